This design comes from an exercise in tuning for small area, a short achievable clock period and few clock cycles on the open sky130 flow, not from production work.
At most, simulation tests tie the RTL to the original design; equivalence was not proved.
Runs are listed by start time; runs that overlapped did not see each other's results, and the first one shown may already differ from the original design.
Some runs may be left out. An edit can pass the tests and still lose a function that they never use.
For runs 2 to 4, 7, 8, 11, 14, 17, 26, 29, 34 to 36, 44, 47, 48, 51, 53, 55 and 61, only the layout was checked, not whether the RTL still works.
Power and IR drop assume default switching activity.

[run.sh]
#!/bin/bash
# synth_recipe.tcl (not shown) runs the flow's synth.tcl, then flattens the netlist and writes it again
# the make line also repeats each setting of config.mk as NAME=value (left out here)
make -C /OpenROAD-flow-scripts/flow DESIGN_CONFIG=/design/flow/config.mk WORK_HOME=/design/flow/orfs CLKGATE_MAP_FILE= SYNTH_SCRIPT=/design/flow/synth_recipe.tcl finish
[config.mk]
export PLATFORM = sky130hd
export DESIGN_NAME = event_sched_top
export DESIGN_NICKNAME = event_sched_top
export VERILOG_FILES = /design/flow/design.v
export SDC_FILE = /design/flow/constraint.sdc
export NUM_CORES = 8
export LEC_CHECK = 0
export CAP_MARGIN = 20
export CORE_MARGIN = 2
export CORE_UTILIZATION = 40
export SETUP_SLACK_MARGIN = 0.5
export SLEW_MARGIN = 20
[constraint.sdc]
create_clock -name core_clock -period 14.5 [get_ports {clk}]
set_input_delay 2.9000 -clock core_clock [delete_from_list [all_inputs] [get_ports {clk}]]
set_output_delay 2.9000 -clock core_clock [all_outputs]
set_load 0.01 [all_outputs]
[design.v]
`timescale 1ns/1ps
`default_nettype none
package event_sched_pkg;
    localparam int ADDR_W     = 16;
    localparam int COORD_W    = 8;
    localparam int ROW_STRIDE = 256;
    parameter int HALF_WIN    = 2;    
    parameter int QUEUE_DEPTH = 16;   
endpackage
`default_nettype wire
`timescale 1ns/1ps
`default_nettype none
module todo_lane #(
    parameter int HALF_WIN    = event_sched_pkg::HALF_WIN,
    parameter int QUEUE_DEPTH = event_sched_pkg::QUEUE_DEPTH,
    parameter int LANE        = 0,
    localparam int ADDR_W     = event_sched_pkg::ADDR_W,
    localparam int COORD_W    = event_sched_pkg::COORD_W,
    localparam int WIN        = 2 * HALF_WIN + 1,
    localparam int CNT_W      = $clog2(WIN + 1)
) (
    input  logic              clk,
    input  logic              rst_n,
    input  logic              push,
    input  logic [CNT_W-1:0]  push_count,
    input  logic [ADDR_W-1:0] push_base,
    input  logic              pop,
    output logic              head_vld,
    output logic [ADDR_W-1:0] head_addr
);
    localparam int PTR_W  = $clog2(QUEUE_DEPTH);
    localparam int FILL_W = PTR_W + 1;
    logic [ADDR_W-1:0]  mem [QUEUE_DEPTH];
    logic [PTR_W-1:0]   wr_ptr;
    logic [PTR_W-1:0]   rd_ptr;
    logic [FILL_W-1:0]  fill;
    logic [COORD_W-1:0] lane_row;
    logic [COORD_W-1:0] first_col;
    assign lane_row = push_base[ADDR_W-1:COORD_W] - COORD_W'(HALF_WIN) + COORD_W'(LANE);
    assign first_col = push_base[COORD_W-1:0] + COORD_W'(HALF_WIN + 1) - COORD_W'(push_count);
    always_ff @(posedge clk) begin
        if (push) begin
            for (int i = 0; i < WIN; i++) begin
                if (i < push_count) begin
                    mem[wr_ptr + PTR_W'(i)] <= {lane_row, first_col + COORD_W'(i)};
                end
            end
        end
    end
    always_ff @(posedge clk or negedge rst_n) begin
        if (!rst_n) begin
            wr_ptr <= '0;
            rd_ptr <= '0;
            fill   <= '0;
        end else begin
            if (push) begin
                wr_ptr <= wr_ptr + PTR_W'(push_count);
            end
            if (pop) begin
                rd_ptr <= rd_ptr + 1'b1;
            end
            fill <= fill + FILL_W'(push ? push_count : '0) - FILL_W'(pop);
        end
    end
    assign head_vld  = (fill != '0);
    assign head_addr = mem[rd_ptr];
endmodule
`default_nettype wire
`timescale 1ns/1ps
`default_nettype none
module window_picker #(
    parameter int HALF_WIN = event_sched_pkg::HALF_WIN,
    localparam int ADDR_W  = event_sched_pkg::ADDR_W,
    localparam int WIN     = 2 * HALF_WIN + 1
) (
    input  logic [WIN-1:0]        head_vld,
    input  logic [WIN*ADDR_W-1:0] head_addr,
    input  logic [ADDR_W-1:0]     horizon,
    input  logic                  take,
    output logic                  due,
    output logic [ADDR_W-1:0]     due_addr,
    output logic [WIN-1:0]        pop
);
    logic              best_vld;
    logic [ADDR_W-1:0] best;
    always_comb begin
        best_vld = 1'b0;
        best     = '0;
        for (int i = 0; i < WIN; i++) begin
            if (head_vld[i] && (!best_vld || head_addr[i*ADDR_W +: ADDR_W] < best)) begin
                best_vld = 1'b1;
                best     = head_addr[i*ADDR_W +: ADDR_W];
            end
        end
    end
    assign due      = best_vld && (best < horizon);
    assign due_addr = best;
    always_comb begin
        for (int i = 0; i < WIN; i++) begin
            pop[i] = take && head_vld[i] && (head_addr[i*ADDR_W +: ADDR_W] == best);
        end
    end
endmodule
`default_nettype wire
`timescale 1ns/1ps
`default_nettype none
module sched_ctrl #(
    parameter int HALF_WIN = event_sched_pkg::HALF_WIN,
    localparam int ADDR_W  = event_sched_pkg::ADDR_W,
    localparam int WIN     = 2 * HALF_WIN + 1,
    localparam int CNT_W   = $clog2(WIN + 1)
) (
    input  logic              clk,
    input  logic              rst_n,
    input  logic [ADDR_W-1:0] event_addr,
    input  logic              event_valid,
    output logic              event_ready,
    output logic [ADDR_W-1:0] window_addr,
    output logic              window_valid,
    input  logic              window_ready,
    output logic              push,
    output logic [CNT_W-1:0]  push_count,
    output logic [ADDR_W-1:0] push_base,
    input  logic              due,
    input  logic [ADDR_W-1:0] due_addr,
    output logic [ADDR_W-1:0] horizon,
    output logic              take
);
    localparam logic [1:0] IDLE  = 2'd0;
    localparam logic [1:0] PICK  = 2'd1;
    localparam logic [1:0] OFFER = 2'd2;
    logic [1:0]        state;
    logic [ADDR_W-1:0] last_addr;
    logic [ADDR_W-1:0] addr_diff;
    logic              fresh;
    assign event_ready = (state == IDLE);
    assign fresh       = event_addr > last_addr;
    assign addr_diff   = event_addr - last_addr;
    assign push       = event_valid && event_ready && fresh;
    assign push_base  = event_addr;
    assign push_count = (addr_diff >= ADDR_W'(WIN)) ? CNT_W'(WIN) : addr_diff[CNT_W-1:0];
    assign window_valid = (state == OFFER);
    assign window_addr  = due_addr;   
    assign take         = window_valid && window_ready;
    always_ff @(posedge clk or negedge rst_n) begin
        if (!rst_n) begin
            state     <= IDLE;
            last_addr <= '0;
            horizon   <= '0;
        end else begin
            case (state)
                IDLE: begin
                    if (push) begin
                        last_addr <= event_addr;
                        horizon   <= event_addr
                                     - ADDR_W'(HALF_WIN * event_sched_pkg::ROW_STRIDE + HALF_WIN);
                        state     <= PICK;
                    end
                end
                PICK: begin
                    state <= due ? OFFER : IDLE;
                end
                OFFER: begin
                    if (window_ready) begin
                        state <= PICK;
                    end
                end
                default: begin
                    state <= IDLE;
                end
            endcase
        end
    end
endmodule
`default_nettype wire
`timescale 1ns/1ps
`default_nettype none
module event_sched_top #(
    parameter int HALF_WIN    = event_sched_pkg::HALF_WIN,
    parameter int QUEUE_DEPTH = event_sched_pkg::QUEUE_DEPTH,
    localparam int ADDR_W     = event_sched_pkg::ADDR_W,
    localparam int WIN        = 2 * HALF_WIN + 1,
    localparam int CNT_W      = $clog2(WIN + 1)
) (
    input  logic              clk,
    input  logic              rst_n,
    input  logic [ADDR_W-1:0] event_addr,
    input  logic              event_valid,
    output logic              event_ready,
    output logic [ADDR_W-1:0] window_addr,
    output logic              window_valid,
    input  logic              window_ready
);
    logic                  push;
    logic [CNT_W-1:0]      push_count;
    logic [ADDR_W-1:0]     push_base;
    logic                  due;
    logic [ADDR_W-1:0]     due_addr;
    logic [ADDR_W-1:0]     horizon;
    logic                  take;
    logic [WIN-1:0]        head_vld;
    logic [WIN*ADDR_W-1:0] head_addr;
    logic [WIN-1:0]        pop;
    sched_ctrl #(
        .HALF_WIN(HALF_WIN)
    ) sched_ctrl_inst (
        .clk(clk),
        .rst_n(rst_n),
        .event_addr(event_addr),
        .event_valid(event_valid),
        .event_ready(event_ready),
        .window_addr(window_addr),
        .window_valid(window_valid),
        .window_ready(window_ready),
        .push(push),
        .push_count(push_count),
        .push_base(push_base),
        .due(due),
        .due_addr(due_addr),
        .horizon(horizon),
        .take(take)
    );
    window_picker #(
        .HALF_WIN(HALF_WIN)
    ) window_picker_inst (
        .head_vld(head_vld),
        .head_addr(head_addr),
        .horizon(horizon),
        .take(take),
        .due(due),
        .due_addr(due_addr),
        .pop(pop)
    );
    for (genvar g = 0; g < WIN; g++) begin : g_lane
        todo_lane #(
            .HALF_WIN(HALF_WIN),
            .QUEUE_DEPTH(QUEUE_DEPTH),
            .LANE(g)
        ) todo_lane_inst (
            .clk(clk),
            .rst_n(rst_n),
            .push(push),
            .push_count(push_count),
            .push_base(push_base),
            .pop(pop[g]),
            .head_vld(head_vld[g]),
            .head_addr(head_addr[g*ADDR_W +: ADDR_W])
        );
    end
endmodule
`default_nettype wire
==> flow_summary.json, run 1 <==
{
  "dp_slack_ps": 368,
  "status": "no timing/DRC/antenna violations",
  "area_growth_pct": 14.0,
  "crit_top_cell": "buf_4",
  "synthAdderAreaFrac_pct": 2.92,
  "setup_slack_ps": 749,
  "power_uw": 22900,
  "cp_slowest_cell": "mux4_2",
  "synth_comb_area_leader": "compound AO/OA/AOI/OAI gates",
  "ys.flop_type": "edfxtp_1",
  "ant_nets": 0,
  "power_density_nw_per_um2": 235,
  "tightest_slew_ps": 1320,
  "synthXorXnorAreaFrac_pct": 3.96,
  "antenna_found_initial": 50,
  "clock_tree.root_cell": "clkbuf_16",
  "setup_violations": 0,
  "worst-setup-path-type": "reg2out",
  "synth-simple-area-share_pct": 12.7,
  "synth.distinct_cells": 97,
  "wl_um": 448000,
  "yosysWarnings": 7,
  "drive_gt1_share_pct": 16.3,
  "cts_max_level": 4,
  "layout.nets": 8284,
  "gp_congestion": 1.06,
  "drt_iter0_drc": 16000,
  "die-height_um": 467,
  "synth_compound_area_share_pct": 18.5,
  "p_leak_uw": 0.0329,
  "path_max_fanout": 12,
  "cp-start-kind": "flip-flop",
  "clockBufferDepth": 3,
  "numPortBuffers": 37,
  "fin_setup_tns_ps": 0,
  "synth_edf_count": 1280,
  "async_flop_share_pct": 7.11,
  "die-width_um": 467,
  "cap_violations": 0,
  "clock-sinks": 1378,
  "slowest_delay_ps": 630,
  "netlist_instances": 8068,
  "ir_worst_vdd_mv": 0.310,
  "worstSkewPairLatency_ps": 870,
  "synth_area_um2": 85700,
  "wl_per_cell_um": 40.5,
  "hold_path.class": "reg2reg",
  "critPathCaptureType": "primary output",
  "cts_tree": "built",
  "relSlewSlack_pct": 11.4,
  "cp_num_buf_inv": 8,
  "post-route-period-util_pct": 94.8,
  "ys_seq_area_share_pct": 47.7,
  "final_hold_viol_count": 0,
  "critPathTopFamily": "compound AO/OA/AOI/OAI gates",
  "rows": 169,
  "skew_ps": 52.2,
  "muxShareOfSynthArea_pct": 10.2,
  "final.min_clock_period_ps": 13750,
  "fmax_ghz": 0.0727,
  "whs_ps": 481,
  "clk_pin_slew_ps": 60,
  "ys_ff_latch": 1378,
  "cp.required_ps": 11600,
  "worstPathArrival_ps": 10850,
  "rsz0062_at_grt": "yes",
  "synth_nets": 8281,
  "cts_buffers": 155,
  "via_per_inst": 7.35,
  "grt_pass1_wl_um": 608000,
  "drcViolationCount": 0,
  "slew_viol_final": 0,
  "grt_pass1_vias": 74400,
  "dp_hpwl_um": 301000,
  "grt_usage_pct": 39.9,
  "grt_max_degree": 107,
  "first_pass_iters": 12,
  "syn_avg_cell_area_um2": 10.6,
  "dieArea_um2": 218000,
  "pin_count": 38,
  "fillers": 19600,
  "dr_total_vias": 81300,
  "start_util_pct": 40.3,
  "grt_overflow": 0,
  "core_um2": 213000
}
power by group:
group	leakage (µW)	total, µW	switching (µW)	internal, µW
Clock	0.00252	4150	1770	2380
Sequential	0.0128	6070	418	5650
Combinational	0.0175	12700	8550	4180
placed cells by master, fill, tap and decap left out, types with 209 or more instances in the layout:
cell and n:
nor2_1 601, edfxtp_1 1280, buf_4 454, a21oi_1 466, o21ai_0 608, nor3_1 209
o22ai_1 361, nand2_1 650, nand3_1 287, mux4_2 333, xnor2_1 280
cells by family after synthesis:
| kind of cell | after synthesis |
|---|---|
| XOR/XNOR | 387 |
| multiplexers | 457 |
| AO/OA/AOI/OAI | 2448 |
| adder cells (fa/ha/maj) | 193 |
| buffers and inverters | 872 |
| flip-flops | 1378 |
| AND/OR/NAND/NOR | 2333 |
worst reg2reg max path: cells and delay by family (launching register included):
kind | cells | cell delay (ps)
flops | 1 | 420
xor+xnor | 1 | 140
fa+ha+maj | 7 | 2090
buf+inv | 11 | 1710
compound gates | 20 | 3970
simple gates | 13 | 3160
mux | 2 | 1130
cell type report:
| class | count | area, µm² | share of cell area, % |
|---|---|---|---|
| Inverter | 186 | 703 | 0.720 |
| Clock buffer | 188 | 4090 | 4.18 |
| Multi-Input combinational cell | 5820 | 42600 | 43.6 |
| Timing Repair Buffer | 530 | 4500 | 4.61 |
| Clock inverter | 91 | 1160 | 1.19 |
| Sequential cell | 1378 | 40900 | 41.9 |
| Tap cell | 2821 | 3530 | 3.62 |
| Antenna cell | 55 | 138 | 0.141 |
synthesized netlist by cell type (all sizes together), types with 90 or more instances:
cell type	number	share of area (%)
o21ai	636	3.7
buf	148	0.76
xnor2	313	3.2
a221oi	140	1.4
nor3	220	1.3
ha	181	2.6
nand4	141	1.0
nand2	659	2.9
mux2i	98	1.1
dfrtp	98	2.9
nor2	619	2.7
nand3	292	1.7
edfxtp	1280	45
a211oi	90	0.79
and3	96	0.70
a22oi	122	1.1
inv	182	0.80
a21oi	477	2.8
clkbuf	538	2.4
o22ai	362	2.6
mux4	333	8.8
timing repair:
item,in CTS,in global routing
endpoints found under the setup margin,16,16
pin swaps,4,27
gates resized for setup,44,80
setup buffers,16,59
cloned,2,4
hold buffers,0,0
per-layer routing:
layer / GRT usage, % / routed length [µm] / vias to the layer above
li1: - / - / 31700
met1: 49.8 / 160000 / 39700
met2: 54.4 / 177000 / 7636
met3: 18.6 / 70900 / 2317
met4: 27.5 / 39700 / 38
met5: 0.307 / 416 / -
flip-flops by register name (all words and copies together), names as in the netlist:
| name | flops |
|---|---|
| sched_ctrl_inst.last_addr | 16 |
| sched_ctrl_inst.state | 2 |
| g_lane.todo_lane_inst.wr_ptr | 20 |
| g_lane.todo_lane_inst.mem | 1280 |
| sched_ctrl_inst.horizon | 15 |
| g_lane.todo_lane_inst.fill | 25 |
| g_lane.todo_lane_inst.rd_ptr | 20 |
stage by stage:
step                      area, µm²  std cells  utilization [%]
after CTS                     96500      11000             45.4
after floorplan               85700       8068                -
after global routing          97500      11000             45.9
after detailed placement      90900      10700             42.8
after global placement        90800      10700             42.7
final                         97600      11100             45.9
path summary, 6_finish.rpt:
path / cells after the start / slack [ps] / endpoint / start
min in group asynchronous: 1 / 2100 / sched_ctrl_inst.horizon[10]$_DFFE_PN0P_ / rst_n
worst max register to register: 54 / 1840 / g_lane[3].todo_lane_inst.fill[4]$_DFF_PN0_ / g_lane[1].todo_lane_inst.rd_ptr[0]$_DFFE_PN0P_
worst min register to register: 1 / 480 / sched_ctrl_inst.state[0]$_DFFE_PN0P_ / sched_ctrl_inst.state[0]$_DFFE_PN0P_
worst max-delay path: 42 / 750 / window_addr[7] / g_lane[1].todo_lane_inst.rd_ptr[0]$_DFFE_PN0P_
max in group asynchronous: 2 / 11030 / g_lane[3].todo_lane_inst.rd_ptr[0]$_DFFE_PN0P_ / rst_n
worst min-delay path: 1 / 480 / sched_ctrl_inst.state[0]$_DFFE_PN0P_ / sched_ctrl_inst.state[0]$_DFFE_PN0P_
Testbench counts, summed over its fixed seeds: cycles 34,913.
==> run 2, diff against run 1 <==
==> design.v (replaced) <==
`timescale 1ns/1ps
`default_nettype none
package event_sched_pkg;
    localparam int ADDR_W     = 16;
    localparam int COORD_W    = 8;
    localparam int ROW_STRIDE = 256;
    parameter int HALF_WIN    = 2;    
    parameter int QUEUE_DEPTH = 16;   
endpackage
`default_nettype wire
`timescale 1ns/1ps
`default_nettype none
module todo_lane (
    input  logic       seg_vld,
    input  logic [7:0] seg_top,
    input  logic [7:0] seg_lo,
    input  logic [7:0] seg_hi,
    input  logic       first,
    input  logic [7:0] row,
    input  logic [7:0] col,
    output logic       act,
    output logic       cont,
    output logic       cov1,
    output logic       later
);
    logic [8:0] d;      
    logic       ge0, le3, le4, eqm1;
    assign d    = {1'b0, row} - {1'b0, seg_top};
    assign ge0  = !d[8];
    assign le4  = ge0 && (d[7:0] <= 8'd4);
    assign le3  = ge0 && (d[7:0] <= 8'd3);
    assign eqm1 = (d == 9'h1ff);
    assign act   = seg_vld && !first && le4 && (col < seg_hi);
    assign cont  = act && ({1'b0, seg_lo} <= {1'b0, col} + 9'd1);
    assign cov1  = seg_vld && !first && (le3 || eqm1);
    assign later = seg_vld && (first || (d[8] && !eqm1));
endmodule
`default_nettype wire
`timescale 1ns/1ps
`default_nettype none
module window_picker #(
    parameter int N = 5
) (
    input  logic [N-1:0]   mask,
    input  logic [N*N-1:0] ord,
    output logic [N-1:0]   pick
);
    always_comb begin
        for (int i = 0; i < N; i++) begin
            pick[i] = mask[i];
            for (int j = 0; j < N; j++) begin
                if (j != i && mask[j] && !ord[i*N+j]) pick[i] = 1'b0;
            end
        end
    end
endmodule
`default_nettype wire
`timescale 1ns/1ps
`default_nettype none
module sched_ctrl (
    input  logic [15:0] ev,
    input  logic        cur_vld,
    input  logic [7:0]  cur_top,
    input  logic [7:0]  cur_hi,
    output logic        fresh,
    output logic        merge,
    output logic [7:0]  new_top,
    output logic [7:0]  new_lo,
    output logic [7:0]  new_hi
);
    logic [15:0] last_fresh;
    logic [7:0]  ev_row;
    logic [7:0]  ev_col;
    assign ev_row     = ev[15:8];
    assign ev_col     = ev[7:0];
    assign last_fresh = {cur_top + 8'd2, cur_hi - 8'd2};
    assign fresh = !cur_vld || (ev > last_fresh);
    assign merge = cur_vld && (ev_row == cur_top + 8'd2)
                   && ({1'b0, ev_col} <= {1'b0, cur_hi} + 9'd3);
    assign new_top = ev_row - 8'd2;
    assign new_lo  = ev_col - 8'd2;
    assign new_hi  = ev_col + 8'd2;
endmodule
`default_nettype wire
`timescale 1ns/1ps
`default_nettype none
module event_sched_top #(
    parameter int NS = 3
) (
    input  logic        clk,
    input  logic        rst_n,
    input  logic [15:0] event_addr,
    input  logic        event_valid,
    output logic        event_ready,
    output logic [15:0] window_addr,
    output logic        window_valid,
    input  logic        window_ready
);
    localparam int N = NS + 1;
    logic [N-1:0]  seg_vld;
    logic [7:0]    seg_top [N];
    logic [7:0]    seg_lo  [N];
    logic [7:0]    seg_hi  [N];
    logic [NS-1:0] older [NS];
    logic [15:0]   ev;       
    logic          rdy;      
    logic [15:0]   pos;      
    logic          wv;
    logic          first;    
    logic          fresh, merge;
    logic [7:0]    new_top, new_lo, new_hi;
    logic          room, consume, open_seg;
    logic [NS-1:0] alloc;
    assign event_ready  = rdy;
    assign window_valid = wv;
    assign window_addr  = pos;
    sched_ctrl sched_ctrl_inst (
        .ev(ev),
        .cur_vld(seg_vld[NS]),
        .cur_top(seg_top[NS]),
        .cur_hi(seg_hi[NS]),
        .fresh(fresh),
        .merge(merge),
        .new_top(new_top),
        .new_lo(new_lo),
        .new_hi(new_hi)
    );
    assign room     = !seg_vld[NS] || !(&seg_vld[NS-1:0]);
    assign consume  = !rdy && (!fresh || merge || room);
    assign open_seg = !rdy && fresh && !merge && room;
    always_comb begin
        alloc = '0;
        for (int s = NS - 1; s >= 0; s--) begin
            if (!seg_vld[s]) alloc = NS'(1) << s;
        end
        if (!(open_seg && seg_vld[NS])) alloc = '0;
    end
    logic [7:0]   R, C;
    logic [N-1:0] act, cont, cov1, later;
    logic [N*N-1:0] lo_before, age_before;
    logic [N-1:0] pick_in, pick_c1, pick_l;
    logic [7:0]   ht, hc;
    logic [N-1:0] lo_early, key_early;
    assign R = pos[15:8];
    assign C = pos[7:0];
    for (genvar s = 0; s < N; s++) begin : g_seg
        todo_lane todo_lane_inst (
            .seg_vld(seg_vld[s]),
            .seg_top(seg_top[s]),
            .seg_lo(seg_lo[s]),
            .seg_hi(seg_hi[s]),
            .first(first),
            .row(R),
            .col(C),
            .act(act[s]),
            .cont(cont[s]),
            .cov1(cov1[s]),
            .later(later[s])
        );
    end
    assign ht = seg_top[NS];
    assign hc = seg_hi[NS] - 8'd4;
    always_comb begin
        for (int i = 0; i < N; i++) begin
            lo_early[i]  = seg_lo[i] < hc;
            key_early[i] = {seg_top[i], seg_lo[i]} < {ht, hc};
            for (int j = 0; j < N; j++) begin
                lo_before[i*N+j] = (seg_lo[i] < seg_lo[j]) || (seg_lo[i] == seg_lo[j] && i < j);
                if (i == NS)      age_before[i*N+j] = 1'b0;
                else if (j == NS) age_before[i*N+j] = 1'b1;
                else if (i < j)   age_before[i*N+j] = older[i][j];
                else              age_before[i*N+j] = !older[j][i];
            end
        end
    end
    window_picker #(.N(N)) pick_in_inst (.mask(act),   .ord(lo_before),  .pick(pick_in));
    window_picker #(.N(N)) pick_c1_inst (.mask(cov1),  .ord(lo_before),  .pick(pick_c1));
    window_picker #(.N(N)) pick_l_inst  (.mask(later), .ord(age_before), .pick(pick_l));
    logic        any_act, any_cont, any_c1, any_l;
    logic [7:0]  lo_in, lo_c1, lo_l, top_l;
    logic        early_in, early_c1, early_l;
    logic [7:0]  R1, C1;
    logic        due;
    logic [15:0] nxt;
    assign any_act  = |act;
    assign any_cont = |cont;
    assign any_c1   = |cov1;
    assign any_l    = |later;
    assign R1       = R + 8'd1;
    assign C1       = C + 8'd1;
    always_comb begin
        lo_in = '0; lo_c1 = '0; lo_l = '0; top_l = '0;
        early_in = 1'b0; early_c1 = 1'b0; early_l = 1'b0;
        for (int s = 0; s < N; s++) begin
            lo_in    = lo_in    | ({8{pick_in[s]}} & seg_lo[s]);
            lo_c1    = lo_c1    | ({8{pick_c1[s]}} & seg_lo[s]);
            lo_l     = lo_l     | ({8{pick_l[s]}}  & seg_lo[s]);
            top_l    = top_l    | ({8{pick_l[s]}}  & seg_top[s]);
            early_in = early_in | (pick_in[s] & lo_early[s]);
            early_c1 = early_c1 | (pick_c1[s] & lo_early[s]);
            early_l  = early_l  | (pick_l[s]  & key_early[s]);
        end
    end
    always_comb begin
        if (any_act) begin
            nxt = {R, any_cont ? C1 : lo_in};
            due = (R < ht) || (R == ht && (any_cont ? (C1 < hc) : early_in));
        end else if (any_c1) begin
            nxt = {R1, lo_c1};
            due = ({1'b0, R} + 9'd1 < {1'b0, ht}) || ({1'b0, R} + 9'd1 == {1'b0, ht} && early_c1);
        end else begin
            nxt = {top_l, lo_l};
            due = any_l && early_l;
        end
    end
    always_ff @(posedge clk) begin
        if (rdy && event_valid) begin
            ev <= event_addr;
        end
        for (int s = 0; s < NS; s++) begin
            if (alloc[s]) begin
                seg_top[s] <= seg_top[NS];
                seg_lo[s]  <= seg_lo[NS];
                seg_hi[s]  <= seg_hi[NS];
                for (int j = 0; j < NS; j++) begin
                    if (j < s) older[j][s] <= 1'b1;
                    if (j > s) older[s][j] <= 1'b0;
                end
            end
        end
        if (open_seg) begin
            seg_top[NS] <= new_top;
            seg_lo[NS]  <= new_lo;
        end
        if (consume && fresh) begin
            seg_hi[NS] <= new_hi;
        end
        if ((!wv || window_ready) && due) begin
            pos <= nxt;
        end
    end
    always_ff @(posedge clk or negedge rst_n) begin
        if (!rst_n) begin
            seg_vld <= '0;
            rdy     <= 1'b1;
            wv      <= 1'b0;
            first   <= 1'b1;
        end else begin
            seg_vld[NS-1:0] <= (seg_vld[NS-1:0] & (act[NS-1:0] | cov1[NS-1:0] | later[NS-1:0])) | alloc;
            if (open_seg) seg_vld[NS] <= 1'b1;
            rdy <= rdy ? !event_valid : consume;
            if (!wv || window_ready) begin
                wv <= due;
                if (due) first <= 1'b0;
            end
        end
    end
endmodule
`default_nettype wire
==> run 2 against run 1 <==
Still clean on timing, DRC and antenna. Clock skew fell by 41 ps. Cell count fell by 83%. Clock power fell by 89%. Synthesized cell count fell by 82%. Clock-buffer cell count fell by 169. Routed wire length fell by 90%. Sequential cell count fell by 1240. First-iteration DRC count fell by 91%. Combinational power fell by 89%. Critical path type is now reg2reg. Highest routed layer is now met4.
==> flow_summary.json, run 2 <==
{
  "status": "no timing/DRC/antenna violations",
  "pwr-share-seq_pct": 26.0,
  "worstSkewPairLatency_ps": 430,
  "pin_count": 38,
  "wirelength_met1_um": 19900,
  "relSlewSlack_pct": 31.3,
  "p_comb_share_pct": 56.5,
  "startpoint": "pos[3]$_DFFE_PP_",
  "synth_comb_area_leader": "adder cells",
  "rsz0062_at_grt": "no",
  "top_layer": "met4",
  "setup_violations": 0,
  "synth-simple-area-share_pct": 17.3,
  "fin_setup_tns_ps": 0,
  "dieArea_um2": 35100,
  "grt_overflow": 0,
  "synth_top_cell_by_area": "edfxtp_1",
  "hold_path.class": "reg2reg",
  "grt_pass1_wl_um": 68400,
  "synth_most_common_cell": "ha_1",
  "dp_hpwl_um": 33700,
  "cap_violations": 0,
  "wl_per_cell_um": 23.1,
  "grt-busiest-layer": "met2",
  "muxShareOfSynthArea_pct": 0.456,
  "grtUsageMet2_pct": 40.4,
  "start_util_pct": 40.4,
  "design_area_um2": 15000,
  "grt_pass1_vias": 11500,
  "p_int_uw": 1350,
  "synth_edf_count": 128,
  "ir_worst_vdd_mv": 0.0772,
  "grt_max_degree": 35,
  "num_antenna_cells": 0,
  "synthXorXnorAreaFrac_pct": 4.30,
  "synthAdderAreaFrac_pct": 23.5,
  "clockBufferDepth": 2,
  "syn_avg_cell_area_um2": 9.49,
  "yosys-top-cells-count": "ha_1, edfxtp_1, inv_1",
  "regToRegSetupSlack_ps": 9270,
  "worst-setup-path-type": "reg2reg",
  "wl_met2_um": 19600,
  "slew_viol_final": 0,
  "largestRegisters": "seg_hi: 32 flops, seg_lo: 32 flops, seg_top: 32 flops",
  "mostFrequentLayoutCells": "ha_1, edfxtp_1, inv_1",
  "clk_pin_slew_ps": 70,
  "final_hold_viol_count": 0,
  "synth_nets": 1686,
  "synth.distinct_cells": 92,
  "layout.nets": 1735,
  "clock_tree.root_cell": "clkbuf_16",
  "synth_area_um2": 13400,
  "yosysWarnings": 10,
  "dp.cells": 1893,
  "ys_ff_latch": 138,
  "critPathCaptureType": "flip-flop",
  "gr-usage-met3_pct": 4.41,
  "netlist_instances": 1416,
  "postPlaceCellArea_um2": 14400,
  "setup_slack_ps": 9270,
  "path_max_fanout": 18,
  "dr_total_vias": 11800,
  "rows": 67,
  "tightest_slew_ps": 1030,
  "die-width_um": 187,
  "holdBufCountCts": 0,
  "first_pass_iters": 9,
  "yosys-top-cells-area": "edfxtp_1, ha_1, a21oi_1",
  "die-height_um": 187,
  "synth_compound_area_share_pct": 20.0,
  "hp-start": "ev[8]$_DFFE_PP_",
  "clkPwrFrac_pct": 17.5,
  "drcViolationCount": 0,
  "fmax_ghz": 0.191,
  "drive_gt1_share_pct": 5.69,
  "antenna_found_initial": 0,
  "wl_met3_um": 3750,
  "cts_buffers": 17,
  "regToRegStartpoint": "pos[3]$_DFFE_PP_",
  "cts_tree": "built",
  "async_flop_share_pct": 5.07,
  "instances_no_fill": 1925,
  "power_density_nw_per_um2": 168,
  "p_leak_uw": 0.00634,
  "clock-sinks": 138,
  "via_per_inst": 6.15,
  "numPortBuffers": 37,
  "cts_resized": 0,
  "wl_um": 44500,
  "final_common_cell": "ha_1",
  "gp_congestion": 0.911,
  "final.min_clock_period_ps": 5230,
  "cp.required_ps": 14560,
  "p_sw_uw": 1170,
  "ant_nets": 0,
  "ys.flop_type": "edfxtp_1",
  "post-route-period-util_pct": 36.1,
  "synth_top_area_share_pct": 28.6,
  "power_uw": 2510,
  "area_growth_pct": 11.4,
  "drt_iter0_drc": 1357,
  "dp_slack_ps": 9440
}
run 2: cell types whose count changed after synthesis, moves of 193 or more:
cell | before | now
edfxtp_1 | 1280 | 128
o21ai_0 | 631 | 53
nand2_1 | 657 | 100
nor2_1 | 618 | 76
clkbuf_1 | 537 | 15
a21oi_1 | 475 | 93
o22ai_1 | 362 | 3
mux4_2 | 333 | 0
xnor2_1 | 313 | 43
nand3_1 | 292 | 44
nor3_1 | 218 | 25
run 2: cell type report:
cell class                      instances  area [µm²]
Tap cell                              448         561
Timing Repair Buffer                   53         488
Inverter                              123         462
Clock inverter                         12         140
Fill cell                            3207       18300
Clock buffer                           19         433
Sequential cell                       138        4080
Multi-Input combinational cell       1132        8800
run 2: through the flow:
stage	hold WS, ps	utilization (%)
6_report	489	45.0
5_1_grt	520	45.0
4_1_cts	493	44.9
3_5_place_dp	478	43.2
3_3_place_gp	480	43.2
2_1_floorplan	433	-
run 2: worst max-delay path, cell delays in order, from the launching register on:
cell and delay, ps:
edfxtp_1 710, and3_1 260, and3_1 190, xor2_1 360, inv_1 200, ha_1 340, o21ai_0 90, nand2b_1 80
a21oi_1 60, a2111oi_0 820, nor2b_1 130, a2111oi_2 360, buf_4 270, o311ai_1 120, o211ai_1 140, o31ai_1 140
nor2b_1 580
run 2: worst min-delay path by stage:
stage	end	depth (start not counted)
floorplan	seg_top[3][0]$_DFFE_PP_	0
global placement	seg_vld[3]$_DFFE_PN0P_	1
detailed placement	seg_vld[3]$_DFFE_PN0P_	1
CTS	seg_vld[3]$_DFFE_PN0P_	1
global route	seg_vld[3]$_DFFE_PN0P_	1
finish	seg_top[3][0]$_DFFE_PP_	0
run 2: power groups by stage:
| stage | combinational [µW] | clock [µW] | sequential [µW] |
|---|---|---|---|
| final | 1420 | 439 | 653 |
| after CTS | 1390 | 441 | 650 |
| after global routing | 1570 | 458 | 659 |
| after global placement | 1370 | 0 | 656 |
| after floorplan | 978 | 0 | 601 |
| after detailed placement | 1390 | 0 | 657 |
==> run 3, diff against run 2 <==
--- a/design.v
+++ b/design.v
@@ -4,8 +4,20 @@
     localparam int ADDR_W     = 16;
     localparam int COORD_W    = 8;
     localparam int ROW_STRIDE = 256;
-    parameter int HALF_WIN    = 2;    
-    parameter int QUEUE_DEPTH = 16;   
+    parameter int HALF_WIN    = 2;
+    parameter int QUEUE_DEPTH = 16;
+    function automatic logic lt8(input logic [7:0] a, input logic [7:0] b);
+        logic r;
+        r = 1'b0;
+        for (int i = 0; i < 8; i++) r = (~a[i] & b[i]) | (~a[i] & r) | (b[i] & r);
+        lt8 = r;
+    endfunction
+    function automatic logic lt16(input logic [15:0] a, input logic [15:0] b);
+        logic r;
+        r = 1'b0;
+        for (int i = 0; i < 16; i++) r = (~a[i] & b[i]) | (~a[i] & r) | (b[i] & r);
+        lt16 = r;
+    endfunction
 endpackage
 `default_nettype wire
 `timescale 1ns/1ps
@@ -30,8 +42,8 @@
     assign le4  = ge0 && (d[7:0] <= 8'd4);
     assign le3  = ge0 && (d[7:0] <= 8'd3);
     assign eqm1 = (d == 9'h1ff);
-    assign act   = seg_vld && !first && le4 && (col < seg_hi);
-    assign cont  = act && ({1'b0, seg_lo} <= {1'b0, col} + 9'd1);
+    assign act   = seg_vld && !first && le4 && event_sched_pkg::lt8(col, seg_hi);
+    assign cont  = act && !event_sched_pkg::lt8(col + 8'd1, seg_lo);
     assign cov1  = seg_vld && !first && (le3 || eqm1);
     assign later = seg_vld && (first || (d[8] && !eqm1));
 endmodule
@@ -74,9 +86,9 @@
     assign ev_row     = ev[15:8];
     assign ev_col     = ev[7:0];
     assign last_fresh = {cur_top + 8'd2, cur_hi - 8'd2};
-    assign fresh = !cur_vld || (ev > last_fresh);
+    assign fresh = !cur_vld || event_sched_pkg::lt16(last_fresh, ev);
     assign merge = cur_vld && (ev_row == cur_top + 8'd2)
-                   && ({1'b0, ev_col} <= {1'b0, cur_hi} + 9'd3);
+                   && !event_sched_pkg::lt8(cur_hi + 8'd3, ev_col);
     assign new_top = ev_row - 8'd2;
     assign new_lo  = ev_col - 8'd2;
     assign new_hi  = ev_col + 8'd2;
@@ -162,10 +174,10 @@
     assign hc = seg_hi[NS] - 8'd4;
     always_comb begin
         for (int i = 0; i < N; i++) begin
-            lo_early[i]  = seg_lo[i] < hc;
-            key_early[i] = {seg_top[i], seg_lo[i]} < {ht, hc};
+            lo_early[i]  = event_sched_pkg::lt8(seg_lo[i], hc);
+            key_early[i] = (i == NS) ? event_sched_pkg::lt8(seg_lo[i], hc) : 1'b1;
             for (int j = 0; j < N; j++) begin
-                lo_before[i*N+j] = (seg_lo[i] < seg_lo[j]) || (seg_lo[i] == seg_lo[j] && i < j);
+                lo_before[i*N+j] = (i < j) ? !event_sched_pkg::lt8(seg_lo[j], seg_lo[i]) : event_sched_pkg::lt8(seg_lo[i], seg_lo[j]);
                 if (i == NS)      age_before[i*N+j] = 1'b0;
                 else if (j == NS) age_before[i*N+j] = 1'b1;
                 else if (i < j)   age_before[i*N+j] = older[i][j];
@@ -204,10 +216,10 @@
     always_comb begin
         if (any_act) begin
             nxt = {R, any_cont ? C1 : lo_in};
-            due = (R < ht) || (R == ht && (any_cont ? (C1 < hc) : early_in));
+            due = event_sched_pkg::lt8(R, ht) || (R == ht && (any_cont ? event_sched_pkg::lt8(C1, hc) : early_in));
         end else if (any_c1) begin
             nxt = {R1, lo_c1};
-            due = ({1'b0, R} + 9'd1 < {1'b0, ht}) || ({1'b0, R} + 9'd1 == {1'b0, ht} && early_c1);
+            due = event_sched_pkg::lt8(R1, ht) || (R1 == ht && early_c1);
         end else begin
             nxt = {top_l, lo_l};
             due = any_l && early_l;
--- a/config.mk
+++ b/config.mk
@@ -5,6 +5,7 @@
 export SDC_FILE = /design/flow/constraint.sdc
 export NUM_CORES = 8
 export LEC_CHECK = 0
+export ABC_AREA = 1
 export CAP_MARGIN = 20
 export CORE_MARGIN = 2
 export CORE_UTILIZATION = 40
==> run 3 against run 2 <==
Still clean. Clock skew rose by 5.7 ps. Routed wire length fell by 22%. Non-clock buffer count fell by 13. Via count fell by 12%. Clock-buffer cell count fell by 2. Area after synthesis fell by 17%. Global-route usage fell by 1.4 points. Critical path type is now reg2out. Largest power group unchanged.
==> flow_summary.json, run 3 <==
{
  "timing.rr.end": "pos[4]$_DFFE_PP_",
  "mostFrequentLayoutCells": "nand2_1, inv_1, edfxtp_1",
  "post-route-period-util_pct": 32.5,
  "cts_resized": 0,
  "cts_setup_buffers": 0,
  "first_pass_iters": 5,
  "tightest_slew_ps": 1050,
  "drive_gt1_share_pct": 7.29,
  "synth_nets": 1514,
  "rsz0062_at_grt": "no",
  "p_comb_share_pct": 55.3,
  "hold_path_depth": 0,
  "cp-start-kind": "flip-flop",
  "p_sw_share_pct": 49.1,
  "drcViolationCount": 0,
  "dp_slack_ps": 9990,
  "drt_iter0_drc": 1077,
  "netlist_instances": 1421,
  "cap_violations": 0,
  "slew_viol_final": 0,
  "grt_max_degree": 25,
  "dp_hpwl_um": 26700,
  "synth_most_common_cell": "nand2_1",
  "hp-start": "ev[8]$_DFFE_PP_",
  "clkPwrFrac_pct": 18.0,
  "pin_count": 38,
  "ir_worst_vdd_mv": 0.0854,
  "die-height_um": 171,
  "skew_ps": 16.9,
  "clock_tree.root_cell": "clkbuf_16",
  "wl_um": 34500,
  "final_util_pct": 45.2,
  "ys_ff_latch": 138,
  "via_per_inst": 5.62,
  "grt_overflow": 0,
  "cts_max_level": 4,
  "antenna_found_initial": 0,
  "grt_usage_pct": 24.0,
  "instances_no_fill": 1845,
  "multi_input_area_um2": 6020,
  "p_leak_uw": 0.00555,
  "ff_latch_area_um2": 4080,
  "pwr-share-seq_pct": 26.7,
  "cts_buffers": 17,
  "area_growth_pct": 11.9,
  "grt_pass1_vias": 9811,
  "regToRegStartpoint": "pos[8]$_DFFE_PP_",
  "design_area_um2": 12500,
  "numPortBuffers": 37,
  "wl_per_cell_um": 18.7,
  "clk_pin_slew_ps": 70,
  "worstPathArrival_ps": 1810,
  "gp_congestion": 0.950,
  "synth_edf_count": 128,
  "dr_total_vias": 10400,
  "status": "no timing/DRC/antenna violations",
  "cp.required_ps": 11600,
  "final_common_cell": "nand2_1",
  "ys.flop_type": "edfxtp_1",
  "yosysWarnings": 12,
  "cts_tree": "built",
  "reg2regPathDepth": 23,
  "clock-sinks": 138,
  "worstSkewPairLatency_ps": 440,
  "synth_area_um2": 11200,
  "fin_setup_tns_ps": 0,
  "ant_nets": 0,
  "fillers": 2811,
  "core_um2": 27600,
  "regToRegSetupSlack_ps": 9880,
  "dp.cells": 1813,
  "p_int_uw": 1240,
  "start_util_pct": 40.4,
  "syn_avg_cell_area_um2": 7.85,
  "critPathTopFamily": "flip-flops",
  "layout.nets": 1547,
  "p_sw_uw": 1190,
  "setup_violations": 0,
  "crit_chain": "clkdlybuf4s50_1",
  "num_antenna_cells": 0,
  "largestRegisters": "seg_hi: 32 flops, seg_lo: 32 flops, seg_top: 32 flops",
  "final.min_clock_period_ps": 4710,
  "hold_end": "seg_top[3][0]$_DFFE_PP_",
  "power_uw": 2430,
  "dieArea_um2": 29200,
  "grt_pass1_wl_um": 53800,
  "postPlaceCellArea_um2": 11900,
  "fmax_ghz": 0.212,
  "path_max_fanout": 11,
  "ys_seq_area_share_pct": 36.6,
  "cp_slowest_cell": "edfxtp_1",
  "synth.distinct_cells": 55,
  "setup_slack_ps": 9790,
  "whs_ps": 496,
  "synth_top_area_share_pct": 34.5,
  "yosys-top-cells-area": "edfxtp_1, nand2_1, inv_1",
  "die-width_um": 171,
  "worst-setup-path-type": "reg2out",
  "clockBufferDepth": 2,
  "power_density_nw_per_um2": 194,
  "critPathCaptureType": "primary output",
  "holdBufCountCts": 0,
  "final_hold_viol_count": 0,
  "relSlewSlack_pct": 30.2,
  "slowest_delay_ps": 730,
  "yosys-top-cells-count": "nand2_1, inv_1, edfxtp_1",
  "hold_path.class": "reg2reg",
  "rows": 61,
  "async_flop_share_pct": 5.07,
  "cp_num_buf_inv": 1,
  "synth_top_cell_by_area": "edfxtp_1"
}
[run 3: cell types whose count changed after synthesis, moves of 18 or more]
cell,before,now
nand2_1,100,316
ha_1,246,69
inv_1,122,231
o22ai_1,3,92
xnor2_1,43,5
a21o_1,35,0
nand2b_1,33,1
nor2b_1,29,0
o21a_1,25,0
o221ai_1,2,25
xor2_1,23,45
a31oi_1,20,1
a211oi_1,20,2
a21oi_1,93,75
[run 3: layer usage]
layer	part of all wire (%)	GRT usage [%]
met1	44	33.4
met2	46	38.4
met3	7.9	4.05
met4	2.1	6.93
met5	0	0
[run 3: kinds of logic after synthesis]
family	synth area share (%)
compound gates	18.7
xor+xnor	3.93
fa+ha+maj	8.91
buf+inv	9.48
flops	36.6
simple gates	22.4
[run 3: power groups by stage]
stage                     Clock [µW]  Sequential [µW]  Combinational, µW
after floorplan                    0              613                968
after detailed placement           0              652               1320
after CTS                        443              645               1330
after global placement             0              652               1310
after global routing             458              655               1490
final                            436              647               1340
[run 3: worst max path at each step]
stage | start | end | depth (start not counted) | slack [ps]
floorplan | seg_hi[3][2]$_DFFE_PP_ | seg_hi[0][0]$_DFFE_PP_ | 29 | 10590
global placement | pos[8]$_DFFE_PP_ | pos[11]$_DFFE_PP_ | 23 | 10170
detailed placement | pos[8]$_DFFE_PP_ | pos[0]$_DFFE_PP_ | 23 | 9990
CTS | pos[9]$_DFFE_PP_ | window_addr[9] | 1 | 9750
global route | pos[8]$_DFFE_PP_ | pos[4]$_DFFE_PP_ | 23 | 9520
finish | pos[9]$_DFFE_PP_ | window_addr[9] | 1 | 9790
[run 3: area by class of cell]
type	count	share of cell area, %
multi-input combinational	1008	48.2
inverter	249	7.49
clock inverter	15	1.23
tap	378	3.79
timing repair buffer	40	3.15
sequential	138	32.7
clock buffer	17	3.41
--- run 4: outline of the changes from run 3 ---
design.v: 271 -> 320 lines; modules unchanged: 1
  todo_lane: edited, 25 -> 30 lines
  sched_ctrl: edited, 24 -> 15 lines
  event_sched_top: edited, 172 -> 225 lines, shown in part
==> module todo_lane as of run 4 <==
module todo_lane (
    input  logic [7:0] pos_row,
    input  logic [7:0] seg_top,
    input  logic       sel_next,
    output logic       f_in,
    output logic       f_c1,
    output logic       f_later
);
    logic [8:0] d;    
    logic       neg;
    logic       m1, m2, le2, le3, le4;
    assign d   = {1'b0, pos_row} - {1'b0, seg_top};
    assign neg = d[8];
    assign m1  = (d == 9'h1ff);
    assign m2  = (d == 9'h1fe);
    assign le2 = !neg && (d[7:2] == 6'd0) && (d[1:0] != 2'd3);
    assign le3 = !neg && (d[7:2] == 6'd0);
    assign le4 = le3 || (d == 9'd4);
    always_comb begin
        if (sel_next) begin
            f_in    = m1 || le3;
            f_c1    = m2 || m1 || le2;
            f_later = neg && !m1 && !m2;
        end else begin
            f_in    = le4;
            f_c1    = m1 || le3;
            f_later = neg && !m1;
        end
    end
endmodule
==> module sched_ctrl as of run 4 <==
module sched_ctrl (
    input  logic [7:0] ev_top,
    input  logic [7:0] ev_hi,
    input  logic       cur_vld,
    input  logic [7:0] cur_top,
    input  logic [7:0] cur_hi,
    output logic       fresh,
    output logic       merge,
    output logic [7:0] new_lo
);
    assign fresh  = !cur_vld || event_sched_pkg::lt16({cur_top, cur_hi}, {ev_top, ev_hi});
    assign merge  = cur_vld && (ev_top == cur_top)
                    && !event_sched_pkg::lt8(cur_hi, ev_hi - 8'd5);
    assign new_lo = ev_hi - 8'd4;
endmodule
==> module event_sched_top, changes in run 4, first 56 of 245 lines <==
@@ -15,29 +15,31 @@
     logic [7:0]    seg_top [N];
     logic [7:0]    seg_lo  [N];
     logic [7:0]    seg_hi  [N];
+    logic [N-1:0]  f_in, f_c1, f_later;
     logic [NS-1:0] older [NS];
-    logic [15:0]   ev;       
+    logic [7:0]    ev_top;   
+    logic [7:0]    ev_hi;
     logic          rdy;      
     logic [15:0]   pos;      
     logic          wv;
     logic          first;    
+    logic          stale;    
     logic          fresh, merge;
-    logic [7:0]    new_top, new_lo, new_hi;
+    logic [7:0]    new_lo;
     logic          room, consume, open_seg;
     logic [NS-1:0] alloc;
     assign event_ready  = rdy;
     assign window_valid = wv;
     assign window_addr  = pos;
     sched_ctrl sched_ctrl_inst (
-        .ev(ev),
+        .ev_top(ev_top),
+        .ev_hi(ev_hi),
         .cur_vld(seg_vld[NS]),
         .cur_top(seg_top[NS]),
         .cur_hi(seg_hi[NS]),
         .fresh(fresh),
         .merge(merge),
-        .new_top(new_top),
-        .new_lo(new_lo),
-        .new_hi(new_hi)
+        .new_lo(new_lo)
     );
     assign room     = !seg_vld[NS] || !(&seg_vld[NS-1:0]);
     assign consume  = !rdy && (!fresh || merge || room);
@@ -49,37 +51,32 @@
         end
         if (!(open_seg && seg_vld[NS])) alloc = '0;
     end
-    logic [7:0]   R, C;
+    logic [7:0]   R, C, R1, C1;
     logic [N-1:0] act, cont, cov1, later;
     logic [N*N-1:0] lo_before, age_before;
     logic [N-1:0] pick_in, pick_c1, pick_l;
     logic [7:0]   ht, hc;
-    logic [N-1:0] lo_early, key_early;
-    assign R = pos[15:8];
-    assign C = pos[7:0];
-    for (genvar s = 0; s < N; s++) begin : g_seg
-        todo_lane todo_lane_inst (
-            .seg_vld(seg_vld[s]),
-            .seg_top(seg_top[s]),
-            .seg_lo(seg_lo[s]),
==> run 4 against run 3 <==
Still clean. Synthesized cell count is 21% higher. Worst hold slack worse by 15 ps. Clock-buffer cell count stayed put. Non-clock buffer count is 6 higher. Sequential power is 8.8% higher. First-iteration DRC count is 21% higher. Clock skew is 8.3 ps lower. Clock power is 3% higher. Routed wire length is 16% higher. Sequential cell count is 13 higher.
==> flow_summary.json, run 4 <==
{
  "status": "no timing/DRC/antenna violations",
  "synth_top_area_share_pct": 33.2,
  "drt_iter0_drc": 1306,
  "final_common_cell": "nand2_1",
  "synth_most_common_cell": "nand2_1",
  "cts_tree": "built",
  "antenna_found_initial": 0,
  "gr-usage-met3_pct": 4.50,
  "yosysWarnings": 12,
  "cp-endpoint": "window_addr[10]",
  "slew_viol_final": 0,
  "netlist_instances": 1721,
  "post-route-period-util_pct": 32.4,
  "ir_worst_vdd_mv": 0.0820,
  "dr_total_vias": 11900,
  "yosys-top-cells-area": "edfxtp_1, nand2_1, inv_1",
  "core_um2": 30500,
  "clock-sinks": 151,
  "cp.required_ps": 11600,
  "drcViolationCount": 0,
  "cts_setup_buffers": 0,
  "mostFrequentLayoutCells": "nand2_1, inv_1, edfxtp_1",
  "ys_seq_area_share_pct": 35.8,
  "rsz0062_at_grt": "no",
  "synth_top_cell_by_area": "edfxtp_1",
  "synthXorXnorAreaFrac_pct": 3.68,
  "grt-busiest-layer": "met2",
  "first_pass_iters": 6,
  "cts_resized": 0,
  "grt_pass1_wl_um": 62700,
  "synth_edf_count": 137,
  "synthAdderAreaFrac_pct": 8.17,
  "worst-setup-path-type": "reg2out",
  "syn_avg_cell_area_um2": 7.19,
  "synth_nets": 1818,
  "start_util_pct": 40.6,
  "ant_nets": 0,
  "regToRegSetupSlack_ps": 10150,
  "num_antenna_cells": 0,
  "layout.nets": 1855,
  "startpoint": "pos[10]$_DFFE_PP_",
  "area_growth_pct": 11.1,
  "cts_max_level": 4,
  "dieArea_um2": 32400,
  "reg2regPathDepth": 28,
  "crit_cells": 1,
  "holdBufCountCts": 0,
  "design_area_um2": 13800,
  "slowest_delay_ps": 710,
  "ys.flop_type": "edfxtp_1",
  "wl_um": 39900,
  "instances_no_fill": 2167,
  "setup_slack_ps": 9800,
  "final_hold_viol_count": 0,
  "synth_compound_area_share_pct": 15.8,
  "cp_num_buf_inv": 1,
  "whs_ps": 481,
  "async_flop_share_pct": 5.30,
  "cts_buffers": 17,
  "hold_path_depth": 2,
  "dp_slack_ps": 9790,
  "synth_area_um2": 12400,
  "via_per_inst": 5.47,
  "critPathTopFamily": "flip-flops",
  "grt_overflow": 0,
  "dp_hpwl_um": 30200,
  "fmax_ghz": 0.213,
  "tightest_slew_ps": 927,
  "ff_latch_area_um2": 4440,
  "critPathCaptureType": "primary output",
  "multi_input_area_um2": 6560,
  "fin_setup_tns_ps": 0,
  "power_density_nw_per_um2": 183,
  "numPortBuffers": 37,
  "fillers": 3048,
  "power_uw": 2520,
  "final_util_pct": 45.1,
  "postPlaceCellArea_um2": 13200,
  "clk_pin_slew_ps": 70,
  "grtUsageMet1_pct": 34.4,
  "worstPathArrival_ps": 1800,
  "wl_per_cell_um": 18.4,
  "relSlewSlack_pct": 38.2,
  "die-width_um": 180,
  "cp_slowest_cell": "edfxtp_1",
  "worstSkewPairLatency_ps": 440,
  "clock_tree.root_cell": "clkbuf_16",
  "final.min_clock_period_ps": 4700,
  "grt_pass1_vias": 11300,
  "p_leak_uw": 0.00661,
  "path_max_fanout": 13,
  "timing.rr.end": "seg_lo[0][1]$_DFFE_PP_",
  "pin_count": 38,
  "synth.distinct_cells": 54,
  "grt_usage_pct": 24.6,
  "setup_violations": 0,
  "largestRegisters": "seg_hi: 32 flops, seg_lo: 32 flops, seg_top: 32 flops",
  "skew_ps": 8.60,
  "cap_violations": 0,
  "synth_comb_area_leader": "simple AND/OR/NAND/NOR gates",
  "crit_chain": "clkdlybuf4s50_1",
  "yosys-top-cells-count": "nand2_1, inv_1, edfxtp_1"
}
run 4: cell count changes in the layout (fill, tap and decap cells not counted), moves of 9 or more:
cell	previous run	this run
a21oi_1	75	63
edfxtp_1	128	137
inv_1	231	314
nand2_1	316	509
nand3_1	56	68
nor2_1	75	91
o21ai_0	60	96
o221ai_1	25	6
run 4: kinds of logic (layout without fill, tap and decap cells):
| family | count (synthesis) | count (layout) |
|---|---|---|
| flops | 151 | 151 |
| buf+inv | 361 | 411 |
| simple gates | 748 | 748 |
| fa+ha+maj | 78 | 78 |
| xor+xnor | 52 | 52 |
| compound gates | 331 | 331 |
run 4: how the worst min path moves through the flow:
stage | startpoint | endpoint | slack (ps)
6_report | older[0][1]$_SDFFE_PP1P_ | older[0][1]$_SDFFE_PP1P_ | 480
3_3_place_gp | older[1][2]$_SDFFE_PP1P_ | older[1][2]$_SDFFE_PP1P_ | 470
4_1_cts | older[0][1]$_SDFFE_PP1P_ | older[0][1]$_SDFFE_PP1P_ | 480
2_1_floorplan | older[1][2]$_SDFFE_PP1P_ | older[1][2]$_SDFFE_PP1P_ | 440
5_1_grt | older[1][2]$_SDFFE_PP1P_ | older[1][2]$_SDFFE_PP1P_ | 510
3_5_place_dp | older[0][1]$_SDFFE_PP1P_ | older[0][1]$_SDFFE_PP1P_ | 470
run 4: final cells by class:
class,count,area share [%]
Multi-Input combinational cell,1209,47.7
Tap cell,396,3.60
Sequential cell,151,32.2
Inverter,333,9.11
Clock inverter,15,1.11
Timing Repair Buffer,46,3.18
Clock buffer,17,3.09
run 4: power breakdown:
group / internal, µW / total, µW / leakage [µW] / switching, µW
Combinational: 466 / 1360 / 0.00491 / 898
Clock: 231 / 450 / 0.000284 / 219
Sequential: 585 / 704 / 0.00142 / 119
Total: 1280 / 2520 / 0.00661 / 1240
run 4: per-layer routing:
metal,wire (µm),share of wire [%]
met5,0,0
met4,872,2.2
met3,3450,8.6
met2,17700,44
met1,17900,45
==> run 5, diff against run 4 <==
==> design.v (replaced) <==
`timescale 1ns/1ps
`default_nettype none
package event_sched_pkg;
    localparam int ADDR_W     = 16;
    localparam int COORD_W    = 8;
    localparam int ROW_STRIDE = 256;
    parameter int HALF_WIN    = 2;
    parameter int QUEUE_DEPTH = 16;
    function automatic logic lt8(input logic [7:0] a, input logic [7:0] b);
        logic r;
        r = 1'b0;
        for (int i = 0; i < 8; i++) r = (~a[i] & b[i]) | (~a[i] & r) | (b[i] & r);
        lt8 = r;
    endfunction
    function automatic logic lt16(input logic [15:0] a, input logic [15:0] b);
        logic r;
        r = 1'b0;
        for (int i = 0; i < 16; i++) r = (~a[i] & b[i]) | (~a[i] & r) | (b[i] & r);
        lt16 = r;
    endfunction
endpackage
`default_nettype wire
`timescale 1ns/1ps
`default_nettype none
module todo_lane (
    input  logic       seg_vld,
    input  logic [7:0] seg_top,
    input  logic [7:0] seg_lo,
    input  logic [7:0] seg_hi,
    input  logic       first,
    input  logic [7:0] row,
    input  logic [7:0] col,
    output logic       act,
    output logic       cont,
    output logic       cov1,
    output logic       later
);
    logic [8:0] d;      
    logic       ge0, le3, le4, eqm1;
    assign d    = {1'b0, row} - {1'b0, seg_top};
    assign ge0  = !d[8];
    assign le4  = ge0 && (d[7:0] <= 8'd4);
    assign le3  = ge0 && (d[7:0] <= 8'd3);
    assign eqm1 = (d == 9'h1ff);
    assign act   = seg_vld && !first && le4 && event_sched_pkg::lt8(col, seg_hi);
    assign cont  = act && !event_sched_pkg::lt8(col + 8'd1, seg_lo);
    assign cov1  = seg_vld && !first && (le3 || eqm1);
    assign later = seg_vld && (first || (d[8] && !eqm1));
endmodule
`default_nettype wire
`timescale 1ns/1ps
`default_nettype none
module window_picker #(
    parameter int N = 5
) (
    input  logic [N-1:0]   mask,
    input  logic [N*N-1:0] ord,
    output logic [N-1:0]   pick
);
    always_comb begin
        for (int i = 0; i < N; i++) begin
            pick[i] = mask[i];
            for (int j = 0; j < N; j++) begin
                if (j != i && mask[j] && !ord[i*N+j]) pick[i] = 1'b0;
            end
        end
    end
endmodule
`default_nettype wire
`timescale 1ns/1ps
`default_nettype none
module sched_ctrl (
    input  logic [7:0] ev_top,
    input  logic [7:0] ev_hi,
    input  logic       cur_vld,
    input  logic [7:0] cur_top,
    input  logic [7:0] cur_hi,
    output logic       fresh,
    output logic       merge,
    output logic [7:0] new_lo
);
    assign fresh  = !cur_vld || event_sched_pkg::lt16({cur_top, cur_hi}, {ev_top, ev_hi});
    assign merge  = cur_vld && (ev_top == cur_top)
                    && !event_sched_pkg::lt8(cur_hi, ev_hi - 8'd5);
    assign new_lo = ev_hi - 8'd4;
endmodule
`default_nettype wire
`timescale 1ns/1ps
`default_nettype none
module event_sched_top #(
    parameter int NS = 3
) (
    input  logic        clk,
    input  logic        rst_n,
    input  logic [15:0] event_addr,
    input  logic        event_valid,
    output logic        event_ready,
    output logic [15:0] window_addr,
    output logic        window_valid,
    input  logic        window_ready
);
    localparam int N = NS + 1;
    logic [N-1:0]  seg_vld;
    logic [7:0]    seg_top [N];
    logic [7:0]    seg_lo  [N];
    logic [7:0]    seg_hi  [N];
    logic [NS-1:0] older [NS];
    logic [7:0]    ev_top;   
    logic [7:0]    ev_hi;
    logic          rdy;      
    logic [15:0]   pos;      
    logic          wv;
    logic          first;    
    logic          fresh, merge;
    logic [7:0]    new_lo;
    logic          room, consume, open_seg;
    logic [NS-1:0] alloc;
    assign event_ready  = rdy;
    assign window_valid = wv;
    assign window_addr  = pos;
    sched_ctrl sched_ctrl_inst (
        .ev_top(ev_top),
        .ev_hi(ev_hi),
        .cur_vld(seg_vld[NS]),
        .cur_top(seg_top[NS]),
        .cur_hi(seg_hi[NS]),
        .fresh(fresh),
        .merge(merge),
        .new_lo(new_lo)
    );
    assign room     = !seg_vld[NS] || !(&seg_vld[NS-1:0]);
    assign consume  = !rdy && (!fresh || merge || room);
    assign open_seg = !rdy && fresh && !merge && room;
    always_comb begin
        alloc = '0;
        for (int s = NS - 1; s >= 0; s--) begin
            if (!seg_vld[s]) alloc = NS'(1) << s;
        end
        if (!(open_seg && seg_vld[NS])) alloc = '0;
    end
    logic [7:0]   R, C, R1, C1;
    logic [N-1:0] act, cont, cov1, later;
    logic [N*N-1:0] lo_before, age_before;
    logic [N-1:0] pick_in, pick_c1, pick_l;
    logic [7:0]   ht, hc;
    logic [N-1:0] lo_early, key_early;
    assign R  = pos[15:8];
    assign C  = pos[7:0];
    assign R1 = R + 8'd1;
    assign C1 = C + 8'd1;
    for (genvar s = 0; s < NS; s++) begin : g_seg
        todo_lane todo_lane_inst (
            .seg_vld(seg_vld[s]),
            .seg_top(seg_top[s]),
            .seg_lo(seg_lo[s]),
            .seg_hi(seg_hi[s]),
            .first(first),
            .row(R),
            .col(C),
            .act(act[s]),
            .cont(cont[s]),
            .cov1(cov1[s]),
            .later(later[s])
        );
    end
    assign ht = seg_top[NS];
    assign hc = seg_hi[NS] - 8'd4;
    logic r_eq, r1_eq, r1_lt, c1_lt;
    assign r_eq  = (R == ht);
    assign r1_eq = (R1 == ht);
    assign r1_lt = event_sched_pkg::lt8(R1, ht);
    assign c1_lt = event_sched_pkg::lt8(C1, hc);
    assign act[NS]   = seg_vld[NS] && !first && r_eq && c1_lt;
    assign cont[NS]  = act[NS] && !event_sched_pkg::lt8(C1, seg_lo[NS]);
    assign cov1[NS]  = seg_vld[NS] && !first && r1_eq;
    assign later[NS] = seg_vld[NS] && (first || r1_lt);
    always_comb begin
        for (int i = 0; i < N; i++) begin
            lo_early[i]  = event_sched_pkg::lt8(seg_lo[i], hc);
            key_early[i] = (i == NS) ? event_sched_pkg::lt8(seg_lo[i], hc) : 1'b1;
            for (int j = 0; j < N; j++) begin
                lo_before[i*N+j] = (i < j) ? !event_sched_pkg::lt8(seg_lo[j], seg_lo[i]) : event_sched_pkg::lt8(seg_lo[i], seg_lo[j]);
                if (i == NS)      age_before[i*N+j] = 1'b0;
                else if (j == NS) age_before[i*N+j] = 1'b1;
                else if (i < j)   age_before[i*N+j] = older[i][j];
                else              age_before[i*N+j] = !older[j][i];
            end
        end
    end
    window_picker #(.N(N)) pick_in_inst (.mask(act),   .ord(lo_before),  .pick(pick_in));
    window_picker #(.N(N)) pick_c1_inst (.mask(cov1),  .ord(lo_before),  .pick(pick_c1));
    window_picker #(.N(N)) pick_l_inst  (.mask(later), .ord(age_before), .pick(pick_l));
    logic        any_act, any_cont, any_c1, any_l;
    logic [7:0]  lo_in, lo_c1, lo_l, top_l;
    logic        early_in, early_c1, early_l;
    logic        due;
    logic [15:0] nxt;
    assign any_act  = |act;
    assign any_cont = |cont;
    assign any_c1   = |cov1;
    assign any_l    = |later;
    always_comb begin
        lo_in = '0; lo_c1 = '0; lo_l = '0; top_l = '0;
        early_in = 1'b0; early_c1 = 1'b0; early_l = 1'b0;
        for (int s = 0; s < N; s++) begin
            lo_in    = lo_in    | ({8{pick_in[s]}} & seg_lo[s]);
            lo_c1    = lo_c1    | ({8{pick_c1[s]}} & seg_lo[s]);
            lo_l     = lo_l     | ({8{pick_l[s]}}  & seg_lo[s]);
            top_l    = top_l    | ({8{pick_l[s]}}  & seg_top[s]);
            early_in = early_in | (pick_in[s] & lo_early[s]);
            early_c1 = early_c1 | (pick_c1[s] & lo_early[s]);
            early_l  = early_l  | (pick_l[s]  & key_early[s]);
        end
    end
    always_comb begin
        if (any_act) begin
            nxt = {R, any_cont ? C1 : lo_in};
            due = event_sched_pkg::lt8(R, ht) || (r_eq && (any_cont ? c1_lt : early_in));
        end else if (any_c1) begin
            nxt = {R1, lo_c1};
            due = r1_lt || (r1_eq && early_c1);
        end else begin
            nxt = {top_l, lo_l};
            due = any_l && early_l;
        end
    end
    always_ff @(posedge clk) begin
        if (rdy && event_valid) begin
            ev_top <= event_addr[15:8] - 8'd2;
            ev_hi  <= event_addr[7:0] + 8'd2;
        end
        for (int s = 0; s < NS; s++) begin
            if (alloc[s]) begin
                seg_top[s] <= seg_top[NS];
                seg_lo[s]  <= seg_lo[NS];
                seg_hi[s]  <= seg_hi[NS];
                for (int j = 0; j < NS; j++) begin
                    if (j < s) older[j][s] <= 1'b1;
                    if (j > s) older[s][j] <= 1'b0;
                end
            end
        end
        if (open_seg) begin
            seg_top[NS] <= ev_top;
            seg_lo[NS]  <= new_lo;
        end
        if (consume && fresh) begin
            seg_hi[NS] <= ev_hi;
        end
        if ((!wv || window_ready) && due) begin
            pos <= nxt;
        end
    end
    always_ff @(posedge clk or negedge rst_n) begin
        if (!rst_n) begin
            seg_vld <= '0;
            rdy     <= 1'b1;
            wv      <= 1'b0;
            first   <= 1'b1;
        end else begin
            seg_vld[NS-1:0] <= (seg_vld[NS-1:0] & (act[NS-1:0] | cov1[NS-1:0] | later[NS-1:0])) | alloc;
            if (open_seg) seg_vld[NS] <= 1'b1;
            rdy <= rdy ? !event_valid : consume;
            if (!wv || window_ready) begin
                wv <= due;
                if (due) first <= 1'b0;
            end
        end
    end
endmodule
`default_nettype wire
==> run 5 against run 4 <==
Still clean. Utilization up 0.83 points. Final area shrank 13%. Clock power about the same. Global-route usage is 1.3 points lower. Via count shrank 17%. Synthesized cell count is 21% lower. Total power fell by 1.6%. Sequential power shrank 7.0%. Fmax rose by 1.3%. Register-to-register slack got worse by 50 ps. Sequential share of layout area increased by 1.7 points. Largest cell class unchanged. Highest routed layer unchanged.
==> flow_summary.json, run 5 <==
{
  "final_common_cell": "nand2_1",
  "path_max_fanout": 10,
  "critPathCaptureType": "primary output",
  "postPlaceCellArea_um2": 11400,
  "cp_num_buf_inv": 1,
  "antenna_found_initial": 0,
  "p_sw_share_pct": 48.4,
  "synth_edf_count": 128,
  "start_util_pct": 40.9,
  "p_sw_uw": 1200,
  "first_pass_iters": 5,
  "fillers": 2544,
  "die-height_um": 168,
  "ys.flop_type": "edfxtp_1",
  "gp_congestion": 0.960,
  "yosys-top-cells-area": "edfxtp_1, nand2_1, inv_1",
  "worstPathArrival_ps": 1740,
  "clock-sinks": 138,
  "p_int_uw": 1280,
  "rsz0062_at_grt": "no",
  "power_density_nw_per_um2": 206,
  "fmax_ghz": 0.215,
  "critPathTopFamily": "flip-flops",
  "die-width_um": 168,
  "synth_most_common_cell": "nand2_1",
  "cap_violations": 0,
  "regToRegStartpoint": "pos[9]$_DFFE_PP_",
  "p_comb_share_pct": 55.3,
  "cts_resized": 0,
  "cp_slowest_cell": "edfxtp_1",
  "post-route-period-util_pct": 32.0,
  "synth.distinct_cells": 59,
  "grt_max_degree": 27,
  "synth_top_area_share_pct": 35.8,
  "setup_violations": 0,
  "largestRegisters": "seg_hi: 32 flops, seg_lo: 32 flops, seg_top: 32 flops",
  "cts_buffers": 17,
  "p_leak_uw": 0.00535,
  "cts_setup_buffers": 0,
  "drt_iter0_drc": 967,
  "final_hold_viol_count": 0,
  "dp.cells": 1721,
  "timing.rr.end": "pos[0]$_DFFE_PP_",
  "hold_path.class": "reg2reg",
  "dp_hpwl_um": 25900,
  "synth_area_um2": 10700,
  "ys_ff_latch": 138,
  "worstSkewPairLatency_ps": 430,
  "slew_viol_final": 0,
  "worst-setup-path-type": "reg2out",
  "area_growth_pct": 12.2,
  "core_um2": 26200,
  "fin_setup_tns_ps": 0,
  "regToRegSetupSlack_ps": 10100,
  "grt_usage_pct": 23.3,
  "skew_ps": 14.1,
  "wl_um": 33000,
  "hold_end": "older[1][2]$_SDFFE_PP1P_",
  "setup_slack_ps": 9860,
  "async_flop_share_pct": 5.07,
  "cts_tree": "built",
  "dieArea_um2": 28100,
  "grt_pass1_vias": 9215,
  "hold_path_depth": 2,
  "grt_overflow": 0,
  "pin_count": 38,
  "slowest_delay_ps": 690,
  "hp-start": "older[1][2]$_SDFFE_PP1P_",
  "ir_worst_vdd_mv": 0.0902,
  "drcViolationCount": 0,
  "clockBufferDepth": 2,
  "cts_max_level": 4,
  "synth_top_cell_by_area": "edfxtp_1",
  "via_per_inst": 5.63,
  "ys_seq_area_share_pct": 38.0,
  "final.min_clock_period_ps": 4640,
  "num_antenna_cells": 0,
  "clock_tree.root_cell": "clkbuf_16",
  "grt_pass1_wl_um": 50900,
  "power_uw": 2480,
  "clk_pin_slew_ps": 60,
  "cp-start-kind": "flip-flop",
  "yosys-top-cells-count": "nand2_1, inv_1, edfxtp_1",
  "drive_gt1_share_pct": 8.74,
  "relSlewSlack_pct": 46.2,
  "status": "no timing/DRC/antenna violations",
  "design_area_um2": 12000,
  "numPortBuffers": 37,
  "instances_no_fill": 1753,
  "dr_total_vias": 9870,
  "cp.required_ps": 11600,
  "syn_avg_cell_area_um2": 7.85,
  "rows": 59,
  "synth_nets": 1446,
  "netlist_instances": 1367,
  "reg2regPathDepth": 20,
  "clkPwrFrac_pct": 18.3,
  "dp_slack_ps": 10150,
  "wl_per_cell_um": 18.8,
  "layout.nets": 1484,
  "holdBufCountCts": 0,
  "pwr-share-seq_pct": 26.4
}
## run 5: changes by cell type after synthesis, moves of 9 or more
cell,before,now
nand2_1,509,300
inv_1,314,240
o21ai_0,96,49
ha_1,72,56
nand3_1,68,52
xor2_1,45,30
nor2_1,94,81
edfxtp_1,137,128
nand3_2,1,10
o221ai_1,6,15
## run 5: logic make-up after synthesis
kind of cell	share of synthesized area [%]
xor gates and xnor gates	3.24
adders and majority gates	7.28
DFF	38.0
buffers and inverters	10.3
AOI/OAI and AO/OA	17.6
and+or+nand+nor	23.6
## run 5: per-layer routing
metal  GRT usage [%]  up-vias  wire length, µm
met5               0        -                0
met4            6.12        0              581
met3            6.48       38             3250
met2            35.9      469            14400
met1            32.4     4596            14700
li1                -     4767                -
## run 5: cell type report
class                      instances  area [µm²]  share of cell area [%]
clock buffer                      17         425                    3.54
tap                              335         419                    3.48
inverter                         261         987                    8.20
multi-input combinational        947        5550                    46.1
clock inverter                    15         183                    1.52
sequential                       138        4080                    33.9
timing repair buffer              40         393                    3.26
## run 5: worst max-delay path by stage
stage | end | slack [ps] | depth (start not counted) | startpoint
after floorplan | ev_top[7]$_DFFE_PP_ | 10780 | 5 | event_addr[9]
after global placement | pos[3]$_DFFE_PP_ | 10220 | 5 | window_ready
after detailed placement | pos[3]$_DFFE_PP_ | 10150 | 5 | window_ready
after CTS | window_addr[9] | 9840 | 1 | pos[9]$_DFFE_PP_
after global routing | pos[0]$_DFFE_PP_ | 9710 | 20 | pos[9]$_DFFE_PP_
final | window_addr[9] | 9860 | 1 | pos[9]$_DFFE_PP_
## run 5: power by group through the flow
stage / clock (µW) / sequential [µW] / combinational [µW]
after floorplan: 0 / 627 / 982
after global placement: 0 / 660 / 1350
after detailed placement: 0 / 658 / 1350
after CTS: 458 / 651 / 1350
after global routing: 475 / 663 / 1520
final: 453 / 655 / 1370
Testbench counts for the RTL of run 5, summed over its fixed seeds: cycles 16,611.
==> run 6, diff against run 5 <==
==> flow/run.sh (new file) <==
#!/bin/bash
# The standard layout, with faster port buffers than the default choice.
set -euo pipefail
export BUFFER_PORTS_ARGS="-buffer_cell sky130_fd_sc_hd__buf_4"
bash standard.sh finish > standard_flow.log 2>&1
==> standard.sh (new file) <==
#!/bin/bash
# synth_recipe.tcl (not shown) runs the flow's synth.tcl, then flattens the netlist and writes it again
# the make line also repeats each setting of config.mk as NAME=value (left out here)
make -C /OpenROAD-flow-scripts/flow DESIGN_CONFIG=/design/flow/config.mk WORK_HOME=/design/flow/orfs CLKGATE_MAP_FILE= SYNTH_SCRIPT=/design/flow/synth_recipe.tcl "${@:-finish}"
removed: run.sh
==> run 6 against run 5 <==
Sequential power hardly changed. Synthesized cell count is the same. Largest cell class unchanged. Sequential share of layout area is 0.27 points higher. Non-clock buffer count unchanged. Utilization decreased by 0.36 points. Still clean. Routed wire length grew 0.19%. Cell count stayed put. Final area down 0.79%. Via count increased by 0.35%.
==> flow_summary.json, run 6 <==
{
  "grt_usage_pct": 23.7,
  "ant_nets": 0,
  "gp_congestion": 0.963,
  "post-route-period-util_pct": 28.8,
  "cts_setup_buffers": 0,
  "holdBufCountCts": 0,
  "synth_area_um2": 10700,
  "synth_top_cell_by_area": "edfxtp_1",
  "synth_nets": 1446,
  "clockBufferDepth": 2,
  "start_util_pct": 40.9,
  "synth_edf_count": 128,
  "hold_path.class": "reg2reg",
  "via_per_inst": 5.65,
  "pin_count": 38,
  "skew_ps": 17.3,
  "clk_pin_slew_ps": 70,
  "rsz0062_at_grt": "no",
  "layout.nets": 1484,
  "yosys-top-cells-count": "nand2_1, inv_1, edfxtp_1",
  "ys_seq_area_share_pct": 38.0,
  "clock-sinks": 138,
  "final_common_cell": "nand2_1",
  "fmax_ghz": 0.239,
  "worst-setup-path-type": "reg2out",
  "slowest_delay_ps": 640,
  "drive_gt1_share_pct": 11.4,
  "core_um2": 26200,
  "netlist_instances": 1367,
  "fin_setup_tns_ps": 0,
  "wl_um": 33000,
  "dp_hpwl_um": 25900,
  "pwr-share-seq_pct": 26.8,
  "p_comb_share_pct": 54.7,
  "tightest_slew_ps": 891,
  "drt_iter0_drc": 1214,
  "final.min_clock_period_ps": 4180,
  "synth_most_common_cell": "nand2_1",
  "num_antenna_cells": 0,
  "wl_per_cell_um": 18.8,
  "grt_pass1_wl_um": 51900,
  "cp_slowest_cell": "edfxtp_1",
  "dieArea_um2": 28100,
  "numPortBuffers": 37,
  "status": "no timing/DRC/antenna violations",
  "cts_resized": 0,
  "design_area_um2": 11900,
  "cap_violations": 0,
  "drcViolationCount": 0,
  "yosysWarnings": 12,
  "dp_slack_ps": 10430,
  "cp.required_ps": 11600,
  "p_leak_uw": 0.00537,
  "p_sw_share_pct": 49.4,
  "synth_top_area_share_pct": 35.8,
  "clkPwrFrac_pct": 18.5,
  "syn_avg_cell_area_um2": 7.85,
  "cts_max_level": 4,
  "yosys-top-cells-area": "edfxtp_1, nand2_1, inv_1",
  "ys_ff_latch": 138,
  "worstSkewPairLatency_ps": 430,
  "cts_tree": "built",
  "worstPathArrival_ps": 1280,
  "relSlewSlack_pct": 40.6,
  "first_pass_iters": 6,
  "final_hold_viol_count": 0,
  "mostFrequentLayoutCells": "nand2_1, inv_1, edfxtp_1",
  "crit_chain": "buf_4",
  "cp-start-kind": "flip-flop",
  "largestRegisters": "seg_hi: 32 flops, seg_lo: 32 flops, seg_top: 32 flops",
  "setup_violations": 0,
  "die-height_um": 168,
  "rows": 59,
  "synth.distinct_cells": 59,
  "cts_buffers": 17,
  "clock_tree.root_cell": "clkbuf_16",
  "grt_max_degree": 27,
  "slew_viol_final": 0,
  "area_growth_pct": 11.3,
  "power_density_nw_per_um2": 205,
  "p_int_uw": 1240,
  "cp_num_buf_inv": 1,
  "die-width_um": 168,
  "dr_total_vias": 9905,
  "ir_worst_vdd_mv": 0.0763,
  "p_sw_uw": 1210,
  "async_flop_share_pct": 5.07,
  "grt_pass1_vias": 9340,
  "grt_overflow": 0,
  "critPathCaptureType": "primary output",
  "antenna_found_initial": 0,
  "path_max_fanout": 10,
  "critPathTopFamily": "flip-flops",
  "setup_slack_ps": 10320,
  "postPlaceCellArea_um2": 11300,
  "ys.flop_type": "edfxtp_1"
}
## run 6: cell counts after synthesis
Identical to the previous run, type by type.
## run 6: metrics by stage
stage               total power, µW  hold slack [ps]  util, %  instances
floorplan                      1610              419        -       1367
global placement               1980              442     43.2       1721
detailed placement             1980              463     43.2       1721
CTS                            2430              480     45.6       1753
global route                   2630              506     45.6       1753
finish                         2450              478     45.6       1753
## run 6: final cells by class
cell class / count / area, µm²
tap: 335 / 419
sequential: 138 / 4080
multi-input combinational: 947 / 5550
inverter: 261 / 987
fill: 2569 / 14300
clock inverter: 15 / 180
clock buffer: 17 / 425
timing repair buffer: 40 / 300
## run 6: power groups by stage
stage               combinational [µW]  clock, µW  sequential [µW]
floorplan                          982          0              627
global placement                  1320          0              660
detailed placement                1320          0              661
CTS                               1330        456              652
global route                      1490        470              665
finish                            1340        452              657
## run 6: path summary, 6_finish.rpt
path | slack, ps | from | end | cells past startpoint
max reg2reg | 10410 | pos[9]$_DFFE_PP_ | pos[8]$_DFFE_PP_ | 20
max in group asynchronous | 12000 | rst_n | first$_DFFE_PN1P_ | 1
min reg2reg | 480 | ev_top[1]$_DFFE_PP_ | seg_top[3][1]$_DFFE_PP_ | 0
min | 480 | ev_top[1]$_DFFE_PP_ | seg_top[3][1]$_DFFE_PP_ | 0
min in group asynchronous | 2290 | rst_n | seg_vld[3]$_DFFE_PN0P_ | 1
max | 10320 | pos[9]$_DFFE_PP_ | window_addr[9] | 1
## run 6: cells by family (layout without fill, tap and decap cells)
group	Yosys count	in the layout	synth area share (%)
buffers and inverters	282	333	10.3
AOI/OAI and AO/OA	304	304	17.6
adders and majority gates	61	61	7.28
DFF	138	138	38.0
and+or+nand+nor	544	544	23.6
xor gates and xnor gates	38	38	3.24
## run 6: routing by layer
metal / track usage [%] / wire length, µm
met1: 34.2 / 15200
met2: 37.2 / 14700
met3: 4.04 / 2710
met4: 5.29 / 421
met5: 0 / 0
==> run 7, diff against run 6 <==
--- a/design.v
+++ b/design.v
@@ -143,7 +143,7 @@
     logic [N*N-1:0] lo_before, age_before;
     logic [N-1:0] pick_in, pick_c1, pick_l;
     logic [7:0]   ht, hc;
-    logic [N-1:0] lo_early, key_early;
+    logic         lo_early;
     assign R  = pos[15:8];
     assign C  = pos[7:0];
     assign R1 = R + 8'd1;
@@ -174,12 +174,14 @@
     assign cont[NS]  = act[NS] && !event_sched_pkg::lt8(C1, seg_lo[NS]);
     assign cov1[NS]  = seg_vld[NS] && !first && r1_eq;
     assign later[NS] = seg_vld[NS] && (first || r1_lt);
+    assign lo_early = event_sched_pkg::lt8(seg_lo[NS], hc);
     always_comb begin
         for (int i = 0; i < N; i++) begin
-            lo_early[i]  = event_sched_pkg::lt8(seg_lo[i], hc);
-            key_early[i] = (i == NS) ? event_sched_pkg::lt8(seg_lo[i], hc) : 1'b1;
             for (int j = 0; j < N; j++) begin
-                lo_before[i*N+j] = (i < j) ? !event_sched_pkg::lt8(seg_lo[j], seg_lo[i]) : event_sched_pkg::lt8(seg_lo[i], seg_lo[j]);
+                if (i == NS)      lo_before[i*N+j] = !event_sched_pkg::lt8(seg_lo[j], seg_lo[i]);
+                else if (j == NS) lo_before[i*N+j] = event_sched_pkg::lt8(seg_lo[i], seg_lo[j]);
+                else if (i < j)   lo_before[i*N+j] = !event_sched_pkg::lt8(seg_lo[j], seg_lo[i]);
+                else              lo_before[i*N+j] = event_sched_pkg::lt8(seg_lo[i], seg_lo[j]);
                 if (i == NS)      age_before[i*N+j] = 1'b0;
                 else if (j == NS) age_before[i*N+j] = 1'b1;
                 else if (i < j)   age_before[i*N+j] = older[i][j];
@@ -201,17 +203,16 @@
     assign any_l    = |later;
     always_comb begin
         lo_in = '0; lo_c1 = '0; lo_l = '0; top_l = '0;
-        early_in = 1'b0; early_c1 = 1'b0; early_l = 1'b0;
         for (int s = 0; s < N; s++) begin
             lo_in    = lo_in    | ({8{pick_in[s]}} & seg_lo[s]);
             lo_c1    = lo_c1    | ({8{pick_c1[s]}} & seg_lo[s]);
             lo_l     = lo_l     | ({8{pick_l[s]}}  & seg_lo[s]);
             top_l    = top_l    | ({8{pick_l[s]}}  & seg_top[s]);
-            early_in = early_in | (pick_in[s] & lo_early[s]);
-            early_c1 = early_c1 | (pick_c1[s] & lo_early[s]);
-            early_l  = early_l  | (pick_l[s]  & key_early[s]);
-        end
-    end
+        end
+    end
+    assign early_in = act[NS] && (!pick_in[NS] || lo_early);
+    assign early_c1 = !pick_c1[NS] || lo_early;
+    assign early_l  = !pick_l[NS] || lo_early;
     always_comb begin
         if (any_act) begin
             nxt = {R, any_cont ? C1 : lo_in};
==> run 7 against run 6 <==
Routed wire length decreased by 11%. Final area shrank 4.1%. Clock power decreased by 2%. Worst hold slack worse by 23 ps. Total power down 6.9%. Via count fell by 6.9%. Sequential cell count unchanged. Non-clock buffer count rose by 1. Critical endpoint is now pos[13]$_DFFE_PP_. Largest cell class unchanged.
==> flow_summary.json, run 7 <==
{
  "relSlewSlack_pct": 29.4,
  "wl_um": 29400,
  "crit_cells": 22,
  "rows": 58,
  "final_common_cell": "nand2_1",
  "netlist_instances": 1318,
  "largestRegisters": "seg_hi: 32 flops, seg_lo: 32 flops, seg_top: 32 flops",
  "clock_tree.root_cell": "clkbuf_16",
  "synth_area_um2": 10300,
  "gp_congestion": 0.954,
  "hold_path_depth": 2,
  "num_antenna_cells": 0,
  "postPlaceCellArea_um2": 10900,
  "crit_top_cell": "nand2_1",
  "p_sw_uw": 1080,
  "ff_latch_area_um2": 4080,
  "whs_ps": 455,
  "start_util_pct": 40.8,
  "core_um2": 25200,
  "p_comb_share_pct": 52.3,
  "synth_top_cell_by_area": "edfxtp_1",
  "tightest_slew_ps": 1060,
  "design_area_um2": 11400,
  "reg2regPathDepth": 22,
  "cts_buffers": 17,
  "fin_setup_tns_ps": 0,
  "layout.nets": 1435,
  "grt_pass1_vias": 8861,
  "post-route-period-util_pct": 30.9,
  "cp_slowest_cell": "nor2_1",
  "p_sw_share_pct": 47.3,
  "clk_pin_slew_ps": 70,
  "dp_hpwl_um": 22500,
  "pwr-share-seq_pct": 28.3,
  "multi_input_area_um2": 5200,
  "cts_resized": 0,
  "clockBufferDepth": 2,
  "drcViolationCount": 0,
  "synth_nets": 1397,
  "cap_violations": 0,
  "yosys-top-cells-count": "nand2_1, inv_1, edfxtp_1",
  "synth.distinct_cells": 54,
  "critPathTopFamily": "simple AND/OR/NAND/NOR gates",
  "setup_violations": 0,
  "via_per_inst": 5.43,
  "ant_nets": 0,
  "grt_overflow": 0,
  "crit_chain": "inv_1, ha_1, inv_1, fa_1, nand3_1, nand2_1, a21oi_1, o21bai_2, xor2_1, inv_1, or2_1, nor2_2, nand2_1, nand2_1, nand3_2, nand4_4, inv_4, o211ai_1, nand3_1, nand2_1, nand2_1, nor2_1",
  "first_pass_iters": 6,
  "dp.cells": 1667,
  "path_max_fanout": 19,
  "yosys-top-cells-area": "edfxtp_1, nand2_1, inv_1",
  "p_leak_uw": 0.00515,
  "area_growth_pct": 11.3,
  "drt_iter0_drc": 908,
  "cts_tree": "built",
  "final_hold_viol_count": 0,
  "synth_top_area_share_pct": 37.4,
  "synth_most_common_cell": "nand2_1",
  "worstPathArrival_ps": 4540,
  "final.min_clock_period_ps": 4490,
  "p_int_uw": 1200,
  "grt_usage_pct": 22.6,
  "power_density_nw_per_um2": 199,
  "dr_total_vias": 9219,
  "ys_seq_area_share_pct": 39.7,
  "synth_edf_count": 128,
  "drive_gt1_share_pct": 8.47,
  "mostFrequentLayoutCells": "nand2_1, inv_1, edfxtp_1",
  "slowest_delay_ps": 620,
  "status": "no timing/DRC/antenna violations",
  "grt_max_degree": 25,
  "cp-start-kind": "flip-flop",
  "wl_per_cell_um": 17.3,
  "ys.flop_type": "edfxtp_1",
  "final_util_pct": 45.5,
  "async_flop_share_pct": 5.07,
  "instances_no_fill": 1699,
  "syn_avg_cell_area_um2": 7.80,
  "setup_slack_ps": 10010,
  "holdBufCountCts": 0,
  "cts_max_level": 4,
  "power_uw": 2280,
  "yosysWarnings": 12,
  "skew_ps": 15.8,
  "fmax_ghz": 0.223,
  "cts_setup_buffers": 0,
  "cp_num_buf_inv": 4,
  "ir_worst_vdd_mv": 0.0866,
  "numPortBuffers": 37,
  "worst-setup-path-type": "reg2reg",
  "clkPwrFrac_pct": 19.5,
  "cp.required_ps": 14550,
  "worstSkewPairLatency_ps": 430,
  "die-height_um": 164,
  "dieArea_um2": 27000,
  "fillers": 2500,
  "die-width_um": 164,
  "rsz0062_at_grt": "no",
  "clock-sinks": 138,
  "dp_slack_ps": 10100,
  "slew_viol_final": 0
}
-- run 7: cell types whose count changed after synthesis, sizes merged, moves of 11 or more --
cell / before / now
o22ai: 104 / 47
o221ai: 15 / 26
inv: 255 / 227
nor2: 94 / 128
xor2: 32 / 43
nand4: 29 / 40
-- run 7: cell type report --
cell class / count / share of cell area, %
clock buffer: 17 / 3.72
clock inverter: 15 / 1.33
inverter: 231 / 7.60
multi-input combinational: 927 / 45.4
sequential: 138 / 35.7
tap: 330 / 3.61
timing repair buffer: 41 / 2.69
-- run 7: final timing paths --
kind	slack [ps]	to	start
hold reg to reg	460	older[1][2]$_SDFFE_PP1P_	older[1][2]$_SDFFE_PP1P_
setup reg to reg	10010	pos[13]$_DFFE_PP_	pos[8]$_DFFE_PP_
hold / removal	460	older[1][2]$_SDFFE_PP1P_	older[1][2]$_SDFFE_PP1P_
setup / recovery	10010	pos[13]$_DFFE_PP_	pos[8]$_DFFE_PP_
max in group asynchronous	12010	first$_DFFE_PN1P_	rst_n
min in group asynchronous	2270	wv$_DFFE_PN0N_	rst_n
-- run 7: power by group through the flow --
stage                     logic (µW)  clock network, µW  registers [µW]
after floorplan                  879                  0             617
after global placement          1170                  0             648
after global routing            1340                468             654
final                           1190                444             644
after detailed placement        1170                  0             650
after CTS                       1180                452             642
-- run 7: cell families (layout without fill, tap and decap cells) --
| family | after synthesis | in the layout | synth area share, % |
|---|---|---|---|
| compound gates | 243 | 243 | 14.7 |
| xor+xnor | 49 | 49 | 4.17 |
| fa+ha+maj | 60 | 60 | 7.50 |
| buf+inv | 253 | 304 | 9.78 |
| flops | 138 | 138 | 39.7 |
| simple gates | 575 | 575 | 24.2 |
-- run 7: per-layer routing --
layer	vias up	global-route usage, %	share of wire, %
li1	4542	-	-
met1	4355	31.3	47
met2	275	36.4	46
met3	47	3.03	5.3
met4	0	7.42	1.9
met5	-	0	0
==> run 8, diff against run 7 <==
--- a/config.mk
+++ b/config.mk
@@ -8,6 +8,6 @@
 export ABC_AREA = 1
 export CAP_MARGIN = 20
 export CORE_MARGIN = 2
-export CORE_UTILIZATION = 40
+export CORE_UTILIZATION = 65
 export SETUP_SLACK_MARGIN = 0.5
 export SLEW_MARGIN = 20
==> run 8 against run 7 <==
Clock skew shrank 6.0 ps. Global-route usage up 13 points. Area after synthesis unchanged. Die area is 38% lower. First-iteration DRC count increased by 59%. Clock-buffer cell count is the same. Worst hold slack improved by 13 ps. Synthesized cell count unchanged. Final area down 1.3%. Via count up 4.8%. Register-to-register slack barely moved. Sequential cell count unchanged.
==> flow_summary.json, run 8 <==
{
  "slew_viol_final": 0,
  "drcViolationCount": 0,
  "critPathCaptureType": "flip-flop",
  "grt_pass1_wl_um": 46400,
  "fin_setup_tns_ps": 0,
  "start_util_pct": 67.1,
  "fillers": 1205,
  "ir_worst_vdd_mv": 0.114,
  "gr-usage-met3_pct": 7.50,
  "grt_overflow": 0,
  "worst-setup-path-type": "reg2reg",
  "hold_path_depth": 2,
  "path_max_fanout": 19,
  "slowest_delay_ps": 560,
  "grt-busiest-layer": "met2",
  "numPortBuffers": 37,
  "grtUsageMet2_pct": 54.9,
  "synth_edf_count": 128,
  "async_flop_share_pct": 5.07,
  "p_leak_uw": 0.00514,
  "cts_setup_buffers": 0,
  "cp-start-kind": "flip-flop",
  "rsz0062_at_grt": "no",
  "holdBufCountCts": 0,
  "critPathTopFamily": "simple AND/OR/NAND/NOR gates",
  "sh_seq_area_pct": 36.1,
  "layout.nets": 1434,
  "ant_nets": 0,
  "worstPathArrival_ps": 4550,
  "wirelength_met1_um": 12300,
  "inv_count": 231,
  "top_layer": "met4",
  "skew_ps": 9.75,
  "worstSkewPairLatency_ps": 430,
  "fmax_ghz": 0.223,
  "cp_slowest_cell": "nor2_1",
  "final_hold_viol_count": 0,
  "clock-sinks": 138,
  "final.min_clock_period_ps": 4490,
  "setup_violations": 0,
  "synth.distinct_cells": 54,
  "numSequentialCells": 138,
  "cap_violations": 0,
  "status": "no timing/DRC/antenna violations",
  "clockBufferDepth": 2,
  "rows": 45,
  "largest_class": "multi-input gates",
  "clock_tree.root_cell": "clkbuf_16",
  "yosys-top-cells-area": "edfxtp_1, nand2_1, inv_1",
  "tightest_slew_ps": 1030,
  "die-width_um": 130,
  "wl_met3_um": 3560,
  "final_common_cell": "nand2_1",
  "synth_most_common_cell": "nand2_1",
  "grt_max_degree": 25,
  "ys.flop_type": "edfxtp_1",
  "cts_buffers": 17,
  "buffers": 40,
  "hold_path.class": "reg2reg",
  "grtUsageMet1_pct": 51.7,
  "dieArea_um2": 16800,
  "ff_latch_area_um2": 4080,
  "wl_per_cell_um": 18.6,
  "power_density_nw_per_um2": 204,
  "cts_resized": 0,
  "clk_pin_slew_ps": 60,
  "wl_met2_um": 12900,
  "grt_pass1_vias": 8840,
  "largestRegisters": "seg_hi: 32 flops, seg_lo: 32 flops, seg_top: 32 flops",
  "crit_cells": 22,
  "crit_chain": "inv_1, ha_1, inv_1, fa_1, nand3_1, nand2_1, a21oi_1, o21bai_2, xor2_1, inv_1, or2_1, nor2_2, nand2_1, nand2_1, nand3_2, nand4_4, inv_4, o211ai_1, nand3_1, nand2_1, nand2_1, nor2_1",
  "crit_top_cell": "nand2_1",
  "yosys-top-cells-count": "nand2_1, inv_1, edfxtp_1",
  "cp.required_ps": 14560,
  "multi_input_area_um2": 5200,
  "first_pass_iters": 5,
  "wl_um": 29400,
  "multi_input_area_share_pct": 46.0,
  "core_um2": 15300,
  "drt_iter0_drc": 1448,
  "dp_slack_ps": 10110,
  "netlist_instances": 1318,
  "n_tap_cell": 211,
  "synth_nets": 1397,
  "clkCellAreaFrac_pct": 5.15,
  "num_antenna_cells": 0,
  "die-height_um": 130,
  "gp_congestion": 1.01,
  "cts_max_level": 4,
  "ys_ff_latch": 138,
  "area_growth_pct": 9.89,
  "synth_top_cell_by_area": "edfxtp_1",
  "antenna_found_initial": 0,
  "syn_avg_cell_area_um2": 7.80,
  "cts_tree": "built",
  "synth_top_area_share_pct": 37.4,
  "reg2regPathDepth": 22,
  "via_per_inst": 6.12,
  "relSlewSlack_pct": 31.6,
  "bufAreaShareNonClock_pct": 2.66,
  "setup_slack_ps": 10010,
  "num-multi-input-gates": 927
}
-- run 8: per-stage QoR --
stage | std cells | instance area, µm² | util (%) | total power [µW] | hold WS (ps)
after floorplan | 1318 | 10300 | - | 1500 | 419
after global placement | 1547 | 10700 | 70.0 | 1800 | 431
after detailed placement | 1547 | 10700 | 70.0 | 1820 | 458
after CTS | 1579 | 11300 | 73.8 | 2260 | 472
after global routing | 1579 | 11300 | 73.8 | 2450 | 498
final | 1579 | 11300 | 73.8 | 2300 | 469
-- run 8: where the power goes --
group          total (µW)  internal, µW  switching [µW]  leakage [µW]
logic                1220           414             804       0.00357
registers             646           545             101       0.00129
clock network         436           243             193      0.000277
-- run 8: kinds of logic after synthesis --
kind of cell | Yosys count | synth area share (%)
flops | 138 | 39.7
buf+inv | 253 | 9.78
simple gates | 575 | 24.2
fa+ha+maj | 60 | 7.50
xor+xnor | 49 | 4.17
compound gates | 243 | 14.7
-- run 8: worst register-to-register path: stages, from the launching register on --
cell and delay [ps]:
edfxtp_1 470, inv_1 220, ha_1 190, inv_1 70, fa_1 430, nand3_1 90, nand2_1 90, a21oi_1 180
o21bai_2 90, xor2_1 130, inv_1 60, or2_1 230, nor2_2 120, nand2_1 70, nand2_1 110, nand3_2 160
nand4_4 260, inv_4 160, o211ai_1 120, nand3_1 100, nand2_1 110, nand2_1 100, nor2_1 560
-- run 8: worst paths after layout --
check                                                end  slack (ps)                     start
worst max-delay path                   pos[12]$_DFFE_PP_       10010          pos[8]$_DFFE_PP_
worst min-delay path            older[1][2]$_SDFFE_PP1P_         470  older[1][2]$_SDFFE_PP1P_
worst max register to register         pos[12]$_DFFE_PP_       10010          pos[8]$_DFFE_PP_
worst min register to register  older[1][2]$_SDFFE_PP1P_         470  older[1][2]$_SDFFE_PP1P_
max in group asynchronous              first$_DFFE_PN1P_       12010                     rst_n
min in group asynchronous                 wv$_DFFE_PN0N_        2280                     rst_n
==> run 9, diff against run 8 <==
--- a/design.v
+++ b/design.v
@@ -71,18 +71,16 @@
 `default_nettype none
 module sched_ctrl (
     input  logic [7:0] ev_top,
-    input  logic [7:0] ev_hi,
+    input  logic [7:0] ev_lo,
     input  logic       cur_vld,
     input  logic [7:0] cur_top,
-    input  logic [7:0] cur_hi,
+    input  logic [7:0] cur_hc,
     output logic       fresh,
-    output logic       merge,
-    output logic [7:0] new_lo
-);
-    assign fresh  = !cur_vld || event_sched_pkg::lt16({cur_top, cur_hi}, {ev_top, ev_hi});
-    assign merge  = cur_vld && (ev_top == cur_top)
-                    && !event_sched_pkg::lt8(cur_hi, ev_hi - 8'd5);
-    assign new_lo = ev_hi - 8'd4;
+    output logic       merge
+);
+    assign fresh = !cur_vld || event_sched_pkg::lt16({cur_top, cur_hc}, {ev_top, ev_lo});
+    assign merge = cur_vld && (ev_top == cur_top)
+                   && !event_sched_pkg::lt8(cur_hc + 8'd5, ev_lo);
 endmodule
 `default_nettype wire
 `timescale 1ns/1ps
@@ -106,13 +104,13 @@
     logic [7:0]    seg_hi  [N];
     logic [NS-1:0] older [NS];
     logic [7:0]    ev_top;   
-    logic [7:0]    ev_hi;
+    logic [7:0]    ev_lo;
+    logic          multi;    
     logic          rdy;      
     logic [15:0]   pos;      
     logic          wv;
     logic          first;    
     logic          fresh, merge;
-    logic [7:0]    new_lo;
     logic          room, consume, open_seg;
     logic [NS-1:0] alloc;
     assign event_ready  = rdy;
@@ -120,13 +118,12 @@
     assign window_addr  = pos;
     sched_ctrl sched_ctrl_inst (
         .ev_top(ev_top),
-        .ev_hi(ev_hi),
+        .ev_lo(ev_lo),
         .cur_vld(seg_vld[NS]),
         .cur_top(seg_top[NS]),
-        .cur_hi(seg_hi[NS]),
+        .cur_hc(seg_hi[NS]),
         .fresh(fresh),
-        .merge(merge),
-        .new_lo(new_lo)
+        .merge(merge)
     );
     assign room     = !seg_vld[NS] || !(&seg_vld[NS-1:0]);
     assign consume  = !rdy && (!fresh || merge || room);
@@ -164,7 +161,7 @@
         );
     end
     assign ht = seg_top[NS];
-    assign hc = seg_hi[NS] - 8'd4;
+    assign hc = seg_hi[NS];
     logic r_eq, r1_eq, r1_lt, c1_lt;
     assign r_eq  = (R == ht);
     assign r1_eq = (R1 == ht);
@@ -174,7 +171,7 @@
     assign cont[NS]  = act[NS] && !event_sched_pkg::lt8(C1, seg_lo[NS]);
     assign cov1[NS]  = seg_vld[NS] && !first && r1_eq;
     assign later[NS] = seg_vld[NS] && (first || r1_lt);
-    assign lo_early = event_sched_pkg::lt8(seg_lo[NS], hc);
+    assign lo_early = multi;
     always_comb begin
         for (int i = 0; i < N; i++) begin
             for (int j = 0; j < N; j++) begin
@@ -228,13 +225,13 @@
     always_ff @(posedge clk) begin
         if (rdy && event_valid) begin
             ev_top <= event_addr[15:8] - 8'd2;
-            ev_hi  <= event_addr[7:0] + 8'd2;
+            ev_lo  <= event_addr[7:0] - 8'd2;
         end
         for (int s = 0; s < NS; s++) begin
             if (alloc[s]) begin
                 seg_top[s] <= seg_top[NS];
                 seg_lo[s]  <= seg_lo[NS];
-                seg_hi[s]  <= seg_hi[NS];
+                seg_hi[s]  <= seg_hi[NS] + 8'd4;
                 for (int j = 0; j < NS; j++) begin
                     if (j < s) older[j][s] <= 1'b1;
                     if (j > s) older[s][j] <= 1'b0;
@@ -243,10 +240,13 @@
         end
         if (open_seg) begin
             seg_top[NS] <= ev_top;
-            seg_lo[NS]  <= new_lo;
+            seg_lo[NS]  <= ev_lo;
+            multi       <= 1'b0;
+        end else if (consume && fresh) begin
+            multi       <= 1'b1;
         end
         if (consume && fresh) begin
-            seg_hi[NS] <= ev_hi;
+            seg_hi[NS] <= ev_lo;
         end
         if ((!wv || window_ready) && due) begin
             pos <= nxt;
--- a/config.mk
+++ b/config.mk
@@ -8,6 +8,6 @@
 export ABC_AREA = 1
 export CAP_MARGIN = 20
 export CORE_MARGIN = 2
-export CORE_UTILIZATION = 65
+export CORE_UTILIZATION = 40
 export SETUP_SLACK_MARGIN = 0.5
-export SLEW_MARGIN = 20
+export SLEW_MARGIN = 80
==> run 9 against run 8 <==
Fmax up 6.0%. Clock power up 11%. Final area up 8.4%. Register-to-register slack better by 490 ps. Sequential share of layout area down 2.6 points. Still clean on timing, DRC and antenna. Cell count up 9.9%. First-iteration DRC count down 33%. Via count down 3.4%. Critical path type is now reg2out. Highest routed layer unchanged. Non-clock buffer count up 68. Critical path depth down 20.
==> flow_summary.json, run 9 <==
{
  "synth.distinct_cells": 56,
  "startpoint": "pos[12]$_DFFE_PP_",
  "drt_iter0_drc": 975,
  "synth_area_um2": 10200,
  "die-width_um": 164,
  "start_util_pct": 40.6,
  "grt_pass1_wl_um": 47100,
  "critPathCaptureType": "primary output",
  "crit_chain": "clkdlybuf4s18_2, buf_4",
  "ff_latch_area_um2": 4100,
  "synth_top_cell_by_area": "edfxtp_1",
  "dieArea_um2": 26800,
  "reg2regPathDepth": 22,
  "skew_ps": 11.6,
  "synth_top_area_share_pct": 37.7,
  "hp-start": "older[1][2]$_SDFFE_PP1P_",
  "wl_per_cell_um": 17.2,
  "drive_gt1_share_pct": 17.4,
  "antenna_found_initial": 0,
  "final_util_pct": 48.8,
  "dp_slack_ps": 10530,
  "ys.flop_type": "edfxtp_1",
  "setup_violations": 0,
  "clk_pin_slew_ps": 60,
  "slowest_delay_ps": 460,
  "critPathTopFamily": "flip-flops",
  "cts_max_level": 4,
  "via_per_inst": 5.38,
  "layout.nets": 1470,
  "async_flop_share_pct": 5.04,
  "regToRegStartpoint": "pos[8]$_DFFE_PP_",
  "multi_input_area_um2": 5450,
  "path_max_fanout": 5,
  "holdBufCountCts": 0,
  "grt_pass1_vias": 8808,
  "dr_total_vias": 9333,
  "wl_um": 29800,
  "crit_cells": 2,
  "ant_nets": 0,
  "netlist_instances": 1285,
  "postPlaceCellArea_um2": 11500,
  "numPortBuffers": 37,
  "yosys-top-cells-count": "nand2_1, inv_1, edfxtp_1",
  "final.min_clock_period_ps": 4240,
  "yosysWarnings": 12,
  "cp_num_buf_inv": 2,
  "fillers": 2441,
  "status": "no timing/DRC/antenna violations",
  "cap_violations": 0,
  "cts_tree": "built",
  "grt_usage_pct": 22.8,
  "num_antenna_cells": 0,
  "ys_seq_area_share_pct": 40.2,
  "area_growth_pct": 20.1,
  "fmax_ghz": 0.236,
  "clockBufferDepth": 2,
  "fin_setup_tns_ps": 0,
  "cts_resized": 0,
  "syn_avg_cell_area_um2": 7.93,
  "cp.required_ps": 11600,
  "clock-sinks": 139,
  "rows": 58,
  "final_hold_viol_count": 0,
  "grt_max_degree": 25,
  "synth_nets": 1363,
  "drcViolationCount": 0,
  "ys_ff_latch": 139,
  "slew_viol_final": 0,
  "core_um2": 25100,
  "worst-setup-path-type": "reg2out",
  "design_area_um2": 12200,
  "relSlewSlack_pct": 80.5,
  "post-route-period-util_pct": 29.2,
  "cts_buffers": 17,
  "hold_path.class": "reg2reg",
  "yosys-top-cells-area": "edfxtp_1, nand2_1, inv_1",
  "worstPathArrival_ps": 1340,
  "tightest_slew_ps": 292,
  "grt_overflow": 0,
  "synth_edf_count": 128,
  "setup_slack_ps": 10260,
  "cp_slowest_cell": "edfxtp_1",
  "gp_congestion": 0.982,
  "worstSkewPairLatency_ps": 430,
  "hold_path_depth": 2,
  "final_common_cell": "nand2_1",
  "power_density_nw_per_um2": 191,
  "mostFrequentLayoutCells": "nand2_1, inv_1, edfxtp_1",
  "first_pass_iters": 6,
  "pin_count": 38,
  "cp-start-kind": "flip-flop",
  "dp_hpwl_um": 23500,
  "clock_tree.root_cell": "clkbuf_16",
  "p_leak_uw": 0.00558,
  "synth_most_common_cell": "nand2_1",
  "die-height_um": 164,
  "rsz0062_at_grt": "no",
  "cts_setup_buffers": 0,
  "largestRegisters": "seg_hi: 32 flops, seg_lo: 32 flops, seg_top: 32 flops",
  "ir_worst_vdd_mv": 0.0896
}
-- run 9: worst paths after layout --
kind                            slack, ps                  endpoint
worst max-delay path                10260           window_addr[12]
worst min-delay path                  450  older[1][2]$_SDFFE_PP1P_
worst max register to register      10500          pos[9]$_DFFE_PP_
worst min register to register        450  older[1][2]$_SDFFE_PP1P_
max in group asynchronous           12010         first$_DFFE_PN1P_
min in group asynchronous            2270      seg_vld[2]$_DFF_PN0_
-- run 9: area by class of cell --
class | count | area share [%]
clock inverter | 14 | 1.70
timing repair buffer | 108 | 6.49
clock buffer | 18 | 3.59
multi-input combinational | 904 | 44.5
inverter | 222 | 6.87
tap | 330 | 3.37
sequential | 139 | 33.5
-- run 9: logic make-up after synthesis --
logic type,after synthesis,share of synthesized area [%]
xor gates and xnor gates,44,3.85
AOI/OAI and AO/OA,222,14.0
buffers and inverters,242,9.41
and+or+nand+nor,577,24.8
adders and majority gates,61,7.63
DFF,139,40.2
-- run 9: power by group --
part           leakage [µW]  switching, µW  internal, µW  total, µW
logic               0.00397            810           446       1260
registers           0.00130           59.9           542        602
clock network      0.000310            185           297        482
-- run 9: through the flow --
step	cells	hold WS (ps)	power, µW
3_3_place_gp	1634	437	1750
3_5_place_dp	1697	437	1830
4_1_cts	1729	450	2320
5_1_grt	1735	491	2510
2_1_floorplan	1285	419	1450
6_report	1735	452	2340
-- run 9: tightest hold or removal path, stage by stage, from the launching register on --
cell     delay (ps)
dfxtp_1         310
nand2_1          60
nand2_1          40
-- run 9: metal layers --
layer	routed length, µm	track usage [%]	vias up	share of wire [%]
met5	0	0	-	0
met4	592	6.58	0	2.0
met3	2030	3.35	48	6.8
met2	13200	34.9	333	44
met1	13900	33.5	4384	47
li1	-	-	4568	-
Testbench counts for the RTL of run 9, summed over its fixed seeds: cycles 16,611.
==> run 10, diff against run 9 <==
--- a/config.mk
+++ b/config.mk
@@ -10,4 +10,4 @@
 export CORE_MARGIN = 2
 export CORE_UTILIZATION = 40
 export SETUP_SLACK_MARGIN = 0.5
-export SLEW_MARGIN = 80
+export SLEW_MARGIN = 20
==> run 10 against run 9 <==
First-iteration DRC count is 12% lower. Synthesized cell count unchanged. Via count fell by 3.7%. Largest power group unchanged. Critical path depth increased by 19. Fmax decreased by 1.5%. Sequential share of layout area is 2.7 points higher.
==> flow_summary.json, run 10 <==
{
  "cp-start-kind": "flip-flop",
  "relSlewSlack_pct": 36.7,
  "cts_resized": 0,
  "drcViolationCount": 0,
  "pin_count": 38,
  "hold_path.class": "reg2reg",
  "setup_slack_ps": 10190,
  "power_uw": 2170,
  "whs_ps": 462,
  "worstSkewPairLatency_ps": 430,
  "die-height_um": 164,
  "synth_top_area_share_pct": 37.7,
  "reg2regPathDepth": 21,
  "core_um2": 25100,
  "fin_setup_tns_ps": 0,
  "ys_ff_latch": 139,
  "grt_pass1_wl_um": 46500,
  "slowest_delay_ps": 520,
  "setup_violations": 0,
  "timing.rr.end": "pos[9]$_DFFE_PP_",
  "layout.nets": 1401,
  "area_growth_pct": 11.1,
  "numPortBuffers": 37,
  "cp.required_ps": 14550,
  "postPlaceCellArea_um2": 10800,
  "drt_iter0_drc": 858,
  "yosys-top-cells-count": "nand2_1, inv_1, edfxtp_1",
  "dp_slack_ps": 10220,
  "wl_per_cell_um": 17.5,
  "pwr-share-seq_pct": 29.2,
  "clock-sinks": 139,
  "gp_congestion": 0.982,
  "p_leak_uw": 0.00516,
  "async_flop_share_pct": 5.04,
  "slew_viol_final": 0,
  "worstPathArrival_ps": 4360,
  "synth.distinct_cells": 56,
  "fillers": 2523,
  "final_util_pct": 45.1,
  "ys.flop_type": "edfxtp_1",
  "hp-start": "older[1][2]$_SDFFE_PP1P_",
  "ant_nets": 0,
  "dieArea_um2": 26800,
  "grt_usage_pct": 22.6,
  "final.min_clock_period_ps": 4310,
  "num_antenna_cells": 0,
  "cp_num_buf_inv": 3,
  "grt_overflow": 0,
  "clockBufferDepth": 2,
  "mostFrequentLayoutCells": "nand2_1, inv_1, edfxtp_1",
  "cts_tree": "built",
  "die-width_um": 164,
  "status": "no timing/DRC/antenna violations",
  "yosys-top-cells-area": "edfxtp_1, nand2_1, inv_1",
  "ys_seq_area_share_pct": 40.2,
  "design_area_um2": 11300,
  "synth_top_cell_by_area": "edfxtp_1",
  "cts_buffers": 17,
  "first_pass_iters": 6,
  "netlist_instances": 1285,
  "cts_setup_buffers": 0,
  "rsz0062_at_grt": "no",
  "via_per_inst": 5.40,
  "wl_um": 29200,
  "synth_edf_count": 128,
  "cap_violations": 0,
  "yosysWarnings": 12,
  "p_comb_share_pct": 52.0,
  "worst-setup-path-type": "reg2reg",
  "cts_max_level": 4,
  "cp_slowest_cell": "nor2_2",
  "tightest_slew_ps": 947,
  "crit_chain": "inv_1, ha_1, inv_1, fa_1, nand3_1, nand2_1, a21oi_1, o21bai_2, xor2_1, inv_1, nand4_1, nand2_2, nand3_2, nand3_1, nor2_2, nor2_1, nand2_1, nand3_1, nand2_2, nand2_2, nor2_1",
  "instances_no_fill": 1666,
  "final_hold_viol_count": 0,
  "synth_most_common_cell": "nand2_1",
  "start_util_pct": 40.6,
  "final_common_cell": "nand2_1",
  "ir_worst_vdd_mv": 0.0828,
  "rows": 58,
  "power_density_nw_per_um2": 192,
  "hold_end": "older[1][2]$_SDFFE_PP1P_",
  "p_sw_uw": 1000,
  "holdBufCountCts": 0,
  "post-route-period-util_pct": 29.7,
  "p_int_uw": 1170,
  "regToRegSetupSlack_ps": 10190,
  "clk_pin_slew_ps": 60,
  "skew_ps": 15.7,
  "syn_avg_cell_area_um2": 7.93,
  "clock_tree.root_cell": "clkbuf_16",
  "dp.cells": 1634,
  "critPathCaptureType": "flip-flop",
  "dp_hpwl_um": 22400,
  "clkPwrFrac_pct": 18.8,
  "regToRegStartpoint": "pos[8]$_DFFE_PP_",
  "antenna_found_initial": 0,
  "grt_pass1_vias": 8545,
  "dr_total_vias": 8991,
  "grt_max_degree": 25,
  "hold_path_depth": 2,
  "p_sw_share_pct": 46.2
}
==> run 10: cell counts after synthesis <==
No cell type changed its count.
==> run 10: worst max path at each step <==
stage | cells past startpoint | slack (ps) | to
global placement | 21 | 10310 | pos[11]$_DFFE_PP_
global route | 20 | 9870 | pos[11]$_DFFE_PP_
finish | 21 | 10190 | pos[9]$_DFFE_PP_
CTS | 21 | 10210 | pos[10]$_DFFE_PP_
floorplan | 4 | 10690 | pos[10]$_DFFE_PP_
detailed placement | 21 | 10220 | pos[8]$_DFFE_PP_
==> run 10: final cells by class <==
| type | count | area, µm² | share of cell area (%) |
|---|---|---|---|
| inverters | 222 | 833 | 7.36 |
| multi-input cells | 904 | 5140 | 45.4 |
| repair buffers | 39 | 293 | 2.59 |
| flip-flops and latches | 139 | 4100 | 36.2 |
| clock inverters | 9 | 63.8 | 0.563 |
| well taps | 330 | 413 | 3.65 |
| clock buffers | 23 | 479 | 4.23 |
==> run 10: worst min-delay path, delay by kind of cell, from the launching register on <==
kind | cells | cell delay, ps
simple gates | 2 | 100
flops | 1 | 320
==> run 10: kinds of logic (layout without fill, tap and decap cells) <==
kind of cell               after synthesis  in the layout  share of synthesized area [%]
AOI/OAI and AO/OA                      222            222                           14.0
xor gates and xnor gates                44             44                           3.85
adders and majority gates               61             61                           7.63
buffers and inverters                  242            293                           9.41
DFF                                    139            139                           40.2
and+or+nand+nor                        577            577                           24.8
==> run 10: power groups by stage <==
stage                     registers, µW  logic (µW)  clock network, µW
after floorplan                     615         838                  0
after global placement              640        1110                  0
after detailed placement            641        1120                  0
after CTS                           633        1120                414
after global routing                645        1280                431
final                               634        1130                408
==> run 10: per-layer routing <==
| metal | global-route usage (%) | part of all wire (%) |
|---|---|---|
| met2 | 34.1 | 44 |
| met4 | 6.70 | 2.2 |
| met3 | 4.75 | 7.7 |
| met1 | 32.6 | 46 |
| met5 | 0 | 0 |
==> run 11, diff against run 10 <==
--- a/design.v
+++ b/design.v
@@ -28,24 +28,45 @@
     input  logic [7:0] seg_lo,
     input  logic [7:0] seg_hi,
     input  logic       first,
+    input  logic       f_in,
+    input  logic       f_c1,
+    input  logic       f_later,
     input  logic [7:0] row,
     input  logic [7:0] col,
+    input  logic [7:0] col_inc,
+    input  logic       step,
     output logic       act,
     output logic       cont,
     output logic       cov1,
-    output logic       later
+    output logic       later,
+    output logic       n_in,
+    output logic       n_c1,
+    output logic       n_later
 );
-    logic [8:0] d;      
-    logic       ge0, le3, le4, eqm1;
-    assign d    = {1'b0, row} - {1'b0, seg_top};
-    assign ge0  = !d[8];
-    assign le4  = ge0 && (d[7:0] <= 8'd4);
-    assign le3  = ge0 && (d[7:0] <= 8'd3);
-    assign eqm1 = (d == 9'h1ff);
-    assign act   = seg_vld && !first && le4 && event_sched_pkg::lt8(col, seg_hi);
-    assign cont  = act && !event_sched_pkg::lt8(col + 8'd1, seg_lo);
-    assign cov1  = seg_vld && !first && (le3 || eqm1);
-    assign later = seg_vld && (first || (d[8] && !eqm1));
+    assign act   = seg_vld && !first && f_in && event_sched_pkg::lt8(col, seg_hi);
+    assign cont  = act && !event_sched_pkg::lt8(col_inc, seg_lo);
+    assign cov1  = seg_vld && !first && f_c1;
+    assign later = seg_vld && (first || f_later);
+    logic [8:0] d;    
+    logic       neg, m1, m2, le2, le3, le4;
+    assign d   = {1'b0, row} - {1'b0, seg_top};
+    assign neg = d[8];
+    assign m1  = (d == 9'h1ff);
+    assign m2  = (d == 9'h1fe);
+    assign le3 = !neg && (d[7:2] == 6'd0);
+    assign le2 = le3 && (d[1:0] != 2'd3);
+    assign le4 = le3 || (d == 9'd4);
+    always_comb begin
+        if (step) begin
+            n_in    = m1 || le3;
+            n_c1    = m2 || m1 || le2;
+            n_later = neg && !m1 && !m2;
+        end else begin
+            n_in    = le4;
+            n_c1    = m1 || le3;
+            n_later = neg && !m1;
+        end
+    end
 endmodule
 `default_nettype wire
 `timescale 1ns/1ps
@@ -103,6 +124,7 @@
     logic [7:0]    seg_lo  [N];
     logic [7:0]    seg_hi  [N];
     logic [NS-1:0] older [NS];
+    logic [NS-1:0] f_in, f_c1, f_later;
     logic [7:0]    ev_top;   
     logic [7:0]    ev_lo;
     logic          multi;    
@@ -110,6 +132,7 @@
     logic [15:0]   pos;      
     logic          wv;
     logic          first;    
+    logic          stale;    
     logic          fresh, merge;
     logic          room, consume, open_seg;
     logic [NS-1:0] alloc;
@@ -145,6 +168,8 @@
     assign C  = pos[7:0];
     assign R1 = R + 8'd1;
     assign C1 = C + 8'd1;
+    logic          step;     
+    logic [NS-1:0] n_in, n_c1, n_later;
     for (genvar s = 0; s < NS; s++) begin : g_seg
         todo_lane todo_lane_inst (
             .seg_vld(seg_vld[s]),
@@ -152,20 +177,29 @@
             .seg_lo(seg_lo[s]),
             .seg_hi(seg_hi[s]),
             .first(first),
+            .f_in(f_in[s]),
+            .f_c1(f_c1[s]),
+            .f_later(f_later[s]),
             .row(R),
             .col(C),
+            .col_inc(C1),
+            .step(step),
             .act(act[s]),
             .cont(cont[s]),
             .cov1(cov1[s]),
-            .later(later[s])
+            .later(later[s]),
+            .n_in(n_in[s]),
+            .n_c1(n_c1[s]),
+            .n_later(n_later[s])
         );
     end
     assign ht = seg_top[NS];
     assign hc = seg_hi[NS];
-    logic r_eq, r1_eq, r1_lt, c1_lt;
+    logic r_eq, r1_eq, r_lt, r1_lt, c1_lt;
     assign r_eq  = (R == ht);
-    assign r1_eq = (R1 == ht);
-    assign r1_lt = event_sched_pkg::lt8(R1, ht);
+    assign r1_eq = (R == ht - 8'd1);
+    assign r_lt  = event_sched_pkg::lt8(R, ht);
+    assign r1_lt = r_lt && !r1_eq;
     assign c1_lt = event_sched_pkg::lt8(C1, hc);
     assign act[NS]   = seg_vld[NS] && !first && r_eq && c1_lt;
     assign cont[NS]  = act[NS] && !event_sched_pkg::lt8(C1, seg_lo[NS]);
@@ -193,7 +227,9 @@
     logic [7:0]  lo_in, lo_c1, lo_l, top_l;
     logic        early_in, early_c1, early_l;
     logic        due;
+    logic        jump;
     logic [15:0] nxt;
+    logic        adv;
     assign any_act  = |act;
     assign any_cont = |cont;
     assign any_c1   = |cov1;
@@ -211,17 +247,22 @@
     assign early_c1 = !pick_c1[NS] || lo_early;
     assign early_l  = !pick_l[NS] || lo_early;
     always_comb begin
+        jump = 1'b0;
         if (any_act) begin
             nxt = {R, any_cont ? C1 : lo_in};
-            due = event_sched_pkg::lt8(R, ht) || (r_eq && (any_cont ? c1_lt : early_in));
+            due = r_lt || (r_eq && (any_cont ? c1_lt : early_in));
         end else if (any_c1) begin
             nxt = {R1, lo_c1};
             due = r1_lt || (r1_eq && early_c1);
         end else begin
-            nxt = {top_l, lo_l};
-            due = any_l && early_l;
-        end
-    end
+            nxt  = {top_l, lo_l};
+            due  = any_l && early_l;
+            jump = 1'b1;
+        end
+        due = due && !stale;
+    end
+    assign adv  = (!wv || window_ready) && due;
+    assign step = adv && !any_act && !jump;
     always_ff @(posedge clk) begin
         if (rdy && event_valid) begin
             ev_top <= event_addr[15:8] - 8'd2;
@@ -232,10 +273,17 @@
                 seg_top[s] <= seg_top[NS];
                 seg_lo[s]  <= seg_lo[NS];
                 seg_hi[s]  <= seg_hi[NS] + 8'd4;
+                f_in[s]    <= r_eq;
+                f_c1[s]    <= r_eq || r1_eq;
+                f_later[s] <= r1_lt;
                 for (int j = 0; j < NS; j++) begin
                     if (j < s) older[j][s] <= 1'b1;
                     if (j > s) older[s][j] <= 1'b0;
                 end
+            end else if (stale || step) begin
+                f_in[s]    <= n_in[s];
+                f_c1[s]    <= n_c1[s];
+                f_later[s] <= n_later[s];
             end
         end
         if (open_seg) begin
@@ -248,7 +296,7 @@
         if (consume && fresh) begin
             seg_hi[NS] <= ev_lo;
         end
-        if ((!wv || window_ready) && due) begin
+        if (adv) begin
             pos <= nxt;
         end
     end
@@ -258,8 +306,13 @@
             rdy     <= 1'b1;
             wv      <= 1'b0;
             first   <= 1'b1;
+            stale   <= 1'b0;
         end else begin
-            seg_vld[NS-1:0] <= (seg_vld[NS-1:0] & (act[NS-1:0] | cov1[NS-1:0] | later[NS-1:0])) | alloc;
+            seg_vld[NS-1:0] <= (seg_vld[NS-1:0]
+                                & (act[NS-1:0] | cov1[NS-1:0] | later[NS-1:0]
+                                   | {NS{stale}}))
+                               | alloc;
+            stale <= (adv && jump) || (step && (|alloc));
             if (open_seg) seg_vld[NS] <= 1'b1;
             rdy <= rdy ? !event_valid : consume;
             if (!wv || window_ready) begin
==> run 11 against run 10 <==
Synthesized cell count grew 6.5%. Critical path type is now reg2out. Highest routed layer unchanged. Global-route usage shrank 0.18 points. Via count grew 7.9%. Routed wire length grew 6.7%. Sequential power grew 5.7%. Largest cell class unchanged. Die area grew 4.8%. Area after synthesis grew 4.9%. Fmax shrank 0.74%. Non-clock buffer count grew 3. Cell count grew 5.6%. Register-to-register slack gained 110 ps. Critical path depth shrank 20.
==> flow_summary.json, run 11 <==
{
  "power_density_nw_per_um2": 174,
  "wl_um": 31200,
  "p_leak_uw": 0.00539,
  "setup_violations": 0,
  "synth.distinct_cells": 56,
  "syn_avg_cell_area_um2": 7.82,
  "p_int_uw": 1140,
  "grt_overflow": 0,
  "mostFrequentLayoutCells": "nand2_1, inv_1, edfxtp_1",
  "cts_max_level": 4,
  "rows": 59,
  "yosys-top-cells-count": "nand2_1, inv_1, edfxtp_1",
  "path_max_fanout": 12,
  "pin_count": 38,
  "core_um2": 26100,
  "grt_usage_pct": 22.4,
  "synth_most_common_cell": "nand2_1",
  "worstSkewPairLatency_ps": 440,
  "dr_total_vias": 9704,
  "drcViolationCount": 0,
  "antenna_found_initial": 0,
  "synthAdderAreaFrac_pct": 6.37,
  "ys.flop_type": "edfxtp_1",
  "p_comb_share_pct": 46.0,
  "power_combinational_uw": 954,
  "critPathTopFamily": "flip-flops",
  "worst-setup-path-type": "reg2out",
  "cts_buffers": 17,
  "slowest_delay_ps": 770,
  "num_antenna_cells": 0,
  "rsz0062_at_grt": "no",
  "synth_edf_count": 137,
  "drive_gt1_share_pct": 9.26,
  "power_uw": 2080,
  "grt_pass1_wl_um": 48900,
  "die-height_um": 168,
  "dp_hpwl_um": 24300,
  "start_util_pct": 40.9,
  "synth_top_cell_by_area": "edfxtp_1",
  "fillers": 2624,
  "synth_top_area_share_pct": 38.5,
  "first_pass_iters": 16,
  "ys_seq_area_share_pct": 41.1,
  "fmax_ghz": 0.230,
  "post-route-period-util_pct": 29.9,
  "p_sw_uw": 933,
  "critPathCaptureType": "primary output",
  "relSlewSlack_pct": 30.4,
  "power.group.top": "combinational logic",
  "holdBufCountCts": 0,
  "synth_comb_area_leader": "simple AND/OR/NAND/NOR gates",
  "async_flop_share_pct": 5.37,
  "final.min_clock_period_ps": 4340,
  "synth-simple-area-share_pct": 25.2,
  "yosys-top-cells-area": "edfxtp_1, nand2_1, inv_1",
  "grt_pass1_vias": 8939,
  "slew_viol_final": 0,
  "tightest_slew_ps": 1040,
  "clkPwrFrac_pct": 21.8,
  "layout.nets": 1483,
  "ys_ff_latch": 149,
  "final_common_cell": "nand2_1",
  "pwr-share-seq_pct": 32.3,
  "cp_num_buf_inv": 1,
  "power_clock_uw": 452,
  "cts_tree": "built",
  "synthXorXnorAreaFrac_pct": 4.01,
  "synth_nets": 1439,
  "drt_iter0_drc": 1040,
  "ir_worst_vdd_mv": 0.0727,
  "synth_compound_area_share_pct": 14.6,
  "clock_tree.root_cell": "clkbuf_16",
  "gp_congestion": 0.950,
  "hold_path.class": "reg2reg",
  "largestRegisters": "seg_hi: 32 flops, seg_lo: 32 flops, seg_top: 32 flops",
  "ant_nets": 0,
  "worstPathArrival_ps": 1440,
  "clk_pin_slew_ps": 70,
  "skew_ps": 17.2,
  "yosysWarnings": 12,
  "numPortBuffers": 37,
  "cap_violations": 0,
  "via_per_inst": 5.51,
  "final_hold_viol_count": 0,
  "synth_area_um2": 10700,
  "p_sw_share_pct": 44.9,
  "muxShareOfSynthArea_pct": 0,
  "dieArea_um2": 28100,
  "area_growth_pct": 11.6,
  "fin_setup_tns_ps": 0,
  "cts_resized": 0,
  "grt_max_degree": 28,
  "cp_slowest_cell": "edfxtp_1",
  "cp.required_ps": 11600,
  "wl_per_cell_um": 17.7,
  "die-width_um": 168,
  "clockBufferDepth": 2,
  "status": "no timing/DRC/antenna violations",
  "crit_chain": "buf_4",
  "cp-start-kind": "flip-flop",
  "netlist_instances": 1368,
  "p_seq_uw": 670,
  "clock-sinks": 149,
  "cts_setup_buffers": 0
}
-- run 11: worst min-delay path: cells and delay by family (launching register included) --
family           cells  cell delay, ps
DFF                  1             330
and+or+nand+nor      2             110
-- run 11: cells by family after synthesis --
logic type,count (synthesis)
buf+inv,244
flops,149
compound gates,253
fa+ha+maj,53
simple gates,620
xor+xnor,49
-- run 11: stage by stage --
step,hold slack [ps],cell area (µm²),setup slack (ps),util [%],std cells
detailed placement,456,11300,10020,43.4,1728
finish,477,11900,10160,45.7,1760
global placement,458,11300,10060,43.4,1727
floorplan,433,10700,10250,-,1368
global route,492,11900,9970,45.7,1760
CTS,473,11900,10130,45.7,1760
-- run 11: path summary, 6_finish.rpt --
kind / from / end / slack [ps] / cells past startpoint
max in group asynchronous: rst_n / rdy$_DFF_PN1_ / 11970 / 1
min reg2reg: older[1][2]$_SDFFE_PP1P_ / older[1][2]$_SDFFE_PP1P_ / 480 / 2
min: older[1][2]$_SDFFE_PP1P_ / older[1][2]$_SDFFE_PP1P_ / 480 / 2
min in group asynchronous: rst_n / wv$_DFFE_PN0N_ / 2300 / 1
max: pos[9]$_DFFE_PP_ / window_addr[9] / 10160 / 1
max reg2reg: seg_hi[3][0]$_DFFE_PP_ / seg_top[1][0]$_DFFE_PP_ / 10300 / 15
-- run 11: routing by layer --
| layer | part of all wire, % | GRT usage, % |
|---|---|---|
| met3 | 8.2 | 4.51 |
| met2 | 44 | 34.7 |
| met1 | 47 | 32.8 |
| met5 | 0 | 0 |
| met4 | 1.2 | 4.46 |
-- run 11: cell type report --
| type | count | area [µm²] | share of cell area, % |
|---|---|---|---|
| clock inverters | 15 | 163 | 1.36 |
| flip-flops and latches | 149 | 4400 | 36.8 |
| repair buffers | 42 | 319 | 2.67 |
| clock buffers | 17 | 425 | 3.56 |
| well taps | 335 | 419 | 3.51 |
| multi-input cells | 975 | 5360 | 44.9 |
| inverters | 227 | 852 | 7.14 |
==> run 12, diff against run 11 <==
==> design.v: back to that of run 9 <==
--- a/config.mk
+++ b/config.mk
@@ -9,5 +9,7 @@
 export CAP_MARGIN = 20
 export CORE_MARGIN = 2
 export CORE_UTILIZATION = 40
+export CTS_CLUSTER_DIAMETER = 150
+export CTS_CLUSTER_SIZE = 40
 export SETUP_SLACK_MARGIN = 0.5
 export SLEW_MARGIN = 20
==> run 12 against run 11 <==
Final area fell by 5.1%. Total power rose by 4.5%. First-iteration DRC count fell by 18%. Worst setup slack improved by 32 ps. Cell count fell by 5.3%. Routed wire length fell by 6.3%. Non-clock buffer count fell by 3. Critical endpoint is now pos[9]$_DFFE_PP_. Die area fell by 4.5%. Global-route usage rose by 0.18 points. Clock skew fell by 1.5 ps. Largest cell class unchanged. Clock power fell by 9.7%.
==> flow_summary.json, run 12 <==
{
  "grt_pass1_wl_um": 46500,
  "final_common_cell": "nand2_1",
  "cp-endpoint": "pos[9]$_DFFE_PP_",
  "core_um2": 25100,
  "instances_no_fill": 1666,
  "die-width_um": 164,
  "grt-busiest-layer": "met2",
  "final_hold_viol_count": 0,
  "clockBufferDepth": 2,
  "reg2regPathDepth": 21,
  "regToRegSetupSlack_ps": 10190,
  "antenna_found_initial": 0,
  "area_growth_pct": 11.1,
  "worstPathArrival_ps": 4360,
  "grt_overflow": 0,
  "async_flop_share_pct": 5.04,
  "cts_max_level": 4,
  "ys.flop_type": "edfxtp_1",
  "layout.nets": 1401,
  "setup_violations": 0,
  "regToRegStartpoint": "pos[8]$_DFFE_PP_",
  "startpoint": "pos[8]$_DFFE_PP_",
  "holdBufCountCts": 0,
  "worstSkewPairLatency_ps": 430,
  "gp_congestion": 0.982,
  "crit_cells": 21,
  "wl_met2_um": 12800,
  "dieArea_um2": 26800,
  "drive_gt1_share_pct": 9.81,
  "wirelength_met1_um": 13600,
  "hold_path.class": "reg2reg",
  "rows": 58,
  "synth_area_um2": 10200,
  "drt_iter0_drc": 858,
  "status": "no timing/DRC/antenna violations",
  "clock_tree.root_cell": "clkbuf_16",
  "grtUsageMet1_pct": 32.6,
  "netlist_instances": 1285,
  "largestRegisters": "seg_hi: 32 flops, seg_lo: 32 flops, seg_top: 32 flops",
  "synth_nets": 1363,
  "skew_ps": 15.7,
  "fin_setup_tns_ps": 0,
  "mostFrequentLayoutCells": "nand2_1, inv_1, edfxtp_1",
  "rsz0062_at_grt": "no",
  "fmax_ghz": 0.232,
  "first_pass_iters": 6,
  "clock-sinks": 139,
  "grt_pass1_vias": 8545,
  "cp.required_ps": 14550,
  "slew_viol_final": 0,
  "synth_top_area_share_pct": 37.7,
  "cts_resized": 0,
  "die-height_um": 164,
  "via_per_inst": 5.40,
  "crit_chain": "inv_1, ha_1, inv_1, fa_1, nand3_1, nand2_1, a21oi_1, o21bai_2, xor2_1, inv_1, nand4_1, nand2_2, nand3_2, nand3_1, nor2_2, nor2_1, nand2_1, nand3_1, nand2_2, nand2_2, nor2_1",
  "dp_hpwl_um": 22400,
  "synth_most_common_cell": "nand2_1",
  "ir_worst_vdd_mv": 0.0828,
  "relSlewSlack_pct": 36.7,
  "design_area_um2": 11300,
  "wl_met3_um": 2250,
  "power_density_nw_per_um2": 192,
  "cts_setup_buffers": 0,
  "grtUsageMet2_pct": 34.1,
  "pin_count": 38,
  "cp_num_buf_inv": 3,
  "tightest_slew_ps": 947,
  "gr-usage-met3_pct": 4.75,
  "path_max_fanout": 13,
  "start_util_pct": 40.6,
  "yosys-top-cells-count": "nand2_1, inv_1, edfxtp_1"
}
-- run 12: cell count changes after synthesis, sizes merged, moves of 5 or more --
cell,delta
or2,-6
a31oi,-9
edfxtp,-9
o21ai,-9
nand2,-18
o221ai,+9
nor2,-11
ha,+7
o22ai,-17
xor2,-5
-- run 12: worst min path at each step --
stage	end	start	cells after the start	slack [ps]
4_1_cts	older[1][2]$_SDFFE_PP1P_	older[1][2]$_SDFFE_PP1P_	2	460
6_report	older[1][2]$_SDFFE_PP1P_	older[1][2]$_SDFFE_PP1P_	2	460
5_1_grt	older[1][2]$_SDFFE_PP1P_	older[1][2]$_SDFFE_PP1P_	2	480
3_3_place_gp	older[1][2]$_SDFFE_PP1P_	older[1][2]$_SDFFE_PP1P_	2	440
3_5_place_dp	older[1][2]$_SDFFE_PP1P_	older[1][2]$_SDFFE_PP1P_	2	450
2_1_floorplan	older[1][2]$_SDFFE_PP1P_	older[1][2]$_SDFFE_PP1P_	2	420
-- run 12: area by class of cell --
cell class | count | area (µm²) | share of cell area [%]
clock inverter | 9 | 63.8 | 0.563
inverter | 222 | 833 | 7.36
timing repair buffer | 39 | 293 | 2.59
sequential | 139 | 4100 | 36.2
multi-input combinational | 904 | 5140 | 45.4
clock buffer | 23 | 479 | 4.23
tap | 330 | 413 | 3.65
-- run 12: power by group --
group / internal (µW) / switching (µW) / leakage, µW
registers: 543 / 91.2 / 0.00130
clock network: 233 / 175 / 0.000247
logic: 390 / 737 / 0.00362
-- run 12: logic make-up (layout without fill, tap and decap cells) --
group,after synthesis,in the layout,synth area share (%)
AOI/OAI and AO/OA,222,222,14.0
xor gates and xnor gates,44,44,3.85
adders and majority gates,61,61,7.63
buffers and inverters,242,293,9.41
DFF,139,139,40.2
and+or+nand+nor,577,577,24.8
-- run 12: through the flow --
step / hold slack [ps] / total power (µW)
after detailed placement: 451 / 1760
after global routing: 477 / 2350
after global placement: 437 / 1750
final: 462 / 2170
after floorplan: 419 / 1450
after CTS: 461 / 2170
Testbench counts for the RTL of run 12, summed over its fixed seeds: cycles 16,611.
==> run 13, diff against run 12 <==
--- a/config.mk
+++ b/config.mk
@@ -9,7 +9,6 @@
 export CAP_MARGIN = 20
 export CORE_MARGIN = 2
 export CORE_UTILIZATION = 40
-export CTS_CLUSTER_DIAMETER = 150
-export CTS_CLUSTER_SIZE = 40
+export CTS_BUF_LIST = sky130_fd_sc_hd__clkbuf_8
 export SETUP_SLACK_MARGIN = 0.5
 export SLEW_MARGIN = 20
==> run 13 against run 12 <==
Critical path depth did not move. Fmax fell by 0.22%. Critical path type unchanged. Critical endpoint unchanged. First-iteration DRC count rose by 6.8%.
==> flow_summary.json, run 13 <==
{
  "grt_usage_pct": 22.4,
  "cp.required_ps": 14580,
  "instances_no_fill": 1666,
  "clock_tree.root_cell": "clkbuf_8",
  "dieArea_um2": 26800,
  "grt_overflow": 0,
  "cts_setup_buffers": 0,
  "setup_slack_ps": 10180,
  "clk_pin_slew_ps": 80,
  "die-height_um": 164,
  "path_max_fanout": 13,
  "dp.cells": 1634,
  "wl_um": 29200,
  "clkPwrFrac_pct": 14.3,
  "grt_pass1_vias": 8483,
  "post-route-period-util_pct": 29.8,
  "holdBufCountCts": 0,
  "via_per_inst": 5.41,
  "start_util_pct": 40.6,
  "ff_latch_area_um2": 4100,
  "worstPathArrival_ps": 4400,
  "synth_top_area_share_pct": 37.7,
  "ant_nets": 0,
  "ys_seq_area_share_pct": 40.2,
  "wl_per_cell_um": 17.5,
  "hold_path.class": "reg2reg",
  "multi_input_area_um2": 5140,
  "setup_violations": 0,
  "p_leak_uw": 0.00509,
  "clock-sinks": 139,
  "clockBufferDepth": 2,
  "largestRegisters": "seg_hi: 32 flops, seg_lo: 32 flops, seg_top: 32 flops",
  "drt_iter0_drc": 916,
  "gp_congestion": 0.982,
  "whs_ps": 464,
  "fillers": 2547,
  "p_sw_uw": 984,
  "antenna_found_initial": 0,
  "synth_area_um2": 10200,
  "netlist_instances": 1285,
  "final_common_cell": "nand2_1",
  "ys.flop_type": "edfxtp_1",
  "rows": 58,
  "cts_buffers": 17,
  "slew_viol_final": 0,
  "yosys-top-cells-area": "edfxtp_1, nand2_1, inv_1",
  "final.min_clock_period_ps": 4320,
  "core_um2": 25100,
  "power_uw": 2050,
  "dr_total_vias": 9017,
  "ys_ff_latch": 139,
  "dp_slack_ps": 10220,
  "layout.nets": 1401,
  "design_area_um2": 11100,
  "power_density_nw_per_um2": 184,
  "p_sw_share_pct": 47.9,
  "synth_top_cell_by_area": "edfxtp_1",
  "power.group.top": "combinational logic",
  "grt_pass1_wl_um": 46100,
  "synth.distinct_cells": 56,
  "power_clock_uw": 293,
  "worstSkewPairLatency_ps": 460,
  "drcViolationCount": 0,
  "critPathCaptureType": "flip-flop",
  "yosysWarnings": 12,
  "pin_count": 38,
  "async_flop_share_pct": 5.04,
  "skew_ps": 15.8,
  "power_combinational_uw": 1130,
  "synth_nets": 1363,
  "cts_resized": 0,
  "yosys-top-cells-count": "nand2_1, inv_1, edfxtp_1",
  "syn_avg_cell_area_um2": 7.93,
  "drive_gt1_share_pct": 9.81,
  "fin_setup_tns_ps": 0,
  "synth_edf_count": 128,
  "relSlewSlack_pct": 36.7,
  "p_int_uw": 1070,
  "mostFrequentLayoutCells": "nand2_1, inv_1, edfxtp_1",
  "status": "no timing/DRC/antenna violations",
  "postPlaceCellArea_um2": 10800,
  "pwr-share-seq_pct": 30.9,
  "synth_most_common_cell": "nand2_1",
  "p_comb_share_pct": 54.8,
  "numPortBuffers": 37,
  "cts_tree": "built",
  "cts_max_level": 4,
  "worst-setup-path-type": "reg2reg",
  "die-width_um": 164,
  "tightest_slew_ps": 948,
  "ir_worst_vdd_mv": 0.0745,
  "grt_max_degree": 25,
  "dp_hpwl_um": 22400,
  "fmax_ghz": 0.232,
  "cp-start-kind": "flip-flop",
  "num_antenna_cells": 0,
  "area_growth_pct": 9.25,
  "final_hold_viol_count": 0,
  "first_pass_iters": 5,
  "cap_violations": 0,
  "rsz0062_at_grt": "no",
  "final_util_pct": 44.4,
  "p_seq_uw": 634
}
-- run 13: cell counts after synthesis --
No cell type changed its count.
-- run 13: critical path: stages (launching register included) --
cell,delay (ps)
edfxtp_1,490
inv_1,210
ha_1,170
inv_1,60
fa_1,430
nand3_1,80
nand2_1,80
a21oi_1,160
o21bai_2,90
xor2_1,220
inv_1,70
nand4_1,110
nand2_2,90
nand3_2,140
nand3_1,110
nor2_2,520
nor2_1,80
nand2_1,90
nand3_1,70
nand2_2,100
nand2_2,60
nor2_1,520
-- run 13: final cells by class --
cell class / instances / share of cell area [%]
multi-input cells: 904 / 46.2
flip-flops and latches: 139 / 36.8
inverters: 222 / 7.48
well taps: 330 / 3.71
repair buffers: 39 / 2.63
clock buffers: 18 / 2.22
clock inverters: 14 / 0.977
-- run 13: path summary, 6_finish.rpt --
kind,startpoint,end,slack [ps],depth (start not counted)
hold / removal,older[1][2]$_SDFFE_PP1P_,older[1][2]$_SDFFE_PP1P_,460,2
max in group asynchronous,rst_n,first$_DFFE_PN1P_,12030,1
hold reg to reg,older[1][2]$_SDFFE_PP1P_,older[1][2]$_SDFFE_PP1P_,460,2
min in group asynchronous,rst_n,wv$_DFFE_PN0N_,2250,1
setup / recovery,pos[8]$_DFFE_PP_,pos[9]$_DFFE_PP_,10180,21
setup reg to reg,pos[8]$_DFFE_PP_,pos[9]$_DFFE_PP_,10180,21
-- run 13: logic make-up after synthesis --
group	synth area share, %
compound gates	14.0
xor+xnor	3.85
fa+ha+maj	7.63
buf+inv	9.41
flops	40.2
simple gates	24.8
-- run 13: layer usage --
metal  part of all wire (%)  global-route usage (%)  up-vias  wire length [µm]
li1                       -                       -     4427                 -
met1                     47                    33.0     4215             13600
met2                     44                    33.7      335             12800
met3                    7.5                    3.43       40              2180
met4                    1.8                    6.98        0               519
met5                      0                       0        -                 0
==> run 14, diff against run 13 <==
--- a/design.v
+++ b/design.v
@@ -28,24 +28,45 @@
     input  logic [7:0] seg_lo,
     input  logic [7:0] seg_hi,
     input  logic       first,
+    input  logic       f_in,
+    input  logic       f_c1,
+    input  logic       f_later,
     input  logic [7:0] row,
     input  logic [7:0] col,
+    input  logic [7:0] col_inc,
+    input  logic       step,
     output logic       act,
     output logic       cont,
     output logic       cov1,
-    output logic       later
+    output logic       later,
+    output logic       n_in,
+    output logic       n_c1,
+    output logic       n_later
 );
-    logic [8:0] d;      
-    logic       ge0, le3, le4, eqm1;
-    assign d    = {1'b0, row} - {1'b0, seg_top};
-    assign ge0  = !d[8];
-    assign le4  = ge0 && (d[7:0] <= 8'd4);
-    assign le3  = ge0 && (d[7:0] <= 8'd3);
-    assign eqm1 = (d == 9'h1ff);
-    assign act   = seg_vld && !first && le4 && event_sched_pkg::lt8(col, seg_hi);
-    assign cont  = act && !event_sched_pkg::lt8(col + 8'd1, seg_lo);
-    assign cov1  = seg_vld && !first && (le3 || eqm1);
-    assign later = seg_vld && (first || (d[8] && !eqm1));
+    assign act   = seg_vld && !first && f_in && event_sched_pkg::lt8(col, seg_hi);
+    assign cont  = act && !event_sched_pkg::lt8(col_inc, seg_lo);
+    assign cov1  = seg_vld && !first && f_c1;
+    assign later = seg_vld && (first || f_later);
+    logic [8:0] d;    
+    logic       neg, m1, m2, le2, le3, le4;
+    assign d   = {1'b0, row} - {1'b0, seg_top};
+    assign neg = d[8];
+    assign m1  = (d == 9'h1ff);
+    assign m2  = (d == 9'h1fe);
+    assign le3 = !neg && (d[7:2] == 6'd0);
+    assign le2 = le3 && (d[1:0] != 2'd3);
+    assign le4 = le3 || (d == 9'd4);
+    always_comb begin
+        if (step) begin
+            n_in    = m1 || le3;
+            n_c1    = m2 || m1 || le2;
+            n_later = neg && !m1 && !m2;
+        end else begin
+            n_in    = le4;
+            n_c1    = m1 || le3;
+            n_later = neg && !m1;
+        end
+    end
 endmodule
 `default_nettype wire
 `timescale 1ns/1ps
@@ -103,19 +124,26 @@
     logic [7:0]    seg_lo  [N];
     logic [7:0]    seg_hi  [N];
     logic [NS-1:0] older [NS];
+    logic [NS-1:0] f_in, f_c1, f_later;
     logic [7:0]    ev_top;   
     logic [7:0]    ev_lo;
     logic          multi;    
     logic          rdy;      
+    logic          rdy_o;    
+    logic          wv_o;     
+    logic          ph;       
+    logic          fresh_q, merge_q;
     logic [15:0]   pos;      
     logic          wv;
+    logic [15:0]   wa;       
     logic          first;    
+    logic          stale;    
     logic          fresh, merge;
     logic          room, consume, open_seg;
     logic [NS-1:0] alloc;
-    assign event_ready  = rdy;
-    assign window_valid = wv;
-    assign window_addr  = pos;
+    assign event_ready  = rdy_o;
+    assign window_valid = wv_o;
+    assign window_addr  = wa;
     sched_ctrl sched_ctrl_inst (
         .ev_top(ev_top),
         .ev_lo(ev_lo),
@@ -126,8 +154,8 @@
         .merge(merge)
     );
     assign room     = !seg_vld[NS] || !(&seg_vld[NS-1:0]);
-    assign consume  = !rdy && (!fresh || merge || room);
-    assign open_seg = !rdy && fresh && !merge && room;
+    assign consume  = !rdy && ph && (!fresh_q || merge_q || room);
+    assign open_seg = !rdy && ph && fresh_q && !merge_q && room;
     always_comb begin
         alloc = '0;
         for (int s = NS - 1; s >= 0; s--) begin
@@ -145,6 +173,8 @@
     assign C  = pos[7:0];
     assign R1 = R + 8'd1;
     assign C1 = C + 8'd1;
+    logic          step;     
+    logic [NS-1:0] n_in, n_c1, n_later;
     for (genvar s = 0; s < NS; s++) begin : g_seg
         todo_lane todo_lane_inst (
             .seg_vld(seg_vld[s]),
@@ -152,20 +182,29 @@
             .seg_lo(seg_lo[s]),
             .seg_hi(seg_hi[s]),
             .first(first),
+            .f_in(f_in[s]),
+            .f_c1(f_c1[s]),
+            .f_later(f_later[s]),
             .row(R),
             .col(C),
+            .col_inc(C1),
+            .step(step),
             .act(act[s]),
             .cont(cont[s]),
             .cov1(cov1[s]),
-            .later(later[s])
+            .later(later[s]),
+            .n_in(n_in[s]),
+            .n_c1(n_c1[s]),
+            .n_later(n_later[s])
         );
     end
     assign ht = seg_top[NS];
     assign hc = seg_hi[NS];
-    logic r_eq, r1_eq, r1_lt, c1_lt;
+    logic r_eq, r1_eq, r_lt, r1_lt, c1_lt;
     assign r_eq  = (R == ht);
-    assign r1_eq = (R1 == ht);
-    assign r1_lt = event_sched_pkg::lt8(R1, ht);
+    assign r1_eq = (R == ht - 8'd1);
+    assign r_lt  = event_sched_pkg::lt8(R, ht);
+    assign r1_lt = r_lt && !r1_eq;
     assign c1_lt = event_sched_pkg::lt8(C1, hc);
     assign act[NS]   = seg_vld[NS] && !first && r_eq && c1_lt;
     assign cont[NS]  = act[NS] && !event_sched_pkg::lt8(C1, seg_lo[NS]);
@@ -193,7 +232,9 @@
     logic [7:0]  lo_in, lo_c1, lo_l, top_l;
     logic        early_in, early_c1, early_l;
     logic        due;
+    logic        jump;
     logic [15:0] nxt;
+    logic        adv;
     assign any_act  = |act;
     assign any_cont = |cont;
     assign any_c1   = |cov1;
@@ -211,17 +252,22 @@
     assign early_c1 = !pick_c1[NS] || lo_early;
     assign early_l  = !pick_l[NS] || lo_early;
     always_comb begin
+        jump = 1'b0;
         if (any_act) begin
             nxt = {R, any_cont ? C1 : lo_in};
-            due = event_sched_pkg::lt8(R, ht) || (r_eq && (any_cont ? c1_lt : early_in));
+            due = r_lt || (r_eq && (any_cont ? c1_lt : early_in));
         end else if (any_c1) begin
             nxt = {R1, lo_c1};
             due = r1_lt || (r1_eq && early_c1);
         end else begin
-            nxt = {top_l, lo_l};
-            due = any_l && early_l;
+            nxt  = {top_l, lo_l};
+            due  = any_l && early_l;
+            jump = 1'b1;
         end
+        due = due && !stale;
     end
+    assign adv  = (!wv || window_ready) && due;
+    assign step = adv && !any_act && !jump;
     always_ff @(posedge clk) begin
         if (rdy && event_valid) begin
             ev_top <= event_addr[15:8] - 8'd2;
@@ -232,38 +278,63 @@
                 seg_top[s] <= seg_top[NS];
                 seg_lo[s]  <= seg_lo[NS];
                 seg_hi[s]  <= seg_hi[NS] + 8'd4;
+                f_in[s]    <= r_eq;
+                f_c1[s]    <= r_eq || r1_eq;
+                f_later[s] <= r1_lt;
                 for (int j = 0; j < NS; j++) begin
                     if (j < s) older[j][s] <= 1'b1;
                     if (j > s) older[s][j] <= 1'b0;
                 end
+            end else if (stale || step) begin
+                f_in[s]    <= n_in[s];
+                f_c1[s]    <= n_c1[s];
+                f_later[s] <= n_later[s];
             end
         end
+        fresh_q <= fresh;
+        merge_q <= merge;
         if (open_seg) begin
             seg_top[NS] <= ev_top;
             seg_lo[NS]  <= ev_lo;
             multi       <= 1'b0;
-        end else if (consume && fresh) begin
+        end else if (consume && fresh_q) begin
             multi       <= 1'b1;
         end
-        if (consume && fresh) begin
+        if (consume && fresh_q) begin
             seg_hi[NS] <= ev_lo;
         end
-        if ((!wv || window_ready) && due) begin
+        if (adv) begin
             pos <= nxt;
         end
+        if (!wv || window_ready) begin
+            wa <= nxt;
+        end
     end
     always_ff @(posedge clk or negedge rst_n) begin
         if (!rst_n) begin
             seg_vld <= '0;
             rdy     <= 1'b1;
+            rdy_o   <= 1'b1;
+            wv_o    <= 1'b0;
+            ph      <= 1'b0;
             wv      <= 1'b0;
             first   <= 1'b1;
+            stale   <= 1'b0;
         end else begin
-            seg_vld[NS-1:0] <= (seg_vld[NS-1:0] & (act[NS-1:0] | cov1[NS-1:0] | later[NS-1:0])) | alloc;
+            seg_vld[NS-1:0] <= (seg_vld[NS-1:0]
+                                & (act[NS-1:0] | cov1[NS-1:0] | later[NS-1:0]
+                                   | {NS{stale}}))
+                               | alloc;
+            stale <= (adv && jump) || (step && (|alloc));
             if (open_seg) seg_vld[NS] <= 1'b1;
-            rdy <= rdy ? !event_valid : consume;
+            rdy   <= rdy ? !event_valid : consume;
+            rdy_o <= rdy_o ? !event_valid : consume;
+            ph    <= !rdy && !consume;
+            if (!wv_o || window_ready) begin
+                wv_o <= due;
+            end
             if (!wv || window_ready) begin
-                wv <= due;
+                wv   <= due;
                 if (due) first <= 1'b0;
             end
         end
==> flow/run.sh (replaced) <==
#!/bin/bash
# The standard layout, with faster port buffers than the default choice and
# a clock tree without dummy loads.
set -euo pipefail
export BUFFER_PORTS_ARGS="-buffer_cell sky130_fd_sc_hd__buf_4"
export CTS_ARGS="-sink_clustering_enable -repair_clock_nets -buf_list sky130_fd_sc_hd__clkbuf_8 -dont_use_dummy_load"
bash standard.sh finish > standard_flow.log 2>&1
==> run 14 against run 13 <==
Still clean on timing, DRC and antenna. Routed wire length is 17% higher. Sequential power is 44% higher. Final area is 13% higher. Via count is 13% higher. Die area is 13% higher. Synthesized cell count is 14% higher. Area after synthesis is 13% higher. First-iteration DRC count is 34% higher. Critical endpoint is now pos[1]$_DFFE_PP_. Largest cell class unchanged. Largest power group unchanged.
==> flow_summary.json, run 14 <==
{
  "status": "no timing/DRC/antenna violations",
  "drive_gt1_share_pct": 7.22,
  "fin_setup_tns_ps": 0,
  "clk_pin_slew_ps": 80,
  "dp_slack_ps": 9370,
  "synth_compound_area_share_pct": 13.3,
  "via_per_inst": 5.39,
  "wirelength_met1_um": 15400,
  "grt_pass1_wl_um": 53200,
  "path_max_fanout": 16,
  "grt-busiest-layer": "met2",
  "grt_usage_pct": 22.9,
  "rsz0062_at_grt": "no",
  "clock-sinks": 170,
  "ys_ff_latch": 170,
  "power_density_nw_per_um2": 197,
  "startpoint": "pos[9]$_DFFE_PP_",
  "grt_overflow": 0,
  "slew_viol_final": 0,
  "fillers": 2938,
  "mostFrequentLayoutCells": "nand2_1, inv_1, edfxtp_1",
  "postPlaceCellArea_um2": 12300,
  "async_flop_share_pct": 6.47,
  "cp-start-kind": "flip-flop",
  "ff_latch_area_um2": 4990,
  "area_growth_pct": 8.57,
  "clock_tree.root_cell": "clkbuf_8",
  "grt_pass1_vias": 9475,
  "cp_num_buf_inv": 3,
  "worstPathArrival_ps": 4500,
  "final.min_clock_period_ps": 4410,
  "holdBufCountCts": 0,
  "slowest_delay_ps": 990,
  "regToRegStartpoint": "pos[9]$_DFFE_PP_",
  "muxShareOfSynthArea_pct": 0,
  "synth_top_cell_by_area": "edfxtp_1",
  "die-width_um": 174,
  "synth_edf_count": 153,
  "fmax_ghz": 0.227,
  "cts_tree": "built",
  "final_util_pct": 43.9,
  "syn_avg_cell_area_um2": 7.88,
  "ant_nets": 0,
  "ir_worst_vdd_mv": 0.0717,
  "synth-simple-area-share_pct": 24.5,
  "synthAdderAreaFrac_pct": 5.90,
  "cts_max_level": 4,
  "numPortBuffers": 37,
  "grtUsageMet2_pct": 34.7,
  "cts_buffers": 17,
  "yosysWarnings": 12,
  "start_util_pct": 40.4,
  "first_pass_iters": 5,
  "setup_violations": 0,
  "layout.nets": 1583,
  "cts_resized": 0,
  "crit_top_cell": "inv_1",
  "hold_path.class": "reg2reg",
  "crit_cells": 12,
  "regToRegSetupSlack_ps": 10090,
  "cap_violations": 0,
  "antenna_found_initial": 0,
  "synth_nets": 1536,
  "final_common_cell": "nand2_1",
  "cp-endpoint": "pos[1]$_DFFE_PP_",
  "power_uw": 2460,
  "wl_um": 34200,
  "synth_area_um2": 11500,
  "post-route-period-util_pct": 30.4,
  "design_area_um2": 12500,
  "skew_ps": 36.9
}
## run 14: changes by cell type in the layout (fill, tap and decap cells not counted), moves of 8 or more
cell | previous run | this run
nand2_1 | 307 | 389
nand4_1 | 35 | 18
nor4_1 | 0 | 9
a21oi_1 | 48 | 61
inv_1 | 215 | 259
edfxtp_1 | 128 | 153
nor2_1 | 110 | 94
o221ai_1 | 19 | 9
o21ai_0 | 42 | 64
nand3_1 | 71 | 79
o211ai_1 | 10 | 21
## run 14: final cells by class
cell class	instances	share of cell area, %
Multi-Input combinational cell	1011	43.8
Inverter	269	8.06
Sequential cell	170	39.8
Timing Repair Buffer	43	2.58
Clock buffer	17	1.87
Tap cell	384	3.83
## run 14: worst reg2reg max path, cell delays in order, from the launching register on
cell	delay, ps
edfxtp_1	690
inv_1	170
ha_1	350
nand2_1	70
nor4_1	990
inv_1	160
nor2_1	220
nand3_2	140
nand3_4	170
nand2_2	70
a21oi_2	230
o211ai_1	150
inv_1	610
## run 14: how the worst min path moves through the flow
stage	cells after the start	end	from
5_1_grt	0	seg_top[3][6]$_DFFE_PP_	ev_top[6]$_DFFE_PP_
3_5_place_dp	0	seg_top[3][6]$_DFFE_PP_	ev_top[6]$_DFFE_PP_
6_report	0	seg_top[3][3]$_DFFE_PP_	ev_top[3]$_DFFE_PP_
3_3_place_gp	0	seg_top[3][5]$_DFFE_PP_	ev_top[5]$_DFFE_PP_
4_1_cts	0	seg_top[3][3]$_DFFE_PP_	ev_top[3]$_DFFE_PP_
2_1_floorplan	0	seg_top[3][1]$_DFFE_PP_	ev_top[1]$_DFFE_PP_
## run 14: cells by family after synthesis
logic type	count (synthesis)
AND/OR/NAND/NOR	653
buffers and inverters	284
AO/OA/AOI/OAI	256
flip-flops	170
adder cells (fa/ha/maj)	53
XOR/XNOR	49
## run 14: where the power goes
part | switching, µW | leakage [µW] | internal, µW
clock | 153 | 0.000122 | 103
combinational | 873 | 0.00396 | 425
sequential | 158 | 0.00161 | 752
==> run 15, diff against run 14 <==
==> design.v: back to that of run 9 <==
==> run 15 against run 14 <==
First-iteration DRC count decreased by 32%. Fmax grew 2.7%. Worst hold slack worse by 26 ps. Register-to-register slack better by 120 ps. Largest cell class unchanged. Highest routed layer unchanged.
==> flow_summary.json, run 15 <==
{
  "status": "no timing/DRC/antenna violations",
  "grt_pass1_wl_um": 46000,
  "instances_no_fill": 1651,
  "critPathTopFamily": "simple AND/OR/NAND/NOR gates",
  "regToRegStartpoint": "pos[8]$_DFFE_PP_",
  "grt_pass1_vias": 8438,
  "mostFrequentLayoutCells": "nand2_1, inv_1, edfxtp_1",
  "reg2regPathDepth": 21,
  "cp_num_buf_inv": 3,
  "cp.required_ps": 14560,
  "power_density_nw_per_um2": 181,
  "hold_path.class": "reg2reg",
  "async_flop_share_pct": 5.04,
  "ys.flop_type": "edfxtp_1",
  "synth_area_um2": 10200,
  "drcViolationCount": 0,
  "skew_ps": 27.1,
  "p_leak_uw": 0.00504,
  "synth_most_common_cell": "nand2_1",
  "crit_chain": "inv_1, ha_1, inv_1, fa_1, nand3_1, nand2_1, a21oi_1, o21bai_2, xor2_1, inv_1, nand4_1, nand2_2, nand3_2, nand3_1, nor2_2, nor2_1, nand2_1, nand3_1, nand2_2, nand2_2, nor2_1",
  "dp_hpwl_um": 22400,
  "final_util_pct": 43.9,
  "core_um2": 25100,
  "yosys-top-cells-count": "nand2_1, inv_1, edfxtp_1",
  "pin_count": 38,
  "cts_resized": 0,
  "post-route-period-util_pct": 29.6,
  "worstSkewPairLatency_ps": 450,
  "synth_top_cell_by_area": "edfxtp_1",
  "die-width_um": 164,
  "tightest_slew_ps": 984,
  "synth_edf_count": 128,
  "critPathCaptureType": "flip-flop",
  "first_pass_iters": 5,
  "final_common_cell": "nand2_1",
  "final.min_clock_period_ps": 4290,
  "dr_total_vias": 8929,
  "fillers": 2556,
  "design_area_um2": 11000,
  "clock-sinks": 139,
  "ys_ff_latch": 139,
  "slew_viol_final": 0,
  "numPortBuffers": 37,
  "power_uw": 2000,
  "gp_congestion": 0.982,
  "dp_slack_ps": 10220,
  "drive_gt1_share_pct": 9.08,
  "synth_top_area_share_pct": 37.7,
  "antenna_found_initial": 0,
  "cap_violations": 0,
  "hp-start": "older[1][2]$_SDFFE_PP1P_",
  "num_antenna_cells": 0,
  "yosysWarnings": 12,
  "netlist_instances": 1285,
  "rows": 58,
  "largestRegisters": "seg_hi: 32 flops, seg_lo: 32 flops, seg_top: 32 flops",
  "drt_iter0_drc": 828,
  "cts_setup_buffers": 0,
  "fmax_ghz": 0.233,
  "ir_worst_vdd_mv": 0.0857,
  "worstPathArrival_ps": 4350,
  "yosys-top-cells-area": "edfxtp_1, nand2_1, inv_1",
  "clock_tree.root_cell": "clkbuf_8",
  "wl_um": 29200,
  "postPlaceCellArea_um2": 10800,
  "cts_buffers": 17,
  "final_hold_viol_count": 0,
  "cts_max_level": 4,
  "path_max_fanout": 13,
  "clk_pin_slew_ps": 80,
  "cp-start-kind": "flip-flop",
  "synth.distinct_cells": 56,
  "setup_slack_ps": 10210,
  "dieArea_um2": 26800,
  "grt_usage_pct": 22.3,
  "fin_setup_tns_ps": 0,
  "holdBufCountCts": 0,
  "clockBufferDepth": 2,
  "syn_avg_cell_area_um2": 7.93,
  "worst-setup-path-type": "reg2reg",
  "whs_ps": 463,
  "ys_seq_area_share_pct": 40.2,
  "via_per_inst": 5.41,
  "hold_path_depth": 2,
  "relSlewSlack_pct": 34.3,
  "dp.cells": 1634,
  "ant_nets": 0,
  "hold_end": "older[1][2]$_SDFFE_PP1P_",
  "timing.rr.end": "pos[9]$_DFFE_PP_",
  "slowest_delay_ps": 520,
  "start_util_pct": 40.6,
  "synth_nets": 1363,
  "rsz0062_at_grt": "no",
  "die-height_um": 164,
  "wl_per_cell_um": 17.7,
  "setup_violations": 0,
  "cp_slowest_cell": "nor2_2",
  "cts_tree": "built",
  "regToRegSetupSlack_ps": 10210,
  "grt_max_degree": 25,
  "area_growth_pct": 8.05,
  "grt_overflow": 0,
  "layout.nets": 1401
}
[run 15: worst max path at each step]
stage / from / to / slack (ps) / depth (start not counted)
detailed placement: pos[8]$_DFFE_PP_ / pos[8]$_DFFE_PP_ / 10220 / 21
finish: pos[8]$_DFFE_PP_ / pos[9]$_DFFE_PP_ / 10210 / 21
global placement: pos[8]$_DFFE_PP_ / pos[11]$_DFFE_PP_ / 10310 / 21
global route: pos[8]$_DFFE_PP_ / pos[9]$_DFFE_PP_ / 9870 / 20
floorplan: window_ready / pos[10]$_DFFE_PP_ / 10690 / 4
CTS: pos[8]$_DFFE_PP_ / pos[10]$_DFFE_PP_ / 10210 / 21
[run 15: logic make-up (layout without fill, tap and decap cells)]
family / after synthesis / after routing / share of synthesized area, %
AND/OR/NAND/NOR: 577 / 577 / 24.8
buffers and inverters: 242 / 278 / 9.41
AO/OA/AOI/OAI: 222 / 222 / 14.0
flip-flops: 139 / 139 / 40.2
adder cells (fa/ha/maj): 61 / 61 / 7.63
XOR/XNOR: 44 / 44 / 3.85
[run 15: final cells by class]
class	count	area, µm²	area share [%]
clock buffer	17	234	2.12
inverter	222	833	7.56
timing repair buffer	39	293	2.66
multi-input combinational	904	5140	46.7
sequential	139	4100	37.2
tap	330	413	3.75
[run 15: layer usage]
| metal | wire length, µm | GRT usage (%) | vias up |
|---|---|---|---|
| met5 | 0 | 0 | - |
| met4 | 536 | 6.90 | 0 |
| met3 | 1970 | 3.48 | 40 |
| met2 | 12800 | 33.6 | 312 |
| met1 | 13900 | 32.9 | 4168 |
| li1 | - | - | 4409 |
[run 15: power breakdown]
| group | total, µW | leakage, µW | internal [µW] | switching [µW] |
|---|---|---|---|---|
| logic | 1130 | 0.00362 | 390 | 736 |
| clock network | 236 | 0.000122 | 103 | 133 |
| registers | 634 | 0.00130 | 543 | 91.1 |
Testbench counts for the RTL of run 15, summed over its fixed seeds: cycles 16,611.
==> run 16, diff against run 15 <==
==> flow/run.sh (replaced) <==
#!/bin/bash
# The standard layout, with faster port buffers than the default choice, a
# clock tree without dummy loads, and timing repair aiming well past the
# clock period's needs.
set -euo pipefail
export BUFFER_PORTS_ARGS="-buffer_cell sky130_fd_sc_hd__buf_4"
export CTS_ARGS="-sink_clustering_enable -repair_clock_nets -buf_list sky130_fd_sc_hd__clkbuf_8 -dont_use_dummy_load"
bash standard.sh SETUP_SLACK_MARGIN=10.5 finish > standard_flow.log 2>&1
==> run 16 against run 15 <==
Still clean. Combinational power up 9%. Cell count grew 1.3%. Worst setup slack improved by 310 ps. Critical path type is now reg2out. Critical endpoint is now event_ready. Largest cell class unchanged.
==> flow_summary.json, run 16 <==
{
  "final_common_cell": "nand2_1",
  "ys.flop_type": "edfxtp_1",
  "wl_per_cell_um": 17.8,
  "area_growth_pct": 10.6,
  "slowest_delay_ps": 550,
  "power_density_nw_per_um2": 183,
  "ys_seq_area_share_pct": 40.2,
  "hold_end": "older[1][2]$_SDFFE_PP1P_",
  "path_max_fanout": 2,
  "cp_slowest_cell": "dfstp_2",
  "synth_edf_count": 128,
  "setup_violations": 0,
  "p_leak_uw": 0.00518,
  "power_uw": 2070,
  "layout.nets": 1423,
  "synth_nets": 1363,
  "wl_um": 29700,
  "cts_buffers": 17,
  "drcViolationCount": 0,
  "synth_top_cell_by_area": "edfxtp_1",
  "clock_tree.root_cell": "clkbuf_8",
  "worstSkewPairLatency_ps": 450,
  "hold_path_depth": 2,
  "top_layer": "met4",
  "hp-start": "older[1][2]$_SDFFE_PP1P_",
  "dp_hpwl_um": 22400,
  "syn_avg_cell_area_um2": 7.93,
  "ant_nets": 0,
  "synth_area_um2": 10200,
  "rows": 58,
  "setup_slack_ps": 10510,
  "grt_overflow": 0,
  "numPortBuffers": 37,
  "wl_met2_um": 12900,
  "drt_iter0_drc": 938,
  "core_um2": 25100,
  "drive_gt1_share_pct": 10.9,
  "cp_num_buf_inv": 1,
  "dr_total_vias": 9077,
  "clockBufferDepth": 2,
  "grt_max_degree": 25,
  "start_util_pct": 40.6,
  "rsz0062_at_grt": "yes",
  "gp_congestion": 0.982,
  "post-route-period-util_pct": 27.5,
  "relSlewSlack_pct": 55.1,
  "ys_ff_latch": 139,
  "critPathCaptureType": "primary output",
  "critPathTopFamily": "flip-flops",
  "timing.rr.end": "seg_lo[3][4]$_DFFE_PP_",
  "async_flop_share_pct": 5.04,
  "grt_pass1_vias": 8539,
  "ir_worst_vdd_mv": 0.0885,
  "die-width_um": 164,
  "regToRegSetupSlack_ps": 10660,
  "hold_path.class": "reg2reg",
  "holdBufCountCts": 0,
  "cts_max_level": 4,
  "yosysWarnings": 12,
  "wl_met3_um": 2420,
  "worst-setup-path-type": "reg2out",
  "clk_pin_slew_ps": 80,
  "synth.distinct_cells": 56,
  "first_pass_iters": 5,
  "cp.required_ps": 11600,
  "pin_count": 38,
  "status": "no timing/DRC/antenna violations",
  "mostFrequentLayoutCells": "nand2_1, inv_1, edfxtp_1",
  "final_hold_viol_count": 0,
  "wirelength_met1_um": 13700,
  "antenna_found_initial": 0,
  "regToRegStartpoint": "seg_hi[3][0]$_DFFE_PP_",
  "fmax_ghz": 0.251,
  "skew_ps": 28.5,
  "reg2regPathDepth": 12,
  "slew_viol_final": 0,
  "instances_no_fill": 1673,
  "grt_usage_pct": 22.7,
  "crit_chain": "buf_6",
  "clock-sinks": 139,
  "synth_top_area_share_pct": 37.7,
  "num_antenna_cells": 0,
  "cts_tree": "built",
  "whs_ps": 465,
  "largestRegisters": "seg_hi: 32 flops, seg_lo: 32 flops, seg_top: 32 flops",
  "netlist_instances": 1285,
  "cp-start-kind": "flip-flop",
  "design_area_um2": 11300,
  "tightest_slew_ps": 667,
  "postPlaceCellArea_um2": 10800,
  "yosys-top-cells-count": "nand2_1, inv_1, edfxtp_1",
  "grt_pass1_wl_um": 46700,
  "dp_slack_ps": 10220,
  "dp.cells": 1634,
  "synth_most_common_cell": "nand2_1",
  "fin_setup_tns_ps": 0,
  "die-height_um": 164,
  "yosys-top-cells-area": "edfxtp_1, nand2_1, inv_1",
  "via_per_inst": 5.43,
  "final.min_clock_period_ps": 3990,
  "final_util_pct": 44.9,
  "worstPathArrival_ps": 1090,
  "cap_violations": 0,
  "dieArea_um2": 26800
}
[run 16: cell counts after synthesis]
Identical to the previous run, type by type.
[run 16: area by class of cell]
| class | instances | area (µm²) |
|---|---|---|
| Clock buffer | 17 | 234 |
| Sequential cell | 139 | 4100 |
| Timing Repair Buffer | 60 | 469 |
| Tap cell | 330 | 413 |
| Fill cell | 2542 | 13800 |
| Inverter | 222 | 840 |
| Multi-Input combinational cell | 905 | 5210 |
[run 16: cell families after synthesis]
kind of cell             count (synthesis)  share of synthesized area [%]
buffers and inverters                  242                           9.41
AND/OR/NAND/NOR                        577                           24.8
XOR/XNOR                                44                           3.85
adder cells (fa/ha/maj)                 61                           7.63
AO/OA/AOI/OAI                          222                           14.0
flip-flops                             139                           40.2
[run 16: worst max-delay path by stage]
stage | from | to | cells after the start
3_5_place_dp | pos[8]$_DFFE_PP_ | pos[8]$_DFFE_PP_ | 21
3_3_place_gp | pos[8]$_DFFE_PP_ | pos[11]$_DFFE_PP_ | 21
4_1_cts | rdy$_DFF_PN1_ | event_ready | 1
2_1_floorplan | window_ready | pos[10]$_DFFE_PP_ | 4
6_report | rdy$_DFF_PN1_ | event_ready | 1
5_1_grt | seg_hi[3][0]$_DFFE_PP_ | seg_lo[3][4]$_DFFE_PP_ | 12
[run 16: routing by layer]
layer	track usage, %	vias up
met2	33.8	359
met1	33.3	4225
met5	0	-
met4	7.26	0
met3	3.78	43
li1	-	4450
[run 16: repair_timing]
item	CTS	global route
setup buffers	14	7
gates resized for setup	4	15
gates cloned	0	1
setup endpoints to repair	36	61
pin swaps	0	4
[run 16: report_power, final]
group	total (µW)	internal (µW)	switching [µW]	leakage (µW)
clock	236	103	133	0.000122
sequential	603	542	60.8	0.00130
combinational	1230	433	795	0.00376
==> run 17, diff against run 16 <==
==> design.v: back to that of run 14 <==
==> run 17 against run 16 <==
Largest power group unchanged. First-iteration DRC count increased by 12%. Clock-buffer cell count unchanged. Area after synthesis increased by 13%. Worst setup slack got worse by 67 ps. Worst hold slack improved by 27 ps. Via count increased by 14%. Combinational power increased by 8%. Non-clock buffer count decreased by 11. Routed wire length increased by 15%. Critical path type unchanged.
==> flow_summary.json, run 17 <==
{
  "synth_edf_count": 153,
  "p_seq_uw": 906,
  "via_per_inst": 5.43,
  "core_um2": 28500,
  "cp_num_buf_inv": 1,
  "layout.nets": 1590,
  "multi_input_area_um2": 5550,
  "ant_nets": 0,
  "clk_pin_slew_ps": 110,
  "largestRegisters": "seg_hi: 32 flops, seg_lo: 32 flops, seg_top: 32 flops",
  "hold_path.class": "reg2reg",
  "fillers": 2959,
  "fin_setup_tns_ps": 0,
  "pin_count": 38,
  "status": "no timing/DRC/antenna violations",
  "ir_worst_vdd_mv": 0.0823,
  "setup_violations": 0,
  "synth_nets": 1536,
  "gp_congestion": 0.912,
  "skew_ps": 52.9,
  "final_common_cell": "nand2_1",
  "tightest_slew_ps": 1150,
  "clock-sinks": 170,
  "pwr-share-seq_pct": 36.4,
  "holdBufCountCts": 0,
  "ff_latch_area_um2": 4990,
  "grt_overflow": 0,
  "synth_top_area_share_pct": 39.8,
  "grt_usage_pct": 22.7,
  "dp_hpwl_um": 26100,
  "synth.distinct_cells": 48,
  "antenna_found_initial": 0,
  "p_comb_share_pct": 53.4,
  "drcViolationCount": 0,
  "power_density_nw_per_um2": 197,
  "drt_iter0_drc": 1048,
  "worstSkewPairLatency_ps": 480,
  "final_hold_viol_count": 0,
  "num_antenna_cells": 0,
  "power_combinational_uw": 1330,
  "yosys-top-cells-area": "edfxtp_1, nand2_1, inv_1",
  "grt_pass1_wl_um": 53100,
  "area_growth_pct": 9.68,
  "path_max_fanout": 3,
  "rsz0062_at_grt": "yes",
  "crit_chain": "buf_6",
  "rows": 62,
  "numPortBuffers": 37,
  "post-route-period-util_pct": 28.0,
  "p_sw_share_pct": 47.9,
  "syn_avg_cell_area_um2": 7.88,
  "slew_viol_final": 0,
  "fmax_ghz": 0.247,
  "mostFrequentLayoutCells": "nand2_1, inv_1, edfxtp_1",
  "cp-start-kind": "flip-flop",
  "cp_slowest_cell": "dfstp_2",
  "slowest_delay_ps": 570,
  "power_clock_uw": 255,
  "ys_ff_latch": 170,
  "wl_per_cell_um": 18.0,
  "yosys-top-cells-count": "nand2_1, inv_1, edfxtp_1",
  "first_pass_iters": 6,
  "worst-setup-path-type": "reg2out",
  "clock_tree.root_cell": "clkbuf_8",
  "grt_max_degree": 32,
  "relSlewSlack_pct": 23.0,
  "power.group.top": "combinational logic",
  "synth_area_um2": 11500,
  "synth_most_common_cell": "nand2_1",
  "cts_tree": "built",
  "cp.required_ps": 11600,
  "grt_pass1_vias": 9430,
  "ys_seq_area_share_pct": 43.3,
  "instances_no_fill": 1901,
  "dieArea_um2": 30200,
  "synth_top_cell_by_area": "edfxtp_1",
  "critPathTopFamily": "flip-flops",
  "dp.cells": 1876,
  "start_util_pct": 40.4,
  "die-height_um": 174,
  "cts_buffers": 17,
  "cap_violations": 0,
  "netlist_instances": 1465,
  "critPathCaptureType": "primary output",
  "clkPwrFrac_pct": 10.3,
  "die-width_um": 174,
  "p_int_uw": 1300,
  "yosysWarnings": 12,
  "p_sw_uw": 1190,
  "p_leak_uw": 0.00573,
  "clockBufferDepth": 2,
  "worstPathArrival_ps": 1150,
  "final.min_clock_period_ps": 4050,
  "wl_um": 34300,
  "cts_max_level": 4,
  "dr_total_vias": 10300,
  "async_flop_share_pct": 6.47,
  "ys.flop_type": "edfxtp_1",
  "drive_gt1_share_pct": 8.11
}
[run 17: layout make-up]
cell class,instances,share of cell area [%]
Tap cell,384,3.80
Inverter,269,8.06
Timing Repair Buffer,49,2.97
Clock buffer,17,1.85
Sequential cell,170,39.4
Timing Repair inverter,1,0.0593
Multi-Input combinational cell,1011,43.8
[run 17: path summary, 6_finish.rpt]
kind	from	to	slack, ps	cells after the start
worst max register to register	pos[8]$_DFFE_PP_	pos[2]$_DFFE_PP_	10870	17
max in group asynchronous	rst_n	first$_DFFE_PN1P_	12000	1
min in group asynchronous	rst_n	ph$_DFF_PN0_	2260	1
worst min register to register	ev_top[6]$_DFFE_PP_	seg_top[3][6]$_DFFE_PP_	490	0
worst max-delay path	rdy_o$_DFF_PN1_	event_ready	10450	1
worst min-delay path	ev_top[6]$_DFFE_PP_	seg_top[3][6]$_DFFE_PP_	490	0
[run 17: routing by layer]
layer | vias to the layer above | track usage (%) | part of all wire [%]
met4 | 0 | 6.65 | 2.1
met3 | 47 | 3.49 | 8.5
met2 | 453 | 34.7 | 44
li1 | 5008 | - | -
met1 | 4816 | 33.3 | 46
met5 | - | 0 | 0
[run 17: logic make-up after synthesis]
family / count (synthesis) / synth area share, %
buf+inv: 284 / 9.30
compound gates: 256 / 13.3
simple gates: 653 / 24.5
fa+ha+maj: 53 / 5.90
xor+xnor: 49 / 3.72
flops: 170 / 43.3
[run 17: stage by stage]
step | total power (µW) | hold slack [ps] | util, % | worst slack, ps | area, µm²
floorplan | 1780 | 449 | - | 10510 | 11600
global placement | 2170 | 459 | 43.1 | 10090 | 12300
detailed placement | 2190 | 468 | 43.1 | 10070 | 12300
CTS | 2450 | 495 | 44.0 | 10420 | 12600
global route | 2690 | 506 | 44.3 | 10400 | 12700
finish | 2490 | 492 | 44.3 | 10450 | 12700
[run 17: what timing repair did]
| item | in CTS | in global routing |
|---|---|---|
| setup endpoints to repair | 18 | 63 |
| setup buffers | 0 | 7 |
| cloned | 0 | 1 |
| gates resized for setup | 3 | 9 |
==> run 18, diff against run 17 <==
==> design.v: back to that of run 9 <==
--- a/flow/run.sh
+++ b/flow/run.sh
@@ -5,4 +5,4 @@
 set -euo pipefail
 export BUFFER_PORTS_ARGS="-buffer_cell sky130_fd_sc_hd__buf_4"
 export CTS_ARGS="-sink_clustering_enable -repair_clock_nets -buf_list sky130_fd_sc_hd__clkbuf_8 -dont_use_dummy_load"
-bash standard.sh SETUP_SLACK_MARGIN=10.5 finish > standard_flow.log 2>&1
+bash standard.sh SETUP_SLACK_MARGIN=11 finish > standard_flow.log 2>&1
==> run 18 against run 17 <==
Synthesized cell count shrank 12%. Clock skew decreased by 23 ps. Fmax increased by 1.1%. Critical endpoint is now window_addr[15]. Final area about the same. Die area is 11% lower. Register-to-register slack worse by 70 ps. First-iteration DRC count grew 3.3%. Routed wire length down 2.9%. Still clean. Clock power is 4% lower.
==> flow_summary.json, run 18 <==
{
  "synth_most_common_cell": "nand2_1",
  "crit_chain": "buf_6",
  "clock-sinks": 139,
  "synth_top_area_share_pct": 37.7,
  "grt_pass1_wl_um": 49300,
  "grt_pass1_vias": 8955,
  "cp.required_ps": 11600,
  "postPlaceCellArea_um2": 10900,
  "clock_tree.root_cell": "clkbuf_8",
  "synth_area_um2": 10200,
  "dieArea_um2": 26800,
  "slew_viol_final": 0,
  "critPathTopFamily": "flip-flops",
  "die-height_um": 164,
  "tightest_slew_ps": 680,
  "wl_per_cell_um": 19.0,
  "critPathCaptureType": "primary output",
  "drt_iter0_drc": 1083,
  "yosys-top-cells-count": "nand2_1, inv_1, edfxtp_1",
  "rows": 58,
  "area_growth_pct": 24.3,
  "grt_usage_pct": 24.1,
  "synth.distinct_cells": 56,
  "final_util_pct": 50.4,
  "ys_seq_area_share_pct": 40.2,
  "gp_congestion": 0.994,
  "worstSkewPairLatency_ps": 460,
  "relSlewSlack_pct": 54.2,
  "dr_total_vias": 9798,
  "skew_ps": 30.2,
  "antenna_found_initial": 0,
  "wl_um": 33300,
  "yosysWarnings": 12,
  "cap_violations": 0,
  "die-width_um": 164,
  "p_leak_uw": 0.00563,
  "clk_pin_slew_ps": 80,
  "start_util_pct": 40.6,
  "ir_worst_vdd_mv": 0.102,
  "grt_max_degree": 23,
  "setup_violations": 0,
  "synth_edf_count": 128,
  "clockBufferDepth": 2,
  "worst-setup-path-type": "reg2out",
  "dp_slack_ps": 10390,
  "rsz0062_at_grt": "yes",
  "cp_num_buf_inv": 1,
  "dp_hpwl_um": 22900,
  "netlist_instances": 1285,
  "final_hold_viol_count": 0,
  "fmax_ghz": 0.249,
  "ys_ff_latch": 139,
  "power_uw": 2430,
  "status": "no timing/DRC/antenna violations",
  "final.min_clock_period_ps": 4010,
  "largestRegisters": "seg_hi: 32 flops, seg_lo: 32 flops, seg_top: 32 flops",
  "numPortBuffers": 37,
  "post-route-period-util_pct": 27.7,
  "ys.flop_type": "edfxtp_1",
  "design_area_um2": 12700,
  "synth_top_cell_by_area": "edfxtp_1",
  "slowest_delay_ps": 490,
  "via_per_inst": 5.61,
  "setup_slack_ps": 10490,
  "cts_max_level": 4,
  "synth_nets": 1363,
  "whs_ps": 445,
  "cp_slowest_cell": "edfxtp_1",
  "drive_gt1_share_pct": 22.3,
  "dp.cells": 1634,
  "layout.nets": 1498,
  "num_antenna_cells": 0,
  "cp-start-kind": "flip-flop",
  "ant_nets": 0,
  "cts_tree": "built",
  "power_density_nw_per_um2": 192,
  "core_um2": 25100,
  "hold_path.class": "reg2reg",
  "final_common_cell": "nand2_1",
  "mostFrequentLayoutCells": "nand2_1, inv_1, edfxtp_1",
  "fin_setup_tns_ps": 0,
  "path_max_fanout": 2,
  "worstPathArrival_ps": 1110,
  "drcViolationCount": 0,
  "cts_buffers": 17,
  "instances_no_fill": 1748,
  "syn_avg_cell_area_um2": 7.93,
  "yosys-top-cells-area": "edfxtp_1, nand2_1, inv_1",
  "first_pass_iters": 6,
  "async_flop_share_pct": 5.04,
  "grt_overflow": 0,
  "pin_count": 38
}
[run 18: repair_timing]
action                     CTS  global route
setup endpoints to repair  124           139
resized for setup           82            85
hold buffers                 0             0
gates cloned                 1             2
pin swaps                   39            51
setup buffers               54            40
[run 18: power breakdown]
group	total (µW)	internal [µW]	switching, µW
clock	245	103	142
sequential	609	542	67.2
combinational	1580	629	952
[run 18: path summary, 6_finish.rpt]
kind / from / endpoint / slack [ps] / depth (start not counted)
min in group asynchronous: rst_n / seg_vld[3]$_DFFE_PN0P_ / 2260 / 1
setup reg to reg: pos[10]$_DFFE_PP_ / pos[9]$_DFFE_PP_ / 10800 / 20
max in group asynchronous: rst_n / first$_DFFE_PN1P_ / 12020 / 1
hold / removal: older[1][2]$_SDFFE_PP1P_ / older[1][2]$_SDFFE_PP1P_ / 440 / 2
hold reg to reg: older[1][2]$_SDFFE_PP1P_ / older[1][2]$_SDFFE_PP1P_ / 440 / 2
setup / recovery: pos[15]$_DFFE_PP_ / window_addr[15] / 10490 / 1
[run 18: area by class of cell]
class	instances	area (µm²)
inverter	222	933
tap	330	413
multi-input combinational	907	5780
timing repair buffer	133	1200
sequential	139	4100
fill	2368	12400
clock buffer	17	234
[run 18: metal layers]
metal / vias up / GRT usage, % / wire length, µm / share of wire (%)
li1: 4611 / - / - / -
met1: 4599 / 35.8 / 14400 / 43
met2: 497 / 35.8 / 14800 / 44
met3: 91 / 4.39 / 3260 / 9.8
met4: 0 / 6.30 / 883 / 2.7
met5: - / 0 / 0 / 0
[run 18: kinds of logic (layout without fill, tap and decap cells)]
logic type,after synthesis,after routing,share of synthesized area [%]
simple gates,577,579,24.8
buf+inv,242,372,9.41
compound gates,222,223,14.0
flops,139,139,40.2
fa+ha+maj,61,61,7.63
xor+xnor,44,44,3.85
Testbench counts for the RTL of run 18, summed over its fixed seeds: cycles 16,611.
==> run 19, diff against run 18 <==
--- a/flow/run.sh
+++ b/flow/run.sh
@@ -5,4 +5,4 @@
 set -euo pipefail
 export BUFFER_PORTS_ARGS="-buffer_cell sky130_fd_sc_hd__buf_4"
 export CTS_ARGS="-sink_clustering_enable -repair_clock_nets -buf_list sky130_fd_sc_hd__clkbuf_8 -dont_use_dummy_load"
-bash standard.sh SETUP_SLACK_MARGIN=11 finish > standard_flow.log 2>&1
+bash standard.sh SETUP_SLACK_MARGIN=12 finish > standard_flow.log 2>&1
==> run 19 against run 18 <==
Area after synthesis unchanged. First-iteration DRC count decreased by 13%. Routed wire length increased by 4.3%. Clock power decreased by 2%. Via count increased by 2.6%. Critical endpoint is now window_addr[9].
==> flow_summary.json, run 19 <==
{
  "status": "no timing/DRC/antenna violations",
  "clock_tree.root_cell": "clkbuf_8",
  "fin_setup_tns_ps": 0,
  "dr_total_vias": 10100,
  "p_comb_share_pct": 67.1,
  "setup_violations": 0,
  "synth_comb_area_leader": "simple AND/OR/NAND/NOR gates",
  "synthXorXnorAreaFrac_pct": 3.85,
  "mostFrequentLayoutCells": "nand2_1, inv_1, edfxtp_1",
  "power.group.top": "combinational logic",
  "final.min_clock_period_ps": 4030,
  "final_common_cell": "nand2_1",
  "critPathTopFamily": "flip-flops",
  "cp.required_ps": 11600,
  "synth_compound_area_share_pct": 14.0,
  "slew_viol_final": 0,
  "area_growth_pct": 35.4,
  "clk_pin_slew_ps": 80,
  "numPortBuffers": 37,
  "final_hold_viol_count": 0,
  "clockBufferDepth": 2,
  "design_area_um2": 13800,
  "rows": 58,
  "drcViolationCount": 0,
  "die-height_um": 164,
  "antenna_found_initial": 0,
  "core_um2": 25100,
  "pin_count": 38,
  "synthAdderAreaFrac_pct": 7.63,
  "yosys-top-cells-count": "nand2_1, inv_1, edfxtp_1",
  "netlist_instances": 1285,
  "post-route-period-util_pct": 27.8,
  "dieArea_um2": 26800,
  "yosysWarnings": 12,
  "cts_tree": "built",
  "power_clock_uw": 240,
  "worstSkewPairLatency_ps": 470,
  "skew_ps": 27.7,
  "muxShareOfSynthArea_pct": 0,
  "die-width_um": 164,
  "p_int_uw": 1360,
  "clock-sinks": 139,
  "largestRegisters": "seg_hi: 32 flops, seg_lo: 32 flops, seg_top: 32 flops",
  "cap_violations": 0,
  "gp_congestion": 0.994,
  "yosys-top-cells-area": "edfxtp_1, nand2_1, inv_1",
  "power_combinational_uw": 1720,
  "critPathCaptureType": "primary output",
  "grt_overflow": 0,
  "setup_slack_ps": 10470,
  "dp_slack_ps": 10600,
  "wl_per_cell_um": 19.3,
  "ir_worst_vdd_mv": 0.0986,
  "start_util_pct": 40.6,
  "grt_usage_pct": 25.4,
  "synth_top_cell_by_area": "edfxtp_1",
  "power_density_nw_per_um2": 186,
  "ant_nets": 0,
  "slowest_delay_ps": 490,
  "clkPwrFrac_pct": 9.4,
  "cp-start-kind": "flip-flop",
  "holdBufCountCts": 0,
  "hold_path.class": "reg2reg",
  "cp_num_buf_inv": 1,
  "drive_gt1_share_pct": 30.4,
  "path_max_fanout": 2,
  "layout.nets": 1548,
  "p_leak_uw": 0.00608,
  "synth_area_um2": 10200,
  "postPlaceCellArea_um2": 11100,
  "async_flop_share_pct": 5.04,
  "drt_iter0_drc": 941,
  "cts_max_level": 4,
  "ys_ff_latch": 139,
  "p_sw_uw": 1210,
  "via_per_inst": 5.59,
  "tightest_slew_ps": 841,
  "power_uw": 2560,
  "fmax_ghz": 0.248,
  "worst-setup-path-type": "reg2out",
  "worstPathArrival_ps": 1130,
  "synth_top_area_share_pct": 37.7,
  "num_antenna_cells": 0,
  "cts_buffers": 17,
  "ys_seq_area_share_pct": 40.2,
  "cp_slowest_cell": "edfxtp_1",
  "crit_chain": "buf_4",
  "relSlewSlack_pct": 43.4,
  "syn_avg_cell_area_um2": 7.93,
  "synth_most_common_cell": "nand2_1",
  "rsz0062_at_grt": "yes",
  "synth-simple-area-share_pct": 24.8,
  "p_seq_uw": 604,
  "dp_hpwl_um": 22700,
  "ys.flop_type": "edfxtp_1",
  "p_sw_share_pct": 47.1,
  "synth_edf_count": 128,
  "synth.distinct_cells": 56,
  "synth_nets": 1363,
  "pwr-share-seq_pct": 23.6,
  "grt_pass1_wl_um": 51700,
  "grt_max_degree": 23,
  "grt_pass1_vias": 9227,
  "wl_um": 34700,
  "first_pass_iters": 7
}
[run 19: metrics by stage]
| stage | utilization [%] | instances | hold WS [ps] |
|---|---|---|---|
| 4_1_cts | 50.7 | 1744 | 460 |
| 5_1_grt | 55.0 | 1798 | 495 |
| 6_report | 55.0 | 1798 | 458 |
| 3_5_place_dp | 44.1 | 1632 | 448 |
| 3_3_place_gp | 44.1 | 1632 | 433 |
| 2_1_floorplan | - | 1285 | 419 |
[run 19: final cells by class]
cell class	count	area, µm²
Fill cell	2281	11300
Multi-Input combinational cell	906	6140
Sequential cell	139	4100
Timing Repair Buffer	181	1940
Inverter	222	952
Tap cell	330	413
Clock buffer	17	234
Timing Repair inverter	3	21.3
[run 19: cell families (layout without fill, tap and decap cells)]
| kind of cell | after synthesis | count (layout) |
|---|---|---|
| AO/OA/AOI/OAI | 222 | 222 |
| adder cells (fa/ha/maj) | 61 | 61 |
| XOR/XNOR | 44 | 44 |
| buffers and inverters | 242 | 423 |
| flip-flops | 139 | 139 |
| AND/OR/NAND/NOR | 577 | 579 |
[run 19: worst paths after layout]
kind	from	to	slack [ps]	cells past startpoint
min	older[1][2]$_SDFFE_PP1P_	older[1][2]$_SDFFE_PP1P_	460	2
min in group asynchronous	rst_n	seg_vld[2]$_DFF_PN0_	2240	1
max in group asynchronous	rst_n	first$_DFFE_PN1P_	12030	1
max reg2reg	pos[8]$_DFFE_PP_	pos[8]$_DFFE_PP_	10750	25
min reg2reg	older[1][2]$_SDFFE_PP1P_	older[1][2]$_SDFFE_PP1P_	460	2
max	pos[9]$_DFFE_PP_	window_addr[9]	10470	1
[run 19: timing repair]
item / CTS / global route
setup endpoints to repair: 189 / 189
gates resized for setup: 135 / 157
cloned: 6 / 2
setup buffers: 89 / 52
pin swaps: 47 / 92
[run 19: layer usage]
layer  track usage [%]  up-vias  routed length [µm]
li1                  -     4712                   -
met1              37.1     4788               15000
met2              38.3      469               15700
met3              4.32       81                3070
met4              7.54        0                 988
met5                 0        -                   0
==> run 20, diff against run 19 <==
--- a/design.v
+++ b/design.v
@@ -103,6 +103,7 @@
     logic [7:0]    seg_lo  [N];
     logic [7:0]    seg_hi  [N];
     logic [NS-1:0] older [NS];
+    logic [NS-1:0] lo_le [NS];
     logic [7:0]    ev_top;   
     logic [7:0]    ev_lo;
     logic          multi;    
@@ -162,23 +163,32 @@
     end
     assign ht = seg_top[NS];
     assign hc = seg_hi[NS];
-    logic r_eq, r1_eq, r1_lt, c1_lt;
-    assign r_eq  = (R == ht);
-    assign r1_eq = (R1 == ht);
-    assign r1_lt = event_sched_pkg::lt8(R1, ht);
+    logic       r_eq, r1_eq, r_lt, r1_lt, c1_lt;
+    logic [8:0] dr;    
+    assign dr    = {1'b0, R} - {1'b0, ht};
+    assign r_eq  = (dr == 9'd0);
+    assign r1_eq = (dr == 9'h1ff);
+    assign r_lt  = dr[8];
+    assign r1_lt = dr[8] && !r1_eq;
     assign c1_lt = event_sched_pkg::lt8(C1, hc);
     assign act[NS]   = seg_vld[NS] && !first && r_eq && c1_lt;
     assign cont[NS]  = act[NS] && !event_sched_pkg::lt8(C1, seg_lo[NS]);
     assign cov1[NS]  = seg_vld[NS] && !first && r1_eq;
     assign later[NS] = seg_vld[NS] && (first || r1_lt);
     assign lo_early = multi;
+    logic [NS-1:0] cur_first;
+    always_comb begin
+        for (int j = 0; j < NS; j++) begin
+            cur_first[j] = !event_sched_pkg::lt8(seg_lo[j], seg_lo[NS]);
+        end
+    end
     always_comb begin
         for (int i = 0; i < N; i++) begin
             for (int j = 0; j < N; j++) begin
-                if (i == NS)      lo_before[i*N+j] = !event_sched_pkg::lt8(seg_lo[j], seg_lo[i]);
-                else if (j == NS) lo_before[i*N+j] = event_sched_pkg::lt8(seg_lo[i], seg_lo[j]);
-                else if (i < j)   lo_before[i*N+j] = !event_sched_pkg::lt8(seg_lo[j], seg_lo[i]);
-                else              lo_before[i*N+j] = event_sched_pkg::lt8(seg_lo[i], seg_lo[j]);
+                if (i == NS)      lo_before[i*N+j] = (j == NS) ? 1'b0 : cur_first[j];
+                else if (j == NS) lo_before[i*N+j] = !cur_first[i];
+                else if (i < j)   lo_before[i*N+j] = lo_le[i][j];
+                else              lo_before[i*N+j] = !lo_le[j][i];
                 if (i == NS)      age_before[i*N+j] = 1'b0;
                 else if (j == NS) age_before[i*N+j] = 1'b1;
                 else if (i < j)   age_before[i*N+j] = older[i][j];
@@ -213,7 +223,7 @@
     always_comb begin
         if (any_act) begin
             nxt = {R, any_cont ? C1 : lo_in};
-            due = event_sched_pkg::lt8(R, ht) || (r_eq && (any_cont ? c1_lt : early_in));
+            due = r_lt || (r_eq && (any_cont ? c1_lt : early_in));
         end else if (any_c1) begin
             nxt = {R1, lo_c1};
             due = r1_lt || (r1_eq && early_c1);
@@ -235,6 +245,8 @@
                 for (int j = 0; j < NS; j++) begin
                     if (j < s) older[j][s] <= 1'b1;
                     if (j > s) older[s][j] <= 1'b0;
+                    if (j < s) lo_le[j][s] <= !cur_first[j];
+                    if (j > s) lo_le[s][j] <= cur_first[j];
                 end
             end
         end
--- a/flow/run.sh
+++ b/flow/run.sh
@@ -5,4 +5,4 @@
 set -euo pipefail
 export BUFFER_PORTS_ARGS="-buffer_cell sky130_fd_sc_hd__buf_4"
 export CTS_ARGS="-sink_clustering_enable -repair_clock_nets -buf_list sky130_fd_sc_hd__clkbuf_8 -dont_use_dummy_load"
-bash standard.sh SETUP_SLACK_MARGIN=12 finish > standard_flow.log 2>&1
+bash standard.sh SETUP_SLACK_MARGIN=10.3 finish > standard_flow.log 2>&1
==> run 20 against run 19 <==
Worst hold slack gained 23 ps. Total power shrank 16%. Clock power is essentially flat. Worst setup slack lost 120 ps. Fmax shrank 2.9%. Global-route usage shrank 2.3 points. Largest cell class unchanged. Critical endpoint is now window_addr[14]. Highest routed layer unchanged. Critical path depth is the same. Synthesized cell count shrank 8.2%. Sequential power grew 6.8%.
==> flow_summary.json, run 20 <==
{
  "cts_max_level": 4,
  "fmax_ghz": 0.241,
  "grt_overflow": 0,
  "ant_nets": 0,
  "ys.flop_type": "edfxtp_1",
  "clockBufferDepth": 2,
  "largestRegisters": "seg_hi: 32 flops, seg_lo: 32 flops, seg_top: 32 flops",
  "fin_setup_tns_ps": 0,
  "antenna_found_initial": 0,
  "core_um2": 24200,
  "timing.rr.end": "pos[5]$_DFFE_PP_",
  "grt_pass1_vias": 8260,
  "drt_iter0_drc": 807,
  "worstSkewPairLatency_ps": 460,
  "start_util_pct": 40.7,
  "power_density_nw_per_um2": 199,
  "via_per_inst": 5.58,
  "slew_viol_final": 0,
  "pin_count": 38,
  "die-height_um": 161,
  "ir_worst_vdd_mv": 0.0693,
  "wl_um": 29700,
  "dp.cells": 1533,
  "status": "no timing/DRC/antenna violations",
  "wl_per_cell_um": 19.0,
  "hp-start": "older[0][2]$_SDFFE_PP1P_",
  "crit_cells": 1,
  "die-width_um": 161,
  "rsz0062_at_grt": "no",
  "hold_path_depth": 2,
  "grt-busiest-layer": "met2",
  "synth_nets": 1251,
  "reg2regPathDepth": 19,
  "path_max_fanout": 7,
  "dieArea_um2": 25900,
  "slowest_delay_ps": 580,
  "dp_hpwl_um": 23200,
  "synth_most_common_cell": "nand2_1",
  "yosys-top-cells-count": "nand2_1, inv_1, edfxtp_1",
  "area_growth_pct": 10.0,
  "crit_chain": "buf_4",
  "yosys-top-cells-area": "edfxtp_1, nand2_1, inv_1",
  "cp_slowest_cell": "edfxtp_1",
  "critPathTopFamily": "flip-flops",
  "mostFrequentLayoutCells": "nand2_1, inv_1, edfxtp_1",
  "grtUsageMet1_pct": 33.0,
  "synth_area_um2": 9860,
  "regToRegSetupSlack_ps": 10520,
  "synth_top_area_share_pct": 39.9,
  "drcViolationCount": 0,
  "cp-endpoint": "window_addr[14]",
  "gp_congestion": 0.973,
  "async_flop_share_pct": 4.93,
  "num_antenna_cells": 0,
  "startpoint": "pos[14]$_DFFE_PP_",
  "clock_tree.root_cell": "clkbuf_8",
  "yosysWarnings": 14,
  "rows": 57,
  "cp_num_buf_inv": 1,
  "first_pass_iters": 7,
  "synth.distinct_cells": 60,
  "final_hold_viol_count": 0,
  "final_common_cell": "nand2_1",
  "worst-setup-path-type": "reg2out",
  "cap_violations": 0,
  "dr_total_vias": 8717,
  "relSlewSlack_pct": 31.2,
  "regToRegStartpoint": "pos[8]$_DFFE_PP_",
  "netlist_instances": 1180,
  "grt_usage_pct": 23.1,
  "cp-start-kind": "flip-flop",
  "gr-usage-met3_pct": 4.60,
  "cts_tree": "built",
  "whs_ps": 482,
  "cts_buffers": 17,
  "final.min_clock_period_ps": 4150,
  "critPathCaptureType": "primary output",
  "skew_ps": 38.0,
  "setup_violations": 0,
  "tightest_slew_ps": 1030,
  "grt_max_degree": 25,
  "clk_pin_slew_ps": 70,
  "hold_end": "older[0][2]$_SDFFE_PP1P_",
  "synth_top_cell_by_area": "edfxtp_1",
  "grtUsageMet2_pct": 35.6,
  "hold_path.class": "reg2reg",
  "drive_gt1_share_pct": 12.6,
  "final_util_pct": 44.7,
  "synth_edf_count": 131,
  "syn_avg_cell_area_um2": 8.35,
  "ys_seq_area_share_pct": 42.5,
  "post-route-period-util_pct": 28.6,
  "instances_no_fill": 1561,
  "p_leak_uw": 0.00478,
  "clock-sinks": 142,
  "worstPathArrival_ps": 1250,
  "grt_pass1_wl_um": 45800,
  "numPortBuffers": 37,
  "ys_ff_latch": 142,
  "cp.required_ps": 11600,
  "layout.nets": 1310
}
[run 20: cell families after synthesis]
family	share of synthesized area [%]
adder cells (fa/ha/maj)	6.88
XOR/XNOR	4.35
flip-flops	42.5
AND/OR/NAND/NOR	21.8
buffers and inverters	8.63
AO/OA/AOI/OAI	15.8
[run 20: cell type report]
class                   instances  area [µm²]
flip-flops and latches        142        4190
fillers                      2451       13400
inverters                     210         805
repair buffers                 47         353
multi-input cells             821        4860
clock buffers                  17         234
well taps                     324         405
[run 20: report_power, final]
group	switching, µW	total, µW	leakage, µW	internal (µW)
registers	80.3	645	0.00132	565
clock network	136	239	0.000122	103
logic	843	1270	0.00333	427
[run 20: through the flow]
| step | worst slack, ps | instance area, µm² | total power [µW] |
|---|---|---|---|
| detailed placement | 10000 | 10500 | 1870 |
| global placement | 10120 | 10500 | 1860 |
| global route | 10310 | 10800 | 2320 |
| finish | 10350 | 10800 | 2160 |
| CTS | 10310 | 10800 | 2120 |
| floorplan | 10780 | 9860 | 1510 |
[run 20: timing repair]
| item | in CTS | in global routing |
|---|---|---|
| pin swaps | 1 | 3 |
| setup buffers | 2 | 7 |
| resized for setup | 2 | 10 |
| gates cloned | 1 | 1 |
| setup endpoints to repair | 66 | 75 |
| hold buffers | 0 | 0 |
[run 20: per-layer routing]
metal	routed length [µm]	part of all wire [%]
met5	0	0
met4	702	2.4
met3	2560	8.6
met2	12900	43
met1	13500	46
Testbench counts for the RTL of run 20, summed over its fixed seeds: cycles 16,611.
==> run 21, diff against run 20 <==
--- a/flow/run.sh
+++ b/flow/run.sh
@@ -5,4 +5,4 @@
 set -euo pipefail
 export BUFFER_PORTS_ARGS="-buffer_cell sky130_fd_sc_hd__buf_4"
 export CTS_ARGS="-sink_clustering_enable -repair_clock_nets -buf_list sky130_fd_sc_hd__clkbuf_8 -dont_use_dummy_load"
-bash standard.sh SETUP_SLACK_MARGIN=10.3 finish > standard_flow.log 2>&1
+bash standard.sh SETUP_SLACK_MARGIN=10.6 finish > standard_flow.log 2>&1
==> run 21 against run 20 <==
Still clean on timing, DRC and antenna. Die area did not move. Area after synthesis did not move. Sequential cell count did not move. Final area rose by 4.6%. Highest routed layer unchanged.
==> flow_summary.json, run 21 <==
{
  "cp_slowest_cell": "edfxtp_1",
  "final_hold_viol_count": 0,
  "die-width_um": 161,
  "ys_ff_latch": 142,
  "gp_congestion": 0.973,
  "ys.flop_type": "edfxtp_1",
  "fin_setup_tns_ps": 0,
  "worst-setup-path-type": "reg2out",
  "hold_path.class": "reg2reg",
  "final_common_cell": "nand2_1",
  "core_um2": 24200,
  "start_util_pct": 40.7,
  "dieArea_um2": 25900,
  "drcViolationCount": 0,
  "status": "no timing/DRC/antenna violations",
  "wl_um": 30500,
  "postPlaceCellArea_um2": 10500,
  "slew_viol_final": 0,
  "die-height_um": 161,
  "via_per_inst": 5.54,
  "clk_pin_slew_ps": 70,
  "synth_top_cell_by_area": "edfxtp_1",
  "clock_tree.root_cell": "clkbuf_8",
  "cp.required_ps": 11600,
  "rows": 57,
  "synth_nets": 1251,
  "ys_seq_area_share_pct": 42.5,
  "worstPathArrival_ps": 1090,
  "netlist_instances": 1180,
  "relSlewSlack_pct": 53.5,
  "skew_ps": 38.9,
  "ant_nets": 0,
  "yosys-top-cells-count": "nand2_1, inv_1, edfxtp_1",
  "synth.distinct_cells": 60,
  "slowest_delay_ps": 480,
  "yosysWarnings": 14,
  "largestRegisters": "seg_hi: 32 flops, seg_lo: 32 flops, seg_top: 32 flops",
  "grt_pass1_vias": 8367,
  "dr_total_vias": 8848,
  "numPortBuffers": 37,
  "synth_edf_count": 131,
  "synth_area_um2": 9860,
  "grt_usage_pct": 23.3,
  "setup_violations": 0,
  "p_leak_uw": 0.00499,
  "cts_tree": "built",
  "crit_chain": "buf_6",
  "critPathCaptureType": "primary output",
  "dp_hpwl_um": 23200,
  "cp-start-kind": "flip-flop",
  "cap_violations": 0,
  "layout.nets": 1347,
  "mostFrequentLayoutCells": "nand2_1, inv_1, edfxtp_1",
  "final.min_clock_period_ps": 3990,
  "dp_slack_ps": 10000,
  "antenna_found_initial": 0,
  "grt_max_degree": 25,
  "synth_most_common_cell": "nand2_1",
  "power_density_nw_per_um2": 201,
  "worstSkewPairLatency_ps": 460,
  "cts_buffers": 17,
  "rsz0062_at_grt": "yes",
  "wl_per_cell_um": 19.1,
  "cp_num_buf_inv": 1,
  "grt_pass1_wl_um": 46300,
  "ir_worst_vdd_mv": 0.0792,
  "design_area_um2": 11300,
  "grt_overflow": 0,
  "critPathTopFamily": "flip-flops",
  "clockBufferDepth": 2,
  "area_growth_pct": 15.1,
  "post-route-period-util_pct": 27.5,
  "whs_ps": 476,
  "tightest_slew_ps": 693,
  "setup_slack_ps": 10510,
  "clock-sinks": 142,
  "path_max_fanout": 2,
  "pin_count": 38,
  "drive_gt1_share_pct": 16.6,
  "yosys-top-cells-area": "edfxtp_1, nand2_1, inv_1",
  "power_uw": 2280,
  "async_flop_share_pct": 4.93,
  "syn_avg_cell_area_um2": 8.35,
  "drt_iter0_drc": 953,
  "first_pass_iters": 7,
  "num_antenna_cells": 0,
  "holdBufCountCts": 0,
  "cts_max_level": 4,
  "synth_top_area_share_pct": 39.9,
  "fmax_ghz": 0.251
}
## run 21: cell counts after synthesis
No cell type changed its count.
## run 21: final timing paths
path,slack [ps],end,start,depth (start not counted)
setup / recovery,10510,window_addr[14],pos[14]$_DFFE_PP_,1
hold / removal,480,older[1][2]$_SDFFE_PP1P_,older[1][2]$_SDFFE_PP1P_,2
setup reg to reg,10700,pos[10]$_DFFE_PP_,pos[8]$_DFFE_PP_,23
hold reg to reg,480,older[1][2]$_SDFFE_PP1P_,older[1][2]$_SDFFE_PP1P_,2
max in group asynchronous,11980,first$_DFFE_PN1P_,rst_n,1
min in group asynchronous,2290,seg_vld[3]$_DFFE_PN0P_,rst_n,1
## run 21: metrics by stage
step | util [%] | cells
after floorplan | - | 1180
after global placement | 43.3 | 1533
after detailed placement | 43.3 | 1533
after CTS | 45.3 | 1571
after global routing | 46.8 | 1598
final | 46.8 | 1598
## run 21: timing repair
item,in CTS,in global routing
hold endpoints to repair,0,0
setup endpoints to repair,96,100
gates cloned,1,3
setup buffers,20,24
pin swaps,2,17
resized for setup,27,39
## run 21: cell type report
class | instances | area (µm²)
clock buffer | 17 | 234
tap | 324 | 405
timing repair inverter | 2 | 15.0
fill | 2415 | 12900
timing repair buffer | 82 | 687
multi-input combinational | 821 | 5000
inverter | 210 | 812
sequential | 142 | 4190
## run 21: metal layers
layer | global-route usage (%) | up-vias | part of all wire (%)
met5 | 0 | - | 0
met3 | 4.85 | 47 | 7.5
met1 | 33.3 | 4177 | 46
li1 | - | 4245 | -
met4 | 6.17 | 0 | 2.2
met2 | 36.1 | 379 | 44
## run 21: kinds of logic after synthesis
family	synth area share, %
XOR/XNOR	4.35
AND/OR/NAND/NOR	21.8
adder cells (fa/ha/maj)	6.88
buffers and inverters	8.63
AO/OA/AOI/OAI	15.8
flip-flops	42.5
## run 21: power breakdown
part | switching, µW | total, µW | internal [µW]
Clock | 136 | 240 | 103
Combinational | 902 | 1410 | 510
Sequential | 67.2 | 631 | 564
==> run 22, diff against run 21 <==
--- a/flow/run.sh
+++ b/flow/run.sh
@@ -5,4 +5,4 @@
 set -euo pipefail
 export BUFFER_PORTS_ARGS="-buffer_cell sky130_fd_sc_hd__buf_4"
 export CTS_ARGS="-sink_clustering_enable -repair_clock_nets -buf_list sky130_fd_sc_hd__clkbuf_8 -dont_use_dummy_load"
-bash standard.sh SETUP_SLACK_MARGIN=10.6 finish > standard_flow.log 2>&1
+bash standard.sh SETUP_SLACK_MARGIN=10.5 finish > standard_flow.log 2>&1
--- a/config.mk
+++ b/config.mk
@@ -6,9 +6,9 @@
 export NUM_CORES = 8
 export LEC_CHECK = 0
 export ABC_AREA = 1
-export CAP_MARGIN = 20
+export CAP_MARGIN = 0
 export CORE_MARGIN = 2
 export CORE_UTILIZATION = 40
 export CTS_BUF_LIST = sky130_fd_sc_hd__clkbuf_8
 export SETUP_SLACK_MARGIN = 0.5
-export SLEW_MARGIN = 20
+export SLEW_MARGIN = 0
==> run 22 against run 21 <==
Sequential cell count unchanged. Worst setup slack better by 6.8 ps. Cell count decreased by 1.1%. Sequential share of layout area rose by 1.0 points. Still clean on timing, DRC and antenna. Routed wire length fell by 0.68%.
==> flow_summary.json, run 22 <==
{
  "final_common_cell": "nand2_1",
  "ys.flop_type": "edfxtp_1",
  "cp_slowest_cell": "dfstp_2",
  "worst-setup-path-type": "reg2out",
  "p_sw_uw": 1080,
  "drcViolationCount": 0,
  "clock_tree.root_cell": "clkbuf_8",
  "yosysWarnings": 14,
  "p_comb_share_pct": 60.6,
  "regToRegStartpoint": "pos[8]$_DFFE_PP_",
  "synthXorXnorAreaFrac_pct": 4.35,
  "wl_met3_um": 2540,
  "syn_avg_cell_area_um2": 8.35,
  "cap_violations": 0,
  "p_sw_share_pct": 49.0,
  "synth_top_cell_by_area": "edfxtp_1",
  "wl_um": 30300,
  "cts_resized": 12,
  "first_pass_iters": 6,
  "setup_slack_ps": 10520,
  "clock-sinks": 142,
  "status": "no timing/DRC/antenna violations",
  "dp_slack_ps": 10000,
  "synthAdderAreaFrac_pct": 6.88,
  "relSlewSlack_pct": 55.7,
  "dp_hpwl_um": 23200,
  "post-route-period-util_pct": 27.4,
  "pwr-share-seq_pct": 28.6,
  "drt_iter0_drc": 904,
  "cp_num_buf_inv": 1,
  "wirelength_met1_um": 13800,
  "setup_violations": 0,
  "mostFrequentLayoutCells": "nand2_1, inv_1, edfxtp_1",
  "holdBufCountCts": 0,
  "fin_setup_tns_ps": 0,
  "grt_usage_pct": 23.2,
  "clk_pin_slew_ps": 70,
  "synth_top_area_share_pct": 39.9,
  "clkPwrFrac_pct": 10.9,
  "dr_total_vias": 8841,
  "grt_overflow": 0,
  "synth_area_um2": 9860,
  "cts_buffers": 17,
  "ys_seq_area_share_pct": 42.5,
  "area_growth_pct": 12.1,
  "via_per_inst": 5.60,
  "cts_setup_buffers": 15,
  "final.min_clock_period_ps": 3980,
  "wl_met2_um": 13400,
  "start_util_pct": 40.7,
  "ant_nets": 0,
  "slowest_delay_ps": 540,
  "power_density_nw_per_um2": 199,
  "crit_chain": "buf_6",
  "synth.distinct_cells": 60,
  "synth_compound_area_share_pct": 15.8,
  "tightest_slew_ps": 663,
  "yosys-top-cells-area": "edfxtp_1, nand2_1, inv_1",
  "netlist_instances": 1180,
  "path_max_fanout": 2,
  "rsz0062_at_grt": "yes",
  "worstPathArrival_ps": 1080,
  "grt_max_degree": 25,
  "grt_pass1_wl_um": 46200,
  "slew_viol_final": 0,
  "startpoint": "rdy$_DFF_PN1_",
  "synth_most_common_cell": "nand2_1",
  "cp-start-kind": "flip-flop",
  "fmax_ghz": 0.251,
  "wl_per_cell_um": 19.2,
  "worstSkewPairLatency_ps": 460,
  "fillers": 2425,
  "gp_congestion": 0.973,
  "cp.required_ps": 11600,
  "rows": 57,
  "skew_ps": 38.0,
  "p_leak_uw": 0.00488,
  "final_hold_viol_count": 0,
  "ys_ff_latch": 142,
  "synth_edf_count": 131,
  "synth_nets": 1251,
  "hold_path.class": "reg2reg",
  "largestRegisters": "seg_hi: 32 flops, seg_lo: 32 flops, seg_top: 32 flops",
  "drive_gt1_share_pct": 14.4,
  "async_flop_share_pct": 4.93,
  "hp-start": "older[1][2]$_SDFFE_PP1P_",
  "cts_max_level": 4,
  "muxShareOfSynthArea_pct": 0,
  "numPortBuffers": 37,
  "die-height_um": 161,
  "synth_comb_area_leader": "simple AND/OR/NAND/NOR gates",
  "die-width_um": 161,
  "clockBufferDepth": 2,
  "cts_tree": "built",
  "top_layer": "met4",
  "grt_pass1_vias": 8313,
  "num_antenna_cells": 0,
  "p_int_uw": 1120,
  "critPathTopFamily": "flip-flops",
  "yosys-top-cells-count": "nand2_1, inv_1, edfxtp_1",
  "core_um2": 24200,
  "critPathCaptureType": "primary output",
  "dieArea_um2": 25900,
  "antenna_found_initial": 0,
  "synth-simple-area-share_pct": 21.8,
  "pin_count": 38,
  "ir_worst_vdd_mv": 0.0770,
  "layout.nets": 1329
}
==> run 22: cell counts after synthesis <==
No cell type changed its count.
==> run 22: path summary, 6_finish.rpt <==
path / depth (start not counted) / endpoint / slack (ps)
setup / recovery: 1 / event_ready / 10520
hold / removal: 2 / older[1][2]$_SDFFE_PP1P_ / 480
setup reg to reg: 18 / pos[9]$_DFFE_PP_ / 10690
hold reg to reg: 2 / older[1][2]$_SDFFE_PP1P_ / 480
max in group asynchronous: 1 / first$_DFFE_PN1P_ / 11980
min in group asynchronous: 1 / seg_vld[3]$_DFFE_PN0P_ / 2290
==> run 22: per-layer routing <==
metal  vias up  GRT usage [%]
li1       4211              -
met3        52           4.75
met5         -              0
met1      4170           33.4
met4         0           6.21
met2       408           35.8
==> run 22: power by group through the flow <==
stage	logic, µW	registers, µW	clock network (µW)
after global placement	1190	669	0
after detailed placement	1200	669	0
after global routing	1470	636	256
after CTS	1290	628	243
after floorplan	871	641	0
final	1330	629	239
==> run 22: per-stage QoR <==
step	power (µW)	util, %	std cells	instance area [µm²]	hold slack [ps]
5_1_grt	2360	45.6	1580	11100	501
2_1_floorplan	1510	-	1180	9860	433
4_1_cts	2160	44.9	1566	10900	477
3_5_place_dp	1870	43.3	1533	10500	468
3_3_place_gp	1860	43.3	1533	10500	467
6_report	2200	45.6	1580	11100	483
==> run 22: layout make-up <==
type                            instances  area [µm²]  share of cell area, %
Tap cell                              324         405                   3.67
Inverter                              210         805                   7.28
Timing Repair inverter                  2        15.0                  0.136
Sequential cell                       142        4190                   37.9
Clock buffer                           17         234                   2.12
Multi-Input combinational cell        821        4900                   44.4
Timing Repair Buffer                   64         499                   4.52
==> run 22: cells by family after synthesis <==
kind of cell / count (synthesis)
simple gates: 474
xor+xnor: 49
compound gates: 244
buf+inv: 219
fa+ha+maj: 52
flops: 142
==> run 22: worst min-delay path: stages, from the launching register on <==
cell	delay [ps]
dfxtp_1	330
nand2_1	70
nand2_1	40
==> run 23, diff against run 22 <==
--- a/config.mk
+++ b/config.mk
@@ -6,9 +6,9 @@
 export NUM_CORES = 8
 export LEC_CHECK = 0
 export ABC_AREA = 1
-export CAP_MARGIN = 0
+export CAP_MARGIN = 20
 export CORE_MARGIN = 2
 export CORE_UTILIZATION = 40
 export CTS_BUF_LIST = sky130_fd_sc_hd__clkbuf_8
 export SETUP_SLACK_MARGIN = 0.5
-export SLEW_MARGIN = 0
+export SLEW_MARGIN = 20
==> run 23 against run 22 <==
Still clean on timing, DRC and antenna. First-iteration DRC count stayed put. Synthesized cell count stayed put. Total power is the same. Largest cell class unchanged. Largest power group unchanged. Highest routed layer unchanged.
==> flow_summary.json, run 23 <==
{
  "drcViolationCount": 0,
  "design_area_um2": 11100,
  "synthAdderAreaFrac_pct": 6.88,
  "clockBufferDepth": 2,
  "hold_path.class": "reg2reg",
  "cap_violations": 0,
  "async_flop_share_pct": 4.93,
  "final_common_cell": "nand2_1",
  "post-route-period-util_pct": 27.4,
  "synth_nets": 1251,
  "synth_area_um2": 9860,
  "gp_congestion": 0.973,
  "dr_total_vias": 8841,
  "clk_pin_slew_ps": 70,
  "worstPathArrival_ps": 1080,
  "grt_usage_pct": 23.2,
  "setup_violations": 0,
  "yosysWarnings": 14,
  "slowest_delay_ps": 540,
  "setup_slack_ps": 10520,
  "drt_iter0_drc": 904,
  "area_growth_pct": 12.1,
  "synth.distinct_cells": 60,
  "first_pass_iters": 6,
  "synth_most_common_cell": "nand2_1",
  "critPathTopFamily": "flip-flops",
  "numPortBuffers": 37,
  "grt_pass1_wl_um": 46200,
  "syn_avg_cell_area_um2": 8.35,
  "synth_top_area_share_pct": 39.9,
  "grt_pass1_vias": 8313,
  "grt_overflow": 0,
  "wl_um": 30300,
  "wl_per_cell_um": 19.2,
  "synth-simple-area-share_pct": 21.8,
  "p_int_uw": 1120,
  "status": "no timing/DRC/antenna violations",
  "dp_hpwl_um": 23200,
  "ys.flop_type": "edfxtp_1",
  "netlist_instances": 1180,
  "pwr-share-seq_pct": 28.6,
  "fin_setup_tns_ps": 0,
  "cp_num_buf_inv": 1,
  "yosys-top-cells-area": "edfxtp_1, nand2_1, inv_1",
  "relSlewSlack_pct": 55.7,
  "clock-sinks": 142,
  "ir_worst_vdd_mv": 0.0770,
  "ys_seq_area_share_pct": 42.5,
  "num_antenna_cells": 0,
  "p_sw_uw": 1080,
  "die-width_um": 161,
  "cts_buffers": 17,
  "skew_ps": 38.0,
  "holdBufCountCts": 0,
  "cts_tree": "built",
  "drive_gt1_share_pct": 14.4,
  "rsz0062_at_grt": "yes",
  "pin_count": 38,
  "grt_max_degree": 25,
  "slew_viol_final": 0,
  "muxShareOfSynthArea_pct": 0,
  "cp-start-kind": "flip-flop",
  "mostFrequentLayoutCells": "nand2_1, inv_1, edfxtp_1",
  "p_comb_share_pct": 60.6,
  "cp_slowest_cell": "dfstp_2",
  "dieArea_um2": 25900,
  "start_util_pct": 40.7,
  "final_hold_viol_count": 0,
  "largestRegisters": "seg_hi: 32 flops, seg_lo: 32 flops, seg_top: 32 flops",
  "tightest_slew_ps": 663,
  "synth_edf_count": 131,
  "dp_slack_ps": 10000,
  "worst-setup-path-type": "reg2out",
  "postPlaceCellArea_um2": 10500,
  "clkPwrFrac_pct": 10.9,
  "clock_tree.root_cell": "clkbuf_8",
  "ys_ff_latch": 142,
  "power_density_nw_per_um2": 199,
  "yosys-top-cells-count": "nand2_1, inv_1, edfxtp_1",
  "synth_compound_area_share_pct": 15.8,
  "cp.required_ps": 11600,
  "synthXorXnorAreaFrac_pct": 4.35,
  "via_per_inst": 5.60,
  "ant_nets": 0,
  "crit_chain": "buf_6",
  "whs_ps": 483,
  "critPathCaptureType": "primary output",
  "fmax_ghz": 0.251,
  "p_sw_share_pct": 49.0,
  "die-height_um": 161,
  "synth_comb_area_leader": "simple AND/OR/NAND/NOR gates",
  "core_um2": 24200,
  "cts_max_level": 4,
  "synth_top_cell_by_area": "edfxtp_1",
  "final.min_clock_period_ps": 3980,
  "worstSkewPairLatency_ps": 460,
  "antenna_found_initial": 0,
  "path_max_fanout": 2,
  "layout.nets": 1329,
  "p_leak_uw": 0.00488,
  "rows": 57
}
run 23: cell counts in the layout (fill, tap and decap cells not counted):
Identical to the previous run, type by type.
run 23: power groups by stage:
stage          Sequential (µW)  Clock [µW]  Combinational [µW]
2_1_floorplan              641           0                 871
3_3_place_gp               669           0                1190
3_5_place_dp               669           0                1200
4_1_cts                    628         243                1290
5_1_grt                    636         256                1470
6_report                   629         239                1330
run 23: routing by layer:
layer  part of all wire [%]  vias up  GRT usage [%]
met5                      0        -              0
met1                     46     4170           33.4
met3                    8.4       52           4.75
li1                       -     4211              -
met4                    2.0        0           6.21
met2                     44      408           35.8
run 23: metrics by stage:
stage / util, % / std cells / power, µW
detailed placement: 43.3 / 1533 / 1870
CTS: 44.9 / 1566 / 2160
finish: 45.6 / 1580 / 2200
global placement: 43.3 / 1533 / 1860
floorplan: - / 1180 / 1510
global route: 45.6 / 1580 / 2360
run 23: area by class of cell:
cell class                      count  area [µm²]
Clock buffer                       17         234
Inverter                          210         805
Sequential cell                   142        4190
Timing Repair Buffer               64         499
Multi-Input combinational cell    821        4900
Timing Repair inverter              2        15.0
Tap cell                          324         405
Fill cell                        2425       13200
run 23: repair_timing:
action,4_1_cts,5_1_grt
setup endpoints to repair,85,82
setup buffers,15,11
gates resized for setup,12,17
endpoints found under the hold margin,0,0
pin swaps,2,6
cloned,1,3
run 23: worst paths after layout:
| check | from | end | slack (ps) | cells past startpoint |
|---|---|---|---|---|
| min | older[1][2]$_SDFFE_PP1P_ | older[1][2]$_SDFFE_PP1P_ | 480 | 2 |
| min reg2reg | older[1][2]$_SDFFE_PP1P_ | older[1][2]$_SDFFE_PP1P_ | 480 | 2 |
| max reg2reg | pos[8]$_DFFE_PP_ | pos[9]$_DFFE_PP_ | 10690 | 18 |
| min in group asynchronous | rst_n | seg_vld[3]$_DFFE_PN0P_ | 2290 | 1 |
| max in group asynchronous | rst_n | first$_DFFE_PN1P_ | 11980 | 1 |
| max | rdy$_DFF_PN1_ | event_ready | 10520 | 1 |
==> run 24, diff against run 23 <==
==> flow/run.sh (replaced) <==
#!/bin/bash
# The standard layout, with faster port buffers than the default choice, a
# clock tree without dummy loads, and timing repair aiming well past the
# clock period's needs.
set -euo pipefail
export BUFFER_PORTS_ARGS="-buffer_cell sky130_fd_sc_hd__buf_4"
export CTS_ARGS="-sink_clustering_enable -repair_clock_nets -buf_list sky130_fd_sc_hd__clkbuf_16 -dont_use_dummy_load -sink_clustering_size 40 -sink_clustering_max_diameter 200"
bash standard.sh SETUP_SLACK_MARGIN=10.5 finish > standard_flow.log 2>&1
==> run 24 against run 23 <==
Still clean. Non-clock buffer count shrank 5. Synthesized cell count unchanged. Via count down 0.84%. Area after synthesis unchanged. Clock-buffer cell count stayed put. Critical endpoint unchanged. Largest power group unchanged.
==> flow_summary.json, run 24 <==
{
  "status": "no timing/DRC/antenna violations",
  "p_leak_uw": 0.00494,
  "cts_tree": "built",
  "first_pass_iters": 5,
  "ys_seq_area_share_pct": 42.5,
  "antenna_found_initial": 0,
  "cts_buffers": 17,
  "hp-start": "older[0][2]$_SDFFE_PP1P_",
  "tightest_slew_ps": 663,
  "ys_ff_latch": 142,
  "path_max_fanout": 3,
  "synth_nets": 1251,
  "dp_hpwl_um": 23200,
  "area_growth_pct": 13.6,
  "p_sw_share_pct": 47.2,
  "clock_tree.root_cell": "clkbuf_16",
  "synth_comb_area_leader": "simple AND/OR/NAND/NOR gates",
  "grt_pass1_wl_um": 46300,
  "start_util_pct": 40.7,
  "final_util_pct": 46.2,
  "final_hold_viol_count": 0,
  "drt_iter0_drc": 895,
  "reg2regPathDepth": 20,
  "wl_per_cell_um": 19.2,
  "crit_cells": 1,
  "cp.required_ps": 11600,
  "cp_num_buf_inv": 1,
  "postPlaceCellArea_um2": 10500,
  "p_comb_share_pct": 57.4,
  "hold_end": "older[0][2]$_SDFFE_PP1P_",
  "core_um2": 24200,
  "grt_max_degree": 25,
  "ys.flop_type": "edfxtp_1",
  "pin_count": 38,
  "synth-simple-area-share_pct": 21.8,
  "wl_um": 30100,
  "ir_worst_vdd_mv": 0.0812,
  "rows": 57,
  "whs_ps": 479,
  "power_density_nw_per_um2": 207,
  "slowest_delay_ps": 550,
  "grt_overflow": 0,
  "skew_ps": 29.2,
  "critPathTopFamily": "flip-flops",
  "synthAdderAreaFrac_pct": 6.88,
  "timing.rr.end": "pos[0]$_DFFE_PP_",
  "yosys-top-cells-count": "nand2_1, inv_1, edfxtp_1",
  "crit_chain": "buf_6",
  "cts_max_level": 4,
  "layout.nets": 1322,
  "fin_setup_tns_ps": 0,
  "drcViolationCount": 0,
  "clkPwrFrac_pct": 15.2,
  "mostFrequentLayoutCells": "nand2_1, inv_1, edfxtp_1",
  "synth_compound_area_share_pct": 15.8,
  "worst-setup-path-type": "reg2out",
  "synth.distinct_cells": 60,
  "relSlewSlack_pct": 55.6,
  "muxShareOfSynthArea_pct": 0,
  "design_area_um2": 11200,
  "largestRegisters": "seg_hi: 32 flops, seg_lo: 32 flops, seg_top: 32 flops",
  "syn_avg_cell_area_um2": 8.35,
  "cp_slowest_cell": "dfstp_2",
  "synth_most_common_cell": "nand2_1",
  "setup_violations": 0,
  "p_sw_uw": 1090,
  "post-route-period-util_pct": 27.4,
  "pwr-share-seq_pct": 27.4,
  "worstSkewPairLatency_ps": 430,
  "gp_congestion": 0.973,
  "synth_top_cell_by_area": "edfxtp_1",
  "grt_pass1_vias": 8287,
  "worstPathArrival_ps": 1070,
  "ant_nets": 0,
  "regToRegStartpoint": "pos[8]$_DFFE_PP_",
  "async_flop_share_pct": 4.93,
  "yosys-top-cells-area": "edfxtp_1, nand2_1, inv_1",
  "hold_path_depth": 2,
  "clock-sinks": 142,
  "cap_violations": 0,
  "hold_path.class": "reg2reg",
  "cp-start-kind": "flip-flop",
  "grt_usage_pct": 23.3,
  "fmax_ghz": 0.252,
  "yosysWarnings": 14,
  "num_antenna_cells": 0,
  "drive_gt1_share_pct": 14.1,
  "synth_edf_count": 131,
  "rsz0062_at_grt": "yes",
  "die-height_um": 161,
  "dieArea_um2": 25900,
  "critPathCaptureType": "primary output",
  "startpoint": "rdy$_DFF_PN1_",
  "synth_area_um2": 9860,
  "regToRegSetupSlack_ps": 10630,
  "dr_total_vias": 8767,
  "final_common_cell": "nand2_1",
  "slew_viol_final": 0,
  "clk_pin_slew_ps": 50,
  "clockBufferDepth": 2,
  "numPortBuffers": 37,
  "die-width_um": 161
}
-- run 24: cell counts after synthesis --
Identical to the previous run, type by type.
-- run 24: how the worst max path moves through the flow --
stage	end	slack [ps]
final	event_ready	10530
after global routing	pos[1]$_DFFE_PP_	10400
after CTS	event_ready	10510
after detailed placement	seg_hi[1][1]$_DFFE_PP_	10000
after global placement	seg_hi[1][1]$_DFFE_PP_	10120
after floorplan	ev_top[7]$_DFFE_PP_	10780
-- run 24: layout make-up --
cell class	instances	area (µm²)
Sequential cell	142	4190
Fill cell	2397	13100
Multi-Input combinational cell	821	4920
Timing Repair Buffer	59	450
Inverter	210	805
Clock buffer	17	425
Tap cell	324	405
-- run 24: power groups by stage --
stage                     clock network, µW  logic (µW)  registers (µW)
after floorplan                           0         871             641
after global placement                    0        1190             669
after detailed placement                  0        1200             669
after CTS                               357        1280             630
after global routing                    373        1470             639
final                                   352        1330             633
-- run 24: timing repair --
action,CTS,global route
hold endpoints to repair,0,0
setup buffers,12,9
gates cloned,1,1
endpoints found under the setup margin,80,81
gates resized for setup,8,19
pin swaps,2,6
hold buffers,0,0
-- run 24: kinds of logic (layout without fill, tap and decap cells) --
group,Yosys count,after routing
and+or+nand+nor,474,476
xor gates and xnor gates,49,49
AOI/OAI and AO/OA,244,244
adders and majority gates,52,52
DFF,142,142
buffers and inverters,219,286
-- run 24: metal layers --
| layer | global-route usage [%] | wire, µm |
|---|---|---|
| met5 | 0 | 0 |
| met2 | 35.5 | 13200 |
| met1 | 33.8 | 13800 |
| met4 | 7.31 | 654 |
| met3 | 4.26 | 2520 |
-- run 24: per-stage QoR --
stage / cells / power, µW / setup WS (ps)
5_1_grt: 1573 / 2480 / 10400
4_1_cts: 1563 / 2260 / 10510
2_1_floorplan: 1180 / 1510 / 10780
3_3_place_gp: 1533 / 1860 / 10120
3_5_place_dp: 1533 / 1870 / 10000
6_report: 1573 / 2310 / 10530
==> run 25, diff against run 24 <==
--- a/design.v
+++ b/design.v
@@ -27,25 +27,25 @@
     input  logic [7:0] seg_top,
     input  logic [7:0] seg_lo,
     input  logic [7:0] seg_hi,
-    input  logic       first,
-    input  logic [7:0] row,
+    input  logic [8:0] row,
     input  logic [7:0] col,
+    input  logic [7:0] col_inc,
     output logic       act,
     output logic       cont,
     output logic       cov1,
     output logic       later
 );
-    logic [8:0] d;      
+    logic [9:0] d;      
     logic       ge0, le3, le4, eqm1;
-    assign d    = {1'b0, row} - {1'b0, seg_top};
-    assign ge0  = !d[8];
-    assign le4  = ge0 && (d[7:0] <= 8'd4);
-    assign le3  = ge0 && (d[7:0] <= 8'd3);
-    assign eqm1 = (d == 9'h1ff);
-    assign act   = seg_vld && !first && le4 && event_sched_pkg::lt8(col, seg_hi);
-    assign cont  = act && !event_sched_pkg::lt8(col + 8'd1, seg_lo);
-    assign cov1  = seg_vld && !first && (le3 || eqm1);
-    assign later = seg_vld && (first || (d[8] && !eqm1));
+    assign d    = {row[8], row} - {2'b00, seg_top};
+    assign ge0  = !d[9];
+    assign le4  = ge0 && (d[8:0] <= 9'd4);
+    assign le3  = ge0 && (d[8:0] <= 9'd3);
+    assign eqm1 = (d == 10'h3ff);
+    assign act   = seg_vld && le4 && event_sched_pkg::lt8(col, seg_hi);
+    assign cont  = act && !event_sched_pkg::lt8(col_inc, seg_lo);
+    assign cov1  = seg_vld && (le3 || eqm1);
+    assign later = seg_vld && d[9] && !eqm1;
 endmodule
 `default_nettype wire
 `timescale 1ns/1ps
@@ -102,7 +102,6 @@
     logic [7:0]    seg_top [N];
     logic [7:0]    seg_lo  [N];
     logic [7:0]    seg_hi  [N];
-    logic [NS-1:0] older [NS];
     logic [NS-1:0] lo_le [NS];
     logic [7:0]    ev_top;   
     logic [7:0]    ev_lo;
@@ -136,15 +135,16 @@
         end
         if (!(open_seg && seg_vld[NS])) alloc = '0;
     end
-    logic [7:0]   R, C, R1, C1;
+    logic [8:0]   R;         
+    logic [7:0]   C, R1, C1;
     logic [N-1:0] act, cont, cov1, later;
-    logic [N*N-1:0] lo_before, age_before;
-    logic [N-1:0] pick_in, pick_c1, pick_l;
+    logic [N*N-1:0] lo_before;
+    logic [N-1:0] pick_in, pick_c1;
     logic [7:0]   ht, hc;
     logic         lo_early;
-    assign R  = pos[15:8];
+    assign R  = {first, pos[15:8] | {8{first}}};
     assign C  = pos[7:0];
-    assign R1 = R + 8'd1;
+    assign R1 = R[7:0] + 8'd1;
     assign C1 = C + 8'd1;
     for (genvar s = 0; s < NS; s++) begin : g_seg
         todo_lane todo_lane_inst (
@@ -152,9 +152,9 @@
             .seg_top(seg_top[s]),
             .seg_lo(seg_lo[s]),
             .seg_hi(seg_hi[s]),
-            .first(first),
             .row(R),
             .col(C),
+            .col_inc(C1),
             .act(act[s]),
             .cont(cont[s]),
             .cov1(cov1[s]),
@@ -164,17 +164,17 @@
     assign ht = seg_top[NS];
     assign hc = seg_hi[NS];
     logic       r_eq, r1_eq, r_lt, r1_lt, c1_lt;
-    logic [8:0] dr;    
-    assign dr    = {1'b0, R} - {1'b0, ht};
-    assign r_eq  = (dr == 9'd0);
-    assign r1_eq = (dr == 9'h1ff);
-    assign r_lt  = dr[8];
-    assign r1_lt = dr[8] && !r1_eq;
+    logic [9:0] dr;    
+    assign dr    = {R[8], R} - {2'b00, ht};
+    assign r_eq  = (dr == 10'd0);
+    assign r1_eq = (dr == 10'h3ff);
+    assign r_lt  = dr[9];
+    assign r1_lt = dr[9] && !r1_eq;
     assign c1_lt = event_sched_pkg::lt8(C1, hc);
-    assign act[NS]   = seg_vld[NS] && !first && r_eq && c1_lt;
+    assign act[NS]   = seg_vld[NS] && r_eq && c1_lt;
     assign cont[NS]  = act[NS] && !event_sched_pkg::lt8(C1, seg_lo[NS]);
-    assign cov1[NS]  = seg_vld[NS] && !first && r1_eq;
-    assign later[NS] = seg_vld[NS] && (first || r1_lt);
+    assign cov1[NS]  = seg_vld[NS] && r1_eq;
+    assign later[NS] = seg_vld[NS] && r1_lt;
     assign lo_early = multi;
     logic [NS-1:0] cur_first;
     always_comb begin
@@ -189,49 +189,45 @@
                 else if (j == NS) lo_before[i*N+j] = !cur_first[i];
                 else if (i < j)   lo_before[i*N+j] = lo_le[i][j];
                 else              lo_before[i*N+j] = !lo_le[j][i];
-                if (i == NS)      age_before[i*N+j] = 1'b0;
-                else if (j == NS) age_before[i*N+j] = 1'b1;
-                else if (i < j)   age_before[i*N+j] = older[i][j];
-                else              age_before[i*N+j] = !older[j][i];
             end
         end
     end
     window_picker #(.N(N)) pick_in_inst (.mask(act),   .ord(lo_before),  .pick(pick_in));
     window_picker #(.N(N)) pick_c1_inst (.mask(cov1),  .ord(lo_before),  .pick(pick_c1));
-    window_picker #(.N(N)) pick_l_inst  (.mask(later), .ord(age_before), .pick(pick_l));
     logic        any_act, any_cont, any_c1, any_l;
-    logic [7:0]  lo_in, lo_c1, lo_l, top_l;
-    logic        early_in, early_c1, early_l;
+    logic [7:0]  lo_in, lo_c1;
+    logic        early_in, early_c1;
     logic        due;
     logic [15:0] nxt;
+    logic        free;     
+    logic        skip;     
     assign any_act  = |act;
     assign any_cont = |cont;
     assign any_c1   = |cov1;
     assign any_l    = |later;
     always_comb begin
-        lo_in = '0; lo_c1 = '0; lo_l = '0; top_l = '0;
+        lo_in = '0; lo_c1 = '0;
         for (int s = 0; s < N; s++) begin
             lo_in    = lo_in    | ({8{pick_in[s]}} & seg_lo[s]);
             lo_c1    = lo_c1    | ({8{pick_c1[s]}} & seg_lo[s]);
-            lo_l     = lo_l     | ({8{pick_l[s]}}  & seg_lo[s]);
-            top_l    = top_l    | ({8{pick_l[s]}}  & seg_top[s]);
         end
     end
     assign early_in = act[NS] && (!pick_in[NS] || lo_early);
     assign early_c1 = !pick_c1[NS] || lo_early;
-    assign early_l  = !pick_l[NS] || lo_early;
     always_comb begin
         if (any_act) begin
-            nxt = {R, any_cont ? C1 : lo_in};
+            nxt = {R[7:0], any_cont ? C1 : lo_in};
             due = r_lt || (r_eq && (any_cont ? c1_lt : early_in));
         end else if (any_c1) begin
             nxt = {R1, lo_c1};
             due = r1_lt || (r1_eq && early_c1);
         end else begin
-            nxt = {top_l, lo_l};
-            due = any_l && early_l;
-        end
-    end
+            nxt = {R1, 8'hff};
+            due = 1'b0;
+        end
+    end
+    assign free = !wv || window_ready;
+    assign skip = !any_act && !any_c1 && any_l;
     always_ff @(posedge clk) begin
         if (rdy && event_valid) begin
             ev_top <= event_addr[15:8] - 8'd2;
@@ -243,8 +239,6 @@
                 seg_lo[s]  <= seg_lo[NS];
                 seg_hi[s]  <= seg_hi[NS] + 8'd4;
                 for (int j = 0; j < NS; j++) begin
-                    if (j < s) older[j][s] <= 1'b1;
-                    if (j > s) older[s][j] <= 1'b0;
                     if (j < s) lo_le[j][s] <= !cur_first[j];
                     if (j > s) lo_le[s][j] <= cur_first[j];
                 end
@@ -260,7 +254,7 @@
         if (consume && fresh) begin
             seg_hi[NS] <= ev_lo;
         end
-        if ((!wv || window_ready) && due) begin
+        if (free && (due || skip)) begin
             pos <= nxt;
         end
     end
@@ -271,14 +265,15 @@
             wv      <= 1'b0;
             first   <= 1'b1;
         end else begin
-            seg_vld[NS-1:0] <= (seg_vld[NS-1:0] & (act[NS-1:0] | cov1[NS-1:0] | later[NS-1:0])) | alloc;
+            seg_vld[NS-1:0] <= (seg_vld[NS-1:0] & (act[NS-1:0] | cov1[NS-1:0] | later[NS-1:0]))
+                               | alloc;
             if (open_seg) seg_vld[NS] <= 1'b1;
             rdy <= rdy ? !event_valid : consume;
-            if (!wv || window_ready) begin
+            if (free) begin
                 wv <= due;
-                if (due) first <= 1'b0;
-            end
-        end
-    end
-endmodule
-`default_nettype wire
+                if (due || skip) first <= 1'b0;
+            end
+        end
+    end
+endmodule
+`default_nettype wire
==> flow/run.sh (replaced) <==
#!/bin/bash
# The standard layout, with faster port buffers than the default choice, a
# clock tree without dummy loads, and timing repair aiming well past the
# clock period's needs.
set -euo pipefail
export BUFFER_PORTS_ARGS="-buffer_cell sky130_fd_sc_hd__buf_4"
export CTS_ARGS="-sink_clustering_enable -repair_clock_nets -buf_list sky130_fd_sc_hd__clkbuf_8 -dont_use_dummy_load"
bash standard.sh SETUP_SLACK_MARGIN=10.5 finish > standard_flow.log 2>&1
==> run 25 against run 24 <==
Routed wire length shrank 17%. Critical path depth is the same. Register-to-register slack lost 40 ps. Area after synthesis shrank 3.3%. Fmax shrank 2.2%. Sequential share of layout area grew 0.28 points. Clock power shrank 34%. Worst hold slack lost 6.0 ps. Sequential power shrank 14%. Sequential cell count shrank 3. Synthesized cell count shrank 6.2%. Total power shrank 29%. Largest cell class unchanged. Largest power group unchanged.
==> flow_summary.json, run 25 <==
{
  "final_common_cell": "nand2_1",
  "clock_tree.root_cell": "clkbuf_8",
  "clk_pin_slew_ps": 80,
  "fin_setup_tns_ps": 0,
  "synthXorXnorAreaFrac_pct": 4.96,
  "yosys-top-cells-count": "nand2_1, inv_1, edfxtp_1",
  "worstSkewPairLatency_ps": 450,
  "ys_ff_latch": 139,
  "slowest_delay_ps": 540,
  "ant_nets": 0,
  "reg2regPathDepth": 18,
  "async_flop_share_pct": 5.04,
  "ys.flop_type": "edfxtp_1",
  "synth_comb_area_leader": "simple AND/OR/NAND/NOR gates",
  "grt_overflow": 0,
  "netlist_instances": 1107,
  "yosysWarnings": 12,
  "post-route-period-util_pct": 28.0,
  "synth_top_cell_by_area": "edfxtp_1",
  "synth_edf_count": 131,
  "p_leak_uw": 0.00474,
  "regToRegStartpoint": "first$_DFFE_PN1P_",
  "grt_max_degree": 25,
  "grt_pass1_wl_um": 39400,
  "cap_violations": 0,
  "synth_area_um2": 9540,
  "dp.cells": 1460,
  "synth_top_area_share_pct": 41.3,
  "dieArea_um2": 25100,
  "pin_count": 38,
  "synth-simple-area-share_pct": 20.8,
  "hold_path_depth": 0,
  "antenna_found_initial": 0,
  "num_antenna_cells": 0,
  "path_max_fanout": 2,
  "fmax_ghz": 0.246,
  "power_uw": 1630,
  "timing.rr.end": "pos[1]$_DFFE_PP_",
  "clock-sinks": 139,
  "drcViolationCount": 0,
  "power_density_nw_per_um2": 149,
  "hold_end": "seg_hi[3][4]$_DFFE_PP_",
  "dr_total_vias": 7882,
  "postPlaceCellArea_um2": 10200,
  "mostFrequentLayoutCells": "nand2_1, inv_1, edfxtp_1",
  "gp_congestion": 0.928,
  "synth_compound_area_share_pct": 15.0,
  "numPortBuffers": 37,
  "cts_buffers": 17,
  "rows": 56,
  "setup_slack_ps": 10440,
  "drive_gt1_share_pct": 18.2,
  "largestRegisters": "seg_hi: 32 flops, seg_lo: 32 flops, seg_top: 32 flops",
  "status": "no timing/DRC/antenna violations",
  "setup_violations": 0,
  "critPathTopFamily": "flip-flops",
  "syn_avg_cell_area_um2": 8.61,
  "worstPathArrival_ps": 1160,
  "cts_max_level": 4,
  "cp_slowest_cell": "edfxtp_1",
  "cp-start-kind": "flip-flop",
  "via_per_inst": 5.21,
  "muxShareOfSynthArea_pct": 0,
  "wl_per_cell_um": 16.6,
  "core_um2": 23400,
  "crit_chain": "buf_6",
  "skew_ps": 23.5,
  "ir_worst_vdd_mv": 0.0605,
  "cp_num_buf_inv": 1,
  "die-height_um": 158,
  "slew_viol_final": 0,
  "die-width_um": 158,
  "synthAdderAreaFrac_pct": 7.35,
  "clockBufferDepth": 2,
  "regToRegSetupSlack_ps": 10590,
  "multi_input_area_um2": 4750,
  "ff_latch_area_um2": 4130,
  "yosys-top-cells-area": "edfxtp_1, nand2_1, inv_1",
  "grt_pass1_vias": 7439,
  "dp_slack_ps": 9710,
  "rsz0062_at_grt": "yes",
  "cts_tree": "built",
  "area_growth_pct": 14.9,
  "grt_usage_pct": 20.8,
  "synth.distinct_cells": 58,
  "hp-start": "ev_lo[4]$_DFFE_PP_",
  "dp_hpwl_um": 19500,
  "relSlewSlack_pct": 55.0,
  "critPathCaptureType": "primary output",
  "synth_nets": 1178,
  "final_hold_viol_count": 0,
  "final.min_clock_period_ps": 4060,
  "cp.required_ps": 11600,
  "drt_iter0_drc": 738,
  "hold_path.class": "reg2reg",
  "start_util_pct": 40.7,
  "worst-setup-path-type": "reg2out",
  "first_pass_iters": 5,
  "instances_no_fill": 1513,
  "design_area_um2": 11000,
  "layout.nets": 1267,
  "wl_um": 25100
}
[run 25: per-stage QoR]
step	hold WS, ps	utilization, %
floorplan	445	-
global placement	457	43.5
detailed placement	465	43.5
CTS	476	45.2
global route	494	46.8
finish	473	46.8
[run 25: final cells by class]
class / instances / share of cell area [%]
clock buffers: 17 / 2.14
repair buffers: 76 / 6.02
well taps: 319 / 3.64
inverters: 204 / 7.09
multi-input cells: 758 / 43.4
flip-flops and latches: 139 / 37.7
[run 25: logic make-up (layout without fill, tap and decap cells)]
group                      Yosys count  in the layout
adders and majority gates           54             54
AOI/OAI and AO/OA                  227            227
and+or+nand+nor                    423            423
xor gates and xnor gates            54             54
DFF                                139            139
buffers and inverters              210            297
[run 25: worst max path at each step]
stage | startpoint | depth (start not counted) | end
after floorplan | first$_DFFE_PN1P_ | 23 | pos[0]$_DFFE_PP_
after global placement | first$_DFFE_PN1P_ | 20 | pos[0]$_DFFE_PP_
after detailed placement | first$_DFFE_PN1P_ | 20 | pos[1]$_DFFE_PP_
after CTS | pos[7]$_DFFE_PP_ | 1 | window_addr[7]
after global routing | first$_DFFE_PN1P_ | 22 | pos[1]$_DFFE_PP_
final | pos[7]$_DFFE_PP_ | 1 | window_addr[7]
[run 25: report_power, final]
part | switching, µW | internal (µW)
Combinational | 508 | 351
Sequential | 37.3 | 505
Clock | 130 | 103
[run 25: routing by layer]
layer | GRT usage, % | part of all wire, %
met4 | 7.46 | 2.3
met5 | 0 | 0
met2 | 32.8 | 46
met1 | 29.4 | 46
met3 | 2.61 | 5.9
[run 25: timing repair]
action | in CTS | in global routing
endpoints found under the setup margin | 31 | 81
resized for setup | 10 | 44
setup buffers | 12 | 23
hold endpoints to repair | 0 | 0
pin swaps | 1 | 21
cloned | 0 | 1
Testbench counts for the RTL of run 25, summed over its fixed seeds: cycles 16,698.
==> run 26, diff against run 25 <==
--- a/design.v
+++ b/design.v
@@ -105,6 +105,7 @@
     logic [NS-1:0] lo_le [NS];
     logic [7:0]    ev_top;   
     logic [7:0]    ev_lo;
+    logic          ev_v;     
     logic          multi;    
     logic          rdy;      
     logic [15:0]   pos;      
@@ -126,8 +127,8 @@
         .merge(merge)
     );
     assign room     = !seg_vld[NS] || !(&seg_vld[NS-1:0]);
-    assign consume  = !rdy && (!fresh || merge || room);
-    assign open_seg = !rdy && fresh && !merge && room;
+    assign consume  = rdy;
+    assign open_seg = rdy && fresh && !merge;
     always_comb begin
         alloc = '0;
         for (int s = NS - 1; s >= 0; s--) begin
@@ -229,10 +230,8 @@
     assign free = !wv || window_ready;
     assign skip = !any_act && !any_c1 && any_l;
     always_ff @(posedge clk) begin
-        if (rdy && event_valid) begin
-            ev_top <= event_addr[15:8] - 8'd2;
-            ev_lo  <= event_addr[7:0] - 8'd2;
-        end
+        ev_top <= event_addr[15:8] - 8'd2;
+        ev_lo  <= event_addr[7:0] - 8'd2;
         for (int s = 0; s < NS; s++) begin
             if (alloc[s]) begin
                 seg_top[s] <= seg_top[NS];
@@ -261,14 +260,16 @@
     always_ff @(posedge clk or negedge rst_n) begin
         if (!rst_n) begin
             seg_vld <= '0;
-            rdy     <= 1'b1;
+            rdy     <= 1'b0;
+            ev_v    <= 1'b0;
             wv      <= 1'b0;
             first   <= 1'b1;
         end else begin
             seg_vld[NS-1:0] <= (seg_vld[NS-1:0] & (act[NS-1:0] | cov1[NS-1:0] | later[NS-1:0]))
                                | alloc;
             if (open_seg) seg_vld[NS] <= 1'b1;
-            rdy <= rdy ? !event_valid : consume;
+            ev_v <= event_valid && !rdy;
+            rdy  <= ev_v && !rdy && (!fresh || merge || room);
             if (free) begin
                 wv <= due;
                 if (due || skip) first <= 1'b0;
==> run 26 against run 25 <==
Via count increased by 16%. Highest routed layer unchanged. Register-to-register slack is essentially flat. Die area grew 4.4%. Largest power group unchanged. Fmax rose by 1.9%. Sequential power barely moved. Critical endpoint is now window_addr[3]. Global-route usage increased by 1.4 points. Sequential share of layout area is 3.8 points lower.
==> flow_summary.json, run 26 <==
{
  "path_max_fanout": 4,
  "synth_area_um2": 9970,
  "netlist_instances": 1264,
  "die-height_um": 162,
  "async_flop_share_pct": 5.71,
  "cp-start-kind": "flip-flop",
  "synth_top_area_share_pct": 34.7,
  "power_density_nw_per_um2": 155,
  "largestRegisters": "seg_hi: 32 flops, seg_lo: 32 flops, seg_top: 32 flops",
  "gp_congestion": 0.994,
  "final_hold_viol_count": 0,
  "drive_gt1_share_pct": 18.9,
  "setup_violations": 0,
  "ir_worst_vdd_mv": 0.0655,
  "antenna_found_initial": 0,
  "power_combinational_uw": 1050,
  "slew_viol_final": 0,
  "p_comb_share_pct": 57.6,
  "synth_most_common_cell": "nand2_1",
  "grt_overflow": 0,
  "rows": 57,
  "ys_ff_latch": 140,
  "synth_nets": 1335,
  "via_per_inst": 5.41,
  "grt_pass1_vias": 8626,
  "hold_path.class": "reg2reg",
  "cap_violations": 0,
  "pin_count": 38,
  "rsz0062_at_grt": "yes",
  "dieArea_um2": 26200,
  "final_common_cell": "nand2_1",
  "cts_buffers": 17,
  "num_antenna_cells": 0,
  "synth_edf_count": 115,
  "die-width_um": 162,
  "status": "no timing/DRC/antenna violations",
  "fmax_ghz": 0.251,
  "core_um2": 24400,
  "ant_nets": 0,
  "synth.distinct_cells": 58,
  "p_leak_uw": 0.00534,
  "mostFrequentLayoutCells": "nand2_1, inv_1, edfxtp_1",
  "numPortBuffers": 37,
  "hold_path_depth": 0,
  "dr_total_vias": 9149,
  "setup_slack_ps": 10520,
  "clock-sinks": 140,
  "relSlewSlack_pct": 46.8,
  "ys.flop_type": "edfxtp_1",
  "reg2regPathDepth": 22,
  "tightest_slew_ps": 797,
  "regToRegSetupSlack_ps": 10600,
  "startpoint": "pos[3]$_DFFE_PP_",
  "p_seq_uw": 540,
  "synth_top_cell_by_area": "edfxtp_1",
  "power_clock_uw": 233,
  "worstPathArrival_ps": 1080,
  "holdBufCountCts": 0,
  "area_growth_pct": 18.5,
  "wl_um": 29000,
  "final_util_pct": 48.4,
  "ys_seq_area_share_pct": 40.1,
  "p_int_uw": 997,
  "skew_ps": 35.8,
  "fillers": 2371,
  "clock_tree.root_cell": "clkbuf_8",
  "clk_pin_slew_ps": 80,
  "grt_max_degree": 25,
  "dp.cells": 1622,
  "instances_no_fill": 1691,
  "first_pass_iters": 7,
  "cp-endpoint": "window_addr[3]",
  "cp.required_ps": 11600,
  "wl_per_cell_um": 17.1,
  "drcViolationCount": 0,
  "cp_num_buf_inv": 1,
  "crit_cells": 1,
  "p_sw_uw": 827,
  "regToRegStartpoint": "first$_DFFE_PN1P_",
  "power.group.top": "combinational logic",
  "start_util_pct": 40.9,
  "p_sw_share_pct": 45.3,
  "worst-setup-path-type": "reg2out",
  "whs_ps": 460,
  "yosys-top-cells-count": "nand2_1, inv_1, edfxtp_1",
  "power_uw": 1820,
  "cts_max_level": 4,
  "dp_hpwl_um": 22300,
  "critPathTopFamily": "flip-flops",
  "grt_usage_pct": 22.1,
  "critPathCaptureType": "primary output",
  "pwr-share-seq_pct": 29.6,
  "clockBufferDepth": 2,
  "slowest_delay_ps": 470,
  "cts_tree": "built",
  "post-route-period-util_pct": 27.5,
  "layout.nets": 1440,
  "final.min_clock_period_ps": 3980,
  "dp_slack_ps": 9910,
  "clkPwrFrac_pct": 12.8,
  "crit_chain": "buf_6",
  "yosysWarnings": 12
}
## run 26: cell types whose count changed in the layout (fill, tap and decap cells not counted), moves of 16 or more
| cell | change |
|---|---|
| edfxtp_1 | -16 |
| nand4_1 | +21 |
| dfxtp_1 | +16 |
| inv_1 | +36 |
| nand2_1 | +85 |
| nand3_1 | +25 |
| buf_4 | +22 |
## run 26: cells by family (layout without fill, tap and decap cells)
| logic type | Yosys count | after routing | synth area share (%) |
|---|---|---|---|
| AOI/OAI and AO/OA | 206 | 206 | 12.9 |
| xor gates and xnor gates | 48 | 48 | 4.60 |
| adders and majority gates | 52 | 52 | 6.80 |
| buffers and inverters | 244 | 347 | 9.23 |
| DFF | 140 | 140 | 40.1 |
| and+or+nand+nor | 574 | 574 | 26.4 |
## run 26: area by class of cell
cell class | count | area [µm²] | share of cell area (%)
clock buffer | 17 | 234 | 1.98
tap | 324 | 405 | 3.43
timing repair buffer | 92 | 717 | 6.07
sequential | 140 | 4000 | 33.9
multi-input combinational | 880 | 5540 | 47.0
inverter | 238 | 907 | 7.68
## run 26: how the worst min path moves through the flow
stage,from,end
final,ev_top[5]$_DFF_P_,seg_top[3][5]$_DFFE_PN_
after global routing,ev_top[3]$_DFF_P_,seg_top[3][3]$_DFFE_PN_
after CTS,ev_top[5]$_DFF_P_,seg_top[3][5]$_DFFE_PN_
after detailed placement,ev_top[5]$_DFF_P_,seg_top[3][5]$_DFFE_PN_
after global placement,ev_top[4]$_DFF_P_,seg_top[3][4]$_DFFE_PN_
after floorplan,ev_lo[1]$_DFF_P_,seg_hi[3][1]$_DFFE_PP_
## run 26: per-layer routing
metal / up-vias / global-route usage, % / wire [µm]
met5: - / 0 / 0
met3: 29 / 5.26 / 2280
met2: 330 / 35.6 / 13400
met4: 0 / 5.39 / 472
met1: 4334 / 30.1 / 12900
li1: 4456 / - / -
## run 26: timing repair
action,4_1_cts,5_1_grt
setup buffers,19,33
endpoints found under the setup margin,48,44
resized for setup,21,92
pin swaps,10,55
==> run 27, diff against run 26 <==
--- a/design.v
+++ b/design.v
@@ -105,7 +105,6 @@
     logic [NS-1:0] lo_le [NS];
     logic [7:0]    ev_top;   
     logic [7:0]    ev_lo;
-    logic          ev_v;     
     logic          multi;    
     logic          rdy;      
     logic [15:0]   pos;      
@@ -127,8 +126,8 @@
         .merge(merge)
     );
     assign room     = !seg_vld[NS] || !(&seg_vld[NS-1:0]);
-    assign consume  = rdy;
-    assign open_seg = rdy && fresh && !merge;
+    assign consume  = !rdy && (!fresh || merge || room);
+    assign open_seg = !rdy && fresh && !merge && room;
     always_comb begin
         alloc = '0;
         for (int s = NS - 1; s >= 0; s--) begin
@@ -230,8 +229,10 @@
     assign free = !wv || window_ready;
     assign skip = !any_act && !any_c1 && any_l;
     always_ff @(posedge clk) begin
-        ev_top <= event_addr[15:8] - 8'd2;
-        ev_lo  <= event_addr[7:0] - 8'd2;
+        if (rdy && event_valid) begin
+            ev_top <= event_addr[15:8] - 8'd2;
+            ev_lo  <= event_addr[7:0] - 8'd2;
+        end
         for (int s = 0; s < NS; s++) begin
             if (alloc[s]) begin
                 seg_top[s] <= seg_top[NS];
@@ -260,16 +261,14 @@
     always_ff @(posedge clk or negedge rst_n) begin
         if (!rst_n) begin
             seg_vld <= '0;
-            rdy     <= 1'b0;
-            ev_v    <= 1'b0;
+            rdy     <= 1'b1;
             wv      <= 1'b0;
             first   <= 1'b1;
         end else begin
             seg_vld[NS-1:0] <= (seg_vld[NS-1:0] & (act[NS-1:0] | cov1[NS-1:0] | later[NS-1:0]))
                                | alloc;
             if (open_seg) seg_vld[NS] <= 1'b1;
-            ev_v <= event_valid && !rdy;
-            rdy  <= ev_v && !rdy && (!fresh || merge || room);
+            rdy <= rdy ? !event_valid : consume;
             if (free) begin
                 wv <= due;
                 if (due || skip) first <= 1'b0;
--- a/flow/run.sh
+++ b/flow/run.sh
@@ -5,4 +5,4 @@
 set -euo pipefail
 export BUFFER_PORTS_ARGS="-buffer_cell sky130_fd_sc_hd__buf_4"
 export CTS_ARGS="-sink_clustering_enable -repair_clock_nets -buf_list sky130_fd_sc_hd__clkbuf_8 -dont_use_dummy_load"
-bash standard.sh SETUP_SLACK_MARGIN=10.5 finish > standard_flow.log 2>&1
+bash standard.sh SETUP_SLACK_MARGIN=10.6 finish > standard_flow.log 2>&1
==> run 27 against run 26 <==
Total power fell by 4.8%. Sequential share of layout area increased by 2.5 points. First-iteration DRC count up 7.0%. Synthesized cell count shrank 12%. Via count down 12%. Fmax fell by 2.3%. Largest power group unchanged. Still clean. Critical endpoint is now window_addr[7].
==> flow_summary.json, run 27 <==
{
  "dp_slack_ps": 9750,
  "grt_overflow": 0,
  "muxShareOfSynthArea_pct": 0,
  "num_antenna_cells": 0,
  "p_leak_uw": 0.00487,
  "regToRegSetupSlack_ps": 10640,
  "critPathTopFamily": "flip-flops",
  "fin_setup_tns_ps": 0,
  "wl_per_cell_um": 16.9,
  "yosys-top-cells-count": "nand2_1, inv_1, edfxtp_1",
  "synth-simple-area-share_pct": 20.8,
  "path_max_fanout": 2,
  "final_util_pct": 48.6,
  "ys.flop_type": "edfxtp_1",
  "cts_tree": "built",
  "area_growth_pct": 19.2,
  "clock-sinks": 139,
  "status": "no timing/DRC/antenna violations",
  "rows": 56,
  "antenna_found_initial": 0,
  "dieArea_um2": 25100,
  "largestRegisters": "seg_hi: 32 flops, seg_lo: 32 flops, seg_top: 32 flops",
  "final_common_cell": "nand2_1",
  "cp_num_buf_inv": 1,
  "dp_hpwl_um": 19500,
  "die-width_um": 158,
  "numPortBuffers": 37,
  "worstPathArrival_ps": 1180,
  "grt_pass1_wl_um": 39600,
  "postPlaceCellArea_um2": 10200,
  "first_pass_iters": 5,
  "async_flop_share_pct": 5.04,
  "ys_ff_latch": 139,
  "cts_buffers": 17,
  "final_hold_viol_count": 0,
  "grt_pass1_vias": 7630,
  "layout.nets": 1286,
  "grt_usage_pct": 20.8,
  "drive_gt1_share_pct": 21.8,
  "dr_total_vias": 8035,
  "critPathCaptureType": "primary output",
  "synth_comb_area_leader": "simple AND/OR/NAND/NOR gates",
  "ys_seq_area_share_pct": 43.3,
  "crit_chain": "buf_6",
  "ff_latch_area_um2": 4130,
  "gp_congestion": 0.879,
  "dp.cells": 1459,
  "slowest_delay_ps": 540,
  "clock_tree.root_cell": "clkbuf_8",
  "cp.required_ps": 11600,
  "drcViolationCount": 0,
  "yosysWarnings": 12,
  "post-route-period-util_pct": 28.1,
  "synth_edf_count": 131,
  "grt_max_degree": 25,
  "rsz0062_at_grt": "yes",
  "synth.distinct_cells": 58,
  "synth_top_area_share_pct": 41.3,
  "start_util_pct": 40.7,
  "slew_viol_final": 0,
  "power_density_nw_per_um2": 153,
  "clk_pin_slew_ps": 80,
  "synth_most_common_cell": "nand2_1",
  "final.min_clock_period_ps": 4080,
  "via_per_inst": 5.24,
  "core_um2": 23400,
  "cap_violations": 0,
  "setup_violations": 0,
  "synth_top_cell_by_area": "edfxtp_1",
  "holdBufCountCts": 0,
  "design_area_um2": 11400,
  "synthAdderAreaFrac_pct": 7.35,
  "die-height_um": 158,
  "multi_input_area_um2": 4980,
  "cp-start-kind": "flip-flop",
  "syn_avg_cell_area_um2": 8.61,
  "mostFrequentLayoutCells": "nand2_1, inv_1, edfxtp_1",
  "ir_worst_vdd_mv": 0.0589,
  "tightest_slew_ps": 701,
  "pin_count": 38,
  "worst-setup-path-type": "reg2out",
  "cp_slowest_cell": "edfxtp_1",
  "netlist_instances": 1107,
  "hold_path.class": "reg2reg",
  "wl_um": 26000,
  "drt_iter0_drc": 738,
  "clockBufferDepth": 2,
  "worstSkewPairLatency_ps": 450,
  "fillers": 2265,
  "instances_no_fill": 1532,
  "power_uw": 1740,
  "setup_slack_ps": 10420,
  "synth_compound_area_share_pct": 15.0,
  "synthXorXnorAreaFrac_pct": 4.96,
  "synth_area_um2": 9540,
  "fmax_ghz": 0.245,
  "yosys-top-cells-area": "edfxtp_1, nand2_1, inv_1",
  "whs_ps": 480,
  "relSlewSlack_pct": 53.2,
  "synth_nets": 1178,
  "ant_nets": 0,
  "skew_ps": 29.4,
  "cts_max_level": 4
}
-- run 27: changes by cell type in the layout (fill, tap and decap cells not counted), moves of 12 or more --
cell      delta
inv_1       -37
edfxtp_1    +16
buf_4       -15
buf_6       +13
nand3_1     -26
nand4_1     -21
nor3_1      -12
nand2_1     -91
dfxtp_1     -16
-- run 27: timing repair --
item                       CTS  global route
setup endpoints to repair   96            71
setup buffers               24            30
pin swaps                    7            41
resized for setup           31            77
cloned                       0             2
-- run 27: cells by family after synthesis --
kind of cell	after synthesis
flops	139
xor+xnor	54
buf+inv	210
compound gates	227
simple gates	423
fa+ha+maj	54
-- run 27: path summary, 6_finish.rpt --
| check | from | to | depth (start not counted) |
|---|---|---|---|
| min in group asynchronous | rst_n | wv$_DFFE_PN0P_ | 1 |
| worst min-delay path | ev_top[4]$_DFFE_PP_ | seg_top[3][4]$_DFFE_PP_ | 0 |
| worst min register to register | ev_top[4]$_DFFE_PP_ | seg_top[3][4]$_DFFE_PP_ | 0 |
| max in group asynchronous | rst_n | rdy$_DFF_PN1_ | 1 |
| worst max register to register | first$_DFFE_PN1P_ | pos[2]$_DFFE_PP_ | 23 |
| worst max-delay path | pos[7]$_DFFE_PP_ | window_addr[7] | 1 |
-- run 27: where the power goes --
part           internal (µW)  switching (µW)  total [µW]
logic                    408             552         960
clock network            103             133         236
registers                505            36.0         541
-- run 27: layer usage --
| metal | global-route usage, % | up-vias | part of all wire (%) |
|---|---|---|---|
| met1 | 28.6 | 3764 | 45 |
| met5 | 0 | - | 0 |
| met2 | 33.2 | 264 | 47 |
| met3 | 3.67 | 39 | 6.2 |
| li1 | - | 3968 | - |
| met4 | 7.21 | 0 | 2.3 |
-- run 27: area by class of cell --
| type | count | area share, % |
|---|---|---|
| clock buffer | 17 | 2.06 |
| inverter | 204 | 6.89 |
| multi-input combinational | 758 | 43.8 |
| sequential | 139 | 36.3 |
| tap | 319 | 3.51 |
| timing repair buffer | 94 | 7.35 |
| timing repair inverter | 1 | 0.0660 |
Testbench counts for the RTL of run 27, summed over its fixed seeds: cycles 16,698.
==> run 28, diff against run 27 <==
==> flow/run.sh (replaced) <==
#!/bin/bash
# The standard layout, with faster port buffers than the default choice, a
# clock tree without dummy loads, and timing repair aiming well past the
# clock period's needs.
set -euo pipefail
export BUFFER_PORTS_ARGS="-buffer_cell sky130_fd_sc_hd__buf_2"
export CTS_ARGS="-sink_clustering_enable -repair_clock_nets -buf_list sky130_fd_sc_hd__clkbuf_8 -dont_use_dummy_load"
bash standard.sh SETUP_SLACK_MARGIN=10.4 finish > standard_flow.log 2>&1
==> run 28 against run 27 <==
Total power decreased by 8.5%. Die area unchanged. Area after synthesis unchanged. Final area decreased by 6.1%. First-iteration DRC count decreased by 8.1%. Synthesized cell count unchanged. Sequential share of layout area increased by 2.4 points. Non-clock buffer count decreased by 29. Utilization decreased by 3.0 points. Fmax increased by 0.35%. Critical endpoint unchanged.
==> flow_summary.json, run 28 <==
{
  "status": "no timing/DRC/antenna violations",
  "ys_seq_area_share_pct": 43.3,
  "drive_gt1_share_pct": 16.8,
  "critPathTopFamily": "flip-flops",
  "skew_ps": 27.2,
  "grt_usage_pct": 21.2,
  "cp.required_ps": 11600,
  "grt_overflow": 0,
  "die-width_um": 158,
  "crit_chain": "buf_2",
  "ys_ff_latch": 139,
  "grt_max_degree": 25,
  "worst-setup-path-type": "reg2out",
  "fmax_ghz": 0.246,
  "start_util_pct": 40.7,
  "slowest_delay_ps": 520,
  "clock_tree.root_cell": "clkbuf_8",
  "synth.distinct_cells": 58,
  "synth_edf_count": 131,
  "regToRegStartpoint": "first$_DFFE_PN1P_",
  "dieArea_um2": 25100,
  "syn_avg_cell_area_um2": 8.61,
  "relSlewSlack_pct": 55.5,
  "die-height_um": 158,
  "hp-start": "ev_top[1]$_DFFE_PP_",
  "final_hold_viol_count": 0,
  "rows": 56,
  "postPlaceCellArea_um2": 10100,
  "largestRegisters": "seg_hi: 32 flops, seg_lo: 32 flops, seg_top: 32 flops",
  "path_max_fanout": 2,
  "area_growth_pct": 11.9,
  "p_leak_uw": 0.00464,
  "grt_pass1_vias": 7550,
  "ys.flop_type": "edfxtp_1",
  "gp_congestion": 0.938,
  "clock-sinks": 139,
  "antenna_found_initial": 0,
  "holdBufCountCts": 0,
  "rsz0062_at_grt": "no",
  "power_density_nw_per_um2": 149,
  "core_um2": 23400,
  "clk_pin_slew_ps": 90,
  "post-route-period-util_pct": 28.0,
  "cts_max_level": 4,
  "wl_um": 25500,
  "power_uw": 1590,
  "layout.nets": 1256,
  "synth_top_area_share_pct": 41.3,
  "ir_worst_vdd_mv": 0.0604,
  "async_flop_share_pct": 5.04,
  "critPathCaptureType": "primary output",
  "worstPathArrival_ps": 1160,
  "tightest_slew_ps": 666,
  "synth_most_common_cell": "nand2_1",
  "grt_pass1_wl_um": 40200,
  "cp_slowest_cell": "edfxtp_1",
  "drcViolationCount": 0,
  "cap_violations": 0,
  "fillers": 2341,
  "cts_tree": "built",
  "mostFrequentLayoutCells": "nand2_1, inv_1, edfxtp_1",
  "startpoint": "pos[7]$_DFFE_PP_",
  "first_pass_iters": 5,
  "drt_iter0_drc": 678,
  "hold_path.class": "reg2reg",
  "worstSkewPairLatency_ps": 450,
  "fin_setup_tns_ps": 0,
  "numPortBuffers": 37,
  "via_per_inst": 5.24,
  "clockBufferDepth": 2,
  "final.min_clock_period_ps": 4060,
  "netlist_instances": 1107,
  "dp.cells": 1460,
  "yosys-top-cells-area": "edfxtp_1, nand2_1, inv_1",
  "dp_hpwl_um": 19800,
  "synth_top_cell_by_area": "edfxtp_1",
  "pin_count": 38,
  "slew_viol_final": 0,
  "dr_total_vias": 7877,
  "cp-start-kind": "flip-flop",
  "design_area_um2": 10700,
  "cts_buffers": 17,
  "instances_no_fill": 1502,
  "synth_area_um2": 9540,
  "ant_nets": 0,
  "wl_per_cell_um": 17.0,
  "final_common_cell": "nand2_1",
  "synth_nets": 1178,
  "yosys-top-cells-count": "nand2_1, inv_1, edfxtp_1",
  "num_antenna_cells": 0,
  "yosysWarnings": 12,
  "setup_violations": 0,
  "cp_num_buf_inv": 1
}
run 28: cell counts after synthesis:
Identical to the previous run, type by type.
run 28: per-stage QoR:
stage	hold slack [ps]	setup slack [ps]	util (%)
after global routing	477	10370	45.6
after floorplan	445	10520	-
after CTS	460	10410	44.5
after detailed placement	472	9470	43.2
final	463	10440	45.6
after global placement	459	9630	43.1
run 28: cell families (layout without fill, tap and decap cells):
group                      after synthesis  after routing  synth area share (%)
and+or+nand+nor                        423            423                  20.8
DFF                                    139            139                  43.3
buffers and inverters                  210            286                  8.56
adders and majority gates               54             54                  7.35
AOI/OAI and AO/OA                      227            227                  15.0
xor gates and xnor gates                54             54                  4.96
run 28: what timing repair did:
item,in CTS,in global routing
setup buffers,8,17
resized for setup,4,31
endpoints found under the hold margin,0,0
pin swaps,1,11
setup endpoints to repair,28,52
run 28: metal layers:
layer | share of wire (%) | GRT usage, % | wire length [µm]
met3 | 5.7 | 3.24 | 1450
met4 | 2.0 | 6.56 | 510
met1 | 46 | 30.1 | 11800
met5 | 0 | 0 | 0
met2 | 46 | 33.4 | 11800
run 28: worst paths after layout:
path,cells past startpoint,end,slack (ps)
worst max-delay path,1,window_addr[7],10440
worst min-delay path,0,seg_top[3][1]$_DFFE_PP_,460
worst max register to register,23,pos[5]$_DFFE_PP_,10570
worst min register to register,0,seg_top[3][1]$_DFFE_PP_,460
max in group asynchronous,1,first$_DFFE_PN1P_,11880
min in group asynchronous,1,seg_vld[3]$_DFFE_PN0P_,2340
run 28: report_power, final:
group	switching (µW)	internal [µW]	leakage [µW]	total (µW)
combinational	501	310	0.00323	811
clock	133	103	0.000122	236
sequential	38.1	504	0.00129	542
run 28: cell type report:
type / count / area [µm²] / area share [%]
sequential: 139 / 4130 / 38.7
multi-input combinational: 758 / 4730 / 44.3
tap: 319 / 399 / 3.74
timing repair buffer: 65 / 410 / 3.85
inverter: 204 / 772 / 7.23
clock buffer: 17 / 234 / 2.19
==> run 29, diff against run 28 <==
--- a/design.v
+++ b/design.v
@@ -106,13 +106,15 @@
     logic [7:0]    ev_top;   
     logic [7:0]    ev_lo;
     logic          multi;    
-    logic          rdy;      
+    logic          busy;     
+    logic          rdy;
     logic [15:0]   pos;      
     logic          wv;
     logic          first;    
     logic          fresh, merge;
     logic          room, consume, open_seg;
     logic [NS-1:0] alloc;
+    assign rdy          = !busy;
     assign event_ready  = rdy;
     assign window_valid = wv;
     assign window_addr  = pos;
@@ -261,14 +263,14 @@
     always_ff @(posedge clk or negedge rst_n) begin
         if (!rst_n) begin
             seg_vld <= '0;
-            rdy     <= 1'b1;
+            busy    <= 1'b0;
             wv      <= 1'b0;
             first   <= 1'b1;
         end else begin
             seg_vld[NS-1:0] <= (seg_vld[NS-1:0] & (act[NS-1:0] | cov1[NS-1:0] | later[NS-1:0]))
                                | alloc;
             if (open_seg) seg_vld[NS] <= 1'b1;
-            rdy <= rdy ? !event_valid : consume;
+            busy <= busy ? !consume : event_valid;
             if (free) begin
                 wv <= due;
                 if (due || skip) first <= 1'b0;
==> flow/run.sh (replaced) <==
#!/bin/bash
# The standard layout, with faster port buffers than the default choice, a
# clock tree without dummy loads, and timing repair aiming well past the
# clock period's needs.
set -euo pipefail
export BUFFER_PORTS_ARGS="-buffer_cell sky130_fd_sc_hd__buf_4"
export CTS_ARGS="-sink_clustering_enable -repair_clock_nets -buf_list sky130_fd_sc_hd__clkbuf_8 -dont_use_dummy_load"
bash standard.sh SETUP_SLACK_MARGIN=10.4 finish > standard_flow.log 2>&1
==> run 29 against run 28 <==
Fmax rose by 0.91%. Final area rose by 1.6%. Via count rose by 2.3%. Largest cell class unchanged. Area after synthesis fell by 1.3%. Sequential power fell by 0.7%. Synthesized cell count rose by 0.36%. Still clean on timing, DRC and antenna. Clock skew rose by 9.8 ps. Total power rose by 1.4%. Cell count rose by 0.73%. Global-route usage barely moved. Clock-buffer cell count did not move.
==> flow_summary.json, run 29 <==
{
  "drt_iter0_drc": 646,
  "cp-start-kind": "flip-flop",
  "synth.distinct_cells": 54,
  "cp_num_buf_inv": 1,
  "worstPathArrival_ps": 1120,
  "cts_resized": 3,
  "setup_violations": 0,
  "synth_compound_area_share_pct": 14.7,
  "syn_avg_cell_area_um2": 8.47,
  "muxShareOfSynthArea_pct": 0,
  "holdBufCountCts": 0,
  "skew_ps": 37.0,
  "hp-start": "ev_top[1]$_DFFE_PP_",
  "synthAdderAreaFrac_pct": 7.31,
  "synth_nets": 1182,
  "synth_top_cell_by_area": "edfxtp_1",
  "start_util_pct": 40.5,
  "antenna_found_initial": 0,
  "hold_end": "seg_top[3][1]$_DFFE_PP_",
  "tightest_slew_ps": 859,
  "grt_max_degree": 25,
  "netlist_instances": 1111,
  "power_density_nw_per_um2": 149,
  "regToRegStartpoint": "first$_DFFE_PN1P_",
  "cts_buffers": 17,
  "cts_max_level": 4,
  "yosys-top-cells-count": "nand2_1, inv_1, edfxtp_1",
  "slew_viol_final": 0,
  "hold_path.class": "reg2reg",
  "gp_congestion": 0.942,
  "via_per_inst": 5.32,
  "crit_cells": 1,
  "first_pass_iters": 5,
  "area_growth_pct": 15.2,
  "mostFrequentLayoutCells": "nand2_1, inv_1, edfxtp_1",
  "die-width_um": 157,
  "clock-sinks": 139,
  "core_um2": 23300,
  "ys_seq_area_share_pct": 43.9,
  "grt_pass1_vias": 7557,
  "startpoint": "pos[2]$_DFFE_PP_",
  "largestRegisters": "seg_hi: 32 flops, seg_lo: 32 flops, seg_top: 32 flops",
  "synth_comb_area_leader": "simple AND/OR/NAND/NOR gates",
  "reg2regPathDepth": 21,
  "dp_hpwl_um": 19800,
  "fmax_ghz": 0.248,
  "critPathTopFamily": "flip-flops",
  "timing.rr.end": "pos[1]$_DFFE_PP_",
  "die-height_um": 157,
  "cp_slowest_cell": "edfxtp_1",
  "ys.flop_type": "edfxtp_1",
  "grt_usage_pct": 21.2,
  "fin_setup_tns_ps": 0,
  "path_max_fanout": 5,
  "p_leak_uw": 0.00476,
  "fillers": 2307,
  "rows": 56,
  "cts_tree": "built",
  "final.min_clock_period_ps": 4020,
  "crit_chain": "buf_4",
  "post-route-period-util_pct": 27.8,
  "cts_setup_buffers": 6,
  "worst-setup-path-type": "reg2out",
  "synth-simple-area-share_pct": 20.7,
  "yosysWarnings": 12,
  "hold_path_depth": 0,
  "grt_pass1_wl_um": 40200,
  "clock_tree.root_cell": "clkbuf_8",
  "relSlewSlack_pct": 42.1,
  "synth_top_area_share_pct": 41.8,
  "pin_count": 38,
  "synth_most_common_cell": "nand2_1",
  "wl_per_cell_um": 17.1,
  "layout.nets": 1267,
  "final_hold_viol_count": 0,
  "wl_um": 25800,
  "numPortBuffers": 37,
  "synth_edf_count": 131,
  "yosys-top-cells-area": "edfxtp_1, nand2_1, inv_1",
  "grt_overflow": 0,
  "synth_area_um2": 9410,
  "status": "no timing/DRC/antenna violations",
  "regToRegSetupSlack_ps": 10510,
  "rsz0062_at_grt": "no",
  "ys_ff_latch": 139,
  "final_util_pct": 46.6,
  "clk_pin_slew_ps": 90,
  "ir_worst_vdd_mv": 0.0566,
  "cap_violations": 0,
  "worstSkewPairLatency_ps": 450,
  "clockBufferDepth": 2,
  "dr_total_vias": 8055,
  "async_flop_share_pct": 5.04,
  "num_antenna_cells": 0,
  "final_common_cell": "nand2_1",
  "ant_nets": 0,
  "slowest_delay_ps": 480,
  "cp.required_ps": 11600,
  "synthXorXnorAreaFrac_pct": 4.93,
  "drcViolationCount": 0,
  "dieArea_um2": 24800,
  "cp-endpoint": "window_addr[2]",
  "drive_gt1_share_pct": 15.4,
  "critPathCaptureType": "primary output"
}
-- run 29: worst register-to-register path, delay by kind of cell, from the launching register on --
kind | cells | cell delay (ps)
simple gates | 12 | 1630
fa+ha+maj | 1 | 240
buf+inv | 4 | 580
xor+xnor | 1 | 240
compound gates | 3 | 500
flops | 1 | 560
-- run 29: per-stage QoR --
| stage | power (µW) | worst slack (ps) | std cells | hold slack [ps] | instance area (µm²) |
|---|---|---|---|---|---|
| CTS | 1510 | 10420 | 1489 | 488 | 10400 |
| floorplan | 1070 | 10450 | 1111 | 445 | 9420 |
| global placement | 1260 | 9900 | 1466 | 460 | 10100 |
| detailed placement | 1260 | 9850 | 1466 | 469 | 10100 |
| global route | 1730 | 10340 | 1513 | 501 | 10800 |
| finish | 1610 | 10480 | 1513 | 485 | 10800 |
-- run 29: cell type report --
class | instances | area, µm² | area share (%)
Sequential cell | 139 | 4130 | 38.1
Multi-Input combinational cell | 760 | 4700 | 43.4
Timing Repair Buffer | 72 | 594 | 5.48
Clock buffer | 17 | 234 | 2.16
Inverter | 206 | 782 | 7.21
Tap cell | 319 | 399 | 3.68
-- run 29: metal layers --
layer  up-vias  wire [µm]  global-route usage, %
met3        21       1900                   5.01
met4         0        292                   4.68
met5         -          0                      0
met2       272      11500                   32.5
li1       3960          -                      -
met1      3802      12200                   30.5
-- run 29: power by group --
| part | internal (µW) | total, µW | switching (µW) | leakage (µW) |
|---|---|---|---|---|
| Sequential | 501 | 538 | 37.6 | 0.00129 |
| Combinational | 321 | 839 | 518 | 0.00334 |
| Clock | 103 | 233 | 130 | 0.000122 |
| Total | 925 | 1610 | 686 | 0.00476 |
-- run 29: logic make-up after synthesis --
kind of cell | count (synthesis)
AOI/OAI and AO/OA | 225
DFF | 139
xor gates and xnor gates | 53
buffers and inverters | 212
adders and majority gates | 53
and+or+nand+nor | 429
==> run 30, diff against run 29 <==
--- a/design.v
+++ b/design.v
@@ -106,15 +106,13 @@
     logic [7:0]    ev_top;   
     logic [7:0]    ev_lo;
     logic          multi;    
-    logic          busy;     
-    logic          rdy;
+    logic          rdy;      
     logic [15:0]   pos;      
     logic          wv;
     logic          first;    
     logic          fresh, merge;
     logic          room, consume, open_seg;
     logic [NS-1:0] alloc;
-    assign rdy          = !busy;
     assign event_ready  = rdy;
     assign window_valid = wv;
     assign window_addr  = pos;
@@ -263,14 +261,14 @@
     always_ff @(posedge clk or negedge rst_n) begin
         if (!rst_n) begin
             seg_vld <= '0;
-            busy    <= 1'b0;
+            rdy     <= 1'b1;
             wv      <= 1'b0;
             first   <= 1'b1;
         end else begin
             seg_vld[NS-1:0] <= (seg_vld[NS-1:0] & (act[NS-1:0] | cov1[NS-1:0] | later[NS-1:0]))
                                | alloc;
             if (open_seg) seg_vld[NS] <= 1'b1;
-            busy <= busy ? !consume : event_valid;
+            rdy <= rdy ? !event_valid : consume;
             if (free) begin
                 wv <= due;
                 if (due || skip) first <= 1'b0;
==> run 30 against run 29 <==
Largest power group unchanged. Register-to-register slack gained 100 ps. Worst setup slack lost 36 ps. Sequential cell count is the same. Synthesized cell count shrank 0.36%. Combinational power shrank 4.1%. Final area shrank 1.5%. Clock power is essentially flat. Sequential share of layout area grew 0.60 points. Critical path depth is the same. Routed wire length shrank 3.7%. Clock-buffer cell count is the same. Largest cell class unchanged. Critical endpoint is now window_addr[7]. Via count shrank 2.9%.
==> flow_summary.json, run 30 <==
{
  "status": "no timing/DRC/antenna violations",
  "synth.distinct_cells": 58,
  "cp_num_buf_inv": 1,
  "fmax_ghz": 0.246,
  "layout.nets": 1251,
  "wl_per_cell_um": 16.6,
  "clock-sinks": 139,
  "synth_compound_area_share_pct": 15.0,
  "slowest_delay_ps": 520,
  "worstPathArrival_ps": 1160,
  "p_leak_uw": 0.00464,
  "fin_setup_tns_ps": 0,
  "rsz0062_at_grt": "no",
  "clk_pin_slew_ps": 80,
  "final.min_clock_period_ps": 4060,
  "crit_chain": "buf_4",
  "dr_total_vias": 7819,
  "post-route-period-util_pct": 28.0,
  "drcViolationCount": 0,
  "cts_tree": "built",
  "instances_no_fill": 1497,
  "cts_buffers": 17,
  "rows": 56,
  "synthXorXnorAreaFrac_pct": 4.96,
  "cap_violations": 0,
  "syn_avg_cell_area_um2": 8.61,
  "ys.flop_type": "edfxtp_1",
  "synth_nets": 1178,
  "synth_edf_count": 131,
  "antenna_found_initial": 0,
  "ir_worst_vdd_mv": 0.0568,
  "synth_area_um2": 9540,
  "ys_seq_area_share_pct": 43.3,
  "wl_um": 24800,
  "slew_viol_final": 0,
  "hp-start": "ev_lo[4]$_DFFE_PP_",
  "synth_top_cell_by_area": "edfxtp_1",
  "muxShareOfSynthArea_pct": 0,
  "mostFrequentLayoutCells": "nand2_1, inv_1, edfxtp_1",
  "synthAdderAreaFrac_pct": 7.35,
  "pin_count": 38,
  "whs_ps": 472,
  "hold_path.class": "reg2reg",
  "regToRegSetupSlack_ps": 10610,
  "synth_comb_area_leader": "simple AND/OR/NAND/NOR gates",
  "ys_ff_latch": 139,
  "drt_iter0_drc": 696,
  "skew_ps": 23.3,
  "holdBufCountCts": 0,
  "async_flop_share_pct": 5.04,
  "path_max_fanout": 2,
  "setup_violations": 0,
  "relSlewSlack_pct": 55.0,
  "cp-start-kind": "flip-flop",
  "area_growth_pct": 12.0,
  "synth_most_common_cell": "nand2_1",
  "core_um2": 23400,
  "grt_overflow": 0,
  "yosys-top-cells-area": "edfxtp_1, nand2_1, inv_1",
  "die-width_um": 158,
  "cts_max_level": 4,
  "grt_max_degree": 25,
  "regToRegStartpoint": "first$_DFFE_PN1P_",
  "yosysWarnings": 12,
  "yosys-top-cells-count": "nand2_1, inv_1, edfxtp_1",
  "hold_end": "seg_hi[3][4]$_DFFE_PP_",
  "grt_usage_pct": 20.7,
  "cp.required_ps": 11600,
  "final_common_cell": "nand2_1",
  "via_per_inst": 5.22,
  "reg2regPathDepth": 20,
  "power_density_nw_per_um2": 148,
  "dp.cells": 1460,
  "timing.rr.end": "pos[5]$_DFFE_PP_",
  "drive_gt1_share_pct": 16.0,
  "first_pass_iters": 5,
  "ant_nets": 0,
  "synth-simple-area-share_pct": 20.8,
  "start_util_pct": 40.7,
  "cp_slowest_cell": "edfxtp_1",
  "grt_pass1_wl_um": 39400,
  "dp_hpwl_um": 19500,
  "hold_path_depth": 0,
  "final_hold_viol_count": 0,
  "grt_pass1_vias": 7404,
  "worst-setup-path-type": "reg2out",
  "tightest_slew_ps": 674,
  "critPathTopFamily": "flip-flops",
  "numPortBuffers": 37,
  "gp_congestion": 0.928,
  "largestRegisters": "seg_hi: 32 flops, seg_lo: 32 flops, seg_top: 32 flops",
  "synth_top_area_share_pct": 41.3,
  "die-height_um": 158,
  "clock_tree.root_cell": "clkbuf_8",
  "num_antenna_cells": 0,
  "dieArea_um2": 25100,
  "clockBufferDepth": 2,
  "fillers": 2317,
  "netlist_instances": 1107,
  "critPathCaptureType": "primary output",
  "worstSkewPairLatency_ps": 450
}
## run 30: changes by cell type in the layout (fill, tap and decap cells not counted), moves of 7 or more
| cell | previous run | this run |
|---|---|---|
| a21oi_1 | 44 | 54 |
| buf_4 | 68 | 58 |
| inv_2 | 12 | 19 |
| nand2_1 | 229 | 220 |
| o21ai_1 | 12 | 20 |
| o22ai_1 | 52 | 34 |
## run 30: timing repair
item | 4_1_cts | 5_1_grt
endpoints found under the hold margin | 0 | 0
pin swaps | 1 | 6
cloned | 0 | 0
setup endpoints to repair | 21 | 70
resized for setup | 2 | 24
setup buffers | 7 | 13
## run 30: power breakdown
group / switching, µW / internal [µW]
clock network: 129 / 103
logic: 495 / 310
registers: 36.6 / 505
total: 660 / 918
## run 30: cell type report
cell class                 count  area (µm²)  area share (%)
inverter                     204         777            7.28
timing repair buffer          60         467            4.37
multi-input combinational    758        4670            43.7
clock buffer                  17         234            2.19
tap                          319         399            3.74
sequential                   139        4130            38.7
## run 30: metal layers
layer  share of wire, %  track usage (%)
met5                  0                0
met2                 46             32.7
met3                5.1             2.69
met4                2.5             7.42
met1                 47             29.4
## run 30: stage by stage
step	setup WS [ps]	power [µW]	area (µm²)	util (%)
2_1_floorplan	10520	1100	9540	-
3_3_place_gp	9780	1280	10200	43.5
3_5_place_dp	9710	1280	10200	43.5
5_1_grt	10390	1700	10700	45.6
6_report	10440	1580	10700	45.6
4_1_cts	10420	1540	10500	44.9
## run 30: worst max path at each step
stage,startpoint,endpoint,depth (start not counted)
finish,pos[7]$_DFFE_PP_,window_addr[7],1
global route,first$_DFFE_PN1P_,pos[5]$_DFFE_PP_,20
CTS,pos[2]$_DFFE_PP_,window_addr[2],1
detailed placement,first$_DFFE_PN1P_,pos[1]$_DFFE_PP_,20
global placement,first$_DFFE_PN1P_,pos[0]$_DFFE_PP_,20
floorplan,first$_DFFE_PN1P_,pos[0]$_DFFE_PP_,23
Testbench counts for the RTL of run 30, summed over its fixed seeds: cycles 16,698.
==> run 31, diff against run 30 <==
==> flow/run.sh (replaced) <==
#!/bin/bash
# The standard layout, with faster port buffers than the default choice, a
# clock tree without dummy loads, and timing repair aiming well past the
# clock period's needs.
set -euo pipefail
export BUFFER_PORTS_ARGS="-buffer_cell sky130_fd_sc_hd__buf_4"
export CTS_ARGS="-repair_clock_nets -buf_list sky130_fd_sc_hd__clkbuf_16 -dont_use_dummy_load"
bash standard.sh SETUP_SLACK_MARGIN=10.4 finish > standard_flow.log 2>&1
==> run 31 against run 30 <==
Worst setup slack improved by 5.6 ps. Synthesized cell count unchanged. Routed wire length increased by 0.34%. Clock skew decreased by 7.9 ps. Clock power increased by about 50%. Largest cell class unchanged. Register-to-register slack about the same. Clock-buffer cell count unchanged. Largest power group unchanged. Still clean on timing, DRC and antenna. Via count decreased by 0.26%. Worst hold slack improved by 3.1 ps. Area after synthesis unchanged.
==> flow_summary.json, run 31 <==
{
  "status": "no timing/DRC/antenna violations",
  "clockBufferDepth": 2,
  "ff_latch_area_um2": 4130,
  "ir_worst_vdd_mv": 0.0825,
  "yosys-top-cells-area": "edfxtp_1, nand2_1, inv_1",
  "die-width_um": 158,
  "postPlaceCellArea_um2": 10200,
  "clock_tree.root_cell": "clkbuf_16",
  "setup_violations": 0,
  "critPathTopFamily": "flip-flops",
  "final.min_clock_period_ps": 4050,
  "pwr-share-seq_pct": 31.9,
  "grtUsageMet2_pct": 32.9,
  "fillers": 2288,
  "p_comb_share_pct": 47.7,
  "p_leak_uw": 0.00474,
  "fmax_ghz": 0.247,
  "design_area_um2": 10900,
  "power_density_nw_per_um2": 156,
  "rsz0062_at_grt": "no",
  "multi_input_area_share_pct": 43.0,
  "multi_input_area_um2": 4690,
  "async_flop_share_pct": 5.04,
  "wl_met3_um": 1270,
  "dieArea_um2": 25100,
  "pin_count": 38,
  "clkPwrFrac_pct": 20.4,
  "wl_um": 24900,
  "grt_usage_pct": 20.8,
  "final_util_pct": 46.6,
  "synth_edf_count": 131,
  "wl_per_cell_um": 16.6,
  "syn_avg_cell_area_um2": 8.61,
  "drt_iter0_drc": 596,
  "n_tap_cell": 319,
  "clock-sinks": 139,
  "netlist_instances": 1107,
  "cp_slowest_cell": "edfxtp_1",
  "cp.required_ps": 11600,
  "drcViolationCount": 0,
  "antenna_found_initial": 0,
  "clk_pin_slew_ps": 60,
  "skew_ps": 15.3,
  "synth.distinct_cells": 58,
  "cts_buffers": 17,
  "post-route-period-util_pct": 28.0,
  "ys_seq_area_share_pct": 43.3,
  "layout.nets": 1253,
  "drive_gt1_share_pct": 16.4,
  "cp_num_buf_inv": 1,
  "wirelength_met1_um": 11800,
  "grt_pass1_vias": 7395,
  "top_layer": "met4",
  "yosysWarnings": 12,
  "holdBufCountCts": 0,
  "dr_total_vias": 7799,
  "rows": 56,
  "sh_seq_area_pct": 37.9,
  "cts_tree": "built",
  "gp_congestion": 0.928,
  "grt_overflow": 0,
  "relSlewSlack_pct": 54.1,
  "p_sw_share_pct": 39.8,
  "critPathCaptureType": "primary output",
  "nClkBuffers": 17,
  "dp_slack_ps": 9710,
  "synth_area_um2": 9540,
  "final_hold_viol_count": 0,
  "cap_violations": 0,
  "numPortBuffers": 37,
  "tightest_slew_ps": 688,
  "yosys-top-cells-count": "nand2_1, inv_1, edfxtp_1",
  "cp-start-kind": "flip-flop",
  "cts_max_level": 4,
  "ys.flop_type": "edfxtp_1",
  "core_um2": 23400,
  "dp_hpwl_um": 19500,
  "fin_setup_tns_ps": 0,
  "p_sw_uw": 677,
  "synth_top_area_share_pct": 41.3,
  "area_growth_pct": 14.4,
  "wl_met2_um": 11400,
  "via_per_inst": 5.20,
  "buffers": 62,
  "final_common_cell": "nand2_1",
  "die-height_um": 158,
  "first_pass_iters": 6,
  "ant_nets": 0,
  "grt_pass1_wl_um": 39400,
  "start_util_pct": 40.7,
  "synth_top_cell_by_area": "edfxtp_1",
  "clkCellAreaFrac_pct": 3.90,
  "worstPathArrival_ps": 1150,
  "grt-busiest-layer": "met2",
  "bufAreaShareNonClock_pct": 4.42,
  "setup_slack_ps": 10450,
  "path_max_fanout": 4,
  "hold_path.class": "reg2reg",
  "slew_viol_final": 0,
  "numSequentialCells": 139,
  "num_antenna_cells": 0,
  "grt_max_degree": 25
}
-- run 31: cell counts after synthesis --
Identical to the previous run, type by type.
-- run 31: through the flow --
stage                     power [µW]  instances  hold WS (ps)
after floorplan                 1100       1107           445
after CTS                       1650       1481           476
final                           1700       1499           476
after detailed placement        1280       1460           465
after global routing            1830       1499           491
after global placement          1280       1460           457
-- run 31: power by group through the flow --
| stage | clock (µW) | combinational (µW) | sequential, µW |
|---|---|---|---|
| 2_1_floorplan | 0 | 554 | 542 |
| 3_3_place_gp | 0 | 732 | 551 |
| 3_5_place_dp | 0 | 735 | 550 |
| 4_1_cts | 354 | 754 | 541 |
| 5_1_grt | 370 | 908 | 549 |
| 6_report | 348 | 811 | 543 |
-- run 31: path summary, 6_finish.rpt --
kind                                          end          startpoint  depth (start not counted)  slack [ps]
setup reg to reg                 pos[5]$_DFFE_PP_   first$_DFFE_PN1P_                         22       10610
max in group asynchronous           rdy$_DFF_PN1_               rst_n                          1       11940
setup / recovery                   window_addr[7]    pos[7]$_DFFE_PP_                          1       10450
min in group asynchronous          wv$_DFFE_PN0P_               rst_n                          1        2320
hold reg to reg            seg_hi[3][4]$_DFFE_PP_  ev_lo[4]$_DFFE_PP_                          0         480
hold / removal             seg_hi[3][4]$_DFFE_PP_  ev_lo[4]$_DFFE_PP_                          0         480
-- run 31: kinds of logic after synthesis --
| kind of cell | synth area share [%] |
|---|---|
| and+or+nand+nor | 20.8 |
| adders and majority gates | 7.35 |
| xor gates and xnor gates | 4.96 |
| AOI/OAI and AO/OA | 15.0 |
| buffers and inverters | 8.56 |
| DFF | 43.3 |
-- run 31: what timing repair did --
item,CTS,global route
gates cloned,0,0
setup endpoints to repair,18,71
gates resized for setup,2,29
setup buffers,4,18
pin swaps,1,12
==> run 32, diff against run 31 <==
--- a/flow/run.sh
+++ b/flow/run.sh
@@ -4,5 +4,5 @@
 # clock period's needs.
 set -euo pipefail
 export BUFFER_PORTS_ARGS="-buffer_cell sky130_fd_sc_hd__buf_4"
-export CTS_ARGS="-repair_clock_nets -buf_list sky130_fd_sc_hd__clkbuf_16 -dont_use_dummy_load"
+export CTS_ARGS="-sink_clustering_enable -sink_clustering_size 35 -sink_clustering_max_diameter 300 -sink_clustering_levels 1 -repair_clock_nets -buf_list sky130_fd_sc_hd__clkbuf_16 -dont_use_dummy_load"
 bash standard.sh SETUP_SLACK_MARGIN=10.4 finish > standard_flow.log 2>&1
==> run 32 against run 31 <==
Worst hold slack stayed put. Global-route usage did not move. Sequential cell count unchanged. Area after synthesis unchanged. Clock power barely moved. Non-clock buffer count stayed put. Utilization did not move. Clock skew unchanged. Combinational power barely moved. Critical path depth unchanged. Routed wire length did not move. Total power did not move. Still clean.
==> flow_summary.json, run 32 <==
{
  "ant_nets": 0,
  "critPathCaptureType": "primary output",
  "clockBufferDepth": 2,
  "mostFrequentLayoutCells": "nand2_1, inv_1, edfxtp_1",
  "dr_total_vias": 7799,
  "clock-sinks": 139,
  "drcViolationCount": 0,
  "slowest_delay_ps": 530,
  "synth_most_common_cell": "nand2_1",
  "async_flop_share_pct": 5.04,
  "final_common_cell": "nand2_1",
  "ys_seq_area_share_pct": 43.3,
  "pwr-share-seq_pct": 31.9,
  "cap_violations": 0,
  "power_density_nw_per_um2": 156,
  "gp_congestion": 0.928,
  "cp-start-kind": "flip-flop",
  "reg2regPathDepth": 22,
  "grt_pass1_vias": 7395,
  "core_um2": 23400,
  "dp_hpwl_um": 19500,
  "drt_iter0_drc": 596,
  "design_area_um2": 10900,
  "area_growth_pct": 14.4,
  "cts_buffers": 17,
  "drive_gt1_share_pct": 16.4,
  "crit_cells": 1,
  "setup_violations": 0,
  "skew_ps": 15.3,
  "p_int_uw": 1030,
  "die-height_um": 158,
  "ys.flop_type": "edfxtp_1",
  "syn_avg_cell_area_um2": 8.61,
  "holdBufCountCts": 0,
  "cp_num_buf_inv": 1,
  "grt_usage_pct": 20.8,
  "wl_per_cell_um": 16.6,
  "rsz0062_at_grt": "no",
  "first_pass_iters": 6,
  "power_uw": 1700,
  "worstSkewPairLatency_ps": 420,
  "cts_max_level": 4,
  "yosys-top-cells-area": "edfxtp_1, nand2_1, inv_1",
  "p_sw_share_pct": 39.8,
  "cp_slowest_cell": "edfxtp_1",
  "critPathTopFamily": "flip-flops",
  "die-width_um": 158,
  "dieArea_um2": 25100,
  "status": "no timing/DRC/antenna violations",
  "ys_ff_latch": 139,
  "clk_pin_slew_ps": 60,
  "crit_chain": "buf_4",
  "synth_area_um2": 9540,
  "fin_setup_tns_ps": 0,
  "post-route-period-util_pct": 28.0,
  "layout.nets": 1253,
  "whs_ps": 476,
  "grt_overflow": 0,
  "largestRegisters": "seg_hi: 32 flops, seg_lo: 32 flops, seg_top: 32 flops",
  "hold_path.class": "reg2reg",
  "ir_worst_vdd_mv": 0.0825,
  "worst-setup-path-type": "reg2out",
  "start_util_pct": 40.7,
  "final_hold_viol_count": 0,
  "fmax_ghz": 0.247,
  "path_max_fanout": 4,
  "tightest_slew_ps": 688,
  "worstPathArrival_ps": 1150,
  "synth.distinct_cells": 58,
  "p_comb_share_pct": 47.7,
  "clkPwrFrac_pct": 20.4,
  "postPlaceCellArea_um2": 10200,
  "synth_nets": 1178,
  "slew_viol_final": 0,
  "p_leak_uw": 0.00474,
  "hold_path_depth": 0,
  "synth_top_area_share_pct": 41.3,
  "grt_max_degree": 25,
  "netlist_instances": 1107,
  "yosys-top-cells-count": "nand2_1, inv_1, edfxtp_1",
  "yosysWarnings": 12,
  "relSlewSlack_pct": 54.1,
  "rows": 56,
  "p_sw_uw": 677,
  "pin_count": 38,
  "num_antenna_cells": 0,
  "synth_top_cell_by_area": "edfxtp_1",
  "cp.required_ps": 11600,
  "grt_pass1_wl_um": 39400,
  "synth_edf_count": 131,
  "clock_tree.root_cell": "clkbuf_16",
  "antenna_found_initial": 0,
  "via_per_inst": 5.20,
  "cts_tree": "built",
  "final.min_clock_period_ps": 4050,
  "wl_um": 24900,
  "numPortBuffers": 37
}
run 32: power by group through the flow:
stage	clock, µW	combinational, µW	sequential, µW
final	348	811	543
after global routing	370	908	549
after CTS	354	754	541
after detailed placement	0	735	550
after global placement	0	732	551
after floorplan	0	554	542
run 32: area by class of cell:
type	count	area, µm²
fillers	2288	12500
multi-input cells	758	4690
flip-flops and latches	139	4130
inverters	204	777
repair buffers	62	482
clock buffers	17	425
well taps	319	399
run 32: routing by layer:
layer  wire (µm)  GRT usage [%]
met3        1270           2.94
met1       11800           29.4
met4         498           6.65
met2       11400           32.9
met5           0              0
run 32: cells by family (layout without fill, tap and decap cells):
logic type	count (synthesis)	after routing	synth area share [%]
fa+ha+maj	54	54	7.35
compound gates	227	227	15.0
buf+inv	210	283	8.56
flops	139	139	43.3
xor+xnor	54	54	4.96
simple gates	423	423	20.8
run 32: path summary, 6_finish.rpt:
| path | to | slack, ps | from |
|---|---|---|---|
| setup / recovery | window_addr[7] | 10450 | pos[7]$_DFFE_PP_ |
| hold / removal | seg_hi[3][4]$_DFFE_PP_ | 480 | ev_lo[4]$_DFFE_PP_ |
| setup reg to reg | pos[5]$_DFFE_PP_ | 10610 | first$_DFFE_PN1P_ |
| hold reg to reg | seg_hi[3][4]$_DFFE_PP_ | 480 | ev_lo[4]$_DFFE_PP_ |
| max in group asynchronous | rdy$_DFF_PN1_ | 11940 | rst_n |
| min in group asynchronous | wv$_DFFE_PN0P_ | 2320 | rst_n |
run 32: stage by stage:
step           util [%]  std cells  worst slack [ps]
2_1_floorplan         -       1107             10520
3_3_place_gp       43.5       1460              9780
3_5_place_dp       43.5       1460              9710
4_1_cts            45.6       1481             10400
5_1_grt            46.6       1499             10410
6_report           46.6       1499             10450
run 32: what timing repair did:
| item | 4_1_cts | 5_1_grt |
|---|---|---|
| gates resized for setup | 2 | 29 |
| endpoints found under the setup margin | 18 | 71 |
| pin swaps | 1 | 12 |
| setup buffers | 4 | 18 |
==> run 33, diff against run 32 <==
==> flow/run.sh (replaced) <==
#!/bin/bash
# The standard layout, with faster port buffers than the default choice, a
# clock tree without dummy loads, and timing repair aiming well past the
# clock period's needs.
set -euo pipefail
export BUFFER_PORTS_ARGS="-buffer_cell sky130_fd_sc_hd__buf_1"
export CTS_ARGS="-sink_clustering_enable -repair_clock_nets -buf_list sky130_fd_sc_hd__clkbuf_8 -dont_use_dummy_load"
bash standard.sh SETUP_SLACK_MARGIN=10.4 finish > standard_flow.log 2>&1
==> run 33 against run 32 <==
Global-route usage is 0.27 points lower. Critical path depth is the same. Die area unchanged. Non-clock buffer count did not move. Register-to-register slack lost 50 ps. Cell count unchanged. Final area fell by 2.7%. Largest power group unchanged.
==> flow_summary.json, run 33 <==
{
  "ys_seq_area_share_pct": 43.3,
  "first_pass_iters": 7,
  "largestRegisters": "seg_hi: 32 flops, seg_lo: 32 flops, seg_top: 32 flops",
  "ys.flop_type": "edfxtp_1",
  "via_per_inst": 5.27,
  "clock_tree.root_cell": "clkbuf_8",
  "drt_iter0_drc": 801,
  "wl_um": 25300,
  "power_density_nw_per_um2": 149,
  "die-width_um": 158,
  "rsz0062_at_grt": "no",
  "syn_avg_cell_area_um2": 8.61,
  "critPathTopFamily": "flip-flops",
  "final.min_clock_period_ps": 4050,
  "slew_viol_final": 0,
  "synth_nets": 1178,
  "grt_usage_pct": 20.5,
  "reg2regPathDepth": 21,
  "hold_end": "seg_top[3][3]$_DFFE_PP_",
  "dp_slack_ps": 9550,
  "skew_ps": 30.8,
  "layout.nets": 1253,
  "cp.required_ps": 11600,
  "grt_pass1_vias": 7395,
  "critPathCaptureType": "primary output",
  "postPlaceCellArea_um2": 10000,
  "synth_top_cell_by_area": "edfxtp_1",
  "drcViolationCount": 0,
  "post-route-period-util_pct": 27.9,
  "synth_most_common_cell": "nand2_1",
  "setup_violations": 0,
  "dieArea_um2": 25100,
  "pin_count": 38,
  "p_comb_share_pct": 50.8,
  "worst-setup-path-type": "reg2out",
  "cp_num_buf_inv": 1,
  "synth_area_um2": 9540,
  "p_leak_uw": 0.00454,
  "clock-sinks": 139,
  "ys_ff_latch": 139,
  "synth_top_area_share_pct": 41.3,
  "worstSkewPairLatency_ps": 460,
  "async_flop_share_pct": 5.04,
  "area_growth_pct": 11.3,
  "cts_buffers": 17,
  "cp_slowest_cell": "dfstp_2",
  "drive_gt1_share_pct": 13.4,
  "path_max_fanout": 2,
  "crit_chain": "buf_2",
  "netlist_instances": 1107,
  "num_antenna_cells": 0,
  "power_uw": 1580,
  "regToRegStartpoint": "first$_DFFE_PN1P_",
  "numPortBuffers": 37,
  "wl_per_cell_um": 16.9,
  "p_sw_share_pct": 42.4,
  "p_int_uw": 913,
  "synth_edf_count": 131,
  "fmax_ghz": 0.247,
  "clockBufferDepth": 2,
  "setup_slack_ps": 10450,
  "gp_congestion": 0.944,
  "fin_setup_tns_ps": 0,
  "pwr-share-seq_pct": 34.3,
  "dp_hpwl_um": 19600,
  "clkPwrFrac_pct": 14.9,
  "final_hold_viol_count": 0,
  "rows": 56,
  "regToRegSetupSlack_ps": 10560,
  "tightest_slew_ps": 714,
  "ant_nets": 0,
  "die-height_um": 158,
  "grt_pass1_wl_um": 39200,
  "core_um2": 23400,
  "grt_max_degree": 25,
  "yosysWarnings": 12,
  "hold_path.class": "reg2reg",
  "grt_overflow": 0,
  "dp.cells": 1459,
  "hold_path_depth": 0,
  "antenna_found_initial": 0,
  "slowest_delay_ps": 570,
  "timing.rr.end": "pos[14]$_DFFE_PP_",
  "cp-start-kind": "flip-flop",
  "design_area_um2": 10600,
  "synth.distinct_cells": 58,
  "fillers": 2346,
  "hp-start": "ev_top[3]$_DFFE_PP_",
  "instances_no_fill": 1499,
  "dr_total_vias": 7894,
  "p_sw_uw": 672,
  "status": "no timing/DRC/antenna violations",
  "worstPathArrival_ps": 1150,
  "clk_pin_slew_ps": 80,
  "yosys-top-cells-area": "edfxtp_1, nand2_1, inv_1",
  "ir_worst_vdd_mv": 0.0647,
  "cts_max_level": 4,
  "cap_violations": 0,
  "relSlewSlack_pct": 52.4,
  "start_util_pct": 40.7,
  "cts_tree": "built",
  "mostFrequentLayoutCells": "nand2_1, inv_1, edfxtp_1",
  "yosys-top-cells-count": "nand2_1, inv_1, edfxtp_1",
  "final_common_cell": "nand2_1"
}
run 33: per-layer routing:
| layer | track usage, % | routed length, µm | up-vias |
|---|---|---|---|
| met5 | 0 | 0 | - |
| met4 | 6.05 | 479 | 0 |
| li1 | - | - | 3900 |
| met1 | 28.9 | 11600 | 3703 |
| met2 | 32.6 | 11700 | 256 |
| met3 | 3.27 | 1470 | 35 |
run 33: worst max-delay path by stage:
stage                                 start                 to  cells past startpoint
after global placement    first$_DFFE_PN1P_   pos[1]$_DFFE_PP_                     22
after floorplan           first$_DFFE_PN1P_   pos[0]$_DFFE_PP_                     23
after global routing      first$_DFFE_PN1P_  pos[12]$_DFFE_PP_                     22
final                         rdy$_DFF_PN1_        event_ready                      1
after detailed placement  first$_DFFE_PN1P_   pos[1]$_DFFE_PP_                     22
after CTS                     rdy$_DFF_PN1_        event_ready                      1
run 33: what timing repair did:
action                     CTS  global route
resized for setup            5            30
setup buffers                7            14
pin swaps                    1            11
setup endpoints to repair   28            50
gates cloned                 0             1
hold buffers                 0             0
run 33: cell families after synthesis:
family	Yosys count	synth area share, %
adder cells (fa/ha/maj)	54	7.35
XOR/XNOR	54	4.96
AO/OA/AOI/OAI	227	15.0
AND/OR/NAND/NOR	423	20.8
flip-flops	139	43.3
buffers and inverters	210	8.56
run 33: layout make-up:
type                            count  area [µm²]  area share (%)
Clock buffer                       17         234            2.20
Inverter                          204         769            7.25
Multi-Input combinational cell    758        4700            44.3
Sequential cell                   139        4130            38.9
Tap cell                          319         399            3.76
Timing Repair Buffer               62         382            3.59
run 33: per-stage QoR:
stage / util [%] / hold WS, ps
global placement: 42.9 / 461
global route: 45.4 / 508
floorplan: - / 445
finish: 45.4 / 483
detailed placement: 42.9 / 466
CTS: 44.3 / 487
run 33: power groups by stage:
stage	registers [µW]	logic, µW	clock network, µW
after floorplan	542	554	0
after global routing	548	895	256
after detailed placement	550	723	0
after global placement	551	716	0
after CTS	540	744	242
final	543	805	237
==> run 34, diff against run 33 <==
--- a/design.v
+++ b/design.v
@@ -70,17 +70,22 @@
 `timescale 1ns/1ps
 `default_nettype none
 module sched_ctrl (
-    input  logic [7:0] ev_top,
-    input  logic [7:0] ev_lo,
-    input  logic       cur_vld,
-    input  logic [7:0] cur_top,
-    input  logic [7:0] cur_hc,
-    output logic       fresh,
-    output logic       merge
-);
-    assign fresh = !cur_vld || event_sched_pkg::lt16({cur_top, cur_hc}, {ev_top, ev_lo});
-    assign merge = cur_vld && (ev_top == cur_top)
-                   && !event_sched_pkg::lt8(cur_hc + 8'd5, ev_lo);
+    input  logic [15:0] event_addr,
+    input  logic        cur_vld,
+    input  logic [7:0]  cur_top,
+    input  logic [7:0]  cur_hc,
+    output logic        fresh,
+    output logic        merge
+);
+    logic [7:0] ev_row, ev_col;
+    logic [7:0] last_row, last_col;    
+    assign ev_row   = event_addr[15:8];
+    assign ev_col   = event_addr[7:0];
+    assign last_row = cur_top + 8'd2;
+    assign last_col = cur_hc + 8'd2;
+    assign fresh = !cur_vld || event_sched_pkg::lt16({last_row, last_col}, event_addr);
+    assign merge = cur_vld && (ev_row == last_row)
+                   && ({1'b0, ev_col} <= {1'b0, cur_hc} + 9'd7);
 endmodule
 `default_nettype wire
 `timescale 1ns/1ps
@@ -103,10 +108,9 @@
     logic [7:0]    seg_lo  [N];
     logic [7:0]    seg_hi  [N];
     logic [NS-1:0] lo_le [NS];
-    logic [7:0]    ev_top;   
-    logic [7:0]    ev_lo;
     logic          multi;    
     logic          rdy;      
+    logic          fresh_q, merge_q;    
     logic [15:0]   pos;      
     logic          wv;
     logic          first;    
@@ -116,9 +120,11 @@
     assign event_ready  = rdy;
     assign window_valid = wv;
     assign window_addr  = pos;
+    logic [7:0]    ev_top, ev_lo;    
+    assign ev_top = event_addr[15:8] - 8'd2;
+    assign ev_lo  = event_addr[7:0] - 8'd2;
     sched_ctrl sched_ctrl_inst (
-        .ev_top(ev_top),
-        .ev_lo(ev_lo),
+        .event_addr(event_addr),
         .cur_vld(seg_vld[NS]),
         .cur_top(seg_top[NS]),
         .cur_hc(seg_hi[NS]),
@@ -126,8 +132,8 @@
         .merge(merge)
     );
     assign room     = !seg_vld[NS] || !(&seg_vld[NS-1:0]);
-    assign consume  = !rdy && (!fresh || merge || room);
-    assign open_seg = !rdy && fresh && !merge && room;
+    assign consume  = rdy;
+    assign open_seg = rdy && fresh_q && !merge_q;
     always_comb begin
         alloc = '0;
         for (int s = NS - 1; s >= 0; s--) begin
@@ -229,10 +235,8 @@
     assign free = !wv || window_ready;
     assign skip = !any_act && !any_c1 && any_l;
     always_ff @(posedge clk) begin
-        if (rdy && event_valid) begin
-            ev_top <= event_addr[15:8] - 8'd2;
-            ev_lo  <= event_addr[7:0] - 8'd2;
-        end
+        fresh_q <= fresh;
+        merge_q <= merge;
         for (int s = 0; s < NS; s++) begin
             if (alloc[s]) begin
                 seg_top[s] <= seg_top[NS];
@@ -248,10 +252,10 @@
             seg_top[NS] <= ev_top;
             seg_lo[NS]  <= ev_lo;
             multi       <= 1'b0;
-        end else if (consume && fresh) begin
+        end else if (consume && fresh_q) begin
             multi       <= 1'b1;
         end
-        if (consume && fresh) begin
+        if (consume && fresh_q) begin
             seg_hi[NS] <= ev_lo;
         end
         if (free && (due || skip)) begin
@@ -261,14 +265,14 @@
     always_ff @(posedge clk or negedge rst_n) begin
         if (!rst_n) begin
             seg_vld <= '0;
-            rdy     <= 1'b1;
+            rdy     <= 1'b0;
             wv      <= 1'b0;
             first   <= 1'b1;
         end else begin
             seg_vld[NS-1:0] <= (seg_vld[NS-1:0] & (act[NS-1:0] | cov1[NS-1:0] | later[NS-1:0]))
                                | alloc;
             if (open_seg) seg_vld[NS] <= 1'b1;
-            rdy <= rdy ? !event_valid : consume;
+            rdy <= event_valid && !rdy && (!fresh || merge || room);
             if (free) begin
                 wv <= due;
                 if (due || skip) first <= 1'b0;
==> flow/run.sh (replaced) <==
#!/bin/bash
# The standard layout, with faster port buffers than the default choice, a
# clock tree without dummy loads, and timing repair aiming well past the
# clock period's needs.
set -euo pipefail
export BUFFER_PORTS_ARGS="-buffer_cell sky130_fd_sc_hd__buf_4"
export CTS_ARGS="-sink_clustering_enable -repair_clock_nets -buf_list sky130_fd_sc_hd__clkbuf_8 -dont_use_dummy_load"
bash standard.sh SETUP_SLACK_MARGIN=10.4 finish > standard_flow.log 2>&1
==> run 34 against run 33 <==
Total power shrank 0.16%. Global-route usage grew 1.7 points. Non-clock buffer count shrank 10. Area after synthesis grew 0.70%. Highest routed layer unchanged. Clock power shrank 4%. Largest power group unchanged. Critical path type is now in2reg. Routed wire length grew 10%. Sequential cell count shrank 14.
==> flow_summary.json, run 34 <==
{
  "crit_top_cell": "nand2_1",
  "cp-start-kind": "input pin",
  "synth_most_common_cell": "nand2_1",
  "largestRegisters": "seg_hi: 32 flops, seg_lo: 32 flops, seg_top: 32 flops",
  "synth_area_um2": 9600,
  "hold_path_depth": 0,
  "gp_congestion": 0.934,
  "synth_edf_count": 115,
  "hold_path.class": "reg2reg",
  "die-width_um": 159,
  "netlist_instances": 1195,
  "layout.nets": 1342,
  "power_density_nw_per_um2": 147,
  "wl_per_cell_um": 17.7,
  "synth.distinct_cells": 58,
  "skew_ps": 30.6,
  "reg2regPathDepth": 20,
  "num_antenna_cells": 0,
  "worst-setup-path-type": "in2reg",
  "clock-sinks": 125,
  "cts_max_level": 4,
  "design_area_um2": 10800,
  "ys_ff_latch": 125,
  "grt_overflow": 0,
  "ir_worst_vdd_mv": 0.0575,
  "core_um2": 23500,
  "relSlewSlack_pct": 35.8,
  "post-route-period-util_pct": 28.8,
  "ant_nets": 0,
  "cp.required_ps": 14870,
  "grt_max_degree": 26,
  "status": "no timing/DRC/antenna violations",
  "area_growth_pct": 12.3,
  "synth_top_cell_by_area": "edfxtp_1",
  "async_flop_share_pct": 5.60,
  "grt_pass1_vias": 8198,
  "fmax_ghz": 0.239,
  "timing.rr.end": "pos[6]$_DFFE_PP_",
  "syn_avg_cell_area_um2": 8.03,
  "slowest_delay_ps": 140,
  "final_common_cell": "nand2_1",
  "final_hold_viol_count": 0,
  "dr_total_vias": 8434,
  "via_per_inst": 5.35,
  "wl_um": 27900,
  "cp_slowest_cell": "ha_4",
  "wl_met3_um": 1910,
  "ys.flop_type": "edfxtp_1",
  "clk_pin_slew_ps": 80,
  "pin_count": 38,
  "dp_hpwl_um": 21400,
  "drcViolationCount": 0,
  "rsz0062_at_grt": "yes",
  "wl_met2_um": 12800,
  "fillers": 2410,
  "hold_end": "seg_top[2][6]$_DFFE_PP_",
  "fin_setup_tns_ps": 0,
  "drt_iter0_drc": 730,
  "grtUsageMet1_pct": 30.5,
  "antenna_found_initial": 0,
  "clockBufferDepth": 2,
  "startpoint": "event_addr[0]",
  "critPathCaptureType": "flip-flop",
  "path_max_fanout": 4,
  "setup_violations": 0,
  "worstPathArrival_ps": 4540,
  "clock_tree.root_cell": "clkbuf_8",
  "gr-usage-met3_pct": 3.57,
  "synth_nets": 1279,
  "regToRegStartpoint": "first$_DFFE_PN1P_",
  "top_layer": "met4",
  "dp_slack_ps": 9800,
  "ys_seq_area_share_pct": 38.4,
  "grt-busiest-layer": "met2",
  "tightest_slew_ps": 960,
  "wirelength_met1_um": 12600,
  "yosys-top-cells-area": "edfxtp_1, nand2_1, ha_1",
  "rows": 56,
  "final.min_clock_period_ps": 4180,
  "grt_pass1_wl_um": 44000,
  "postPlaceCellArea_um2": 10300,
  "slew_viol_final": 0,
  "yosys-top-cells-count": "nand2_1, inv_1, edfxtp_1",
  "hp-start": "seg_top[3][6]$_DFFE_PP_",
  "dieArea_um2": 25300,
  "drive_gt1_share_pct": 14.8,
  "mostFrequentLayoutCells": "nand2_1, inv_1, edfxtp_1",
  "cts_tree": "built",
  "first_pass_iters": 7,
  "die-height_um": 159,
  "setup_slack_ps": 10320,
  "synth_top_area_share_pct": 36.0,
  "p_leak_uw": 0.00490,
  "grt_usage_pct": 22.2,
  "regToRegSetupSlack_ps": 10580,
  "start_util_pct": 40.8,
  "worstSkewPairLatency_ps": 460,
  "cts_buffers": 17,
  "yosysWarnings": 12,
  "cap_violations": 0,
  "cp-endpoint": "rdy$_DFF_PN0_",
  "numPortBuffers": 37,
  "grtUsageMet2_pct": 36.1
}
==> run 34: changes by cell type after synthesis, moves of 6 or more <==
cell	previous run	this run
nor2_1	64	84
nand2_1	222	273
nor2_2	9	3
nand4_1	24	43
ha_1	47	60
o21ai_0	50	37
edfxtp_1	131	115
nand3_1	40	52
o22ai_1	34	44
nand3b_1	1	7
a21oi_1	55	44
==> run 34: repair_timing <==
| action | in CTS | in global routing |
|---|---|---|
| hold buffers | 0 | 0 |
| pin swaps | 1 | 7 |
| setup buffers | 4 | 7 |
| gates resized for setup | 8 | 24 |
| endpoints found under the setup margin | 19 | 25 |
==> run 34: cell families (layout without fill, tap and decap cells) <==
family	count (synthesis)	in the layout	synth area share, %
DFF	125	125	38.4
AOI/OAI and AO/OA	194	194	12.5
buffers and inverters	218	279	8.73
xor gates and xnor gates	56	56	5.19
and+or+nand+nor	538	538	26.5
adders and majority gates	64	64	8.65
==> run 34: through the flow <==
step,power [µW],util [%],hold WS [ps],cells
final,1580,45.8,523,1575
after CTS,1540,45.2,524,1568
after global routing,1700,45.8,539,1575
after floorplan,1080,-,458,1195
after global placement,1290,43.8,495,1547
after detailed placement,1290,43.8,505,1547
==> run 34: area by class of cell <==
class / count / area [µm²] / share of cell area [%]
Tap cell: 319 / 399 / 3.70
Timing Repair Buffer: 52 / 427 / 3.96
Inverter: 210 / 798 / 7.40
Multi-Input combinational cell: 852 / 5240 / 48.6
Sequential cell: 125 / 3690 / 34.2
Clock buffer: 17 / 234 / 2.17
==> run 34: worst max-delay path, delay by kind of cell <==
family / cells / cell delay (ps)
and+or+nand+nor: 25 / 1280
adders and majority gates: 1 / 140
buffers and inverters: 2 / 130
AOI/OAI and AO/OA: 1 / 110
==> run 34: report_power, final <==
group	internal [µW]	switching (µW)	leakage, µW
sequential	455	41.4	0.00115
combinational	322	537	0.00363
clock	103	124	0.000122
total	880	702	0.00490
==> run 35, diff against run 34 <==
--- a/design.v
+++ b/design.v
@@ -70,22 +70,17 @@
 `timescale 1ns/1ps
 `default_nettype none
 module sched_ctrl (
-    input  logic [15:0] event_addr,
-    input  logic        cur_vld,
-    input  logic [7:0]  cur_top,
-    input  logic [7:0]  cur_hc,
-    output logic        fresh,
-    output logic        merge
-);
-    logic [7:0] ev_row, ev_col;
-    logic [7:0] last_row, last_col;    
-    assign ev_row   = event_addr[15:8];
-    assign ev_col   = event_addr[7:0];
-    assign last_row = cur_top + 8'd2;
-    assign last_col = cur_hc + 8'd2;
-    assign fresh = !cur_vld || event_sched_pkg::lt16({last_row, last_col}, event_addr);
-    assign merge = cur_vld && (ev_row == last_row)
-                   && ({1'b0, ev_col} <= {1'b0, cur_hc} + 9'd7);
+    input  logic [7:0] ev_top,
+    input  logic [7:0] ev_lo,
+    input  logic       cur_vld,
+    input  logic [7:0] cur_top,
+    input  logic [7:0] cur_hc,
+    output logic       fresh,
+    output logic       merge
+);
+    assign fresh = !cur_vld || event_sched_pkg::lt16({cur_top, cur_hc}, {ev_top, ev_lo});
+    assign merge = cur_vld && (ev_top == cur_top)
+                   && !event_sched_pkg::lt8(cur_hc + 8'd5, ev_lo);
 endmodule
 `default_nettype wire
 `timescale 1ns/1ps
@@ -124,7 +119,8 @@
     assign ev_top = event_addr[15:8] - 8'd2;
     assign ev_lo  = event_addr[7:0] - 8'd2;
     sched_ctrl sched_ctrl_inst (
-        .event_addr(event_addr),
+        .ev_top(ev_top),
+        .ev_lo(ev_lo),
         .cur_vld(seg_vld[NS]),
         .cur_top(seg_top[NS]),
         .cur_hc(seg_hi[NS]),
==> run 35 against run 34 <==
Critical endpoint unchanged. Area after synthesis fell by 2.3%. Cell count rose by 2.4%. Worst setup slack got worse by 310 ps. Critical path depth rose by 2.
==> flow_summary.json, run 35 <==
{
  "status": "no timing/DRC/antenna violations",
  "worstSkewPairLatency_ps": 460,
  "dr_total_vias": 8230,
  "grt_max_degree": 22,
  "slowest_delay_ps": 290,
  "wl_per_cell_um": 16.0,
  "dp_hpwl_um": 20500,
  "final_util_pct": 46.3,
  "cts_tree": "built",
  "ys_seq_area_share_pct": 39.3,
  "numPortBuffers": 37,
  "clkPwrFrac_pct": 14.4,
  "synth_most_common_cell": "nand2_1",
  "final_common_cell": "nand2_1",
  "pin_count": 38,
  "netlist_instances": 1211,
  "fillers": 2361,
  "dieArea_um2": 24700,
  "largestRegisters": "seg_hi: 32 flops, seg_lo: 32 flops, seg_top: 32 flops",
  "power_density_nw_per_um2": 146,
  "post-route-period-util_pct": 31.0,
  "synth_edf_count": 115,
  "ant_nets": 0,
  "rows": 56,
  "hold_path.class": "reg2reg",
  "p_sw_share_pct": 44.5,
  "drcViolationCount": 0,
  "holdBufCountCts": 0,
  "die-height_um": 157,
  "hold_path_depth": 2,
  "slew_viol_final": 0,
  "p_leak_uw": 0.00496,
  "first_pass_iters": 5,
  "design_area_um2": 10800,
  "fin_setup_tns_ps": 0,
  "clk_pin_slew_ps": 70,
  "multi_input_area_um2": 5010,
  "ir_worst_vdd_mv": 0.0539,
  "layout.nets": 1367,
  "rsz0062_at_grt": "yes",
  "clockBufferDepth": 2,
  "async_flop_share_pct": 5.60,
  "critPathCaptureType": "flip-flop",
  "p_sw_uw": 700,
  "core_um2": 23300,
  "grt_pass1_wl_um": 40800,
  "instances_no_fill": 1613,
  "start_util_pct": 40.3,
  "setup_slack_ps": 10010,
  "p_comb_share_pct": 54.2,
  "grt_overflow": 0,
  "dp.cells": 1567,
  "path_max_fanout": 3,
  "antenna_found_initial": 0,
  "fmax_ghz": 0.223,
  "final_hold_viol_count": 0,
  "synth_top_area_share_pct": 36.8,
  "regToRegSetupSlack_ps": 10670,
  "clock-sinks": 125,
  "worstPathArrival_ps": 4870,
  "yosys-top-cells-count": "nand2_1, inv_1, edfxtp_1",
  "cp.required_ps": 14880,
  "grt_usage_pct": 21.6,
  "final.min_clock_period_ps": 4490,
  "mostFrequentLayoutCells": "nand2_1, inv_1, edfxtp_1",
  "whs_ps": 501,
  "cap_violations": 0,
  "postPlaceCellArea_um2": 10200,
  "yosysWarnings": 12,
  "p_int_uw": 873,
  "die-width_um": 157,
  "via_per_inst": 5.10,
  "cts_buffers": 17,
  "synth_nets": 1282,
  "startpoint": "event_addr[1]",
  "cp-endpoint": "rdy$_DFF_PN0_",
  "pwr-share-seq_pct": 31.4,
  "tightest_slew_ps": 697,
  "relSlewSlack_pct": 53.5,
  "cp_slowest_cell": "ha_4",
  "area_growth_pct": 14.8,
  "gp_congestion": 0.895,
  "timing.rr.end": "pos[8]$_DFFE_PP_",
  "hold_end": "multi$_SDFFE_PP0P_",
  "synth_area_um2": 9380,
  "ys.flop_type": "edfxtp_1",
  "syn_avg_cell_area_um2": 7.75,
  "yosys-top-cells-area": "edfxtp_1, nand2_1, inv_1",
  "regToRegStartpoint": "first$_DFFE_PN1P_",
  "ys_ff_latch": 125,
  "synth.distinct_cells": 59,
  "cts_max_level": 4,
  "grt_pass1_vias": 7829,
  "drt_iter0_drc": 742,
  "power_uw": 1570,
  "reg2regPathDepth": 17,
  "crit_top_cell": "nand2_1",
  "wl_um": 25800,
  "clock_tree.root_cell": "clkbuf_8",
  "drive_gt1_share_pct": 15.4,
  "ff_latch_area_um2": 3690,
  "skew_ps": 33.6,
  "num_antenna_cells": 0,
  "hp-start": "multi$_SDFFE_PP0P_",
  "cp-start-kind": "input pin",
  "synth_top_cell_by_area": "edfxtp_1",
  "setup_violations": 0,
  "worst-setup-path-type": "in2reg",
  "dp_slack_ps": 9370
}
run 35: changes by cell type in the layout (fill, tap and decap cells not counted), moves of 5 or more:
cell / change
nor2_1: +24
xor2_1: -5
o21ai_0: -9
or2_2: -6
nand2_1: +51
ha_1: -13
a21oi_2: -5
buf_4: +15
a31oi_1: +5
nand4_1: -24
run 35: critical path: cells and delay by family:
kind                       cells  cell delay [ps]
buffers and inverters          3              210
and+or+nand+nor               26             1370
AOI/OAI and AO/OA              1              130
adders and majority gates      1              290
run 35: area by class of cell:
| class | instances | area share, % |
|---|---|---|
| inverters | 216 | 7.87 |
| well taps | 319 | 3.71 |
| multi-input cells | 865 | 46.5 |
| clock buffers | 17 | 2.17 |
| repair buffers | 71 | 5.45 |
| flip-flops and latches | 125 | 34.3 |
run 35: logic make-up after synthesis:
logic type / count (synthesis) / synth area share [%]
xor gates and xnor gates: 45 / 4.28
adders and majority gates: 52 / 7.23
and+or+nand+nor: 578 / 27.5
AOI/OAI and AO/OA: 190 / 12.8
DFF: 125 / 39.3
buffers and inverters: 221 / 8.86
run 35: layer usage:
metal / up-vias / share of wire [%] / track usage, %
met3: 36 / 5.6 / 3.91
met4: 0 / 1.9 / 5.80
met5: - / 0 / 0
met1: 3775 / 48 / 30.6
met2: 218 / 44 / 34.0
li1: 4201 / - / -
run 35: timing repair:
action / 4_1_cts / 5_1_grt
setup buffers: 9 / 20
pin swaps: 28 / 23
hold endpoints to repair: 0 / 0
resized for setup: 15 / 20
setup endpoints to repair: 21 / 30
run 35: power by group through the flow:
stage | clock network [µW] | registers [µW] | logic (µW)
floorplan | 0 | 493 | 591
global placement | 0 | 501 | 781
detailed placement | 0 | 501 | 787
CTS | 231 | 492 | 811
global route | 245 | 498 | 957
finish | 227 | 493 | 852
==> run 36, diff against run 35 <==
--- a/design.v
+++ b/design.v
@@ -17,6 +17,27 @@
         r = 1'b0;
         for (int i = 0; i < 16; i++) r = (~a[i] & b[i]) | (~a[i] & r) | (b[i] & r);
         lt16 = r;
+    endfunction
+    function automatic logic ltt8(input logic [7:0] a, input logic [7:0] b);
+        logic [7:0] l, e;
+        logic [3:0] l2, e2;
+        logic [1:0] l4, e4;
+        for (int i = 0; i < 8; i++) begin
+            l[i] = ~a[i] & b[i];
+            e[i] = ~(a[i] ^ b[i]);
+        end
+        for (int i = 0; i < 4; i++) begin
+            l2[i] = l[2*i+1] | (e[2*i+1] & l[2*i]);
+            e2[i] = e[2*i+1] & e[2*i];
+        end
+        for (int i = 0; i < 2; i++) begin
+            l4[i] = l2[2*i+1] | (e2[2*i+1] & l2[2*i]);
+            e4[i] = e2[2*i+1] & e2[2*i];
+        end
+        ltt8 = l4[1] | (e4[1] & l4[0]);
+    endfunction
+    function automatic logic ltt16(input logic [15:0] a, input logic [15:0] b);
+        ltt16 = ltt8(a[15:8], b[15:8]) | ((a[15:8] == b[15:8]) & ltt8(a[7:0], b[7:0]));
     endfunction
 endpackage
 `default_nettype wire
@@ -78,9 +99,9 @@
     output logic       fresh,
     output logic       merge
 );
-    assign fresh = !cur_vld || event_sched_pkg::lt16({cur_top, cur_hc}, {ev_top, ev_lo});
+    assign fresh = !cur_vld || event_sched_pkg::ltt16({cur_top, cur_hc}, {ev_top, ev_lo});
     assign merge = cur_vld && (ev_top == cur_top)
-                   && !event_sched_pkg::lt8(cur_hc + 8'd5, ev_lo);
+                   && !event_sched_pkg::ltt8(cur_hc + 8'd5, ev_lo);
 endmodule
 `default_nettype wire
 `timescale 1ns/1ps
==> run 36 against run 35 <==
Critical path depth is 20 lower. Routed wire length increased by 12%. Clock-buffer cell count unchanged. Non-clock buffer count shrank 4. Clock skew rose by 3.2 ps. Worst setup slack gained 72 ps. Sequential power hardly changed. Sequential cell count unchanged. Worst hold slack gained 27 ps. Fmax increased by 1.6%. Via count rose by 13%. Largest cell class unchanged. Largest power group unchanged.
==> flow_summary.json, run 36 <==
{
  "numPortBuffers": 37,
  "first_pass_iters": 7,
  "grtUsageMet2_pct": 36.2,
  "die-width_um": 162,
  "drt_iter0_drc": 871,
  "buffers": 67,
  "dieArea_um2": 26300,
  "n_tap_cell": 324,
  "synth_nets": 1484,
  "dp_hpwl_um": 22300,
  "clock-sinks": 125,
  "area_growth_pct": 14.1,
  "cts_max_level": 4,
  "synthAdderAreaFrac_pct": 8.42,
  "p_sw_share_pct": 46.8,
  "final_common_cell": "nand2_1",
  "instances_no_fill": 1799,
  "gp_congestion": 0.948,
  "clock_tree.root_cell": "clkbuf_8",
  "start_util_pct": 41.0,
  "syn_avg_cell_area_um2": 7.16,
  "synth_comb_area_leader": "simple AND/OR/NAND/NOR gates",
  "design_area_um2": 11400,
  "cts_resized": 18,
  "skew_ps": 36.8,
  "multi_input_area_um2": 5560,
  "synth_top_cell_by_area": "edfxtp_1",
  "ys_seq_area_share_pct": 36.8,
  "num-multi-input-gates": 1001,
  "fillers": 2450,
  "critPathTopFamily": "compound AO/OA/AOI/OAI gates",
  "clkPwrFrac_pct": 13.6,
  "p_comb_share_pct": 56.9,
  "drive_gt1_share_pct": 12.7,
  "worstPathArrival_ps": 4770,
  "fin_setup_tns_ps": 0,
  "p_sw_uw": 778,
  "yosysWarnings": 12,
  "setup_violations": 0,
  "final_hold_viol_count": 0,
  "fmax_ghz": 0.226,
  "dp.cells": 1757,
  "holdBufCountCts": 0,
  "via_per_inst": 5.17,
  "synth_edf_count": 115,
  "crit_chain": "buf_6, clkinvlp_4, ha_4, nand2_4, nor3_4, xor2_2, ha_1, a2111o_1, a311oi_2, nor4_1, a21oi_1",
  "cts_tree": "built",
  "grt_pass1_wl_um": 45700,
  "grt_max_degree": 25,
  "cp.required_ps": 14850,
  "netlist_instances": 1399,
  "hold_path.class": "reg2reg",
  "wl_um": 28700,
  "inv_count": 265,
  "dp_slack_ps": 9380,
  "synth_area_um2": 10000,
  "largest_class": "multi-input gates",
  "grt_usage_pct": 22.4,
  "cts_buffers": 17,
  "ff_latch_area_um2": 3690,
  "grt-busiest-layer": "met2",
  "mostFrequentLayoutCells": "nand2_1, inv_1, edfxtp_1",
  "wl_met3_um": 1730,
  "status": "no timing/DRC/antenna violations",
  "cp_num_buf_inv": 2,
  "worst-setup-path-type": "in2reg",
  "pwr-share-seq_pct": 29.6,
  "cp_slowest_cell": "a2111o_1",
  "multi_input_area_share_pct": 48.7,
  "yosys-top-cells-area": "edfxtp_1, nand2_1, inv_1",
  "nClkBuffers": 17
}
[run 36: changes by cell type in the layout (fill, tap and decap cells not counted), moves of 6 or more]
cell | previous run | this run
ha_1 | 45 | 57
nand4_1 | 19 | 25
o211ai_1 | 9 | 1
a21oi_1 | 40 | 31
nor3_1 | 18 | 10
nand3b_1 | 3 | 9
o22ai_1 | 48 | 30
nand3_1 | 50 | 99
nand2_1 | 321 | 457
inv_1 | 187 | 245
nor3_2 | 4 | 10
xor2_1 | 32 | 20
inv_2 | 21 | 15
[run 36: worst paths after layout]
| path | cells past startpoint | slack [ps] | from | endpoint |
|---|---|---|---|---|
| setup reg to reg | 24 | 10660 | first$_DFFE_PN1P_ | pos[6]$_DFFE_PP_ |
| hold reg to reg | 3 | 530 | merge_q$_DFF_P_ | seg_vld[3]$_DFFE_PN0P_ |
| max in group asynchronous | 1 | 12010 | rst_n | first$_DFFE_PN1P_ |
| min in group asynchronous | 1 | 2270 | rst_n | seg_vld[0]$_DFF_PN0_ |
| hold / removal | 3 | 530 | merge_q$_DFF_P_ | seg_vld[3]$_DFFE_PN0P_ |
| setup / recovery | 11 | 10080 | event_addr[1] | rdy$_DFF_PN0_ |
[run 36: power groups by stage]
stage / clock network [µW] / logic (µW) / registers [µW]
after floorplan: 0 / 656 / 488
after global placement: 0 / 868 / 501
after detailed placement: 0 / 877 / 501
after CTS: 231 / 913 / 489
after global routing: 242 / 1070 / 495
final: 225 / 945 / 492
[run 36: worst register-to-register path, stage by stage, from the launching register on]
cell and delay (ps):
dfstp_4 670, buf_2 200, nor2_4 80, inv_2 140
ha_1 310, nand2_1 110, nand2_1 80, a21oi_1 180
nand3_1 90, nand2_1 150, nand2_1 110, nor2_4 140
inv_1 90, nor2_4 170, nand2_1 70, nand2_1 70
nor2_2 50, nand2_4 140, nand2_1 70, nand2_1 70
nand2_1 50, nand2_1 50, nand2_1 110, a21oi_4 200
buf_12 150
==> run 37, diff against run 36 <==
==> design.v: back to that of run 25 <==
==> flow/run.sh (replaced) <==
#!/bin/bash
# The standard layout, with faster port buffers than the default choice, a
# clock tree without dummy loads, and timing repair aiming well past the
# clock period's needs.
set -euo pipefail
export BUFFER_PORTS_ARGS="-buffer_cell sky130_fd_sc_hd__buf_1"
export CTS_ARGS="-sink_clustering_enable -repair_clock_nets -buf_list sky130_fd_sc_hd__clkbuf_8 -dont_use_dummy_load"
bash standard.sh SETUP_SLACK_MARGIN=10.4 finish > standard_flow.log 2>&1
--- a/config.mk
+++ b/config.mk
@@ -8,7 +8,7 @@
 export ABC_AREA = 1
 export CAP_MARGIN = 20
 export CORE_MARGIN = 2
-export CORE_UTILIZATION = 40
+export CORE_UTILIZATION = 55
 export CTS_BUF_LIST = sky130_fd_sc_hd__clkbuf_8
 export SETUP_SLACK_MARGIN = 0.5
 export SLEW_MARGIN = 20
==> run 37 against run 36 <==
Fmax grew 8.9%. Area after synthesis shrank 4.8%. Utilization is 15 points higher. Register-to-register slack worse by 60 ps. Sequential power grew about 10%. Clock skew fell by 14 ps. Final area shrank 6.9%. Sequential cell count increased by 14. Global-route usage increased by 5.6 points. Sequential share of layout area increased by 6.5 points. Largest cell class unchanged. Highest routed layer unchanged.
==> flow_summary.json, run 37 <==
{
  "grt_usage_pct": 27.9,
  "num_antenna_cells": 0,
  "cp_slowest_cell": "edfxtp_1",
  "relSlewSlack_pct": 54.3,
  "synth-simple-area-share_pct": 20.8,
  "muxShareOfSynthArea_pct": 0,
  "final_common_cell": "nand2_1",
  "critPathCaptureType": "primary output",
  "dp.cells": 1365,
  "drive_gt1_share_pct": 14.7,
  "fin_setup_tns_ps": 0,
  "critPathTopFamily": "flip-flops",
  "rows": 48,
  "async_flop_share_pct": 5.04,
  "via_per_inst": 5.65,
  "worstPathArrival_ps": 1160,
  "drt_iter0_drc": 788,
  "cp-start-kind": "flip-flop",
  "synth_comb_area_leader": "simple AND/OR/NAND/NOR gates",
  "final_util_pct": 62.1,
  "power_density_nw_per_um2": 152,
  "dp_hpwl_um": 19300,
  "path_max_fanout": 6,
  "power.group.top": "combinational logic",
  "dr_total_vias": 7970,
  "ys_ff_latch": 139,
  "slowest_delay_ps": 520,
  "cts_tree": "built",
  "ant_nets": 0,
  "cts_max_level": 4,
  "crit_chain": "buf_1",
  "largestRegisters": "seg_hi: 32 flops, seg_lo: 32 flops, seg_top: 32 flops",
  "cap_violations": 0,
  "yosys-top-cells-area": "edfxtp_1, nand2_1, inv_1",
  "status": "no timing/DRC/antenna violations",
  "grt_pass1_wl_um": 38700,
  "wl_per_cell_um": 17.5,
  "fmax_ghz": 0.247,
  "post-route-period-util_pct": 28.0,
  "synth_most_common_cell": "nand2_1",
  "dieArea_um2": 18400,
  "skew_ps": 23.1,
  "start_util_pct": 55.7,
  "p_comb_share_pct": 52.0,
  "p_int_uw": 933,
  "rsz0062_at_grt": "no",
  "cts_buffers": 17,
  "netlist_instances": 1107,
  "grt_max_degree": 25,
  "power_clock_uw": 233,
  "setup_violations": 0,
  "antenna_found_initial": 0,
  "synth_top_area_share_pct": 41.3,
  "yosys-top-cells-count": "nand2_1, inv_1, edfxtp_1",
  "syn_avg_cell_area_um2": 8.61,
  "dp_slack_ps": 9620,
  "layout.nets": 1259,
  "die-width_um": 136,
  "synth_edf_count": 131,
  "p_sw_share_pct": 42.2,
  "grt_pass1_vias": 7509,
  "multi_input_area_um2": 4770,
  "power_uw": 1610,
  "cp.required_ps": 11600,
  "yosysWarnings": 12,
  "clock_tree.root_cell": "clkbuf_8",
  "final.min_clock_period_ps": 4050,
  "mostFrequentLayoutCells": "nand2_1, inv_1, edfxtp_1",
  "core_um2": 17100,
  "area_growth_pct": 11.6,
  "synth_compound_area_share_pct": 15.0,
  "ir_worst_vdd_mv": 0.119,
  "final_hold_viol_count": 0,
  "synth.distinct_cells": 58,
  "synth_nets": 1178,
  "clock-sinks": 139,
  "worstSkewPairLatency_ps": 450,
  "fillers": 1528,
  "synthAdderAreaFrac_pct": 7.35,
  "tightest_slew_ps": 685,
  "clk_pin_slew_ps": 70,
  "worst-setup-path-type": "reg2out",
  "wl_um": 24700,
  "clkPwrFrac_pct": 14.4,
  "ys.flop_type": "edfxtp_1",
  "first_pass_iters": 5,
  "clockBufferDepth": 2,
  "instances_no_fill": 1411,
  "grt_overflow": 0,
  "p_seq_uw": 542,
  "synth_top_cell_by_area": "edfxtp_1",
  "hold_path.class": "reg2reg",
  "pwr-share-seq_pct": 33.6,
  "die-height_um": 136,
  "power_combinational_uw": 839,
  "drcViolationCount": 0,
  "synth_area_um2": 9540,
  "slew_viol_final": 0,
  "ff_latch_area_um2": 4130,
  "gp_congestion": 0.945,
  "p_leak_uw": 0.00457,
  "p_sw_uw": 681
}
## run 37: cell count changes in the layout (fill, tap and decap cells not counted), sizes merged, moves of 12 or more
cell / delta
nand2: -243
inv: -65
nand3: -61
nor2: -43
a21oi: +29
o21ai: +28
o211ai: +17
edfxtp: +16
ha: -14
xor2: +12
## run 37: final cells by class
class                           instances  share of cell area (%)
Tap cell                              225                    2.65
Multi-Input combinational cell        758                    44.8
Sequential cell                       139                    38.8
Clock buffer                           17                    2.20
Inverter                              204                    7.33
Timing Repair Buffer                   68                    4.18
## run 37: cells by family after synthesis
| kind of cell | count (synthesis) |
|---|---|
| flops | 139 |
| simple gates | 423 |
| compound gates | 227 |
| fa+ha+maj | 54 |
| xor+xnor | 54 |
| buf+inv | 210 |
## run 37: metal layers
metal  share of wire [%]  up-vias  global-route usage (%)
li1                    -     3918                       -
met5                   0        -                       0
met2                  44      290                    41.6
met4                 1.7        0                    8.62
met3                 7.9       29                    6.17
met1                  47     3733                    40.8
## run 37: final timing paths
path                                      from                      end  slack (ps)  depth (start not counted)
max in group asynchronous                rst_n     seg_vld[1]$_DFF_PN0_       11580                          1
hold / removal             ev_top[0]$_DFFE_PP_  seg_top[3][0]$_DFFE_PP_         490                          0
setup reg to reg             first$_DFFE_PN1P_         pos[5]$_DFFE_PP_       10600                         22
min in group asynchronous                rst_n           wv$_DFFE_PN0P_        2480                          1
hold reg to reg            ev_top[0]$_DFFE_PP_  seg_top[3][0]$_DFFE_PP_         490                          0
setup / recovery              pos[3]$_DFFE_PP_           window_addr[3]       10450                          1
## run 37: stage by stage
step,cell area (µm²),hold slack [ps]
6_report,10600,486
5_1_grt,10600,501
3_3_place_gp,9920,458
3_5_place_dp,9920,467
2_1_floorplan,9540,445
4_1_cts,10200,485
## run 37: timing repair
item,CTS,global route
pin swaps,1,15
hold buffers,0,0
resized for setup,3,45
setup endpoints to repair,20,73
setup buffers,7,21
Testbench counts for the RTL of run 37, summed over its fixed seeds: cycles 16,698.
==> run 38, diff against run 37 <==
--- a/config.mk
+++ b/config.mk
@@ -8,7 +8,7 @@
 export ABC_AREA = 1
 export CAP_MARGIN = 20
 export CORE_MARGIN = 2
-export CORE_UTILIZATION = 55
+export CORE_UTILIZATION = 70
 export CTS_BUF_LIST = sky130_fd_sc_hd__clkbuf_8
 export SETUP_SLACK_MARGIN = 0.5
 export SLEW_MARGIN = 20
==> run 38 against run 37 <==
Worst setup slack worse by 2.8 ps. Non-clock buffer count rose by 1. Total power increased by 3.2%. Critical endpoint is now window_addr[7]. Still clean.
==> flow_summary.json, run 38 <==
{
  "ys.flop_type": "edfxtp_1",
  "grt-busiest-layer": "met2",
  "dr_total_vias": 8402,
  "slowest_delay_ps": 520,
  "start_util_pct": 71.7,
  "slew_viol_final": 0,
  "synth_most_common_cell": "nand2_1",
  "crit_cells": 1,
  "antenna_found_initial": 0,
  "final_common_cell": "nand2_1",
  "netlist_instances": 1107,
  "setup_violations": 0,
  "ys_ff_latch": 139,
  "num_antenna_cells": 0,
  "wl_per_cell_um": 18.2,
  "final.min_clock_period_ps": 4060,
  "post-route-period-util_pct": 28.0,
  "p_leak_uw": 0.00458,
  "final_hold_viol_count": 0,
  "first_pass_iters": 8,
  "via_per_inst": 6.16,
  "worstPathArrival_ps": 1160,
  "grtUsageMet2_pct": 53.5,
  "async_flop_share_pct": 5.04,
  "drcViolationCount": 0,
  "synth_area_um2": 9540,
  "numPortBuffers": 37,
  "critPathCaptureType": "primary output",
  "wl_met3_um": 2820,
  "power_density_nw_per_um2": 156,
  "yosys-top-cells-count": "nand2_1, inv_1, edfxtp_1",
  "cts_max_level": 4,
  "die-height_um": 121,
  "skew_ps": 18.7,
  "status": "no timing/DRC/antenna violations",
  "grtUsageMet1_pct": 48.1,
  "rsz0062_at_grt": "no",
  "ys_seq_area_share_pct": 43.3,
  "crit_chain": "buf_1",
  "clk_pin_slew_ps": 70,
  "grt_max_degree": 25,
  "wl_met2_um": 11500,
  "pin_count": 38,
  "regToRegStartpoint": "first$_DFFE_PN1P_",
  "cts_tree": "built",
  "hold_path_depth": 0,
  "cts_buffers": 17,
  "cp-start-kind": "flip-flop",
  "area_growth_pct": 11.8,
  "reg2regPathDepth": 20,
  "postPlaceCellArea_um2": 9860,
  "wirelength_met1_um": 9940,
  "largestRegisters": "seg_hi: 32 flops, seg_lo: 32 flops, seg_top: 32 flops",
  "ant_nets": 0,
  "gr-usage-met3_pct": 5.61,
  "yosys-top-cells-area": "edfxtp_1, nand2_1, inv_1",
  "core_um2": 13300,
  "hold_path.class": "reg2reg",
  "gp_congestion": 0.957,
  "path_max_fanout": 3,
  "synth_top_area_share_pct": 41.3,
  "drt_iter0_drc": 1145,
  "syn_avg_cell_area_um2": 8.61,
  "synth.distinct_cells": 58,
  "grt_overflow": 0,
  "yosysWarnings": 12,
  "grt_usage_pct": 33.9,
  "ff_latch_area_um2": 4140,
  "startpoint": "pos[7]$_DFFE_PP_",
  "synth_edf_count": 131,
  "ir_worst_vdd_mv": 0.109,
  "design_area_um2": 10700,
  "worst-setup-path-type": "reg2out",
  "dp_hpwl_um": 18500,
  "cp_slowest_cell": "edfxtp_1",
  "critPathTopFamily": "flip-flops",
  "fin_setup_tns_ps": 0,
  "synth_top_cell_by_area": "edfxtp_1",
  "drive_gt1_share_pct": 15.7,
  "hp-start": "ev_top[2]$_DFFE_PP_",
  "relSlewSlack_pct": 55.4,
  "grt_pass1_vias": 7683,
  "top_layer": "met4",
  "fillers": 823,
  "tightest_slew_ps": 668,
  "multi_input_area_um2": 4860,
  "clock_tree.root_cell": "clkbuf_8",
  "cp.required_ps": 11600,
  "synth_nets": 1178,
  "wl_um": 24800,
  "fmax_ghz": 0.246,
  "cap_violations": 0,
  "clock-sinks": 139,
  "grt_pass1_wl_um": 37800,
  "rows": 42,
  "clockBufferDepth": 2,
  "mostFrequentLayoutCells": "nand2_1, inv_1, edfxtp_1",
  "die-width_um": 121,
  "dieArea_um2": 14600,
  "worstSkewPairLatency_ps": 450,
  "cp_num_buf_inv": 1,
  "layout.nets": 1260
}
[run 38: changes by cell type in the layout (fill, tap and decap cells not counted), sizes merged]
cell,before,now
clkbuf,17,19
inv,198,199
buf,68,67
clkinv,3,2
[run 38: metrics by stage]
stage | std cells | setup slack (ps) | hold WS [ps] | power, µW | util, %
after floorplan | 1107 | 10520 | 445 | 1100 | -
after global placement | 1315 | 9760 | 454 | 1240 | 74.1
after detailed placement | 1315 | 9530 | 467 | 1260 | 74.1
after CTS | 1341 | 10400 | 480 | 1520 | 76.7
after global routing | 1363 | 10350 | 504 | 1760 | 80.2
final | 1363 | 10440 | 471 | 1670 | 80.2
[run 38: layout make-up]
class	instances	share of cell area [%]
tap	176	2.06
sequential	139	38.8
multi-input combinational	758	45.5
inverter	204	7.29
clock buffer	17	2.19
timing repair buffer	69	4.14
[run 38: logic make-up after synthesis]
kind of cell / share of synthesized area (%)
compound gates: 15.0
xor+xnor: 4.96
fa+ha+maj: 7.35
buf+inv: 8.56
flops: 43.3
simple gates: 20.8
[run 38: report_power, final]
part	internal, µW	switching [µW]	total, µW
Sequential	505	38.1	543
Clock	103	128	231
Combinational	351	541	892
Total	959	707	1670
[run 38: final timing paths]
path / slack, ps / end
worst max-delay path: 10440 / window_addr[7]
worst min-delay path: 470 / seg_top[3][2]$_DFFE_PP_
min in group asynchronous: 2440 / wv$_DFFE_PN0P_
worst max register to register: 10500 / pos[4]$_DFFE_PP_
max in group asynchronous: 11660 / seg_vld[2]$_DFF_PN0_
worst min register to register: 470 / seg_top[3][2]$_DFFE_PP_
[run 38: repair_timing]
item / in CTS / in global routing
endpoints found under the setup margin: 49 / 75
hold buffers: 0 / 0
pin swaps: 3 / 22
gates resized for setup: 8 / 61
setup buffers: 9 / 21
cloned: 0 / 1
==> run 39, diff against run 38 <==
--- a/flow/run.sh
+++ b/flow/run.sh
@@ -5,4 +5,5 @@
 set -euo pipefail
 export BUFFER_PORTS_ARGS="-buffer_cell sky130_fd_sc_hd__buf_1"
 export CTS_ARGS="-sink_clustering_enable -repair_clock_nets -buf_list sky130_fd_sc_hd__clkbuf_8 -dont_use_dummy_load"
+export RECOVER_POWER=100
 bash standard.sh SETUP_SLACK_MARGIN=10.4 finish > standard_flow.log 2>&1
--- a/config.mk
+++ b/config.mk
@@ -8,7 +8,7 @@
 export ABC_AREA = 1
 export CAP_MARGIN = 20
 export CORE_MARGIN = 2
-export CORE_UTILIZATION = 70
+export CORE_UTILIZATION = 40
 export CTS_BUF_LIST = sky130_fd_sc_hd__clkbuf_8
 export SETUP_SLACK_MARGIN = 0.5
 export SLEW_MARGIN = 20
==> run 39 against run 38 <==
Now fails the layout checks on capacitance limit, slew limit. Sequential share of layout area rose by 0.66 points. Routed wire length grew 2.0%. Fmax shrank 14%. Worst setup slack got worse by 680 ps. Area after synthesis stayed put. Clock skew grew 10 ps. Critical path depth grew 20. Worst hold slack improved by 12 ps. Clock power grew 2%.
==> flow_summary.json, run 39 <==
{
  "dp_hpwl_um": 19600,
  "hold_end": "seg_top[3][3]$_DFFE_PP_",
  "area_growth_pct": 9.87,
  "synth.distinct_cells": 58,
  "ys_ff_latch": 139,
  "clk_pin_slew_ps": 80,
  "async_flop_share_pct": 5.04,
  "clockBufferDepth": 2,
  "path_max_fanout": 8,
  "wl_um": 25300,
  "layout.nets": 1253,
  "gp_congestion": 0.944,
  "yosys-top-cells-count": "nand2_1, inv_1, edfxtp_1",
  "rsz0062_at_grt": "no",
  "syn_avg_cell_area_um2": 8.61,
  "worstSkewPairLatency_ps": 460,
  "hold_path.class": "reg2reg",
  "relSlewSlack_pct": -19.0,
  "worst-setup-path-type": "reg2reg",
  "regToRegSetupSlack_ps": 9760,
  "synth_nets": 1178,
  "final_hold_viol_count": 0,
  "drcViolationCount": 0,
  "yosys-top-cells-area": "edfxtp_1, nand2_1, inv_1",
  "clkPwrFrac_pct": 15.2,
  "cts_buffers": 17,
  "p_int_uw": 886,
  "rows": 56,
  "synth_comb_area_leader": "simple AND/OR/NAND/NOR gates",
  "critPathTopFamily": "simple AND/OR/NAND/NOR gates",
  "power_density_nw_per_um2": 148,
  "synth-simple-area-share_pct": 20.8,
  "dp.cells": 1459,
  "antenna_found_initial": 0,
  "startpoint": "first$_DFFE_PN1P_",
  "grt_pass1_wl_um": 39200,
  "cp-start-kind": "flip-flop",
  "start_util_pct": 40.7,
  "crit_chain": "nor2_1, ha_1, fa_1, o21ai_0, nand2_1, a21oi_1, nor2_1, xor2_1, nand4_1, nor2_1, nand2_1, nor2_1, nand2_1, inv_1, nand2_1, nand2_1, nand2_1, nand2_1, nand2_1, a21oi_1, clkbuf_1",
  "dieArea_um2": 25100,
  "first_pass_iters": 5,
  "so_faults": "capacitance limit, slew limit",
  "cp.required_ps": 14580,
  "ff_latch_area_um2": 4130,
  "cp_slowest_cell": "dfstp_1",
  "fillers": 2369,
  "grt_usage_pct": 20.5,
  "dp_slack_ps": 9550,
  "synthXorXnorAreaFrac_pct": 4.96,
  "core_um2": 23400,
  "ir_worst_vdd_mv": 0.0637,
  "netlist_instances": 1107,
  "via_per_inst": 5.27,
  "ant_nets": 0,
  "crit_cells": 21,
  "status": "finished with violations",
  "post-route-period-util_pct": 32.7,
  "pin_count": 38,
  "setup_slack_ps": 9760,
  "pwr-share-seq_pct": 35.1,
  "p_comb_share_pct": 49.7,
  "slew_viol_final": 25,
  "reg2regPathDepth": 21,
  "wl_per_cell_um": 16.9,
  "fin_setup_tns_ps": 0,
  "cap_violations": 1,
  "final_common_cell": "nand2_1",
  "p_sw_uw": 663,
  "ys.flop_type": "edfxtp_1",
  "timing.rr.end": "pos[15]$_DFFE_PP_",
  "grt_max_degree": 25
}
run 39: kinds of logic after synthesis:
family                   after synthesis
AO/OA/AOI/OAI                        227
AND/OR/NAND/NOR                      423
XOR/XNOR                              54
flip-flops                           139
adder cells (fa/ha/maj)               54
buffers and inverters                210
run 39: power groups by stage:
| stage | Combinational [µW] | Clock, µW | Sequential, µW |
|---|---|---|---|
| 2_1_floorplan | 554 | 0 | 542 |
| 3_3_place_gp | 716 | 0 | 551 |
| 3_5_place_dp | 723 | 0 | 550 |
| 4_1_cts | 744 | 242 | 540 |
| 5_1_grt | 859 | 256 | 548 |
| 6_report | 770 | 236 | 543 |
run 39: per-layer routing:
metal / track usage, % / routed length [µm] / share of wire [%] / vias up
met1: 28.9 / 11800 / 47 / 3724
met4: 6.05 / 452 / 1.8 / 0
met3: 3.27 / 1380 / 5.5 / 34
li1: - / - / - / 3898
met2: 32.6 / 11700 / 46 / 248
met5: 0 / 0 / 0 / -
run 39: area by class of cell:
| type | count | area share (%) |
|---|---|---|
| Multi-Input combinational cell | 758 | 44.2 |
| Sequential cell | 139 | 39.4 |
| Inverter | 204 | 7.32 |
| Tap cell | 319 | 3.81 |
| Timing Repair Buffer | 62 | 2.95 |
| Clock buffer | 17 | 2.23 |
run 39: what timing repair did:
action,4_1_cts,5_1_grt
pin swaps,1,11
hold buffers,0,0
setup endpoints to repair,28,50
resized for setup,5,30
setup buffers,7,14
gates cloned,0,1
hold endpoints to repair,0,0
run 39: metrics by stage:
stage | area, µm² | total power (µW) | hold WS [ps] | util [%]
after floorplan | 9540 | 1100 | 445 | -
after global placement | 10000 | 1270 | 461 | 42.9
after detailed placement | 10000 | 1270 | 466 | 42.9
after CTS | 10400 | 1530 | 487 | 44.3
after global routing | 10500 | 1660 | 508 | 44.8
final | 10500 | 1550 | 483 | 44.8
==> run 40, diff against run 39 <==
--- a/flow/run.sh
+++ b/flow/run.sh
@@ -5,5 +5,5 @@
 set -euo pipefail
 export BUFFER_PORTS_ARGS="-buffer_cell sky130_fd_sc_hd__buf_1"
 export CTS_ARGS="-sink_clustering_enable -repair_clock_nets -buf_list sky130_fd_sc_hd__clkbuf_8 -dont_use_dummy_load"
-export RECOVER_POWER=100
+export SETUP_MOVE_SEQUENCE="unbuffer,sizeup,swap"
 bash standard.sh SETUP_SLACK_MARGIN=10.4 finish > standard_flow.log 2>&1
==> run 40 against run 39 <==
The run now finishes clean. Clock-buffer cell count did not move. Fmax rose by 14%. Via count fell by 1.1%. Die area did not move. Worst hold slack barely moved. Sequential power barely moved. Global-route usage barely moved.
==> flow_summary.json, run 40 <==
{
  "largestRegisters": "seg_hi: 32 flops, seg_lo: 32 flops, seg_top: 32 flops",
  "cts_buffers": 17,
  "hold_end": "seg_top[3][3]$_DFFE_PP_",
  "muxShareOfSynthArea_pct": 0,
  "synth_top_cell_by_area": "edfxtp_1",
  "p_leak_uw": 0.00444,
  "synth_edf_count": 131,
  "relSlewSlack_pct": 52.5,
  "worstPathArrival_ps": 4230,
  "hold_path.class": "reg2reg",
  "synth_nets": 1178,
  "grt_pass1_vias": 7418,
  "clockBufferDepth": 2,
  "start_util_pct": 40.7,
  "clock_tree.root_cell": "clkbuf_8",
  "layout.nets": 1231,
  "synth_compound_area_share_pct": 15.0,
  "synth_comb_area_leader": "simple AND/OR/NAND/NOR gates",
  "ant_nets": 0,
  "yosys-top-cells-count": "nand2_1, inv_1, edfxtp_1",
  "num_antenna_cells": 0,
  "first_pass_iters": 5,
  "cp-start-kind": "flip-flop",
  "mostFrequentLayoutCells": "nand2_1, inv_1, edfxtp_1",
  "die-width_um": 158,
  "final.min_clock_period_ps": 4160,
  "antenna_found_initial": 0,
  "die-height_um": 158,
  "holdBufCountCts": 0,
  "cts_tree": "built",
  "dp.cells": 1459,
  "final_hold_viol_count": 0,
  "grt_max_degree": 25,
  "ir_worst_vdd_mv": 0.0644,
  "ys_seq_area_share_pct": 43.3,
  "fin_setup_tns_ps": 0,
  "post-route-period-util_pct": 28.7,
  "rows": 56,
  "synth.distinct_cells": 58,
  "status": "no timing/DRC/antenna violations",
  "wl_met3_um": 1290,
  "synth_top_area_share_pct": 41.3,
  "instances_no_fill": 1477,
  "whs_ps": 483,
  "cp.required_ps": 14570,
  "cap_violations": 0,
  "grt_usage_pct": 20.5,
  "ys.flop_type": "edfxtp_1",
  "dr_total_vias": 7814,
  "gp_congestion": 0.944,
  "drive_gt1_share_pct": 12.7,
  "rsz0062_at_grt": "yes",
  "synthAdderAreaFrac_pct": 7.35,
  "dieArea_um2": 25100,
  "ys_ff_latch": 139,
  "synth-simple-area-share_pct": 20.8,
  "drt_iter0_drc": 798,
  "grt_overflow": 0,
  "async_flop_share_pct": 5.04,
  "top_layer": "met4",
  "cts_max_level": 4,
  "core_um2": 23400,
  "clock-sinks": 139,
  "syn_avg_cell_area_um2": 8.61,
  "wl_um": 25100,
  "hold_path_depth": 0,
  "final_common_cell": "nand2_1",
  "synthXorXnorAreaFrac_pct": 4.96,
  "yosysWarnings": 12,
  "worstSkewPairLatency_ps": 460,
  "skew_ps": 29.1,
  "setup_violations": 0,
  "yosys-top-cells-area": "edfxtp_1, nand2_1, inv_1",
  "fillers": 2348,
  "tightest_slew_ps": 712,
  "netlist_instances": 1107,
  "via_per_inst": 5.29,
  "wl_met2_um": 11600,
  "grt_pass1_wl_um": 39200,
  "pin_count": 38,
  "wl_per_cell_um": 17.0,
  "numPortBuffers": 37,
  "fmax_ghz": 0.240,
  "timing.rr.end": "pos[10]$_DFFE_PP_",
  "area_growth_pct": 10.5,
  "synth_area_um2": 9540,
  "dp_hpwl_um": 19600,
  "hp-start": "ev_top[3]$_DFFE_PP_",
  "dp_slack_ps": 9550,
  "power_density_nw_per_um2": 148,
  "clk_pin_slew_ps": 80,
  "setup_slack_ps": 10340,
  "drcViolationCount": 0,
  "worst-setup-path-type": "reg2reg",
  "regToRegStartpoint": "first$_DFFE_PN1P_",
  "cts_setup_buffers": 0,
  "critPathCaptureType": "flip-flop",
  "synth_most_common_cell": "nand2_1",
  "reg2regPathDepth": 15,
  "slew_viol_final": 0,
  "path_max_fanout": 16,
  "regToRegSetupSlack_ps": 10340,
  "wirelength_met1_um": 11800
}
==> run 40: where the power goes <==
group | switching (µW) | leakage [µW] | internal, µW
registers | 39.8 | 0.00129 | 505
logic | 502 | 0.00303 | 281
clock network | 133 | 0.000122 | 103
total | 674 | 0.00444 | 889
==> run 40: critical path: stages (launching register included) <==
cell and delay (ps):
dfstp_4 750, nor2_4 120, ha_4 190, fa_2 360, o21ai_2 200, nand4_1 100, o211ai_1 150, xor2_1 210
inv_1 90, o211ai_1 140, nor2_4 120, nor3_2 340, nand2_8 160, nor2_1 220, nand2_1 150, a21oi_4 480
==> run 40: cell type report <==
type	instances	area (µm²)	share of cell area (%)
Clock buffer	17	234	2.22
Tap cell	319	399	3.79
Inverter	204	772	7.33
Timing Repair Buffer	40	198	1.88
Sequential cell	139	4140	39.2
Multi-Input combinational cell	758	4800	45.6
==> run 40: repair_timing <==
item / CTS / global route
setup endpoints to repair: 28 / 52
cloned: 0 / 0
resized for setup: 36 / 19
pin swaps: 21 / 15
==> run 40: worst max path at each step <==
stage,from,endpoint,cells after the start
6_report,first$_DFFE_PN1P_,pos[10]$_DFFE_PP_,15
4_1_cts,pos[0]$_DFFE_PP_,window_addr[0],1
2_1_floorplan,first$_DFFE_PN1P_,pos[0]$_DFFE_PP_,23
3_5_place_dp,first$_DFFE_PN1P_,pos[1]$_DFFE_PP_,22
3_3_place_gp,first$_DFFE_PN1P_,pos[1]$_DFFE_PP_,22
5_1_grt,first$_DFFE_PN1P_,pos[4]$_DFFE_PP_,15
==> run 40: per-stage QoR <==
step / total power, µW / utilization (%) / area (µm²)
after floorplan: 1100 / - / 9540
after global placement: 1270 / 42.9 / 10000
after detailed placement: 1270 / 42.9 / 10000
after CTS: 1540 / 44.5 / 10400
after global routing: 1680 / 45.0 / 10500
final: 1560 / 45.0 / 10500
==> run 40: routing by layer <==
metal	vias up	track usage [%]
met5	-	0
met4	0	5.96
met3	32	3.13
met2	238	32.9
met1	3688	28.7
li1	3856	-
==> run 41, diff against run 40 <==
--- a/flow/run.sh
+++ b/flow/run.sh
@@ -5,5 +5,4 @@
 set -euo pipefail
 export BUFFER_PORTS_ARGS="-buffer_cell sky130_fd_sc_hd__buf_1"
 export CTS_ARGS="-sink_clustering_enable -repair_clock_nets -buf_list sky130_fd_sc_hd__clkbuf_8 -dont_use_dummy_load"
-export SETUP_MOVE_SEQUENCE="unbuffer,sizeup,swap"
-bash standard.sh SETUP_SLACK_MARGIN=10.4 finish > standard_flow.log 2>&1
+bash standard.sh SETUP_SLACK_MARGIN=10.5 finish > standard_flow.log 2>&1
==> run 41 against run 40 <==
Cell count up 2.4%. Utilization up 1.2 points. Via count increased by 1.5%. Fmax increased by 3.1%. Sequential cell count is the same. Die area stayed put. Total power grew 3.6%. Largest power group unchanged.
==> flow_summary.json, run 41 <==
{
  "synth_top_area_share_pct": 41.3,
  "timing.rr.end": "pos[4]$_DFFE_PP_",
  "synth_edf_count": 131,
  "yosysWarnings": 12,
  "cp_slowest_cell": "dfstp_2",
  "fmax_ghz": 0.248,
  "synth_most_common_cell": "nand2_1",
  "dp_hpwl_um": 19600,
  "area_growth_pct": 13.4,
  "dr_total_vias": 7933,
  "dp.cells": 1459,
  "gp_congestion": 0.944,
  "regToRegSetupSlack_ps": 10570,
  "worstSkewPairLatency_ps": 460,
  "fin_setup_tns_ps": 0,
  "setup_violations": 0,
  "start_util_pct": 40.7,
  "status": "no timing/DRC/antenna violations",
  "cts_buffers": 17,
  "wl_met2_um": 11800,
  "cts_tree": "built",
  "cp.required_ps": 11600,
  "via_per_inst": 5.24,
  "slowest_delay_ps": 580,
  "grt_pass1_wl_um": 39300,
  "drcViolationCount": 0,
  "power_density_nw_per_um2": 150,
  "grt_pass1_vias": 7467,
  "grtUsageMet1_pct": 28.8,
  "netlist_instances": 1107,
  "synth.distinct_cells": 58,
  "hold_end": "seg_top[3][3]$_DFFE_PP_",
  "ys_seq_area_share_pct": 43.3,
  "cp_num_buf_inv": 1,
  "cap_violations": 0,
  "crit_chain": "buf_6",
  "wl_um": 25600,
  "antenna_found_initial": 0,
  "ir_worst_vdd_mv": 0.0649,
  "grt_overflow": 0,
  "skew_ps": 30.3,
  "final_common_cell": "nand2_1",
  "yosys-top-cells-count": "nand2_1, inv_1, edfxtp_1",
  "layout.nets": 1267,
  "syn_avg_cell_area_um2": 8.61,
  "p_leak_uw": 0.00463,
  "rows": 56,
  "num_antenna_cells": 0,
  "gr-usage-met3_pct": 3.38,
  "hold_path.class": "reg2reg",
  "instances_no_fill": 1513,
  "worst-setup-path-type": "reg2out",
  "final.min_clock_period_ps": 4040,
  "final_hold_viol_count": 0,
  "clock_tree.root_cell": "clkbuf_8",
  "reg2regPathDepth": 19,
  "yosys-top-cells-area": "edfxtp_1, nand2_1, inv_1",
  "hold_path_depth": 0,
  "grt_usage_pct": 20.5,
  "wirelength_met1_um": 12000,
  "hp-start": "ev_top[3]$_DFFE_PP_",
  "ys.flop_type": "edfxtp_1",
  "clock-sinks": 139,
  "die-width_um": 158,
  "tightest_slew_ps": 725,
  "grt_max_degree": 25,
  "drt_iter0_drc": 748,
  "synth_nets": 1178,
  "ff_latch_area_um2": 4130,
  "async_flop_share_pct": 5.04,
  "worstPathArrival_ps": 1140,
  "cp-start-kind": "flip-flop",
  "synth_area_um2": 9540,
  "die-height_um": 158,
  "clockBufferDepth": 2,
  "clk_pin_slew_ps": 80,
  "grtUsageMet2_pct": 32.8,
  "grt-busiest-layer": "met2",
  "setup_slack_ps": 10460,
  "core_um2": 23400,
  "path_max_fanout": 2,
  "slew_viol_final": 0,
  "post-route-period-util_pct": 27.8,
  "first_pass_iters": 6,
  "regToRegStartpoint": "first$_DFFE_PN1P_",
  "ys_ff_latch": 139,
  "critPathTopFamily": "flip-flops",
  "wl_met3_um": 1290,
  "cts_max_level": 4,
  "dp_slack_ps": 9550,
  "largestRegisters": "seg_hi: 32 flops, seg_lo: 32 flops, seg_top: 32 flops",
  "numPortBuffers": 37,
  "synth_top_cell_by_area": "edfxtp_1",
  "fillers": 2328,
  "dieArea_um2": 25100,
  "pin_count": 38,
  "wl_per_cell_um": 16.9,
  "rsz0062_at_grt": "yes",
  "relSlewSlack_pct": 51.6,
  "drive_gt1_share_pct": 16.0,
  "ant_nets": 0,
  "mostFrequentLayoutCells": "nand2_1, inv_1, edfxtp_1",
  "whs_ps": 483,
  "top_layer": "met4",
  "multi_input_area_um2": 4790,
  "critPathCaptureType": "primary output"
}
run 41: cell type report:
| class | count | area share, % |
|---|---|---|
| inverter | 204 | 7.17 |
| tap | 319 | 3.69 |
| multi-input combinational | 758 | 44.2 |
| clock buffer | 17 | 2.16 |
| timing repair buffer | 76 | 4.53 |
| sequential | 139 | 38.2 |
run 41: stage by stage:
| stage | util [%] | cell area (µm²) | power (µW) |
|---|---|---|---|
| after floorplan | - | 9540 | 1100 |
| after global placement | 42.9 | 10000 | 1270 |
| after detailed placement | 42.9 | 10000 | 1270 |
| after CTS | 44.6 | 10400 | 1530 |
| after global routing | 46.2 | 10800 | 1730 |
| final | 46.2 | 10800 | 1620 |
run 41: repair_timing:
action / CTS / global route
pin swaps: 3 / 22
resized for setup: 11 / 51
hold buffers: 0 / 0
endpoints found under the setup margin: 42 / 60
setup buffers: 14 / 22
hold endpoints to repair: 0 / 0
cloned: 0 / 1
run 41: logic make-up (layout without fill, tap and decap cells):
kind of cell    Yosys count  in the layout  share of synthesized area (%)
flops                   139            139                           43.3
fa+ha+maj                54             54                           7.35
simple gates            423            423                           20.8
buf+inv                 210            297                           8.56
compound gates          227            227                           15.0
xor+xnor                 54             54                           4.96
run 41: worst max path at each step:
stage                     slack (ps)           endpoint              start  cells after the start
after floorplan                10520   pos[0]$_DFFE_PP_  first$_DFFE_PN1P_                     23
after global placement          9650   pos[1]$_DFFE_PP_  first$_DFFE_PN1P_                     22
after detailed placement        9550   pos[1]$_DFFE_PP_  first$_DFFE_PN1P_                     22
after CTS                      10440        event_ready      rdy$_DFF_PN1_                      1
after global routing           10430  pos[12]$_DFFE_PP_  first$_DFFE_PN1P_                     18
final                          10460        event_ready      rdy$_DFF_PN1_                      1
run 41: power breakdown:
part | leakage (µW) | internal (µW) | switching [µW]
Sequential | 0.00129 | 505 | 37.9
Combinational | 0.00322 | 328 | 512
Clock | 0.000122 | 103 | 133
Total | 0.00463 | 936 | 683
==> run 42, diff against run 41 <==
--- a/flow/run.sh
+++ b/flow/run.sh
@@ -5,4 +5,4 @@
 set -euo pipefail
 export BUFFER_PORTS_ARGS="-buffer_cell sky130_fd_sc_hd__buf_1"
 export CTS_ARGS="-sink_clustering_enable -repair_clock_nets -buf_list sky130_fd_sc_hd__clkbuf_8 -dont_use_dummy_load"
-bash standard.sh SETUP_SLACK_MARGIN=10.5 finish > standard_flow.log 2>&1
+bash standard.sh SETUP_SLACK_MARGIN=10.3 finish > standard_flow.log 2>&1
==> run 42 against run 41 <==
Critical endpoint unchanged. Worst hold slack about the same. Fmax decreased by 2.0%. Largest power group unchanged. Still clean. Sequential cell count unchanged.
==> flow_summary.json, run 42 <==
{
  "power_density_nw_per_um2": 147,
  "wl_per_cell_um": 16.8,
  "gp_congestion": 0.944,
  "cp.required_ps": 11600,
  "post-route-period-util_pct": 28.4,
  "dr_total_vias": 7847,
  "start_util_pct": 40.7,
  "worst-setup-path-type": "reg2out",
  "final_common_cell": "nand2_1",
  "gr-usage-met3_pct": 3.27,
  "pin_count": 38,
  "grtUsageMet1_pct": 28.8,
  "final_hold_viol_count": 0,
  "rows": 56,
  "via_per_inst": 5.28,
  "crit_chain": "buf_1",
  "skew_ps": 31.3,
  "layout.nets": 1240,
  "regToRegSetupSlack_ps": 10570,
  "yosys-top-cells-area": "edfxtp_1, nand2_1, inv_1",
  "setup_violations": 0,
  "cp_num_buf_inv": 1,
  "critPathCaptureType": "primary output",
  "fmax_ghz": 0.243,
  "synth_edf_count": 131,
  "slew_viol_final": 0,
  "rsz0062_at_grt": "no",
  "final_util_pct": 44.6,
  "num_antenna_cells": 0,
  "wl_met3_um": 1290,
  "relSlewSlack_pct": 51.8,
  "dp_hpwl_um": 19600,
  "fin_setup_tns_ps": 0,
  "cts_buffers": 17,
  "ys_seq_area_share_pct": 43.3,
  "mostFrequentLayoutCells": "nand2_1, inv_1, edfxtp_1",
  "grt_usage_pct": 20.5,
  "grt_pass1_vias": 7392,
  "hold_path.class": "reg2reg",
  "path_max_fanout": 3,
  "synth_area_um2": 9540,
  "antenna_found_initial": 0,
  "instances_no_fill": 1486,
  "ys.flop_type": "edfxtp_1",
  "ys_ff_latch": 139,
  "largestRegisters": "seg_hi: 32 flops, seg_lo: 32 flops, seg_top: 32 flops",
  "synth.distinct_cells": 58,
  "cp-start-kind": "flip-flop",
  "area_growth_pct": 9.45,
  "first_pass_iters": 6,
  "netlist_instances": 1107,
  "grt_pass1_wl_um": 39100,
  "synth_most_common_cell": "nand2_1",
  "clock_tree.root_cell": "clkbuf_8",
  "synth_top_area_share_pct": 41.3,
  "yosys-top-cells-count": "nand2_1, inv_1, edfxtp_1",
  "wl_um": 25000,
  "syn_avg_cell_area_um2": 8.61,
  "yosysWarnings": 12,
  "p_leak_uw": 0.00447,
  "drcViolationCount": 0,
  "tightest_slew_ps": 723,
  "die-width_um": 158,
  "synth_nets": 1178,
  "dieArea_um2": 25100,
  "ant_nets": 0,
  "grt_max_degree": 25,
  "dp.cells": 1459,
  "wl_met2_um": 11500,
  "clockBufferDepth": 2,
  "worstPathArrival_ps": 1220,
  "grtUsageMet2_pct": 32.6,
  "synth_top_cell_by_area": "edfxtp_1",
  "holdBufCountCts": 0,
  "ir_worst_vdd_mv": 0.0611,
  "grt_overflow": 0,
  "drive_gt1_share_pct": 11.1,
  "drt_iter0_drc": 801,
  "grt-busiest-layer": "met2",
  "critPathTopFamily": "flip-flops",
  "worstSkewPairLatency_ps": 450,
  "slowest_delay_ps": 600,
  "die-height_um": 158,
  "final.min_clock_period_ps": 4120,
  "cts_tree": "built",
  "clock-sinks": 139,
  "top_layer": "met4",
  "wirelength_met1_um": 11800,
  "cp_slowest_cell": "dfstp_2",
  "async_flop_share_pct": 5.04,
  "cap_violations": 0,
  "cts_max_level": 4,
  "clk_pin_slew_ps": 80,
  "core_um2": 23400,
  "numPortBuffers": 37,
  "fillers": 2368,
  "status": "no timing/DRC/antenna violations"
}
==> run 42: cell counts after synthesis <==
No cell type changed its count.
==> run 42: layout make-up <==
| cell class | instances | area (µm²) | share of cell area [%] |
|---|---|---|---|
| inverter | 204 | 769 | 7.37 |
| sequential | 139 | 4130 | 39.6 |
| timing repair buffer | 49 | 262 | 2.51 |
| multi-input combinational | 758 | 4640 | 44.5 |
| tap | 319 | 399 | 3.82 |
| clock buffer | 17 | 234 | 2.24 |
==> run 42: worst paths after layout <==
kind                                startpoint                       to  depth (start not counted)
max in group asynchronous                rst_n     seg_vld[1]$_DFF_PN0_                          1
min in group asynchronous                rst_n           wv$_DFFE_PN0P_                          1
max reg2reg                  first$_DFFE_PN1P_         pos[4]$_DFFE_PP_                         19
min reg2reg                ev_top[3]$_DFFE_PP_  seg_top[3][3]$_DFFE_PP_                          0
min                        ev_top[3]$_DFFE_PP_  seg_top[3][3]$_DFFE_PP_                          0
max                              rdy$_DFF_PN1_              event_ready                          1
==> run 42: per-stage QoR <==
step           setup slack, ps  hold slack [ps]  cell area, µm²  power (µW)
2_1_floorplan            10520              445            9540        1100
3_3_place_gp              9650              461           10000        1270
3_5_place_dp              9550              466           10000        1270
4_1_cts                  10330              487           10300        1520
5_1_grt                  10310              508           10400        1650
6_report                 10380              483           10400        1530
==> run 42: what timing repair did <==
action	in CTS	in global routing
cloned	0	0
setup buffers	4	5
pin swaps	1	4
hold endpoints to repair	0	0
resized for setup	3	10
endpoints found under the setup margin	19	30
==> run 42: cell families after synthesis <==
| logic type | after synthesis | synth area share (%) |
|---|---|---|
| buf+inv | 210 | 8.56 |
| flops | 139 | 43.3 |
| compound gates | 227 | 15.0 |
| fa+ha+maj | 54 | 7.35 |
| simple gates | 423 | 20.8 |
| xor+xnor | 54 | 4.96 |
==> run 42: where the power goes <==
part	internal [µW]	switching, µW
clock network	103	132
logic	270	485
registers	504	37.5
total	878	654
==> run 43, diff against run 42 <==
--- a/flow/run.sh
+++ b/flow/run.sh
@@ -5,4 +5,4 @@
 set -euo pipefail
 export BUFFER_PORTS_ARGS="-buffer_cell sky130_fd_sc_hd__buf_1"
 export CTS_ARGS="-sink_clustering_enable -repair_clock_nets -buf_list sky130_fd_sc_hd__clkbuf_8 -dont_use_dummy_load"
-bash standard.sh SETUP_SLACK_MARGIN=10.3 finish > standard_flow.log 2>&1
+bash standard.sh SETUP_SLACK_MARGIN=10.4 finish > standard_flow.log 2>&1
--- a/config.mk
+++ b/config.mk
@@ -7,6 +7,8 @@
 export LEC_CHECK = 0
 export ABC_AREA = 1
 export CAP_MARGIN = 20
+export CELL_PAD_IN_SITES_DETAIL_PLACEMENT = 0
+export CELL_PAD_IN_SITES_GLOBAL_PLACEMENT = 0
 export CORE_MARGIN = 2
 export CORE_UTILIZATION = 40
 export CTS_BUF_LIST = sky130_fd_sc_hd__clkbuf_8
==> run 43 against run 42 <==
Non-clock buffer count up 13. Sequential power about the same. Final area up 1.7%. Cell count up 0.87%. Clock skew down 0.52 ps. Area after synthesis unchanged. Clock power about the same. Register-to-register slack about the same. Worst hold slack better by 0.55 ps. Routed wire length up 1.4%. Utilization up 0.77 points. Critical path type unchanged. Largest power group unchanged. Highest routed layer unchanged.
==> flow_summary.json, run 43 <==
{
  "rsz0062_at_grt": "no",
  "gr-usage-met3_pct": 3.27,
  "synth_area_um2": 9540,
  "crit_chain": "buf_2",
  "relSlewSlack_pct": 52.4,
  "worst-setup-path-type": "reg2out",
  "wl_met3_um": 1470,
  "ys.flop_type": "edfxtp_1",
  "layout.nets": 1253,
  "slowest_delay_ps": 570,
  "ys_ff_latch": 139,
  "final_common_cell": "nand2_1",
  "drt_iter0_drc": 801,
  "grt_overflow": 0,
  "ys_seq_area_share_pct": 43.3,
  "drcViolationCount": 0,
  "fmax_ghz": 0.247,
  "dp_hpwl_um": 19600,
  "synth_top_cell_by_area": "edfxtp_1",
  "power_density_nw_per_um2": 149,
  "cts_tree": "built",
  "start_util_pct": 40.7,
  "clockBufferDepth": 2,
  "mostFrequentLayoutCells": "nand2_1, inv_1, edfxtp_1",
  "synth_most_common_cell": "nand2_1",
  "skew_ps": 30.8,
  "dieArea_um2": 25100,
  "fin_setup_tns_ps": 0,
  "wl_um": 25300,
  "num_antenna_cells": 0,
  "core_um2": 23400,
  "critPathCaptureType": "primary output",
  "yosys-top-cells-count": "nand2_1, inv_1, edfxtp_1",
  "final_hold_viol_count": 0,
  "worstPathArrival_ps": 1150,
  "clock_tree.root_cell": "clkbuf_8",
  "final_util_pct": 45.4,
  "final.min_clock_period_ps": 4050,
  "grtUsageMet1_pct": 28.9,
  "pin_count": 38,
  "area_growth_pct": 11.3,
  "top_layer": "met4",
  "grt_pass1_vias": 7395,
  "critPathTopFamily": "flip-flops",
  "rows": 56,
  "largestRegisters": "seg_hi: 32 flops, seg_lo: 32 flops, seg_top: 32 flops",
  "first_pass_iters": 7,
  "path_max_fanout": 2,
  "grt-busiest-layer": "met2",
  "synth.distinct_cells": 58,
  "status": "no timing/DRC/antenna violations",
  "async_flop_share_pct": 5.04,
  "cap_violations": 0,
  "grt_max_degree": 25,
  "holdBufCountCts": 0,
  "grt_usage_pct": 20.5,
  "wirelength_met1_um": 11600,
  "tightest_slew_ps": 714,
  "p_leak_uw": 0.00454,
  "grtUsageMet2_pct": 32.6,
  "die-width_um": 158,
  "netlist_instances": 1107,
  "cts_buffers": 17,
  "gp_congestion": 0.944,
  "yosys-top-cells-area": "edfxtp_1, nand2_1, inv_1",
  "ant_nets": 0,
  "grt_pass1_wl_um": 39200,
  "ir_worst_vdd_mv": 0.0647,
  "cp_slowest_cell": "dfstp_2",
  "die-height_um": 158,
  "yosysWarnings": 12,
  "numPortBuffers": 37,
  "drive_gt1_share_pct": 13.4,
  "clk_pin_slew_ps": 80,
  "wl_per_cell_um": 16.9,
  "clock-sinks": 139,
  "cp-start-kind": "flip-flop",
  "hold_path.class": "reg2reg",
  "post-route-period-util_pct": 27.9,
  "synth_top_area_share_pct": 41.3,
  "synth_nets": 1178,
  "cp_num_buf_inv": 1,
  "via_per_inst": 5.27,
  "slew_viol_final": 0,
  "dr_total_vias": 7894,
  "worstSkewPairLatency_ps": 460,
  "antenna_found_initial": 0,
  "setup_violations": 0,
  "syn_avg_cell_area_um2": 8.61,
  "synth_edf_count": 131,
  "wl_met2_um": 11700,
  "cts_max_level": 4,
  "cp.required_ps": 11600
}
## run 43: changes by cell type in the layout (fill, tap and decap cells not counted), sizes merged
cell,delta
buf,+12
clkbuf,+1
## run 43: worst paths after layout
path / cells after the start / slack, ps / end / startpoint
min in group asynchronous: 1 / 2490 / wv$_DFFE_PN0P_ / rst_n
worst min-delay path: 0 / 480 / seg_top[3][3]$_DFFE_PP_ / ev_top[3]$_DFFE_PP_
max in group asynchronous: 1 / 11550 / seg_vld[1]$_DFF_PN0_ / rst_n
worst max register to register: 21 / 10560 / pos[14]$_DFFE_PP_ / first$_DFFE_PN1P_
worst min register to register: 0 / 480 / seg_top[3][3]$_DFFE_PP_ / ev_top[3]$_DFFE_PP_
worst max-delay path: 1 / 10450 / event_ready / rdy$_DFF_PN1_
## run 43: kinds of logic after synthesis
| kind of cell | share of synthesized area [%] |
|---|---|
| AO/OA/AOI/OAI | 15.0 |
| AND/OR/NAND/NOR | 20.8 |
| flip-flops | 43.3 |
| adder cells (fa/ha/maj) | 7.35 |
| buffers and inverters | 8.56 |
| XOR/XNOR | 4.96 |
## run 43: per-stage QoR
stage	std cells	cell area, µm²	hold slack [ps]	setup slack, ps	power [µW]
after floorplan	1107	9540	445	10520	1100
after global placement	1459	10000	461	9650	1270
after detailed placement	1459	10000	466	9550	1270
after CTS	1483	10400	487	10420	1530
after global routing	1499	10600	508	10330	1700
final	1499	10600	483	10450	1580
## run 43: final cells by class
cell class / instances / area, µm²
repair buffers: 62 / 382
multi-input cells: 758 / 4700
flip-flops and latches: 139 / 4130
inverters: 204 / 769
well taps: 319 / 399
fillers: 2346 / 12800
clock buffers: 17 / 234
## run 43: what timing repair did
action,in CTS,in global routing
setup buffers,7,14
cloned,0,1
resized for setup,5,30
pin swaps,1,11
setup endpoints to repair,28,50
## run 43: where the power goes
part	internal, µW	total [µW]	switching, µW
combinational	305	805	500
clock	103	237	133
sequential	504	543	38.5
total	913	1580	672
==> run 44, diff against run 43 <==
--- a/design.v
+++ b/design.v
@@ -195,7 +195,8 @@
     window_picker #(.N(N)) pick_in_inst (.mask(act),   .ord(lo_before),  .pick(pick_in));
     window_picker #(.N(N)) pick_c1_inst (.mask(cov1),  .ord(lo_before),  .pick(pick_c1));
     logic        any_act, any_cont, any_c1, any_l;
-    logic [7:0]  lo_in, lo_c1;
+    logic [N-1:0] pick_r;   
+    logic [7:0]  lo_r;
     logic        early_in, early_c1;
     logic        due;
     logic [15:0] nxt;
@@ -205,21 +206,21 @@
     assign any_cont = |cont;
     assign any_c1   = |cov1;
     assign any_l    = |later;
-    always_comb begin
-        lo_in = '0; lo_c1 = '0;
+    assign pick_r = any_act ? pick_in : pick_c1;
+    always_comb begin
+        lo_r = '0;
         for (int s = 0; s < N; s++) begin
-            lo_in    = lo_in    | ({8{pick_in[s]}} & seg_lo[s]);
-            lo_c1    = lo_c1    | ({8{pick_c1[s]}} & seg_lo[s]);
+            lo_r = lo_r | ({8{pick_r[s]}} & seg_lo[s]);
         end
     end
     assign early_in = act[NS] && (!pick_in[NS] || lo_early);
     assign early_c1 = !pick_c1[NS] || lo_early;
     always_comb begin
         if (any_act) begin
-            nxt = {R[7:0], any_cont ? C1 : lo_in};
+            nxt = {R[7:0], any_cont ? C1 : lo_r};
             due = r_lt || (r_eq && (any_cont ? c1_lt : early_in));
         end else if (any_c1) begin
-            nxt = {R1, lo_c1};
+            nxt = {R1, lo_r};
             due = r1_lt || (r1_eq && early_c1);
         end else begin
             nxt = {R1, 8'hff};
--- a/config.mk
+++ b/config.mk
@@ -7,10 +7,9 @@
 export LEC_CHECK = 0
 export ABC_AREA = 1
 export CAP_MARGIN = 20
-export CELL_PAD_IN_SITES_DETAIL_PLACEMENT = 0
-export CELL_PAD_IN_SITES_GLOBAL_PLACEMENT = 0
 export CORE_MARGIN = 2
 export CORE_UTILIZATION = 40
 export CTS_BUF_LIST = sky130_fd_sc_hd__clkbuf_8
+export PLACE_DENSITY = 0.85
 export SETUP_SLACK_MARGIN = 0.5
 export SLEW_MARGIN = 20
==> run 44 against run 43 <==
Still clean on timing, DRC and antenna. Area after synthesis fell by 1.3%. Fmax fell by 0.19%. Sequential power barely moved. Routed wire length fell by 4.6%. Combinational power rose by about 10%. Clock skew barely moved. Non-clock buffer count rose by 7. Largest power group unchanged.
==> flow_summary.json, run 44 <==
{
  "fillers": 2168,
  "sh_seq_area_pct": 38.5,
  "cp_num_buf_inv": 1,
  "path_max_fanout": 5,
  "final_hold_viol_count": 0,
  "power_density_nw_per_um2": 154,
  "pin_count": 38,
  "instances_no_fill": 1496,
  "clock-sinks": 139,
  "worstSkewPairLatency_ps": 470,
  "synth.distinct_cells": 65,
  "multi_input_area_um2": 4760,
  "cp_slowest_cell": "edfxtp_1",
  "cap_violations": 0,
  "rsz0062_at_grt": "yes",
  "ant_nets": 0,
  "core_um2": 23300,
  "slew_viol_final": 0,
  "clkCellAreaFrac_pct": 2.18,
  "cp-start-kind": "flip-flop",
  "worst-setup-path-type": "reg2out",
  "dieArea_um2": 24800,
  "grt_overflow": 0,
  "synth-simple-area-share_pct": 23.4,
  "largest_class": "multi-input gates",
  "numSequentialCells": 139,
  "netlist_instances": 1095,
  "dp_hpwl_um": 17800,
  "synth_area_um2": 9410,
  "wl_per_cell_um": 16.2,
  "synth_top_area_share_pct": 41.8,
  "rows": 56,
  "via_per_inst": 5.33,
  "syn_avg_cell_area_um2": 8.60,
  "drcViolationCount": 0,
  "critPathCaptureType": "primary output",
  "inv_count": 199,
  "synthAdderAreaFrac_pct": 7.54,
  "synth_nets": 1166,
  "grt_pass1_vias": 7798,
  "synth_compound_area_share_pct": 12.5,
  "synth_most_common_cell": "nand2_1",
  "final_util_pct": 46.2,
  "wl_um": 24200,
  "dp.cells": 1446,
  "mostFrequentLayoutCells": "nand2_1, inv_1, edfxtp_1",
  "final.min_clock_period_ps": 4060,
  "yosys-top-cells-count": "nand2_1, inv_1, edfxtp_1",
  "holdBufCountCts": 0,
  "multi_input_area_share_pct": 44.3,
  "status": "no timing/DRC/antenna violations",
  "numPortBuffers": 37,
  "antenna_found_initial": 0,
  "n_tap_cell": 319,
  "muxShareOfSynthArea_pct": 0,
  "clockBufferDepth": 2,
  "ys_ff_latch": 139,
  "slowest_delay_ps": 510,
  "synth_edf_count": 131,
  "yosys-top-cells-area": "edfxtp_1, nand2_1, inv_1",
  "grt_max_degree": 25,
  "synth_top_cell_by_area": "edfxtp_1",
  "relSlewSlack_pct": 36.6,
  "buffers": 69,
  "postPlaceCellArea_um2": 9930,
  "cts_buffers": 17,
  "synthXorXnorAreaFrac_pct": 4.45,
  "area_growth_pct": 14.1,
  "die-height_um": 157,
  "gp_congestion": 0.930,
  "crit_chain": "buf_1",
  "dr_total_vias": 7971,
  "ys_seq_area_share_pct": 43.9,
  "post-route-period-util_pct": 28.0,
  "cp.required_ps": 11600,
  "start_util_pct": 40.5,
  "bufAreaShareNonClock_pct": 4.16,
  "synth_comb_area_leader": "simple AND/OR/NAND/NOR gates",
  "clk_pin_slew_ps": 80,
  "clock_tree.root_cell": "clkbuf_8",
  "critPathTopFamily": "flip-flops",
  "design_area_um2": 10700,
  "cts_tree": "built",
  "num-multi-input-gates": 753,
  "cts_max_level": 4,
  "grt_usage_pct": 19.5,
  "drive_gt1_share_pct": 16.3,
  "fin_setup_tns_ps": 0,
  "fmax_ghz": 0.246,
  "num_antenna_cells": 0,
  "layout.nets": 1250,
  "yosysWarnings": 12,
  "async_flop_share_pct": 5.04,
  "nClkBuffers": 17,
  "ir_worst_vdd_mv": 0.0868,
  "ff_latch_area_um2": 4130,
  "tightest_slew_ps": 939,
  "die-width_um": 157,
  "skew_ps": 30.9,
  "final_common_cell": "nand2_1",
  "worstPathArrival_ps": 1160,
  "ys.flop_type": "edfxtp_1"
}
run 44: cell count changes in the layout (fill, tap and decap cells not counted), sizes merged, moves of 4 or more:
cell	delta
a21oi	-4
buf	+6
inv	-9
nand2	+42
nand3b	+9
nor3	-5
o211ai	-14
o21ai	-28
o22ai	+5
xnor2	-4
run 44: cells by family after synthesis:
kind of cell / count (synthesis)
XOR/XNOR: 47
AO/OA/AOI/OAI: 185
flip-flops: 139
adder cells (fa/ha/maj): 55
buffers and inverters: 203
AND/OR/NAND/NOR: 466
run 44: per-layer routing:
layer  vias to the layer above  global-route usage [%]  routed length (µm)
met5                         -                       0                   0
met4                         0                    8.18                 677
met3                        56                    4.35                1680
met2                       304                    33.2               12100
met1                      3766                    23.8                9710
li1                       3845                       -                   -
run 44: where the power goes:
group / switching (µW) / internal [µW] / total, µW
Sequential: 36.0 / 504 / 540
Clock: 127 / 103 / 229
Combinational: 550 / 337 / 886
run 44: repair_timing:
item	in CTS	in global routing
cloned	0	2
setup buffers	4	26
setup endpoints to repair	50	67
gates resized for setup	5	56
pin swaps	1	33
run 44: through the flow:
step	hold slack (ps)	power (µW)	setup slack (ps)
2_1_floorplan	445	1100	10540
3_3_place_gp	459	1260	9730
3_5_place_dp	466	1280	9740
4_1_cts	487	1520	10410
5_1_grt	495	1760	10280
6_report	487	1660	10440
run 44: worst paths after layout:
| kind | start | end | cells after the start | slack, ps |
|---|---|---|---|---|
| max | pos[7]$_DFFE_PP_ | window_addr[7] | 1 | 10440 |
| min | ev_top[4]$_DFFE_PP_ | seg_top[3][4]$_DFFE_PP_ | 0 | 490 |
| max reg2reg | first$_DFFE_PN1P_ | pos[13]$_DFFE_PP_ | 23 | 10460 |
| min reg2reg | ev_top[4]$_DFFE_PP_ | seg_top[3][4]$_DFFE_PP_ | 0 | 490 |
| max in group asynchronous | rst_n | first$_DFFE_PN1P_ | 1 | 11770 |
| min in group asynchronous | rst_n | wv$_DFFE_PN0P_ | 1 | 2370 |
==> run 45, diff against run 44 <==
--- a/design.v
+++ b/design.v
@@ -195,8 +195,7 @@
     window_picker #(.N(N)) pick_in_inst (.mask(act),   .ord(lo_before),  .pick(pick_in));
     window_picker #(.N(N)) pick_c1_inst (.mask(cov1),  .ord(lo_before),  .pick(pick_c1));
     logic        any_act, any_cont, any_c1, any_l;
-    logic [N-1:0] pick_r;   
-    logic [7:0]  lo_r;
+    logic [7:0]  lo_in, lo_c1;
     logic        early_in, early_c1;
     logic        due;
     logic [15:0] nxt;
@@ -206,21 +205,21 @@
     assign any_cont = |cont;
     assign any_c1   = |cov1;
     assign any_l    = |later;
-    assign pick_r = any_act ? pick_in : pick_c1;
-    always_comb begin
-        lo_r = '0;
+    always_comb begin
+        lo_in = '0; lo_c1 = '0;
         for (int s = 0; s < N; s++) begin
-            lo_r = lo_r | ({8{pick_r[s]}} & seg_lo[s]);
+            lo_in    = lo_in    | ({8{pick_in[s]}} & seg_lo[s]);
+            lo_c1    = lo_c1    | ({8{pick_c1[s]}} & seg_lo[s]);
         end
     end
     assign early_in = act[NS] && (!pick_in[NS] || lo_early);
     assign early_c1 = !pick_c1[NS] || lo_early;
     always_comb begin
         if (any_act) begin
-            nxt = {R[7:0], any_cont ? C1 : lo_r};
+            nxt = {R[7:0], any_cont ? C1 : lo_in};
             due = r_lt || (r_eq && (any_cont ? c1_lt : early_in));
         end else if (any_c1) begin
-            nxt = {R1, lo_r};
+            nxt = {R1, lo_c1};
             due = r1_lt || (r1_eq && early_c1);
         end else begin
             nxt = {R1, 8'hff};
--- a/config.mk
+++ b/config.mk
@@ -10,6 +10,6 @@
 export CORE_MARGIN = 2
 export CORE_UTILIZATION = 40
 export CTS_BUF_LIST = sky130_fd_sc_hd__clkbuf_8
-export PLACE_DENSITY = 0.85
+export PLACE_DENSITY = 0.95
 export SETUP_SLACK_MARGIN = 0.5
 export SLEW_MARGIN = 20
==> run 45 against run 44 <==
Routed wire length increased by 3.5%. Worst setup slack got worse by 2.7 ps. Clock-buffer cell count did not move. Worst hold slack worse by 7.6 ps. First-iteration DRC count rose by 31%. Sequential share of layout area increased by 0.55 points. Sequential power barely moved.
==> flow_summary.json, run 45 <==
{
  "status": "no timing/DRC/antenna violations",
  "setup_slack_ps": 10440,
  "critPathCaptureType": "primary output",
  "synth_area_um2": 9540,
  "grt_pass1_wl_um": 38900,
  "gr-usage-met3_pct": 4.84,
  "area_growth_pct": 11.0,
  "layout.nets": 1254,
  "hp-start": "ev_top[3]$_DFFE_PP_",
  "holdBufCountCts": 0,
  "worstSkewPairLatency_ps": 470,
  "cts_max_level": 4,
  "synth_top_area_share_pct": 41.3,
  "hold_path_depth": 0,
  "cap_violations": 0,
  "dr_total_vias": 8457,
  "die-width_um": 158,
  "cp_num_buf_inv": 1,
  "synth_nets": 1178,
  "synth_compound_area_share_pct": 15.0,
  "cp-start-kind": "flip-flop",
  "wl_per_cell_um": 16.7,
  "clock-sinks": 139,
  "yosysWarnings": 12,
  "gp_congestion": 1.05,
  "design_area_um2": 10600,
  "ant_nets": 0,
  "yosys-top-cells-area": "edfxtp_1, nand2_1, inv_1",
  "worstPathArrival_ps": 1160,
  "p_leak_uw": 0.00453,
  "post-route-period-util_pct": 28.0,
  "drt_iter0_drc": 982,
  "grtUsageMet2_pct": 32.7,
  "pin_count": 38,
  "drive_gt1_share_pct": 13.5,
  "ys.flop_type": "edfxtp_1",
  "clock_tree.root_cell": "clkbuf_8",
  "drcViolationCount": 0,
  "largestRegisters": "seg_hi: 32 flops, seg_lo: 32 flops, seg_top: 32 flops",
  "reg2regPathDepth": 23,
  "synth-simple-area-share_pct": 20.8,
  "path_max_fanout": 3,
  "muxShareOfSynthArea_pct": 0,
  "grt_overflow": 0,
  "die-height_um": 158,
  "ir_worst_vdd_mv": 0.0713,
  "fmax_ghz": 0.246,
  "regToRegStartpoint": "first$_DFFE_PN1P_",
  "final_hold_viol_count": 0,
  "hold_end": "seg_top[3][3]$_DFFE_PP_",
  "power_density_nw_per_um2": 150,
  "synth.distinct_cells": 58,
  "hold_path.class": "reg2reg",
  "rsz0062_at_grt": "no",
  "netlist_instances": 1107,
  "syn_avg_cell_area_um2": 8.61,
  "relSlewSlack_pct": 56.0,
  "final_common_cell": "nand2_1",
  "wl_um": 25000,
  "async_flop_share_pct": 5.04,
  "via_per_inst": 5.64,
  "cp_slowest_cell": "dfstp_2",
  "core_um2": 23400,
  "first_pass_iters": 6,
  "antenna_found_initial": 0,
  "synth_most_common_cell": "nand2_1",
  "postPlaceCellArea_um2": 10000,
  "slew_viol_final": 0,
  "ys_ff_latch": 139,
  "cp.required_ps": 11600,
  "synth_top_cell_by_area": "edfxtp_1",
  "critPathTopFamily": "flip-flops",
  "clk_pin_slew_ps": 70,
  "skew_ps": 27.5,
  "tightest_slew_ps": 660,
  "dieArea_um2": 25100,
  "worst-setup-path-type": "reg2out",
  "grt_pass1_vias": 7942,
  "fin_setup_tns_ps": 0,
  "synth_edf_count": 131,
  "grt_usage_pct": 20.0,
  "numPortBuffers": 37,
  "timing.rr.end": "pos[6]$_DFFE_PP_",
  "crit_chain": "clkbuf_2",
  "dp_hpwl_um": 18700,
  "num_antenna_cells": 0,
  "mostFrequentLayoutCells": "nand2_1, inv_1, edfxtp_1",
  "whs_ps": 479,
  "synthXorXnorAreaFrac_pct": 4.96,
  "cts_buffers": 17,
  "power_uw": 1590,
  "fillers": 2178,
  "rows": 56,
  "final.min_clock_period_ps": 4060,
  "slowest_delay_ps": 570,
  "grtUsageMet1_pct": 25.2,
  "grt_max_degree": 25,
  "regToRegSetupSlack_ps": 10550,
  "cts_tree": "built",
  "clockBufferDepth": 2,
  "yosys-top-cells-count": "nand2_1, inv_1, edfxtp_1",
  "setup_violations": 0
}
==> run 45: layout make-up <==
cell class	instances	area (µm²)	share of cell area [%]
inverters	204	773	7.30
well taps	319	399	3.77
clock buffers	17	234	2.21
flip-flops and latches	139	4130	39.0
repair buffers	63	350	3.31
multi-input cells	758	4700	44.4
==> run 45: logic make-up (layout without fill, tap and decap cells) <==
kind of cell,after synthesis,in the layout
AOI/OAI and AO/OA,227,227
xor gates and xnor gates,54,54
adders and majority gates,54,54
buffers and inverters,210,284
DFF,139,139
and+or+nand+nor,423,423
==> run 45: how the worst max path moves through the flow <==
stage,end,cells after the start,slack (ps),start
CTS,pos[6]$_DFFE_PP_,23,10400,first$_DFFE_PN1P_
floorplan,pos[0]$_DFFE_PP_,23,10520,first$_DFFE_PN1P_
global route,pos[6]$_DFFE_PP_,24,10360,first$_DFFE_PN1P_
finish,event_ready,1,10440,rdy$_DFF_PN1_
global placement,pos[0]$_DFFE_PP_,22,9780,first$_DFFE_PN1P_
detailed placement,pos[0]$_DFFE_PP_,22,9600,first$_DFFE_PN1P_
==> run 45: power by group <==
group          internal, µW  switching (µW)  total, µW
Sequential              505            38.7        543
Combinational           297             523        820
Clock                   103             127        230
Total                   904             688       1590
==> run 45: per-stage QoR <==
| step | utilization, % | instances |
|---|---|---|
| 5_1_grt | 45.2 | 1500 |
| 6_report | 45.2 | 1500 |
| 3_3_place_gp | 42.9 | 1458 |
| 2_1_floorplan | - | 1107 |
| 3_5_place_dp | 42.9 | 1458 |
| 4_1_cts | 44.2 | 1482 |
==> run 45: what timing repair did <==
item,in CTS,in global routing
pin swaps,1,7
resized for setup,4,28
gates cloned,0,0
hold endpoints to repair,0,0
setup buffers,7,17
setup endpoints to repair,25,78
==> run 45: routing by layer <==
metal  vias up  routed length, µm
met2       514              11700
li1       3913                  -
met3       110               2470
met5         -                  0
met1      3920               9810
met4         0               1050
Testbench counts for the RTL of run 45, summed over its fixed seeds: cycles 16,698.
==> run 46, diff against run 45 <==
--- a/config.mk
+++ b/config.mk
@@ -10,6 +10,6 @@
 export CORE_MARGIN = 2
 export CORE_UTILIZATION = 40
 export CTS_BUF_LIST = sky130_fd_sc_hd__clkbuf_8
-export PLACE_DENSITY = 0.95
+export PLACE_DENSITY = 0.85
 export SETUP_SLACK_MARGIN = 0.5
 export SLEW_MARGIN = 20
==> run 46 against run 45 <==
Highest routed layer unchanged. Critical path type unchanged. Register-to-register slack about the same. Still clean on timing, DRC and antenna. Synthesized cell count unchanged. Non-clock buffer count down 4. Clock power about the same. Sequential cell count unchanged. Sequential power about the same. Fmax up 0.30%.
==> flow_summary.json, run 46 <==
{
  "status": "no timing/DRC/antenna violations",
  "area_growth_pct": 10.3,
  "regToRegSetupSlack_ps": 10550,
  "final_util_pct": 44.9,
  "p_seq_uw": 543,
  "ant_nets": 0,
  "grt_max_degree": 25,
  "critPathTopFamily": "flip-flops",
  "cts_buffers": 17,
  "cp_slowest_cell": "edfxtp_1",
  "clk_pin_slew_ps": 70,
  "worst-setup-path-type": "reg2out",
  "dieArea_um2": 25100,
  "ys_ff_latch": 139,
  "numPortBuffers": 37,
  "relSlewSlack_pct": 58.4,
  "clock_tree.root_cell": "clkbuf_8",
  "synth_comb_area_leader": "simple AND/OR/NAND/NOR gates",
  "path_max_fanout": 3,
  "core_um2": 23400,
  "async_flop_share_pct": 5.04,
  "synth.distinct_cells": 58,
  "final_hold_viol_count": 0,
  "drcViolationCount": 0,
  "ys_seq_area_share_pct": 43.3,
  "tightest_slew_ps": 624,
  "final.min_clock_period_ps": 4050,
  "synth_top_area_share_pct": 41.3,
  "grt_overflow": 0,
  "pin_count": 38,
  "yosys-top-cells-count": "nand2_1, inv_1, edfxtp_1",
  "hold_path.class": "reg2reg",
  "yosys-top-cells-area": "edfxtp_1, nand2_1, inv_1",
  "synthAdderAreaFrac_pct": 7.35,
  "cp_num_buf_inv": 1,
  "wl_per_cell_um": 16.3,
  "p_int_uw": 893,
  "first_pass_iters": 8,
  "clockBufferDepth": 2,
  "dr_total_vias": 8129,
  "power_clock_uw": 230,
  "reg2regPathDepth": 20,
  "cts_max_level": 4,
  "wirelength_met1_um": 10500,
  "dp_hpwl_um": 19000,
  "yosysWarnings": 12,
  "final_common_cell": "nand2_1",
  "skew_ps": 27.9,
  "synth_compound_area_share_pct": 15.0,
  "post-route-period-util_pct": 27.9,
  "gr-usage-met3_pct": 3.59,
  "num_antenna_cells": 0,
  "slowest_delay_ps": 520,
  "ir_worst_vdd_mv": 0.0828,
  "largestRegisters": "seg_hi: 32 flops, seg_lo: 32 flops, seg_top: 32 flops",
  "layout.nets": 1250,
  "pwr-share-seq_pct": 34.8,
  "wl_um": 24400,
  "cp-start-kind": "flip-flop",
  "synth_edf_count": 131,
  "grt_pass1_vias": 7591,
  "synth-simple-area-share_pct": 20.8,
  "synthXorXnorAreaFrac_pct": 4.96,
  "grtUsageMet2_pct": 33.0,
  "start_util_pct": 40.7,
  "synth_most_common_cell": "nand2_1",
  "crit_chain": "buf_1",
  "hold_end": "seg_hi[3][4]$_DFFE_PP_",
  "netlist_instances": 1107,
  "drive_gt1_share_pct": 12.6,
  "gp_congestion": 0.969,
  "dp_slack_ps": 9750,
  "cap_violations": 0,
  "synth_nets": 1178,
  "slew_viol_final": 0,
  "wl_met3_um": 1840,
  "fmax_ghz": 0.247,
  "clock-sinks": 139,
  "via_per_inst": 5.43,
  "holdBufCountCts": 0,
  "hold_path_depth": 0,
  "grt-busiest-layer": "met2",
  "timing.rr.end": "pos[12]$_DFFE_PP_",
  "ys.flop_type": "edfxtp_1",
  "p_comb_share_pct": 50.4,
  "power_combinational_uw": 786,
  "rsz0062_at_grt": "no",
  "synth_top_cell_by_area": "edfxtp_1",
  "antenna_found_initial": 0,
  "grt_pass1_wl_um": 38000,
  "critPathCaptureType": "primary output",
  "worstSkewPairLatency_ps": 460,
  "top_layer": "met4",
  "muxShareOfSynthArea_pct": 0,
  "drt_iter0_drc": 810,
  "setup_slack_ps": 10450,
  "grtUsageMet1_pct": 25.6,
  "die-height_um": 158,
  "grt_usage_pct": 19.7,
  "clkPwrFrac_pct": 14.8,
  "fin_setup_tns_ps": 0,
  "cts_tree": "built"
}
-- run 46: cell counts after synthesis --
Identical to the previous run, type by type.
-- run 46: logic make-up after synthesis --
kind of cell,after synthesis
compound gates,227
buf+inv,210
fa+ha+maj,54
simple gates,423
xor+xnor,54
flops,139
-- run 46: timing repair --
| item | CTS | global route |
|---|---|---|
| endpoints found under the setup margin | 18 | 77 |
| setup buffers | 6 | 13 |
| pin swaps | 1 | 10 |
| resized for setup | 2 | 21 |
-- run 46: worst max path at each step --
stage	from	to	cells past startpoint
5_1_grt	first$_DFFE_PN1P_	pos[10]$_DFFE_PP_	21
3_3_place_gp	first$_DFFE_PN1P_	pos[0]$_DFFE_PP_	20
2_1_floorplan	first$_DFFE_PN1P_	pos[0]$_DFFE_PP_	23
4_1_cts	rdy$_DFF_PN1_	event_ready	1
6_report	pos[6]$_DFFE_PP_	window_addr[6]	1
3_5_place_dp	first$_DFFE_PN1P_	pos[0]$_DFFE_PP_	20
-- run 46: area by class of cell --
| cell class | instances | area, µm² |
|---|---|---|
| tap | 319 | 399 |
| clock buffer | 17 | 234 |
| timing repair buffer | 59 | 323 |
| multi-input combinational | 758 | 4650 |
| fill | 2268 | 12900 |
| sequential | 139 | 4130 |
| inverter | 204 | 777 |
-- run 46: stage by stage --
step	cell area, µm²	total power (µW)	cells	hold slack [ps]
final	10500	1560	1496	480
after global routing	10500	1660	1496	490
after detailed placement	10000	1280	1460	466
after CTS	10400	1520	1483	482
after global placement	10000	1250	1460	455
after floorplan	9540	1100	1107	445
-- run 46: worst reg2reg max path, cell delays in order (launching register included) --
cell and delay [ps]:
dfstp_2 550, buf_4 140, nor2_1 60, buf_6 150, fa_1 450, o21ai_2 190
nand2_1 70, a21oi_1 130, nor2_1 60, xor2_1 250, nand4_1 170, nor2_1 150
nand2_1 120, nor2_2 160, nand2_2 150, nand2_8 160, nor2_1 80, a21oi_1 150
nand2_2 110, a21oi_4 180, buf_12 160
==> run 47, diff against run 46 <==
--- a/design.v
+++ b/design.v
@@ -164,12 +164,10 @@
     assign ht = seg_top[NS];
     assign hc = seg_hi[NS];
     logic       r_eq, r1_eq, r_lt, r1_lt, c1_lt;
-    logic [9:0] dr;    
-    assign dr    = {R[8], R} - {2'b00, ht};
-    assign r_eq  = (dr == 10'd0);
-    assign r1_eq = (dr == 10'h3ff);
-    assign r_lt  = dr[9];
-    assign r1_lt = dr[9] && !r1_eq;
+    assign r_eq  = !first && (R[7:0] == ht);
+    assign r1_eq = (R1 == ht);
+    assign r_lt  = !r_eq;
+    assign r1_lt = !r_eq && !r1_eq;
     assign c1_lt = event_sched_pkg::lt8(C1, hc);
     assign act[NS]   = seg_vld[NS] && r_eq && c1_lt;
     assign cont[NS]  = act[NS] && !event_sched_pkg::lt8(C1, seg_lo[NS]);
==> run 47 against run 46 <==
Routed wire length rose by 3.3%. Critical endpoint is now event_ready. Total power rose by 2.9%. Largest cell class unchanged. Clock power barely moved. Sequential share of layout area fell by 0.42 points. Utilization rose by 1.8 points. Sequential power rose by 0.9%. First-iteration DRC count rose by 16%. Synthesized cell count rose by 0.18%.
==> flow_summary.json, run 47 <==
{
  "wirelength_met1_um": 10300,
  "netlist_instances": 1109,
  "cts_tree": "built",
  "mostFrequentLayoutCells": "nand2_1, inv_1, edfxtp_1",
  "final_common_cell": "nand2_1",
  "async_flop_share_pct": 5.04,
  "tightest_slew_ps": 1140,
  "ys.flop_type": "edfxtp_1",
  "antenna_found_initial": 1,
  "instances_no_fill": 1501,
  "largestRegisters": "seg_hi: 32 flops, seg_lo: 32 flops, seg_top: 32 flops",
  "grt_max_degree": 25,
  "synth_most_common_cell": "nand2_1",
  "ff_latch_area_um2": 4140,
  "drt_iter0_drc": 936,
  "grt_pass1_wl_um": 39300,
  "final.min_clock_period_ps": 4040,
  "ys_ff_latch": 139,
  "grtUsageMet1_pct": 26.0,
  "ys_seq_area_share_pct": 44.2,
  "layout.nets": 1252,
  "p_leak_uw": 0.00455,
  "cap_violations": 0,
  "dp_slack_ps": 9520,
  "rows": 55,
  "slowest_delay_ps": 570,
  "grt_pass1_vias": 7894,
  "critPathTopFamily": "flip-flops",
  "worstPathArrival_ps": 1140,
  "slew_viol_final": 0,
  "wl_met3_um": 1980,
  "synth_top_area_share_pct": 42.1,
  "clk_pin_slew_ps": 70,
  "fillers": 2101,
  "worstSkewPairLatency_ps": 470,
  "skew_ps": 20.3,
  "path_max_fanout": 4,
  "dp.cells": 1454,
  "cts_max_level": 4,
  "critPathCaptureType": "primary output",
  "gp_congestion": 0.960,
  "wl_per_cell_um": 16.8,
  "post-route-period-util_pct": 27.9,
  "num_antenna_cells": 0,
  "status": "no timing/DRC/antenna violations",
  "dr_total_vias": 8265,
  "multi_input_area_um2": 4690,
  "area_growth_pct": 13.8,
  "dieArea_um2": 24600,
  "cts_buffers": 17,
  "die-height_um": 157,
  "yosys-top-cells-count": "nand2_1, inv_1, edfxtp_1",
  "ir_worst_vdd_mv": 0.0894,
  "fmax_ghz": 0.247,
  "drcViolationCount": 0,
  "pin_count": 38,
  "start_util_pct": 41.0,
  "setup_violations": 0,
  "reg2regPathDepth": 15,
  "clockBufferDepth": 2,
  "die-width_um": 157,
  "worst-setup-path-type": "reg2out",
  "grt-busiest-layer": "met2",
  "crit_chain": "buf_6",
  "hold_path_depth": 0,
  "syn_avg_cell_area_um2": 8.43,
  "via_per_inst": 5.51,
  "synth_edf_count": 131,
  "fin_setup_tns_ps": 0,
  "cp_slowest_cell": "dfstp_2",
  "cp_num_buf_inv": 1,
  "cp-start-kind": "flip-flop",
  "yosysWarnings": 12,
  "gr-usage-met3_pct": 4.79,
  "clock_tree.root_cell": "clkbuf_8",
  "grtUsageMet2_pct": 35.2,
  "grt_overflow": 0,
  "synth_area_um2": 9350,
  "top_layer": "met5",
  "yosys-top-cells-area": "edfxtp_1, nand2_1, inv_1",
  "first_pass_iters": 6,
  "ant_nets": 0,
  "relSlewSlack_pct": 23.0,
  "dp_hpwl_um": 18700,
  "cp.required_ps": 11600,
  "hold_path.class": "reg2reg",
  "crit_cells": 1,
  "wl_um": 25200,
  "clock-sinks": 139,
  "synth_top_cell_by_area": "edfxtp_1",
  "drive_gt1_share_pct": 14.1,
  "synth_nets": 1171,
  "core_um2": 22800,
  "synth.distinct_cells": 65,
  "setup_slack_ps": 10460,
  "power_density_nw_per_um2": 151,
  "rsz0062_at_grt": "no",
  "grt_usage_pct": 20.7,
  "final_hold_viol_count": 0,
  "numPortBuffers": 37,
  "wl_met2_um": 12200
}
[run 47: cell types whose count changed in the layout (fill, tap and decap cells not counted), moves of 9 or more]
cell / previous run / this run
nand2_1: 221 / 261
a21oi_1: 54 / 37
ha_1: 46 / 29
inv_1: 180 / 167
o22ai_1: 34 / 43
xnor2_1: 19 / 10
[run 47: timing repair]
action	CTS	global route
endpoints found under the setup margin	21	25
pin swaps	3	17
resized for setup	7	57
cloned	0	2
setup buffers	8	18
hold buffers	0	0
[run 47: metrics by stage]
stage	hold WS, ps	cell area, µm²	utilization, %	total power, µW
detailed placement	468	9850	43.3	1270
floorplan	445	9350	-	1080
finish	481	10600	46.7	1600
CTS	482	10200	44.7	1500
global route	497	10600	46.7	1720
global placement	460	9850	43.3	1250
[run 47: kinds of logic after synthesis]
family	synth area share, %
AO/OA/AOI/OAI	13.1
adder cells (fa/ha/maj)	6.29
buffers and inverters	8.23
AND/OR/NAND/NOR	23.0
XOR/XNOR	5.22
flip-flops	44.2
[run 47: power breakdown]
part           switching [µW]  internal [µW]  leakage (µW)
clock network             128            103      0.000122
registers                48.2            500       0.00130
logic                     521            304       0.00313
[run 47: area by class of cell]
cell class	count	share of cell area, %
Multi-Input combinational cell	770	44.1
Sequential cell	139	38.9
Inverter	194	7.04
Timing Repair Buffer	67	4.06
Tap cell	313	3.68
Clock buffer	17	2.20
Timing Repair inverter	1	0.0823
[run 47: worst paths after layout]
check | from | end | slack, ps
max | rdy$_DFF_PN1_ | event_ready | 10460
min | ev_top[5]$_DFFE_PP_ | seg_top[3][5]$_DFFE_PP_ | 480
max reg2reg | first$_DFFE_PN1P_ | pos[1]$_DFFE_PP_ | 10550
min reg2reg | ev_top[5]$_DFFE_PP_ | seg_top[3][5]$_DFFE_PP_ | 480
max in group asynchronous | rst_n | first$_DFFE_PN1P_ | 11770
min in group asynchronous | rst_n | wv$_DFFE_PN0P_ | 2370
==> run 48, diff against run 47 <==
--- a/design.v
+++ b/design.v
@@ -139,7 +139,6 @@
     logic [7:0]   C, R1, C1;
     logic [N-1:0] act, cont, cov1, later;
     logic [N*N-1:0] lo_before;
-    logic [N-1:0] pick_in, pick_c1;
     logic [7:0]   ht, hc;
     logic         lo_early;
     assign R  = {first, pos[15:8] | {8{first}}};
@@ -164,10 +163,12 @@
     assign ht = seg_top[NS];
     assign hc = seg_hi[NS];
     logic       r_eq, r1_eq, r_lt, r1_lt, c1_lt;
-    assign r_eq  = !first && (R[7:0] == ht);
-    assign r1_eq = (R1 == ht);
-    assign r_lt  = !r_eq;
-    assign r1_lt = !r_eq && !r1_eq;
+    logic [9:0] dr;    
+    assign dr    = {R[8], R} - {2'b00, ht};
+    assign r_eq  = (dr == 10'd0);
+    assign r1_eq = (dr == 10'h3ff);
+    assign r_lt  = dr[9];
+    assign r1_lt = dr[9] && !r1_eq;
     assign c1_lt = event_sched_pkg::lt8(C1, hc);
     assign act[NS]   = seg_vld[NS] && r_eq && c1_lt;
     assign cont[NS]  = act[NS] && !event_sched_pkg::lt8(C1, seg_lo[NS]);
@@ -190,10 +191,9 @@
             end
         end
     end
-    window_picker #(.N(N)) pick_in_inst (.mask(act),   .ord(lo_before),  .pick(pick_in));
-    window_picker #(.N(N)) pick_c1_inst (.mask(cov1),  .ord(lo_before),  .pick(pick_c1));
     logic        any_act, any_cont, any_c1, any_l;
-    logic [7:0]  lo_in, lo_c1;
+    logic [N-1:0] pick_r;   
+    logic [7:0]  lo_r;
     logic        early_in, early_c1;
     logic        due;
     logic [15:0] nxt;
@@ -203,21 +203,21 @@
     assign any_cont = |cont;
     assign any_c1   = |cov1;
     assign any_l    = |later;
-    always_comb begin
-        lo_in = '0; lo_c1 = '0;
+    window_picker #(.N(N)) pick_r_inst (.mask(any_act ? act : cov1), .ord(lo_before), .pick(pick_r));
+    always_comb begin
+        lo_r = '0;
         for (int s = 0; s < N; s++) begin
-            lo_in    = lo_in    | ({8{pick_in[s]}} & seg_lo[s]);
-            lo_c1    = lo_c1    | ({8{pick_c1[s]}} & seg_lo[s]);
-        end
-    end
-    assign early_in = act[NS] && (!pick_in[NS] || lo_early);
-    assign early_c1 = !pick_c1[NS] || lo_early;
+            lo_r = lo_r | ({8{pick_r[s]}} & seg_lo[s]);
+        end
+    end
+    assign early_in = act[NS] && (!pick_r[NS] || lo_early);
+    assign early_c1 = !pick_r[NS] || lo_early;
     always_comb begin
         if (any_act) begin
-            nxt = {R[7:0], any_cont ? C1 : lo_in};
+            nxt = {R[7:0], any_cont ? C1 : lo_r};
             due = r_lt || (r_eq && (any_cont ? c1_lt : early_in));
         end else if (any_c1) begin
-            nxt = {R1, lo_c1};
+            nxt = {R1, lo_r};
             due = r1_lt || (r1_eq && early_c1);
         end else begin
             nxt = {R1, 8'hff};
==> run 48 against run 47 <==
Critical path depth unchanged. Clock power barely moved. Area after synthesis fell by 0.78%. Clock skew grew 8.7 ps. Synthesized cell count increased by 2.5%. Cell count fell by 0.13%. Utilization about the same. Worst setup slack improved by 5.1 ps. Routed wire length fell by 6.7%. Die area fell by 0.76%. Sequential cell count stayed put. Worst hold slack barely moved. Largest cell class unchanged.
==> flow_summary.json, run 48 <==
{
  "die-width_um": 156,
  "rows": 55,
  "synth_edf_count": 131,
  "setup_slack_ps": 10460,
  "dp_hpwl_um": 17400,
  "wl_um": 23500,
  "cp-start-kind": "flip-flop",
  "design_area_um2": 10600,
  "fin_setup_tns_ps": 0,
  "path_max_fanout": 4,
  "cts_tree": "built",
  "yosys-top-cells-area": "edfxtp_1, nand2_1, inv_1",
  "pin_count": 38,
  "final_util_pct": 46.7,
  "final_hold_viol_count": 0,
  "netlist_instances": 1137,
  "area_growth_pct": 14.4,
  "fmax_ghz": 0.248,
  "synth_top_area_share_pct": 42.4,
  "first_pass_iters": 6,
  "layout.nets": 1287,
  "dieArea_um2": 24400,
  "cts_buffers": 17,
  "crit_chain": "buf_6",
  "postPlaceCellArea_um2": 9770,
  "power_uw": 1660,
  "cp.required_ps": 11600,
  "synth_top_cell_by_area": "edfxtp_1",
  "critPathTopFamily": "flip-flops",
  "worstPathArrival_ps": 1140,
  "synth_area_um2": 9280,
  "drive_gt1_share_pct": 12.2,
  "num_antenna_cells": 0,
  "syn_avg_cell_area_um2": 8.16,
  "ys_seq_area_share_pct": 44.5,
  "drcViolationCount": 0,
  "post-route-period-util_pct": 27.8,
  "cp_num_buf_inv": 1,
  "grt_pass1_vias": 7469,
  "rsz0062_at_grt": "no",
  "die-height_um": 156,
  "whs_ps": 482,
  "worst-setup-path-type": "reg2out",
  "clock-sinks": 139,
  "slew_viol_final": 0,
  "p_leak_uw": 0.00472,
  "grt_max_degree": 25,
  "critPathCaptureType": "primary output",
  "async_flop_share_pct": 5.04,
  "synth.distinct_cells": 45,
  "grt_pass1_wl_um": 36400,
  "hold_path.class": "reg2reg",
  "tightest_slew_ps": 634,
  "grt_usage_pct": 19.1,
  "slowest_delay_ps": 570,
  "yosysWarnings": 12,
  "instances_no_fill": 1499,
  "synth_most_common_cell": "nand2_1",
  "grt_overflow": 0,
  "status": "no timing/DRC/antenna violations",
  "relSlewSlack_pct": 57.7,
  "power_density_nw_per_um2": 157,
  "clock_tree.root_cell": "clkbuf_8",
  "start_util_pct": 40.8,
  "antenna_found_initial": 0,
  "mostFrequentLayoutCells": "nand2_1, inv_1, edfxtp_1",
  "ys_ff_latch": 139,
  "worstSkewPairLatency_ps": 470,
  "numPortBuffers": 37,
  "cp_slowest_cell": "dfstp_2",
  "synth_nets": 1208,
  "clk_pin_slew_ps": 80,
  "skew_ps": 29.0,
  "dp_slack_ps": 9700,
  "drt_iter0_drc": 699,
  "dp.cells": 1456,
  "core_um2": 22700,
  "gp_congestion": 0.925,
  "ant_nets": 0,
  "dr_total_vias": 8081,
  "wl_per_cell_um": 15.7,
  "largestRegisters": "seg_hi: 32 flops, seg_lo: 32 flops, seg_top: 32 flops",
  "ys.flop_type": "edfxtp_1",
  "cts_max_level": 4,
  "clockBufferDepth": 2,
  "ir_worst_vdd_mv": 0.0661,
  "via_per_inst": 5.39,
  "cap_violations": 0,
  "yosys-top-cells-count": "nand2_1, inv_1, edfxtp_1",
  "final_common_cell": "nand2_1",
  "final.min_clock_period_ps": 4040,
  "setup_violations": 0
}
[run 48: changes by cell type in the layout (fill, tap and decap cells not counted), moves of 8 or more]
cell and change:
inv_1 +31, nand3_1 +29, xor2_1 -14, nor2_1 +8, inv_2 -9, a21oi_1 -14, o22ai_1 -8
[run 48: layout make-up]
cell class / count / area (µm²)
multi-input cells: 780 / 4640
well taps: 285 / 357
fillers: 2102 / 12100
repair buffers: 64 / 437
inverters: 214 / 808
clock buffers: 17 / 234
flip-flops and latches: 139 / 4140
[run 48: layer usage]
metal  global-route usage (%)  vias up  part of all wire [%]
met5                        0        -                     0
met4                     7.34        0                   2.5
met3                     3.60       64                   7.5
met2                     31.6      315                    47
met1                     24.9     3751                    43
li1                         -     3951                     -
[run 48: repair_timing]
item / 4_1_cts / 5_1_grt
endpoints found under the setup margin: 30 / 29
hold buffers: 0 / 0
endpoints found under the hold margin: 0 / 0
pin swaps: 1 / 24
setup buffers: 6 / 17
resized for setup: 11 / 86
[run 48: cells by family after synthesis]
logic type	synth area share, %
XOR/XNOR	4.44
adder cells (fa/ha/maj)	7.53
AND/OR/NAND/NOR	23.1
flip-flops	44.5
buffers and inverters	8.84
AO/OA/AOI/OAI	11.6
[run 48: power breakdown]
group | internal [µW] | switching, µW | total [µW]
Combinational | 326 | 564 | 890
Sequential | 504 | 36.1 | 540
Clock | 103 | 129 | 232
[run 48: final timing paths]
path	from	end	slack, ps	cells after the start
max reg2reg	first$_DFFE_PN1P_	pos[10]$_DFFE_PP_	10530	25
min in group asynchronous	rst_n	seg_vld[3]$_DFFE_PN0N_	2420	1
max	rdy$_DFF_PN1_	event_ready	10460	1
max in group asynchronous	rst_n	first$_DFFE_PN1P_	11700	1
min	ev_lo[0]$_DFFE_PP_	seg_lo[3][0]$_DFFE_PN_	480	0
min reg2reg	ev_lo[0]$_DFFE_PP_	seg_lo[3][0]$_DFFE_PN_	480	0
==> run 49, diff against run 48 <==
--- a/design.v
+++ b/design.v
@@ -36,15 +36,14 @@
     output logic       later
 );
     logic [9:0] d;      
-    logic       ge0, le3, le4, eqm1;
+    logic       ge0, eq4, eqm1;
     assign d    = {row[8], row} - {2'b00, seg_top};
     assign ge0  = !d[9];
-    assign le4  = ge0 && (d[8:0] <= 9'd4);
-    assign le3  = ge0 && (d[8:0] <= 9'd3);
+    assign eq4  = d[2];
     assign eqm1 = (d == 10'h3ff);
-    assign act   = seg_vld && le4 && event_sched_pkg::lt8(col, seg_hi);
+    assign act   = seg_vld && ge0 && event_sched_pkg::lt8(col, seg_hi);
     assign cont  = act && !event_sched_pkg::lt8(col_inc, seg_lo);
-    assign cov1  = seg_vld && (le3 || eqm1);
+    assign cov1  = seg_vld && ((ge0 && !eq4) || eqm1);
     assign later = seg_vld && d[9] && !eqm1;
 endmodule
 `default_nettype wire
@@ -139,6 +138,7 @@
     logic [7:0]   C, R1, C1;
     logic [N-1:0] act, cont, cov1, later;
     logic [N*N-1:0] lo_before;
+    logic [N-1:0] pick_in, pick_c1;
     logic [7:0]   ht, hc;
     logic         lo_early;
     assign R  = {first, pos[15:8] | {8{first}}};
@@ -163,12 +163,10 @@
     assign ht = seg_top[NS];
     assign hc = seg_hi[NS];
     logic       r_eq, r1_eq, r_lt, r1_lt, c1_lt;
-    logic [9:0] dr;    
-    assign dr    = {R[8], R} - {2'b00, ht};
-    assign r_eq  = (dr == 10'd0);
-    assign r1_eq = (dr == 10'h3ff);
-    assign r_lt  = dr[9];
-    assign r1_lt = dr[9] && !r1_eq;
+    assign r_eq  = !first && (R[7:0] == ht);
+    assign r1_eq = (R1 == ht);
+    assign r_lt  = !r_eq;
+    assign r1_lt = !r_eq && !r1_eq;
     assign c1_lt = event_sched_pkg::lt8(C1, hc);
     assign act[NS]   = seg_vld[NS] && r_eq && c1_lt;
     assign cont[NS]  = act[NS] && !event_sched_pkg::lt8(C1, seg_lo[NS]);
@@ -191,9 +189,10 @@
             end
         end
     end
+    window_picker #(.N(N)) pick_in_inst (.mask(act),   .ord(lo_before),  .pick(pick_in));
+    window_picker #(.N(N)) pick_c1_inst (.mask(cov1),  .ord(lo_before),  .pick(pick_c1));
     logic        any_act, any_cont, any_c1, any_l;
-    logic [N-1:0] pick_r;   
-    logic [7:0]  lo_r;
+    logic [7:0]  lo_in, lo_c1;
     logic        early_in, early_c1;
     logic        due;
     logic [15:0] nxt;
@@ -203,21 +202,21 @@
     assign any_cont = |cont;
     assign any_c1   = |cov1;
     assign any_l    = |later;
-    window_picker #(.N(N)) pick_r_inst (.mask(any_act ? act : cov1), .ord(lo_before), .pick(pick_r));
-    always_comb begin
-        lo_r = '0;
+    always_comb begin
+        lo_in = '0; lo_c1 = '0;
         for (int s = 0; s < N; s++) begin
-            lo_r = lo_r | ({8{pick_r[s]}} & seg_lo[s]);
-        end
-    end
-    assign early_in = act[NS] && (!pick_r[NS] || lo_early);
-    assign early_c1 = !pick_r[NS] || lo_early;
+            lo_in    = lo_in    | ({8{pick_in[s]}} & seg_lo[s]);
+            lo_c1    = lo_c1    | ({8{pick_c1[s]}} & seg_lo[s]);
+        end
+    end
+    assign early_in = act[NS] && (!pick_in[NS] || lo_early);
+    assign early_c1 = !pick_c1[NS] || lo_early;
     always_comb begin
         if (any_act) begin
-            nxt = {R[7:0], any_cont ? C1 : lo_r};
+            nxt = {R[7:0], any_cont ? C1 : lo_in};
             due = r_lt || (r_eq && (any_cont ? c1_lt : early_in));
         end else if (any_c1) begin
-            nxt = {R1, lo_r};
+            nxt = {R1, lo_c1};
             due = r1_lt || (r1_eq && early_c1);
         end else begin
             nxt = {R1, 8'hff};
==> run 49 against run 48 <==
Still clean. Utilization fell by 1.9 points. Total power down 1.6%. Sequential share of layout area rose by 3.6 points. Cell count decreased by 9.2%. Area after synthesis shrank 5.2%. Clock skew is 1.7 ps higher. Critical path depth is the same.
==> flow_summary.json, run 49 <==
{
  "dp_hpwl_um": 16800,
  "post-route-period-util_pct": 28.0,
  "mostFrequentLayoutCells": "nand2_1, inv_1, edfxtp_1",
  "crit_chain": "buf_1",
  "grt_max_degree": 25,
  "worstPathArrival_ps": 1160,
  "synthAdderAreaFrac_pct": 6.57,
  "netlist_instances": 1014,
  "synth_nets": 1076,
  "slew_viol_final": 0,
  "gr-usage-met3_pct": 3.61,
  "layout.nets": 1145,
  "wl_um": 22000,
  "dieArea_um2": 23200,
  "drt_iter0_drc": 821,
  "yosysWarnings": 12,
  "synth_top_area_share_pct": 44.7,
  "wl_met2_um": 10400,
  "yosys-top-cells-count": "nand2_1, inv_1, edfxtp_1",
  "critPathTopFamily": "flip-flops",
  "core_um2": 21700,
  "synthXorXnorAreaFrac_pct": 3.97,
  "fin_setup_tns_ps": 0,
  "die-height_um": 152,
  "area_growth_pct": 10.6,
  "hold_path.class": "reg2reg",
  "setup_slack_ps": 10440,
  "relSlewSlack_pct": 56.4,
  "grt_pass1_vias": 6973,
  "ff_latch_area_um2": 4140,
  "worstSkewPairLatency_ps": 450,
  "clock-sinks": 139,
  "path_max_fanout": 5,
  "antenna_found_initial": 0,
  "fmax_ghz": 0.246,
  "grtUsageMet2_pct": 31.0,
  "hold_path_depth": 0,
  "gp_congestion": 0.967,
  "num_antenna_cells": 0,
  "first_pass_iters": 6,
  "largestRegisters": "seg_hi: 32 flops, seg_lo: 32 flops, seg_top: 32 flops",
  "grt_pass1_wl_um": 35000,
  "tightest_slew_ps": 647,
  "wirelength_met1_um": 9260,
  "grt-busiest-layer": "met2",
  "final_common_cell": "nand2_1",
  "worst-setup-path-type": "reg2out",
  "skew_ps": 30.7,
  "cts_tree": "built",
  "instances_no_fill": 1361,
  "whs_ps": 483,
  "cap_violations": 0,
  "async_flop_share_pct": 5.04,
  "holdBufCountCts": 0,
  "synth_compound_area_share_pct": 12.6,
  "regToRegStartpoint": "first$_DFFE_PN1P_",
  "dp.cells": 1326,
  "timing.rr.end": "pos[7]$_DFFE_PP_",
  "hp-start": "ev_top[5]$_DFFE_PP_",
  "synth_comb_area_leader": "simple AND/OR/NAND/NOR gates",
  "wl_per_cell_um": 16.2,
  "design_area_um2": 9720,
  "status": "no timing/DRC/antenna violations",
  "grtUsageMet1_pct": 24.8,
  "start_util_pct": 40.5,
  "rows": 54,
  "setup_violations": 0,
  "hold_end": "seg_top[3][5]$_DFFE_PP_",
  "final_util_pct": 44.8,
  "final_hold_viol_count": 0,
  "power_uw": 1640,
  "postPlaceCellArea_um2": 9270,
  "cp.required_ps": 11600,
  "multi_input_area_um2": 4040,
  "synth-simple-area-share_pct": 22.2,
  "clk_pin_slew_ps": 70,
  "critPathCaptureType": "primary output",
  "slowest_delay_ps": 540,
  "synth_top_cell_by_area": "edfxtp_1",
  "yosys-top-cells-area": "edfxtp_1, nand2_1, inv_1",
  "grt_usage_pct": 18.8,
  "cp-start-kind": "flip-flop",
  "synth.distinct_cells": 58,
  "via_per_inst": 5.43,
  "rsz0062_at_grt": "yes",
  "top_layer": "met4",
  "fillers": 2019,
  "dr_total_vias": 7395,
  "synth_area_um2": 8790,
  "cp_num_buf_inv": 1,
  "ant_nets": 0,
  "synth_most_common_cell": "nand2_1",
  "ys_seq_area_share_pct": 47.0,
  "wl_met3_um": 1850,
  "clock_tree.root_cell": "clkbuf_8",
  "drive_gt1_share_pct": 10.5,
  "ys_ff_latch": 139,
  "ys.flop_type": "edfxtp_1",
  "grt_overflow": 0,
  "regToRegSetupSlack_ps": 10600,
  "cp_slowest_cell": "edfxtp_1",
  "p_leak_uw": 0.00417
}
-- run 49: changes by cell type after synthesis, moves of 6 or more --
cell     before  now
nor2_1       90   74
xnor2_1      16   10
o21ai_0      49   38
nand3_1      75   36
o22ai_1      35   51
nand2_1     278  253
inv_1       207  152
nor2_2        2   10
nor3_1       16    7
a21oi_1      28   35
ha_1         47   39
inv_2         4   15
-- run 49: report_power, final --
part	leakage (µW)	internal, µW	switching, µW
clock network	0.000122	103	127
logic	0.00275	291	527
registers	0.00130	526	62.5
-- run 49: cell type report --
| cell class | count | share of cell area, % |
|---|---|---|
| Sequential cell | 139 | 42.5 |
| Timing Repair Buffer | 55 | 3.19 |
| Multi-Input combinational cell | 700 | 41.5 |
| Inverter | 169 | 6.64 |
| Timing Repair inverter | 1 | 0.0772 |
| Tap cell | 280 | 3.60 |
| Clock buffer | 17 | 2.41 |
-- run 49: logic make-up after synthesis --
family	after synthesis
DFF	139
and+or+nand+nor	438
xor gates and xnor gates	39
adders and majority gates	45
buffers and inverters	175
AOI/OAI and AO/OA	178
-- run 49: how the worst max path moves through the flow --
stage / from / end / slack, ps / cells after the start
6_report: pos[3]$_DFFE_PP_ / window_addr[3] / 10440 / 1
5_1_grt: first$_DFFE_PN1P_ / pos[7]$_DFFE_PP_ / 10360 / 20
4_1_cts: pos[3]$_DFFE_PP_ / window_addr[3] / 10420 / 1
3_5_place_dp: first$_DFFE_PN1P_ / pos[0]$_DFFE_PP_ / 9850 / 15
3_3_place_gp: first$_DFFE_PN1P_ / pos[0]$_DFFE_PP_ / 10000 / 17
2_1_floorplan: event_addr[1] / ev_lo[7]$_DFFE_PP_ / 10780 / 5
-- run 49: what timing repair did --
item                       CTS  global route
setup buffers                4            13
setup endpoints to repair   41            75
cloned                       0             1
resized for setup            4            15
pin swaps                    2             6
Testbench counts for the RTL of run 49, summed over its fixed seeds: cycles 16,698.
==> run 50, diff against run 49 <==
==> flow/run.sh (replaced) <==
#!/bin/bash
# The standard layout (standard.sh, standard synthesis included), with
# three changes in how it is made:
#  - the ports get plain buffers (buf_1, upsized by repair where timing needs
#    it) in place of the default delay-cell buffers;
#  - the clock tree uses clkbuf_8 and no dummy loads;
#  - timing repair aims for 10.4 ns of setup slack at the design's clock
#    period, so the layout reaches a shorter period than the clock asks for.
# Each tool's full output goes to standard_flow.log in this folder (and ORFS's
# own per-step logs under orfs/logs/).
set -euo pipefail
export BUFFER_PORTS_ARGS="-buffer_cell sky130_fd_sc_hd__buf_1"
export CTS_ARGS="-sink_clustering_enable -repair_clock_nets -buf_list sky130_fd_sc_hd__clkbuf_8 -dont_use_dummy_load"
bash standard.sh SETUP_SLACK_MARGIN=10.4 finish > standard_flow.log 2>&1
==> run 50 against run 49 <==
Still clean on timing, DRC and antenna. Sequential power is essentially flat. Area after synthesis is the same. Via count unchanged. Critical path type unchanged.
==> flow_summary.json, run 50 <==
{
  "critPathTopFamily": "flip-flops",
  "layout.nets": 1145,
  "start_util_pct": 40.5,
  "clockBufferDepth": 2,
  "power_uw": 1640,
  "wl_per_cell_um": 16.2,
  "antenna_found_initial": 0,
  "design_area_um2": 9720,
  "cp_num_buf_inv": 1,
  "postPlaceCellArea_um2": 9270,
  "synthAdderAreaFrac_pct": 6.57,
  "final.min_clock_period_ps": 4060,
  "synth_area_um2": 8790,
  "hp-start": "ev_top[5]$_DFFE_PP_",
  "clock-sinks": 139,
  "slowest_delay_ps": 540,
  "grt-busiest-layer": "met2",
  "die-height_um": 152,
  "cap_violations": 0,
  "path_max_fanout": 5,
  "grt_overflow": 0,
  "rows": 54,
  "tightest_slew_ps": 647,
  "num_antenna_cells": 0,
  "p_int_uw": 919,
  "dp_slack_ps": 9850,
  "area_growth_pct": 10.6,
  "yosys-top-cells-count": "nand2_1, inv_1, edfxtp_1",
  "status": "no timing/DRC/antenna violations",
  "final_hold_viol_count": 0,
  "p_sw_share_pct": 43.8,
  "cts_max_level": 4,
  "p_leak_uw": 0.00417,
  "synth_top_cell_by_area": "edfxtp_1",
  "drcViolationCount": 0,
  "ys_ff_latch": 139,
  "p_comb_share_pct": 50.0,
  "grtUsageMet2_pct": 31.0,
  "core_um2": 21700,
  "crit_chain": "buf_1",
  "fin_setup_tns_ps": 0,
  "synth-simple-area-share_pct": 22.2,
  "yosys-top-cells-area": "edfxtp_1, nand2_1, inv_1",
  "cts_buffers": 17,
  "netlist_instances": 1014,
  "synth.distinct_cells": 58,
  "grt_max_degree": 25,
  "grtUsageMet1_pct": 24.8,
  "gr-usage-met3_pct": 3.61,
  "power_density_nw_per_um2": 168,
  "drt_iter0_drc": 821,
  "slew_viol_final": 0,
  "dp_hpwl_um": 16800,
  "skew_ps": 30.7,
  "regToRegStartpoint": "first$_DFFE_PN1P_",
  "setup_slack_ps": 10440,
  "synth_edf_count": 131,
  "numPortBuffers": 37,
  "synth_comb_area_leader": "simple AND/OR/NAND/NOR gates",
  "relSlewSlack_pct": 56.4,
  "critPathCaptureType": "primary output",
  "synth_most_common_cell": "nand2_1",
  "hold_path.class": "reg2reg",
  "fmax_ghz": 0.246,
  "ys_seq_area_share_pct": 47.0,
  "drive_gt1_share_pct": 10.5,
  "pwr-share-seq_pct": 36.0,
  "gp_congestion": 0.967,
  "muxShareOfSynthArea_pct": 0,
  "grt_pass1_wl_um": 35000,
  "via_per_inst": 5.43,
  "cts_tree": "built",
  "first_pass_iters": 6,
  "worst-setup-path-type": "reg2out",
  "clkPwrFrac_pct": 14.1,
  "worstSkewPairLatency_ps": 450,
  "wl_um": 22000,
  "die-width_um": 152,
  "pin_count": 38,
  "clk_pin_slew_ps": 70,
  "startpoint": "pos[3]$_DFFE_PP_",
  "final_common_cell": "nand2_1",
  "setup_violations": 0,
  "cp.required_ps": 11600,
  "synth_nets": 1076,
  "mostFrequentLayoutCells": "nand2_1, inv_1, edfxtp_1",
  "synthXorXnorAreaFrac_pct": 3.97,
  "yosysWarnings": 12,
  "ant_nets": 0,
  "post-route-period-util_pct": 28.0,
  "dr_total_vias": 7395,
  "clock_tree.root_cell": "clkbuf_8",
  "synth_compound_area_share_pct": 12.6,
  "synth_top_area_share_pct": 44.7,
  "grt_usage_pct": 18.8,
  "grt_pass1_vias": 6973,
  "ys.flop_type": "edfxtp_1",
  "cp_slowest_cell": "edfxtp_1",
  "p_sw_uw": 717,
  "largestRegisters": "seg_hi: 32 flops, seg_lo: 32 flops, seg_top: 32 flops",
  "async_flop_share_pct": 5.04,
  "cp-start-kind": "flip-flop",
  "dieArea_um2": 23200,
  "syn_avg_cell_area_um2": 8.67,
  "ir_worst_vdd_mv": 0.0752,
  "rsz0062_at_grt": "yes",
  "worstPathArrival_ps": 1160
}
run 50: cell counts after synthesis:
No cell type changed its count.
run 50: cell families (layout without fill, tap and decap cells):
family                   Yosys count  after routing
adder cells (fa/ha/maj)           45             45
buffers and inverters            175            242
AND/OR/NAND/NOR                  438            438
AO/OA/AOI/OAI                    178            178
XOR/XNOR                          39             39
flip-flops                       139            139
run 50: final cells by class:
class / count / area, µm²
Timing Repair inverter: 1 / 7.51
Clock buffer: 17 / 234
Fill cell: 2019 / 12000
Tap cell: 280 / 350
Sequential cell: 139 / 4140
Multi-Input combinational cell: 700 / 4040
Inverter: 169 / 646
Timing Repair Buffer: 55 / 310
run 50: routing by layer:
layer | up-vias | share of wire [%]
li1 | 3571 | -
met1 | 3406 | 42
met2 | 367 | 47
met3 | 51 | 8.4
met4 | 0 | 2.3
met5 | - | 0
run 50: timing repair:
action,in CTS,in global routing
setup buffers,4,13
pin swaps,2,6
endpoints found under the hold margin,0,0
resized for setup,4,15
setup endpoints to repair,41,75
cloned,0,1
hold buffers,0,0
run 50: final timing paths:
path	endpoint	slack (ps)	depth (start not counted)
min in group asynchronous	seg_vld[3]$_DFFE_PN0P_	2420	1
min reg2reg	seg_top[3][5]$_DFFE_PP_	480	0
max	window_addr[3]	10440	1
min	seg_top[3][5]$_DFFE_PP_	480	0
max reg2reg	pos[7]$_DFFE_PP_	10600	19
max in group asynchronous	wv$_DFFE_PN0P_	11680	1
run 50: metrics by stage:
stage               instances  hold WS (ps)  util [%]
floorplan                1014           434         -
global placement         1325           457      42.6
detailed placement       1326           465      42.8
CTS                      1347           481      44.1
global route             1361           489      44.8
finish                   1361           483      44.8
run 50: power groups by stage:
stage | combinational [µW] | clock [µW] | sequential, µW
detailed placement | 747 | 0 | 594
global placement | 727 | 0 | 595
floorplan | 552 | 0 | 577
CTS | 772 | 235 | 587
finish | 818 | 230 | 588
global route | 909 | 249 | 593
==> run 51, diff against run 50 <==
--- a/design.v
+++ b/design.v
@@ -167,7 +167,7 @@
     assign r1_eq = (R1 == ht);
     assign r_lt  = !r_eq;
     assign r1_lt = !r_eq && !r1_eq;
-    assign c1_lt = event_sched_pkg::lt8(C1, hc);
+    assign c1_lt = (C1 != hc);    
     assign act[NS]   = seg_vld[NS] && r_eq && c1_lt;
     assign cont[NS]  = act[NS] && !event_sched_pkg::lt8(C1, seg_lo[NS]);
     assign cov1[NS]  = seg_vld[NS] && r1_eq;
==> run 51 against run 50 <==
Still clean. Area after synthesis is 0.75% higher. Synthesized cell count is 3.2% higher. Sequential power is 0.9% lower. Clock skew is 3.3 ps higher. Global-route usage is 1.4 points higher. Sequential cell count stayed put. Worst setup slack better by 22 ps. Register-to-register slack hardly changed. Clock power hardly changed. Critical path type unchanged.
==> flow_summary.json, run 51 <==
{
  "design_area_um2": 9760,
  "synthXorXnorAreaFrac_pct": 4.05,
  "setup_violations": 0,
  "synth_nets": 1108,
  "drive_gt1_share_pct": 7.56,
  "cts_tree": "built",
  "critPathTopFamily": "flip-flops",
  "synth_area_um2": 8860,
  "instances_no_fill": 1391,
  "gr-usage-met3_pct": 3.83,
  "num_antenna_cells": 0,
  "synth_top_cell_by_area": "edfxtp_1",
  "dp.cells": 1360,
  "area_growth_pct": 10.2,
  "clockBufferDepth": 2,
  "async_flop_share_pct": 5.04,
  "dp_hpwl_um": 17900,
  "clock-sinks": 139,
  "drt_iter0_drc": 831,
  "yosysWarnings": 12,
  "start_util_pct": 40.7,
  "power_uw": 1630,
  "ir_worst_vdd_mv": 0.0754,
  "cp_slowest_cell": "edfxtp_1",
  "synth_top_area_share_pct": 44.4,
  "path_max_fanout": 6,
  "p_leak_uw": 0.00422,
  "ys.flop_type": "edfxtp_1",
  "layout.nets": 1175,
  "grtUsageMet1_pct": 26.5,
  "fmax_ghz": 0.248,
  "worstPathArrival_ps": 1140,
  "power_density_nw_per_um2": 167,
  "grt_pass1_wl_um": 37400,
  "synth_most_common_cell": "nand2_1",
  "wl_per_cell_um": 17.0,
  "fillers": 2071,
  "cts_max_level": 4,
  "cp-start-kind": "flip-flop",
  "ys_ff_latch": 139,
  "clock_tree.root_cell": "clkbuf_8",
  "synth_comb_area_leader": "simple AND/OR/NAND/NOR gates",
  "synthAdderAreaFrac_pct": 6.30,
  "cp_num_buf_inv": 1,
  "numPortBuffers": 37,
  "tightest_slew_ps": 646,
  "ys_seq_area_share_pct": 46.6,
  "mostFrequentLayoutCells": "nand2_1, inv_1, edfxtp_1",
  "grt_max_degree": 25,
  "rsz0062_at_grt": "no",
  "worstSkewPairLatency_ps": 450,
  "pin_count": 38,
  "ant_nets": 0,
  "first_pass_iters": 5,
  "worst-setup-path-type": "reg2out",
  "cts_buffers": 17,
  "synth_compound_area_share_pct": 13.3,
  "hold_path.class": "reg2reg",
  "via_per_inst": 5.46,
  "slew_viol_final": 0,
  "grt_overflow": 0,
  "synth-simple-area-share_pct": 20.9,
  "final_hold_viol_count": 0,
  "whs_ps": 476,
  "die-height_um": 153,
  "muxShareOfSynthArea_pct": 0,
  "netlist_instances": 1046,
  "cap_violations": 0,
  "rows": 54,
  "largestRegisters": "seg_hi: 32 flops, seg_lo: 32 flops, seg_top: 32 flops",
  "cp.required_ps": 11600,
  "status": "no timing/DRC/antenna violations",
  "drcViolationCount": 0,
  "antenna_found_initial": 0,
  "yosys-top-cells-area": "edfxtp_1, nand2_1, inv_1",
  "slowest_delay_ps": 500,
  "fin_setup_tns_ps": 0,
  "skew_ps": 34.0,
  "grt_pass1_vias": 7282,
  "postPlaceCellArea_um2": 9310,
  "crit_chain": "buf_1",
  "setup_slack_ps": 10460,
  "final_common_cell": "nand2_1",
  "clk_pin_slew_ps": 80,
  "grt_usage_pct": 20.2,
  "grtUsageMet2_pct": 32.1,
  "synth.distinct_cells": 50,
  "grt-busiest-layer": "met2",
  "yosys-top-cells-count": "nand2_1, inv_1, edfxtp_1",
  "core_um2": 21800,
  "syn_avg_cell_area_um2": 8.47,
  "final.min_clock_period_ps": 4040,
  "wl_um": 23600,
  "relSlewSlack_pct": 56.4,
  "final_util_pct": 44.9,
  "synth_edf_count": 131,
  "die-width_um": 153,
  "dieArea_um2": 23400,
  "gp_congestion": 0.972,
  "critPathCaptureType": "primary output",
  "dr_total_vias": 7595,
  "dp_slack_ps": 9540,
  "post-route-period-util_pct": 27.8
}
==> run 51: cell types whose count changed in the layout (fill, tap and decap cells not counted), moves of 5 or more <==
cell,delta
nand3_1,+8
inv_1,+35
nor2_2,-5
nor3_1,+10
inv_2,-11
o221ai_1,+5
nor2_1,+8
o21ai_1,-12
nand4_1,-6
o21ai_0,+36
nand2_1,-26
o22ai_1,-12
xor2_1,+7
==> run 51: layout make-up <==
type	instances	area, µm²	area share (%)
timing repair buffer	54	297	3.04
multi-input combinational	708	4010	41.1
clock buffer	17	234	2.40
tap	280	350	3.59
inverter	193	736	7.54
sequential	139	4140	42.4
==> run 51: worst paths after layout <==
check | startpoint | cells past startpoint | slack [ps] | to
max in group asynchronous | rst_n | 1 | 11710 | first$_DFFE_PN1P_
worst max register to register | first$_DFFE_PN1P_ | 18 | 10590 | pos[1]$_DFFE_PP_
worst min-delay path | ev_top[1]$_DFFE_PP_ | 0 | 480 | seg_top[3][1]$_DFFE_PP_
min in group asynchronous | rst_n | 1 | 2420 | seg_vld[0]$_DFF_PN0_
worst min register to register | ev_top[1]$_DFFE_PP_ | 0 | 480 | seg_top[3][1]$_DFFE_PP_
worst max-delay path | pos[3]$_DFFE_PP_ | 1 | 10460 | window_addr[3]
==> run 51: per-layer routing <==
metal | part of all wire, % | routed length, µm
met5 | 0 | 0
met2 | 46 | 10900
met4 | 3.8 | 895
met1 | 41 | 9780
met3 | 8.7 | 2050
==> run 51: report_power, final <==
part | total [µW] | internal [µW] | switching, µW
Combinational | 815 | 276 | 539
Sequential | 583 | 526 | 56.3
Clock | 232 | 103 | 129
Total | 1630 | 906 | 724
==> run 51: what timing repair did <==
item | in CTS | in global routing
resized for setup | 8 | 14
pin swaps | 2 | 3
cloned | 0 | 0
setup endpoints to repair | 28 | 36
hold buffers | 0 | 0
hold endpoints to repair | 0 | 0
setup buffers | 4 | 9
==> run 52, diff against run 51 <==
--- a/design.v
+++ b/design.v
@@ -167,7 +167,7 @@
     assign r1_eq = (R1 == ht);
     assign r_lt  = !r_eq;
     assign r1_lt = !r_eq && !r1_eq;
-    assign c1_lt = (C1 != hc);    
+    assign c1_lt = event_sched_pkg::lt8(C1, hc);
     assign act[NS]   = seg_vld[NS] && r_eq && c1_lt;
     assign cont[NS]  = act[NS] && !event_sched_pkg::lt8(C1, seg_lo[NS]);
     assign cov1[NS]  = seg_vld[NS] && r1_eq;
--- a/flow/run.sh
+++ b/flow/run.sh
@@ -11,4 +11,4 @@
 set -euo pipefail
 export BUFFER_PORTS_ARGS="-buffer_cell sky130_fd_sc_hd__buf_1"
 export CTS_ARGS="-sink_clustering_enable -repair_clock_nets -buf_list sky130_fd_sc_hd__clkbuf_8 -dont_use_dummy_load"
-bash standard.sh SETUP_SLACK_MARGIN=10.4 finish > standard_flow.log 2>&1
+bash standard.sh SETUP_SLACK_MARGIN=10.5 finish > standard_flow.log 2>&1
==> run 52 against run 51 <==
Still clean on timing, DRC and antenna. Sequential cell count is the same. First-iteration DRC count shrank 1.3%. Non-clock buffer count grew 15. Critical path depth is the same. Cell count shrank 1.2%. Area after synthesis shrank 0.75%.
==> flow_summary.json, run 52 <==
{
  "status": "no timing/DRC/antenna violations",
  "dr_total_vias": 7514,
  "worstPathArrival_ps": 1100,
  "drcViolationCount": 0,
  "slowest_delay_ps": 560,
  "synth.distinct_cells": 58,
  "grtUsageMet1_pct": 25.0,
  "drt_iter0_drc": 820,
  "final_hold_viol_count": 0,
  "final_common_cell": "nand2_1",
  "largestRegisters": "seg_hi: 32 flops, seg_lo: 32 flops, seg_top: 32 flops",
  "synth_nets": 1076,
  "tightest_slew_ps": 684,
  "grt_overflow": 0,
  "ys_seq_area_share_pct": 47.0,
  "dieArea_um2": 23200,
  "wl_um": 22200,
  "synthAdderAreaFrac_pct": 6.57,
  "grt-busiest-layer": "met2",
  "clock_tree.root_cell": "clkbuf_8",
  "wl_per_cell_um": 16.2,
  "rows": 54,
  "slew_viol_final": 0,
  "worst-setup-path-type": "reg2out",
  "fmax_ghz": 0.250,
  "grt_pass1_vias": 7076,
  "clk_pin_slew_ps": 70,
  "ant_nets": 0,
  "path_max_fanout": 2,
  "ff_latch_area_um2": 4140,
  "num_antenna_cells": 0,
  "final.min_clock_period_ps": 4000,
  "yosys-top-cells-area": "edfxtp_1, nand2_1, inv_1",
  "pin_count": 38,
  "synth_top_area_share_pct": 44.7,
  "yosysWarnings": 12,
  "drive_gt1_share_pct": 12.4,
  "synth-simple-area-share_pct": 22.2,
  "rsz0062_at_grt": "yes",
  "grt_max_degree": 25,
  "antenna_found_initial": 0,
  "instances_no_fill": 1375,
  "cts_tree": "built",
  "cts_max_level": 4,
  "synthXorXnorAreaFrac_pct": 3.97,
  "dp_hpwl_um": 16800,
  "start_util_pct": 40.5,
  "cp_slowest_cell": "dfstp_2",
  "gp_congestion": 0.967,
  "relSlewSlack_pct": 53.9,
  "worstSkewPairLatency_ps": 450,
  "power_density_nw_per_um2": 169,
  "ir_worst_vdd_mv": 0.0749,
  "area_growth_pct": 12.2,
  "synth_compound_area_share_pct": 12.6,
  "regToRegStartpoint": "first$_DFFE_PN1P_",
  "die-height_um": 152,
  "regToRegSetupSlack_ps": 10640,
  "multi_input_area_um2": 4070,
  "grt_pass1_wl_um": 35200,
  "final_util_pct": 45.5,
  "clockBufferDepth": 2,
  "first_pass_iters": 5,
  "synth_top_cell_by_area": "edfxtp_1",
  "p_leak_uw": 0.00424,
  "hold_path.class": "reg2reg",
  "die-width_um": 152,
  "fillers": 1989,
  "reg2regPathDepth": 18,
  "clock-sinks": 139,
  "grtUsageMet2_pct": 31.1,
  "cp.required_ps": 11600,
  "cp-start-kind": "flip-flop",
  "cts_buffers": 17,
  "timing.rr.end": "pos[4]$_DFFE_PP_",
  "syn_avg_cell_area_um2": 8.67,
  "dp.cells": 1326,
  "synth_edf_count": 131,
  "numPortBuffers": 37,
  "core_um2": 21700,
  "netlist_instances": 1014,
  "setup_violations": 0,
  "crit_cells": 1,
  "crit_chain": "buf_6",
  "startpoint": "rdy$_DFF_PN1_",
  "cp-endpoint": "event_ready",
  "grt_usage_pct": 18.8,
  "muxShareOfSynthArea_pct": 0,
  "post-route-period-util_pct": 27.6,
  "fin_setup_tns_ps": 0,
  "via_per_inst": 5.46,
  "cap_violations": 0,
  "skew_ps": 29.4,
  "critPathCaptureType": "primary output",
  "synth_area_um2": 8790,
  "async_flop_share_pct": 5.04,
  "mostFrequentLayoutCells": "nand2_1, inv_1, edfxtp_1",
  "holdBufCountCts": 0,
  "synth_comb_area_leader": "simple AND/OR/NAND/NOR gates",
  "layout.nets": 1159,
  "cp_num_buf_inv": 1,
  "gr-usage-met3_pct": 3.24
}
[run 52: repair_timing]
| item | in CTS | in global routing |
|---|---|---|
| cloned | 0 | 1 |
| gates resized for setup | 6 | 24 |
| setup buffers | 15 | 16 |
| pin swaps | 2 | 11 |
| endpoints found under the setup margin | 59 | 80 |
[run 52: worst min path at each step]
stage	from	end	depth (start not counted)
after global routing	ev_top[5]$_DFFE_PP_	seg_top[3][5]$_DFFE_PP_	0
final	ev_top[5]$_DFFE_PP_	seg_top[3][5]$_DFFE_PP_	0
after global placement	ev_top[4]$_DFFE_PP_	seg_top[3][4]$_DFFE_PP_	0
after floorplan	seg_vld[2]$_DFF_PN0_	rdy$_DFF_PN1_	1
after CTS	ev_top[5]$_DFFE_PP_	seg_top[3][5]$_DFFE_PP_	0
after detailed placement	ev_top[5]$_DFFE_PP_	seg_top[3][5]$_DFFE_PP_	0
[run 52: kinds of logic after synthesis]
kind of cell | after synthesis
flops | 139
buf+inv | 175
simple gates | 438
compound gates | 178
xor+xnor | 39
fa+ha+maj | 45
[run 52: power breakdown]
part           total, µW  switching [µW]  internal (µW)
clock                229             126            103
combinational        857             546            310
sequential           580            54.7            526
[run 52: routing by layer]
metal / vias to the layer above / share of wire [%]
met5: - / 0
met4: 0 / 2.5
met3: 49 / 8.6
met2: 383 / 48
met1: 3479 / 41
li1: 3603 / -
[run 52: layout make-up]
cell class              instances  share of cell area, %
multi-input cells             700                   41.2
clock buffers                  17                   2.37
flip-flops and latches        139                   41.9
well taps                     280                   3.55
inverters                     169                   6.55
repair inverters                1                 0.0761
repair buffers                 69                   4.29
[run 52: stage by stage]
step | area [µm²] | power (µW) | hold WS, ps | setup slack [ps]
final | 9860 | 1670 | 482 | 10500
after floorplan | 8790 | 1130 | 434 | 10780
after global routing | 9860 | 1780 | 489 | 10450
after CTS | 9650 | 1610 | 481 | 10490
after global placement | 9250 | 1320 | 457 | 10000
after detailed placement | 9270 | 1340 | 465 | 9850
Testbench counts for the RTL of run 52, summed over its fixed seeds: cycles 16,698.
==> run 53, diff against run 52 <==
--- a/design.v
+++ b/design.v
@@ -104,6 +104,7 @@
     logic [NS-1:0] lo_le [NS];
     logic [7:0]    ev_top;   
     logic [7:0]    ev_lo;
+    logic          ev_v;     
     logic          multi;    
     logic          rdy;      
     logic [15:0]   pos;      
@@ -125,8 +126,8 @@
         .merge(merge)
     );
     assign room     = !seg_vld[NS] || !(&seg_vld[NS-1:0]);
-    assign consume  = !rdy && (!fresh || merge || room);
-    assign open_seg = !rdy && fresh && !merge && room;
+    assign consume  = rdy && event_valid;
+    assign open_seg = consume && fresh && !merge;
     always_comb begin
         alloc = '0;
         for (int s = NS - 1; s >= 0; s--) begin
@@ -167,7 +168,7 @@
     assign r1_eq = (R1 == ht);
     assign r_lt  = !r_eq;
     assign r1_lt = !r_eq && !r1_eq;
-    assign c1_lt = event_sched_pkg::lt8(C1, hc);
+    assign c1_lt = (C1 != hc);    
     assign act[NS]   = seg_vld[NS] && r_eq && c1_lt;
     assign cont[NS]  = act[NS] && !event_sched_pkg::lt8(C1, seg_lo[NS]);
     assign cov1[NS]  = seg_vld[NS] && r1_eq;
@@ -226,10 +227,8 @@
     assign free = !wv || window_ready;
     assign skip = !any_act && !any_c1 && any_l;
     always_ff @(posedge clk) begin
-        if (rdy && event_valid) begin
-            ev_top <= event_addr[15:8] - 8'd2;
-            ev_lo  <= event_addr[7:0] - 8'd2;
-        end
+        ev_top <= event_addr[15:8] - 8'd2;
+        ev_lo  <= event_addr[7:0] - 8'd2;
         for (int s = 0; s < NS; s++) begin
             if (alloc[s]) begin
                 seg_top[s] <= seg_top[NS];
@@ -258,14 +257,16 @@
     always_ff @(posedge clk or negedge rst_n) begin
         if (!rst_n) begin
             seg_vld <= '0;
-            rdy     <= 1'b1;
+            rdy     <= 1'b0;
+            ev_v    <= 1'b0;
             wv      <= 1'b0;
             first   <= 1'b1;
         end else begin
             seg_vld[NS-1:0] <= (seg_vld[NS-1:0] & (act[NS-1:0] | cov1[NS-1:0] | later[NS-1:0]))
                                | alloc;
             if (open_seg) seg_vld[NS] <= 1'b1;
-            rdy <= rdy ? !event_valid : consume;
+            ev_v <= event_valid && !rdy;
+            rdy  <= ev_v && !rdy && (!fresh || merge || room);
             if (free) begin
                 wv <= due;
                 if (due || skip) first <= 1'b0;
--- a/flow/run.sh
+++ b/flow/run.sh
@@ -11,4 +11,4 @@
 set -euo pipefail
 export BUFFER_PORTS_ARGS="-buffer_cell sky130_fd_sc_hd__buf_1"
 export CTS_ARGS="-sink_clustering_enable -repair_clock_nets -buf_list sky130_fd_sc_hd__clkbuf_8 -dont_use_dummy_load"
-bash standard.sh SETUP_SLACK_MARGIN=10.5 finish > standard_flow.log 2>&1
+bash standard.sh SETUP_SLACK_MARGIN=10.4 finish > standard_flow.log 2>&1
==> run 53 against run 52 <==
Still clean on timing, DRC and antenna. Via count up 0.94%. Routed wire length up 6.4%. Worst setup slack worse by 59 ps. Highest routed layer unchanged.
==> flow_summary.json, run 53 <==
{
  "final.min_clock_period_ps": 4060,
  "pin_count": 38,
  "ys.flop_type": "edfxtp_1",
  "synth.distinct_cells": 51,
  "synth_most_common_cell": "nand2_1",
  "crit_chain": "buf_1",
  "ys_seq_area_share_pct": 46.2,
  "clkPwrFrac_pct": 16.9,
  "ant_nets": 0,
  "worstPathArrival_ps": 1160,
  "power_uw": 1370,
  "clockBufferDepth": 2,
  "slew_viol_final": 0,
  "setup_violations": 0,
  "ff_latch_area_um2": 4000,
  "cts_tree": "built",
  "cts_buffers": 17,
  "fillers": 1905,
  "syn_avg_cell_area_um2": 8.61,
  "async_flop_share_pct": 5.71,
  "cp.required_ps": 11600,
  "power.group.top": "combinational logic",
  "p_sw_share_pct": 41.3,
  "slowest_delay_ps": 520,
  "hold_end": "seg_top[3][4]$_DFFE_PN_",
  "hold_path_depth": 0,
  "critPathCaptureType": "primary output",
  "yosysWarnings": 12,
  "regToRegStartpoint": "first$_DFFE_PN1P_",
  "num_antenna_cells": 0,
  "clock_tree.root_cell": "clkbuf_8",
  "p_int_uw": 803,
  "cap_violations": 0,
  "synth_edf_count": 115,
  "ir_worst_vdd_mv": 0.0737,
  "power_combinational_uw": 610,
  "gp_congestion": 0.990,
  "core_um2": 21200,
  "synth_top_cell_by_area": "edfxtp_1",
  "cp-start-kind": "flip-flop",
  "hp-start": "ev_top[4]$_DFF_P_",
  "yosys-top-cells-count": "nand2_1, inv_1, edfxtp_1",
  "layout.nets": 1146,
  "timing.rr.end": "pos[10]$_DFFE_PP_",
  "p_leak_uw": 0.00417,
  "regToRegSetupSlack_ps": 10520,
  "power_density_nw_per_um2": 140,
  "antenna_found_initial": 0,
  "synth_top_area_share_pct": 39.9,
  "hold_path.class": "reg2reg",
  "drt_iter0_drc": 974,
  "relSlewSlack_pct": 53.5,
  "grt_max_degree": 26,
  "clk_pin_slew_ps": 60,
  "final_common_cell": "nand2_1",
  "synth_area_um2": 8660,
  "cts_setup_buffers": 6,
  "worst-setup-path-type": "reg2out",
  "rsz0062_at_grt": "no",
  "dp_hpwl_um": 17100,
  "grt_overflow": 0,
  "reg2regPathDepth": 17,
  "tightest_slew_ps": 693,
  "grt_usage_pct": 20.4,
  "path_max_fanout": 6,
  "post-route-period-util_pct": 28.0,
  "ys_ff_latch": 140,
  "final_hold_viol_count": 0,
  "dieArea_um2": 22800,
  "synth_nets": 1067,
  "drcViolationCount": 0,
  "dr_total_vias": 7585,
  "drive_gt1_share_pct": 10.8,
  "yosys-top-cells-area": "edfxtp_1, nand2_1, inv_1",
  "mostFrequentLayoutCells": "nand2_1, inv_1, edfxtp_1",
  "wl_um": 23700,
  "fmax_ghz": 0.247,
  "cts_max_level": 4,
  "multi_input_area_um2": 4150,
  "cp_slowest_cell": "edfxtp_1",
  "worstSkewPairLatency_ps": 460,
  "rows": 53,
  "fin_setup_tns_ps": 0,
  "p_sw_uw": 564,
  "netlist_instances": 1005,
  "p_seq_uw": 526,
  "status": "no timing/DRC/antenna violations",
  "wl_per_cell_um": 17.4,
  "die-height_um": 151,
  "via_per_inst": 5.59,
  "cts_resized": 8,
  "start_util_pct": 40.9,
  "clock-sinks": 140,
  "grt_pass1_wl_um": 35900,
  "power_clock_uw": 231,
  "grt_pass1_vias": 7243,
  "critPathTopFamily": "flip-flops",
  "numPortBuffers": 37,
  "area_growth_pct": 12.7,
  "skew_ps": 28.5,
  "die-width_um": 151,
  "first_pass_iters": 5,
  "pwr-share-seq_pct": 38.5,
  "p_comb_share_pct": 44.6,
  "largestRegisters": "seg_hi: 32 flops, seg_lo: 32 flops, seg_top: 32 flops",
  "cp_num_buf_inv": 1,
  "holdBufCountCts": 0
}
==> run 53: metrics by stage <==
stage               std cells  util, %  instance area (µm²)  hold slack, ps  setup WS [ps]
floorplan                1005        -                 8710             426          10350
global placement         1313     43.3                 9160             438           9820
detailed placement       1313     43.3                 9160             443           9690
CTS                      1337     44.8                 9480             458          10260
global route             1357     46.1                 9760             465          10390
finish                   1357     46.1                 9760             460          10440
==> run 53: how the worst max path moves through the flow <==
| stage | from | end | slack (ps) | cells after the start |
|---|---|---|---|---|
| global route | first$_DFFE_PN1P_ | pos[12]$_DFFE_PP_ | 10390 | 21 |
| global placement | first$_DFFE_PN1P_ | pos[1]$_DFFE_PP_ | 9820 | 18 |
| CTS | event_valid | lo_le[0][1]$_DFFE_PP_ | 10260 | 7 |
| finish | pos[3]$_DFFE_PP_ | window_addr[3] | 10440 | 1 |
| floorplan | event_valid | lo_le[0][1]$_DFFE_PP_ | 10350 | 6 |
| detailed placement | first$_DFFE_PN1P_ | pos[1]$_DFFE_PP_ | 9690 | 18 |
==> run 53: layer usage <==
metal | track usage (%) | wire length (µm) | up-vias
met1 | 26.2 | 9300 | 3532
met4 | 9.86 | 762 | 0
met3 | 3.89 | 2120 | 78
li1 | - | - | 3566
met5 | 0 | 0 | -
met2 | 33.1 | 11500 | 409
==> run 53: logic make-up after synthesis <==
| family | share of synthesized area [%] |
|---|---|
| and+or+nand+nor | 21.4 |
| AOI/OAI and AO/OA | 12.9 |
| buffers and inverters | 7.81 |
| DFF | 46.2 |
| xor gates and xnor gates | 5.04 |
| adders and majority gates | 6.68 |
==> run 53: cell type report <==
class	instances	share of cell area, %
Inverter	171	6.68
Timing Repair Buffer	61	3.78
Clock buffer	17	2.40
Multi-Input combinational cell	692	42.5
Tap cell	275	3.53
Sequential cell	140	41.0
Timing Repair inverter	1	0.0769
==> run 54, diff against run 53 <==
--- a/design.v
+++ b/design.v
@@ -126,8 +126,8 @@
         .merge(merge)
     );
     assign room     = !seg_vld[NS] || !(&seg_vld[NS-1:0]);
-    assign consume  = rdy && event_valid;
-    assign open_seg = consume && fresh && !merge;
+    assign consume  = rdy;
+    assign open_seg = rdy && fresh && !merge;
     always_comb begin
         alloc = '0;
         for (int s = NS - 1; s >= 0; s--) begin
==> run 54 against run 53 <==
Utilization down 1.2 points. Worst setup slack worse by 14 ps. Global-route usage down 0.59 points. Worst hold slack better by 7.1 ps. Combinational power up 18%. First-iteration DRC count down 9.5%. Still clean on timing, DRC and antenna. Critical endpoint is now window_addr[6].
==> flow_summary.json, run 54 <==
{
  "hold_path.class": "reg2reg",
  "ys_seq_area_share_pct": 46.4,
  "drt_iter0_drc": 881,
  "critPathCaptureType": "primary output",
  "post-route-period-util_pct": 28.1,
  "whs_ps": 467,
  "synth_compound_area_share_pct": 14.2,
  "drcViolationCount": 0,
  "worstPathArrival_ps": 1170,
  "numPortBuffers": 37,
  "via_per_inst": 5.43,
  "synthAdderAreaFrac_pct": 6.59,
  "clock_tree.root_cell": "clkbuf_8",
  "cp.required_ps": 11600,
  "instances_no_fill": 1334,
  "wirelength_met1_um": 9510,
  "antenna_found_initial": 0,
  "p_sw_uw": 655,
  "async_flop_share_pct": 5.71,
  "pwr-share-seq_pct": 37.7,
  "fillers": 2049,
  "worstSkewPairLatency_ps": 470,
  "dp_hpwl_um": 16500,
  "postPlaceCellArea_um2": 9080,
  "setup_violations": 0,
  "gr-usage-met3_pct": 3.73,
  "synth_comb_area_leader": "simple AND/OR/NAND/NOR gates",
  "cp_slowest_cell": "edfxtp_1",
  "grt_usage_pct": 19.8,
  "cp-start-kind": "flip-flop",
  "critPathTopFamily": "flip-flops",
  "ys.flop_type": "edfxtp_1",
  "relSlewSlack_pct": 42.7,
  "cts_tree": "built",
  "p_int_uw": 867,
  "grt-busiest-layer": "met2",
  "final_util_pct": 45.0,
  "wl_met2_um": 10200,
  "ir_worst_vdd_mv": 0.0580,
  "wl_met3_um": 1800,
  "cts_buffers": 17,
  "dp.cells": 1305,
  "fin_setup_tns_ps": 0,
  "muxShareOfSynthArea_pct": 0,
  "netlist_instances": 998,
  "die-width_um": 151,
  "power_uw": 1520,
  "synth_top_cell_by_area": "edfxtp_1",
  "tightest_slew_ps": 858,
  "dp_slack_ps": 9680,
  "worst-setup-path-type": "reg2out",
  "holdBufCountCts": 0,
  "fmax_ghz": 0.246,
  "slowest_delay_ps": 530,
  "gp_congestion": 0.975,
  "rsz0062_at_grt": "no",
  "synth_edf_count": 115,
  "grt_pass1_wl_um": 34300,
  "p_sw_share_pct": 43.0,
  "grt_max_degree": 25,
  "yosys-top-cells-area": "edfxtp_1, nand2_1, inv_1",
  "grt_overflow": 0,
  "p_leak_uw": 0.00412,
  "syn_avg_cell_area_um2": 8.63,
  "skew_ps": 28.6,
  "status": "no timing/DRC/antenna violations",
  "yosys-top-cells-count": "nand2_1, inv_1, edfxtp_1",
  "die-height_um": 151,
  "synth_most_common_cell": "nand2_1",
  "area_growth_pct": 10.0,
  "synth_area_um2": 8620,
  "layout.nets": 1123,
  "clk_pin_slew_ps": 60,
  "ant_nets": 0,
  "rows": 53,
  "ys_ff_latch": 140,
  "yosysWarnings": 12,
  "clkPwrFrac_pct": 15.1,
  "wl_um": 21900,
  "power_density_nw_per_um2": 161,
  "synth-simple-area-share_pct": 20.1,
  "p_comb_share_pct": 47.2,
  "dieArea_um2": 22700,
  "cp_num_buf_inv": 1,
  "start_util_pct": 40.9,
  "slew_viol_final": 0,
  "grtUsageMet1_pct": 26.6,
  "first_pass_iters": 5,
  "clock-sinks": 140,
  "top_layer": "met4",
  "clockBufferDepth": 2,
  "synthXorXnorAreaFrac_pct": 4.68,
  "pin_count": 38,
  "wl_per_cell_um": 16.5,
  "final_hold_viol_count": 0,
  "dr_total_vias": 7249,
  "drive_gt1_share_pct": 8.69,
  "grt_pass1_vias": 6775,
  "synth_nets": 1060,
  "largestRegisters": "seg_hi: 32 flops, seg_lo: 32 flops, seg_top: 32 flops",
  "synth.distinct_cells": 51,
  "path_max_fanout": 4
}
## run 54: cell types whose count changed in the layout (fill, tap and decap cells not counted), moves of 5 or more
cell / delta
nor2_1: -17
nand2_1: +12
buf_4: -8
nand3_2: -8
nor3_1: +8
inv_1: +7
o21ai_0: +5
## run 54: layout make-up
class / instances / area, µm² / area share, %
multi-input cells: 676 / 3980 / 42.0
inverters: 176 / 672 / 7.09
well taps: 275 / 344 / 3.63
repair buffers: 50 / 249 / 2.63
flip-flops and latches: 140 / 4000 / 42.2
clock buffers: 17 / 234 / 2.47
## run 54: worst paths after layout
kind	startpoint	endpoint	slack [ps]	depth (start not counted)
hold reg to reg	ev_top[1]$_DFF_P_	seg_top[3][1]$_DFFE_PN_	470	0
hold / removal	ev_top[1]$_DFF_P_	seg_top[3][1]$_DFFE_PN_	470	0
max in group asynchronous	rst_n	seg_vld[2]$_DFF_PN0_	11640	1
min in group asynchronous	rst_n	seg_vld[3]$_DFFE_PN0N_	2430	1
setup reg to reg	first$_DFFE_PN1P_	pos[6]$_DFFE_PP_	10630	18
setup / recovery	pos[6]$_DFFE_PP_	window_addr[6]	10430	1
## run 54: what timing repair did
action	CTS	global route
setup endpoints to repair	18	96
setup buffers	6	6
hold endpoints to repair	0	0
pin swaps	1	4
gates resized for setup	3	11
## run 54: power groups by stage
stage / registers, µW / clock network (µW) / logic [µW]
global placement: 582 / 0 / 654
detailed placement: 581 / 0 / 667
global route: 578 / 247 / 804
finish: 574 / 231 / 718
floorplan: 565 / 0 / 499
CTS: 571 / 233 / 686
## run 54: worst reg2reg max path, cell delays in order (launching register included)
cell and delay, ps:
dfstp_4 720, nor2_4 110, ha_1 240, fa_1 470, nor2_1 110, nand2_1 80, a221oi_2 180, nand2_1 100
nor4_2 170, o2111ai_2 200, a21oi_4 260, buf_4 150, inv_1 50, o21ai_1 260, nor2_2 160, nand2_1 80
o21ai_0 80, nor3_1 150, a21oi_1 60
Testbench counts for the RTL of run 54, summed over its fixed seeds: cycles 16,712.
==> run 55, diff against run 54 <==
--- a/design.v
+++ b/design.v
@@ -28,6 +28,7 @@
     input  logic [7:0] seg_lo,
     input  logic [7:0] seg_hi,
     input  logic [8:0] row,
+    input  logic [7:0] row_inc,
     input  logic [7:0] col,
     input  logic [7:0] col_inc,
     output logic       act,
@@ -35,16 +36,18 @@
     output logic       cov1,
     output logic       later
 );
-    logic [9:0] d;      
-    logic       ge0, eq4, eqm1;
-    assign d    = {row[8], row} - {2'b00, seg_top};
-    assign ge0  = !d[9];
-    assign eq4  = d[2];
-    assign eqm1 = (d == 10'h3ff);
+    logic       ge0;     
+    logic       eqm1;    
+    logic       eq4;     
+    logic [2:0] dlo;
+    assign ge0  = !row[8] && !event_sched_pkg::lt8(row[7:0], seg_top);
+    assign eqm1 = (row_inc == seg_top);
+    assign dlo  = row[2:0] - seg_top[2:0];
+    assign eq4  = dlo[2];
     assign act   = seg_vld && ge0 && event_sched_pkg::lt8(col, seg_hi);
     assign cont  = act && !event_sched_pkg::lt8(col_inc, seg_lo);
     assign cov1  = seg_vld && ((ge0 && !eq4) || eqm1);
-    assign later = seg_vld && d[9] && !eqm1;
+    assign later = seg_vld && !ge0 && !eqm1;
 endmodule
 `default_nettype wire
 `timescale 1ns/1ps
@@ -153,6 +156,7 @@
             .seg_lo(seg_lo[s]),
             .seg_hi(seg_hi[s]),
             .row(R),
+            .row_inc(R1),
             .col(C),
             .col_inc(C1),
             .act(act[s]),
==> run 55 against run 54 <==
Worst hold slack got worse by 15 ps. Final area increased by 0.37%. Total power increased by 0.64%. Die area increased by 0.40%. Area after synthesis increased by 0.42%. Sequential power increased by 0.9%. Sequential share of layout area decreased by 0.16 points. Sequential cell count unchanged. Global-route usage increased by 1.5 points. Utilization about the same. Clock skew decreased by 8.3 ps. Largest cell class unchanged. Largest power group unchanged.
==> flow_summary.json, run 55 <==
{
  "wirelength_met1_um": 10300,
  "postPlaceCellArea_um2": 9100,
  "ir_worst_vdd_mv": 0.0649,
  "synth_comb_area_leader": "simple AND/OR/NAND/NOR gates",
  "p_leak_uw": 0.00406,
  "dr_total_vias": 7737,
  "largestRegisters": "seg_hi: 32 flops, seg_lo: 32 flops, seg_top: 32 flops",
  "wl_per_cell_um": 16.8,
  "reg2regPathDepth": 23,
  "first_pass_iters": 6,
  "mostFrequentLayoutCells": "nand2_1, inv_1, edfxtp_1",
  "power_density_nw_per_um2": 161,
  "cts_tree": "built",
  "ys_ff_latch": 140,
  "tightest_slew_ps": 923,
  "clk_pin_slew_ps": 60,
  "final_util_pct": 45.0,
  "synth-simple-area-share_pct": 23.2,
  "critPathCaptureType": "primary output",
  "p_comb_share_pct": 47.1,
  "status": "no timing/DRC/antenna violations",
  "holdBufCountCts": 0,
  "yosys-top-cells-count": "nand2_1, inv_1, edfxtp_1",
  "synth_compound_area_share_pct": 13.8,
  "design_area_um2": 9520,
  "dp_slack_ps": 9980,
  "wl_met3_um": 2360,
  "netlist_instances": 1060,
  "worstSkewPairLatency_ps": 470,
  "instances_no_fill": 1397,
  "slew_viol_final": 0,
  "grt_overflow": 0,
  "syn_avg_cell_area_um2": 8.16,
  "regToRegSetupSlack_ps": 10690,
  "area_growth_pct": 9.99,
  "gp_congestion": 1.03,
  "ant_nets": 0,
  "p_sw_uw": 678,
  "crit_cells": 1,
  "dieArea_um2": 22800,
  "antenna_found_initial": 0,
  "synthXorXnorAreaFrac_pct": 4.12,
  "cp_slowest_cell": "edfxtp_1",
  "yosysWarnings": 12,
  "crit_chain": "buf_1",
  "worst-setup-path-type": "reg2out",
  "relSlewSlack_pct": 38.5,
  "numPortBuffers": 37,
  "final.min_clock_period_ps": 4080,
  "clkPwrFrac_pct": 15.1,
  "fillers": 2000,
  "synth_most_common_cell": "nand2_1",
  "wl_met2_um": 10300,
  "synth.distinct_cells": 46,
  "grt_pass1_vias": 7133,
  "rows": 53,
  "start_util_pct": 40.9,
  "synth_nets": 1110,
  "final_hold_viol_count": 0,
  "clockBufferDepth": 2,
  "skew_ps": 20.3,
  "ys_seq_area_share_pct": 46.2,
  "via_per_inst": 5.54,
  "top_layer": "met4",
  "setup_violations": 0,
  "synth_top_cell_by_area": "edfxtp_1",
  "drcViolationCount": 0,
  "cp.required_ps": 11600,
  "final_common_cell": "nand2_1",
  "num_antenna_cells": 0,
  "dp_hpwl_um": 18000,
  "post-route-period-util_pct": 28.1,
  "setup_slack_ps": 10420,
  "synthAdderAreaFrac_pct": 4.57,
  "die-height_um": 151,
  "hold_path.class": "reg2reg",
  "clock_tree.root_cell": "clkbuf_8",
  "hp-start": "ev_top[1]$_DFF_P_",
  "pwr-share-seq_pct": 37.8,
  "ys.flop_type": "edfxtp_1",
  "synth_area_um2": 8650,
  "dp.cells": 1365,
  "hold_end": "seg_top[3][1]$_DFFE_PN_",
  "drive_gt1_share_pct": 6.77,
  "fmax_ghz": 0.245,
  "async_flop_share_pct": 5.71,
  "core_um2": 21200,
  "slowest_delay_ps": 530,
  "hold_path_depth": 0,
  "cap_violations": 0,
  "p_sw_share_pct": 44.2,
  "grt_max_degree": 25,
  "fin_setup_tns_ps": 0,
  "die-width_um": 151,
  "rsz0062_at_grt": "yes",
  "synth_top_area_share_pct": 39.9,
  "muxShareOfSynthArea_pct": 0,
  "synth_edf_count": 115,
  "cp_num_buf_inv": 1,
  "worstPathArrival_ps": 1180,
  "cp-endpoint": "window_addr[6]",
  "grt_pass1_wl_um": 37000
}
-- run 55: cell count changes after synthesis, moves of 9 or more --
cell,previous run,this run
nand2_1,230,248
nor2_1,58,83
nand4_1,11,33
o21ai_0,52,76
ha_1,39,30
xor2_1,40,29
-- run 55: layout make-up --
type                    instances  area, µm²  share of cell area, %
inverters                     179        691                   7.26
repair inverters                1       7.51                 0.0789
clock buffers                  17        234                   2.46
repair buffers                 51        244                   2.56
multi-input cells             734       4000                   42.0
well taps                     275        344                   3.62
flip-flops and latches        140       4000                   42.0
-- run 55: cell families (layout without fill, tap and decap cells) --
logic type,after synthesis,in the layout
xor+xnor,39,39
simple gates,454,454
compound gates,209,209
fa+ha+maj,32,32
buf+inv,186,248
flops,140,140
-- run 55: repair_timing --
action / 4_1_cts / 5_1_grt
cloned: 1 / 0
setup endpoints to repair: 43 / 99
setup buffers: 2 / 12
endpoints found under the hold margin: 0 / 0
resized for setup: 6 / 10
pin swaps: 0 / 2
-- run 55: metal layers --
| layer | vias to the layer above | global-route usage, % |
|---|---|---|
| li1 | 3701 | - |
| met1 | 3561 | 29.9 |
| met2 | 424 | 31.8 |
| met3 | 51 | 5.33 |
| met4 | 0 | 7.48 |
| met5 | - | 0 |
-- run 55: power groups by stage --
stage / Sequential [µW] / Combinational (µW) / Clock [µW]
after global placement: 585 / 663 / 0
after floorplan: 571 / 496 / 0
after global routing: 585 / 804 / 252
after detailed placement: 586 / 675 / 0
final: 579 / 721 / 232
after CTS: 578 / 688 / 236
-- run 55: per-stage QoR --
stage	hold slack (ps)	power (µW)
global placement	440	1250
floorplan	426	1070
CTS	450	1500
global route	487	1640
finish	452	1530
detailed placement	445	1260
==> run 56, diff against run 55 <==
--- a/design.v
+++ b/design.v
@@ -28,7 +28,6 @@
     input  logic [7:0] seg_lo,
     input  logic [7:0] seg_hi,
     input  logic [8:0] row,
-    input  logic [7:0] row_inc,
     input  logic [7:0] col,
     input  logic [7:0] col_inc,
     output logic       act,
@@ -36,18 +35,16 @@
     output logic       cov1,
     output logic       later
 );
-    logic       ge0;     
-    logic       eqm1;    
-    logic       eq4;     
-    logic [2:0] dlo;
-    assign ge0  = !row[8] && !event_sched_pkg::lt8(row[7:0], seg_top);
-    assign eqm1 = (row_inc == seg_top);
-    assign dlo  = row[2:0] - seg_top[2:0];
-    assign eq4  = dlo[2];
+    logic [9:0] d;      
+    logic       ge0, eq4, eqm1;
+    assign d    = {row[8], row} - {2'b00, seg_top};
+    assign ge0  = !d[9];
+    assign eq4  = d[2];
+    assign eqm1 = (d == 10'h3ff);
     assign act   = seg_vld && ge0 && event_sched_pkg::lt8(col, seg_hi);
     assign cont  = act && !event_sched_pkg::lt8(col_inc, seg_lo);
     assign cov1  = seg_vld && ((ge0 && !eq4) || eqm1);
-    assign later = seg_vld && !ge0 && !eqm1;
+    assign later = seg_vld && d[9] && !eqm1;
 endmodule
 `default_nettype wire
 `timescale 1ns/1ps
@@ -156,7 +153,6 @@
             .seg_lo(seg_lo[s]),
             .seg_hi(seg_hi[s]),
             .row(R),
-            .row_inc(R1),
             .col(C),
             .col_inc(C1),
             .act(act[s]),
==> flow/run.sh (replaced) <==
#!/bin/bash
# The standard layout (standard.sh, standard synthesis included), with
# three changes in how it is made:
#  - the ports get plain buffers (buf_1, upsized by repair where timing needs
#    it) in place of the default delay-cell buffers;
#  - the clock tree uses clkbuf_8 and no dummy loads;
#  - timing repair aims for 10.3 ns of setup slack at the design's clock
#    period, so the layout reaches a shorter period than the clock asks for.
# Each tool's full output goes to standard_flow.log in this folder (and ORFS's
# own per-step logs under orfs/logs/).
set -euo pipefail
export BUFFER_PORTS_ARGS="-buffer_cell sky130_fd_sc_hd__buf_1"
export CTS_ARGS="-sink_clustering_enable -repair_clock_nets -buf_list sky130_fd_sc_hd__clkbuf_8 -dont_use_dummy_load"
bash standard.sh SETUP_SLACK_MARGIN=10.3 finish > standard_flow.log 2>&1
==> run 56 against run 55 <==
Still clean. Critical path type unchanged. Sequential power about the same. Critical path depth is the same. Clock-buffer cell count is the same. Worst setup slack worse by 32 ps. Clock skew up 7.4 ps. Critical endpoint is now window_addr[7]. Synthesized cell count shrank 5.8%. Die area fell by 0.40%. Worst hold slack gained 18 ps. Total power shrank 0.37%. Utilization decreased by 0.18 points. Clock power about the same.
==> flow_summary.json, run 56 <==
{
  "reg2regPathDepth": 21,
  "cts_resized": 2,
  "cts_max_level": 4,
  "setup_slack_ps": 10390,
  "clockBufferDepth": 2,
  "synth_top_area_share_pct": 40.1,
  "holdBufCountCts": 0,
  "postPlaceCellArea_um2": 9080,
  "synth.distinct_cells": 51,
  "crit_chain": "buf_1",
  "rsz0062_at_grt": "no",
  "gr-usage-met3_pct": 5.27,
  "grt-busiest-layer": "met2",
  "worstSkewPairLatency_ps": 470,
  "clock-sinks": 140,
  "final_hold_viol_count": 0,
  "ys_seq_area_share_pct": 46.4,
  "ys.flop_type": "edfxtp_1",
  "final.min_clock_period_ps": 4110,
  "slowest_delay_ps": 570,
  "layout.nets": 1122,
  "pin_count": 38,
  "worst-setup-path-type": "reg2out",
  "synth_nets": 1060,
  "fin_setup_tns_ps": 0,
  "fillers": 2047,
  "synth_area_um2": 8620,
  "synth_most_common_cell": "nand2_1",
  "num_antenna_cells": 0,
  "dr_total_vias": 7313,
  "hold_end": "seg_lo[3][2]$_DFFE_PN_",
  "design_area_um2": 9450,
  "whs_ps": 470,
  "grt_usage_pct": 20.2,
  "cp_slowest_cell": "edfxtp_1",
  "largestRegisters": "seg_hi: 32 flops, seg_lo: 32 flops, seg_top: 32 flops",
  "drcViolationCount": 0,
  "hp-start": "ev_lo[2]$_DFF_P_",
  "drt_iter0_drc": 777,
  "grt_pass1_wl_um": 35300,
  "cts_buffers": 17,
  "grt_overflow": 0,
  "power_density_nw_per_um2": 162,
  "hold_path_depth": 0,
  "critPathTopFamily": "flip-flops",
  "die-height_um": 151,
  "clock_tree.root_cell": "clkbuf_8",
  "tightest_slew_ps": 935,
  "path_max_fanout": 5,
  "fmax_ghz": 0.243,
  "antenna_found_initial": 0,
  "final_common_cell": "nand2_1",
  "cap_violations": 0,
  "wl_per_cell_um": 16.7,
  "cp_num_buf_inv": 1,
  "relSlewSlack_pct": 37.6,
  "cp.required_ps": 11600,
  "core_um2": 21100,
  "p_leak_uw": 0.00411,
  "mostFrequentLayoutCells": "nand2_1, inv_1, edfxtp_1",
  "area_growth_pct": 9.67,
  "grt_pass1_vias": 6996,
  "instances_no_fill": 1333,
  "status": "no timing/DRC/antenna violations",
  "drive_gt1_share_pct": 8.22,
  "dp_slack_ps": 9600,
  "yosys-top-cells-area": "edfxtp_1, nand2_1, inv_1",
  "skew_ps": 27.6,
  "critPathCaptureType": "primary output",
  "worstPathArrival_ps": 1210,
  "timing.rr.end": "pos[11]$_DFFE_PP_",
  "syn_avg_cell_area_um2": 8.63,
  "regToRegStartpoint": "first$_DFFE_PN1P_",
  "power_uw": 1530,
  "clk_pin_slew_ps": 80,
  "regToRegSetupSlack_ps": 10590,
  "dp.cells": 1305,
  "rows": 53,
  "post-route-period-util_pct": 28.3,
  "yosysWarnings": 12,
  "async_flop_share_pct": 5.71,
  "dieArea_um2": 22700,
  "grtUsageMet1_pct": 26.2,
  "netlist_instances": 998,
  "hold_path.class": "reg2reg",
  "dp_hpwl_um": 16800,
  "slew_viol_final": 0,
  "cp-start-kind": "flip-flop",
  "start_util_pct": 40.9,
  "synth_edf_count": 115,
  "ys_ff_latch": 140,
  "die-width_um": 151,
  "yosys-top-cells-count": "nand2_1, inv_1, edfxtp_1",
  "gp_congestion": 0.973,
  "grt_max_degree": 25,
  "wl_um": 22200,
  "setup_violations": 0,
  "cts_setup_buffers": 4,
  "first_pass_iters": 6,
  "ir_worst_vdd_mv": 0.0619,
  "ant_nets": 0,
  "final_util_pct": 44.8,
  "cts_tree": "built",
  "synth_top_cell_by_area": "edfxtp_1",
  "numPortBuffers": 37,
  "via_per_inst": 5.49,
  "grtUsageMet2_pct": 32.5
}
run 56: cell count changes in the layout (fill, tap and decap cells not counted), sizes merged, moves of 8 or more:
cell | before | now
nand3 | 42 | 34
nor2 | 96 | 72
nor3 | 13 | 21
nand4 | 34 | 15
nand2 | 250 | 233
o21ai | 85 | 67
ha | 30 | 39
xor2 | 30 | 40
run 56: area by class of cell:
type	instances	area (µm²)	area share, %
clock buffer	17	234	2.48
inverter	176	676	7.15
multi-input combinational	676	3960	41.9
sequential	140	4000	42.3
tap	275	344	3.64
timing repair buffer	49	241	2.56
run 56: worst max path at each step:
stage / start / end / slack [ps] / cells after the start
floorplan: window_ready / pos[0]$_DFFE_PP_ / 10340 / 2
global placement: first$_DFFE_PN1P_ / pos[0]$_DFFE_PP_ / 9850 / 19
detailed placement: first$_DFFE_PN1P_ / pos[0]$_DFFE_PP_ / 9600 / 18
CTS: first$_DFFE_PN1P_ / pos[11]$_DFFE_PP_ / 10340 / 17
global route: first$_DFFE_PN1P_ / pos[3]$_DFFE_PP_ / 10310 / 18
finish: pos[7]$_DFFE_PP_ / window_addr[7] / 10390 / 1
run 56: logic make-up after synthesis:
| family | Yosys count | synth area share (%) |
|---|---|---|
| xor gates and xnor gates | 46 | 4.68 |
| and+or+nand+nor | 390 | 20.1 |
| adders and majority gates | 44 | 6.59 |
| AOI/OAI and AO/OA | 196 | 14.2 |
| DFF | 140 | 46.4 |
| buffers and inverters | 182 | 8.05 |
run 56: where the power goes:
part           switching, µW  leakage [µW]  internal [µW]  total (µW)
sequential              61.0       0.00129            515         576
clock                    126      0.000122            103         229
combinational            469       0.00270            253         722
run 56: metal layers:
metal	vias to the layer above	share of wire [%]	wire, µm
li1	3493	-	-
met1	3417	41	9210
met2	358	47	10400
met3	45	9.6	2140
met4	0	2.3	520
met5	-	0	0
Testbench counts for the RTL of run 56, summed over its fixed seeds: cycles 16,712.
==> run 57, diff against run 56 <==
==> flow/run.sh (replaced) <==
#!/bin/bash
# The standard layout (standard.sh, standard synthesis included), with
# three changes in how it is made:
#  - the ports get plain buffers (buf_1, upsized by repair where timing needs
#    it) in place of the default delay-cell buffers;
#  - the clock tree uses clkbuf_8 and no dummy loads;
#  - timing repair aims for 10.6 ns of setup slack at the design's clock
#    period, so the layout reaches a shorter period than the clock asks for.
# Each tool's full output goes to standard_flow.log in this folder (and ORFS's
# own per-step logs under orfs/logs/).
set -euo pipefail
export BUFFER_PORTS_ARGS="-buffer_cell sky130_fd_sc_hd__buf_1"
export CTS_ARGS="-sink_clustering_enable -repair_clock_nets -buf_list sky130_fd_sc_hd__clkbuf_8 -dont_use_dummy_load"
bash standard.sh SETUP_SLACK_MARGIN=10.6 finish > standard_flow.log 2>&1
==> run 57 against run 56 <==
Clock-buffer cell count did not move. Highest routed layer unchanged. Final area rose by 3.8%. Synthesized cell count did not move. Still clean. Fmax rose by 2.4%.
==> flow_summary.json, run 57 <==
{
  "antenna_found_initial": 0,
  "p_leak_uw": 0.00432,
  "die-height_um": 151,
  "cp-start-kind": "flip-flop",
  "final.min_clock_period_ps": 4010,
  "layout.nets": 1156,
  "start_util_pct": 40.9,
  "numPortBuffers": 37,
  "rsz0062_at_grt": "yes",
  "ant_nets": 0,
  "dieArea_um2": 22700,
  "slew_viol_final": 0,
  "yosysWarnings": 12,
  "synth-simple-area-share_pct": 20.1,
  "relSlewSlack_pct": 55.7,
  "grt_overflow": 0,
  "drive_gt1_share_pct": 13.7,
  "grt_pass1_vias": 6865,
  "post-route-period-util_pct": 27.7,
  "cap_violations": 0,
  "worstSkewPairLatency_ps": 470,
  "power_density_nw_per_um2": 162,
  "yosys-top-cells-count": "nand2_1, inv_1, edfxtp_1",
  "core_um2": 21100,
  "grt_max_degree": 25,
  "skew_ps": 28.2,
  "synth_compound_area_share_pct": 14.2,
  "mostFrequentLayoutCells": "nand2_1, inv_1, edfxtp_1",
  "wl_um": 22800,
  "clk_pin_slew_ps": 70,
  "ys_seq_area_share_pct": 46.4,
  "clock_tree.root_cell": "clkbuf_8",
  "whs_ps": 465,
  "cts_max_level": 4,
  "synth_most_common_cell": "nand2_1",
  "rows": 53,
  "cts_buffers": 17,
  "tightest_slew_ps": 663,
  "pin_count": 38,
  "hold_path.class": "reg2reg",
  "grtUsageMet1_pct": 26.9,
  "ys_ff_latch": 140,
  "synth_top_area_share_pct": 40.1,
  "ir_worst_vdd_mv": 0.0588,
  "dp_hpwl_um": 16500,
  "grt_pass1_wl_um": 34700,
  "dr_total_vias": 7528,
  "die-width_um": 151,
  "final_common_cell": "nand2_1",
  "first_pass_iters": 5,
  "yosys-top-cells-area": "edfxtp_1, nand2_1, inv_1",
  "gp_congestion": 0.975,
  "cp_num_buf_inv": 1,
  "cp_slowest_cell": "edfxtp_1",
  "worst-setup-path-type": "reg2out",
  "setup_violations": 0,
  "final_hold_viol_count": 0,
  "syn_avg_cell_area_um2": 8.63,
  "synth_edf_count": 115,
  "critPathCaptureType": "primary output",
  "cp.required_ps": 11600,
  "fin_setup_tns_ps": 0,
  "slowest_delay_ps": 490,
  "worstPathArrival_ps": 1110,
  "largestRegisters": "seg_hi: 32 flops, seg_lo: 32 flops, seg_top: 32 flops",
  "drt_iter0_drc": 817,
  "synth_top_cell_by_area": "edfxtp_1",
  "grtUsageMet2_pct": 32.0,
  "async_flop_share_pct": 5.71,
  "synth_comb_area_leader": "simple AND/OR/NAND/NOR gates",
  "cts_tree": "built",
  "num_antenna_cells": 0,
  "path_max_fanout": 2,
  "critPathTopFamily": "flip-flops",
  "synth.distinct_cells": 51,
  "netlist_instances": 998,
  "synthAdderAreaFrac_pct": 6.59,
  "area_growth_pct": 13.9,
  "grt_usage_pct": 20.0,
  "synth_area_um2": 8620,
  "via_per_inst": 5.51,
  "drcViolationCount": 0,
  "gr-usage-met3_pct": 3.82,
  "clockBufferDepth": 2,
  "wl_per_cell_um": 16.7,
  "crit_chain": "clkbuf_2",
  "grt-busiest-layer": "met2",
  "synth_nets": 1060,
  "ys.flop_type": "edfxtp_1",
  "muxShareOfSynthArea_pct": 0,
  "synthXorXnorAreaFrac_pct": 4.68,
  "status": "no timing/DRC/antenna violations",
  "clock-sinks": 140,
  "fmax_ghz": 0.249
}
==> run 57: repair_timing <==
item	in CTS	in global routing
hold buffers	0	0
gates resized for setup	9	42
cloned	0	3
setup buffers	22	20
pin swaps	2	15
endpoints found under the setup margin	94	93
==> run 57: stage by stage <==
stage | util (%) | setup slack [ps] | power, µW | instances | instance area (µm²)
after floorplan | - | 10700 | 1060 | 998 | 8620
after detailed placement | 43.0 | 9680 | 1250 | 1305 | 9080
after global routing | 46.5 | 10450 | 1700 | 1367 | 9810
after CTS | 45.1 | 10430 | 1510 | 1344 | 9500
after global placement | 43.0 | 9890 | 1240 | 1305 | 9080
final | 46.5 | 10490 | 1590 | 1367 | 9810
==> run 57: worst paths after layout <==
path                                    from                       to  slack (ps)  cells after the start
max                         pos[7]$_DFFE_PP_           window_addr[7]       10490                      1
min                        ev_top[6]$_DFF_P_  seg_top[3][6]$_DFFE_PN_         460                      0
max reg2reg                first$_DFFE_PN1P_         pos[5]$_DFFE_PP_       10660                     18
min reg2reg                ev_top[6]$_DFF_P_  seg_top[3][6]$_DFFE_PN_         460                      0
max in group asynchronous              rst_n     seg_vld[2]$_DFF_PN0_       11650                      1
min in group asynchronous              rst_n     seg_vld[0]$_DFF_PN0_        2430                      1
==> run 57: final cells by class <==
| class | instances | area (µm²) |
|---|---|---|
| repair inverters | 3 | 20.0 |
| flip-flops and latches | 140 | 4000 |
| multi-input cells | 676 | 4050 |
| clock buffers | 17 | 234 |
| inverters | 176 | 677 |
| repair buffers | 80 | 487 |
| fillers | 2002 | 11300 |
| well taps | 275 | 344 |
==> run 57: per-layer routing <==
layer / wire length, µm / vias up / share of wire (%)
met5: 0 / - / 0
met2: 10800 / 387 / 47
met4: 534 / 0 / 2.3
met3: 2070 / 55 / 9.1
met1: 9440 / 3520 / 41
li1: - / 3566 / -
==> run 57: where the power goes <==
part	switching (µW)	internal [µW]	total (µW)
clock	128	103	231
combinational	502	298	800
sequential	47.1	514	561
==> run 58, diff against run 57 <==
==> flow/run.sh (replaced) <==
#!/bin/bash
# The standard layout (standard.sh, standard synthesis included), with
# three changes in how it is made:
#  - the ports get plain buffers (buf_1, upsized by repair where timing needs
#    it) in place of the default delay-cell buffers;
#  - the clock tree uses clkbuf_8 and no dummy loads;
#  - timing repair aims for 10.5 ns of setup slack at the design's clock
#    period, so the layout reaches a shorter period than the clock asks for.
# Each tool's full output goes to standard_flow.log in this folder (and ORFS's
# own per-step logs under orfs/logs/).
set -euo pipefail
export BUFFER_PORTS_ARGS="-buffer_cell sky130_fd_sc_hd__buf_1"
export CTS_ARGS="-sink_clustering_enable -repair_clock_nets -buf_list sky130_fd_sc_hd__clkbuf_8 -dont_use_dummy_load"
bash standard.sh SETUP_SLACK_MARGIN=10.5 finish > standard_flow.log 2>&1
==> run 58 against run 57 <==
Sequential power up 1%. Clock skew about the same. Worst setup slack better by 4.6 ps. Synthesized cell count unchanged. Critical endpoint is now window_addr[6]. Cell count down 1.2%. Non-clock buffer count down 14. Sequential share of layout area up 0.85 points. Combinational power down 6.0%. Fmax up 0.11%. Final area down 2.0%.
==> flow_summary.json, run 58 <==
{
  "startpoint": "pos[6]$_DFFE_PP_",
  "critPathTopFamily": "flip-flops",
  "p_leak_uw": 0.00419,
  "numPortBuffers": 37,
  "cts_setup_buffers": 16,
  "slew_viol_final": 0,
  "synth_top_area_share_pct": 40.1,
  "synth_area_um2": 8620,
  "clock_tree.root_cell": "clkbuf_8",
  "cts_tree": "built",
  "status": "no timing/DRC/antenna violations",
  "regToRegStartpoint": "first$_DFFE_PN1P_",
  "worstSkewPairLatency_ps": 470,
  "synth-simple-area-share_pct": 20.1,
  "design_area_um2": 9610,
  "die-height_um": 151,
  "critPathCaptureType": "primary output",
  "synthXorXnorAreaFrac_pct": 4.68,
  "dp.cells": 1305,
  "netlist_instances": 998,
  "async_flop_share_pct": 5.71,
  "postPlaceCellArea_um2": 9080,
  "fmax_ghz": 0.250,
  "syn_avg_cell_area_um2": 8.63,
  "fin_setup_tns_ps": 0,
  "cts_resized": 6,
  "clk_pin_slew_ps": 60,
  "hold_path.class": "reg2reg",
  "grt_max_degree": 25,
  "pin_count": 38,
  "ys_seq_area_share_pct": 46.4,
  "grt_pass1_vias": 6816,
  "grt_pass1_wl_um": 34400,
  "die-width_um": 151,
  "power_density_nw_per_um2": 161,
  "yosys-top-cells-count": "nand2_1, inv_1, edfxtp_1",
  "regToRegSetupSlack_ps": 10710,
  "cts_buffers": 17,
  "yosys-top-cells-area": "edfxtp_1, nand2_1, inv_1",
  "cap_violations": 0,
  "crit_chain": "buf_1",
  "yosysWarnings": 12,
  "grt_overflow": 0,
  "synth_nets": 1060,
  "path_max_fanout": 2,
  "final_hold_viol_count": 0,
  "wl_per_cell_um": 16.3,
  "crit_cells": 1,
  "core_um2": 21100,
  "num_antenna_cells": 0,
  "setup_slack_ps": 10490,
  "synth.distinct_cells": 51,
  "reg2regPathDepth": 18,
  "post-route-period-util_pct": 27.6,
  "synth_compound_area_share_pct": 14.2,
  "synthAdderAreaFrac_pct": 6.59,
  "tightest_slew_ps": 658,
  "cp-start-kind": "flip-flop",
  "ir_worst_vdd_mv": 0.0582,
  "holdBufCountCts": 0,
  "start_util_pct": 40.9,
  "cts_max_level": 4,
  "fillers": 2030,
  "ys_ff_latch": 140,
  "instances_no_fill": 1350,
  "muxShareOfSynthArea_pct": 0,
  "cp_slowest_cell": "edfxtp_1",
  "antenna_found_initial": 0,
  "drt_iter0_drc": 882,
  "mostFrequentLayoutCells": "nand2_1, inv_1, edfxtp_1",
  "clock-sinks": 140,
  "multi_input_area_um2": 4000,
  "dp_hpwl_um": 16500,
  "final_common_cell": "nand2_1",
  "synth_edf_count": 115,
  "rows": 53,
  "slowest_delay_ps": 480,
  "final.min_clock_period_ps": 4010,
  "drcViolationCount": 0,
  "setup_violations": 0,
  "wl_um": 22100,
  "dr_total_vias": 7401,
  "ff_latch_area_um2": 4000,
  "skew_ps": 28.7,
  "synth_top_cell_by_area": "edfxtp_1",
  "rsz0062_at_grt": "yes",
  "ys.flop_type": "edfxtp_1",
  "synth_most_common_cell": "nand2_1",
  "worst-setup-path-type": "reg2out",
  "gp_congestion": 0.975,
  "dieArea_um2": 22700,
  "drive_gt1_share_pct": 10.6,
  "cp.required_ps": 11600,
  "cp_num_buf_inv": 1,
  "worstPathArrival_ps": 1110,
  "grt_usage_pct": 19.9,
  "timing.rr.end": "pos[5]$_DFFE_PP_",
  "relSlewSlack_pct": 56.1,
  "via_per_inst": 5.48,
  "synth_comb_area_leader": "simple AND/OR/NAND/NOR gates",
  "area_growth_pct": 11.6,
  "clockBufferDepth": 2
}
run 58: cell counts after synthesis:
Identical to the previous run, type by type.
run 58: worst min path at each step:
stage / endpoint / startpoint / cells past startpoint / slack, ps
after CTS: seg_top[3][6]$_DFFE_PN_ / ev_top[6]$_DFF_P_ / 0 / 470
after floorplan: seg_hi[3][1]$_DFFE_PP_ / ev_lo[1]$_DFF_P_ / 0 / 430
after global routing: seg_top[3][5]$_DFFE_PN_ / ev_top[5]$_DFF_P_ / 0 / 490
after detailed placement: seg_top[3][6]$_DFFE_PN_ / ev_top[6]$_DFF_P_ / 0 / 450
final: seg_top[3][1]$_DFFE_PN_ / ev_top[1]$_DFF_P_ / 0 / 470
after global placement: seg_top[3][7]$_DFFE_PN_ / ev_top[7]$_DFF_P_ / 0 / 440
run 58: layout make-up:
cell class	instances	share of cell area (%)
Timing Repair Buffer	66	3.80
Sequential cell	140	41.6
Multi-Input combinational cell	676	41.6
Clock buffer	17	2.43
Inverter	176	7.01
Tap cell	275	3.58
run 58: metal layers:
layer / global-route usage (%) / part of all wire, % / vias up
li1: - / - / 3527
met1: 26.8 / 42 / 3454
met2: 31.6 / 46 / 364
met3: 3.82 / 9.1 / 56
met4: 7.90 / 2.7 / 0
met5: 0 / 0 / -
run 58: logic make-up (layout without fill, tap and decap cells):
group / after synthesis / in the layout
XOR/XNOR: 46 / 46
flip-flops: 140 / 140
AND/OR/NAND/NOR: 390 / 390
adder cells (fa/ha/maj): 44 / 44
AO/OA/AOI/OAI: 196 / 196
buffers and inverters: 182 / 259
run 58: metrics by stage:
| step | power, µW | hold WS [ps] |
|---|---|---|
| final | 1550 | 467 |
| after CTS | 1500 | 467 |
| after global routing | 1660 | 485 |
| after floorplan | 1060 | 426 |
| after global placement | 1240 | 444 |
| after detailed placement | 1250 | 452 |
run 58: power breakdown:
part | internal, µW | total (µW) | switching, µW
clock network | 103 | 231 | 128
registers | 515 | 568 | 52.6
logic | 271 | 752 | 481
==> run 59, diff against run 58 <==
--- a/config.mk
+++ b/config.mk
@@ -13,3 +13,4 @@
 export PLACE_DENSITY = 0.85
 export SETUP_SLACK_MARGIN = 0.5
 export SLEW_MARGIN = 20
+export TNS_END_PERCENT = 0
==> run 59 against run 58 <==
Routed wire length decreased by 0.75%. Final area decreased by 2.2%. Register-to-register slack got worse by 270 ps.
==> flow_summary.json, run 59 <==
{
  "status": "no timing/DRC/antenna violations",
  "numPortBuffers": 37,
  "tightest_slew_ps": 1060,
  "slowest_delay_ps": 560,
  "synth_nets": 1060,
  "post-route-period-util_pct": 28.3,
  "synth_comb_area_leader": "simple AND/OR/NAND/NOR gates",
  "dp_slack_ps": 9680,
  "ff_latch_area_um2": 4000,
  "clk_pin_slew_ps": 70,
  "clkPwrFrac_pct": 15.2,
  "grt_usage_pct": 19.8,
  "start_util_pct": 40.9,
  "timing.rr.end": "pos[4]$_DFFE_PP_",
  "hold_path_depth": 0,
  "synth_area_um2": 8620,
  "fmax_ghz": 0.244,
  "crit_cells": 1,
  "p_sw_uw": 650,
  "p_int_uw": 864,
  "clkCellAreaFrac_pct": 2.49,
  "rsz0062_at_grt": "yes",
  "largestRegisters": "seg_hi: 32 flops, seg_lo: 32 flops, seg_top: 32 flops",
  "multi_input_area_um2": 3940,
  "clockBufferDepth": 2,
  "die-width_um": 151,
  "num-multi-input-gates": 676,
  "yosys-top-cells-area": "edfxtp_1, nand2_1, inv_1",
  "fin_setup_tns_ps": 0,
  "ant_nets": 0,
  "p_comb_share_pct": 46.8,
  "antenna_found_initial": 0,
  "clock_tree.root_cell": "clkbuf_8",
  "multi_input_area_share_pct": 42.0,
  "sh_seq_area_pct": 42.5,
  "first_pass_iters": 6,
  "worstSkewPairLatency_ps": 470,
  "muxShareOfSynthArea_pct": 0,
  "cp.required_ps": 11600,
  "synth_top_cell_by_area": "edfxtp_1",
  "whs_ps": 466,
  "synthXorXnorAreaFrac_pct": 4.68,
  "drive_gt1_share_pct": 7.77,
  "die-height_um": 151,
  "mostFrequentLayoutCells": "nand2_1, inv_1, edfxtp_1",
  "netlist_instances": 998,
  "rows": 53,
  "layout.nets": 1120,
  "inv_count": 176,
  "nClkBuffers": 17,
  "top_layer": "met4",
  "relSlewSlack_pct": 29.0,
  "dr_total_vias": 7269,
  "power_density_nw_per_um2": 161,
  "slew_viol_final": 0,
  "cp-start-kind": "flip-flop",
  "largest_class": "sequential cells",
  "wl_met2_um": 10100,
  "critPathTopFamily": "flip-flops",
  "hold_end": "seg_top[3][6]$_DFFE_PN_",
  "hp-start": "ev_top[6]$_DFF_P_",
  "dp_hpwl_um": 16500,
  "core_um2": 21100,
  "reg2regPathDepth": 18,
  "final_hold_viol_count": 0,
  "drcViolationCount": 0,
  "pin_count": 38,
  "synth_compound_area_share_pct": 14.2,
  "synth-simple-area-share_pct": 20.1,
  "fillers": 2056,
  "numSequentialCells": 140,
  "setup_violations": 0,
  "wirelength_met1_um": 9350,
  "worstPathArrival_ps": 1210,
  "wl_um": 21900,
  "via_per_inst": 5.46,
  "ys.flop_type": "edfxtp_1",
  "grt_pass1_vias": 6772,
  "synthAdderAreaFrac_pct": 6.59,
  "cts_buffers": 17,
  "setup_slack_ps": 10390,
  "syn_avg_cell_area_um2": 8.63,
  "synth_most_common_cell": "nand2_1",
  "grt_pass1_wl_um": 34300,
  "wl_met3_um": 1960,
  "cts_tree": "built",
  "p_leak_uw": 0.00411,
  "synth_top_area_share_pct": 40.1,
  "final.min_clock_period_ps": 4110,
  "wl_per_cell_um": 16.5,
  "regToRegSetupSlack_ps": 10440,
  "skew_ps": 29.8,
  "path_max_fanout": 5,
  "ys_seq_area_share_pct": 46.4,
  "yosys-top-cells-count": "nand2_1, inv_1, edfxtp_1",
  "async_flop_share_pct": 5.71,
  "cp_num_buf_inv": 1,
  "buffers": 47,
  "grt_overflow": 0,
  "synth_edf_count": 115,
  "yosysWarnings": 12,
  "clock-sinks": 140
}
==> run 59: changes by cell type in the layout (fill, tap and decap cells not counted), sizes merged <==
cell	change
buf	-18
clkinvlp	-2
clkbuf	-1
inv	+2
==> run 59: metrics by stage <==
| step | instance area (µm²) | utilization, % | power (µW) | cells |
|---|---|---|---|---|
| 5_1_grt | 9400 | 44.6 | 1620 | 1331 |
| 3_5_place_dp | 9080 | 43.0 | 1250 | 1305 |
| 2_1_floorplan | 8620 | - | 1060 | 998 |
| 3_3_place_gp | 9080 | 43.0 | 1240 | 1305 |
| 4_1_cts | 9360 | 44.4 | 1490 | 1327 |
| 6_report | 9400 | 44.6 | 1510 | 1331 |
==> run 59: what timing repair did <==
| action | 4_1_cts | 5_1_grt |
|---|---|---|
| setup endpoints to repair | 61 | 109 |
| pin swaps | 1 | 3 |
| setup buffers | 5 | 4 |
| hold buffers | 0 | 0 |
| gates resized for setup | 3 | 2 |
==> run 59: metal layers <==
metal / up-vias / GRT usage, %
met5: - / 0
met4: 0 / 7.57
met3: 38 / 3.73
met2: 348 / 31.7
met1: 3386 / 26.6
li1: 3497 / -
==> run 59: power by group through the flow <==
stage / Sequential, µW / Combinational [µW] / Clock [µW]
6_report: 575 / 709 / 230
3_3_place_gp: 582 / 654 / 0
3_5_place_dp: 581 / 667 / 0
5_1_grt: 579 / 791 / 247
2_1_floorplan: 565 / 499 / 0
4_1_cts: 572 / 684 / 233
==> run 59: how the worst max path moves through the flow <==
stage / startpoint / to / slack, ps
final: pos[7]$_DFFE_PP_ / window_addr[7] / 10390
after global routing: seg_hi[3][0]$_DFFE_PP_ / seg_lo[0][5]$_DFFE_PP_ / 10240
after CTS: pos[7]$_DFFE_PP_ / window_addr[7] / 10390
after detailed placement: first$_DFFE_PN1P_ / pos[0]$_DFFE_PP_ / 9680
after global placement: first$_DFFE_PN1P_ / pos[0]$_DFFE_PP_ / 9890
after floorplan: window_ready / pos[0]$_DFFE_PP_ / 10700
==> run 60, diff against run 59 <==
--- a/config.mk
+++ b/config.mk
@@ -5,7 +5,7 @@
 export SDC_FILE = /design/flow/constraint.sdc
 export NUM_CORES = 8
 export LEC_CHECK = 0
-export ABC_AREA = 1
+export ABC_AREA = 0
 export CAP_MARGIN = 20
 export CORE_MARGIN = 2
 export CORE_UTILIZATION = 40
@@ -13,4 +13,3 @@
 export PLACE_DENSITY = 0.85
 export SETUP_SLACK_MARGIN = 0.5
 export SLEW_MARGIN = 20
-export TNS_END_PERCENT = 0
==> run 60 against run 59 <==
First-iteration DRC count is 58% higher. Die area is 8.5% higher. Register-to-register slack worse by 30 ps. Critical endpoint is now pos[0]$_DFFE_PP_. Largest power group unchanged.
==> flow_summary.json, run 60 <==
{
  "clock-sinks": 140,
  "rsz0062_at_grt": "yes",
  "hold_end": "seg_top[3][7]$_DFFE_PN_",
  "cp-endpoint": "pos[0]$_DFFE_PP_",
  "dieArea_um2": 24700,
  "holdBufCountCts": 0,
  "dp_hpwl_um": 19400,
  "pin_count": 38,
  "status": "no timing/DRC/antenna violations",
  "slowest_delay_ps": 520,
  "largestRegisters": "seg_hi: 32 flops, seg_lo: 32 flops, seg_top: 32 flops",
  "numPortBuffers": 37,
  "syn_avg_cell_area_um2": 10.2,
  "instances_no_fill": 1322,
  "power_density_nw_per_um2": 167,
  "fmax_ghz": 0.244,
  "drive_gt1_share_pct": 16.5,
  "cap_violations": 0,
  "clockBufferDepth": 2,
  "postPlaceCellArea_um2": 9810,
  "gp_congestion": 0.990,
  "cp_slowest_cell": "dfstp_4",
  "reg2regPathDepth": 13,
  "p_comb_share_pct": 54.0,
  "pwr-share-seq_pct": 32.6,
  "rows": 55,
  "dr_total_vias": 8383,
  "grt_usage_pct": 23.4,
  "wl_per_cell_um": 21.8,
  "p_sw_share_pct": 43.7,
  "yosys-top-cells-count": "edfxtp_1, inv_1, nor2_1",
  "final_common_cell": "edfxtp_1",
  "relSlewSlack_pct": 41.7,
  "clk_pin_slew_ps": 70,
  "final.min_clock_period_ps": 4090,
  "hp-start": "ev_top[7]$_DFF_P_",
  "wl_um": 28800,
  "cp-start-kind": "flip-flop",
  "regToRegStartpoint": "first$_DFFE_PN1P_",
  "synth_most_common_cell": "edfxtp_1",
  "area_growth_pct": 14.4,
  "startpoint": "first$_DFFE_PN1P_",
  "hold_path_depth": 0,
  "drt_iter0_drc": 1303,
  "ys_ff_latch": 140,
  "design_area_um2": 10700,
  "post-route-period-util_pct": 28.2,
  "grt_max_degree": 25,
  "synth_compound_area_share_pct": 21.4,
  "slew_viol_final": 0,
  "critPathCaptureType": "flip-flop",
  "first_pass_iters": 10,
  "p_sw_uw": 783,
  "cp.required_ps": 14650,
  "synthAdderAreaFrac_pct": 7.93,
  "synthXorXnorAreaFrac_pct": 6.52,
  "synth_area_um2": 9370,
  "synth_edf_count": 115,
  "worst-setup-path-type": "reg2reg",
  "cts_buffers": 17,
  "synth.distinct_cells": 92,
  "p_leak_uw": 0.00404,
  "yosysWarnings": 12,
  "die-width_um": 157,
  "hold_path.class": "reg2reg",
  "start_util_pct": 41.0,
  "synth_top_area_share_pct": 36.9,
  "ys.flop_type": "edfxtp_1",
  "synth_comb_area_leader": "compound AO/OA/AOI/OAI gates",
  "regToRegSetupSlack_ps": 10410,
  "clkPwrFrac_pct": 13.3,
  "worstSkewPairLatency_ps": 460,
  "clock_tree.root_cell": "clkbuf_8",
  "die-height_um": 157,
  "via_per_inst": 6.34,
  "grt_pass1_vias": 8164,
  "layout.nets": 1073,
  "synth_top_cell_by_area": "edfxtp_1",
  "timing.rr.end": "pos[0]$_DFFE_PP_",
  "worstPathArrival_ps": 4240,
  "drcViolationCount": 0,
  "cp_num_buf_inv": 2,
  "dp.cells": 1252,
  "antenna_found_initial": 0,
  "num_antenna_cells": 0,
  "p_int_uw": 1010,
  "crit_chain": "nor2_2, inv_1, ha_1, or3_1, a21oi_1, a211o_1, a211o_2, o21ai_0, nor2_2, o21ai_0, buf_4, nor3_4, a211o_4",
  "cts_max_level": 4,
  "tightest_slew_ps": 870,
  "setup_violations": 0,
  "ir_worst_vdd_mv": 0.0773,
  "grt_pass1_wl_um": 44200,
  "synth_nets": 984,
  "fin_setup_tns_ps": 0,
  "synth-simple-area-share_pct": 15.8,
  "path_max_fanout": 11,
  "skew_ps": 29.9,
  "muxShareOfSynthArea_pct": 0.654,
  "cts_tree": "built",
  "crit_cells": 13,
  "netlist_instances": 922,
  "mostFrequentLayoutCells": "edfxtp_1, inv_1, nor2_1"
}
## run 60: area by class of cell
class	instances	area, µm²
clock buffer	17	234
fill	2104	12100
inverter	93	360
multi-input combinational	667	5170
sequential	140	4000
tap	313	392
timing repair buffer	92	564
## run 60: worst reg2reg max path: cells and delay by family (launching register included)
family / cells / cell delay, ps
compound gates: 6 / 1300
flops: 1 / 520
buf+inv: 2 / 440
fa+ha+maj: 1 / 370
simple gates: 4 / 1170
## run 60: kinds of logic after synthesis
group / count (synthesis)
simple gates: 280
compound gates: 251
flops: 140
buf+inv: 116
xor+xnor: 68
fa+ha+maj: 61
mux: 6
## run 60: what timing repair did
| item | in CTS | in global routing |
|---|---|---|
| endpoints found under the hold margin | 0 | 0 |
| pin swaps | 10 | 2 |
| setup buffers | 41 | 11 |
| cloned | 1 | 0 |
| setup endpoints to repair | 57 | 72 |
| resized for setup | 35 | 39 |
## run 60: per-stage QoR
step	setup slack (ps)	total power, µW	hold slack, ps	utilization [%]
floorplan	10520	1170	428	-
global placement	10000	1360	449	42.9
detailed placement	9900	1380	448	42.9
CTS	10470	1700	471	46.0
global route	10360	1870	501	46.9
finish	10410	1790	474	46.9
## run 60: layer usage
metal	vias to the layer above	global-route usage (%)	wire length, µm
met2	603	38.1	13300
met3	161	3.99	3080
met4	0	13.7	1760
li1	3695	-	-
met1	3924	29.4	10700
met5	-	0	0
## run 60: power groups by stage
stage / clock network [µW] / registers, µW / logic [µW]
2_1_floorplan: 0 / 570 / 598
3_3_place_gp: 0 / 615 / 743
3_5_place_dp: 0 / 617 / 759
4_1_cts: 237 / 578 / 889
5_1_grt: 254 / 588 / 1030
6_report: 239 / 584 / 967
==> run 61, diff against run 60 <==
--- a/design.v
+++ b/design.v
@@ -69,17 +69,26 @@
 `timescale 1ns/1ps
 `default_nettype none
 module sched_ctrl (
-    input  logic [7:0] ev_top,
-    input  logic [7:0] ev_lo,
-    input  logic       cur_vld,
-    input  logic [7:0] cur_top,
-    input  logic [7:0] cur_hc,
-    output logic       fresh,
-    output logic       merge
-);
-    assign fresh = !cur_vld || event_sched_pkg::lt16({cur_top, cur_hc}, {ev_top, ev_lo});
-    assign merge = cur_vld && (ev_top == cur_top)
-                   && !event_sched_pkg::lt8(cur_hc + 8'd5, ev_lo);
+    input  logic [15:0] event_addr,
+    input  logic [7:0]  cur_top,
+    input  logic [7:0]  cur_hc,
+    output logic        row_gt,
+    output logic        row_eq,
+    output logic        col_gt,
+    output logic        col_near
+);
+    logic [7:0] ev_row, ev_col;
+    logic [7:0] last_row, last_col;
+    logic [8:0] near_lim;
+    assign ev_row   = event_addr[15:8];
+    assign ev_col   = event_addr[7:0];
+    assign last_row = cur_top + 8'd2;
+    assign last_col = cur_hc + 8'd2;
+    assign near_lim = {1'b0, last_col} + 9'd5;
+    assign row_gt   = event_sched_pkg::lt8(last_row, ev_row);
+    assign row_eq   = (ev_row == last_row);
+    assign col_gt   = event_sched_pkg::lt8(last_col, ev_col);
+    assign col_near = !near_lim[8] ? !event_sched_pkg::lt8(near_lim[7:0], ev_col) : 1'b1;
 endmodule
 `default_nettype wire
 `timescale 1ns/1ps
@@ -105,6 +114,8 @@
     logic [7:0]    ev_top;   
     logic [7:0]    ev_lo;
     logic          ev_v;     
+    logic          row_gt, row_eq, col_gt, col_near;
+    logic          row_gt_q, row_eq_q, col_gt_q, col_near_q;
     logic          multi;    
     logic          rdy;      
     logic [15:0]   pos;      
@@ -116,15 +127,19 @@
     assign event_ready  = rdy;
     assign window_valid = wv;
     assign window_addr  = pos;
+    assign ev_top = event_addr[15:8] - 8'd2;
+    assign ev_lo  = event_addr[7:0] - 8'd2;
     sched_ctrl sched_ctrl_inst (
-        .ev_top(ev_top),
-        .ev_lo(ev_lo),
-        .cur_vld(seg_vld[NS]),
+        .event_addr(event_addr),
         .cur_top(seg_top[NS]),
         .cur_hc(seg_hi[NS]),
-        .fresh(fresh),
-        .merge(merge)
+        .row_gt(row_gt),
+        .row_eq(row_eq),
+        .col_gt(col_gt),
+        .col_near(col_near)
     );
+    assign fresh = !seg_vld[NS] || row_gt_q || (row_eq_q && col_gt_q);
+    assign merge = seg_vld[NS] && row_eq_q && col_near_q;    
     assign room     = !seg_vld[NS] || !(&seg_vld[NS-1:0]);
     assign consume  = rdy;
     assign open_seg = rdy && fresh && !merge;
@@ -227,8 +242,10 @@
     assign free = !wv || window_ready;
     assign skip = !any_act && !any_c1 && any_l;
     always_ff @(posedge clk) begin
-        ev_top <= event_addr[15:8] - 8'd2;
-        ev_lo  <= event_addr[7:0] - 8'd2;
+        row_gt_q   <= row_gt;
+        row_eq_q   <= row_eq;
+        col_gt_q   <= col_gt;
+        col_near_q <= col_near;
         for (int s = 0; s < NS; s++) begin
             if (alloc[s]) begin
                 seg_top[s] <= seg_top[NS];
--- a/config.mk
+++ b/config.mk
@@ -5,7 +5,7 @@
 export SDC_FILE = /design/flow/constraint.sdc
 export NUM_CORES = 8
 export LEC_CHECK = 0
-export ABC_AREA = 0
+export ABC_AREA = 1
 export CAP_MARGIN = 20
 export CORE_MARGIN = 2
 export CORE_UTILIZATION = 40
==> run 61 against run 60 <==
Synthesized cell count up 25%. Critical path type is now reg2out. Clock skew is 1.7 ps higher. Non-clock buffer count shrank 30.
==> flow_summary.json, run 61 <==
{
  "status": "no timing/DRC/antenna violations",
  "rows": 55,
  "crit_chain": "clkbuf_2",
  "power_density_nw_per_um2": 165,
  "nClkBuffers": 17,
  "instances_no_fill": 1511,
  "final_hold_viol_count": 0,
  "gp_congestion": 0.968,
  "hold_path_depth": 1,
  "grt_pass1_vias": 7777,
  "clkCellAreaFrac_pct": 2.34,
  "grt_overflow": 0,
  "wl_um": 25800,
  "grt_usage_pct": 21.9,
  "synth_nets": 1221,
  "multi_input_area_um2": 4510,
  "synth_most_common_cell": "nand2_1",
  "slew_viol_final": 0,
  "die-height_um": 154,
  "regToRegStartpoint": "first$_DFFE_PN1P_",
  "num_antenna_cells": 0,
  "buffers": 62,
  "clock-sinks": 128,
  "wl_per_cell_um": 17.0,
  "worstPathArrival_ps": 1130,
  "via_per_inst": 5.42,
  "sh_seq_area_pct": 37.6,
  "synth.distinct_cells": 51,
  "core_um2": 22400,
  "reg2regPathDepth": 18,
  "dp.cells": 1472,
  "regToRegSetupSlack_ps": 10670,
  "start_util_pct": 40.3,
  "pin_count": 38,
  "dp_hpwl_um": 19300,
  "ys.flop_type": "edfxtp_1",
  "hp-start": "rdy$_DFF_PN0_",
  "yosysWarnings": 12,
  "cts_max_level": 4,
  "ys_ff_latch": 128,
  "final.min_clock_period_ps": 4030,
  "power_uw": 1650,
  "critPathCaptureType": "primary output",
  "dieArea_um2": 23800,
  "fmax_ghz": 0.248,
  "cap_violations": 0,
  "clockBufferDepth": 2,
  "drt_iter0_drc": 1063,
  "final_common_cell": "nand2_1",
  "timing.rr.end": "pos[6]$_DFFE_PP_",
  "synth_edf_count": 115,
  "critPathTopFamily": "flip-flops",
  "synth_top_area_share_pct": 38.2,
  "fillers": 2219,
  "ff_latch_area_um2": 3760,
  "largest_class": "multi-input gates",
  "netlist_instances": 1157,
  "worst-setup-path-type": "reg2out",
  "antenna_found_initial": 0,
  "async_flop_share_pct": 6.25,
  "numSequentialCells": 128,
  "cp-start-kind": "flip-flop",
  "cts_buffers": 17,
  "multi_input_area_share_pct": 45.2,
  "mostFrequentLayoutCells": "nand2_1, inv_1, edfxtp_1",
  "numPortBuffers": 37,
  "cp_slowest_cell": "edfxtp_1",
  "slowest_delay_ps": 490,
  "whs_ps": 452,
  "path_max_fanout": 2,
  "dr_total_vias": 8192,
  "clk_pin_slew_ps": 70,
  "yosys-top-cells-count": "nand2_1, inv_1, edfxtp_1",
  "num-multi-input-gates": 814,
  "cts_tree": "built",
  "ys_seq_area_share_pct": 41.5,
  "post-route-period-util_pct": 27.8,
  "synth_top_cell_by_area": "edfxtp_1",
  "drive_gt1_share_pct": 9.38,
  "cp_num_buf_inv": 1,
  "design_area_um2": 9990,
  "syn_avg_cell_area_um2": 7.82,
  "hold_path.class": "reg2reg",
  "bufAreaShareNonClock_pct": 3.46,
  "postPlaceCellArea_um2": 9510,
  "die-width_um": 154,
  "skew_ps": 31.7,
  "setup_violations": 0,
  "ant_nets": 0,
  "ir_worst_vdd_mv": 0.0784,
  "holdBufCountCts": 0,
  "grt_max_degree": 22,
  "setup_slack_ps": 10470,
  "inv_count": 205,
  "drcViolationCount": 0,
  "tightest_slew_ps": 1080,
  "rsz0062_at_grt": "yes",
  "yosys-top-cells-area": "edfxtp_1, nand2_1, inv_1",
  "final_util_pct": 44.5,
  "n_tap_cell": 285,
  "worstSkewPairLatency_ps": 470,
  "grt_pass1_wl_um": 40600
}
## run 61: changes by cell type after synthesis, moves of 14 or more
| cell | before | now |
|---|---|---|
| o22ai_1 | 8 | 34 |
| xnor2_1 | 41 | 9 |
| inv_1 | 93 | 196 |
| nand2b_1 | 25 | 0 |
| nand2_1 | 43 | 362 |
| nand3_1 | 32 | 59 |
| nor2b_1 | 19 | 0 |
| o21ai_0 | 34 | 49 |
| nand4_1 | 11 | 25 |
## run 61: repair_timing
| item | CTS | global route |
|---|---|---|
| endpoints found under the setup margin | 33 | 32 |
| resized for setup | 6 | 17 |
| pin swaps | 0 | 4 |
| setup buffers | 16 | 6 |
## run 61: cell families after synthesis
group	count (synthesis)	share of synthesized area, %
simple gates	574	28.1
buf+inv	215	9.28
compound gates	148	9.78
fa+ha+maj	47	6.67
flops	128	41.5
xor+xnor	45	4.67
## run 61: how the worst max path moves through the flow
stage / from / to / slack, ps / cells past startpoint
3_5_place_dp: first$_DFFE_PN1P_ / pos[4]$_DFFE_PP_ / 9920 / 16
3_3_place_gp: first$_DFFE_PN1P_ / pos[0]$_DFFE_PP_ / 10050 / 16
2_1_floorplan: event_addr[1] / col_near_q$_SDFF_PP1_ / 10340 / 11
4_1_cts: pos[1]$_DFFE_PP_ / window_addr[1] / 10460 / 1
5_1_grt: pos[1]$_DFFE_PP_ / window_addr[1] / 10440 / 1
6_report: pos[0]$_DFFE_PP_ / window_addr[0] / 10470 / 1
## run 61: routing by layer
layer / global-route usage (%) / vias up / part of all wire [%]
met5: 0 / - / 0
met4: 9.96 / 0 / 3.2
met3: 5.49 / 65 / 9.0
met2: 35.2 / 434 / 47
met1: 28.0 / 3753 / 41
li1: - / 3940 / -
## run 61: power by group
part | internal [µW] | switching [µW] | leakage (µW)
Combinational | 301 | 579 | 0.00329
Sequential | 481 | 55.7 | 0.00119
Clock | 103 | 129 | 0.000122
Total | 886 | 764 | 0.00460
==> run 62, diff against run 61 <==
==> design.v: back to that of run 54 <==
--- a/flow/run.sh
+++ b/flow/run.sh
@@ -10,5 +10,5 @@
 # own per-step logs under orfs/logs/).
 set -euo pipefail
 export BUFFER_PORTS_ARGS="-buffer_cell sky130_fd_sc_hd__buf_1"
-export CTS_ARGS="-sink_clustering_enable -repair_clock_nets -buf_list sky130_fd_sc_hd__clkbuf_8 -dont_use_dummy_load"
+export CTS_ARGS="-sink_clustering_enable -repair_clock_nets -root_buf sky130_fd_sc_hd__clkbuf_8 -buf_list {sky130_fd_sc_hd__clkbuf_4 sky130_fd_sc_hd__clkbuf_8} -dont_use_dummy_load"
 bash standard.sh SETUP_SLACK_MARGIN=10.5 finish > standard_flow.log 2>&1
==> run 62 against run 61 <==
Die area down 4.6%. Worst setup slack better by 26 ps. Fmax up 0.63%. Synthesized cell count down 14%. Final area down 3.7%. Highest routed layer unchanged.
==> flow_summary.json, run 62 <==
{
  "clock-sinks": 140,
  "grt_pass1_wl_um": 34400,
  "p_int_uw": 889,
  "rows": 53,
  "dp_hpwl_um": 16500,
  "pwr-share-seq_pct": 36.6,
  "skew_ps": 28.7,
  "drt_iter0_drc": 882,
  "gp_congestion": 0.975,
  "bufAreaShareNonClock_pct": 3.80,
  "numPortBuffers": 37,
  "num-multi-input-gates": 676,
  "dp.cells": 1305,
  "wl_um": 22100,
  "grt_max_degree": 25,
  "yosysWarnings": 12,
  "p_sw_share_pct": 42.6,
  "layout.nets": 1139,
  "postPlaceCellArea_um2": 9080,
  "holdBufCountCts": 0,
  "dr_total_vias": 7401,
  "setup_slack_ps": 10490,
  "critPathTopFamily": "flip-flops",
  "p_leak_uw": 0.00419,
  "final_util_pct": 45.6,
  "start_util_pct": 40.9,
  "worstPathArrival_ps": 1110,
  "inv_count": 176,
  "ys_seq_area_share_pct": 46.4,
  "wl_met3_um": 2010,
  "power_uw": 1550,
  "cts_max_level": 4,
  "yosys-top-cells-count": "nand2_1, inv_1, edfxtp_1",
  "synth_edf_count": 115,
  "mostFrequentLayoutCells": "nand2_1, inv_1, edfxtp_1",
  "numSequentialCells": 140,
  "multi_input_area_um2": 4000,
  "critPathCaptureType": "primary output",
  "synth_compound_area_share_pct": 14.2,
  "area_growth_pct": 11.6,
  "dp_slack_ps": 9680,
  "wirelength_met1_um": 9340,
  "crit_chain": "buf_1",
  "synth_area_um2": 8620,
  "first_pass_iters": 8,
  "path_max_fanout": 2,
  "clk_pin_slew_ps": 60,
  "yosys-top-cells-area": "edfxtp_1, nand2_1, inv_1",
  "final_hold_viol_count": 0,
  "ant_nets": 0,
  "largestRegisters": "seg_hi: 32 flops, seg_lo: 32 flops, seg_top: 32 flops",
  "synthXorXnorAreaFrac_pct": 4.68,
  "clock_tree.root_cell": "clkbuf_8",
  "tightest_slew_ps": 658,
  "nClkBuffers": 17,
  "top_layer": "met4",
  "synth_top_cell_by_area": "edfxtp_1",
  "sh_seq_area_pct": 41.6,
  "clockBufferDepth": 2,
  "power_density_nw_per_um2": 161,
  "final_common_cell": "nand2_1",
  "synth_most_common_cell": "nand2_1",
  "die-width_um": 151,
  "whs_ps": 467,
  "status": "no timing/DRC/antenna violations",
  "post-route-period-util_pct": 27.6,
  "grt_usage_pct": 19.9,
  "wl_met2_um": 10100,
  "cp-start-kind": "flip-flop",
  "async_flop_share_pct": 5.71,
  "buffers": 66,
  "pin_count": 38,
  "drive_gt1_share_pct": 10.6,
  "relSlewSlack_pct": 56.1,
  "fillers": 2030,
  "synth_top_area_share_pct": 40.1,
  "cts_resized": 6,
  "num_antenna_cells": 0,
  "fmax_ghz": 0.250,
  "synth.distinct_cells": 51,
  "clkPwrFrac_pct": 14.9,
  "n_tap_cell": 275,
  "synth_comb_area_leader": "simple AND/OR/NAND/NOR gates",
  "cp_slowest_cell": "edfxtp_1",
  "fin_setup_tns_ps": 0,
  "synth_nets": 1060,
  "netlist_instances": 998,
  "p_sw_uw": 661,
  "cp.required_ps": 11600,
  "rsz0062_at_grt": "yes",
  "design_area_um2": 9610,
  "ff_latch_area_um2": 4000,
  "drcViolationCount": 0,
  "wl_per_cell_um": 16.3,
  "instances_no_fill": 1350,
  "final.min_clock_period_ps": 4010,
  "cap_violations": 0,
  "ir_worst_vdd_mv": 0.0582,
  "hold_path.class": "reg2reg",
  "synth-simple-area-share_pct": 20.1,
  "p_comb_share_pct": 48.5,
  "worst-setup-path-type": "reg2out"
}
## run 62: cell types whose count changed after synthesis, moves of 6 or more
cell / delta
xor2_1: +7
o22ai_1: +11
nand3_1: -25
o221ai_1: +9
o21ai_1: +9
nand3b_1: -6
a21oi_1: +13
nand2_1: -132
nand4_1: -14
inv_1: -29
or2_2: +7
dfxtp_1: +12
nand2_2: -10
## run 62: per-layer routing
metal	GRT usage [%]	vias up
li1	-	3527
met1	26.8	3454
met2	31.6	364
met3	3.82	56
met4	7.90	0
met5	0	-
## run 62: power by group through the flow
stage                     sequential [µW]  combinational [µW]  clock, µW
after CTS                             566                 701        233
after floorplan                       565                 499          0
after detailed placement              581                 667          0
after global routing                  571                 837        247
after global placement                582                 654          0
final                                 568                 752        231
## run 62: cell families (layout without fill, tap and decap cells)
| family | Yosys count | in the layout |
|---|---|---|
| XOR/XNOR | 46 | 46 |
| adder cells (fa/ha/maj) | 44 | 44 |
| AO/OA/AOI/OAI | 196 | 196 |
| AND/OR/NAND/NOR | 390 | 390 |
| buffers and inverters | 182 | 259 |
| flip-flops | 140 | 140 |
## run 62: worst reg2reg max path: stages (launching register included)
cell and delay (ps):
dfstp_4 700, nor2_4 90, ha_2 200, fa_1 460, nor2_1 110, nand2_1 70, a221oi_2 170, nand2_1 100
nor4_2 170, o2111ai_2 200, a21oi_4 260, buf_4 150, inv_1 50, o21ai_1 260, nor2_2 160, nand2_1 80
o21ai_0 70, nor3_1 170, a21oi_1 60
## run 62: final timing paths
path                                   start                       to  slack (ps)  cells after the start
max                         pos[6]$_DFFE_PP_           window_addr[6]       10490                      1
min                        ev_top[1]$_DFF_P_  seg_top[3][1]$_DFFE_PN_         470                      0
max reg2reg                first$_DFFE_PN1P_         pos[5]$_DFFE_PP_       10710                     18
min reg2reg                ev_top[1]$_DFF_P_  seg_top[3][1]$_DFFE_PN_         470                      0
max in group asynchronous              rst_n            rdy$_DFF_PN0_       11610                      1
min in group asynchronous              rst_n           ev_v$_DFF_PN0_        2440                      1
Testbench counts for the RTL of run 62, summed over its fixed seeds: cycles 16,712.

## separate check: timing with driven ports
The flow's constraints put no driver on any port. The routed layouts listed below were extracted and timed again, unchanged, in two steps.
Step 1: set_driving_cell puts a clkbuf_16 on clk and a buf_2 on each other input, an assumption about the parent block.
Step 2 adds t to the input delays and takes it off the output delays; t is the mean of the earliest and latest rising clock arrival at the registers after step 1. Input paths then give back, and output paths get back, about the clock's delay inside the block.
a / b / c = ideal ports / drivers / drivers and shift; a / b = the first two.
run	t, ns	setup slack, ns	hold slack, ns	worst data-port slew with drivers (ns)
run 1	0.941	0.749 / 0.661 / 0.858	0.481 / 0.481 / 0.481	0.05
run 2	0.474	9.267 / 9.267 / 9.267	0.489 / 0.489 / 0.489	0.04
run 3	0.480	9.790 / 9.741 / 9.885	0.496 / 0.496 / 0.496	0.03
run 4	0.485	9.796 / 9.749 / 9.723	0.481 / 0.481 / 0.481	0.03
run 5	0.466	9.859 / 9.814 / 10.102	0.456 / 0.456 / 0.456	0.04
run 6	0.469	10.320 / 10.274 / 10.406	0.478 / 0.478 / 0.478	0.03
run 7	0.475	10.014 / 10.014 / 10.014	0.455 / 0.455 / 0.455	0.03
run 8	0.469	10.007 / 10.007 / 10.007	0.469 / 0.469 / 0.469	0.04
run 9	0.474	10.260 / 10.210 / 10.499	0.452 / 0.452 / 0.452	0.03
run 10	0.470	10.193 / 10.193 / 10.193	0.462 / 0.462 / 0.462	0.03
run 11	0.476	10.161 / 10.113 / 10.006	0.477 / 0.477 / 0.477	0.03
run 12	0.470	10.193 / 10.193 / 10.193	0.462 / 0.462 / 0.462	0.03
run 13	0.492	10.184 / 10.184 / 10.184	0.464 / 0.464 / 0.464	0.03
run 14	0.512	10.090 / 10.090 / 9.798	0.489 / 0.489 / 0.489	0.03
run 15	0.482	10.207 / 10.207 / 10.207	0.463 / 0.463 / 0.463	0.03
run 16	0.478	10.512 / 10.467 / 10.479	0.465 / 0.465 / 0.465	0.03
run 17	0.504	10.445 / 10.398 / 10.193	0.492 / 0.492 / 0.492	0.03
run 18	0.494	10.489 / 10.444 / 10.656	0.445 / 0.445 / 0.445	0.04
run 19	0.494	10.469 / 10.428 / 10.719	0.458 / 0.458 / 0.458	0.06
run 20	0.479	10.350 / 10.315 / 10.522	0.482 / 0.482 / 0.482	0.03
run 21	0.477	10.513 / 10.478 / 10.546	0.476 / 0.476 / 0.476	0.03
run 22	0.475	10.520 / 10.485 / 10.551	0.483 / 0.483 / 0.483	0.03
run 23	0.475	10.520 / 10.485 / 10.551	0.483 / 0.483 / 0.483	0.03
run 24	0.461	10.530 / 10.486 / 10.545	0.479 / 0.479 / 0.479	0.03
run 25	0.475	10.441 / 10.403 / 10.569	0.473 / 0.473 / 0.473	0.03
run 26	0.481	10.518 / 10.479 / 10.597	0.460 / 0.460 / 0.460	0.03
run 27	0.478	10.425 / 10.383 / 10.514	0.480 / 0.480 / 0.480	0.04
run 28	0.481	10.439 / 10.399 / 10.571	0.463 / 0.463 / 0.463	0.03
run 29	0.472	10.476 / 10.438 / 10.514	0.485 / 0.485 / 0.485	0.04
run 30	0.474	10.440 / 10.400 / 10.568	0.472 / 0.472 / 0.472	0.03
run 31	0.457	10.445 / 10.399 / 10.565	0.476 / 0.476 / 0.476	0.03
run 32	0.457	10.445 / 10.399 / 10.565	0.476 / 0.476 / 0.476	0.03
run 33	0.480	10.449 / 10.410 / 10.560	0.483 / 0.483 / 0.483	0.03
run 34	0.479	10.324 / 10.322 / 9.843	0.523 / 0.523 / 0.523	0.05
run 35	0.487	10.011 / 10.002 / 9.515	0.501 / 0.501 / 0.501	0.06
run 36	0.477	10.083 / 10.089 / 9.612	0.529 / 0.529 / 0.529	0.04
run 37	0.477	10.445 / 10.404 / 10.555	0.486 / 0.486 / 0.486	0.03
run 38	0.485	10.442 / 10.399 / 10.495	0.471 / 0.471 / 0.471	0.03
run 39	0.485	9.760 / 9.760 / 9.760	0.483 / 0.483 / 0.483	0.03
run 40	0.483	10.339 / 10.322 / 10.339	0.483 / 0.483 / 0.483	0.03
run 41	0.483	10.463 / 10.424 / 10.568	0.483 / 0.483 / 0.483	0.03
run 42	0.477	10.379 / 10.340 / 10.568	0.483 / 0.483 / 0.483	0.03
run 43	0.480	10.449 / 10.410 / 10.560	0.483 / 0.483 / 0.483	0.03
run 44	0.496	10.441 / 10.400 / 10.463	0.487 / 0.487 / 0.487	0.03
run 45	0.490	10.438 / 10.400 / 10.553	0.479 / 0.479 / 0.479	0.04
run 46	0.484	10.450 / 10.415 / 10.555	0.480 / 0.480 / 0.480	0.03
run 47	0.506	10.457 / 10.415 / 10.549	0.481 / 0.481 / 0.481	0.03
run 48	0.498	10.462 / 10.417 / 10.530	0.482 / 0.482 / 0.482	0.03
run 49	0.469	10.440 / 10.406 / 10.601	0.483 / 0.483 / 0.483	0.04
run 50	0.469	10.440 / 10.406 / 10.601	0.483 / 0.483 / 0.483	0.04
run 51	0.478	10.462 / 10.421 / 10.587	0.476 / 0.476 / 0.476	0.03
run 52	0.466	10.503 / 10.469 / 10.601	0.482 / 0.482 / 0.482	0.04
run 53	0.477	10.445 / 10.410 / 10.141	0.460 / 0.460 / 0.460	0.03
run 54	0.494	10.430 / 10.394 / 10.628	0.467 / 0.467 / 0.467	0.03
run 55	0.497	10.423 / 10.382 / 10.692	0.452 / 0.452 / 0.452	0.04
run 56	0.491	10.391 / 10.355 / 10.587	0.470 / 0.470 / 0.470	0.03
run 57	0.494	10.488 / 10.451 / 10.658	0.465 / 0.465 / 0.465	0.03
run 58	0.495	10.492 / 10.456 / 10.710	0.467 / 0.467 / 0.467	0.03
run 59	0.490	10.394 / 10.356 / 10.441	0.466 / 0.466 / 0.466	0.03
run 60	0.484	10.409 / 10.409 / 10.196	0.474 / 0.474 / 0.474	0.03
run 61	0.494	10.467 / 10.426 / 10.162	0.452 / 0.452 / 0.452	0.04
run 62	0.495	10.492 / 10.456 / 10.710	0.467 / 0.467 / 0.467	0.03
The setup slack of run 35, which loses most, moves by -0.009 ns with the drivers and by -0.496 ns with both steps.
